What follows belongs to an exercise in optimizing a design on an open flow for small area, a short achievable clock period and few clock cycles per item; a production flow would make more cautious choices. RTL that was checked went through simulation tests only; none was proved equivalent to the original. Order is by start time. A run may have started before the one above it ended, and the first run may already hold edits. Not every run is shown, and edits may drop behaviour that the tests do not exercise. The RTL of runs 1, 6 to 16, 20 to 25, 52 and 53 was laid out without a check of its function.

--- run.sh ---
#!/bin/bash
# synth_recipe.tcl (not shown) runs the flow's synth.tcl, then flattens the netlist and writes it again
# the make line also repeats each setting of config.mk as NAME=value (left out here)
make -C /OpenROAD-flow-scripts/flow DESIGN_CONFIG=/design/flow/config.mk WORK_HOME=/design/flow/orfs CLKGATE_MAP_FILE= SYNTH_SCRIPT=/design/flow/synth_recipe.tcl finish
--- config.mk ---
export PLATFORM = sky130hd
export DESIGN_NAME = axi_wr_slave
export DESIGN_NICKNAME = axi_wr_slave
export VERILOG_FILES = /design/flow/design.v
export SDC_FILE = /design/flow/constraint.sdc
export NUM_CORES = 4
export LEC_CHECK = 0
export CAP_MARGIN = 20
export CORE_MARGIN = 2
export CORE_UTILIZATION = 40
export SLEW_MARGIN = 20
--- constraint.sdc ---
create_clock -name core_clock -period 5.5 [get_ports {clk}]
set_input_delay 1.1000 -clock core_clock [delete_from_list [all_inputs] [get_ports {clk}]]
set_output_delay 1.1000 -clock core_clock [all_outputs]
set_load 0.01 [all_outputs]
--- design.v ---
`default_nettype none
package axi_wr_pkg;
    localparam int ADDR_W   = 32;
    localparam int DATA_W   = 32;
    localparam int STRB_W   = DATA_W / 8;
    localparam int ID_W     = 4;
    localparam int LEN_W    = 8;
    localparam int SIZE_W   = 3;
    localparam int MAX_SIZE = 2;
    localparam int PAGE_BIT = 12;
    localparam int AW_DEPTH = 4;
    localparam int W_DEPTH  = 16;
    localparam int B_DEPTH  = 4;
    localparam int AW_W  = ID_W + ADDR_W + LEN_W + SIZE_W + 2;
    localparam int W_W   = DATA_W + STRB_W + 1;
    localparam int B_W   = ID_W + 2;
    localparam int MEM_W = ID_W + ADDR_W + DATA_W + STRB_W + 1;
    typedef enum logic [1:0] {
        FIXED = 2'b00,
        INCR  = 2'b01,
        WRAP  = 2'b10,
        RSVD  = 2'b11
    } burst_e;
    typedef enum logic [1:0] {
        OKAY   = 2'b00,
        SLVERR = 2'b10
    } resp_e;
    typedef struct packed {
        logic [ID_W-1:0]   id;
        logic [ADDR_W-1:0] addr;
        logic [LEN_W-1:0]  len;
        logic [SIZE_W-1:0] size;
        burst_e            burst;
    } aw_cmd_t;
    typedef struct packed {
        logic [DATA_W-1:0] data;
        logic [STRB_W-1:0] strb;
        logic              last;
    } w_beat_t;
    typedef struct packed {
        logic [ID_W-1:0] id;
        resp_e           resp;
    } b_resp_t;
    typedef struct packed {
        logic [ID_W-1:0]   id;
        logic [ADDR_W-1:0] addr;
        logic [DATA_W-1:0] data;
        logic [STRB_W-1:0] strb;
        logic              last;
    } mem_wr_t;
endpackage
`default_nettype wire
`timescale 1ns/1ps
`default_nettype none
module sync_fifo #(
    parameter int WIDTH = 8,
    parameter int DEPTH = 4
) (
    input  wire logic             clk,
    input  wire logic             rst_n,
    input  wire logic             push,
    input  wire logic [WIDTH-1:0] din,
    output logic                  full,
    input  wire logic             pop,
    output logic      [WIDTH-1:0] dout,
    output logic                  empty
);
    logic [WIDTH-1:0]           mem [DEPTH];
    logic [$clog2(DEPTH)-1:0]   wr_ptr;
    logic [$clog2(DEPTH)-1:0]   rd_ptr;
    logic [$clog2(DEPTH+1)-1:0] count;
    logic                       do_push;
    logic                       do_pop;
    assign do_push = push && !full;
    assign do_pop  = pop && !empty;
    assign full  = (count == DEPTH);
    assign empty = (count == '0);
    assign dout  = mem[rd_ptr];
    always_ff @(posedge clk) begin
        if (do_push) begin
            mem[wr_ptr] <= din;
        end
    end
    always_ff @(posedge clk or negedge rst_n) begin
        if (!rst_n) begin
            wr_ptr <= '0;
            rd_ptr <= '0;
            count  <= '0;
        end else begin
            if (do_push) begin
                wr_ptr <= (wr_ptr == DEPTH - 1) ? '0 : wr_ptr + 1'b1;
            end
            if (do_pop) begin
                rd_ptr <= (rd_ptr == DEPTH - 1) ? '0 : rd_ptr + 1'b1;
            end
            case ({do_push, do_pop})
                2'b10:   count <= count + 1'b1;
                2'b01:   count <= count - 1'b1;
                default: count <= count;
            endcase
        end
    end
endmodule
`default_nettype wire
`timescale 1ns/1ps
`default_nettype none
module aw_decode (
    input  wire axi_wr_pkg::aw_cmd_t         cmd,
    output logic [axi_wr_pkg::ADDR_W-1:0]    aligned_addr,
    output logic [axi_wr_pkg::ADDR_W-1:0]    incr,
    output logic                             size_err
);
    logic [axi_wr_pkg::ADDR_W-1:0] align_mask;
    always_comb begin
        align_mask   = {axi_wr_pkg::ADDR_W{1'b1}} << cmd.size;
        aligned_addr = cmd.addr & align_mask;
    end
    always_comb begin
        if (cmd.burst == axi_wr_pkg::FIXED) begin
            incr = '0;
        end else begin
            incr = axi_wr_pkg::ADDR_W'(1) << cmd.size;
        end
    end
    assign size_err = (cmd.size > axi_wr_pkg::SIZE_W'(axi_wr_pkg::MAX_SIZE));
endmodule
`default_nettype wire
`timescale 1ns/1ps
`default_nettype none
module burst_engine (
    input  wire logic                      clk,
    input  wire logic                      rst_n,
    input  wire axi_wr_pkg::aw_cmd_t       cmd,
    input  wire logic                      cmd_empty,
    output logic                           cmd_pop,
    input  wire axi_wr_pkg::w_beat_t       beat,
    input  wire logic                      beat_empty,
    output logic                           beat_pop,
    output axi_wr_pkg::mem_wr_t            mem,
    output logic                           mem_we,
    input  wire logic                      mem_ready,
    output logic                           resp_push,
    output logic                           resp_size_err,
    output logic [axi_wr_pkg::ID_W-1:0]    resp_id,
    input  wire logic                      resp_busy
);
    typedef enum logic [1:0] {
        ST_FIRST,
        ST_BURST,
        ST_RESP
    } state_e;
    state_e                         state;
    logic [axi_wr_pkg::LEN_W-1:0]   cnt;
    logic [axi_wr_pkg::ID_W-1:0]    id_q;
    logic [axi_wr_pkg::LEN_W-1:0]   len_q;
    logic [axi_wr_pkg::ADDR_W-1:0]  start_q;
    logic [axi_wr_pkg::ADDR_W-1:0]  incr_q;
    logic                           size_err_q;
    logic [axi_wr_pkg::ADDR_W-1:0]  addr_q;
    logic [axi_wr_pkg::ADDR_W-1:0]  dec_aligned;
    logic [axi_wr_pkg::ADDR_W-1:0]  dec_incr;
    logic                           dec_size_err;
    logic [axi_wr_pkg::ADDR_W-1:0]  cur_addr;
    logic [axi_wr_pkg::ADDR_W-1:0]  page_ref;
    logic [axi_wr_pkg::ADDR_W-1:0]  sum_addr;
    logic [axi_wr_pkg::ADDR_W-1:0]  nxt_addr;
    logic                           first;
    logic                           last_beat;
    aw_decode u_aw_decode (
        .cmd          (cmd),
        .aligned_addr (dec_aligned),
        .incr         (dec_incr),
        .size_err     (dec_size_err)
    );
    assign first = (state == ST_FIRST);
    assign mem_we    = mem_ready && !beat_empty &&
                       ((first && !cmd_empty) || state == ST_BURST);
    assign beat_pop  = mem_we;
    assign cmd_pop   = mem_we && first;
    assign last_beat = first ? (cmd.len == '0) : (cnt == len_q);
    assign resp_push     = mem_we && last_beat;
    assign resp_size_err = first ? dec_size_err : size_err_q;
    assign resp_id       = first ? cmd.id : id_q;
    assign cur_addr = first ? cmd.addr : addr_q;
    assign page_ref = first ? cmd.addr : start_q;
    always_comb begin
        mem.id   = resp_id;
        mem.addr = cur_addr;
        mem.data = beat.data;
        mem.strb = beat.strb;
        mem.last = beat.last;
    end
    always_comb begin
        sum_addr = (first ? dec_aligned : addr_q) + (first ? dec_incr : incr_q);
        if (sum_addr[axi_wr_pkg::ADDR_W-1:axi_wr_pkg::PAGE_BIT] ==
            page_ref[axi_wr_pkg::ADDR_W-1:axi_wr_pkg::PAGE_BIT]) begin
            nxt_addr = sum_addr;
        end else begin
            nxt_addr = cur_addr;
        end
    end
    always_ff @(posedge clk or negedge rst_n) begin
        if (!rst_n) begin
            state <= ST_FIRST;
            cnt   <= '0;
        end else begin
            case (state)
                ST_FIRST: if (mem_we) begin
                    cnt   <= axi_wr_pkg::LEN_W'(1);
                    state <= last_beat ? ST_RESP : ST_BURST;
                end
                ST_BURST: if (mem_we) begin
                    cnt   <= cnt + 1'b1;
                    state <= last_beat ? ST_RESP : ST_BURST;
                end
                ST_RESP: if (!resp_busy) state <= ST_FIRST;
                default: state <= ST_FIRST;
            endcase
        end
    end
    always_ff @(posedge clk) begin
        if (cmd_pop) begin
            id_q       <= cmd.id;
            len_q      <= cmd.len;
            start_q    <= cmd.addr;
            incr_q     <= dec_incr;
            size_err_q <= dec_size_err;
        end
        if (mem_we) addr_q <= nxt_addr;
    end
endmodule
`default_nettype wire
`timescale 1ns/1ps
`default_nettype none
module wresp_gen (
    input  wire logic                      clk,
    input  wire logic                      rst_n,
    input  wire logic                      push,
    input  wire logic                      size_err,
    input  wire logic [axi_wr_pkg::ID_W-1:0] id,
    output logic                           busy,
    output axi_wr_pkg::b_resp_t            b,
    output logic                           b_valid,
    input  wire logic                      b_ready
);
    axi_wr_pkg::b_resp_t new_resp;
    axi_wr_pkg::b_resp_t hold_resp;
    axi_wr_pkg::b_resp_t fifo_din;
    logic                hold_valid;
    logic                fifo_push;
    logic                fifo_full;
    logic                fifo_empty;
    always_comb begin
        new_resp.id   = id;
        new_resp.resp = size_err ? axi_wr_pkg::SLVERR : axi_wr_pkg::OKAY;
    end
    assign fifo_din  = hold_valid ? hold_resp : new_resp;
    assign fifo_push = !fifo_full && (hold_valid || push);
    assign busy      = hold_valid;
    assign b_valid   = !fifo_empty;
    always_ff @(posedge clk or negedge rst_n) begin
        if (!rst_n) begin
            hold_valid <= 1'b0;
        end else if (hold_valid) begin
            if (!fifo_full) hold_valid <= 1'b0;
        end else if (push && fifo_full) begin
            hold_valid <= 1'b1;
        end
    end
    always_ff @(posedge clk) begin
        if (push && fifo_full && !hold_valid) hold_resp <= new_resp;
    end
    sync_fifo #(
        .WIDTH (axi_wr_pkg::B_W),
        .DEPTH (axi_wr_pkg::B_DEPTH)
    ) u_b_fifo (
        .clk   (clk),
        .rst_n (rst_n),
        .push  (fifo_push),
        .din   (fifo_din),
        .full  (fifo_full),
        .pop   (b_valid && b_ready),
        .dout  (b),
        .empty (fifo_empty)
    );
endmodule
`default_nettype wire
`timescale 1ns/1ps
`default_nettype none
module axi_wr_slave (
    input  wire logic                  clk,
    input  wire logic                  rst_n,
    input  wire axi_wr_pkg::aw_cmd_t   aw,
    input  wire logic                  aw_valid,
    output logic                       aw_ready,
    input  wire axi_wr_pkg::w_beat_t   w,
    input  wire logic                  w_valid,
    output logic                       w_ready,
    output axi_wr_pkg::b_resp_t        b,
    output logic                       b_valid,
    input  wire logic                  b_ready,
    output axi_wr_pkg::mem_wr_t        mem,
    output logic                       mem_we,
    input  wire logic                  mem_ready
);
    axi_wr_pkg::aw_cmd_t           aw_head;
    axi_wr_pkg::w_beat_t           w_head;
    logic                          aw_full;
    logic                          aw_empty;
    logic                          aw_pop;
    logic                          w_full;
    logic                          w_empty;
    logic                          w_pop;
    logic                          resp_push;
    logic                          resp_size_err;
    logic [axi_wr_pkg::ID_W-1:0]   resp_id;
    logic                          resp_busy;
    assign aw_ready = !aw_full;
    assign w_ready  = !w_full;
    sync_fifo #(
        .WIDTH (axi_wr_pkg::AW_W),
        .DEPTH (axi_wr_pkg::AW_DEPTH)
    ) u_aw_fifo (
        .clk   (clk),
        .rst_n (rst_n),
        .push  (aw_valid && aw_ready),
        .din   (aw),
        .full  (aw_full),
        .pop   (aw_pop),
        .dout  (aw_head),
        .empty (aw_empty)
    );
    sync_fifo #(
        .WIDTH (axi_wr_pkg::W_W),
        .DEPTH (axi_wr_pkg::W_DEPTH)
    ) u_w_fifo (
        .clk   (clk),
        .rst_n (rst_n),
        .push  (w_valid && w_ready),
        .din   (w),
        .full  (w_full),
        .pop   (w_pop),
        .dout  (w_head),
        .empty (w_empty)
    );
    burst_engine u_burst_engine (
        .clk           (clk),
        .rst_n         (rst_n),
        .cmd           (aw_head),
        .cmd_empty     (aw_empty),
        .cmd_pop       (aw_pop),
        .beat          (w_head),
        .beat_empty    (w_empty),
        .beat_pop      (w_pop),
        .mem           (mem),
        .mem_we        (mem_we),
        .mem_ready     (mem_ready),
        .resp_push     (resp_push),
        .resp_size_err (resp_size_err),
        .resp_id       (resp_id),
        .resp_busy     (resp_busy)
    );
    wresp_gen u_wresp_gen (
        .clk      (clk),
        .rst_n    (rst_n),
        .push     (resp_push),
        .size_err (resp_size_err),
        .id       (resp_id),
        .busy     (resp_busy),
        .b        (b),
        .b_valid  (b_valid),
        .b_ready  (b_ready)
    );
endmodule
`default_nettype wire
==> results of run 1 <==
## flip-flops by register name, indices dropped and copies added (netlist names), 3 cells and up
name                        flops
u_aw_fifo.count                 3
u_aw_fifo.mem                 196
u_burst_engine.addr_q          32
u_burst_engine.cnt              8
u_burst_engine.id_q             4
u_burst_engine.incr_q           8
u_burst_engine.len_q            8
u_burst_engine.start_q         20
u_w_fifo.count                  5
u_w_fifo.mem                  592
u_w_fifo.rd_ptr                 4
u_w_fifo.wr_ptr                 4
u_wresp_gen.hold_resp           5
u_wresp_gen.u_b_fifo.count      3
u_wresp_gen.u_b_fifo.mem       20
## routing by layer
layer  up-vias  GRT usage
li1       9077          -
met4        12     0.0593
met3       139     0.0357
met5         -          0
met2       563      0.291
met1     10438      0.248
## how the worst max path moves through the flow
stage	start	endpoint	slack (ns)	cells after the start
after floorplan	u_aw_fifo.rd_ptr[0]$_DFFE_PN0P_	u_burst_engine.addr_q[11]$_DFFE_PP_	0.01	21
after global placement	u_aw_fifo.rd_ptr[0]$_DFFE_PN0P_	u_burst_engine.addr_q[1]$_DFFE_PP_	0.49	15
after detailed placement	u_aw_fifo.rd_ptr[0]$_DFFE_PN0P_	u_burst_engine.addr_q[1]$_DFFE_PP_	0.38	15
after CTS	u_aw_fifo.rd_ptr[0]$_DFFE_PN0P_	u_burst_engine.addr_q[1]$_DFFE_PP_	0.39	15
after global routing	u_aw_fifo.rd_ptr[0]$_DFFE_PN0P_	u_burst_engine.addr_q[1]$_DFFE_PP_	0.04	15
final	u_aw_fifo.rd_ptr[0]$_DFFE_PN0P_	u_burst_engine.addr_q[1]$_DFFE_PP_	0.40	14
## stage by stage
| stage | instance area (um2) | hold WS, ns | setup WS [ns] | util |
|---|---|---|---|---|
| final | 44600 | 0.486 | 0.395 | 0.477 |
| after global routing | 44600 | 0.514 | 0.0357 | 0.477 |
| after CTS | 44600 | 0.493 | 0.388 | 0.477 |
| after detailed placement | 41400 | 0.481 | 0.376 | 0.442 |
| after global placement | 41400 | 0.476 | 0.487 | 0.442 |
| after floorplan | 37800 | 0.454 | 0.00987 | - |
## final cells by class
type,instances,share of cell area
clock buffers,113,0.0564
repair buffers,238,0.0521
diodes,4,0.000224
well taps,1254,0.0352
multi-input cells,1103,0.219
inverters,32,0.00269
flip-flops and latches,924,0.618
clock inverters,65,0.0165
## kinds of logic after synthesis
family                   after synthesis  synth area share
flip-flops                           924             0.730
AND/OR/NAND/NOR                      353            0.0433
AO/OA/AOI/OAI                        317            0.0562
multiplexers                         315             0.124
buffers and inverters                143            0.0153
XOR/XNOR                              83            0.0193
adder cells (fa/ha/maj)               34            0.0121
other                                  1         0.0000993
## cells in the final DEF (no fill, tap or decap), types with 37 or more instances in the layout
cell type	count
mux2_2	48
xnor2_1	55
nand2_1	165
buf_4	56
mux4_2	117
a221oi_1	37
nor2_1	52
a22oi_1	37
o21ai_0	94
clkdlybuf4s50_1	172
edfxtp_1	886
clkbuf_16	98
a21oi_1	68
mux2i_1	149
==> results.ini, run 1 <==
[min_path]
hold_end = u_w_fifo.count[4]$_DFFE_PN0P_
min_path_cells = 1
worstHoldPathType = flop to flop
holdCritStartpoint = u_w_fifo.count[4]$_DFFE_PN0P_

[run_status]
outcome = timing/DRC/antenna clean

[die]
die_w_um = 311
core.rowCount = 112
fp.dieH_um = 311
dieArea_um2 = 96900
start_util = 0.404
ios = 175
fp.coreArea_um2 = 93500

[yosys]
ys.flop_type = edfxtp_1
syn_nets = 2296
synthCells = 2170
synth_edf_count = 886
synth_cell_types = 78
syn-cell-area_um2 = 37800
synth_seq_cells = 924
yosys-top-cells-count = edfxtp_1 (886), nand2_1 (165), mux2i_1 (149)
synthDominantCellAreaShare = 0.705
ys_seq_area_frac = 0.730
yosysTopAreaCell = edfxtp_1
synth.area.top_cells = edfxtp_1 (70%), mux4_2 (7.0%), mux2i_1 (4.0%)
avgSynthCellArea_um2 = 17.4
yosysWarnings = 6
synthArstFlopShare = 0.0411
post-synth-top-count-cell = edfxtp_1

[cells_and_area]
drive_gt1_frac = 0.171
multiInputGateArea_um2 = 9770
final-seq-area_um2 = 27600
fin_nets = 2522
fillCellCount = 7796
syn_to_final_growth_pct = 18.2
stdcell_count = 3733

[worst_setup_path]
r2r-start = u_aw_fifo.rd_ptr[0]$_DFFE_PN0P_
cp_num_buf_inv = 1
path_class = flop to flop
max_stage_delay_ns = 0.60
critPathArrivalTime_ns = 5.53
end_kind = flop
cp.required_ns = 5.93
reg2reg_depth = 14
r2r_slack_ns = 0.40
r2r-end = u_burst_engine.addr_q[1]$_DFFE_PP_
crit_path_top_delay_cell = or4b_4
crit_family = simple AND/OR/NAND/NOR gates
cp_max_fo = 13
cp-start-kind = flop
crit_path_cell_trace = mux4_2 > or2_2 > o31ai_1 > ha_1 > a211oi_1 > o21bai_1 > a21oi_1 > nor4_4 > nand3_1 > mux2i_1 > or4b_4 > nor2_4 > buf_4 > mux2_2

[clock_tree]
path_clk_slew_ns = 0.06
cts_root_buf = clkbuf_16
insertion_delay_ns = 0.68
tritoncts = built
cts_resized = 0
clock_path_buffers = 3
h-tree-depth = 3
cts_made_buffers = 97
cts.sinks = 924
cts_hold_buffers = 0
cts_setup_buffers = 0

[route]
wl_met2_um = 42200
routed_wirelength_um = 87900
route.vias.total = 20229
wl_per_cell_um = 23.5
dr_wl_met3_um = 4810
routed.top_layer = met5
drc = 0
ant_nets = 0
avgViaCountPerCell = 5.42
drtPass1Iterations = 5
wl_met1_um = 38800
drt_iter0_drc = 1662

[global_routing]
grt_pass1_wl_um = 132000
grt_max_degree = 48
antenna_found_initial = 12
overflow = 0
gr-usage-all-layers = 0.181
first_global_vias = 21060

[place]
place_congestion = 0.866
io_buffers = 173
dp.cells = 3551
dp_hpwl_um = 54000

[sta]
period_minus_slack_ns = 5.10
hold_viol_final = 0
fin_skew_ns = 0.0395
max_slew_margin = 0.327
setup_tns_ns = 0
worstMarginPinSlew_ns = 1.01
setup-violations-final = 0
slew_violations = 0
fmax_mhz = 196
fin_crit_sh = 0.928
rsz0062_at_grt = false

[flow_run]
drv_cap = 0

Power of run 1 is not shown: the default activity estimate is doubtful for this run.
==> run 2, diff against run 1 <==
==> design.v (replaced) <==
`default_nettype none
package axi_wr_pkg;
    localparam int ADDR_W   = 32;
    localparam int DATA_W   = 32;
    localparam int STRB_W   = DATA_W / 8;
    localparam int ID_W     = 4;
    localparam int LEN_W    = 8;
    localparam int SIZE_W   = 3;
    localparam int MAX_SIZE = 2;
    localparam int PAGE_BIT = 12;
    localparam int AW_DEPTH = 4;
    localparam int W_DEPTH  = 16;
    localparam int B_DEPTH  = 4;
    localparam int AW_W  = ID_W + ADDR_W + LEN_W + SIZE_W + 2;
    localparam int W_W   = DATA_W + STRB_W + 1;
    localparam int B_W   = ID_W + 2;
    localparam int MEM_W = ID_W + ADDR_W + DATA_W + STRB_W + 1;
    typedef enum logic [1:0] {
        FIXED = 2'b00,
        INCR  = 2'b01,
        WRAP  = 2'b10,
        RSVD  = 2'b11
    } burst_e;
    typedef enum logic [1:0] {
        OKAY   = 2'b00,
        SLVERR = 2'b10
    } resp_e;
    typedef struct packed {
        logic [ID_W-1:0]   id;
        logic [ADDR_W-1:0] addr;
        logic [LEN_W-1:0]  len;
        logic [SIZE_W-1:0] size;
        burst_e            burst;
    } aw_cmd_t;
    typedef struct packed {
        logic [DATA_W-1:0] data;
        logic [STRB_W-1:0] strb;
        logic              last;
    } w_beat_t;
    typedef struct packed {
        logic [ID_W-1:0] id;
        resp_e           resp;
    } b_resp_t;
    typedef struct packed {
        logic [ID_W-1:0]   id;
        logic [ADDR_W-1:0] addr;
        logic [DATA_W-1:0] data;
        logic [STRB_W-1:0] strb;
        logic              last;
    } mem_wr_t;
endpackage
`default_nettype wire
`timescale 1ns/1ps
`default_nettype none
module sync_fifo #(
    parameter int WIDTH = 8,
    parameter int DEPTH = 4
) (
    input  wire logic             clk,
    input  wire logic             rst_n,
    input  wire logic             push,
    input  wire logic [WIDTH-1:0] din,
    output logic                  full,
    input  wire logic             pop,
    output logic      [WIDTH-1:0] dout,
    output logic                  empty
);
    logic [WIDTH-1:0]           mem [DEPTH];
    logic [$clog2(DEPTH)-1:0]   wr_ptr;
    logic [$clog2(DEPTH)-1:0]   rd_ptr;
    logic [$clog2(DEPTH+1)-1:0] count;
    logic                       do_push;
    logic                       do_pop;
    assign do_push = push && !full;
    assign do_pop  = pop && !empty;
    assign full  = (count == DEPTH);
    assign empty = (count == '0);
    assign dout  = mem[rd_ptr];
    always_ff @(posedge clk) begin
        if (do_push) begin
            mem[wr_ptr] <= din;
        end
    end
    always_ff @(posedge clk or negedge rst_n) begin
        if (!rst_n) begin
            wr_ptr <= '0;
            rd_ptr <= '0;
            count  <= '0;
        end else begin
            if (do_push) begin
                wr_ptr <= (wr_ptr == DEPTH - 1) ? '0 : wr_ptr + 1'b1;
            end
            if (do_pop) begin
                rd_ptr <= (rd_ptr == DEPTH - 1) ? '0 : rd_ptr + 1'b1;
            end
            case ({do_push, do_pop})
                2'b10:   count <= count + 1'b1;
                2'b01:   count <= count - 1'b1;
                default: count <= count;
            endcase
        end
    end
endmodule
`default_nettype wire
`timescale 1ns/1ps
`default_nettype none
module aw_decode (
    input  wire logic [axi_wr_pkg::SIZE_W-1:0]    size,
    input  wire logic [1:0]                       burst,
    input  wire logic [axi_wr_pkg::PAGE_BIT-1:0]  cur_addr,
    output logic      [axi_wr_pkg::PAGE_BIT-1:0]  nxt_addr,
    output logic                                  size_err
);
    logic [axi_wr_pkg::PAGE_BIT-1:0] aligned;
    logic [axi_wr_pkg::PAGE_BIT-1:0] incr;
    logic [axi_wr_pkg::PAGE_BIT:0]   sum;
    always_comb begin
        aligned = cur_addr & ({axi_wr_pkg::PAGE_BIT{1'b1}} << size);
        if (burst == axi_wr_pkg::FIXED) incr = '0;
        else                            incr = axi_wr_pkg::PAGE_BIT'(1) << size;
        sum = {1'b0, aligned} + {1'b0, incr};
        nxt_addr = sum[axi_wr_pkg::PAGE_BIT] ? cur_addr
                                             : sum[axi_wr_pkg::PAGE_BIT-1:0];
    end
    assign size_err = (size > axi_wr_pkg::SIZE_W'(axi_wr_pkg::MAX_SIZE));
endmodule
`default_nettype wire
`timescale 1ns/1ps
`default_nettype none
module burst_engine (
    input  wire logic                      clk,
    input  wire logic                      rst_n,
    input  wire axi_wr_pkg::aw_cmd_t       cmd,
    input  wire logic                      cmd_valid,
    output logic                           cmd_ready,
    input  wire axi_wr_pkg::w_beat_t       beat,
    input  wire logic                      beat_valid,
    output logic                           beat_ready,
    output axi_wr_pkg::mem_wr_t            mem,
    output logic                           mem_we,
    input  wire logic                      mem_ready,
    output logic                           resp_push,
    output logic                           resp_size_err,
    output logic [axi_wr_pkg::ID_W-1:0]    resp_id,
    input  wire logic                      resp_stall
);
    localparam int PB = axi_wr_pkg::PAGE_BIT;
    logic                           first_q;
    logic [axi_wr_pkg::LEN_W-1:0]   rem_q;
    logic [PB-1:0]                  addr_q;
    logic [PB-1:0]                  cur_addr;
    logic [PB-1:0]                  nxt_addr;
    logic                           last_beat;
    logic                           wr;
    assign last_beat = first_q ? (cmd.len == '0) : (rem_q == '0);
    assign cur_addr  = first_q ? cmd.addr[PB-1:0] : addr_q;
    aw_decode u_aw_decode (
        .size     (cmd.size),
        .burst    (cmd.burst),
        .cur_addr (cur_addr),
        .nxt_addr (nxt_addr),
        .size_err (resp_size_err)
    );
    assign mem_we     = cmd_valid && beat_valid && !(last_beat && resp_stall);
    assign wr         = mem_we && mem_ready;
    assign beat_ready = wr;
    assign cmd_ready  = wr && last_beat;
    assign resp_push  = cmd_ready;
    assign resp_id    = cmd.id;
    always_comb begin
        mem.id   = cmd.id;
        mem.addr = {cmd.addr[axi_wr_pkg::ADDR_W-1:PB], cur_addr};
        mem.data = beat.data;
        mem.strb = beat.strb;
        mem.last = beat.last;
    end
    always_ff @(posedge clk or negedge rst_n) begin
        if (!rst_n) begin
            first_q <= 1'b1;
        end else if (wr) begin
            first_q <= last_beat;
        end
    end
    always_ff @(posedge clk) begin
        if (wr) begin
            rem_q  <= (first_q ? cmd.len : rem_q) - 1'b1;
            addr_q <= nxt_addr;
        end
    end
endmodule
`default_nettype wire
`timescale 1ns/1ps
`default_nettype none
module wresp_gen (
    input  wire logic                        clk,
    input  wire logic                        rst_n,
    input  wire logic                        push,
    input  wire logic                        size_err,
    input  wire logic [axi_wr_pkg::ID_W-1:0] id,
    output logic                             stall,
    output axi_wr_pkg::b_resp_t              b,
    output logic                             b_valid,
    input  wire logic                        b_ready
);
    logic [axi_wr_pkg::ID_W-1:0] id_q;
    logic                        err_q;
    assign stall   = b_valid && !b_ready;
    assign b.id    = id_q;
    assign b.resp  = err_q ? axi_wr_pkg::SLVERR : axi_wr_pkg::OKAY;
    always_ff @(posedge clk or negedge rst_n) begin
        if (!rst_n) begin
            b_valid <= 1'b0;
        end else if (push) begin
            b_valid <= 1'b1;
        end else if (b_ready) begin
            b_valid <= 1'b0;
        end
    end
    always_ff @(posedge clk) begin
        if (push) begin
            id_q  <= id;
            err_q <= size_err;
        end
    end
endmodule
`default_nettype wire
`timescale 1ns/1ps
`default_nettype none
module axi_wr_slave (
    input  wire logic                  clk,
    input  wire logic                  rst_n,
    input  wire axi_wr_pkg::aw_cmd_t   aw,
    input  wire logic                  aw_valid,
    output logic                       aw_ready,
    input  wire axi_wr_pkg::w_beat_t   w,
    input  wire logic                  w_valid,
    output logic                       w_ready,
    output axi_wr_pkg::b_resp_t        b,
    output logic                       b_valid,
    input  wire logic                  b_ready,
    output axi_wr_pkg::mem_wr_t        mem,
    output logic                       mem_we,
    input  wire logic                  mem_ready
);
    logic                          resp_push;
    logic                          resp_size_err;
    logic [axi_wr_pkg::ID_W-1:0]   resp_id;
    logic                          resp_stall;
    burst_engine u_burst_engine (
        .clk           (clk),
        .rst_n         (rst_n),
        .cmd           (aw),
        .cmd_valid     (aw_valid),
        .cmd_ready     (aw_ready),
        .beat          (w),
        .beat_valid    (w_valid),
        .beat_ready    (w_ready),
        .mem           (mem),
        .mem_we        (mem_we),
        .mem_ready     (mem_ready),
        .resp_push     (resp_push),
        .resp_size_err (resp_size_err),
        .resp_id       (resp_id),
        .resp_stall    (resp_stall)
    );
    wresp_gen u_wresp_gen (
        .clk      (clk),
        .rst_n    (rst_n),
        .push     (resp_push),
        .size_err (resp_size_err),
        .id       (resp_id),
        .stall    (resp_stall),
        .b        (b),
        .b_valid  (b_valid),
        .b_ready  (b_ready)
    );
endmodule
`default_nettype wire
==> run 2 against run 1 <==
Still clean on timing, DRC and antenna; count of clock-buffer cells in the layout down 110; fmax grew 9.2%; via count shrank 92%; largest cell class is now multi-input gates; highest routed layer is now met4.
==> results.ini, run 2 <==
[min_path]
hold_end = u_burst_engine.rem_q[0]$_DFFE_PN_  ; was u_w_fifo.count[4]$_DFFE_PN0P_

[yosys]
yosys-top-cells-count = buf_4 (63), nor2_1 (27), edfxtp_1 (25)  ; was edfxtp_1 (886), nand2_1 (165), mux2i_1 (149)
synth-simple-area-share = 0.128  ; was 0.0433
synth_edf_count = 25  ; was 886
ys.flop_type = edfxtp_1  ; unchanged
synth_seq_cells = 27  ; was 924
ys_seq_area_frac = 0.323  ; was 0.730
synth_compound_area_frac = 0.136  ; was 0.0562
post-synth-top-count-cell = buf_4  ; was edfxtp_1
synth_cell_types = 48  ; was 78
synthAdderAreaFrac = 0.0535  ; was 0.0121
syn-cell-area_um2 = 2480  ; was 37800 um2
synthCells = 271  ; was 2170
synth_comb_area_leader = buffers and inverters  ; was multiplexers
yosysTopAreaCell = edfxtp_1  ; unchanged
synth.area.top_cells = edfxtp_1 (30%), buf_4 (19%), mux2i_1 (7.7%)  ; was edfxtp_1 (70%), mux4_2 (7.0%), mux2i_1 (4.0%)
synth_xor_area_frac = 0.0494  ; was 0.0193
syn_nets = 373  ; was 2296
avgSynthCellArea_um2 = 9.16  ; was 17.4 um2

[sta]
period_minus_slack_ns = 4.67  ; was 5.10 ns
rsz0062_at_grt = false  ; unchanged
worstMarginPinSlew_ns = 0.817  ; was 1.01 ns
fin_skew_ns = 0.00886  ; was 0.0395 ns
setup-violations-final = 0  ; unchanged
max_slew_margin = 0.455  ; was 0.327
fmax_mhz = 214  ; was 196 MHz
fin_crit_sh = 0.850  ; was 0.928
setup_tns_ns = 0  ; unchanged
slew_violations = 0  ; unchanged

[worst_setup_path]
cp_max_fo = 6  ; was 13
r2r-start = u_burst_engine.first_q$_DFFE_PN1N_  ; was u_aw_fifo.rd_ptr[0]$_DFFE_PN0P_
crit_family = simple AND/OR/NAND/NOR gates  ; unchanged
reg2reg_depth = 8  ; was 14
max_stage_delay_ns = 0.59  ; was 0.60 ns
crit_path_top_delay_cell = clkdlybuf4s50_1  ; was or4b_4
end_kind = output port  ; was flop
cp-start-kind = input port  ; was flop

[global_routing]
grt_util_met3 = 0.0228  ; was 0.0357
gr-usage-all-layers = 0.144  ; was 0.181
gr-usage-met2 = 0.240  ; was 0.291
overflow = 0  ; unchanged
grt-busiest-layer = met2  ; unchanged
first_global_vias = 1660  ; was 21060

[clock_tree]
cts_hold_buffers = 0  ; unchanged
insertion_delay_ns = 0.28  ; was 0.68 ns
tritoncts = built  ; unchanged
h-tree-depth = 1  ; was 3
cts_setup_buffers = 0  ; unchanged
cts_root_buf = clkbuf_8  ; was clkbuf_16
cts.sinks = 27  ; was 924
path_clk_slew_ns = 0.09  ; was 0.06 ns
cts_resized = 0  ; unchanged

[route]
avgViaCountPerCell = 5.05  ; was 5.42
drtPass1Iterations = 4  ; was 5
drc = 0  ; unchanged
drt_iter0_drc = 79  ; was 1662
ant_nets = 0  ; unchanged
wl_per_cell_um = 14.5  ; was 23.5 um

[cells_and_area]
largest_reg_flops = 12  ; was 592
final_cell_mix = clkdlybuf4s50_1 (59), nor2_1 (27), edfxtp_1 (25)  ; was edfxtp_1 (886), clkdlybuf4s50_1 (172), nand2_1 (165)
reg_top3 = u_burst_engine.addr_q (12), u_burst_engine.rem_q (8), u_wresp_gen.id_q (4)  ; was u_w_fifo.mem (592), u_aw_fifo.mem (196), u_burst_engine.addr_q (32)
final-seq-area_um2 = 802  ; was 27600 um2
fillCellCount = 583  ; was 7796

[die]
ios = 175  ; unchanged
fp.dieH_um = 82.8  ; was 311 um
die_w_um = 82.8  ; was 311 um
fp.coreArea_um2 = 5960  ; was 93500 um2
core.rowCount = 28  ; was 112

[run_status]
outcome = timing/DRC/antenna clean  ; unchanged

[flow_run]
drv_cap = 0  ; unchanged

[place]
io_buffers = 59  ; was 173

-- run 2: cell types whose count changed in the layout (fill, tap and decap cells not counted), moves of 90 or more --
| cell | before | now |
|---|---|---|
| clkdlybuf4s50_1 | 172 | 59 |
| edfxtp_1 | 886 | 25 |
| mux4_2 | 117 | 0 |
| clkbuf_16 | 98 | 0 |
| mux2i_1 | 149 | 19 |
| o21ai_0 | 94 | 4 |
| nand2_1 | 165 | 8 |
-- run 2: how the worst max path moves through the flow --
| stage | startpoint | slack (ns) | to |
|---|---|---|---|
| after floorplan | aw[7] | 1.75 | w_ready |
| after detailed placement | aw[7] | 0.80 | aw_ready |
| final | aw[7] | 0.83 | aw_ready |
| after global placement | aw[7] | 0.81 | aw_ready |
| after CTS | aw[7] | 0.79 | aw_ready |
| after global routing | aw[7] | 0.68 | aw_ready |
-- run 2: worst register-to-register path, cell delays in order, from the launching register on --
cell	delay, ns
dfstp_2	1.09
mux2i_1	0.38
a21oi_1	0.08
ha_1	0.37
a211o_1	0.34
or3_1	0.35
o221ai_2	0.63
nor2_1	0.09
a31o_1	0.20
-- run 2: layout make-up --
type / count / area share
multi-input combinational: 158 / 0.411
sequential: 27 / 0.295
timing repair buffer: 60 / 0.220
tap: 75 / 0.0345
inverter: 16 / 0.0221
clock buffer: 3 / 0.0152
clock inverter: 1 / 0.00276
-- run 2: metrics by stage --
stage,util,instances,hold WS (ns),cell area [um2],setup slack (ns)
finish,0.457,340,0.640,2720,0.825
global route,0.457,340,0.694,2720,0.682
CTS,0.457,340,0.649,2720,0.787
detailed placement,0.449,336,0.635,2670,0.798
global placement,0.449,336,0.611,2670,0.809
floorplan,-,271,0.576,2480,1.75
-- run 2: routing by layer --
metal	routed length [um]	up-vias
met5	0	-
met3	311	24
met1	2200	770
met2	2310	58
li1	-	865
met4	111	0
-- run 2: cells by family after synthesis --
kind of cell / after synthesis
buf+inv: 86
flops: 27
fa+ha+maj: 10
compound gates: 50
other cells: 1
simple gates: 63
mux: 20
xor+xnor: 14
Testbench counts for the RTL of run 2, summed over its fixed seeds: cycles 14,390, beats 13,386.
Power of run 2 is not shown: the default activity estimate is doubtful for this run.
==> run 3, diff against run 2 <==
--- a/config.mk
+++ b/config.mk
@@ -8,4 +8,5 @@
 export CAP_MARGIN = 20
 export CORE_MARGIN = 2
 export CORE_UTILIZATION = 40
+export SETUP_SLACK_MARGIN = 3
 export SLEW_MARGIN = 20
==> run 3 against run 2 <==
Clock skew decreased by 0.0033 ns; critical endpoint is now mem_we; critical path depth increased by 1; core utilization increased by 17 points; still clean on timing, DRC and antenna; cell count increased by 22%.
==> results.ini, run 3 <==
[run_status]
outcome = timing/DRC/antenna clean  ; unchanged

[global_routing]
overflow = 0  ; unchanged
antenna_found_initial = 0  ; unchanged
gr-usage-all-layers = 0.201  ; was 0.144
grt_max_degree = 18  ; was 36
grt_pass1_wl_um = 10300  ; was 7600 um
first_global_vias = 2163  ; was 1660

[cells_and_area]
final_cell_mix = buf_4 (48), buf_6 (45), edfxtp_1 (25)  ; was clkdlybuf4s50_1 (59), nor2_1 (27), edfxtp_1 (25)
diodes = 0  ; unchanged
final_common_cell = buf_4  ; was clkdlybuf4s50_1
final_area_um2 = 3740  ; was 2720 um2
reg_top3 = u_burst_engine.addr_q (12), u_burst_engine.rem_q (8), u_wresp_gen.id_q (4)  ; unchanged
largest_reg_flops = 12  ; unchanged
fin_nets = 442  ; was 368
drive_gt1_frac = 0.569  ; was 0.0528
top_register = u_burst_engine.addr_q  ; unchanged
syn_to_final_growth_pct = 50.6  ; was 9.68%

[worst_setup_path]
crit_start = aw[5]  ; was aw[7]
cp-start-kind = input port  ; unchanged
cp_num_buf_inv = 3  ; was 2
crit_top_cell = buf_6  ; was clkdlybuf4s50_1
cp.required_ns = 4.40  ; about the same
cp.depth = 8  ; was 7
critPathArrivalTime_ns = 2.42  ; was 3.57 ns
end_kind = output port  ; unchanged
reg2reg_depth = 14  ; was 8
path_class = input port to output port  ; unchanged
crit_path_top_delay_cell = or3_4  ; was clkdlybuf4s50_1
crit_family = simple AND/OR/NAND/NOR gates  ; unchanged
r2r-start = u_burst_engine.first_q$_DFFE_PN1N_  ; unchanged
cp_max_fo = 3  ; was 6
max_stage_delay_ns = 0.39  ; was 0.59 ns
crit_path_cell_trace = buf_6 > or3_4 > nor3_4 > nand3b_1 > a21oi_4 > buf_6 > a21oi_2 > buf_2  ; was clkdlybuf4s50_1 > or3_1 > nor3_1 > nand3b_1 > a21oi_4 > and2_1 > clkdlybuf4s50_1

[yosys]
synth_cell_types = 48  ; unchanged
ys.flop_type = edfxtp_1  ; unchanged
synth_seq_cells = 27  ; unchanged
yosys-top-cells-count = buf_4 (63), nor2_1 (27), edfxtp_1 (25)  ; unchanged
avgSynthCellArea_um2 = 9.16  ; unchanged
synth.area.top_cells = edfxtp_1 (30%), buf_4 (19%), mux2i_1 (7.7%)  ; unchanged
synth_edf_count = 25  ; unchanged
syn_nets = 373  ; unchanged
synthDominantCellAreaShare = 0.303  ; unchanged
syn-cell-area_um2 = 2480  ; unchanged
yosysWarnings = 3  ; unchanged
synthCells = 271  ; unchanged
yosysTopAreaCell = edfxtp_1  ; unchanged
ys_seq_area_frac = 0.323  ; unchanged
synthArstFlopShare = 0.0741  ; unchanged
post-synth-top-count-cell = buf_4  ; unchanged

[clock_tree]
clock_path_buffers = 2  ; unchanged
cts_made_buffers = 3  ; unchanged
cts_hold_buffers = 0  ; unchanged
cts_root_buf = clkbuf_8  ; unchanged
tritoncts = built  ; unchanged
insertion_delay_ns = 0.28  ; about the same
path_clk_slew_ns = 0.10  ; was 0.09 ns
cts.sinks = 27  ; unchanged
h-tree-depth = 1  ; unchanged

[die]
die_w_um = 82.8  ; unchanged
fp.coreArea_um2 = 5960  ; unchanged
ios = 175  ; unchanged
dieArea_um2 = 6850  ; unchanged
core.rowCount = 28  ; unchanged
fp.dieH_um = 82.8  ; unchanged
start_util = 0.417  ; unchanged

[min_path]
worstHoldPathType = flop to flop  ; unchanged
holdCritStartpoint = u_burst_engine.rem_q[0]$_DFFE_PN_  ; unchanged
min_path_cells = 1  ; unchanged

[route]
avgViaCountPerCell = 5.26  ; was 5.05
wl_per_cell_um = 17.6  ; was 14.5 um
drtPass1Iterations = 4  ; unchanged
route.vias.total = 2178  ; was 1717
drc = 0  ; unchanged
drt_iter0_drc = 89  ; was 79
routed_wirelength_um = 7290  ; was 4940 um
ant_nets = 0  ; unchanged

[sta]
fin_skew_ns = 0.00557  ; was 0.00886 ns
rsz0062_at_grt = true  ; was false
fin_crit_sh = 0.639  ; was 0.850
setup_tns_ns = 0  ; unchanged
setup-violations-final = 0  ; unchanged
hold_viol_final = 0  ; unchanged
fmax_mhz = 284  ; was 214 MHz
period_minus_slack_ns = 3.52  ; was 4.67 ns
worstMarginPinSlew_ns = 0.847  ; was 0.817 ns
slew_violations = 0  ; unchanged
max_slew_margin = 0.432  ; was 0.455

[place]
io_buffers = 59  ; unchanged
dpl_cell_area_um2 = 2820  ; was 2670 um2
place_congestion = 0.774  ; was 0.801
dp_hpwl_um = 3990  ; was 3860 um

[flow_run]
drv_cap = 0  ; unchanged

[run 3: cell counts after synthesis]
No cell type changed its count.
[run 3: layout make-up]
type                    instances  area (um2)
inverters                      16        60.1
clock buffers                   3        41.3
clock inverters                 1        7.51
well taps                      75        93.8
multi-input cells             160        1520
fillers                       483        2220
repair buffers                132        1210
flip-flops and latches         27         806
[run 3: kinds of logic (layout without fill, tap and decap cells)]
logic type / count (synthesis) / after routing / synth area share
mux: 20 / 20 / 0.0812
simple gates: 63 / 63 / 0.128
other cells: 1 / 1 / 0.00151
xor+xnor: 14 / 14 / 0.0494
buf+inv: 86 / 152 / 0.227
fa+ha+maj: 10 / 10 / 0.0535
flops: 27 / 27 / 0.323
compound gates: 50 / 52 / 0.136
[run 3: layer usage]
layer / wire length [um] / vias up / global-route usage
met2: 3800 / 92 / 0.340
met1: 2860 / 1031 / 0.251
li1: - / 1021 / -
met5: 0 / - / 0
met3: 437 / 34 / 0.0293
met4: 193 / 0 / 0.0984
[run 3: per-stage QoR]
step / instances / setup slack (ns) / hold WS [ns] / util
final: 414 / 1.98 / 0.623 / 0.628
after global routing: 414 / 1.93 / 0.663 / 0.628
after CTS: 407 / 1.88 / 0.628 / 0.594
after detailed placement: 335 / 0.987 / 0.618 / 0.474
after global placement: 335 / 1.03 / 0.607 / 0.474
after floorplan: 271 / 2.21 / 0.576 / -
[run 3: repair_timing]
item,CTS,global route
endpoints found under the hold margin,0,0
cloned,2,0
gates resized for setup,239,39
setup buffers,66,7
endpoints found under the setup margin,59,52
pin swaps,27,25
[run 3: path summary, 6_finish.rpt]
| path | endpoint | slack (ns) |
|---|---|---|
| hold / removal | u_burst_engine.rem_q[0]$_DFFE_PN_ | 0.62 |
| max in group asynchronous | u_burst_engine.first_q$_DFFE_PN1N_ | 4.33 |
| setup reg to reg | u_burst_engine.addr_q[5]$_DFFE_PN_ | 2.43 |
| hold reg to reg | u_burst_engine.rem_q[0]$_DFFE_PN_ | 0.62 |
| min in group asynchronous | u_wresp_gen.b_valid$_DFFE_PN0P_ | 0.97 |
| setup / recovery | mem_we | 1.98 |
Power of run 3 is not shown: the default activity estimate is doubtful for this run.
==> run 4, diff against run 3 <==
--- a/config.mk
+++ b/config.mk
@@ -8,5 +8,5 @@
 export CAP_MARGIN = 20
 export CORE_MARGIN = 2
 export CORE_UTILIZATION = 40
-export SETUP_SLACK_MARGIN = 3
+export SETUP_SLACK_MARGIN = 2
 export SLEW_MARGIN = 20
==> run 4 against run 3 <==
Die area unchanged; clock skew rose by 0.0014 ns; fmax rose by 0.83%; critical endpoint is now mem[46].
==> results.ini, run 4 <==
[sta]
setup_tns_ns = 0  ; unchanged
fmax_mhz = 287  ; was 284 MHz
fin_skew_ns = 0.00701  ; was 0.00557 ns
setup-violations-final = 0  ; unchanged
max_slew_margin = 0.629  ; was 0.432
worstMarginPinSlew_ns = 0.553  ; was 0.847 ns
fin_crit_sh = 0.634  ; was 0.639
period_minus_slack_ns = 3.49  ; was 3.52 ns
slew_violations = 0  ; unchanged
rsz0062_at_grt = true  ; unchanged
hold_viol_final = 0  ; unchanged

[cells_and_area]
syn_to_final_growth_pct = 18.5  ; was 50.6%
final_cell_mix = clkdlybuf4s50_1 (45), nor2_1 (27), edfxtp_1 (25)  ; was buf_4 (48), buf_6 (45), edfxtp_1 (25)
reg_top3 = u_burst_engine.addr_q (12), u_burst_engine.rem_q (8), u_wresp_gen.id_q (4)  ; unchanged
top_register = u_burst_engine.addr_q  ; unchanged
fin_nets = 381  ; was 442
final_area_um2 = 2940  ; was 3740 um2
largest_reg_flops = 12  ; unchanged
diodes = 0  ; unchanged
final_common_cell = clkdlybuf4s50_1  ; was buf_4
drive_gt1_frac = 0.176  ; was 0.569

[yosys]
syn-cell-area_um2 = 2480  ; unchanged
synthCells = 271  ; unchanged
avgSynthCellArea_um2 = 9.16  ; unchanged
synth_xor_area_frac = 0.0494  ; unchanged
synth_edf_count = 25  ; unchanged
yosysTopAreaCell = edfxtp_1  ; unchanged
synth-simple-area-share = 0.128  ; unchanged
synthArstFlopShare = 0.0741  ; unchanged
yosys-top-cells-count = buf_4 (63), nor2_1 (27), edfxtp_1 (25)  ; unchanged
synth_mux_area_frac = 0.0812  ; unchanged
synth_compound_area_frac = 0.136  ; unchanged
synth_comb_area_leader = buffers and inverters  ; unchanged
post-synth-top-count-cell = buf_4  ; unchanged
synth_cell_types = 48  ; unchanged
ys_seq_area_frac = 0.323  ; unchanged
syn_nets = 373  ; unchanged
yosysWarnings = 3  ; unchanged
synth_seq_cells = 27  ; unchanged
synthDominantCellAreaShare = 0.303  ; unchanged
synthAdderAreaFrac = 0.0535  ; unchanged
synth.area.top_cells = edfxtp_1 (30%), buf_4 (19%), mux2i_1 (7.7%)  ; unchanged
ys.flop_type = edfxtp_1  ; unchanged

[route]
ant_nets = 0  ; unchanged
routed_wirelength_um = 5210  ; was 7290 um
drt_iter0_drc = 91  ; was 89
drtPass1Iterations = 5  ; was 4
wl_met1_um = 2260  ; was 2860 um
avgViaCountPerCell = 5.12  ; was 5.26
wl_per_cell_um = 14.7  ; was 17.6 um
dr_wl_met3_um = 316  ; was 437 um
wl_met2_um = 2450  ; was 3800 um
drc = 0  ; unchanged
routed.top_layer = met4  ; unchanged
route.vias.total = 1806  ; was 2178

[global_routing]
grt-busiest-layer = met2  ; unchanged
use_met1 = 0.180  ; was 0.251
first_global_vias = 1722  ; was 2163
grt_pass1_wl_um = 7760  ; was 10300 um
overflow = 0  ; unchanged
grt_max_degree = 36  ; was 18
gr-usage-all-layers = 0.151  ; was 0.201
antenna_found_initial = 0  ; unchanged
grt_util_met3 = 0.0217  ; was 0.0293
gr-usage-met2 = 0.252  ; was 0.340

[clock_tree]
clock_path_buffers = 2  ; unchanged
cts_root_buf = clkbuf_8  ; unchanged
path_clk_slew_ns = 0.09  ; was 0.10 ns
cts.sinks = 27  ; unchanged
cts_made_buffers = 3  ; unchanged
cts_hold_buffers = 0  ; unchanged
insertion_delay_ns = 0.28  ; about the same
h-tree-depth = 1  ; unchanged
tritoncts = built  ; unchanged

[worst_setup_path]
path_class = input port to output port  ; unchanged
critPathArrivalTime_ns = 2.39  ; was 2.42 ns
cp_max_fo = 3  ; unchanged
cp-start-kind = input port  ; unchanged
end_kind = output port  ; unchanged
cp.required_ns = 4.40  ; about the same

[die]
start_util = 0.417  ; unchanged
fp.coreArea_um2 = 5960  ; unchanged
core.rowCount = 28  ; unchanged
fp.dieH_um = 82.8  ; unchanged
ios = 175  ; unchanged
die_w_um = 82.8  ; unchanged
dieArea_um2 = 6850  ; unchanged

[run_status]
outcome = timing/DRC/antenna clean  ; unchanged

[min_path]
worstHoldPathType = flop to flop  ; unchanged

[place]
io_buffers = 59  ; unchanged
dpl_cell_area_um2 = 2670  ; was 2820 um2
place_congestion = 0.826  ; was 0.774
dp_hpwl_um = 3850  ; was 3990 um

[flow_run]
drv_cap = 0  ; unchanged

==> run 4: cell counts after synthesis <==
No cell type changed its count.
==> run 4: metrics by stage <==
stage | hold WS, ns | std cells | worst slack (ns) | utilization
detailed placement | 0.621 | 336 | 0.787 | 0.449
global route | 0.675 | 353 | 1.94 | 0.493
CTS | 0.637 | 348 | 1.90 | 0.474
finish | 0.629 | 353 | 2.01 | 0.493
global placement | 0.605 | 336 | 0.814 | 0.449
floorplan | 0.576 | 271 | 2.00 | -
==> run 4: critical path, cell delays in order <==
cell             delay, ns
clkdlybuf4s50_1       0.44
mux2i_1               0.29
inv_1                 0.07
clkdlybuf4s50_1       0.48
==> run 4: path summary, 6_finish.rpt <==
| path | end | slack, ns | startpoint | depth (start not counted) |
|---|---|---|---|---|
| max reg2reg | u_burst_engine.addr_q[4]$_DFFE_PN_ | 2.40 | u_burst_engine.first_q$_DFFE_PN1N_ | 8 |
| max | mem[46] | 2.01 | aw[22] | 4 |
| min | u_burst_engine.rem_q[0]$_DFFE_PN_ | 0.63 | u_burst_engine.rem_q[0]$_DFFE_PN_ | 1 |
| min in group asynchronous | u_wresp_gen.b_valid$_DFFE_PN0P_ | 0.97 | rst_n | 1 |
| min reg2reg | u_burst_engine.rem_q[0]$_DFFE_PN_ | 0.63 | u_burst_engine.rem_q[0]$_DFFE_PN_ | 1 |
| max in group asynchronous | u_burst_engine.first_q$_DFFE_PN1N_ | 4.33 | rst_n | 1 |
==> run 4: layout make-up <==
| type | count | area [um2] |
|---|---|---|
| fillers | 581 | 3020 |
| flip-flops and latches | 27 | 806 |
| multi-input cells | 158 | 1220 |
| clock buffers | 3 | 41.3 |
| well taps | 75 | 93.8 |
| repair buffers | 73 | 712 |
| clock inverters | 1 | 7.51 |
| inverters | 16 | 60.1 |
==> run 4: timing repair <==
item                       in CTS  in global routing
pin swaps                       6                  6
setup buffers                   8                  5
setup endpoints to repair      18                 25
resized for setup              43                 18
==> run 4: kinds of logic after synthesis <==
kind of cell / Yosys count
other: 1
adders and majority gates: 10
buffers and inverters: 86
DFF: 27
muxes: 20
and+or+nand+nor: 63
xor gates and xnor gates: 14
AOI/OAI and AO/OA: 50
Power of run 4 is not shown: the default activity estimate is doubtful for this run.
==> run 5, diff against run 4 <==
==> flow/run.sh (new file) <==
#!/bin/bash
export BUFFER_PORTS_ARGS="-buffer_cell sky130_fd_sc_hd__buf_2"
bash standard.sh > standard.log 2>&1
==> standard.sh (new file) <==
#!/bin/bash
# synth_recipe.tcl (not shown) runs the flow's synth.tcl, then flattens the netlist and writes it again
# the make line also repeats each setting of config.mk as NAME=value (left out here)
make -C /OpenROAD-flow-scripts/flow DESIGN_CONFIG=/design/flow/config.mk WORK_HOME=/design/flow/orfs CLKGATE_MAP_FILE= SYNTH_SCRIPT=/design/flow/synth_recipe.tcl "${@:-finish}"
removed: run.sh
==> run 5 against run 4 <==
Still clean on timing, DRC and antenna; synthesized cell count unchanged; fmax down 2.6%; cell count down 0.57%; worst hold slack worse by 0.032 ns; global-route usage down 0.79 points; final area down 12%; non-clock buffer count down 3; critical path depth up 5; register-to-register slack worse by 0.21 ns; sequential share of layout area up 3.8 points; wire length down 2.4%.
==> results.ini, run 5 <==
[cells_and_area]
syn_to_final_growth_pct = 3.93  ; was 18.5%
final_common_cell = buf_2  ; was clkdlybuf4s50_1
multiInputGateArea_um2 = 1170  ; was 1220 um2
final_area_um2 = 2580  ; was 2940 um2
final-seq-area_um2 = 806  ; unchanged
reg_top3 = u_burst_engine.addr_q (12), u_burst_engine.rem_q (8), u_wresp_gen.id_q (4)  ; unchanged
fillCellCount = 605  ; was 581
drive_gt1_frac = 0.319  ; was 0.176
final_cell_mix = buf_2 (58), nor2_1 (27), edfxtp_1 (25)  ; was clkdlybuf4s50_1 (45), nor2_1 (27), edfxtp_1 (25)
diodes = 0  ; unchanged
largest_reg_flops = 12  ; unchanged
stdcell_count = 351  ; was 353
fin_nets = 379  ; was 381
top_register = u_burst_engine.addr_q  ; unchanged

[worst_setup_path]
cp.required_ns = 4.40  ; about the same
path_class = input port to output port  ; unchanged
crit_path_cell_trace = buf_6 > or3_4 > nor3_4 > nand3b_1 > a21oi_4 > buf_6 > buf_6 > a21oi_2 > buf_2  ; was clkdlybuf4s50_1 > mux2i_1 > inv_1 > clkdlybuf4s50_1
max_stage_delay_ns = 0.39  ; was 0.48 ns
critPathArrivalTime_ns = 2.48  ; was 2.39 ns
crit_path_top_delay_cell = or3_4  ; was clkdlybuf4s50_1
reg2reg_depth = 8  ; unchanged
crit_top_cell = buf_6  ; was clkdlybuf4s50_1
end_kind = output port  ; unchanged
cp_max_fo = 3  ; unchanged
cp-start-kind = input port  ; unchanged

[global_routing]
gr-usage-all-layers = 0.143  ; was 0.151
grt_pass1_wl_um = 7450  ; was 7760 um
first_global_vias = 1672  ; was 1722
grt_max_degree = 36  ; unchanged
antenna_found_initial = 0  ; unchanged
overflow = 0  ; unchanged

[run_status]
outcome = timing/DRC/antenna clean  ; unchanged

[clock_tree]
clock_path_buffers = 2  ; unchanged
path_clk_slew_ns = 0.08  ; was 0.09 ns
cts_made_buffers = 3  ; unchanged
insertion_delay_ns = 0.27  ; was 0.28 ns
tritoncts = built  ; unchanged
cts_root_buf = clkbuf_8  ; unchanged
cts.sinks = 27  ; unchanged
h-tree-depth = 1  ; unchanged
cts_hold_buffers = 0  ; unchanged

[sta]
slew_violations = 0  ; unchanged
worstMarginPinSlew_ns = 0.702  ; was 0.553 ns
period_minus_slack_ns = 3.58  ; was 3.49 ns
rsz0062_at_grt = true  ; unchanged
setup-violations-final = 0  ; unchanged
hold_viol_final = 0  ; unchanged
fin_crit_sh = 0.651  ; was 0.634
fmax_mhz = 279  ; was 287 MHz
max_slew_margin = 0.529  ; was 0.629
fin_skew_ns = 0.00114  ; was 0.00701 ns
setup_tns_ns = 0  ; unchanged

[yosys]
avgSynthCellArea_um2 = 9.16  ; unchanged
yosys-top-cells-count = buf_4 (63), nor2_1 (27), edfxtp_1 (25)  ; unchanged
yosysTopAreaCell = edfxtp_1  ; unchanged
yosysWarnings = 3  ; unchanged
synthCells = 271  ; unchanged
synth_edf_count = 25  ; unchanged
synth_cell_types = 48  ; unchanged
synthDominantCellAreaShare = 0.303  ; unchanged
post-synth-top-count-cell = buf_4  ; unchanged
synth_seq_cells = 27  ; unchanged
synth.area.top_cells = edfxtp_1 (30%), buf_4 (19%), mux2i_1 (7.7%)  ; unchanged
syn_nets = 373  ; unchanged
ys.flop_type = edfxtp_1  ; unchanged
syn-cell-area_um2 = 2480  ; unchanged
synthArstFlopShare = 0.0741  ; unchanged
ys_seq_area_frac = 0.323  ; unchanged

[die]
fp.dieH_um = 82.8  ; unchanged
start_util = 0.417  ; unchanged
fp.coreArea_um2 = 5960  ; unchanged
dieArea_um2 = 6850  ; unchanged
ios = 175  ; unchanged
core.rowCount = 28  ; unchanged
die_w_um = 82.8  ; unchanged

[route]
avgViaCountPerCell = 5.08  ; was 5.12
routed_wirelength_um = 5080  ; was 5210 um
ant_nets = 0  ; unchanged
route.vias.total = 1782  ; was 1806
wl_per_cell_um = 14.5  ; was 14.7 um
drt_iter0_drc = 58  ; was 91
drtPass1Iterations = 4  ; was 5
drc = 0  ; unchanged

[flow_run]
drv_cap = 0  ; unchanged

[min_path]
worstHoldPathType = input port to async pin  ; was flop to flop

[place]
place_congestion = 0.844  ; was 0.826
dp.cells = 336  ; unchanged
dpl_cell_area_um2 = 2380  ; was 2670 um2
io_buffers = 59  ; unchanged
dp_hpwl_um = 3750  ; was 3850 um

-- run 5: worst paths after layout --
| kind | end | start | slack, ns |
|---|---|---|---|
| max | mem_we | aw[6] | 1.92 |
| min | u_wresp_gen.b_valid$_DFFE_PN0P_ | rst_n | 0.60 |
| max reg2reg | u_burst_engine.addr_q[6]$_DFFE_PN_ | u_burst_engine.first_q$_DFFE_PN1N_ | 2.19 |
| min reg2reg | u_burst_engine.rem_q[0]$_DFFE_PN_ | u_burst_engine.rem_q[0]$_DFFE_PN_ | 0.62 |
| max in group asynchronous | u_burst_engine.first_q$_DFFE_PN1N_ | rst_n | 4.72 |
| min in group core_clock | u_burst_engine.rem_q[0]$_DFFE_PN_ | u_burst_engine.rem_q[0]$_DFFE_PN_ | 0.62 |
-- run 5: routing by layer --
metal / share of wire / GRT usage / vias up
met5: 0 / 0 / -
met4: 0.031 / 0.0787 / 0
met3: 0.071 / 0.0283 / 22
met2: 0.48 / 0.250 / 63
met1: 0.42 / 0.163 / 807
li1: - / - / 890
-- run 5: timing repair --
action | in CTS | in global routing
endpoints found under the setup margin | 13 | 12
gates resized for setup | 12 | 4
cloned | 1 | 1
pin swaps | 3 | 4
setup buffers | 7 | 2
-- run 5: cell families (layout without fill, tap and decap cells) --
group | after synthesis | count (layout) | synth area share
XOR/XNOR | 14 | 14 | 0.0494
AO/OA/AOI/OAI | 50 | 51 | 0.136
adder cells (fa/ha/maj) | 10 | 10 | 0.0535
multiplexers | 20 | 20 | 0.0812
buffers and inverters | 86 | 90 | 0.227
AND/OR/NAND/NOR | 63 | 63 | 0.128
other | 1 | 1 | 0.00151
flip-flops | 27 | 27 | 0.323
-- run 5: worst max-delay path: cells and delay by family --
family	cells	cell delay, ns
buffers and inverters	4	0.44
AO/OA/AOI/OAI	2	0.23
AND/OR/NAND/NOR	3	0.69
-- run 5: final cells by class --
type | instances | area share
clock buffers | 4 | 0.0175
inverters | 16 | 0.0233
multi-input cells | 159 | 0.456
flip-flops and latches | 27 | 0.312
well taps | 75 | 0.0364
repair buffers | 70 | 0.155
-- run 5: through the flow --
stage / utilization / hold WS, ns / setup slack (ns)
global placement: 0.399 / 0.607 / 1.57
CTS: 0.426 / 0.589 / 1.82
finish: 0.433 / 0.598 / 1.92
floorplan: - / 0.576 / 2.00
detailed placement: 0.399 / 0.612 / 1.56
global route: 0.433 / 0.585 / 1.85
Power of run 5 is not shown: the default activity estimate is doubtful for this run.
==> run 6, diff against run 5 <==
--- a/design.v
+++ b/design.v
@@ -142,18 +142,21 @@
     output logic                           resp_push,
     output logic                           resp_size_err,
     output logic [axi_wr_pkg::ID_W-1:0]    resp_id,
+    input  wire logic                      resp_full,
     input  wire logic                      resp_stall
 );
     localparam int PB = axi_wr_pkg::PAGE_BIT;
     logic                           first_q;
+    logic                           close_q;
+    logic                           last_q;
     logic [axi_wr_pkg::LEN_W-1:0]   rem_q;
     logic [PB-1:0]                  addr_q;
     logic [PB-1:0]                  cur_addr;
     logic [PB-1:0]                  nxt_addr;
-    logic                           last_beat;
+    logic [axi_wr_pkg::LEN_W-1:0]   rem_nxt;
+    logic                           ends;
     logic                           wr;
-    assign last_beat = first_q ? (cmd.len == '0) : (rem_q == '0);
-    assign cur_addr  = first_q ? cmd.addr[PB-1:0] : addr_q;
+    assign cur_addr = first_q ? cmd.addr[PB-1:0] : addr_q;
     aw_decode u_aw_decode (
         .size     (cmd.size),
         .burst    (cmd.burst),
@@ -161,11 +164,14 @@
         .nxt_addr (nxt_addr),
         .size_err (resp_size_err)
     );
-    assign mem_we     = cmd_valid && beat_valid && !(last_beat && resp_stall);
+    assign mem_we     = cmd_valid && beat_valid && !close_q &&
+                        !(last_q && resp_full && resp_stall);
     assign wr         = mem_we && mem_ready;
     assign beat_ready = wr;
-    assign cmd_ready  = wr && last_beat;
-    assign resp_push  = cmd_ready;
+    assign ends       = close_q ? (cmd_valid && !(resp_full && resp_stall))
+                                : (wr && last_q);
+    assign cmd_ready  = ends;
+    assign resp_push  = ends;
     assign resp_id    = cmd.id;
     always_comb begin
         mem.id   = cmd.id;
@@ -174,16 +180,27 @@
         mem.strb = beat.strb;
         mem.last = beat.last;
     end
+    assign rem_nxt = (first_q ? cmd.len : rem_q) - 1'b1;
     always_ff @(posedge clk or negedge rst_n) begin
         if (!rst_n) begin
             first_q <= 1'b1;
-        end else if (wr) begin
-            first_q <= last_beat;
+            close_q <= 1'b0;
+            last_q  <= 1'b0;
+        end else begin
+            if (ends) begin
+                first_q <= 1'b1;
+                close_q <= 1'b0;
+                last_q  <= 1'b0;
+            end else if (wr) begin
+                first_q <= 1'b0;
+                close_q <= first_q && (cmd.len == '0);
+                last_q  <= first_q ? (cmd.len == 8'd1) : (rem_q == 8'd1);
+            end
         end
     end
     always_ff @(posedge clk) begin
         if (wr) begin
-            rem_q  <= (first_q ? cmd.len : rem_q) - 1'b1;
+            rem_q  <= rem_nxt;
             addr_q <= nxt_addr;
         end
     end
@@ -197,6 +214,7 @@
     input  wire logic                        push,
     input  wire logic                        size_err,
     input  wire logic [axi_wr_pkg::ID_W-1:0] id,
+    output logic                             full,
     output logic                             stall,
     output axi_wr_pkg::b_resp_t              b,
     output logic                             b_valid,
@@ -204,7 +222,8 @@
 );
     logic [axi_wr_pkg::ID_W-1:0] id_q;
     logic                        err_q;
-    assign stall   = b_valid && !b_ready;
+    assign full    = b_valid;
+    assign stall   = !b_ready;
     assign b.id    = id_q;
     assign b.resp  = err_q ? axi_wr_pkg::SLVERR : axi_wr_pkg::OKAY;
     always_ff @(posedge clk or negedge rst_n) begin
@@ -245,6 +264,7 @@
     logic                          resp_push;
     logic                          resp_size_err;
     logic [axi_wr_pkg::ID_W-1:0]   resp_id;
+    logic                          resp_full;
     logic                          resp_stall;
     burst_engine u_burst_engine (
         .clk           (clk),
@@ -261,6 +281,7 @@
         .resp_push     (resp_push),
         .resp_size_err (resp_size_err),
         .resp_id       (resp_id),
+        .resp_full     (resp_full),
         .resp_stall    (resp_stall)
     );
     wresp_gen u_wresp_gen (
@@ -269,6 +290,7 @@
         .push     (resp_push),
         .size_err (resp_size_err),
         .id       (resp_id),
+        .full     (resp_full),
         .stall    (resp_stall),
         .b        (b),
         .b_valid  (b_valid),
--- a/config.mk
+++ b/config.mk
@@ -8,5 +8,5 @@
 export CAP_MARGIN = 20
 export CORE_MARGIN = 2
 export CORE_UTILIZATION = 40
-export SETUP_SLACK_MARGIN = 2
+export SETUP_SLACK_MARGIN = 3
 export SLEW_MARGIN = 20
==> run 6 against run 5 <==
Still clean on timing, DRC and antenna; first-iteration DRC count grew 93%; count of clock-buffer cells in the layout up 2; critical path depth grew 1; non-clock buffer count is 28 higher; fmax rose by 18%; clock skew is 0.0025 ns higher; final area is 31% higher.
==> results.ini, run 6 <==
[worst_setup_path]
crit_path_cell_trace = buf_6 > mux2_4 > nor4b_4 > ha_2 > inv_2 > fa_2 > nand2b_4 > a211oi_4 > o21a_4 > mux2_4  ; was buf_6 > or3_4 > nor3_4 > nand3b_1 > a21oi_4 > buf_6 > buf_6 > a21oi_2 > buf_2
cp_max_fo = 3  ; unchanged
cp.required_ns = 5.53  ; was 4.40 ns
max_stage_delay_ns = 0.34  ; was 0.39 ns
path_class = input port to flop  ; was input port to output port
cp_num_buf_inv = 2  ; was 4
crit_top_cell = mux2_4  ; was buf_6
cp-start-kind = input port  ; unchanged
crit_path_top_delay_cell = fa_2  ; was or3_4
critPathArrivalTime_ns = 3.06  ; was 2.48 ns
crit_family = adder cells  ; was simple AND/OR/NAND/NOR gates
r2r_slack_ns = 2.59  ; was 2.19 ns
end_kind = flop  ; was output port

[route]
routed.top_layer = met4  ; unchanged
wl_met1_um = 2650  ; was 2110 um
routed_wirelength_um = 6440  ; was 5080 um
dr_wl_met3_um = 375  ; was 359 um
wl_met2_um = 3270  ; was 2450 um
route.vias.total = 2103  ; was 1782
drt_iter0_drc = 112  ; was 58
drtPass1Iterations = 27  ; was 4
avgViaCountPerCell = 5.34  ; was 5.08
wl_per_cell_um = 16.3  ; was 14.5 um
drc = 0  ; unchanged
ant_nets = 0  ; unchanged

[yosys]
avgSynthCellArea_um2 = 9.58  ; was 9.16 um2
synthDominantCellAreaShare = 0.281  ; was 0.303
synthArstFlopShare = 0.138  ; was 0.0741
ys.flop_type = edfxtp_1  ; unchanged
synth_seq_cells = 29  ; was 27
yosysTopAreaCell = edfxtp_1  ; unchanged
synth_edf_count = 25  ; unchanged
synth.area.top_cells = edfxtp_1 (28%), buf_4 (18%), mux2i_1 (7.5%)  ; was edfxtp_1 (30%), buf_4 (19%), mux2i_1 (7.7%)
post-synth-top-count-cell = buf_4  ; unchanged
yosys-top-cells-count = buf_4 (64), edfxtp_1 (25), mux2i_1 (20)  ; was buf_4 (63), nor2_1 (27), edfxtp_1 (25)
yosysWarnings = 3  ; unchanged
syn-cell-area_um2 = 2670  ; was 2480 um2
synth_cell_types = 52  ; was 48
synthCells = 279  ; was 271
ys_seq_area_frac = 0.319  ; was 0.323
syn_nets = 382  ; was 373

[run_status]
outcome = timing/DRC/antenna clean  ; unchanged

[sta]
period_minus_slack_ns = 3.02  ; was 3.58 ns
setup_tns_ns = 0  ; unchanged
fin_skew_ns = 0.00364  ; was 0.00114 ns
setup-violations-final = 0  ; unchanged
slew_violations = 0  ; unchanged
fmax_mhz = 331  ; was 279 MHz
hold_viol_final = 0  ; unchanged
fin_crit_sh = 0.550  ; was 0.651
rsz0062_at_grt = true  ; unchanged

[clock_tree]
cts_resized = 49  ; was 12
tritoncts = built  ; unchanged
cts_root_buf = clkbuf_8  ; unchanged
cts_made_buffers = 5  ; was 3
cts.sinks = 29  ; was 27
cts_setup_buffers = 24  ; was 7
path_clk_slew_ns = 0.06  ; was 0.08 ns
clock_path_buffers = 2  ; unchanged
insertion_delay_ns = 0.28  ; was 0.27 ns
cts_hold_buffers = 0  ; unchanged
h-tree-depth = 2  ; was 1

[die]
dieArea_um2 = 7350  ; was 6850 um2
start_util = 0.416  ; was 0.417
fp.dieH_um = 85.7  ; was 82.8 um
die_w_um = 85.7  ; was 82.8 um
ios = 175  ; unchanged
core.rowCount = 29  ; was 28
fp.coreArea_um2 = 6420  ; was 5960 um2

[min_path]
worstHoldPathType = flop to flop  ; was input port to async pin

[place]
dp_hpwl_um = 4180  ; was 3750 um
place_congestion = 0.769  ; was 0.844
io_buffers = 59  ; unchanged

[flow_run]
drv_cap = 0  ; unchanged

[cells_and_area]
diodes = 0  ; unchanged
drive_gt1_frac = 0.495  ; was 0.319
fillCellCount = 582  ; was 605
fin_nets = 419  ; was 379
top_register = u_burst_engine.addr_q  ; unchanged
final_common_cell = buf_2  ; unchanged
reg_top3 = u_burst_engine.addr_q (12), u_burst_engine.rem_q (8), u_wresp_gen.id_q (4)  ; unchanged
largest_reg_flops = 12  ; unchanged
syn_to_final_growth_pct = 26.2  ; was 3.93%
final_cell_mix = buf_2 (41), buf_4 (30), edfxtp_1 (25)  ; was buf_2 (58), nor2_1 (27), edfxtp_1 (25)

[global_routing]
grt_pass1_wl_um = 9890  ; was 7450 um
antenna_found_initial = 0  ; unchanged
overflow = 0  ; unchanged
gr-usage-all-layers = 0.171  ; was 0.143
first_global_vias = 2024  ; was 1672
grt_max_degree = 17  ; was 36

==> run 6: path summary, 6_finish.rpt <==
check                                                   startpoint                                 end  depth (start not counted)
min in group asynchronous                                    rst_n  u_burst_engine.close_q$_DFFE_PN0P_                          1
worst min-delay path               u_wresp_gen.b_valid$_DFFE_PN0P_     u_wresp_gen.b_valid$_DFFE_PN0P_                          2
worst max-delay path                                        aw[13]  u_burst_engine.addr_q[0]$_DFFE_PP_                         10
worst max register to register  u_burst_engine.first_q$_DFFE_PN1P_  u_burst_engine.addr_q[0]$_DFFE_PP_                          9
max in group asynchronous                                    rst_n  u_burst_engine.first_q$_DFFE_PN1P_                          1
worst min register to register     u_wresp_gen.b_valid$_DFFE_PN0P_     u_wresp_gen.b_valid$_DFFE_PN0P_                          2
==> run 6: tightest hold or removal path: cells and delay by family, from the launching register on <==
| kind | cells | cell delay (ns) |
|---|---|---|
| DFF | 1 | 0.37 |
| and+or+nand+nor | 2 | 0.17 |
==> run 6: per-stage QoR <==
| stage | util | hold slack, ns | worst slack (ns) | area [um2] | std cells |
|---|---|---|---|---|---|
| final | 0.525 | 0.567 | 2.48 | 3370 | 394 |
| after global routing | 0.525 | 0.599 | 2.41 | 3370 | 394 |
| after CTS | 0.492 | 0.551 | 2.50 | 3160 | 379 |
| after detailed placement | 0.412 | 0.534 | 1.81 | 2650 | 346 |
| after global placement | 0.412 | 0.536 | 1.92 | 2650 | 346 |
| after floorplan | - | 0.561 | 2.06 | 2800 | 279 |
==> run 6: cells by family after synthesis <==
kind of cell	share of synthesized area
buffers and inverters	0.222
adder cells (fa/ha/maj)	0.0543
multiplexers	0.112
AO/OA/AOI/OAI	0.132
flip-flops	0.319
other	0.00140
XOR/XNOR	0.0295
AND/OR/NAND/NOR	0.130
==> run 6: layout make-up <==
class	instances	area, um2	share of cell area
well taps	77	96.3	0.0286
multi-input cells	162	1510	0.447
repair inverters	1	7.51	0.00223
inverters	19	75.1	0.0223
clock buffers	6	72.6	0.0215
repair buffers	98	746	0.221
clock inverters	2	10.0	0.00297
flip-flops and latches	29	856	0.254
==> run 6: metal layers <==
layer	GRT usage	up-vias
li1	-	987
met1	0.207	1012
met2	0.298	83
met3	0.0289	21
met4	0.0779	0
met5	0	-
Power of run 6 is not shown: the default activity estimate is doubtful for this run.
==> run 7, diff against run 6 <==
--- a/config.mk
+++ b/config.mk
@@ -8,5 +8,5 @@
 export CAP_MARGIN = 20
 export CORE_MARGIN = 2
 export CORE_UTILIZATION = 40
-export SETUP_SLACK_MARGIN = 3
+export SETUP_SLACK_MARGIN = 2
 export SLEW_MARGIN = 20
==> run 7 against run 6 <==
Cell count down 9.4%; critical endpoint unchanged; largest cell class unchanged; sequential share of layout area up 6.1 points; synthesized cell count unchanged; setup slack worse by 0.31 ns; final area down 19%; wire length down 20%; highest routed layer unchanged.
==> results.ini, run 7 <==
[run_status]
outcome = timing/DRC/antenna clean  ; unchanged

[yosys]
synth_comb_area_leader = buffers and inverters  ; unchanged
avgSynthCellArea_um2 = 9.58  ; unchanged
synth-simple-area-share = 0.130  ; unchanged
synthDominantCellAreaShare = 0.281  ; unchanged
synth_seq_cells = 29  ; unchanged
post-synth-top-count-cell = buf_4  ; unchanged
synth_compound_area_frac = 0.132  ; unchanged
syn_nets = 382  ; unchanged
syn-cell-area_um2 = 2670  ; unchanged
synth.area.top_cells = edfxtp_1 (28%), buf_4 (18%), mux2i_1 (7.5%)  ; unchanged
yosysTopAreaCell = edfxtp_1  ; unchanged
yosysWarnings = 3  ; unchanged
ys_seq_area_frac = 0.319  ; unchanged
synthArstFlopShare = 0.138  ; unchanged
yosys-top-cells-count = buf_4 (64), edfxtp_1 (25), mux2i_1 (20)  ; unchanged
ys.flop_type = edfxtp_1  ; unchanged
synth_cell_types = 52  ; unchanged
synth_edf_count = 25  ; unchanged
synth_xor_area_frac = 0.0295  ; unchanged
synthAdderAreaFrac = 0.0543  ; unchanged
synth_mux_area_frac = 0.112  ; unchanged
synthCells = 279  ; unchanged

[global_routing]
grt_pass1_wl_um = 8380  ; was 9890 um
gr-usage-all-layers = 0.142  ; was 0.171
antenna_found_initial = 0  ; unchanged
grt_max_degree = 34  ; was 17
overflow = 0  ; unchanged
first_global_vias = 1823  ; was 2024

[clock_tree]
cts_made_buffers = 5  ; unchanged
path_clk_slew_ns = 0.07  ; was 0.06 ns
insertion_delay_ns = 0.28  ; about the same
cts.sinks = 29  ; unchanged
tritoncts = built  ; unchanged
clock_path_buffers = 2  ; unchanged
cts_root_buf = clkbuf_8  ; unchanged
cts_hold_buffers = 0  ; unchanged
h-tree-depth = 2  ; unchanged

[cells_and_area]
largest_reg_flops = 12  ; unchanged
drive_gt1_frac = 0.314  ; was 0.495
final_cell_mix = buf_2 (59), edfxtp_1 (25), mux2i_1 (20)  ; was buf_2 (41), buf_4 (30), edfxtp_1 (25)
multiInputGateArea_um2 = 1240  ; was 1510 um2
fillCellCount = 647  ; was 582
final-seq-area_um2 = 856  ; unchanged
fin_nets = 382  ; was 419
final_common_cell = buf_2  ; unchanged
top_register = u_burst_engine.addr_q  ; unchanged
reg_top3 = u_burst_engine.addr_q (12), u_burst_engine.rem_q (8), u_wresp_gen.id_q (4)  ; unchanged
fin_util = 0.424  ; was 0.525
syn_to_final_growth_pct = 1.78  ; was 26.2%
diodes = 0  ; unchanged

[worst_setup_path]
r2r_slack_ns = 2.27  ; was 2.59 ns
cp_max_fo = 9  ; was 3
r2r-end = u_burst_engine.addr_q[0]$_DFFE_PP_  ; unchanged
critPathArrivalTime_ns = 3.37  ; was 3.06 ns
reg2reg_depth = 9  ; unchanged
r2r-start = u_burst_engine.first_q$_DFFE_PN1P_  ; unchanged
cp-start-kind = input port  ; unchanged
end_kind = flop  ; unchanged
path_class = input port to flop  ; unchanged
cp.required_ns = 5.53  ; about the same

[route]
drc = 0  ; unchanged
avgViaCountPerCell = 5.27  ; was 5.34
drt_iter0_drc = 91  ; was 112
routed_wirelength_um = 5170  ; was 6440 um
route.vias.total = 1882  ; was 2103
ant_nets = 0  ; unchanged
drtPass1Iterations = 28  ; was 27
wl_per_cell_um = 14.5  ; was 16.3 um

[sta]
hold_viol_final = 0  ; unchanged
whs_ns = 0.544  ; was 0.567 ns
rsz0062_at_grt = false  ; was true
fmax_mhz = 300  ; was 331 MHz
slew_violations = 0  ; unchanged
fin_skew_ns = 0.00718  ; was 0.00364 ns
period_minus_slack_ns = 3.33  ; was 3.02 ns
fin_crit_sh = 0.606  ; was 0.550
setup-violations-final = 0  ; unchanged
max_slew_margin = 0.605
setup_tns_ns = 0  ; unchanged
worstMarginPinSlew_ns = 0.589

[die]
die_w_um = 85.7  ; unchanged
ios = 175  ; unchanged
start_util = 0.416  ; unchanged
dieArea_um2 = 7350  ; unchanged
core.rowCount = 29  ; unchanged
fp.coreArea_um2 = 6420  ; unchanged
fp.dieH_um = 85.7  ; unchanged

[min_path]
worstHoldPathType = flop to flop  ; unchanged
holdCritStartpoint = u_wresp_gen.b_valid$_DFFE_PN0P_  ; unchanged
hold_end = u_wresp_gen.b_valid$_DFFE_PN0P_  ; unchanged
min_path_cells = 2  ; unchanged

[flow_run]
drv_cap = 0  ; unchanged

[place]
place_congestion = 0.850  ; was 0.769
dp_hpwl_um = 4070  ; was 4180 um
io_buffers = 59  ; unchanged

-- run 7: cell counts after synthesis --
Identical to the previous run, type by type.
-- run 7: layer usage --
| layer | global-route usage | up-vias | share of wire |
|---|---|---|---|
| met5 | 0 | - | 0 |
| met4 | 0.0635 | 0 | 0.010 |
| met3 | 0.0318 | 10 | 0.069 |
| met2 | 0.232 | 75 | 0.48 |
| met1 | 0.180 | 876 | 0.45 |
| li1 | - | 921 | - |
-- run 7: final cells by class --
class	instances	share of cell area
Inverter	19	0.0262
Tap cell	77	0.0354
Timing Repair Buffer	62	0.118
Multi-Input combinational cell	162	0.456
Sequential cell	29	0.315
Clock inverter	3	0.0239
Clock buffer	5	0.0253
-- run 7: kinds of logic after synthesis --
group,count (synthesis)
AO/OA/AOI/OAI,49
XOR/XNOR,9
adder cells (fa/ha/maj),11
buffers and inverters,88
flip-flops,29
multiplexers,28
other,1
AND/OR/NAND/NOR,64
-- run 7: worst max-delay path by stage --
stage | from | endpoint | slack, ns
2_1_floorplan | aw[4] | u_burst_engine.addr_q[0]$_DFFE_PP_ | 2.00
3_3_place_gp | aw[4] | u_burst_engine.addr_q[0]$_DFFE_PP_ | 1.89
3_5_place_dp | aw[4] | u_burst_engine.addr_q[0]$_DFFE_PP_ | 1.82
4_1_cts | u_burst_engine.first_q$_DFFE_PN1P_ | u_burst_engine.addr_q[0]$_DFFE_PP_ | 2.12
5_1_grt | aw[4] | u_burst_engine.addr_q[0]$_DFFE_PP_ | 2.02
6_report | aw[4] | u_burst_engine.addr_q[0]$_DFFE_PP_ | 2.17
-- run 7: per-stage QoR --
step | setup slack [ns] | cells | cell area [um2]
4_1_cts | 2.12 | 356 | 2710
3_5_place_dp | 1.82 | 348 | 2570
5_1_grt | 2.02 | 357 | 2720
6_report | 2.17 | 357 | 2720
3_3_place_gp | 1.89 | 348 | 2570
2_1_floorplan | 2.00 | 279 | 2690
-- run 7: repair_timing --
| action | 4_1_cts | 5_1_grt |
|---|---|---|
| pin swaps | 0 | 1 |
| endpoints found under the setup margin | 1 | 1 |
| gates resized for setup | 1 | 0 |
| setup buffers | 0 | 1 |
-- run 7: worst max-delay path, stage by stage --
cell and delay [ns]:
buf_2 0.15, o21bai_1 0.20, nor3_1 0.17, ha_1 0.22
inv_1 0.06, fa_1 0.39, nand2b_4 0.18, a211oi_4 0.38
o21a_4 0.21, mux2_4 0.30
Power of run 7 is not shown: the default activity estimate is doubtful for this run.
==> run 8, diff against run 7 <==
--- a/design.v
+++ b/design.v
@@ -108,19 +108,29 @@
     input  wire logic [axi_wr_pkg::SIZE_W-1:0]    size,
     input  wire logic [1:0]                       burst,
     input  wire logic [axi_wr_pkg::PAGE_BIT-1:0]  cur_addr,
-    output logic      [axi_wr_pkg::PAGE_BIT-1:0]  nxt_addr,
+    output logic      [axi_wr_pkg::PAGE_BIT-1:0]  sum_addr,
+    output logic                                  carry,
     output logic                                  size_err
 );
-    logic [axi_wr_pkg::PAGE_BIT-1:0] aligned;
-    logic [axi_wr_pkg::PAGE_BIT-1:0] incr;
-    logic [axi_wr_pkg::PAGE_BIT:0]   sum;
+    localparam int PB = axi_wr_pkg::PAGE_BIT;
+    logic [PB-1:0] low;      
+    logic [PB-1:0] ones;     
+    logic [PB:0]   run;      
+    logic          step;     
     always_comb begin
-        aligned = cur_addr & ({axi_wr_pkg::PAGE_BIT{1'b1}} << size);
-        if (burst == axi_wr_pkg::FIXED) incr = '0;
-        else                            incr = axi_wr_pkg::PAGE_BIT'(1) << size;
-        sum = {1'b0, aligned} + {1'b0, incr};
-        nxt_addr = sum[axi_wr_pkg::PAGE_BIT] ? cur_addr
-                                             : sum[axi_wr_pkg::PAGE_BIT-1:0];
+        for (int i = 0; i < PB; i++) begin
+            low[i] = (axi_wr_pkg::SIZE_W'(i) < size) && (i < 8);
+        end
+        ones = cur_addr | low;
+        run[0] = 1'b1;
+        for (int i = 0; i < PB; i++) begin
+            run[i+1] = run[i] && ones[i];
+        end
+        step = (burst != axi_wr_pkg::FIXED);
+        for (int i = 0; i < PB; i++) begin
+            sum_addr[i] = !low[i] && (cur_addr[i] ^ (step && run[i]));
+        end
+        carry = step && run[PB];
     end
     assign size_err = (size > axi_wr_pkg::SIZE_W'(axi_wr_pkg::MAX_SIZE));
 endmodule
@@ -150,18 +160,22 @@
     logic                           close_q;
     logic                           last_q;
     logic [axi_wr_pkg::LEN_W-1:0]   rem_q;
+    logic                           stay_q;
     logic [PB-1:0]                  addr_q;
+    logic                           use_cmd;
     logic [PB-1:0]                  cur_addr;
-    logic [PB-1:0]                  nxt_addr;
-    logic [axi_wr_pkg::LEN_W-1:0]   rem_nxt;
+    logic [PB-1:0]                  sum_addr;
+    logic                           carry;
     logic                           ends;
     logic                           wr;
-    assign cur_addr = first_q ? cmd.addr[PB-1:0] : addr_q;
+    assign use_cmd  = first_q || stay_q;
+    assign cur_addr = use_cmd ? cmd.addr[PB-1:0] : addr_q;
     aw_decode u_aw_decode (
         .size     (cmd.size),
         .burst    (cmd.burst),
         .cur_addr (cur_addr),
-        .nxt_addr (nxt_addr),
+        .sum_addr (sum_addr),
+        .carry    (carry),
         .size_err (resp_size_err)
     );
     assign mem_we     = cmd_valid && beat_valid && !close_q &&
@@ -180,7 +194,6 @@
         mem.strb = beat.strb;
         mem.last = beat.last;
     end
-    assign rem_nxt = (first_q ? cmd.len : rem_q) - 1'b1;
     always_ff @(posedge clk or negedge rst_n) begin
         if (!rst_n) begin
             first_q <= 1'b1;
@@ -193,15 +206,20 @@
                 last_q  <= 1'b0;
             end else if (wr) begin
                 first_q <= 1'b0;
-                close_q <= first_q && (cmd.len == '0);
-                last_q  <= first_q ? (cmd.len == 8'd1) : (rem_q == 8'd1);
+                close_q <= first_q && (cmd.len == 8'd0);
+                last_q  <= first_q ? (cmd.len == 8'd1) : (rem_q == 8'd2);
             end
         end
     end
     always_ff @(posedge clk) begin
         if (wr) begin
-            rem_q  <= rem_nxt;
-            addr_q <= nxt_addr;
+            rem_q <= first_q ? cmd.len : rem_q - 1'b1;
+        end
+        if (wr && first_q) begin
+            stay_q <= carry;
+        end
+        if (wr && !carry) begin
+            addr_q <= sum_addr;
         end
     end
 endmodule
--- a/config.mk
+++ b/config.mk
@@ -8,5 +8,5 @@
 export CAP_MARGIN = 20
 export CORE_MARGIN = 2
 export CORE_UTILIZATION = 40
-export SETUP_SLACK_MARGIN = 2
+export SETUP_SLACK_MARGIN = 2.6
 export SLEW_MARGIN = 20
==> run 8 against run 7 <==
Critical path type is now input port to output port; highest routed layer unchanged; critical path depth shrank 4; flip-flop and latch count grew 1; non-clock buffer count grew 6; core utilization rose by 1.7 points; final area shrank 9.8%; critical endpoint is now aw_ready.
==> results.ini, run 8 <==
[die]
ios = 175  ; unchanged
dieArea_um2 = 6450  ; was 7350 um2
fp.dieH_um = 80.3  ; was 85.7 um
fp.coreArea_um2 = 5570  ; was 6420 um2
core.rowCount = 27  ; was 29
die_w_um = 80.3  ; was 85.7 um
start_util = 0.418  ; was 0.416

[sta]
setup-violations-final = 0  ; unchanged
rsz0062_at_grt = true  ; was false
period_minus_slack_ns = 2.95  ; was 3.33 ns
fin_skew_ns = 0.00261  ; was 0.00718 ns
slew_violations = 0  ; unchanged
fin_crit_sh = 0.536  ; was 0.606
setup_tns_ns = 0  ; unchanged
hold_viol_final = 0  ; unchanged
fmax_mhz = 339  ; was 300 MHz

[route]
routed.top_layer = met4  ; unchanged
route.vias.total = 1642  ; was 1882
drt_iter0_drc = 19  ; was 91
wl_per_cell_um = 14.5  ; about the same
avgViaCountPerCell = 5.18  ; was 5.27
drtPass1Iterations = 4  ; was 28
wl_met1_um = 1920  ; was 2300 um
dr_wl_met3_um = 353  ; was 357 um
drc = 0  ; unchanged
wl_met2_um = 2250  ; was 2460 um
routed_wirelength_um = 4610  ; was 5170 um
ant_nets = 0  ; unchanged

[clock_tree]
cts_made_buffers = 5  ; unchanged
h-tree-depth = 2  ; unchanged
path_clk_slew_ns = 0.06  ; was 0.07 ns
cts_root_buf = clkbuf_8  ; unchanged
tritoncts = built  ; unchanged
cts.sinks = 30  ; was 29
clock_path_buffers = 2  ; unchanged
insertion_delay_ns = 0.28  ; about the same

[cells_and_area]
syn_to_final_growth_pct = 5.31  ; was 1.78%
top_register = u_burst_engine.addr_q  ; unchanged
fin_nets = 338  ; was 382
final_common_cell = buf_2  ; unchanged
largest_reg_flops = 12  ; unchanged
diodes = 0  ; unchanged
reg_top3 = u_burst_engine.addr_q (12), u_burst_engine.rem_q (8), u_wresp_gen.id_q (4)  ; unchanged
final-seq-area_um2 = 886  ; was 856 um2
fin_util = 0.440  ; was 0.424
final_cell_mix = buf_2 (56), edfxtp_1 (26), nor2_1 (13)  ; was buf_2 (59), edfxtp_1 (25), mux2i_1 (20)
fillCellCount = 544  ; was 647
final_area_um2 = 2450  ; was 2720 um2
drive_gt1_frac = 0.408  ; was 0.314
multiInputGateArea_um2 = 968  ; was 1240 um2

[yosys]
syn_nets = 333  ; was 382
synth_compound_area_frac = 0.150  ; was 0.132
avgSynthCellArea_um2 = 9.75  ; was 9.58 um2
synth_xor_area_frac = 0.0451  ; was 0.0295
post-synth-top-count-cell = buf_4  ; unchanged
synth.area.top_cells = edfxtp_1 (33%), buf_4 (21%), dfrtp_1 (3.2%)  ; was edfxtp_1 (28%), buf_4 (18%), mux2i_1 (7.5%)
yosysTopAreaCell = edfxtp_1  ; unchanged
yosys-top-cells-count = buf_4 (64), edfxtp_1 (26), nand2_1 (14), nor2_1 (14)  ; was buf_4 (64), edfxtp_1 (25), mux2i_1 (20)
synthCells = 239  ; was 279
synthAdderAreaFrac = 0.0107  ; was 0.0543
synth_seq_cells = 30  ; was 29
ys_seq_area_frac = 0.378  ; was 0.319
synthDominantCellAreaShare = 0.335  ; was 0.281
synth_comb_area_leader = buffers and inverters  ; unchanged
ys.flop_type = edfxtp_1  ; unchanged
synth_edf_count = 26  ; was 25
yosysWarnings = 3  ; unchanged
synth_cell_types = 53  ; was 52
synth_mux_area_frac = 0.0317  ; was 0.112
synthArstFlopShare = 0.133  ; was 0.138
synth-simple-area-share = 0.146  ; was 0.130
syn-cell-area_um2 = 2330  ; was 2670 um2

[place]
io_buffers = 59  ; unchanged
dp_hpwl_um = 3250  ; was 4070 um
dpl_cell_area_um2 = 2240  ; was 2570 um2
place_congestion = 0.739  ; was 0.850

[global_routing]
grt_max_degree = 30  ; was 34
overflow = 0  ; unchanged
first_global_vias = 1567  ; was 1823
gr-usage-all-layers = 0.143  ; was 0.142
grt_pass1_wl_um = 7180  ; was 8380 um
antenna_found_initial = 0  ; unchanged

[worst_setup_path]
r2r-start = u_burst_engine.first_q$_DFFE_PN1P_  ; unchanged
end_kind = output port  ; was flop
cp_max_fo = 4  ; was 9
r2r_slack_ns = 2.86  ; was 2.27 ns
critPathArrivalTime_ns = 1.85  ; was 3.37 ns
r2r-end = u_burst_engine.addr_q[3]$_DFFE_PP_  ; was u_burst_engine.addr_q[0]$_DFFE_PP_
path_class = input port to output port  ; was input port to flop
cp.required_ns = 4.40  ; was 5.53 ns
cp-start-kind = input port  ; unchanged
reg2reg_depth = 6  ; was 9

[flow_run]
drv_cap = 0  ; unchanged

[min_path]
worstHoldPathType = input port to async pin  ; was flop to flop

[run_status]
outcome = timing/DRC/antenna clean  ; unchanged

==> run 8: changes by cell type in the layout (fill, tap and decap cells not counted), sizes merged, moves of 5 or more <==
cell | previous run | this run
mux2i | 22 | 4
ha | 10 | 2
nand2b | 7 | 2
nand2 | 7 | 14
a21oi | 9 | 4
inv | 19 | 8
buf | 62 | 68
o211ai | 6 | 0
==> run 8: metal layers <==
metal | vias up | track usage
met1 | 773 | 0.169
met2 | 61 | 0.245
met5 | - | 0
li1 | 791 | -
met4 | 0 | 0.0407
met3 | 17 | 0.0506
==> run 8: repair_timing <==
action / 4_1_cts / 5_1_grt
hold buffers: 0 / 0
pin swaps: 5 / 0
setup buffers: 7 / 2
gates cloned: 1 / 0
endpoints found under the setup margin: 24 / 9
resized for setup: 7 / 3
==> run 8: stage by stage <==
stage	setup WS [ns]	cells	hold slack (ns)
after global routing	2.52	317	0.603
after CTS	2.53	315	0.609
after detailed placement	2.22	299	0.626
after global placement	2.26	299	0.618
final	2.55	317	0.617
after floorplan	2.51	239	0.574
==> run 8: final cells by class <==
class	count	area share
multi-input combinational	130	0.394
sequential	30	0.361
tap	72	0.0367
inverter	9	0.0153
timing repair buffer	68	0.155
clock buffer	7	0.0352
clock inverter	1	0.00204
==> run 8: worst max path at each step <==
stage	from	to	slack (ns)	cells after the start
after detailed placement	b_ready	w_ready	2.22	6
final	b_ready	aw_ready	2.55	6
after CTS	b_ready	aw_ready	2.53	6
after global routing	b_ready	aw_ready	2.52	6
after global placement	b_ready	w_ready	2.26	6
after floorplan	b_ready	aw_ready	2.51	4
==> run 8: critical path, stage by stage <==
cell and delay, ns:
buf_6 0.08, nor2b_4 0.04, a211oi_4 0.25, nand2_4 0.11, o21ai_4 0.15, buf_6 0.12
==> run 8: cells by family after synthesis <==
logic type / count (synthesis)
xor gates and xnor gates: 12
buffers and inverters: 80
AOI/OAI and AO/OA: 46
DFF: 30
adders and majority gates: 2
muxes: 7
and+or+nand+nor: 61
other: 1
Power of run 8 is not shown: the default activity estimate is doubtful for this run.
==> run 9, diff against run 8 <==
--- a/config.mk
+++ b/config.mk
@@ -8,5 +8,5 @@
 export CAP_MARGIN = 20
 export CORE_MARGIN = 2
 export CORE_UTILIZATION = 40
-export SETUP_SLACK_MARGIN = 2.6
+export SETUP_SLACK_MARGIN = 2
 export SLEW_MARGIN = 20
==> run 9 against run 8 <==
Clock skew grew 0.0081 ns; worst hold slack lost 0.022 ns; final area shrank 5.7%; global-route usage shrank 0.28 points; wire length shrank 4.9%; count of clock-buffer cells in the layout is the same; via count shrank 3.5%; synthesized cell count is the same; area after synthesis is the same; critical path type unchanged; highest routed layer unchanged.
==> results.ini, run 9 <==
[place]
io_buffers = 59  ; unchanged
post-place-ws_ns = 1.81  ; was 2.22 ns
place_congestion = 0.754  ; was 0.739
dpl_cell_area_um2 = 2210  ; was 2240 um2
dp_hpwl_um = 3280  ; was 3250 um

[yosys]
ys.flop_type = edfxtp_1  ; unchanged
syn_nets = 333  ; unchanged
post-synth-top-count-cell = buf_4  ; unchanged
ys_seq_area_frac = 0.378  ; unchanged
synthArstFlopShare = 0.133  ; unchanged
yosys-top-cells-count = buf_4 (64), edfxtp_1 (26), nand2_1 (14), nor2_1 (14)  ; unchanged
synth_seq_cells = 30  ; unchanged
synthDominantCellAreaShare = 0.335  ; unchanged
synth.area.top_cells = edfxtp_1 (33%), buf_4 (21%), dfrtp_1 (3.2%)  ; unchanged
synthCells = 239  ; unchanged
syn-cell-area_um2 = 2330  ; unchanged
yosysWarnings = 3  ; unchanged
avgSynthCellArea_um2 = 9.75  ; unchanged
synth_cell_types = 53  ; unchanged
yosysTopAreaCell = edfxtp_1  ; unchanged
synth_edf_count = 26  ; unchanged

[clock_tree]
cts_resized = 2  ; was 7
cts_setup_buffers = 0  ; was 7
cts_hold_buffers = 0  ; unchanged
insertion_delay_ns = 0.29  ; was 0.28 ns
clock_path_buffers = 2  ; unchanged
h-tree-depth = 2  ; unchanged
path_clk_slew_ns = 0.06  ; about the same
cts.sinks = 30  ; unchanged
cts_made_buffers = 5  ; unchanged
tritoncts = built  ; unchanged
cts_root_buf = clkbuf_8  ; unchanged

[route]
drc = 0  ; unchanged
drtPass1Iterations = 4  ; unchanged
ant_nets = 0  ; unchanged
drt_iter0_drc = 66  ; was 19
routed_wirelength_um = 4380  ; was 4610 um
route.vias.total = 1584  ; was 1642
wl_per_cell_um = 14.2  ; was 14.5 um
avgViaCountPerCell = 5.14  ; was 5.18

[cells_and_area]
final-seq-area_um2 = 882  ; was 886 um2
diodes = 0  ; unchanged
largest_reg_flops = 12  ; unchanged
final_area_um2 = 2320  ; was 2450 um2
fin_nets = 329  ; was 338
reg_top3 = u_burst_engine.addr_q (12), u_burst_engine.rem_q (8), u_wresp_gen.id_q (4)  ; unchanged
drive_gt1_frac = 0.360  ; was 0.408
syn_to_final_growth_pct = -0.644  ; was 5.31%
multiInputGateArea_um2 = 912  ; was 968 um2
final_cell_mix = buf_2 (59), edfxtp_1 (26), nor2_1 (14)  ; was buf_2 (56), edfxtp_1 (26), nor2_1 (13)
final_common_cell = buf_2  ; unchanged
fillCellCount = 573  ; was 544
top_register = u_burst_engine.addr_q  ; unchanged

[die]
die_w_um = 80.3  ; unchanged
fp.dieH_um = 80.3  ; unchanged
fp.coreArea_um2 = 5570  ; unchanged
ios = 175  ; unchanged
dieArea_um2 = 6450  ; unchanged
core.rowCount = 27  ; unchanged
start_util = 0.418  ; unchanged

[flow_run]
drv_cap = 0  ; unchanged

[sta]
worstMarginPinSlew_ns = 0.709
fin_crit_sh = 0.612  ; was 0.536
setup_tns_ns = 0  ; unchanged
timing.final.ws_setup_ns = 2.13  ; was 2.55 ns
max_slew_margin = 0.527
fin_skew_ns = 0.0107  ; was 0.00261 ns
slew_violations = 0  ; unchanged
period_minus_slack_ns = 3.37  ; was 2.95 ns
hold_viol_final = 0  ; unchanged
setup-violations-final = 0  ; unchanged
fmax_mhz = 297  ; was 339 MHz
rsz0062_at_grt = false  ; was true

[run_status]
outcome = timing/DRC/antenna clean  ; unchanged

[worst_setup_path]
critPathArrivalTime_ns = 2.27  ; was 1.85 ns
cp_num_buf_inv = 2  ; unchanged
path_class = input port to output port  ; unchanged
cp-start-kind = input port  ; unchanged
crit_path_top_delay_cell = a211oi_1  ; was a211oi_4
cp.required_ns = 4.40  ; about the same
max_stage_delay_ns = 0.33  ; was 0.25 ns
end_kind = output port  ; unchanged
crit_family = compound AO/OA/AOI/OAI gates  ; unchanged
cp_max_fo = 9  ; was 4
crit_top_cell = buf_2  ; was buf_6
crit_path_cell_trace = buf_2 > nor2b_1 > a211oi_1 > nand2_2 > o21ai_4 > buf_2  ; was buf_6 > nor2b_4 > a211oi_4 > nand2_4 > o21ai_4 > buf_6

[min_path]
worstHoldPathType = flop to flop  ; was input port to async pin

[global_routing]
antenna_found_initial = 0  ; unchanged
gr-usage-all-layers = 0.140  ; was 0.143
first_global_vias = 1478  ; was 1567
grt_max_degree = 29  ; was 30
overflow = 0  ; unchanged
grt_pass1_wl_um = 6940  ; was 7180 um

## run 9: kinds of logic (layout without fill, tap and decap cells)
| kind of cell | after synthesis | count (layout) | share of synthesized area |
|---|---|---|---|
| XOR/XNOR | 12 | 12 | 0.0451 |
| adder cells (fa/ha/maj) | 2 | 2 | 0.0107 |
| other | 1 | 1 | 0.00161 |
| AO/OA/AOI/OAI | 46 | 46 | 0.150 |
| flip-flops | 30 | 30 | 0.378 |
| AND/OR/NAND/NOR | 61 | 61 | 0.146 |
| buffers and inverters | 80 | 77 | 0.236 |
| multiplexers | 7 | 7 | 0.0317 |
## run 9: metrics by stage
stage	instances	hold WS, ns	utilization
after floorplan	239	0.555	-
after global placement	300	0.588	0.396
after detailed placement	300	0.590	0.396
after CTS	308	0.599	0.414
after global routing	308	0.603	0.415
final	308	0.596	0.415
## run 9: final timing paths
check | endpoint | slack [ns] | from | depth (start not counted)
worst max-delay path | aw_ready | 2.13 | b_ready | 6
worst min-delay path | u_burst_engine.last_q$_DFFE_PN0P_ | 0.60 | u_burst_engine.last_q$_DFFE_PN0P_ | 2
worst max register to register | u_burst_engine.addr_q[4]$_DFFE_PP_ | 2.71 | u_burst_engine.stay_q$_DFFE_PP_ | 6
worst min register to register | u_burst_engine.last_q$_DFFE_PN0P_ | 0.60 | u_burst_engine.last_q$_DFFE_PN0P_ | 2
max in group asynchronous | u_burst_engine.first_q$_DFFE_PN1P_ | 4.67 | rst_n | 1
min in group asynchronous | u_burst_engine.close_q$_DFFE_PN0P_ | 0.61 | rst_n | 1
## run 9: area by class of cell
type                    instances  area share
clock buffers                   7      0.0373
well taps                      72      0.0389
multi-input cells             129       0.394
flip-flops and latches         30       0.381
inverters                       9      0.0162
clock inverters                 1     0.00216
repair buffers                 60       0.131
## run 9: worst reg2reg max path: stages, from the launching register on
cell and delay, ns:
edfxtp_1 0.57, nor2_2 0.62, a31oi_1 0.26, o211a_1 0.33, nor4_2 0.41, a21oi_1 0.13, buf_4 0.21
## run 9: layer usage
metal | wire [um] | GRT usage | share of wire | up-vias
met2 | 2060 | 0.223 | 0.47 | 64
met4 | 87 | 0.0678 | 0.020 | 0
met3 | 293 | 0.0427 | 0.067 | 11
met5 | 0 | 0 | 0 | -
met1 | 1940 | 0.173 | 0.44 | 738
li1 | - | - | - | 771
Power of run 9 is not shown: the default activity estimate is doubtful for this run.
==> run 10, diff against run 9 <==
--- a/design.v
+++ b/design.v
@@ -157,6 +157,7 @@
 );
     localparam int PB = axi_wr_pkg::PAGE_BIT;
     logic                           first_q;
+    logic                           burst_q;
     logic                           close_q;
     logic                           last_q;
     logic [axi_wr_pkg::LEN_W-1:0]   rem_q;
@@ -178,12 +179,12 @@
         .carry    (carry),
         .size_err (resp_size_err)
     );
-    assign mem_we     = cmd_valid && beat_valid && !close_q &&
+    assign mem_we     = beat_valid && ((first_q && cmd_valid) || burst_q) &&
                         !(last_q && resp_full && resp_stall);
     assign wr         = mem_we && mem_ready;
     assign beat_ready = wr;
-    assign ends       = close_q ? (cmd_valid && !(resp_full && resp_stall))
-                                : (wr && last_q);
+    assign ends       = !(resp_full && resp_stall) &&
+                        (close_q || (last_q && beat_valid && mem_ready));
     assign cmd_ready  = ends;
     assign resp_push  = ends;
     assign resp_id    = cmd.id;
@@ -197,15 +198,18 @@
     always_ff @(posedge clk or negedge rst_n) begin
         if (!rst_n) begin
             first_q <= 1'b1;
+            burst_q <= 1'b0;
             close_q <= 1'b0;
             last_q  <= 1'b0;
         end else begin
             if (ends) begin
                 first_q <= 1'b1;
+                burst_q <= 1'b0;
                 close_q <= 1'b0;
                 last_q  <= 1'b0;
             end else if (wr) begin
                 first_q <= 1'b0;
+                burst_q <= !(first_q && (cmd.len == 8'd0));
                 close_q <= first_q && (cmd.len == 8'd0);
                 last_q  <= first_q ? (cmd.len == 8'd1) : (rem_q == 8'd2);
             end
--- a/config.mk
+++ b/config.mk
@@ -8,5 +8,5 @@
 export CAP_MARGIN = 20
 export CORE_MARGIN = 2
 export CORE_UTILIZATION = 40
-export SETUP_SLACK_MARGIN = 2
+export SETUP_SLACK_MARGIN = 2.8
 export SLEW_MARGIN = 20
==> run 10 against run 9 <==
Still clean on timing, DRC and antenna; die area is 4.5% higher; non-clock buffer count up 31; clock skew shrank 0.0082 ns; flip-flop and latch count increased by 1; core utilization is 9.3 points higher; sequential share of layout area shrank 7.8 points; final area is 30% higher; synthesized cell count is 4.2% higher; via count rose by 13%; critical endpoint is now w_ready.
==> results.ini, run 10 <==
[run_status]
outcome = timing/DRC/antenna clean  ; unchanged

[global_routing]
grt_util_met3 = 0.0435  ; was 0.0427
grt_max_degree = 15  ; was 29
use_met1 = 0.188  ; was 0.173
first_global_vias = 1735  ; was 1478
gr-usage-all-layers = 0.156  ; was 0.140
antenna_found_initial = 0  ; unchanged
grt_pass1_wl_um = 8000  ; was 6940 um
gr-usage-met2 = 0.268  ; was 0.223
grt-busiest-layer = met2  ; unchanged
overflow = 0  ; unchanged

[clock_tree]
insertion_delay_ns = 0.28  ; was 0.29 ns
tritoncts = built  ; unchanged
cts_made_buffers = 5  ; unchanged
cts_root_buf = clkbuf_8  ; unchanged
cts.sinks = 31  ; was 30
h-tree-depth = 2  ; unchanged
path_clk_slew_ns = 0.06  ; about the same
clock_path_buffers = 2  ; unchanged

[cells_and_area]
final_cell_mix = buf_2 (42), buf_4 (27), edfxtp_1 (26)  ; was buf_2 (59), edfxtp_1 (26), nor2_1 (14)
top_register = u_burst_engine.addr_q  ; unchanged
syn_to_final_growth_pct = 23.2  ; was -0.644%
largest_reg_flops = 12  ; unchanged
fin_nets = 370  ; was 329
diodes = 0  ; unchanged
fillCellCount = 548  ; was 573
reg_top3 = u_burst_engine.addr_q (12), u_burst_engine.rem_q (8), u_wresp_gen.id_q (4)  ; unchanged
drive_gt1_frac = 0.495  ; was 0.360
final_common_cell = buf_2  ; unchanged

[route]
routed_wirelength_um = 5210  ; was 4380 um
drt_iter0_drc = 68  ; was 66
ant_nets = 0  ; unchanged
drc = 0  ; unchanged
avgViaCountPerCell = 5.09  ; was 5.14
wl_per_cell_um = 14.8  ; was 14.2 um
dr_wl_met3_um = 329  ; was 293 um
routed.top_layer = met4  ; unchanged
route.vias.total = 1792  ; was 1584
wl_met2_um = 2630  ; was 2060 um
wl_met1_um = 2180  ; was 1940 um
drtPass1Iterations = 6  ; was 4

[die]
dieArea_um2 = 6740  ; was 6450 um2
fp.coreArea_um2 = 5920  ; was 5570 um2
ios = 175  ; unchanged
core.rowCount = 28  ; was 27
fp.dieH_um = 82.1  ; was 80.3 um
start_util = 0.412  ; was 0.418
die_w_um = 82.1  ; was 80.3 um

[yosys]
synthCells = 249  ; was 239
synth_edf_count = 26  ; unchanged
synth_seq_cells = 31  ; was 30
ys_seq_area_frac = 0.372  ; was 0.378
yosysTopAreaCell = edfxtp_1  ; unchanged
ys.flop_type = edfxtp_1  ; unchanged
synth_cell_types = 56  ; was 53
syn-cell-area_um2 = 2440  ; was 2330 um2
yosys-top-cells-count = buf_4 (63), edfxtp_1 (26), nand2_1 (18)  ; was buf_4 (64), edfxtp_1 (26), nand2_1 (14), nor2_1 (14)
synthDominantCellAreaShare = 0.320  ; was 0.335
yosysWarnings = 3  ; unchanged
syn_nets = 343  ; was 333
synthArstFlopShare = 0.161  ; was 0.133
post-synth-top-count-cell = buf_4  ; unchanged
avgSynthCellArea_um2 = 9.80  ; was 9.75 um2
synth.area.top_cells = edfxtp_1 (32%), buf_4 (19%), dfrtp_1 (4.1%)  ; was edfxtp_1 (33%), buf_4 (21%), dfrtp_1 (3.2%)

[sta]
hold_viol_final = 0  ; unchanged
period_minus_slack_ns = 2.92  ; was 3.37 ns
setup_tns_ns = 0  ; unchanged
setup-violations-final = 0  ; unchanged
rsz0062_at_grt = true  ; was false
fin_skew_ns = 0.00249  ; was 0.0107 ns
worstMarginPinSlew_ns = 0.552  ; was 0.709 ns
fin_crit_sh = 0.531  ; was 0.612
max_slew_margin = 0.632  ; was 0.527
slew_violations = 0  ; unchanged
fmax_mhz = 343  ; was 297 MHz

[worst_setup_path]
crit_start = aw_valid  ; was b_ready
path_class = input port to output port  ; unchanged
r2r-start = u_burst_engine.first_q$_DFFE_PN1P_  ; was u_burst_engine.stay_q$_DFFE_PP_
critPathArrivalTime_ns = 1.82  ; was 2.27 ns
cp.required_ns = 4.40  ; about the same
end_kind = output port  ; unchanged
cp_max_fo = 2  ; was 9
cp-start-kind = input port  ; unchanged

[min_path]
holdCritStartpoint = u_burst_engine.close_q$_DFFE_PN0P_  ; was u_burst_engine.last_q$_DFFE_PN0P_
worstHoldPathType = flop to flop  ; unchanged

[place]
dp_hpwl_um = 3490  ; was 3280 um
io_buffers = 59  ; unchanged
place_congestion = 0.862  ; was 0.754

[flow_run]
drv_cap = 0  ; unchanged

run 10: stage by stage:
stage | hold WS [ns] | utilization | instance area [um2] | worst slack (ns) | instances
2_1_floorplan | 0.457 | - | 2480 | 2.62 | 249
3_3_place_gp | 0.521 | 0.395 | 2340 | 2.20 | 312
3_5_place_dp | 0.507 | 0.395 | 2340 | 2.15 | 312
4_1_cts | 0.561 | 0.482 | 2860 | 2.61 | 343
5_1_grt | 0.574 | 0.508 | 3010 | 2.55 | 352
6_report | 0.563 | 0.508 | 3010 | 2.58 | 352
run 10: logic make-up (layout without fill, tap and decap cells):
kind of cell             count (synthesis)  count (layout)  share of synthesized area
AND/OR/NAND/NOR                         66              66                      0.155
buffers and inverters                   85             113                      0.238
flip-flops                              31              31                      0.372
other                                    1               1                    0.00154
XOR/XNOR                                14              14                     0.0502
adder cells (fa/ha/maj)                  2               2                     0.0102
multiplexers                            11              11                     0.0477
AO/OA/AOI/OAI                           39              39                      0.126
run 10: area by class of cell:
cell class | count | area, um2 | share of cell area
Multi-Input combinational cell | 133 | 1130 | 0.375
Tap cell | 75 | 93.8 | 0.0312
Clock buffer | 8 | 100 | 0.0333
Inverter | 14 | 70.1 | 0.0233
Sequential cell | 31 | 911 | 0.303
Timing Repair Buffer | 91 | 704 | 0.234
run 10: worst paths after layout:
| check | slack [ns] | end | cells after the start |
|---|---|---|---|
| max in group asynchronous | 4.67 | u_burst_engine.first_q$_DFFE_PN1P_ | 1 |
| min in group asynchronous | 0.62 | u_wresp_gen.b_valid$_DFFE_PN0P_ | 1 |
| min reg2reg | 0.56 | u_wresp_gen.b_valid$_DFFE_PN0P_ | 2 |
| max reg2reg | 3.02 | u_burst_engine.addr_q[4]$_DFFE_PP_ | 7 |
| max | 2.58 | w_ready | 6 |
| min | 0.56 | u_wresp_gen.b_valid$_DFFE_PN0P_ | 2 |
run 10: what timing repair did:
item / CTS / global route
endpoints found under the setup margin: 27 / 27
gates resized for setup: 42 / 17
gates cloned: 1 / 0
pin swaps: 4 / 10
setup buffers: 22 / 9
hold buffers: 0 / 0
run 10: critical path: stages:
cell	delay, ns
buf_6	0.07
a21oi_4	0.05
a311oi_4	0.31
nand2_2	0.13
clkinv_4	0.07
buf_6	0.09
Power of run 10 is not shown: the default activity estimate is doubtful for this run.
==> run 11, diff against run 10 <==
--- a/config.mk
+++ b/config.mk
@@ -7,6 +7,6 @@
 export LEC_CHECK = 0
 export CAP_MARGIN = 20
 export CORE_MARGIN = 2
-export CORE_UTILIZATION = 40
+export CORE_UTILIZATION = 60
 export SETUP_SLACK_MARGIN = 2.8
 export SLEW_MARGIN = 20
==> run 11 against run 10 <==
Still clean; non-clock buffer count is 15 higher; cell count is 2.8% lower; fmax hardly changed; setup slack worse by 0.0020 ns; die area is 32% lower; sequential share of layout area is 0.75 points lower; critical path type unchanged; critical endpoint unchanged.
==> results.ini, run 11 <==
[worst_setup_path]
r2r-end = u_burst_engine.addr_q[9]$_DFFE_PP_  ; was u_burst_engine.addr_q[4]$_DFFE_PP_
cp_max_fo = 2  ; unchanged
cp.required_ns = 4.40  ; about the same
r2r_slack_ns = 2.82  ; was 3.02 ns
path_class = input port to output port  ; unchanged
r2r-start = u_burst_engine.first_q$_DFFE_PN1P_  ; unchanged
critPathArrivalTime_ns = 1.82  ; about the same
end_kind = output port  ; unchanged
cp-start-kind = input port  ; unchanged
reg2reg_depth = 14  ; was 7

[min_path]
worstHoldPathType = flop to flop  ; unchanged
holdCritStartpoint = u_burst_engine.close_q$_DFFE_PN0P_  ; unchanged
min_path_cells = 2  ; unchanged
hold_end = u_wresp_gen.b_valid$_DFFE_PN0P_  ; unchanged

[sta]
slew_violations = 0  ; unchanged
setup_tns_ns = 0  ; unchanged
period_minus_slack_ns = 2.92  ; about the same
max_slew_margin = 0.654  ; was 0.632
worstMarginPinSlew_ns = 0.519  ; was 0.552 ns
fmax_mhz = 342  ; was 343 MHz
hold_viol_final = 0  ; unchanged
fin_skew_ns = 0.00425  ; was 0.00249 ns
whs_ns = 0.570  ; was 0.563 ns
rsz0062_at_grt = true  ; unchanged
fin_crit_sh = 0.531  ; about the same
setup-violations-final = 0  ; unchanged

[run_status]
outcome = timing/DRC/antenna clean  ; unchanged

[clock_tree]
cts_hold_buffers = 0  ; unchanged
insertion_delay_ns = 0.29  ; was 0.28 ns
clock_path_buffers = 2  ; unchanged
cts_made_buffers = 5  ; unchanged
h-tree-depth = 2  ; unchanged
cts.sinks = 31  ; unchanged
cts_root_buf = clkbuf_8  ; unchanged
tritoncts = built  ; unchanged
path_clk_slew_ns = 0.06  ; about the same

[yosys]
avgSynthCellArea_um2 = 9.80  ; unchanged
synthCells = 249  ; unchanged
yosysWarnings = 3  ; unchanged
synth_mux_area_frac = 0.0477  ; unchanged
ys.flop_type = edfxtp_1  ; unchanged
synthArstFlopShare = 0.161  ; unchanged
synth-simple-area-share = 0.155  ; unchanged
ys_seq_area_frac = 0.372  ; unchanged
synthDominantCellAreaShare = 0.320  ; unchanged
synth_edf_count = 26  ; unchanged
yosysTopAreaCell = edfxtp_1  ; unchanged
synth.area.top_cells = edfxtp_1 (32%), buf_4 (19%), dfrtp_1 (4.1%)  ; unchanged
synth_xor_area_frac = 0.0502  ; unchanged
synth_compound_area_frac = 0.126  ; unchanged
synthAdderAreaFrac = 0.0103  ; unchanged
synth_cell_types = 56  ; unchanged
syn_nets = 343  ; unchanged
syn-cell-area_um2 = 2440  ; unchanged
post-synth-top-count-cell = buf_4  ; unchanged
synth_comb_area_leader = buffers and inverters  ; unchanged
yosys-top-cells-count = buf_4 (63), edfxtp_1 (26), nand2_1 (18)  ; unchanged
synth_seq_cells = 31  ; unchanged

[die]
fp.dieH_um = 67.8  ; was 82.1 um
ios = 175  ; unchanged
die_w_um = 67.8  ; was 82.1 um
core.rowCount = 23  ; was 28
fp.coreArea_um2 = 3970  ; was 5920 um2
start_util = 0.615  ; was 0.412
dieArea_um2 = 4590  ; was 6740 um2

[flow_run]
drv_cap = 0  ; unchanged

[cells_and_area]
final_cell_mix = buf_2 (44), buf_4 (42), edfxtp_1 (26)  ; was buf_2 (42), buf_4 (27), edfxtp_1 (26)
fin_util = 0.777  ; was 0.508
syn_to_final_growth_pct = 26.3  ; was 23.2%
largest_reg_flops = 12  ; unchanged
diodes = 0  ; unchanged
fillCellCount = 262  ; was 548
top_register = u_burst_engine.addr_q  ; unchanged
final_common_cell = buf_2  ; unchanged
fin_nets = 385  ; was 370
reg_top3 = u_burst_engine.addr_q (12), u_burst_engine.rem_q (8), u_wresp_gen.id_q (4)  ; unchanged
drive_gt1_frac = 0.524  ; was 0.495

[route]
avgViaCountPerCell = 5.96  ; was 5.09
drtPass1Iterations = 5  ; was 6
drt_iter0_drc = 115  ; was 68
drc = 0  ; unchanged
wl_per_cell_um = 20.5  ; was 14.8 um
routed_wirelength_um = 7000  ; was 5210 um
route.vias.total = 2039  ; was 1792
ant_nets = 0  ; unchanged

[global_routing]
gr-usage-all-layers = 0.271  ; was 0.156
antenna_found_initial = 0  ; unchanged
grt-busiest-layer = met2  ; unchanged
overflow = 0  ; unchanged
first_global_vias = 1907  ; was 1735
grt_util_met3 = 0.108  ; was 0.0435
use_met1 = 0.269  ; was 0.188
grt_pass1_wl_um = 9120  ; was 8000 um
gr-usage-met2 = 0.484  ; was 0.268
grt_max_degree = 15  ; unchanged

[place]
place_congestion = 0.798  ; was 0.862
io_buffers = 59  ; unchanged
dp_hpwl_um = 4030  ; was 3490 um

## run 11: cell counts after synthesis
Identical to the previous run, type by type.
## run 11: stage by stage
| stage | cells | setup WS, ns | area [um2] |
|---|---|---|---|
| finish | 342 | 2.58 | 3080 |
| global route | 342 | 2.57 | 3080 |
| CTS | 327 | 2.60 | 2900 |
| detailed placement | 287 | 2.19 | 2310 |
| global placement | 287 | 2.21 | 2310 |
| floorplan | 249 | 2.62 | 2480 |
## run 11: critical path, stage by stage
cell and delay (ns):
buf_6 0.08, a21oi_4 0.05, a311oi_4 0.30, nand2_2 0.13, clkinv_4 0.08, buf_6 0.09
## run 11: area by class of cell
cell class	instances	area [um2]	area share
Tap cell	50	62.6	0.0203
Multi-Input combinational cell	133	1120	0.365
Timing Repair Buffer	106	777	0.252
Clock buffer	5	68.8	0.0223
Sequential cell	31	911	0.295
Clock inverter	3	67.6	0.0219
Inverter	14	72.6	0.0235
## run 11: timing repair
action / CTS / global route
pin swaps: 4 / 9
endpoints found under the setup margin: 27 / 26
resized for setup: 43 / 14
endpoints found under the hold margin: 0 / 0
setup buffers: 32 / 15
## run 11: routing by layer
layer	up-vias	share of wire	routed length [um]
met1	971	0.34	2350
li1	895	-	-
met4	0	0.037	262
met5	-	0	0
met3	25	0.10	709
met2	148	0.53	3680
## run 11: worst max-delay path by stage
| stage | to | from |
|---|---|---|
| 5_1_grt | w_ready | aw_valid |
| 2_1_floorplan | w_ready | b_ready |
| 4_1_cts | w_ready | b_ready |
| 6_report | w_ready | aw_valid |
| 3_5_place_dp | aw_ready | b_ready |
| 3_3_place_gp | aw_ready | b_ready |
## run 11: cells by family after synthesis
family          count (synthesis)
compound gates                 39
xor+xnor                       14
fa+ha+maj                       2
buf+inv                        85
simple gates                   66
flops                          31
other cells                     1
mux                            11
Power of run 11 is not shown: the default activity estimate is doubtful for this run.
==> run 12, diff against run 11 <==
--- a/design.v
+++ b/design.v
@@ -152,14 +152,16 @@
     output logic                           resp_push,
     output logic                           resp_size_err,
     output logic [axi_wr_pkg::ID_W-1:0]    resp_id,
-    input  wire logic                      resp_full,
-    input  wire logic                      resp_stall
+    input  wire logic                      resp_valid,
+    input  wire logic                      resp_ready
 );
     localparam int PB = axi_wr_pkg::PAGE_BIT;
-    logic                           first_q;
-    logic                           burst_q;
-    logic                           close_q;
-    logic                           last_q;
+    logic                           first_q;     
+    logic                           mid_q;       
+    logic                           last_q;      
+    logic                           close_q;     
+    logic                           last_go_q;   
+    logic                           close_go_q;  
     logic [axi_wr_pkg::LEN_W-1:0]   rem_q;
     logic                           stay_q;
     logic [PB-1:0]                  addr_q;
@@ -169,6 +171,11 @@
     logic                           carry;
     logic                           ends;
     logic                           wr;
+    logic                           first_d;
+    logic                           mid_d;
+    logic                           last_d;
+    logic                           close_d;
+    logic                           resp_valid_d;
     assign use_cmd  = first_q || stay_q;
     assign cur_addr = use_cmd ? cmd.addr[PB-1:0] : addr_q;
     aw_decode u_aw_decode (
@@ -179,12 +186,10 @@
         .carry    (carry),
         .size_err (resp_size_err)
     );
-    assign mem_we     = beat_valid && ((first_q && cmd_valid) || burst_q) &&
-                        !(last_q && resp_full && resp_stall);
+    assign mem_we     = beat_valid && ((first_q && cmd_valid) || mid_q || last_go_q);
     assign wr         = mem_we && mem_ready;
     assign beat_ready = wr;
-    assign ends       = !(resp_full && resp_stall) &&
-                        (close_q || (last_q && beat_valid && mem_ready));
+    assign ends       = close_go_q || (last_go_q && beat_valid && mem_ready);
     assign cmd_ready  = ends;
     assign resp_push  = ends;
     assign resp_id    = cmd.id;
@@ -195,24 +200,44 @@
         mem.strb = beat.strb;
         mem.last = beat.last;
     end
+    always_comb begin
+        first_d = first_q;
+        mid_d   = mid_q;
+        last_d  = last_q;
+        close_d = close_q;
+        if (ends) begin
+            first_d = 1'b1;
+            mid_d   = 1'b0;
+            last_d  = 1'b0;
+            close_d = 1'b0;
+        end else if (wr) begin
+            first_d = 1'b0;
+            if (first_q) begin
+                mid_d   = (cmd.len > 8'd1);
+                last_d  = (cmd.len == 8'd1);
+                close_d = (cmd.len == 8'd0);
+            end else begin
+                mid_d   = (rem_q > 8'd2);
+                last_d  = (rem_q == 8'd2);
+            end
+        end
+        resp_valid_d = ends || (resp_valid && !resp_ready);
+    end
     always_ff @(posedge clk or negedge rst_n) begin
         if (!rst_n) begin
-            first_q <= 1'b1;
-            burst_q <= 1'b0;
-            close_q <= 1'b0;
-            last_q  <= 1'b0;
+            first_q    <= 1'b1;
+            mid_q      <= 1'b0;
+            last_q     <= 1'b0;
+            close_q    <= 1'b0;
+            last_go_q  <= 1'b0;
+            close_go_q <= 1'b0;
         end else begin
-            if (ends) begin
-                first_q <= 1'b1;
-                burst_q <= 1'b0;
-                close_q <= 1'b0;
-                last_q  <= 1'b0;
-            end else if (wr) begin
-                first_q <= 1'b0;
-                burst_q <= !(first_q && (cmd.len == 8'd0));
-                close_q <= first_q && (cmd.len == 8'd0);
-                last_q  <= first_q ? (cmd.len == 8'd1) : (rem_q == 8'd2);
-            end
+            first_q    <= first_d;
+            mid_q      <= mid_d;
+            last_q     <= last_d;
+            close_q    <= close_d;
+            last_go_q  <= last_d && !resp_valid_d;
+            close_go_q <= close_d && !resp_valid_d;
         end
     end
     always_ff @(posedge clk) begin
@@ -236,18 +261,14 @@
     input  wire logic                        push,
     input  wire logic                        size_err,
     input  wire logic [axi_wr_pkg::ID_W-1:0] id,
-    output logic                             full,
-    output logic                             stall,
     output axi_wr_pkg::b_resp_t              b,
     output logic                             b_valid,
     input  wire logic                        b_ready
 );
     logic [axi_wr_pkg::ID_W-1:0] id_q;
     logic                        err_q;
-    assign full    = b_valid;
-    assign stall   = !b_ready;
-    assign b.id    = id_q;
-    assign b.resp  = err_q ? axi_wr_pkg::SLVERR : axi_wr_pkg::OKAY;
+    assign b.id   = id_q;
+    assign b.resp = err_q ? axi_wr_pkg::SLVERR : axi_wr_pkg::OKAY;
     always_ff @(posedge clk or negedge rst_n) begin
         if (!rst_n) begin
             b_valid <= 1'b0;
@@ -286,8 +307,6 @@
     logic                          resp_push;
     logic                          resp_size_err;
     logic [axi_wr_pkg::ID_W-1:0]   resp_id;
-    logic                          resp_full;
-    logic                          resp_stall;
     burst_engine u_burst_engine (
         .clk           (clk),
         .rst_n         (rst_n),
@@ -303,8 +322,8 @@
         .resp_push     (resp_push),
         .resp_size_err (resp_size_err),
         .resp_id       (resp_id),
-        .resp_full     (resp_full),
-        .resp_stall    (resp_stall)
+        .resp_valid    (b_valid),
+        .resp_ready    (b_ready)
     );
     wresp_gen u_wresp_gen (
         .clk      (clk),
@@ -312,8 +331,6 @@
         .push     (resp_push),
         .size_err (resp_size_err),
         .id       (resp_id),
-        .full     (resp_full),
-        .stall    (resp_stall),
         .b        (b),
         .b_valid  (b_valid),
         .b_ready  (b_ready)
--- a/config.mk
+++ b/config.mk
@@ -7,6 +7,6 @@
 export LEC_CHECK = 0
 export CAP_MARGIN = 20
 export CORE_MARGIN = 2
-export CORE_UTILIZATION = 60
-export SETUP_SLACK_MARGIN = 2.8
+export CORE_UTILIZATION = 40
+export SETUP_SLACK_MARGIN = 2.85
 export SLEW_MARGIN = 20
==> run 12 against run 11 <==
Worst hold slack got worse by 0.047 ns; largest cell class unchanged; die area rose by 47%; wire length fell by 13%; flip-flop and latch count rose by 2; sequential share of layout area rose by 0.34 points; still clean on timing, DRC and antenna; global-route usage fell by 9.5 points; non-clock buffer count rose by 9; critical path type unchanged; fmax rose by 1.7%.
==> results.ini, run 12 <==
[worst_setup_path]
critPathArrivalTime_ns = 1.77  ; was 1.82 ns
cp-start-kind = input port  ; unchanged
end_kind = output port  ; unchanged
path_class = input port to output port  ; unchanged
cp_max_fo = 3  ; was 2
cp.required_ns = 4.40  ; about the same

[sta]
worstMarginPinSlew_ns = 0.490  ; was 0.519 ns
setup-violations-final = 0  ; unchanged
hold_viol_final = 0  ; unchanged
slew_violations = 0  ; unchanged
rsz0062_at_grt = true  ; unchanged
max_slew_margin = 0.669  ; was 0.654
fin_skew_ns = 0.00409  ; was 0.00425 ns
fmax_mhz = 348  ; was 342 MHz
setup_tns_ns = 0  ; unchanged
period_minus_slack_ns = 2.87  ; was 2.92 ns
fin_crit_sh = 0.522  ; was 0.531

[global_routing]
overflow = 0  ; unchanged
antenna_found_initial = 0  ; unchanged
first_global_vias = 1813  ; was 1907
gr-usage-all-layers = 0.176  ; was 0.271
grt_max_degree = 15  ; unchanged
grt_pass1_wl_um = 8780  ; was 9120 um

[route]
drt_iter0_drc = 111  ; was 115
drc = 0  ; unchanged
avgViaCountPerCell = 5.20  ; was 5.96
wl_per_cell_um = 16.1  ; was 20.5 um
route.vias.total = 1965  ; was 2039
ant_nets = 0  ; unchanged
routed_wirelength_um = 6090  ; was 7000 um
drtPass1Iterations = 4  ; was 5

[yosys]
yosysTopAreaCell = edfxtp_1  ; unchanged
synthCells = 250  ; was 249
ys_seq_area_frac = 0.391  ; was 0.372
avgSynthCellArea_um2 = 9.79  ; was 9.80 um2
synth.area.top_cells = edfxtp_1 (32%), buf_4 (20%), dfrtp_1 (6.1%)  ; was edfxtp_1 (32%), buf_4 (19%), dfrtp_1 (4.1%)
yosysWarnings = 3  ; unchanged
yosys-top-cells-count = buf_4 (64), edfxtp_1 (26), nand2_1 (23)  ; was buf_4 (63), edfxtp_1 (26), nand2_1 (18)
synthArstFlopShare = 0.212  ; was 0.161
ys.flop_type = edfxtp_1  ; unchanged
synth_seq_cells = 33  ; was 31
synthDominantCellAreaShare = 0.319  ; was 0.320
synth_edf_count = 26  ; unchanged
post-synth-top-count-cell = buf_4  ; unchanged
syn-cell-area_um2 = 2450  ; was 2440 um2
syn_nets = 344  ; was 343
synth_cell_types = 53  ; was 56

[place]
dp_hpwl_um = 3660  ; was 4030 um
io_buffers = 59  ; unchanged
dpl_cell_area_um2 = 2350  ; was 2310 um2
place_congestion = 0.808  ; was 0.798

[clock_tree]
path_clk_slew_ns = 0.07  ; was 0.06 ns
tritoncts = built  ; unchanged
cts_hold_buffers = 0  ; unchanged
cts.sinks = 33  ; was 31
cts_root_buf = clkbuf_8  ; unchanged
clock_path_buffers = 2  ; unchanged
h-tree-depth = 2  ; unchanged
cts_made_buffers = 5  ; unchanged
insertion_delay_ns = 0.29  ; about the same

[cells_and_area]
largest_reg_flops = 12  ; unchanged
final_cell_mix = buf_4 (42), buf_2 (38), buf_6 (29)  ; was buf_2 (44), buf_4 (42), edfxtp_1 (26)
final_area_um2 = 3220  ; was 3080 um2
fillCellCount = 514  ; was 262
multiInputGateArea_um2 = 1080  ; was 1120 um2
reg_top3 = u_burst_engine.addr_q (12), u_burst_engine.rem_q (8), u_wresp_gen.id_q (4)  ; unchanged
syn_to_final_growth_pct = 31.4  ; was 26.3%
diodes = 0  ; unchanged
top_register = u_burst_engine.addr_q  ; unchanged
fin_nets = 396  ; was 385
final_common_cell = buf_4  ; was buf_2
drive_gt1_frac = 0.528  ; was 0.524
final-seq-area_um2 = 961  ; was 911 um2

[min_path]
worstHoldPathType = flop to flop  ; unchanged

[run_status]
outcome = timing/DRC/antenna clean  ; unchanged

[die]
ios = 175  ; unchanged
core.rowCount = 28  ; was 23
fp.coreArea_um2 = 5920  ; was 3970 um2
start_util = 0.413  ; was 0.615
fp.dieH_um = 82.2  ; was 67.8 um
dieArea_um2 = 6760  ; was 4590 um2
die_w_um = 82.2  ; was 67.8 um

[flow_run]
drv_cap = 0  ; unchanged

[run 12: area by class of cell]
type | instances | area share
clock buffer | 6 | 0.0226
clock inverter | 2 | 0.00311
inverter | 12 | 0.0171
multi-input combinational | 135 | 0.335
sequential | 33 | 0.299
tap | 75 | 0.0292
timing repair buffer | 115 | 0.294
[run 12: worst paths after layout]
kind | endpoint | startpoint | cells after the start | slack, ns
min in group asynchronous | u_wresp_gen.b_valid$_DFFE_PN0P_ | rst_n | 1 | 0.63
min | u_burst_engine.mid_q$_DFFE_PN0P_ | u_burst_engine.mid_q$_DFFE_PN0P_ | 2 | 0.52
min reg2reg | u_burst_engine.mid_q$_DFFE_PN0P_ | u_burst_engine.mid_q$_DFFE_PN0P_ | 2 | 0.52
max reg2reg | u_burst_engine.addr_q[5]$_DFFE_PP_ | u_burst_engine.first_q$_DFFE_PN1P_ | 14 | 2.91
max in group asynchronous | u_burst_engine.first_q$_DFFE_PN1P_ | rst_n | 1 | 4.64
max | w_ready | aw_valid | 5 | 2.63
[run 12: per-layer routing]
metal,vias to the layer above,share of wire,GRT usage
li1,911,-,-
met1,940,0.39,0.215
met2,91,0.49,0.291
met3,23,0.085,0.0478
met4,0,0.029,0.0733
met5,-,0,0
[run 12: logic make-up (layout without fill, tap and decap cells)]
logic type                 after synthesis  count (layout)  share of synthesized area
xor gates and xnor gates                12              12                     0.0429
muxes                                    9               9                     0.0373
other                                    1               1                    0.00153
adders and majority gates                2               2                     0.0102
and+or+nand+nor                         69              70                      0.161
DFF                                     33              33                      0.391
AOI/OAI and AO/OA                       41              41                      0.124
buffers and inverters                   83             135                      0.232
[run 12: repair_timing]
item / in CTS / in global routing
setup buffers: 41 / 15
resized for setup: 41 / 23
setup endpoints to repair: 27 / 28
gates cloned: 1 / 0
hold endpoints to repair: 0 / 0
pin swaps: 8 / 11
[run 12: stage by stage]
stage	worst slack, ns	hold WS [ns]	utilization	instances
2_1_floorplan	2.82	0.481	-	250
3_3_place_gp	2.48	0.509	0.398	313
3_5_place_dp	2.42	0.516	0.398	313
4_1_cts	2.60	0.529	0.506	363
5_1_grt	2.60	0.574	0.543	378
6_report	2.63	0.522	0.543	378
[run 12: critical path, stage by stage]
cell and delay, ns:
buf_6 0.09, a211o_1 0.30, nand3_4 0.13, inv_8 0.04
buf_6 0.11
Power of run 12 is not shown: the default activity estimate is doubtful for this run.
==> run 13, diff against run 12 <==
--- a/config.mk
+++ b/config.mk
@@ -8,5 +8,5 @@
 export CAP_MARGIN = 20
 export CORE_MARGIN = 2
 export CORE_UTILIZATION = 40
-export SETUP_SLACK_MARGIN = 2.85
+export SETUP_SLACK_MARGIN = 2.6
 export SLEW_MARGIN = 20
==> run 13 against run 12 <==
Fmax fell by 0.62%; via count fell by 13%; die area did not move; synthesized cell count did not move; global-route usage fell by 3.0 points; critical endpoint unchanged; worst hold slack improved by 0.0080 ns.
==> results.ini, run 13 <==
[run_status]
outcome = timing/DRC/antenna clean  ; unchanged

[clock_tree]
insertion_delay_ns = 0.28  ; was 0.29 ns
cts_root_buf = clkbuf_8  ; unchanged
cts_made_buffers = 5  ; unchanged
tritoncts = built  ; unchanged
h-tree-depth = 2  ; unchanged
cts_hold_buffers = 0  ; unchanged
clock_path_buffers = 2  ; unchanged
cts.sinks = 33  ; unchanged
path_clk_slew_ns = 0.06  ; was 0.07 ns

[sta]
setup-violations-final = 0  ; unchanged
hold_viol_final = 0  ; unchanged
rsz0062_at_grt = true  ; unchanged
worstMarginPinSlew_ns = 0.564  ; was 0.490 ns
setup_tns_ns = 0  ; unchanged
fin_crit_sh = 0.526  ; was 0.522
fmax_mhz = 346  ; was 348 MHz
period_minus_slack_ns = 2.89  ; was 2.87 ns
fin_skew_ns = 0.00709  ; was 0.00409 ns
slew_violations = 0  ; unchanged
max_slew_margin = 0.619  ; was 0.669

[cells_and_area]
diodes = 0  ; unchanged
reg_top3 = u_burst_engine.addr_q (12), u_burst_engine.rem_q (8), u_wresp_gen.id_q (4)  ; unchanged
top_register = u_burst_engine.addr_q  ; unchanged
syn_to_final_growth_pct = 6.85  ; was 31.4%
largest_reg_flops = 12  ; unchanged
final_cell_mix = buf_2 (57), edfxtp_1 (26), nand2_1 (23)  ; was buf_4 (42), buf_2 (38), buf_6 (29)
final-seq-area_um2 = 961  ; unchanged
multiInputGateArea_um2 = 1010  ; was 1080 um2
drive_gt1_frac = 0.402  ; was 0.528
fillCellCount = 577  ; was 514
fin_nets = 352  ; was 396
final_common_cell = buf_2  ; was buf_4

[global_routing]
first_global_vias = 1501  ; was 1813
grt_pass1_wl_um = 7330  ; was 8780 um
grt_max_degree = 17  ; was 15
gr-usage-all-layers = 0.146  ; was 0.176
overflow = 0  ; unchanged
antenna_found_initial = 0  ; unchanged

[die]
die_w_um = 82.2  ; unchanged
start_util = 0.413  ; unchanged
dieArea_um2 = 6760  ; unchanged
fp.dieH_um = 82.2  ; unchanged
fp.coreArea_um2 = 5920  ; unchanged
ios = 175  ; unchanged
core.rowCount = 28  ; unchanged

[yosys]
post-synth-top-count-cell = buf_4  ; unchanged
synthArstFlopShare = 0.212  ; unchanged
ys_seq_area_frac = 0.391  ; unchanged
yosys-top-cells-count = buf_4 (64), edfxtp_1 (26), nand2_1 (23)  ; unchanged
synth_cell_types = 53  ; unchanged
yosysTopAreaCell = edfxtp_1  ; unchanged
yosysWarnings = 3  ; unchanged
synth_seq_cells = 33  ; unchanged
synthCells = 250  ; unchanged
avgSynthCellArea_um2 = 9.79  ; unchanged
syn-cell-area_um2 = 2450  ; unchanged
synth.area.top_cells = edfxtp_1 (32%), buf_4 (20%), dfrtp_1 (6.1%)  ; unchanged
synthDominantCellAreaShare = 0.319  ; unchanged
syn_nets = 344  ; unchanged
ys.flop_type = edfxtp_1  ; unchanged
synth_edf_count = 26  ; unchanged

[place]
place_congestion = 0.768  ; was 0.808
io_buffers = 59  ; unchanged
dp_hpwl_um = 3610  ; was 3660 um

[worst_setup_path]
crit_start = aw_valid  ; unchanged
worstSetupEndpoint = w_ready  ; unchanged
r2r_slack_ns = 2.94  ; was 2.91 ns
r2r-start = u_burst_engine.first_q$_DFFE_PN1P_  ; unchanged
reg2reg_depth = 6  ; was 14
end_kind = output port  ; unchanged
path_class = input port to output port  ; unchanged
critPathArrivalTime_ns = 1.79  ; was 1.77 ns
cp-start-kind = input port  ; unchanged
cp_max_fo = 2  ; was 3
r2r-end = u_burst_engine.addr_q[9]$_DFFE_PP_  ; was u_burst_engine.addr_q[5]$_DFFE_PP_
cp.required_ns = 4.40  ; about the same

[route]
routed.top_layer = met4  ; unchanged
wl_met1_um = 2110  ; was 2400 um
wl_met2_um = 2390  ; was 3000 um
ant_nets = 0  ; unchanged
dr_wl_met3_um = 294  ; was 521 um
drt_iter0_drc = 97  ; was 111
routed_wirelength_um = 4960  ; was 6090 um
route.vias.total = 1700  ; was 1965
drc = 0  ; unchanged
drtPass1Iterations = 4  ; unchanged
wl_per_cell_um = 14.9  ; was 16.1 um
avgViaCountPerCell = 5.09  ; was 5.20

[flow_run]
drv_cap = 0  ; unchanged

[min_path]
holdCritStartpoint = u_burst_engine.last_q$_DFF_PN0_  ; was u_burst_engine.mid_q$_DFFE_PN0P_
worstHoldPathType = flop to flop  ; unchanged

run 13: cell count changes in the layout (fill, tap and decap cells not counted), sizes merged:
cell | previous run | this run
clkbuf | 6 | 8
clkinvlp | 0 | 1
inv | 12 | 11
buf | 115 | 71
clkinv | 2 | 0
run 13: worst max-delay path: stages:
cell        delay [ns]
buf_6             0.09
a211o_1           0.29
nand3_4           0.09
clkinvlp_4        0.10
buf_6             0.13
run 13: through the flow:
| stage | cells | utilization | setup slack [ns] | hold slack (ns) | cell area (um2) |
|---|---|---|---|---|---|
| 2_1_floorplan | 250 | - | 2.61 | 0.481 | 2450 |
| 3_3_place_gp | 313 | 0.392 | 2.24 | 0.498 | 2320 |
| 4_1_cts | 329 | 0.429 | 2.58 | 0.534 | 2540 |
| 3_5_place_dp | 313 | 0.392 | 2.16 | 0.519 | 2320 |
| 6_report | 334 | 0.442 | 2.61 | 0.530 | 2620 |
| 5_1_grt | 334 | 0.442 | 2.58 | 0.572 | 2620 |
run 13: cell families after synthesis:
group | Yosys count | synth area share
buffers and inverters | 83 | 0.232
AND/OR/NAND/NOR | 69 | 0.161
AO/OA/AOI/OAI | 41 | 0.124
flip-flops | 33 | 0.391
XOR/XNOR | 12 | 0.0429
multiplexers | 9 | 0.0373
adder cells (fa/ha/maj) | 2 | 0.0102
other | 1 | 0.00153
run 13: area by class of cell:
class,instances,share of cell area
clock buffers,8,0.0344
repair buffers,71,0.158
well taps,75,0.0359
multi-input cells,135,0.385
flip-flops and latches,33,0.367
inverters,12,0.0187
run 13: what timing repair did:
action                     4_1_cts  5_1_grt
setup buffers                    7        5
gates cloned                     1        0
setup endpoints to repair       23       20
resized for setup               13        5
pin swaps                        3        1
run 13: worst min-delay path by stage:
stage / to / slack, ns / depth (start not counted)
final: u_burst_engine.last_q$_DFF_PN0_ / 0.53 / 2
after global routing: u_burst_engine.close_q$_DFF_PN0_ / 0.57 / 2
after CTS: u_burst_engine.close_q$_DFF_PN0_ / 0.53 / 2
after detailed placement: u_burst_engine.last_q$_DFF_PN0_ / 0.52 / 2
after global placement: u_burst_engine.last_q$_DFF_PN0_ / 0.50 / 2
after floorplan: u_burst_engine.last_q$_DFF_PN0_ / 0.48 / 2
run 13: routing by layer:
layer | up-vias | track usage
met5 | - | 0
met4 | 0 | 0.0950
met3 | 25 | 0.0337
met2 | 64 | 0.230
met1 | 787 | 0.179
li1 | 824 | -
Power of run 13 is not shown: the default activity estimate is doubtful for this run.
==> run 14, diff against run 13 <==
--- a/design.v
+++ b/design.v
@@ -109,8 +109,7 @@
     input  wire logic [1:0]                       burst,
     input  wire logic [axi_wr_pkg::PAGE_BIT-1:0]  cur_addr,
     output logic      [axi_wr_pkg::PAGE_BIT-1:0]  sum_addr,
-    output logic                                  carry,
-    output logic                                  size_err
+    output logic                                  carry
 );
     localparam int PB = axi_wr_pkg::PAGE_BIT;
     logic [PB-1:0] low;      
@@ -132,7 +131,6 @@
         end
         carry = step && run[PB];
     end
-    assign size_err = (size > axi_wr_pkg::SIZE_W'(axi_wr_pkg::MAX_SIZE));
 endmodule
 `default_nettype wire
 `timescale 1ns/1ps
@@ -149,19 +147,14 @@
     output axi_wr_pkg::mem_wr_t            mem,
     output logic                           mem_we,
     input  wire logic                      mem_ready,
-    output logic                           resp_push,
-    output logic                           resp_size_err,
-    output logic [axi_wr_pkg::ID_W-1:0]    resp_id,
-    input  wire logic                      resp_valid,
+    output logic                           resp_valid,
     input  wire logic                      resp_ready
 );
     localparam int PB = axi_wr_pkg::PAGE_BIT;
     logic                           first_q;     
     logic                           mid_q;       
     logic                           last_q;      
-    logic                           close_q;     
-    logic                           last_go_q;   
-    logic                           close_go_q;  
+    logic                           resp_q;      
     logic [axi_wr_pkg::LEN_W-1:0]   rem_q;
     logic                           stay_q;
     logic [PB-1:0]                  addr_q;
@@ -169,13 +162,7 @@
     logic [PB-1:0]                  cur_addr;
     logic [PB-1:0]                  sum_addr;
     logic                           carry;
-    logic                           ends;
     logic                           wr;
-    logic                           first_d;
-    logic                           mid_d;
-    logic                           last_d;
-    logic                           close_d;
-    logic                           resp_valid_d;
     assign use_cmd  = first_q || stay_q;
     assign cur_addr = use_cmd ? cmd.addr[PB-1:0] : addr_q;
     aw_decode u_aw_decode (
@@ -183,16 +170,13 @@
         .burst    (cmd.burst),
         .cur_addr (cur_addr),
         .sum_addr (sum_addr),
-        .carry    (carry),
-        .size_err (resp_size_err)
+        .carry    (carry)
     );
-    assign mem_we     = beat_valid && ((first_q && cmd_valid) || mid_q || last_go_q);
+    assign mem_we     = beat_valid && ((first_q && cmd_valid) || mid_q || last_q);
     assign wr         = mem_we && mem_ready;
     assign beat_ready = wr;
-    assign ends       = close_go_q || (last_go_q && beat_valid && mem_ready);
-    assign cmd_ready  = ends;
-    assign resp_push  = ends;
-    assign resp_id    = cmd.id;
+    assign resp_valid = resp_q || (last_q && beat_valid && mem_ready);
+    assign cmd_ready  = resp_valid && resp_ready;
     always_comb begin
         mem.id   = cmd.id;
         mem.addr = {cmd.addr[axi_wr_pkg::ADDR_W-1:PB], cur_addr};
@@ -200,45 +184,29 @@
         mem.strb = beat.strb;
         mem.last = beat.last;
     end
-    always_comb begin
-        first_d = first_q;
-        mid_d   = mid_q;
-        last_d  = last_q;
-        close_d = close_q;
-        if (ends) begin
-            first_d = 1'b1;
-            mid_d   = 1'b0;
-            last_d  = 1'b0;
-            close_d = 1'b0;
+    always_ff @(posedge clk or negedge rst_n) begin
+        if (!rst_n) begin
+            first_q <= 1'b1;
+            mid_q   <= 1'b0;
+            last_q  <= 1'b0;
+            resp_q  <= 1'b0;
+        end else if (cmd_ready) begin
+            first_q <= 1'b1;
+            mid_q   <= 1'b0;
+            last_q  <= 1'b0;
+            resp_q  <= 1'b0;
         end else if (wr) begin
-            first_d = 1'b0;
+            first_q <= 1'b0;
             if (first_q) begin
-                mid_d   = (cmd.len > 8'd1);
-                last_d  = (cmd.len == 8'd1);
-                close_d = (cmd.len == 8'd0);
+                mid_q  <= (cmd.len > 8'd1);
+                last_q <= (cmd.len == 8'd1);
+                resp_q <= (cmd.len == 8'd0);
             end else begin
-                mid_d   = (rem_q > 8'd2);
-                last_d  = (rem_q == 8'd2);
+                mid_q  <= (rem_q > 8'd2);
+                last_q <= (rem_q == 8'd2);
+                resp_q <= last_q;
             end
         end
-        resp_valid_d = ends || (resp_valid && !resp_ready);
-    end
-    always_ff @(posedge clk or negedge rst_n) begin
-        if (!rst_n) begin
-            first_q    <= 1'b1;
-            mid_q      <= 1'b0;
-            last_q     <= 1'b0;
-            close_q    <= 1'b0;
-            last_go_q  <= 1'b0;
-            close_go_q <= 1'b0;
-        end else begin
-            first_q    <= first_d;
-            mid_q      <= mid_d;
-            last_q     <= last_d;
-            close_q    <= close_d;
-            last_go_q  <= last_d && !resp_valid_d;
-            close_go_q <= close_d && !resp_valid_d;
-        end
     end
     always_ff @(posedge clk) begin
         if (wr) begin
@@ -256,34 +224,13 @@
 `timescale 1ns/1ps
 `default_nettype none
 module wresp_gen (
-    input  wire logic                        clk,
-    input  wire logic                        rst_n,
-    input  wire logic                        push,
-    input  wire logic                        size_err,
-    input  wire logic [axi_wr_pkg::ID_W-1:0] id,
-    output axi_wr_pkg::b_resp_t              b,
-    output logic                             b_valid,
-    input  wire logic                        b_ready
+    input  wire axi_wr_pkg::aw_cmd_t         cmd,
+    output axi_wr_pkg::b_resp_t              b
 );
-    logic [axi_wr_pkg::ID_W-1:0] id_q;
-    logic                        err_q;
-    assign b.id   = id_q;
-    assign b.resp = err_q ? axi_wr_pkg::SLVERR : axi_wr_pkg::OKAY;
-    always_ff @(posedge clk or negedge rst_n) begin
-        if (!rst_n) begin
-            b_valid <= 1'b0;
-        end else if (push) begin
-            b_valid <= 1'b1;
-        end else if (b_ready) begin
-            b_valid <= 1'b0;
-        end
-    end
-    always_ff @(posedge clk) begin
-        if (push) begin
-            id_q  <= id;
-            err_q <= size_err;
-        end
-    end
+    logic size_err;
+    assign size_err = (cmd.size > axi_wr_pkg::SIZE_W'(axi_wr_pkg::MAX_SIZE));
+    assign b.id     = cmd.id;
+    assign b.resp   = size_err ? axi_wr_pkg::SLVERR : axi_wr_pkg::OKAY;
 endmodule
 `default_nettype wire
 `timescale 1ns/1ps
@@ -304,36 +251,24 @@
     output logic                       mem_we,
     input  wire logic                  mem_ready
 );
-    logic                          resp_push;
-    logic                          resp_size_err;
-    logic [axi_wr_pkg::ID_W-1:0]   resp_id;
     burst_engine u_burst_engine (
-        .clk           (clk),
-        .rst_n         (rst_n),
-        .cmd           (aw),
-        .cmd_valid     (aw_valid),
-        .cmd_ready     (aw_ready),
-        .beat          (w),
-        .beat_valid    (w_valid),
-        .beat_ready    (w_ready),
-        .mem           (mem),
-        .mem_we        (mem_we),
-        .mem_ready     (mem_ready),
-        .resp_push     (resp_push),
-        .resp_size_err (resp_size_err),
-        .resp_id       (resp_id),
-        .resp_valid    (b_valid),
-        .resp_ready    (b_ready)
+        .clk        (clk),
+        .rst_n      (rst_n),
+        .cmd        (aw),
+        .cmd_valid  (aw_valid),
+        .cmd_ready  (aw_ready),
+        .beat       (w),
+        .beat_valid (w_valid),
+        .beat_ready (w_ready),
+        .mem        (mem),
+        .mem_we     (mem_we),
+        .mem_ready  (mem_ready),
+        .resp_valid (b_valid),
+        .resp_ready (b_ready)
     );
     wresp_gen u_wresp_gen (
-        .clk      (clk),
-        .rst_n    (rst_n),
-        .push     (resp_push),
-        .size_err (resp_size_err),
-        .id       (resp_id),
-        .b        (b),
-        .b_valid  (b_valid),
-        .b_ready  (b_ready)
+        .cmd (aw),
+        .b   (b)
     );
 endmodule
 `default_nettype wire
--- a/config.mk
+++ b/config.mk
@@ -8,5 +8,5 @@
 export CAP_MARGIN = 20
 export CORE_MARGIN = 2
 export CORE_UTILIZATION = 40
-export SETUP_SLACK_MARGIN = 2.6
+export SETUP_SLACK_MARGIN = 2.7
 export SLEW_MARGIN = 20
==> run 14 against run 13 <==
Still clean on timing, DRC and antenna; sequential share of layout area fell by 5.5 points; final area fell by 9.9%; die area fell by 8.1%; core utilization fell by 0.85 points; largest cell class unchanged.
==> results.ini, run 14 <==
[place]
dp_hpwl_um = 3180  ; was 3610 um
dpl_cell_area_um2 = 2030  ; was 2320 um2
io_buffers = 47  ; was 59
dp.cells = 287  ; was 313
place_congestion = 0.809  ; was 0.768

[worst_setup_path]
cp.required_ns = 4.40  ; about the same
cp-start-kind = flop  ; was input port
end_kind = output port  ; unchanged
r2r_slack_ns = 2.92  ; was 2.94 ns
critPathArrivalTime_ns = 1.69  ; was 1.79 ns
cp_max_fo = 7  ; was 2
path_class = flop to output port  ; was input port to output port

[cells_and_area]
fin_util = 0.433  ; was 0.442
largest_reg_flops = 12  ; unchanged
reg_top3 = u_burst_engine.addr_q (12), u_burst_engine.rem_q (8)  ; was u_burst_engine.addr_q (12), u_burst_engine.rem_q (8), u_wresp_gen.id_q (4)
final_common_cell = buf_2  ; unchanged
drive_gt1_frac = 0.415  ; was 0.402
fillCellCount = 533  ; was 577
final_cell_mix = buf_2 (45), nand2_1 (21), edfxtp_1 (21)  ; was buf_2 (57), edfxtp_1 (26), nand2_1 (23)
top_register = u_burst_engine.addr_q  ; unchanged
syn_to_final_growth_pct = 5.25  ; was 6.85%
fin_nets = 331  ; was 352
diodes = 0  ; unchanged
final_area_um2 = 2360  ; was 2620 um2
stdcell_count = 308  ; was 334

[sta]
rsz0062_at_grt = true  ; unchanged
setup-violations-final = 0  ; unchanged
setup_tns_ns = 0  ; unchanged
period_minus_slack_ns = 2.79  ; was 2.89 ns
hold_viol_final = 0  ; unchanged
fin_crit_sh = 0.508  ; was 0.526
fin_skew_ns = 0.00215  ; was 0.00709 ns
fmax_mhz = 358  ; was 346 MHz
slew_violations = 0  ; unchanged

[clock_tree]
insertion_delay_ns = 0.27  ; was 0.28 ns
cts.sinks = 25  ; was 33
tritoncts = built  ; unchanged
cts_root_buf = clkbuf_8  ; unchanged
path_clk_slew_ns = 0.09  ; was 0.06 ns
cts_hold_buffers = 0  ; unchanged
h-tree-depth = 1  ; was 2
clock_path_buffers = 2  ; unchanged
cts_made_buffers = 3  ; was 5

[global_routing]
overflow = 0  ; unchanged
gr-usage-all-layers = 0.148  ; was 0.146
grt_max_degree = 16  ; was 17
use_met1 = 0.199  ; was 0.179
gr-usage-met2 = 0.239  ; was 0.230
grt_pass1_wl_um = 7360  ; was 7330 um
antenna_found_initial = 0  ; unchanged
first_global_vias = 1556  ; was 1501
grt_util_met3 = 0.0375  ; was 0.0337
grt-busiest-layer = met2  ; unchanged

[yosys]
yosysTopAreaCell = edfxtp_1  ; unchanged
syn_nets = 337  ; was 344
synthCells = 243  ; was 250
synthArstFlopShare = 0.160  ; was 0.212
yosys-top-cells-count = buf_4 (68), nand2_1 (22), edfxtp_1 (21)  ; was buf_4 (64), edfxtp_1 (26), nand2_1 (23)
synth_seq_cells = 25  ; was 33
synth.area.top_cells = edfxtp_1 (28%), buf_4 (23%), xnor2_1 (3.9%)  ; was edfxtp_1 (32%), buf_4 (20%), dfrtp_1 (6.1%)
syn-cell-area_um2 = 2240  ; was 2450 um2
ys_seq_area_frac = 0.327  ; was 0.391
synthDominantCellAreaShare = 0.282  ; was 0.319
avgSynthCellArea_um2 = 9.21  ; was 9.79 um2
synth_edf_count = 21  ; was 26
synth_cell_types = 53  ; unchanged
yosysWarnings = 2  ; was 3
post-synth-top-count-cell = buf_4  ; unchanged
ys.flop_type = edfxtp_1  ; unchanged

[flow_run]
drv_cap = 0  ; unchanged

[die]
ios = 175  ; unchanged
core.rowCount = 27  ; was 28
die_w_um = 78.8  ; was 82.2 um
dieArea_um2 = 6210  ; was 6760 um2
start_util = 0.412  ; was 0.413
fp.coreArea_um2 = 5440  ; was 5920 um2
fp.dieH_um = 78.8  ; was 82.2 um

[run_status]
outcome = timing/DRC/antenna clean  ; unchanged

[route]
routed_wirelength_um = 4510  ; was 4960 um
drtPass1Iterations = 4  ; unchanged
avgViaCountPerCell = 5.08  ; was 5.09
drc = 0  ; unchanged
ant_nets = 0  ; unchanged
drt_iter0_drc = 39  ; was 97
wl_per_cell_um = 14.6  ; was 14.9 um
route.vias.total = 1566  ; was 1700

[min_path]
worstHoldPathType = flop to flop  ; unchanged

[run 14: worst max-delay path, stage by stage, from the launching register on]
cell and delay, ns:
dfstp_4 0.68, nor2_4 0.06, buf_12 0.14, buf_8 0.12
mux2_4 0.30, buf_6 0.12
[run 14: final timing paths]
| check | start | endpoint | depth (start not counted) |
|---|---|---|---|
| setup / recovery | u_burst_engine.first_q$_DFFE_PN1P_ | mem[46] | 5 |
| hold / removal | u_burst_engine.resp_q$_DFFE_PN0P_ | u_burst_engine.resp_q$_DFFE_PN0P_ | 2 |
| setup reg to reg | u_burst_engine.first_q$_DFFE_PN1P_ | u_burst_engine.addr_q[6]$_DFFE_PP_ | 7 |
| hold reg to reg | u_burst_engine.resp_q$_DFFE_PN0P_ | u_burst_engine.resp_q$_DFFE_PN0P_ | 2 |
| max in group asynchronous | rst_n | u_burst_engine.first_q$_DFFE_PN1P_ | 1 |
| min in group asynchronous | rst_n | u_burst_engine.mid_q$_DFFE_PN0P_ | 1 |
[run 14: repair_timing]
action / CTS / global route
resized for setup: 22 / 8
setup endpoints to repair: 27 / 14
pin swaps: 4 / 1
setup buffers: 13 / 4
[run 14: cell type report]
| type | count | area, um2 | area share |
|---|---|---|---|
| well taps | 72 | 90.1 | 0.0382 |
| clock buffers | 4 | 45.0 | 0.0191 |
| inverters | 13 | 48.8 | 0.0207 |
| flip-flops and latches | 25 | 736 | 0.312 |
| multi-input cells | 130 | 1040 | 0.440 |
| repair buffers | 64 | 399 | 0.169 |
[run 14: cell families after synthesis]
group / Yosys count / synth area share
buffers and inverters: 88 / 0.269
AND/OR/NAND/NOR: 65 / 0.170
AO/OA/AOI/OAI: 41 / 0.134
flip-flops: 25 / 0.327
XOR/XNOR: 12 / 0.0470
multiplexers: 9 / 0.0408
adder cells (fa/ha/maj): 2 / 0.0112
other: 1 / 0.00168
[run 14: stage by stage]
step | hold WS, ns | worst slack [ns]
after floorplan | 0.494 | 2.75
after global routing | 0.605 | 2.66
after CTS | 0.575 | 2.71
after global placement | 0.532 | 2.35
after detailed placement | 0.522 | 2.33
final | 0.570 | 2.71
[run 14: per-layer routing]
metal  wire length, um  vias up
li1                  -      762
met4                66        0
met5                 0        -
met2              2190       55
met3               302       14
met1              1950      735
Power of run 14 is not shown: the default activity estimate is doubtful for this run.
==> run 15, diff against run 14 <==
--- a/config.mk
+++ b/config.mk
@@ -8,5 +8,5 @@
 export CAP_MARGIN = 20
 export CORE_MARGIN = 2
 export CORE_UTILIZATION = 40
-export SETUP_SLACK_MARGIN = 2.7
+export SETUP_SLACK_MARGIN = 2.5
 export SLEW_MARGIN = 20
==> run 15 against run 14 <==
Sequential share of layout area rose by 2.3 points; count of clock-buffer cells in the layout is the same; still clean on timing, DRC and antenna; flip-flop and latch count stayed put; clock skew up 0.0044 ns; die area stayed put; final area is 6.9% lower; largest cell class unchanged; cell count fell by 2.3%; wire length is 4.6% lower; worst hold slack worse by 0.023 ns; non-clock buffer count shrank 8; first-iteration DRC count fell by 38%.
==> results.ini, run 15 <==
[place]
dpl_cell_area_um2 = 2020  ; was 2030 um2
place_congestion = 0.778  ; was 0.809
io_buffers = 47  ; unchanged
dp_hpwl_um = 3130  ; was 3180 um

[yosys]
post-synth-top-count-cell = buf_4  ; unchanged
synthArstFlopShare = 0.160  ; unchanged
ys.flop_type = edfxtp_1  ; unchanged
synthCells = 243  ; unchanged
synthDominantCellAreaShare = 0.282  ; unchanged
avgSynthCellArea_um2 = 9.21  ; unchanged
yosysTopAreaCell = edfxtp_1  ; unchanged
syn-cell-area_um2 = 2240  ; unchanged
synth_seq_cells = 25  ; unchanged
ys_seq_area_frac = 0.327  ; unchanged
synth_edf_count = 21  ; unchanged
synth_cell_types = 53  ; unchanged
synth.area.top_cells = edfxtp_1 (28%), buf_4 (23%), xnor2_1 (3.9%)  ; unchanged
yosys-top-cells-count = buf_4 (68), nand2_1 (22), edfxtp_1 (21)  ; unchanged
syn_nets = 337  ; unchanged
yosysWarnings = 2  ; unchanged

[cells_and_area]
reg_top3 = u_burst_engine.addr_q (12), u_burst_engine.rem_q (8)  ; unchanged
fin_nets = 324  ; was 331
top_register = u_burst_engine.addr_q  ; unchanged
fillCellCount = 541  ; was 533
diodes = 0  ; unchanged
final_common_cell = buf_2  ; unchanged
largest_reg_flops = 12  ; unchanged
syn_to_final_growth_pct = -2.01  ; was 5.25%
final_area_um2 = 2190  ; was 2360 um2
final_cell_mix = buf_2 (47), nand2_1 (22), edfxtp_1 (21)  ; was buf_2 (45), nand2_1 (21), edfxtp_1 (21)
drive_gt1_frac = 0.362  ; was 0.415

[worst_setup_path]
cp_max_fo = 16  ; was 7
cp.required_ns = 4.40  ; about the same
end_kind = output port  ; unchanged
critPathArrivalTime_ns = 1.82  ; was 1.69 ns
path_class = input port to output port  ; was flop to output port
cp-start-kind = input port  ; was flop

[sta]
fmax_mhz = 342  ; was 358 MHz
fin_crit_sh = 0.531  ; was 0.508
rsz0062_at_grt = true  ; unchanged
hold_viol_final = 0  ; unchanged
fin_skew_ns = 0.00651  ; was 0.00215 ns
period_minus_slack_ns = 2.92  ; was 2.79 ns
slew_violations = 0  ; unchanged
whs_ns = 0.547  ; was 0.570 ns
setup_tns_ns = 0  ; unchanged
setup-violations-final = 0  ; unchanged

[die]
dieArea_um2 = 6210  ; unchanged
fp.dieH_um = 78.8  ; unchanged
fp.coreArea_um2 = 5440  ; unchanged
core.rowCount = 27  ; unchanged
die_w_um = 78.8  ; unchanged
start_util = 0.412  ; unchanged
ios = 175  ; unchanged

[clock_tree]
cts_root_buf = clkbuf_8  ; unchanged
h-tree-depth = 1  ; unchanged
path_clk_slew_ns = 0.09  ; about the same
insertion_delay_ns = 0.27  ; about the same
cts.sinks = 25  ; unchanged
tritoncts = built  ; unchanged
clock_path_buffers = 2  ; unchanged
cts_made_buffers = 3  ; unchanged

[min_path]
worstHoldPathType = flop to flop  ; unchanged

[route]
drc = 0  ; unchanged
route.vias.total = 1513  ; was 1566
avgViaCountPerCell = 5.03  ; was 5.08
drt_iter0_drc = 24  ; was 39
drtPass1Iterations = 4  ; unchanged
routed_wirelength_um = 4300  ; was 4510 um
ant_nets = 0  ; unchanged
wl_per_cell_um = 14.3  ; was 14.6 um

[global_routing]
overflow = 0  ; unchanged
antenna_found_initial = 0  ; unchanged
first_global_vias = 1466  ; was 1556
gr-usage-all-layers = 0.132  ; was 0.148
grt_pass1_wl_um = 6600  ; was 7360 um
grt_max_degree = 30  ; was 16

[run_status]
outcome = timing/DRC/antenna clean  ; unchanged

[flow_run]
drv_cap = 0  ; unchanged

[run 15: worst paths after layout]
check,from,endpoint,slack [ns],depth (start not counted)
worst max-delay path,aw_valid,w_ready,2.58,5
worst min-delay path,u_burst_engine.mid_q$_DFFE_PN0P_,u_burst_engine.mid_q$_DFFE_PN0P_,0.55,2
min in group asynchronous,rst_n,u_burst_engine.last_q$_DFFE_PN0P_,0.62,1
worst max register to register,u_burst_engine.first_q$_DFFE_PN1P_,u_burst_engine.addr_q[8]$_DFFE_PP_,2.93,6
max in group asynchronous,rst_n,u_burst_engine.first_q$_DFFE_PN1P_,4.68,1
worst min register to register,u_burst_engine.mid_q$_DFFE_PN0P_,u_burst_engine.mid_q$_DFFE_PN0P_,0.55,2
[run 15: repair_timing]
item,CTS,global route
setup buffers,2,6
resized for setup,5,6
hold buffers,0,0
endpoints found under the setup margin,20,20
cloned,0,1
pin swaps,1,1
[run 15: layer usage]
layer	wire length [um]	part of all wire	track usage	vias to the layer above
li1	-	-	-	752
met1	1890	0.44	0.161	692
met2	2050	0.48	0.223	57
met3	324	0.075	0.0455	12
met4	34	0.0079	0.0316	0
met5	0	0	0	-
[run 15: layout make-up]
type	count	area [um2]	area share
Inverter	13	48.8	0.0222
Sequential cell	25	736	0.335
Tap cell	72	90.1	0.0411
Timing Repair Buffer	56	313	0.143
Multi-Input combinational cell	131	961	0.438
Clock buffer	4	45.0	0.0205
[run 15: worst max-delay path: stages]
cell	delay (ns)
buf_2	0.10
a211oi_2	0.24
nor2_1	0.08
buf_6	0.16
buf_2	0.14
[run 15: kinds of logic (layout without fill, tap and decap cells)]
logic type	count (synthesis)	count (layout)	share of synthesized area
compound gates	41	41	0.134
simple gates	65	66	0.170
mux	9	9	0.0408
xor+xnor	12	12	0.0470
fa+ha+maj	2	2	0.0112
buf+inv	88	73	0.269
flops	25	25	0.327
other cells	1	1	0.00168
[run 15: through the flow]
stage | instances | util | worst slack, ns
3_3_place_gp | 288 | 0.372 | 2.32
4_1_cts | 294 | 0.387 | 2.47
6_report | 301 | 0.403 | 2.58
2_1_floorplan | 243 | - | 2.54
5_1_grt | 301 | 0.403 | 2.48
3_5_place_dp | 288 | 0.372 | 2.26
Power of run 15 is not shown: the default activity estimate is doubtful for this run.
==> run 16, diff against run 15 <==
==> flow/run.sh (replaced) <==
#!/bin/bash
export BUFFER_PORTS_ARGS="-buffer_cell sky130_fd_sc_hd__buf_1"
bash standard.sh > standard.log 2>&1
--- a/config.mk
+++ b/config.mk
@@ -5,6 +5,7 @@
 export SDC_FILE = /design/flow/constraint.sdc
 export NUM_CORES = 4
 export LEC_CHECK = 0
+export ABC_AREA = 1
 export CAP_MARGIN = 20
 export CORE_MARGIN = 2
 export CORE_UTILIZATION = 40
==> run 16 against run 15 <==
Still clean on timing, DRC and antenna; critical path depth is 1 higher; area after synthesis is 0.84% higher; clock skew is 0.0017 ns lower; die area is 0.80% higher; global-route usage hardly changed; flip-flop and latch count stayed put; count of clock-buffer cells in the layout stayed put; critical path type unchanged.
==> results.ini, run 16 <==
[yosys]
synth_cell_types = 38  ; was 53
yosysWarnings = 2  ; unchanged
yosysTopAreaCell = edfxtp_1  ; unchanged
synth_seq_cells = 25  ; unchanged
synthCells = 294  ; was 243
syn-cell-area_um2 = 2260  ; was 2240 um2
ys_seq_area_frac = 0.324  ; was 0.327
synth.area.top_cells = edfxtp_1 (28%), buf_4 (22%), nand2_1 (9.6%)  ; was edfxtp_1 (28%), buf_4 (23%), xnor2_1 (3.9%)
post-synth-top-count-cell = buf_4  ; unchanged
synth_edf_count = 21  ; unchanged
synthArstFlopShare = 0.160  ; unchanged
syn_nets = 388  ; was 337
ys.flop_type = edfxtp_1  ; unchanged
avgSynthCellArea_um2 = 7.68  ; was 9.21 um2
synthDominantCellAreaShare = 0.279  ; was 0.282
yosys-top-cells-count = buf_4 (67), nand2_1 (58), inv_1 (39)  ; was buf_4 (68), nand2_1 (22), edfxtp_1 (21)

[sta]
period_minus_slack_ns = 2.90  ; was 2.92 ns
whs_ns = 0.573  ; was 0.547 ns
rsz0062_at_grt = false  ; was true
setup-violations-final = 0  ; unchanged
worstMarginPinSlew_ns = 0.595
max_slew_margin = 0.603
fin_skew_ns = 0.00483  ; was 0.00651 ns
fin_crit_sh = 0.527  ; was 0.531
hold_viol_final = 0  ; unchanged
slew_violations = 0  ; unchanged
timing.final.ws_setup_ns = 2.60  ; was 2.58 ns
fmax_mhz = 345  ; was 342 MHz
setup_tns_ns = 0  ; unchanged

[cells_and_area]
top_register = u_burst_engine.addr_q  ; unchanged
diodes = 0  ; unchanged
final_area_um2 = 2080  ; was 2190 um2
final_common_cell = nand2_1  ; was buf_2
largest_reg_flops = 12  ; unchanged
final_cell_mix = nand2_1 (58), buf_1 (47), inv_1 (39)  ; was buf_2 (47), nand2_1 (22), edfxtp_1 (21)
reg_top3 = u_burst_engine.addr_q (12), u_burst_engine.rem_q (8)  ; unchanged
drive_gt1_frac = 0.126  ; was 0.362
syn_to_final_growth_pct = -7.87  ; was -2.01%
fin_nets = 373  ; was 324

[worst_setup_path]
cp.required_ns = 4.40  ; about the same
end_kind = output port  ; unchanged
r2r_slack_ns = 3.09  ; was 2.93 ns
critPathArrivalTime_ns = 1.80  ; was 1.82 ns
cp-start-kind = input port  ; unchanged
path_class = input port to output port  ; unchanged
cp_max_fo = 3  ; was 16

[global_routing]
gr-usage-all-layers = 0.131  ; was 0.132
antenna_found_initial = 0  ; unchanged
grt_pass1_wl_um = 6640  ; was 6600 um
grt_max_degree = 19  ; was 30
overflow = 0  ; unchanged
first_global_vias = 1543  ; was 1466

[clock_tree]
cts_root_buf = clkbuf_8  ; unchanged
h-tree-depth = 1  ; unchanged
clock_path_buffers = 2  ; unchanged
path_clk_slew_ns = 0.08  ; was 0.09 ns
cts_hold_buffers = 0  ; unchanged
tritoncts = built  ; unchanged
insertion_delay_ns = 0.27  ; about the same
cts.sinks = 25  ; unchanged
cts_made_buffers = 3  ; unchanged

[run_status]
outcome = timing/DRC/antenna clean  ; unchanged

[place]
io_buffers = 47  ; unchanged
dp_hpwl_um = 3070  ; was 3130 um
place_congestion = 0.823  ; was 0.778
post-place-ws_ns = 2.08  ; was 2.26 ns
dpl_cell_area_um2 = 1990  ; was 2020 um2

[die]
die_w_um = 79.1  ; was 78.8 um
fp.coreArea_um2 = 5470  ; was 5440 um2
dieArea_um2 = 6260  ; was 6210 um2
core.rowCount = 27  ; unchanged
fp.dieH_um = 79.1  ; was 78.8 um
ios = 175  ; unchanged
start_util = 0.412  ; about the same

[route]
ant_nets = 0  ; unchanged
route.vias.total = 1592  ; was 1513
wl_per_cell_um = 11.2  ; was 14.3 um
drtPass1Iterations = 4  ; unchanged
routed_wirelength_um = 3930  ; was 4300 um
drc = 0  ; unchanged
avgViaCountPerCell = 4.55  ; was 5.03
drt_iter0_drc = 50  ; was 24

[min_path]
worstHoldPathType = flop to flop  ; unchanged

[flow_run]
drv_cap = 0  ; unchanged

==> run 16: path summary, 6_finish.rpt <==
check | start | end | cells past startpoint
max in group asynchronous | rst_n | u_burst_engine.first_q$_DFFE_PN1P_ | 1
max | w_valid | aw_ready | 6
max reg2reg | u_burst_engine.first_q$_DFFE_PN1P_ | u_burst_engine.addr_q[5]$_DFFE_PP_ | 10
min in group asynchronous | rst_n | u_burst_engine.resp_q$_DFFE_PN0P_ | 1
min | u_burst_engine.mid_q$_DFFE_PN0P_ | u_burst_engine.mid_q$_DFFE_PN0P_ | 2
min reg2reg | u_burst_engine.mid_q$_DFFE_PN0P_ | u_burst_engine.mid_q$_DFFE_PN0P_ | 2
==> run 16: layer usage <==
layer | up-vias | wire length [um] | GRT usage
li1 | 828 | - | -
met4 | 0 | 35 | 0.0414
met3 | 8 | 307 | 0.0443
met1 | 699 | 1820 | 0.163
met5 | - | 0 | 0
met2 | 57 | 1770 | 0.215
==> run 16: kinds of logic after synthesis <==
logic type | Yosys count | synth area share
AND/OR/NAND/NOR | 114 | 0.251
buffers and inverters | 111 | 0.304
adder cells (fa/ha/maj) | 2 | 0.0111
XOR/XNOR | 5 | 0.0194
AO/OA/AOI/OAI | 36 | 0.0887
flip-flops | 25 | 0.324
other | 1 | 0.00166
==> run 16: area by class of cell <==
cell class,instances,area (um2)
Timing Repair Buffer,50,199
Multi-Input combinational cell,158,853
Tap cell,72,90.1
Sequential cell,25,736
Inverter,41,156
Fill cell,594,3390
Clock buffer,4,45.0
==> run 16: timing repair <==
item,CTS,global route
pin swaps,0,1
setup endpoints to repair,15,15
resized for setup,4,2
setup buffers,0,3
hold endpoints to repair,0,0
==> run 16: critical path, cell delays in order <==
cell     delay [ns]
buf_1          0.09
nand2_1        0.11
o21ai_2        0.17
nand2_1        0.09
inv_1          0.07
buf_1          0.17
==> run 16: metrics by stage <==
step,util,cells
CTS,0.375,347
floorplan,-,294
detailed placement,0.364,343
global route,0.380,350
finish,0.380,350
global placement,0.364,343
Power of run 16 is not shown: the default activity estimate is doubtful for this run.
==> run 17, diff against run 16 <==
--- a/design.v
+++ b/design.v
@@ -151,7 +151,7 @@
     input  wire logic                      resp_ready
 );
     localparam int PB = axi_wr_pkg::PAGE_BIT;
-    logic                           first_q;     
+    logic                           first;       
     logic                           mid_q;       
     logic                           last_q;      
     logic                           resp_q;      
@@ -163,7 +163,8 @@
     logic [PB-1:0]                  sum_addr;
     logic                           carry;
     logic                           wr;
-    assign use_cmd  = first_q || stay_q;
+    assign first    = !(mid_q || last_q || resp_q);
+    assign use_cmd  = first || stay_q;
     assign cur_addr = use_cmd ? cmd.addr[PB-1:0] : addr_q;
     aw_decode u_aw_decode (
         .size     (cmd.size),
@@ -172,7 +173,7 @@
         .sum_addr (sum_addr),
         .carry    (carry)
     );
-    assign mem_we     = beat_valid && ((first_q && cmd_valid) || mid_q || last_q);
+    assign mem_we     = beat_valid && (mid_q || last_q || (cmd_valid && !resp_q));
     assign wr         = mem_we && mem_ready;
     assign beat_ready = wr;
     assign resp_valid = resp_q || (last_q && beat_valid && mem_ready);
@@ -186,18 +187,15 @@
     end
     always_ff @(posedge clk or negedge rst_n) begin
         if (!rst_n) begin
-            first_q <= 1'b1;
             mid_q   <= 1'b0;
             last_q  <= 1'b0;
             resp_q  <= 1'b0;
         end else if (cmd_ready) begin
-            first_q <= 1'b1;
             mid_q   <= 1'b0;
             last_q  <= 1'b0;
             resp_q  <= 1'b0;
         end else if (wr) begin
-            first_q <= 1'b0;
-            if (first_q) begin
+            if (first) begin
                 mid_q  <= (cmd.len > 8'd1);
                 last_q <= (cmd.len == 8'd1);
                 resp_q <= (cmd.len == 8'd0);
@@ -210,9 +208,9 @@
     end
     always_ff @(posedge clk) begin
         if (wr) begin
-            rem_q <= first_q ? cmd.len : rem_q - 1'b1;
-        end
-        if (wr && first_q) begin
+            rem_q <= first ? cmd.len : rem_q - 1'b1;
+        end
+        if (wr && first) begin
             stay_q <= carry;
         end
         if (wr && !carry) begin
--- a/config.mk
+++ b/config.mk
@@ -8,6 +8,6 @@
 export ABC_AREA = 1
 export CAP_MARGIN = 20
 export CORE_MARGIN = 2
-export CORE_UTILIZATION = 40
+export CORE_UTILIZATION = 55
 export SETUP_SLACK_MARGIN = 2.5
 export SLEW_MARGIN = 20
==> run 17 against run 16 <==
Sequential share of layout area fell by 0.86 points; worst hold slack worse by 0.015 ns; first-iteration DRC count grew 18%; register-to-register slack improved by 0.04 ns; clock skew grew 0.0014 ns; non-clock buffer count is 3 lower; count of clock-buffer cells in the layout shrank 1; via count shrank 0.31%; die area decreased by 26%; area after synthesis decreased by 0.22%; global-route usage grew 2.9 points.
==> results.ini, run 17 <==
[yosys]
synth-simple-area-share = 0.249  ; was 0.251
synth_xor_area_frac = 0.0194  ; about the same
ys_seq_area_frac = 0.313  ; was 0.324
avgSynthCellArea_um2 = 7.99  ; was 7.68 um2
yosysTopAreaCell = edfxtp_1  ; unchanged
synthArstFlopShare = 0.125  ; was 0.160
yosysWarnings = 2  ; unchanged
syn-cell-area_um2 = 2250  ; was 2260 um2
synth_comb_area_leader = buffers and inverters  ; unchanged
post-synth-top-count-cell = buf_4  ; unchanged
synth.area.top_cells = edfxtp_1 (28%), buf_4 (22%), nand2_1 (8.0%)  ; was edfxtp_1 (28%), buf_4 (22%), nand2_1 (9.6%)
synth_edf_count = 21  ; unchanged
synth_compound_area_frac = 0.0933  ; was 0.0887
yosys-top-cells-count = buf_4 (67), nand2_1 (48), inv_1 (37)  ; was buf_4 (67), nand2_1 (58), inv_1 (39)
synth_mux_area_frac = 0.00500  ; was 0
synthAdderAreaFrac = 0.0111  ; about the same
synth_seq_cells = 24  ; was 25
synthCells = 282  ; was 294
synth_cell_types = 42  ; was 38
syn_nets = 376  ; was 388
ys.flop_type = edfxtp_1  ; unchanged
synthDominantCellAreaShare = 0.280  ; was 0.279

[clock_tree]
insertion_delay_ns = 0.27  ; about the same
cts_root_buf = clkbuf_8  ; unchanged
cts_made_buffers = 3  ; unchanged
h-tree-depth = 1  ; unchanged
cts_hold_buffers = 0  ; unchanged
cts.sinks = 24  ; was 25
cts_setup_buffers = 0  ; unchanged
tritoncts = built  ; unchanged
clock_path_buffers = 2  ; unchanged
path_clk_slew_ns = 0.09  ; was 0.08 ns

[die]
core.rowCount = 23  ; was 27
ios = 175  ; unchanged
die_w_um = 68.0  ; was 79.1 um
start_util = 0.567  ; was 0.412
fp.coreArea_um2 = 3970  ; was 5470 um2
dieArea_um2 = 4620  ; was 6260 um2
fp.dieH_um = 68.0  ; was 79.1 um

[place]
place_congestion = 0.748  ; was 0.823
dp_hpwl_um = 2910  ; was 3070 um
dp.cells = 309  ; was 343
post-place-ws_ns = 2.41  ; was 2.08 ns
io_buffers = 47  ; unchanged

[global_routing]
grt_util_met3 = 0.0477  ; was 0.0443
gr-usage-all-layers = 0.160  ; was 0.131
use_met1 = 0.203  ; was 0.163
grt_pass1_wl_um = 5640  ; was 6640 um
first_global_vias = 1333  ; was 1543
overflow = 0  ; unchanged
antenna_found_initial = 0  ; unchanged
gr-usage-met2 = 0.254  ; was 0.215
grt_max_degree = 22  ; was 19
grt-busiest-layer = met2  ; unchanged

[worst_setup_path]
cp_max_fo = 10  ; was 3
end_kind = output port  ; unchanged
r2r_slack_ns = 3.13  ; was 3.09 ns
path_class = input port to output port  ; unchanged
cp-start-kind = input port  ; unchanged
critPathArrivalTime_ns = 1.84  ; was 1.80 ns
reg2reg_depth = 12  ; was 10
r2r-end = u_burst_engine.addr_q[11]$_DFFE_PP_  ; was u_burst_engine.addr_q[5]$_DFFE_PP_
cp.required_ns = 4.40  ; about the same
r2r-start = u_burst_engine.last_q$_DFFE_PN0P_  ; was u_burst_engine.first_q$_DFFE_PN1P_

[sta]
fin_crit_sh = 0.535  ; was 0.527
fmax_mhz = 340  ; was 345 MHz
setup_tns_ns = 0  ; unchanged
fin_skew_ns = 0.00623  ; was 0.00483 ns
max_slew_margin = 0.636  ; was 0.603
setup-violations-final = 0  ; unchanged
rsz0062_at_grt = true  ; was false
period_minus_slack_ns = 2.94  ; was 2.90 ns
slew_violations = 0  ; unchanged
hold_viol_final = 0  ; unchanged
timing.final.ws_setup_ns = 2.56  ; was 2.60 ns
worstMarginPinSlew_ns = 0.541  ; was 0.595 ns

[run_status]
outcome = timing/DRC/antenna clean  ; unchanged

[flow_run]
drv_cap = 0  ; unchanged

[route]
ant_nets = 0  ; unchanged
drtPass1Iterations = 4  ; unchanged
route.vias.total = 1587  ; was 1592
drc = 0  ; unchanged
routed_wirelength_um = 3710  ; was 3930 um
wl_per_cell_um = 11.8  ; was 11.2 um
drt_iter0_drc = 59  ; was 50
avgViaCountPerCell = 5.05  ; was 4.55

[min_path]
worstHoldPathType = flop to flop  ; unchanged
min_path_cells = 2  ; unchanged
hold_end = u_burst_engine.resp_q$_DFFE_PN0P_  ; was u_burst_engine.mid_q$_DFFE_PN0P_
holdCritStartpoint = u_burst_engine.resp_q$_DFFE_PN0P_  ; was u_burst_engine.mid_q$_DFFE_PN0P_

[cells_and_area]
fin_util = 0.515  ; was 0.380
stdcell_count = 314  ; was 350
largest_reg_flops = 12  ; unchanged
final_cell_mix = nand2_1 (47), buf_1 (47), inv_1 (36)  ; was nand2_1 (58), buf_1 (47), inv_1 (39)
fin_nets = 359  ; was 373
diodes = 0  ; unchanged
syn_to_final_growth_pct = -9.22  ; was -7.87%
reg_top3 = u_burst_engine.addr_q (12), u_burst_engine.rem_q (8)  ; unchanged
drive_gt1_frac = 0.136  ; was 0.126
top_register = u_burst_engine.addr_q  ; unchanged

## run 17: metrics by stage
step                      instance area, um2  hold slack (ns)
final                                   2040            0.558
after global routing                    2040            0.614
after CTS                               2030            0.545
after detailed placement                1950            0.523
after global placement                  1950            0.531
after floorplan                         2250            0.496
## run 17: cell families (layout without fill, tap and decap cells)
family                   after synthesis  count (layout)
buffers and inverters                110              91
flip-flops                            24              24
AO/OA/AOI/OAI                         33              33
multiplexers                           1               1
other                                  1               1
AND/OR/NAND/NOR                      106             107
adder cells (fa/ha/maj)                2               2
XOR/XNOR                               5               5
## run 17: repair_timing
item,CTS,global route
pin swaps,0,2
setup endpoints to repair,1,2
cloned,0,1
gates resized for setup,2,2
## run 17: area by class of cell
cell class	count	area, um2
fill	388	1930
multi-input combinational	149	873
sequential	24	706
timing repair buffer	47	176
inverter	40	155
tap	50	62.6
clock buffer	3	41.3
clock inverter	1	30.0
## run 17: worst max-delay path by stage
stage             start      end  slack [ns]  cells past startpoint
2_1_floorplan  aw_valid  w_ready        2.62                      4
3_3_place_gp    w_valid  w_ready        2.47                      5
3_5_place_dp    w_valid  w_ready        2.41                      5
4_1_cts         w_valid  w_ready        2.50                      5
5_1_grt         w_valid  w_ready        2.48                      5
6_report       aw_valid  w_ready        2.56                      6
## run 17: layer usage
metal	share of wire	routed length, um
met5	0	0
met4	0.013	49
met3	0.073	271
met2	0.47	1730
met1	0.45	1660
## run 17: critical path: stages
cell	delay, ns
buf_1	0.07
nand2_1	0.06
a21boi_2	0.17
nand2_2	0.14
inv_4	0.14
buf_1	0.16
Testbench counts for the RTL of run 17, summed over its fixed seeds: cycles 15,030, beats 13,386.
Power of run 17 is not shown: the default activity estimate is doubtful for this run.
==> run 18, diff against run 17 <==
--- a/config.mk
+++ b/config.mk
@@ -8,6 +8,6 @@
 export ABC_AREA = 1
 export CAP_MARGIN = 20
 export CORE_MARGIN = 2
-export CORE_UTILIZATION = 55
+export CORE_UTILIZATION = 40
 export SETUP_SLACK_MARGIN = 2.5
 export SLEW_MARGIN = 20
==> run 18 against run 17 <==
Critical path type unchanged; fmax up 0.72%; count of clock-buffer cells in the layout up 1; via count down 0.13%; highest routed layer unchanged; flip-flop and latch count unchanged.
==> results.ini, run 18 <==
[min_path]
min_path_cells = 2  ; unchanged
holdCritStartpoint = u_burst_engine.resp_q$_DFFE_PN0P_  ; unchanged
hold_end = u_burst_engine.resp_q$_DFFE_PN0P_  ; unchanged
worstHoldPathType = flop to flop  ; unchanged

[sta]
fmax_mhz = 342  ; was 340 MHz
worstMarginPinSlew_ns = 0.545  ; was 0.541 ns
fin_skew_ns = 0.00501  ; was 0.00623 ns
setup-violations-final = 0  ; unchanged
fin_crit_sh = 0.531  ; was 0.535
period_minus_slack_ns = 2.92  ; was 2.94 ns
whs_ns = 0.568  ; was 0.558 ns
rsz0062_at_grt = true  ; unchanged
max_slew_margin = 0.633  ; was 0.636
slew_violations = 0  ; unchanged
setup_tns_ns = 0  ; unchanged
hold_viol_final = 0  ; unchanged

[route]
drc = 0  ; unchanged
routed_wirelength_um = 4070  ; was 3710 um
wl_per_cell_um = 12.1  ; was 11.8 um
drtPass1Iterations = 4  ; unchanged
route.vias.total = 1585  ; was 1587
drt_iter0_drc = 62  ; was 59
ant_nets = 0  ; unchanged
avgViaCountPerCell = 4.70  ; was 5.05

[cells_and_area]
fin_util = 0.375  ; was 0.515
drive_gt1_frac = 0.136  ; about the same
reg_top3 = u_burst_engine.addr_q (12), u_burst_engine.rem_q (8)  ; unchanged
final-seq-area_um2 = 706  ; unchanged
final_cell_mix = nand2_1 (47), buf_1 (47), inv_1 (35)  ; was nand2_1 (47), buf_1 (47), inv_1 (36)
largest_reg_flops = 12  ; unchanged
multiInputGateArea_um2 = 870  ; was 873 um2
top_register = u_burst_engine.addr_q  ; unchanged
fillCellCount = 612  ; was 388
diodes = 0  ; unchanged
syn_to_final_growth_pct = -8.89  ; was -9.22%
fin_nets = 360  ; was 359

[die]
fp.dieH_um = 79.0  ; was 68.0 um
dieArea_um2 = 6250  ; was 4620 um2
fp.coreArea_um2 = 5470  ; was 3970 um2
core.rowCount = 27  ; was 23
die_w_um = 79.0  ; was 68.0 um
start_util = 0.412  ; was 0.567
ios = 175  ; unchanged

[yosys]
syn-cell-area_um2 = 2250  ; unchanged
avgSynthCellArea_um2 = 7.99  ; unchanged
yosys-top-cells-count = buf_4 (67), nand2_1 (48), inv_1 (37)  ; unchanged
ys_seq_area_frac = 0.313  ; unchanged
post-synth-top-count-cell = buf_4  ; unchanged
synth.area.top_cells = edfxtp_1 (28%), buf_4 (22%), nand2_1 (8.0%)  ; unchanged
synth_seq_cells = 24  ; unchanged
synth_edf_count = 21  ; unchanged
synthCells = 282  ; unchanged
yosysTopAreaCell = edfxtp_1  ; unchanged
synthArstFlopShare = 0.125  ; unchanged
ys.flop_type = edfxtp_1  ; unchanged
synth_cell_types = 42  ; unchanged
yosysWarnings = 2  ; unchanged
synthDominantCellAreaShare = 0.280  ; unchanged
syn_nets = 376  ; unchanged

[worst_setup_path]
r2r_slack_ns = 3.13  ; about the same
path_class = input port to output port  ; unchanged
max_stage_delay_ns = 0.22  ; was 0.17 ns
end_kind = output port  ; unchanged
cp.required_ns = 4.40  ; about the same
crit_path_top_delay_cell = a21boi_1  ; was a21boi_2
crit_top_cell = buf_1  ; unchanged
cp-start-kind = input port  ; unchanged
cp_max_fo = 10  ; unchanged
crit_path_cell_trace = buf_1 > a21boi_1 > nand2_2 > inv_6 > buf_1  ; was buf_1 > nand2_1 > a21boi_2 > nand2_2 > inv_4 > buf_1
crit_family = buffers and inverters  ; unchanged
cp_num_buf_inv = 3  ; unchanged
reg2reg_depth = 12  ; unchanged
r2r-end = u_burst_engine.addr_q[5]$_DFFE_PP_  ; was u_burst_engine.addr_q[11]$_DFFE_PP_
critPathArrivalTime_ns = 1.82  ; was 1.84 ns
r2r-start = u_burst_engine.last_q$_DFFE_PN0P_  ; unchanged

[clock_tree]
cts.sinks = 24  ; unchanged
cts_made_buffers = 3  ; unchanged
cts_root_buf = clkbuf_8  ; unchanged
insertion_delay_ns = 0.27  ; about the same
clock_path_buffers = 2  ; unchanged
tritoncts = built  ; unchanged
path_clk_slew_ns = 0.09  ; about the same
cts_hold_buffers = 0  ; unchanged
h-tree-depth = 1  ; unchanged

[run_status]
outcome = timing/DRC/antenna clean  ; unchanged

[global_routing]
antenna_found_initial = 0  ; unchanged
first_global_vias = 1510  ; was 1333
grt_max_degree = 22  ; unchanged
overflow = 0  ; unchanged
gr-usage-all-layers = 0.130  ; was 0.160
grt_pass1_wl_um = 6530  ; was 5640 um

[flow_run]
drv_cap = 0  ; unchanged

[place]
dp_hpwl_um = 3100  ; was 2910 um
io_buffers = 47  ; unchanged
place_congestion = 0.858  ; was 0.748

-- run 18: cell families after synthesis --
logic type / share of synthesized area
buffers and inverters: 0.307
AND/OR/NAND/NOR: 0.249
AO/OA/AOI/OAI: 0.0933
flip-flops: 0.313
XOR/XNOR: 0.0194
adder cells (fa/ha/maj): 0.0111
other: 0.00167
multiplexers: 0.00500
-- run 18: worst max-delay path by stage --
stage / from / endpoint / slack (ns) / depth (start not counted)
after floorplan: aw_valid / w_ready / 2.62 / 4
final: w_valid / w_ready / 2.58 / 5
after global routing: mem_ready / aw_ready / 2.49 / 6
after CTS: u_burst_engine.last_q$_DFFE_PN0P_ / mem[47] / 2.55 / 5
after detailed placement: w_valid / w_ready / 2.39 / 5
after global placement: w_valid / w_ready / 2.44 / 5
-- run 18: per-stage QoR --
step                      cell area, um2  std cells  worst slack, ns
after floorplan                     2250        282             2.62
after detailed placement            1980        331             2.39
after global routing                2050        337             2.49
final                               2050        337             2.58
after global placement              1980        331             2.44
after CTS                           2040        336             2.55
-- run 18: area by class of cell --
class / count / share of cell area
well taps: 72 / 0.0439
multi-input cells: 149 / 0.424
repair buffers: 48 / 0.0896
flip-flops and latches: 24 / 0.344
inverters: 40 / 0.0768
clock buffers: 4 / 0.0220
-- run 18: timing repair --
item | in CTS | in global routing
setup buffers | 1 | 0
resized for setup | 3 | 2
pin swaps | 1 | 1
setup endpoints to repair | 1 | 2
cloned | 0 | 1
-- run 18: metal layers --
layer / GRT usage / vias up / part of all wire
li1: - / 798 / -
met1: 0.151 / 725 / 0.41
met2: 0.225 / 58 / 0.51
met3: 0.0500 / 4 / 0.077
met4: 0.0310 / 0 / 0.0057
met5: 0 / - / 0
-- run 18: worst register-to-register path: stages, from the launching register on --
cell     delay, ns
dfrtp_1       0.45
nor2_4        0.18
nand2_4       0.17
nand2_8       0.18
nand2_1       0.11
nand3_2       0.07
nand2_2       0.07
nor2_4        0.16
nand3_4       0.12
nor2_8        0.15
nand4_1       0.12
nand2_1       0.09
inv_1         0.20
Power of run 18 is not shown: the default activity estimate is doubtful for this run.
==> run 19, diff against run 18 <==
--- a/config.mk
+++ b/config.mk
@@ -9,5 +9,5 @@
 export CAP_MARGIN = 20
 export CORE_MARGIN = 2
 export CORE_UTILIZATION = 40
-export SETUP_SLACK_MARGIN = 2.5
+export SETUP_SLACK_MARGIN = 2.65
 export SLEW_MARGIN = 20
==> run 19 against run 18 <==
Via count up 3.8%; global-route usage up 0.51 points; synthesized cell count unchanged; critical path type unchanged; cell count up 3.9%; non-clock buffer count up 13; die area unchanged; flip-flop and latch count unchanged; area after synthesis unchanged; fmax up 4.4%; worst hold slack better by 0.018 ns; clock skew down 0.0015 ns.
==> results.ini, run 19 <==
[yosys]
synth.area.top_cells = edfxtp_1 (28%), buf_4 (22%), nand2_1 (8.0%)  ; unchanged
ys.flop_type = edfxtp_1  ; unchanged
synthArstFlopShare = 0.125  ; unchanged
syn_nets = 376  ; unchanged
avgSynthCellArea_um2 = 7.99  ; unchanged
synth_seq_cells = 24  ; unchanged
synth_mux_area_frac = 0.00500  ; unchanged
yosysTopAreaCell = edfxtp_1  ; unchanged
synth_edf_count = 21  ; unchanged
synth-simple-area-share = 0.249  ; unchanged
synth_xor_area_frac = 0.0194  ; unchanged
ys_seq_area_frac = 0.313  ; unchanged
synth_cell_types = 42  ; unchanged
synthCells = 282  ; unchanged
synthDominantCellAreaShare = 0.280  ; unchanged
synth_compound_area_frac = 0.0933  ; unchanged
synthAdderAreaFrac = 0.0111  ; unchanged
yosys-top-cells-count = buf_4 (67), nand2_1 (48), inv_1 (37)  ; unchanged
syn-cell-area_um2 = 2250  ; unchanged
synth_comb_area_leader = buffers and inverters  ; unchanged
yosysWarnings = 2  ; unchanged
post-synth-top-count-cell = buf_4  ; unchanged

[sta]
period_minus_slack_ns = 2.80  ; was 2.92 ns
timing.final.ws_setup_ns = 2.70  ; was 2.58 ns
worstMarginPinSlew_ns = 0.495  ; was 0.545 ns
slew_violations = 0  ; unchanged
setup_tns_ns = 0  ; unchanged
setup-violations-final = 0  ; unchanged
fin_crit_sh = 0.509  ; was 0.531
hold_viol_final = 0  ; unchanged
rsz0062_at_grt = true  ; unchanged
fmax_mhz = 357  ; was 342 MHz
max_slew_margin = 0.667  ; was 0.633
fin_skew_ns = 0.00348  ; was 0.00501 ns

[route]
route.vias.total = 1645  ; was 1585
drtPass1Iterations = 4  ; unchanged
drt_iter0_drc = 47  ; was 62
avgViaCountPerCell = 4.70  ; about the same
ant_nets = 0  ; unchanged
drc = 0  ; unchanged
routed_wirelength_um = 4210  ; was 4070 um
wl_per_cell_um = 12.0  ; was 12.1 um

[place]
place_congestion = 0.848  ; was 0.858
io_buffers = 47  ; unchanged
dp_hpwl_um = 3220  ; was 3100 um
dpl_cell_area_um2 = 1990  ; was 1980 um2
post-place-ws_ns = 2.49  ; was 2.39 ns

[cells_and_area]
top_register = u_burst_engine.addr_q  ; unchanged
final_common_cell = nand2_1
fin_util = 0.400  ; was 0.375
reg_top3 = u_burst_engine.addr_q (12), u_burst_engine.rem_q (8)  ; unchanged
final_cell_mix = nand2_1 (46), buf_1 (44), inv_1 (35)  ; was nand2_1 (47), buf_1 (47), inv_1 (35)
final_area_um2 = 2190  ; was 2050 um2
fin_nets = 373  ; was 360
drive_gt1_frac = 0.205  ; was 0.136
syn_to_final_growth_pct = -2.72  ; was -8.89%
largest_reg_flops = 12  ; unchanged
diodes = 0  ; unchanged

[clock_tree]
cts_root_buf = clkbuf_8  ; unchanged
cts_hold_buffers = 0  ; unchanged
cts_made_buffers = 3  ; unchanged
cts.sinks = 24  ; unchanged
tritoncts = built  ; unchanged
path_clk_slew_ns = 0.08  ; was 0.09 ns
h-tree-depth = 1  ; unchanged
clock_path_buffers = 2  ; unchanged
insertion_delay_ns = 0.27  ; about the same

[die]
start_util = 0.412  ; unchanged
ios = 175  ; unchanged
core.rowCount = 27  ; unchanged
dieArea_um2 = 6250  ; unchanged
fp.dieH_um = 79.0  ; unchanged
die_w_um = 79.0  ; unchanged
fp.coreArea_um2 = 5470  ; unchanged

[min_path]
worstHoldPathType = flop to flop  ; unchanged

[flow_run]
drv_cap = 0  ; unchanged

[run_status]
outcome = timing/DRC/antenna clean  ; unchanged

[worst_setup_path]
cp_max_fo = 4  ; was 10
critPathArrivalTime_ns = 1.70  ; was 1.82 ns
max_stage_delay_ns = 0.13  ; was 0.22 ns
crit_path_top_delay_cell = buf_2  ; was a21boi_1
end_kind = output port  ; unchanged
cp.required_ns = 4.40  ; about the same
cp-start-kind = input port  ; unchanged
crit_path_cell_trace = buf_1 > nand3_1 > nand2_1 > nand2_2 > inv_2 > buf_2  ; was buf_1 > a21boi_1 > nand2_2 > inv_6 > buf_1
path_class = input port to output port  ; unchanged

[global_routing]
gr-usage-all-layers = 0.135  ; was 0.130
first_global_vias = 1541  ; was 1510
overflow = 0  ; unchanged
grt_max_degree = 14  ; was 22
antenna_found_initial = 0  ; unchanged
grt_pass1_wl_um = 6750  ; was 6530 um

[run 19: layer usage]
metal  GRT usage  vias up  share of wire
li1            -      830              -
met1       0.170      742           0.42
met2       0.213       58           0.48
met3      0.0398       15          0.074
met4      0.0621        0          0.022
met5           0        -              0
[run 19: layout make-up]
cell class	count	area, um2
repair buffers	61	285
clock buffers	4	55.1
multi-input cells	149	896
well taps	72	90.1
fillers	608	3280
flip-flops and latches	24	707
inverters	40	158
[run 19: worst max-delay path: cells and delay by family]
kind | cells | cell delay [ns]
AND/OR/NAND/NOR | 3 | 0.28
buffers and inverters | 3 | 0.31
[run 19: final timing paths]
path	startpoint	endpoint	slack (ns)	depth (start not counted)
min in group asynchronous	rst_n	u_burst_engine.last_q$_DFFE_PN0P_	0.62	1
max in group asynchronous	rst_n	u_burst_engine.last_q$_DFFE_PN0P_	4.72	1
worst min register to register	u_burst_engine.mid_q$_DFFE_PN0P_	u_burst_engine.mid_q$_DFFE_PN0P_	0.59	2
worst min-delay path	u_burst_engine.mid_q$_DFFE_PN0P_	u_burst_engine.mid_q$_DFFE_PN0P_	0.59	2
worst max register to register	u_burst_engine.last_q$_DFFE_PN0P_	u_burst_engine.addr_q[1]$_DFFE_PP_	3.18	13
worst max-delay path	mem_ready	aw_ready	2.70	6
[run 19: per-stage QoR]
step	cells	hold slack, ns
6_report	350	0.586
4_1_cts	341	0.585
2_1_floorplan	282	0.496
3_3_place_gp	331	0.533
5_1_grt	350	0.620
3_5_place_dp	331	0.538
[run 19: logic make-up after synthesis]
family / Yosys count
other: 1
flip-flops: 24
adder cells (fa/ha/maj): 2
multiplexers: 1
AND/OR/NAND/NOR: 106
XOR/XNOR: 5
AO/OA/AOI/OAI: 33
buffers and inverters: 110
[run 19: what timing repair did]
action                     in CTS  in global routing
cloned                          1                  0
setup buffers                   5                  9
setup endpoints to repair       7                 12
pin swaps                       4                  2
gates resized for setup         5                  8
Power of run 19 is not shown: the default activity estimate is doubtful for this run.
==> run 20, diff against run 19 <==
--- a/design.v
+++ b/design.v
@@ -108,7 +108,8 @@
     input  wire logic [axi_wr_pkg::SIZE_W-1:0]    size,
     input  wire logic [1:0]                       burst,
     input  wire logic [axi_wr_pkg::PAGE_BIT-1:0]  cur_addr,
-    output logic      [axi_wr_pkg::PAGE_BIT-1:0]  sum_addr,
+    input  wire logic                             advance,
+    output logic      [axi_wr_pkg::PAGE_BIT-1:0]  nxt_addr,
     output logic                                  carry
 );
     localparam int PB = axi_wr_pkg::PAGE_BIT;
@@ -116,6 +117,7 @@
     logic [PB-1:0] ones;     
     logic [PB:0]   run;      
     logic          step;     
+    logic          go;       
     always_comb begin
         for (int i = 0; i < PB; i++) begin
             low[i] = (axi_wr_pkg::SIZE_W'(i) < size) && (i < 8);
@@ -126,10 +128,11 @@
             run[i+1] = run[i] && ones[i];
         end
         step = (burst != axi_wr_pkg::FIXED);
+        carry = step && run[PB];
+        go    = advance && !carry;
         for (int i = 0; i < PB; i++) begin
-            sum_addr[i] = !low[i] && (cur_addr[i] ^ (step && run[i]));
-        end
-        carry = step && run[PB];
+            nxt_addr[i] = !low[i] && (cur_addr[i] ^ (step && go && run[i]));
+        end
     end
 endmodule
 `default_nettype wire
@@ -160,7 +163,7 @@
     logic [PB-1:0]                  addr_q;
     logic                           use_cmd;
     logic [PB-1:0]                  cur_addr;
-    logic [PB-1:0]                  sum_addr;
+    logic [PB-1:0]                  nxt_addr;
     logic                           carry;
     logic                           wr;
     assign first    = !(mid_q || last_q || resp_q);
@@ -170,7 +173,8 @@
         .size     (cmd.size),
         .burst    (cmd.burst),
         .cur_addr (cur_addr),
-        .sum_addr (sum_addr),
+        .advance  (wr),
+        .nxt_addr (nxt_addr),
         .carry    (carry)
     );
     assign mem_we     = beat_valid && (mid_q || last_q || (cmd_valid && !resp_q));
@@ -207,14 +211,10 @@
         end
     end
     always_ff @(posedge clk) begin
-        if (wr) begin
-            rem_q <= first ? cmd.len : rem_q - 1'b1;
-        end
-        if (wr && first) begin
+        rem_q  <= first ? cmd.len : rem_q - {7'd0, wr};
+        addr_q <= nxt_addr;
+        if (first) begin
             stay_q <= carry;
-        end
-        if (wr && !carry) begin
-            addr_q <= sum_addr;
         end
     end
 endmodule
--- a/config.mk
+++ b/config.mk
@@ -9,5 +9,5 @@
 export CAP_MARGIN = 20
 export CORE_MARGIN = 2
 export CORE_UTILIZATION = 40
-export SETUP_SLACK_MARGIN = 2.65
+export SETUP_SLACK_MARGIN = 2.5
 export SLEW_MARGIN = 20
==> run 20 against run 19 <==
Cell count grew 2.6%; die area decreased by 3.8%; flip-flop and latch count unchanged; wire length down 5.7%; synthesized cell count rose by 11%; fmax fell by 4.1%; core utilization is 3.0 points lower; via count down 0.18%; critical path depth decreased by 1; critical path type unchanged; critical endpoint is now w_ready.
==> results.ini, run 20 <==
[yosys]
synth-simple-area-share = 0.341  ; was 0.249
synthCells = 312  ; was 282
synth_cell_types = 37  ; was 42
post-synth-top-count-cell = buf_4  ; unchanged
synth_seq_cells = 24  ; unchanged
ys_seq_area_frac = 0.234  ; was 0.313
synth_comb_area_leader = simple AND/OR/NAND/NOR gates  ; was buffers and inverters
synth_edf_count = 1  ; was 21
synthDominantCellAreaShare = 0.240  ; was 0.280
ys.flop_type = dfxtp_1  ; was edfxtp_1
synth_compound_area_frac = 0.0694  ; was 0.0933
syn_nets = 406  ; was 376
synth_xor_area_frac = 0.0122  ; was 0.0194
avgSynthCellArea_um2 = 6.93  ; was 7.99 um2
synth.area.top_cells = buf_4 (24%), dfxtp_1 (19%), nand2_1 (11%)  ; was edfxtp_1 (28%), buf_4 (22%), nand2_1 (8.0%)
synth_mux_area_frac = 0  ; was 0.00500
yosysTopAreaCell = buf_4  ; was edfxtp_1
synthAdderAreaFrac = 0.0116  ; was 0.0111
syn-cell-area_um2 = 2160  ; was 2250 um2
yosysWarnings = 2  ; unchanged
yosys-top-cells-count = buf_4 (69), nand2_1 (61), inv_1 (38)  ; was buf_4 (67), nand2_1 (48), inv_1 (37)
synthArstFlopShare = 0.125  ; unchanged

[clock_tree]
cts.sinks = 24  ; unchanged
tritoncts = built  ; unchanged
cts_root_buf = clkbuf_8  ; unchanged
path_clk_slew_ns = 0.09  ; was 0.08 ns
cts_hold_buffers = 0  ; unchanged
clock_path_buffers = 2  ; unchanged
cts_made_buffers = 3  ; unchanged
insertion_delay_ns = 0.27  ; about the same
cts_setup_buffers = 0  ; was 5
cts_resized = 0  ; was 5
h-tree-depth = 1  ; unchanged

[worst_setup_path]
r2r_slack_ns = 3.33  ; was 3.18 ns
critPathArrivalTime_ns = 1.82  ; was 1.70 ns
cp_max_fo = 7  ; was 4
path_class = input port to output port  ; unchanged
end_kind = output port  ; unchanged
cp.required_ns = 4.40  ; about the same
cp-start-kind = input port  ; unchanged

[die]
ios = 175  ; unchanged
fp.dieH_um = 77.5  ; was 79.0 um
dieArea_um2 = 6010  ; was 6250 um2
core.rowCount = 26  ; was 27
fp.coreArea_um2 = 5170  ; was 5470 um2
start_util = 0.418  ; was 0.412
die_w_um = 77.5  ; was 79.0 um

[cells_and_area]
drive_gt1_frac = 0.121  ; was 0.205
reg_top3 = u_burst_engine.addr_q (12), u_burst_engine.rem_q (8)  ; unchanged
largest_reg_flops = 12  ; unchanged
final_common_cell = nand2_1  ; unchanged
diodes = 0  ; unchanged
final_cell_mix = nand2_1 (60), buf_1 (47), inv_1 (38)  ; was nand2_1 (46), buf_1 (44), inv_1 (35)
syn_to_final_growth_pct = -11.5  ; was -2.72%
top_register = u_burst_engine.addr_q  ; unchanged
fin_nets = 384  ; was 373

[place]
io_buffers = 47  ; unchanged
dp_hpwl_um = 3040  ; was 3220 um
place_congestion = 0.781  ; was 0.848

[route]
routed_wirelength_um = 3970  ; was 4210 um
ant_nets = 0  ; unchanged
drc = 0  ; unchanged
avgViaCountPerCell = 4.57  ; was 4.70
drt_iter0_drc = 72  ; was 47
route.vias.total = 1642  ; was 1645
drtPass1Iterations = 4  ; unchanged
wl_per_cell_um = 11.1  ; was 12.0 um

[global_routing]
grt_pass1_wl_um = 6440  ; was 6750 um
first_global_vias = 1514  ; was 1541
antenna_found_initial = 0  ; unchanged
gr-usage-all-layers = 0.129  ; was 0.135
overflow = 0  ; unchanged
grt_max_degree = 22  ; was 14

[min_path]
worstHoldPathType = flop to flop  ; unchanged

[sta]
fin_crit_sh = 0.531  ; was 0.509
max_slew_margin = 0.320  ; was 0.667
setup-violations-final = 0  ; unchanged
fmax_mhz = 342  ; was 357 MHz
rsz0062_at_grt = true  ; unchanged
fin_skew_ns = 0.00103  ; was 0.00348 ns
hold_viol_final = 0  ; unchanged
period_minus_slack_ns = 2.92  ; was 2.80 ns
setup_tns_ns = 0  ; unchanged
worstMarginPinSlew_ns = 1.02  ; was 0.495 ns
slew_violations = 0  ; unchanged

[run_status]
outcome = timing/DRC/antenna clean  ; unchanged

[flow_run]
drv_cap = 0  ; unchanged

==> run 20: cell types whose count changed after synthesis, moves of 2 or more <==
cell and change:
nor2_4 +2, o21ai_0 -7, nand2_2 +4, o21ai_1 +2, dfxtp_1 +20, nand3_1 +11
nor2_1 +2, edfxtp_1 -20, buf_4 +2, nand2_1 +13
==> run 20: layout make-up <==
cell class / instances / area, um2
repair buffers: 47 / 176
fillers: 570 / 3260
flip-flops and latches: 24 / 505
clock inverters: 1 / 3.75
inverters: 39 / 146
clock buffers: 3 / 41.3
multi-input cells: 175 / 953
well taps: 70 / 87.6
==> run 20: worst paths after layout <==
kind | from | endpoint | cells after the start
setup / recovery | w_valid | w_ready | 5
hold / removal | u_burst_engine.rem_q[6]$_DFF_P_ | u_burst_engine.rem_q[6]$_DFF_P_ | 2
setup reg to reg | u_burst_engine.last_q$_DFFE_PN0P_ | u_burst_engine.addr_q[3]$_DFF_P_ | 12
hold reg to reg | u_burst_engine.rem_q[6]$_DFF_P_ | u_burst_engine.rem_q[6]$_DFF_P_ | 2
max in group asynchronous | rst_n | u_burst_engine.last_q$_DFFE_PN0P_ | 1
min in group asynchronous | rst_n | u_burst_engine.resp_q$_DFFE_PN0P_ | 1
==> run 20: layer usage <==
layer / global-route usage / vias to the layer above / share of wire
li1: - / 863 / -
met5: 0 / - / 0
met2: 0.210 / 60 / 0.45
met4: 0.0339 / 0 / 0.0050
met3: 0.0430 / 6 / 0.076
met1: 0.163 / 713 / 0.47
==> run 20: through the flow <==
step | utilization | setup WS, ns | std cells | cell area (um2) | hold slack, ns
3_5_place_dp | 0.359 | 2.54 | 355 | 1860 | 0.516
4_1_cts | 0.368 | 2.54 | 359 | 1900 | 0.534
5_1_grt | 0.370 | 2.48 | 359 | 1910 | 0.564
3_3_place_gp | 0.359 | 2.57 | 355 | 1860 | 0.502
6_report | 0.370 | 2.58 | 359 | 1910 | 0.529
2_1_floorplan | - | 2.67 | 312 | 2160 | 0.474
==> run 20: cell families (layout without fill, tap and decap cells) <==
family,Yosys count,count (layout)
other cells,1,1
buf+inv,113,90
fa+ha+maj,2,2
simple gates,143,143
flops,24,24
xor+xnor,3,3
compound gates,26,26
==> run 20: critical path, stage by stage <==
cell and delay (ns):
buf_1 0.09, a21boi_1 0.22, nand2_2 0.13, inv_1 0.12
buf_1 0.16
Power of run 20 is not shown: the default activity estimate is doubtful for this run.
==> run 21, diff against run 20 <==
--- a/config.mk
+++ b/config.mk
@@ -9,5 +9,7 @@
 export CAP_MARGIN = 20
 export CORE_MARGIN = 2
 export CORE_UTILIZATION = 40
+export CTS_CLUSTER_DIAMETER = 200
+export CTS_CLUSTER_SIZE = 40
 export SETUP_SLACK_MARGIN = 2.5
 export SLEW_MARGIN = 20
==> run 21 against run 20 <==
Sequential share of layout area did not move; non-clock buffer count did not move; global-route usage did not move; area after synthesis did not move; fmax did not move; still clean on timing, DRC and antenna; via count did not move; register-to-register slack barely moved; first-iteration DRC count did not move; clock skew did not move; cell count did not move.
==> results.ini, run 21 <==
[cells_and_area]
diodes = 0  ; unchanged
final_common_cell = nand2_1  ; unchanged
largest_reg_flops = 12  ; unchanged
final-seq-area_um2 = 505  ; unchanged
syn_to_final_growth_pct = -11.5  ; unchanged
fin_nets = 384  ; unchanged
drive_gt1_frac = 0.121  ; unchanged
final_cell_mix = nand2_1 (60), buf_1 (47), inv_1 (38)  ; unchanged
top_register = u_burst_engine.addr_q  ; unchanged
reg_top3 = u_burst_engine.addr_q (12), u_burst_engine.rem_q (8)  ; unchanged
fillCellCount = 570  ; unchanged
multiInputGateArea_um2 = 953  ; unchanged

[worst_setup_path]
cp_num_buf_inv = 3  ; unchanged
crit_path_top_delay_cell = a21boi_1  ; unchanged
r2r_slack_ns = 3.33  ; about the same
crit_top_cell = buf_1  ; unchanged
cp.required_ns = 4.40  ; about the same
path_class = input port to output port  ; unchanged
max_stage_delay_ns = 0.22  ; about the same
critPathArrivalTime_ns = 1.82  ; about the same
r2r-end = u_burst_engine.addr_q[3]$_DFF_P_  ; unchanged
r2r-start = u_burst_engine.last_q$_DFFE_PN0P_  ; unchanged
end_kind = output port  ; unchanged
cp_max_fo = 7  ; unchanged
crit_path_cell_trace = buf_1 > a21boi_1 > nand2_2 > inv_1 > buf_1  ; unchanged
reg2reg_depth = 12  ; unchanged
crit_family = buffers and inverters  ; unchanged
cp-start-kind = input port  ; unchanged

[min_path]
worstHoldPathType = flop to flop  ; unchanged
holdCritStartpoint = u_burst_engine.rem_q[6]$_DFF_P_  ; unchanged
min_path_cells = 2  ; unchanged
hold_end = u_burst_engine.rem_q[6]$_DFF_P_  ; unchanged

[place]
dp_hpwl_um = 3040  ; unchanged
io_buffers = 47  ; unchanged
place_congestion = 0.781  ; unchanged

[yosys]
yosysWarnings = 2  ; unchanged
syn-cell-area_um2 = 2160  ; unchanged
synthArstFlopShare = 0.125  ; unchanged
synthDominantCellAreaShare = 0.240  ; unchanged
synth_seq_cells = 24  ; unchanged
syn_nets = 406  ; unchanged
synth.area.top_cells = buf_4 (24%), dfxtp_1 (19%), nand2_1 (11%)  ; unchanged
synth_cell_types = 37  ; unchanged
yosysTopAreaCell = buf_4  ; unchanged
ys.flop_type = dfxtp_1  ; unchanged
avgSynthCellArea_um2 = 6.93  ; unchanged
ys_seq_area_frac = 0.234  ; unchanged
yosys-top-cells-count = buf_4 (69), nand2_1 (61), inv_1 (38)  ; unchanged
synth_edf_count = 1  ; unchanged
synthCells = 312  ; unchanged
post-synth-top-count-cell = buf_4  ; unchanged

[die]
core.rowCount = 26  ; unchanged
fp.coreArea_um2 = 5170  ; unchanged
start_util = 0.418  ; unchanged
ios = 175  ; unchanged
die_w_um = 77.5  ; unchanged
fp.dieH_um = 77.5  ; unchanged
dieArea_um2 = 6010  ; unchanged

[clock_tree]
tritoncts = built  ; unchanged
h-tree-depth = 1  ; unchanged
path_clk_slew_ns = 0.09  ; about the same
clock_path_buffers = 2  ; unchanged
cts_hold_buffers = 0  ; unchanged
cts_made_buffers = 3  ; unchanged
cts.sinks = 24  ; unchanged
insertion_delay_ns = 0.27  ; about the same
cts_root_buf = clkbuf_8  ; unchanged

[sta]
max_slew_margin = 0.320  ; unchanged
hold_viol_final = 0  ; unchanged
fin_skew_ns = 0.00103  ; unchanged
fin_crit_sh = 0.531  ; unchanged
setup_tns_ns = 0  ; unchanged
fmax_mhz = 342  ; unchanged
setup-violations-final = 0  ; unchanged
slew_violations = 0  ; unchanged
period_minus_slack_ns = 2.92  ; unchanged
rsz0062_at_grt = true  ; unchanged
worstMarginPinSlew_ns = 1.02  ; unchanged

[flow_run]
drv_cap = 0  ; unchanged

[route]
drt_iter0_drc = 72  ; unchanged
route.vias.total = 1642  ; unchanged
wl_per_cell_um = 11.1  ; unchanged
ant_nets = 0  ; unchanged
drc = 0  ; unchanged
routed_wirelength_um = 3970  ; unchanged
drtPass1Iterations = 4  ; unchanged
avgViaCountPerCell = 4.57  ; unchanged

[global_routing]
gr-usage-all-layers = 0.129  ; unchanged
antenna_found_initial = 0  ; unchanged
grt_pass1_wl_um = 6440  ; unchanged
grt_max_degree = 22  ; unchanged
first_global_vias = 1514  ; unchanged
overflow = 0  ; unchanged

[run_status]
outcome = timing/DRC/antenna clean  ; unchanged

==> run 21: cell counts after synthesis <==
Identical to the previous run, type by type.
==> run 21: worst max-delay path by stage <==
stage	startpoint	end	slack, ns	cells after the start
CTS	w_valid	w_ready	2.54	5
floorplan	aw_valid	w_ready	2.67	4
detailed placement	w_valid	w_ready	2.54	5
global route	w_valid	w_ready	2.48	5
finish	w_valid	w_ready	2.58	5
global placement	w_valid	w_ready	2.57	5
==> run 21: per-stage QoR <==
stage	hold slack, ns	std cells	area (um2)	setup WS (ns)	utilization
floorplan	0.474	312	2160	2.67	-
global route	0.564	359	1910	2.48	0.370
finish	0.529	359	1910	2.58	0.370
CTS	0.534	359	1900	2.54	0.368
detailed placement	0.516	355	1860	2.54	0.359
global placement	0.502	355	1860	2.57	0.359
==> run 21: worst register-to-register path, cell delays in order (launching register included) <==
cell and delay, ns:
dfrtp_1 0.45, nor2_4 0.13, nand2_4 0.19, nand2_8 0.20
nand2_1 0.09, nand3_1 0.11, nand2_1 0.14, nor2_4 0.20
nand4_4 0.23, nand3_1 0.18, nand2_1 0.06, nand2_1 0.05
inv_1 0.04
==> run 21: area by class of cell <==
cell class              instances  share of cell area
clock buffers                   3              0.0216
clock inverters                 1             0.00196
inverters                      39              0.0765
multi-input cells             175               0.498
flip-flops and latches         24               0.264
well taps                      70              0.0458
repair buffers                 47              0.0922
==> run 21: cell families (layout without fill, tap and decap cells) <==
family	count (synthesis)	in the layout	share of synthesized area
AND/OR/NAND/NOR	143	143	0.341
buffers and inverters	113	90	0.330
flip-flops	24	24	0.234
XOR/XNOR	3	3	0.0122
AO/OA/AOI/OAI	26	26	0.0694
adder cells (fa/ha/maj)	2	2	0.0116
other	1	1	0.00173
==> run 21: per-layer routing <==
metal,vias to the layer above,GRT usage,routed length (um)
li1,863,-,-
met1,713,0.163,1860
met2,60,0.210,1780
met3,6,0.0430,303
met4,0,0.0339,20
met5,-,0,0
==> run 21: timing repair <==
action,CTS,global route
setup buffers,0,0
gates resized for setup,0,2
endpoints found under the hold margin,0,0
setup endpoints to repair,0,2
Power of run 21 is not shown: the default activity estimate is doubtful for this run.
==> run 22, diff against run 21 <==
--- a/config.mk
+++ b/config.mk
@@ -9,7 +9,5 @@
 export CAP_MARGIN = 20
 export CORE_MARGIN = 2
 export CORE_UTILIZATION = 40
-export CTS_CLUSTER_DIAMETER = 200
-export CTS_CLUSTER_SIZE = 40
-export SETUP_SLACK_MARGIN = 2.5
+export SETUP_SLACK_MARGIN = 2.4
 export SLEW_MARGIN = 20
==> run 22 against run 21 <==
Global-route usage unchanged; flip-flop and latch count unchanged; count of clock-buffer cells in the layout unchanged; final area down 0.59%; synthesized cell count unchanged; cell count unchanged; wire length down 0.25%; worst hold slack better by 0.0022 ns; clock skew about the same.
==> results.ini, run 22 <==
[run_status]
outcome = timing/DRC/antenna clean  ; unchanged

[cells_and_area]
final_cell_mix = nand2_1 (61), buf_1 (47), inv_1 (38)  ; was nand2_1 (60), buf_1 (47), inv_1 (38)
final_area_um2 = 1900  ; was 1910 um2
top_register = u_burst_engine.addr_q  ; unchanged
stdcell_count = 359  ; unchanged
largest_reg_flops = 12  ; unchanged
final_common_cell = nand2_1  ; unchanged
diodes = 0  ; unchanged
reg_top3 = u_burst_engine.addr_q (12), u_burst_engine.rem_q (8)  ; unchanged
drive_gt1_frac = 0.118  ; was 0.121
fin_nets = 384  ; unchanged
syn_to_final_growth_pct = -12.0  ; was -11.5%
fin_util = 0.368  ; was 0.370
fillCellCount = 568  ; was 570

[global_routing]
gr-usage-met2 = 0.210  ; unchanged
first_global_vias = 1514  ; unchanged
grt_max_degree = 22  ; unchanged
gr-usage-all-layers = 0.129  ; unchanged
antenna_found_initial = 0  ; unchanged
grt-busiest-layer = met2  ; unchanged
overflow = 0  ; unchanged
grt_pass1_wl_um = 6440  ; unchanged
grt_util_met3 = 0.0430  ; unchanged
use_met1 = 0.163  ; unchanged

[clock_tree]
h-tree-depth = 1  ; unchanged
cts_setup_buffers = 0  ; unchanged
clock_path_buffers = 2  ; unchanged
tritoncts = built  ; unchanged
insertion_delay_ns = 0.27  ; about the same
cts_made_buffers = 3  ; unchanged
cts_hold_buffers = 0  ; unchanged
path_clk_slew_ns = 0.09  ; about the same
cts_root_buf = clkbuf_8  ; unchanged
cts_resized = 0  ; unchanged
cts.sinks = 24  ; unchanged

[die]
fp.dieH_um = 77.5  ; unchanged
start_util = 0.418  ; unchanged
die_w_um = 77.5  ; unchanged
core.rowCount = 26  ; unchanged
dieArea_um2 = 6010  ; unchanged
ios = 175  ; unchanged
fp.coreArea_um2 = 5170  ; unchanged

[worst_setup_path]
cp.depth = 5  ; unchanged
cp.required_ns = 4.40  ; about the same
crit_start = w_valid  ; unchanged
crit_path_top_delay_cell = a21boi_1  ; unchanged
crit_path_cell_trace = buf_1 > a21boi_1 > nand2_1 > inv_1 > buf_1  ; was buf_1 > a21boi_1 > nand2_2 > inv_1 > buf_1
cp-start-kind = input port  ; unchanged
reg2reg_depth = 12  ; unchanged
crit_family = buffers and inverters  ; unchanged
path_class = input port to output port  ; unchanged
crit_top_cell = buf_1  ; unchanged
r2r-start = u_burst_engine.last_q$_DFFE_PN0P_  ; unchanged
critPathArrivalTime_ns = 1.85  ; was 1.82 ns
end_kind = output port  ; unchanged
cp_max_fo = 7  ; unchanged
max_stage_delay_ns = 0.19  ; was 0.22 ns
cp_num_buf_inv = 3  ; unchanged

[yosys]
ys.flop_type = dfxtp_1  ; unchanged
synthCells = 312  ; unchanged
synth_edf_count = 1  ; unchanged
post-synth-top-count-cell = buf_4  ; unchanged
yosys-top-cells-count = buf_4 (69), nand2_1 (61), inv_1 (38)  ; unchanged
syn-cell-area_um2 = 2160  ; unchanged
syn_nets = 406  ; unchanged
yosysWarnings = 2  ; unchanged
avgSynthCellArea_um2 = 6.93  ; unchanged
synth_seq_cells = 24  ; unchanged
synthDominantCellAreaShare = 0.240  ; unchanged
yosysTopAreaCell = buf_4  ; unchanged
synth_cell_types = 37  ; unchanged
ys_seq_area_frac = 0.234  ; unchanged
synth.area.top_cells = buf_4 (24%), dfxtp_1 (19%), nand2_1 (11%)  ; unchanged
synthArstFlopShare = 0.125  ; unchanged

[min_path]
worstHoldPathType = flop to flop  ; unchanged
holdCritStartpoint = u_burst_engine.rem_q[6]$_DFF_P_  ; unchanged
min_path_cells = 2  ; unchanged

[sta]
period_minus_slack_ns = 2.95  ; was 2.92 ns
slew_violations = 0  ; unchanged
fin_crit_sh = 0.536  ; was 0.531
fin_skew_ns = 0.00108  ; was 0.00103 ns
fmax_mhz = 339  ; was 342 MHz
max_slew_margin = 0.313  ; was 0.320
rsz0062_at_grt = false  ; was true
setup_tns_ns = 0  ; unchanged
setup-violations-final = 0  ; unchanged
hold_viol_final = 0  ; unchanged
worstMarginPinSlew_ns = 1.03  ; was 1.02 ns

[route]
wl_per_cell_um = 11.0  ; was 11.1 um
routed_wirelength_um = 3960  ; was 3970 um
ant_nets = 0  ; unchanged
route.vias.total = 1663  ; was 1642
drtPass1Iterations = 4  ; unchanged
avgViaCountPerCell = 4.63  ; was 4.57
drt_iter0_drc = 63  ; was 72
drc = 0  ; unchanged

[place]
place_congestion = 0.781  ; unchanged
dpl_cell_area_um2 = 1860  ; unchanged
dp.cells = 355  ; unchanged
io_buffers = 47  ; unchanged
dp_hpwl_um = 3040  ; unchanged

[flow_run]
drv_cap = 0  ; unchanged

==> run 22: per-stage QoR <==
stage / setup WS, ns / hold slack (ns)
after floorplan: 2.67 / 0.474
after global placement: 2.57 / 0.502
after detailed placement: 2.54 / 0.516
after CTS: 2.54 / 0.534
after global routing: 2.43 / 0.564
final: 2.55 / 0.531
==> run 22: cell type report <==
class                   instances  area (um2)  share of cell area
flip-flops and latches         24         505               0.266
inverters                      39         146              0.0769
multi-input cells             175         942               0.495
clock inverters                 1        3.75             0.00197
clock buffers                   3        41.3              0.0217
well taps                      70        87.6              0.0460
repair buffers                 47         176              0.0927
==> run 22: worst reg2reg max path, stage by stage, from the launching register on <==
cell     delay (ns)
dfrtp_1        0.45
nor2_4         0.13
nand2_4        0.18
nand2_4        0.25
nand2_1        0.10
nand3_1        0.12
nand2_1        0.14
nor2_4         0.20
nand4_4        0.23
nand3_1        0.19
nand2_1        0.06
nand2_1        0.05
inv_1          0.04
==> run 22: cells by family after synthesis <==
family / synth area share
adders and majority gates: 0.0116
AOI/OAI and AO/OA: 0.0694
and+or+nand+nor: 0.341
xor gates and xnor gates: 0.0122
buffers and inverters: 0.330
DFF: 0.234
other: 0.00173
==> run 22: per-layer routing <==
layer | vias up | share of wire
met3 | 8 | 0.074
met5 | - | 0
met4 | 0 | 0.0063
met1 | 734 | 0.47
met2 | 58 | 0.45
li1 | 863 | -
==> run 22: final timing paths <==
check | end | slack, ns
worst max-delay path | w_ready | 2.55
worst min-delay path | u_burst_engine.rem_q[6]$_DFF_P_ | 0.53
worst max register to register | u_burst_engine.addr_q[3]$_DFF_P_ | 3.28
worst min register to register | u_burst_engine.rem_q[6]$_DFF_P_ | 0.53
max in group asynchronous | u_burst_engine.last_q$_DFFE_PN0P_ | 4.73
min in group asynchronous | u_burst_engine.resp_q$_DFFE_PN0P_ | 0.61
Power of run 22 is not shown: the default activity estimate is doubtful for this run.
==> run 23, diff against run 22 <==
--- a/design.v
+++ b/design.v
@@ -154,10 +154,10 @@
     input  wire logic                      resp_ready
 );
     localparam int PB = axi_wr_pkg::PAGE_BIT;
+    logic                           burst_q;     
+    logic                           resp_q;      
     logic                           first;       
-    logic                           mid_q;       
-    logic                           last_q;      
-    logic                           resp_q;      
+    logic                           last;        
     logic [axi_wr_pkg::LEN_W-1:0]   rem_q;
     logic                           stay_q;
     logic [PB-1:0]                  addr_q;
@@ -166,7 +166,8 @@
     logic [PB-1:0]                  nxt_addr;
     logic                           carry;
     logic                           wr;
-    assign first    = !(mid_q || last_q || resp_q);
+    assign first    = !(burst_q || resp_q);
+    assign last     = burst_q && (rem_q == 8'd1);
     assign use_cmd  = first || stay_q;
     assign cur_addr = use_cmd ? cmd.addr[PB-1:0] : addr_q;
     aw_decode u_aw_decode (
@@ -177,10 +178,10 @@
         .nxt_addr (nxt_addr),
         .carry    (carry)
     );
-    assign mem_we     = beat_valid && (mid_q || last_q || (cmd_valid && !resp_q));
+    assign mem_we     = beat_valid && (burst_q || (cmd_valid && !resp_q));
     assign wr         = mem_we && mem_ready;
     assign beat_ready = wr;
-    assign resp_valid = resp_q || (last_q && beat_valid && mem_ready);
+    assign resp_valid = resp_q || (last && beat_valid && mem_ready);
     assign cmd_ready  = resp_valid && resp_ready;
     always_comb begin
         mem.id   = cmd.id;
@@ -191,23 +192,14 @@
     end
     always_ff @(posedge clk or negedge rst_n) begin
         if (!rst_n) begin
-            mid_q   <= 1'b0;
-            last_q  <= 1'b0;
+            burst_q <= 1'b0;
             resp_q  <= 1'b0;
         end else if (cmd_ready) begin
-            mid_q   <= 1'b0;
-            last_q  <= 1'b0;
+            burst_q <= 1'b0;
             resp_q  <= 1'b0;
-        end else if (wr) begin
-            if (first) begin
-                mid_q  <= (cmd.len > 8'd1);
-                last_q <= (cmd.len == 8'd1);
-                resp_q <= (cmd.len == 8'd0);
-            end else begin
-                mid_q  <= (rem_q > 8'd2);
-                last_q <= (rem_q == 8'd2);
-                resp_q <= last_q;
-            end
+        end else if (wr && (first || last)) begin
+            burst_q <= first && (cmd.len != 8'd0);
+            resp_q  <= !(first && (cmd.len != 8'd0));
         end
     end
     always_ff @(posedge clk) begin
--- a/config.mk
+++ b/config.mk
@@ -9,5 +9,5 @@
 export CAP_MARGIN = 20
 export CORE_MARGIN = 2
 export CORE_UTILIZATION = 40
-export SETUP_SLACK_MARGIN = 2.4
+export SETUP_SLACK_MARGIN = 2.5
 export SLEW_MARGIN = 20
==> run 23 against run 22 <==
Worst hold slack better by 0.040 ns; die area decreased by 5.6%; register-to-register slack barely moved; final area down 3.6%; highest routed layer unchanged.
==> results.ini, run 23 <==
[clock_tree]
cts_root_buf = clkbuf_8  ; unchanged
h-tree-depth = 1  ; unchanged
tritoncts = built  ; unchanged
cts_made_buffers = 3  ; unchanged
cts.sinks = 23  ; was 24
clock_path_buffers = 2  ; unchanged
insertion_delay_ns = 0.28  ; was 0.27 ns
path_clk_slew_ns = 0.08  ; was 0.09 ns
cts_hold_buffers = 0  ; unchanged

[place]
io_buffers = 47  ; unchanged
dp_hpwl_um = 3450  ; was 3040 um
place_congestion = 0.889  ; was 0.781

[run_status]
outcome = timing/DRC/antenna clean  ; unchanged

[cells_and_area]
largest_reg_flops = 12  ; unchanged
multiInputGateArea_um2 = 883  ; was 942 um2
reg_top3 = u_burst_engine.addr_q (12), u_burst_engine.rem_q (8)  ; unchanged
final-seq-area_um2 = 480  ; was 505 um2
final_cell_mix = nand2_1 (72), buf_1 (47), inv_1 (35)  ; was nand2_1 (61), buf_1 (47), inv_1 (38)
syn_to_final_growth_pct = -9.78  ; was -12.0%
final_common_cell = nand2_1  ; unchanged
drive_gt1_frac = 0.127  ; was 0.118
fin_nets = 378  ; was 384
fillCellCount = 562  ; was 568
diodes = 0  ; unchanged
top_register = u_burst_engine.addr_q  ; unchanged

[die]
ios = 175  ; unchanged
fp.coreArea_um2 = 4820  ; was 5170 um2
die_w_um = 75.3  ; was 77.5 um
dieArea_um2 = 5670  ; was 6010 um2
core.rowCount = 25  ; was 26
fp.dieH_um = 75.3  ; was 77.5 um
start_util = 0.422  ; was 0.418

[route]
ant_nets = 0  ; unchanged
drtPass1Iterations = 4  ; unchanged
wl_per_cell_um = 12.3  ; was 11.0 um
route.vias.total = 1619  ; was 1663
drc = 0  ; unchanged
drt_iter0_drc = 68  ; was 63
avgViaCountPerCell = 4.63  ; about the same
routed_wirelength_um = 4310  ; was 3960 um

[worst_setup_path]
cp-start-kind = input port  ; unchanged
crit_top_cell = buf_1  ; unchanged
crit_path_top_delay_cell = nor2_1  ; was a21boi_1
crit_path_cell_trace = buf_1 > nand2_1 > nor2_1 > buf_1  ; was buf_1 > a21boi_1 > nand2_1 > inv_1 > buf_1
max_stage_delay_ns = 0.33  ; was 0.19 ns
path_class = input port to output port  ; unchanged
critPathArrivalTime_ns = 1.83  ; was 1.85 ns
end_kind = output port  ; unchanged
r2r_slack_ns = 3.29  ; was 3.28 ns
cp.required_ns = 4.40  ; about the same
cp_max_fo = 5  ; was 7

[sta]
fmax_mhz = 341  ; was 339 MHz
fin_skew_ns = 0.00778  ; was 0.00108 ns
rsz0062_at_grt = true  ; was false
fin_crit_sh = 0.533  ; was 0.536
period_minus_slack_ns = 2.93  ; was 2.95 ns
slew_violations = 0  ; unchanged
setup-violations-final = 0  ; unchanged
hold_viol_final = 0  ; unchanged
setup_tns_ns = 0  ; unchanged

[yosys]
yosys-top-cells-count = nand2_1 (72), buf_4 (67), inv_1 (35)  ; was buf_4 (69), nand2_1 (61), inv_1 (38)
ys_seq_area_frac = 0.236  ; was 0.234
synthCells = 300  ; was 312
synth_cell_types = 36  ; was 37
yosysTopAreaCell = buf_4  ; unchanged
synthDominantCellAreaShare = 0.247  ; was 0.240
syn-cell-area_um2 = 2030  ; was 2160 um2
ys.flop_type = dfxtp_1  ; unchanged
synth.area.top_cells = buf_4 (25%), dfxtp_1 (20%), nand2_1 (13%)  ; was buf_4 (24%), dfxtp_1 (19%), nand2_1 (11%)
yosysWarnings = 2  ; unchanged
synth_seq_cells = 23  ; was 24
post-synth-top-count-cell = nand2_1  ; was buf_4
synth_edf_count = 1  ; unchanged
syn_nets = 394  ; was 406
synthArstFlopShare = 0.0870  ; was 0.125
avgSynthCellArea_um2 = 6.78  ; was 6.93 um2

[global_routing]
grt_max_degree = 19  ; was 22
grt_pass1_wl_um = 6550  ; was 6440 um
gr-usage-all-layers = 0.152  ; was 0.129
antenna_found_initial = 0  ; unchanged
first_global_vias = 1449  ; was 1514
overflow = 0  ; unchanged

[flow_run]
drv_cap = 0  ; unchanged

[min_path]
worstHoldPathType = flop to flop  ; unchanged

-- run 23: cell count changes after synthesis, sizes merged, moves of 2 or more --
cell   change
nor2       -6
a22oi      -2
nor3       +2
nand3      -9
xnor2      +2
buf        -2
nand2      +9
-- run 23: cell type report --
cell class                      instances  area share
Clock inverter                          1     0.00273
Multi-Input combinational cell        168       0.481
Timing Repair Buffer                   50       0.108
Clock buffer                            3      0.0225
Sequential cell                        23       0.262
Tap cell                               67      0.0457
Inverter                               38      0.0777
-- run 23: path summary, 6_finish.rpt --
path,start,end,depth (start not counted)
setup reg to reg,u_burst_engine.burst_q$_DFFE_PN0P_,u_burst_engine.addr_q[5]$_DFF_P_,10
hold / removal,u_burst_engine.rem_q[7]$_DFF_P_,u_burst_engine.rem_q[7]$_DFF_P_,2
min in group asynchronous,rst_n,u_burst_engine.resp_q$_DFFE_PN0P_,1
hold reg to reg,u_burst_engine.rem_q[7]$_DFF_P_,u_burst_engine.rem_q[7]$_DFF_P_,2
setup / recovery,w_valid,w_ready,4
max in group asynchronous,rst_n,u_burst_engine.burst_q$_DFFE_PN0P_,1
-- run 23: timing repair --
item                                    CTS  global route
pin swaps                                 0             1
endpoints found under the setup margin    1             4
setup buffers                             0             2
gates resized for setup                   1             0
-- run 23: worst max-delay path: cells and delay by family --
kind	cells	cell delay [ns]
and+or+nand+nor	2	0.43
buffers and inverters	2	0.30
-- run 23: cells by family (layout without fill, tap and decap cells) --
kind of cell	after synthesis	in the layout	synth area share
flip-flops	23	23	0.236
AND/OR/NAND/NOR	139	139	0.336
AO/OA/AOI/OAI	21	21	0.0621
other	1	1	0.00184
XOR/XNOR	5	5	0.0215
buffers and inverters	109	92	0.330
adder cells (fa/ha/maj)	2	2	0.0123
-- run 23: routing by layer --
metal	up-vias	track usage	share of wire
met2	84	0.247	0.46
met5	-	0	0
li1	831	-	-
met1	689	0.189	0.42
met4	0	0.0838	0.027
met3	15	0.0291	0.087
-- run 23: metrics by stage --
stage	setup WS [ns]	cell area (um2)	utilization	instances	hold slack, ns
2_1_floorplan	2.64	2030	-	300	0.512
5_1_grt	2.47	1840	0.381	350	0.579
4_1_cts	2.55	1820	0.378	348	0.573
6_report	2.57	1840	0.381	350	0.571
3_5_place_dp	2.48	1770	0.368	344	0.549
3_3_place_gp	2.57	1770	0.368	344	0.544
Power of run 23 is not shown: the default activity estimate is doubtful for this run.
==> run 24, diff against run 23 <==
==> flow/run.sh (replaced) <==
#!/bin/bash
export BUFFER_PORTS_ARGS="-buffer_cell sky130_fd_sc_hd__buf_1"
export SETUP_MOVE_SEQUENCE="sizeup,swap"
bash standard.sh > standard.log 2>&1
--- a/config.mk
+++ b/config.mk
@@ -9,5 +9,5 @@
 export CAP_MARGIN = 20
 export CORE_MARGIN = 2
 export CORE_UTILIZATION = 40
-export SETUP_SLACK_MARGIN = 2.5
+export SETUP_SLACK_MARGIN = 2.7
 export SLEW_MARGIN = 20
==> run 24 against run 23 <==
Core utilization up 1.3 points; non-clock buffer count fell by 2; critical path type unchanged; still clean; largest cell class unchanged; final area is 3.3% higher; synthesized cell count unchanged; via count fell by 1.5%.
==> results.ini, run 24 <==
[run_status]
outcome = timing/DRC/antenna clean  ; unchanged

[worst_setup_path]
r2r-start = u_burst_engine.resp_q$_DFFE_PN0P_  ; was u_burst_engine.burst_q$_DFFE_PN0P_
critPathArrivalTime_ns = 1.70  ; was 1.83 ns
reg2reg_depth = 10  ; unchanged
crit_start = aw_valid  ; was w_valid
cp-start-kind = input port  ; unchanged
cp.required_ns = 4.40  ; about the same
crit_path_cell_trace = buf_1 > a21oi_1 > nor2_2 > buf_1  ; was buf_1 > nand2_1 > nor2_1 > buf_1
max_stage_delay_ns = 0.27  ; was 0.33 ns
r2r_slack_ns = 3.26  ; was 3.29 ns
end_kind = output port  ; unchanged
r2r-end = u_burst_engine.addr_q[5]$_DFF_P_  ; unchanged
cp_max_fo = 5  ; unchanged
crit_top_cell = buf_1  ; unchanged
crit_path_top_delay_cell = a21oi_1  ; was nor2_1
path_class = input port to output port  ; unchanged

[flow_run]
drv_cap = 0  ; unchanged

[clock_tree]
clock_path_buffers = 2  ; unchanged
cts_root_buf = clkbuf_8  ; unchanged
cts_hold_buffers = 0  ; unchanged
cts_setup_buffers = 0  ; unchanged
cts_made_buffers = 3  ; unchanged
path_clk_slew_ns = 0.08  ; about the same
h-tree-depth = 1  ; unchanged
tritoncts = built  ; unchanged
insertion_delay_ns = 0.26  ; was 0.28 ns
cts.sinks = 23  ; unchanged

[yosys]
synthCells = 300  ; unchanged
synthAdderAreaFrac = 0.0123  ; unchanged
synth-simple-area-share = 0.336  ; unchanged
synthArstFlopShare = 0.0870  ; unchanged
avgSynthCellArea_um2 = 6.78  ; unchanged
ys.flop_type = dfxtp_1  ; unchanged
syn-cell-area_um2 = 2030  ; unchanged
synth_comb_area_leader = simple AND/OR/NAND/NOR gates  ; unchanged
post-synth-top-count-cell = nand2_1  ; unchanged
ys_seq_area_frac = 0.236  ; unchanged
synth_edf_count = 1  ; unchanged
synth_cell_types = 36  ; unchanged
yosysWarnings = 2  ; unchanged
yosysTopAreaCell = buf_4  ; unchanged
synthDominantCellAreaShare = 0.247  ; unchanged
synth_xor_area_frac = 0.0215  ; unchanged
synth_seq_cells = 23  ; unchanged
yosys-top-cells-count = nand2_1 (72), buf_4 (67), inv_1 (35)  ; unchanged
synth_mux_area_frac = 0  ; unchanged
synth.area.top_cells = buf_4 (25%), dfxtp_1 (20%), nand2_1 (13%)  ; unchanged
syn_nets = 394  ; unchanged
synth_compound_area_frac = 0.0621  ; unchanged

[min_path]
min_path_cells = 2  ; unchanged
hold_end = u_burst_engine.rem_q[7]$_DFF_P_  ; unchanged
holdCritStartpoint = u_burst_engine.rem_q[7]$_DFF_P_  ; unchanged
worstHoldPathType = flop to flop  ; unchanged

[cells_and_area]
top_register = u_burst_engine.addr_q  ; unchanged
fillCellCount = 554  ; was 562
final_cell_mix = nand2_1 (68), buf_1 (41), inv_1 (33)  ; was nand2_1 (72), buf_1 (47), inv_1 (35)
largest_reg_flops = 12  ; unchanged
drive_gt1_frac = 0.192  ; was 0.127
fin_nets = 376  ; was 378
diodes = 0  ; unchanged
final_common_cell = nand2_1  ; unchanged
reg_top3 = u_burst_engine.addr_q (12), u_burst_engine.rem_q (8)  ; unchanged
syn_to_final_growth_pct = -6.77  ; was -9.78%

[die]
ios = 175  ; unchanged
core.rowCount = 25  ; unchanged
fp.coreArea_um2 = 4820  ; unchanged
start_util = 0.422  ; unchanged
fp.dieH_um = 75.3  ; unchanged
die_w_um = 75.3  ; unchanged
dieArea_um2 = 5670  ; unchanged

[route]
drtPass1Iterations = 5  ; was 4
drt_iter0_drc = 69  ; was 68
wl_per_cell_um = 11.9  ; was 12.3 um
avgViaCountPerCell = 4.58  ; was 4.63
drc = 0  ; unchanged
route.vias.total = 1595  ; was 1619
routed_wirelength_um = 4140  ; was 4310 um
ant_nets = 0  ; unchanged

[sta]
fmax_mhz = 357  ; was 341 MHz
fin_skew_ns = 0.00187  ; was 0.00778 ns
setup-violations-final = 0  ; unchanged
fin_crit_sh = 0.509  ; was 0.533
setup_tns_ns = 0  ; unchanged
slew_violations = 0  ; unchanged
rsz0062_at_grt = true  ; unchanged
hold_viol_final = 0  ; unchanged
period_minus_slack_ns = 2.80  ; was 2.93 ns

[global_routing]
first_global_vias = 1503  ; was 1449
grt_pass1_wl_um = 6690  ; was 6550 um
gr-usage-all-layers = 0.154  ; was 0.152
overflow = 0  ; unchanged
grt_max_degree = 19  ; unchanged
antenna_found_initial = 0  ; unchanged

[place]
place_congestion = 0.860  ; was 0.889
io_buffers = 47  ; unchanged
dp_hpwl_um = 3410  ; was 3450 um

## run 24: per-stage QoR
stage	hold slack, ns	setup slack (ns)	utilization	instance area (um2)	cells
global route	0.595	2.61	0.394	1900	348
CTS	0.573	2.70	0.382	1840	348
floorplan	0.512	2.76	-	2030	300
detailed placement	0.553	2.59	0.368	1770	344
global placement	0.544	2.62	0.368	1770	344
finish	0.567	2.70	0.394	1900	348
## run 24: worst max-delay path by stage
stage	to	slack, ns	cells after the start
2_1_floorplan	aw_ready	2.76	4
3_3_place_gp	w_ready	2.62	4
3_5_place_dp	w_ready	2.59	4
4_1_cts	mem[44]	2.70	6
5_1_grt	mem[46]	2.61	5
6_report	w_ready	2.70	4
## run 24: timing repair
item | in CTS | in global routing
resized for setup | 9 | 17
pin swaps | 2 | 7
endpoints found under the setup margin | 5 | 7
## run 24: worst max-delay path: cells and delay by family
family,cells,cell delay [ns]
AO/OA/AOI/OAI,1,0.27
buffers and inverters,2,0.22
AND/OR/NAND/NOR,1,0.12
## run 24: cell families after synthesis
family                   count (synthesis)
flip-flops                              23
adder cells (fa/ha/maj)                  2
other                                    1
AND/OR/NAND/NOR                        139
XOR/XNOR                                 5
AO/OA/AOI/OAI                           21
buffers and inverters                  109
## run 24: area by class of cell
| class | count | area, um2 | share of cell area |
|---|---|---|---|
| sequential | 23 | 483 | 0.255 |
| multi-input combinational | 168 | 938 | 0.495 |
| tap | 67 | 83.8 | 0.0442 |
| timing repair buffer | 48 | 204 | 0.108 |
| inverter | 38 | 143 | 0.0752 |
| clock buffer | 4 | 45.0 | 0.0237 |
## run 24: routing by layer
metal / wire length, um / track usage / vias to the layer above
met3: 303 / 0.0357 / 23
met1: 1740 / 0.183 / 685
met2: 1910 / 0.250 / 57
li1: - / - / 830
met4: 190 / 0.0975 / 0
met5: 0 / 0 / -
Power of run 24 is not shown: the default activity estimate is doubtful for this run.
==> run 25, diff against run 24 <==
--- a/config.mk
+++ b/config.mk
@@ -9,5 +9,5 @@
 export CAP_MARGIN = 20
 export CORE_MARGIN = 2
 export CORE_UTILIZATION = 40
-export SETUP_SLACK_MARGIN = 2.7
+export SETUP_SLACK_MARGIN = 2.6
 export SLEW_MARGIN = 20
==> run 25 against run 24 <==
Synthesized cell count unchanged; clock skew rose by 0.0072 ns; register-to-register slack about the same; via count up 1.3%; die area stayed put; final area shrank 2.0%; sequential share of layout area rose by 0.53 points; still clean on timing, DRC and antenna; flip-flop and latch count unchanged; critical endpoint unchanged; cell count unchanged; count of clock-buffer cells in the layout shrank 1; setup slack got worse by 0.0055 ns; wire length grew 4.3%.
==> results.ini, run 25 <==
[sta]
hold_viol_final = 0  ; unchanged
fin_skew_ns = 0.00911  ; was 0.00187 ns
setup_tns_ns = 0  ; unchanged
slew_violations = 0  ; unchanged
fin_crit_sh = 0.510  ; was 0.509
rsz0062_at_grt = true  ; unchanged
setup-violations-final = 0  ; unchanged
period_minus_slack_ns = 2.81  ; was 2.80 ns
fmax_mhz = 356  ; was 357 MHz

[worst_setup_path]
critPathArrivalTime_ns = 1.71  ; was 1.70 ns
crit_top_cell = buf_1  ; unchanged
cp_max_fo = 5  ; unchanged
max_stage_delay_ns = 0.26  ; was 0.27 ns
r2r_slack_ns = 3.26  ; about the same
crit_start = aw_valid  ; unchanged
crit_path_top_delay_cell = a21oi_1  ; unchanged
cp-start-kind = input port  ; unchanged
r2r-end = u_burst_engine.addr_q[5]$_DFF_P_  ; unchanged
crit_path_cell_trace = buf_1 > a21oi_1 > nor2_2 > buf_1  ; unchanged
end_kind = output port  ; unchanged
r2r-start = u_burst_engine.burst_q$_DFFE_PN0P_  ; was u_burst_engine.resp_q$_DFFE_PN0P_
reg2reg_depth = 10  ; unchanged
path_class = input port to output port  ; unchanged
cp.required_ns = 4.40  ; about the same

[cells_and_area]
diodes = 0  ; unchanged
multiInputGateArea_um2 = 912  ; was 938 um2
final-seq-area_um2 = 483  ; unchanged
final_common_cell = nand2_1  ; unchanged
final_area_um2 = 1860  ; was 1900 um2
final_cell_mix = nand2_1 (69), buf_1 (42), inv_1 (35)  ; was nand2_1 (68), buf_1 (41), inv_1 (33)
syn_to_final_growth_pct = -8.67  ; was -6.77%
fillCellCount = 560  ; was 554
largest_reg_flops = 12  ; unchanged
fin_nets = 376  ; unchanged
drive_gt1_frac = 0.171  ; was 0.192
reg_top3 = u_burst_engine.addr_q (12), u_burst_engine.rem_q (8)  ; unchanged
top_register = u_burst_engine.addr_q  ; unchanged

[min_path]
worstHoldPathType = flop to flop  ; unchanged
hold_end = u_burst_engine.rem_q[7]$_DFF_P_  ; unchanged
holdCritStartpoint = u_burst_engine.rem_q[7]$_DFF_P_  ; unchanged
min_path_cells = 2  ; unchanged

[global_routing]
grt_pass1_wl_um = 6550  ; was 6690 um
gr-usage-all-layers = 0.152  ; was 0.154
grt_max_degree = 19  ; unchanged
overflow = 0  ; unchanged
first_global_vias = 1448  ; was 1503
antenna_found_initial = 0  ; unchanged

[yosys]
synthDominantCellAreaShare = 0.247  ; unchanged
avgSynthCellArea_um2 = 6.78  ; unchanged
synth_seq_cells = 23  ; unchanged
synth_cell_types = 36  ; unchanged
yosysWarnings = 2  ; unchanged
syn-cell-area_um2 = 2030  ; unchanged
synth_edf_count = 1  ; unchanged
synthArstFlopShare = 0.0870  ; unchanged
synth.area.top_cells = buf_4 (25%), dfxtp_1 (20%), nand2_1 (13%)  ; unchanged
syn_nets = 394  ; unchanged
post-synth-top-count-cell = nand2_1  ; unchanged
synthCells = 300  ; unchanged
yosysTopAreaCell = buf_4  ; unchanged
ys.flop_type = dfxtp_1  ; unchanged
ys_seq_area_frac = 0.236  ; unchanged
yosys-top-cells-count = nand2_1 (72), buf_4 (67), inv_1 (35)  ; unchanged

[route]
wl_per_cell_um = 12.4  ; was 11.9 um
avgViaCountPerCell = 4.64  ; was 4.58
ant_nets = 0  ; unchanged
drc = 0  ; unchanged
drt_iter0_drc = 71  ; was 69
drtPass1Iterations = 6  ; was 5
routed_wirelength_um = 4320  ; was 4140 um
route.vias.total = 1616  ; was 1595

[place]
io_buffers = 47  ; unchanged
dpl_cell_area_um2 = 1770  ; unchanged
place_congestion = 0.889  ; was 0.860
dp_hpwl_um = 3450  ; was 3410 um

[die]
core.rowCount = 25  ; unchanged
start_util = 0.422  ; unchanged
die_w_um = 75.3  ; unchanged
fp.coreArea_um2 = 4820  ; unchanged
fp.dieH_um = 75.3  ; unchanged
ios = 175  ; unchanged
dieArea_um2 = 5670  ; unchanged

[clock_tree]
cts_made_buffers = 3  ; unchanged
path_clk_slew_ns = 0.08  ; about the same
cts.sinks = 23  ; unchanged
h-tree-depth = 1  ; unchanged
cts_setup_buffers = 0  ; unchanged
tritoncts = built  ; unchanged
cts_root_buf = clkbuf_8  ; unchanged
clock_path_buffers = 2  ; unchanged
cts_hold_buffers = 0  ; unchanged
insertion_delay_ns = 0.28  ; was 0.26 ns

[run_status]
outcome = timing/DRC/antenna clean  ; unchanged

[flow_run]
drv_cap = 0  ; unchanged

-- run 25: worst max path at each step --
stage	end	slack, ns	cells past startpoint
after detailed placement	aw_ready	2.48	6
after global routing	mem[45]	2.59	5
after floorplan	aw_ready	2.64	4
after global placement	aw_ready	2.57	6
after CTS	w_ready	2.55	4
final	w_ready	2.69	4
-- run 25: routing by layer --
| layer | vias up | routed length, um | GRT usage | part of all wire |
|---|---|---|---|---|
| li1 | 828 | - | - | - |
| met1 | 685 | 1780 | 0.189 | 0.41 |
| met2 | 88 | 2020 | 0.247 | 0.47 |
| met3 | 15 | 401 | 0.0291 | 0.093 |
| met4 | 0 | 119 | 0.0838 | 0.028 |
| met5 | - | 0 | 0 | 0 |
-- run 25: kinds of logic after synthesis --
kind of cell / count (synthesis) / share of synthesized area
AO/OA/AOI/OAI: 21 / 0.0621
XOR/XNOR: 5 / 0.0215
adder cells (fa/ha/maj): 2 / 0.0123
buffers and inverters: 109 / 0.330
flip-flops: 23 / 0.236
other: 1 / 0.00184
AND/OR/NAND/NOR: 139 / 0.336
-- run 25: per-stage QoR --
| stage | instances | utilization | worst slack (ns) | hold WS, ns |
|---|---|---|---|---|
| 2_1_floorplan | 300 | - | 2.64 | 0.512 |
| 3_3_place_gp | 344 | 0.368 | 2.57 | 0.544 |
| 3_5_place_dp | 344 | 0.368 | 2.48 | 0.549 |
| 4_1_cts | 348 | 0.379 | 2.55 | 0.573 |
| 5_1_grt | 348 | 0.386 | 2.59 | 0.582 |
| 6_report | 348 | 0.386 | 2.69 | 0.571 |
-- run 25: layout make-up --
type / count / area share
Inverter: 38 / 0.0768
Multi-Input combinational cell: 168 / 0.491
Sequential cell: 23 / 0.260
Timing Repair Buffer: 48 / 0.102
Clock buffer: 3 / 0.0222
Clock inverter: 1 / 0.00269
Tap cell: 67 / 0.0451
-- run 25: worst max-delay path: cells and delay by family --
family / cells / cell delay, ns
AO/OA/AOI/OAI: 1 / 0.26
AND/OR/NAND/NOR: 1 / 0.12
buffers and inverters: 2 / 0.22
-- run 25: timing repair --
action,CTS,global route
gates cloned,0,0
setup endpoints to repair,3,5
gates resized for setup,2,14
pin swaps,1,2
Power of run 25 is not shown: the default activity estimate is doubtful for this run.
==> run 26, diff against run 25 <==
--- a/design.v
+++ b/design.v
@@ -119,9 +119,14 @@
     logic          step;     
     logic          go;       
     always_comb begin
-        for (int i = 0; i < PB; i++) begin
-            low[i] = (axi_wr_pkg::SIZE_W'(i) < size) && (i < 8);
-        end
+        low     = '0;
+        low[0]  = size[2] || size[1] || size[0];
+        low[1]  = size[2] || size[1];
+        low[2]  = size[2] || (size[1] && size[0]);
+        low[3]  = size[2];
+        low[4]  = size[2] && (size[1] || size[0]);
+        low[5]  = size[2] && size[1];
+        low[6]  = size[2] && size[1] && size[0];
         ones = cur_addr | low;
         run[0] = 1'b1;
         for (int i = 0; i < PB; i++) begin
@@ -166,6 +171,8 @@
     logic [PB-1:0]                  nxt_addr;
     logic                           carry;
     logic                           wr;
+    logic [axi_wr_pkg::LEN_W-1:0]   rem_dec;
+    logic [axi_wr_pkg::LEN_W:0]     borrow;
     assign first    = !(burst_q || resp_q);
     assign last     = burst_q && (rem_q == 8'd1);
     assign use_cmd  = first || stay_q;
@@ -202,8 +209,15 @@
             resp_q  <= !(first && (cmd.len != 8'd0));
         end
     end
+    always_comb begin
+        borrow[0] = wr;
+        for (int i = 0; i < axi_wr_pkg::LEN_W; i++) begin
+            rem_dec[i]  = rem_q[i] ^ borrow[i];
+            borrow[i+1] = borrow[i] && !rem_q[i];
+        end
+    end
     always_ff @(posedge clk) begin
-        rem_q  <= first ? cmd.len : rem_q - {7'd0, wr};
+        rem_q  <= first ? cmd.len : rem_dec;
         addr_q <= nxt_addr;
         if (first) begin
             stay_q <= carry;
@@ -218,7 +232,7 @@
     output axi_wr_pkg::b_resp_t              b
 );
     logic size_err;
-    assign size_err = (cmd.size > axi_wr_pkg::SIZE_W'(axi_wr_pkg::MAX_SIZE));
+    assign size_err = cmd.size[2] || (cmd.size[1] && cmd.size[0]);
     assign b.id     = cmd.id;
     assign b.resp   = size_err ? axi_wr_pkg::SLVERR : axi_wr_pkg::OKAY;
 endmodule
--- a/config.mk
+++ b/config.mk
@@ -9,5 +9,5 @@
 export CAP_MARGIN = 20
 export CORE_MARGIN = 2
 export CORE_UTILIZATION = 40
-export SETUP_SLACK_MARGIN = 2.6
+export SETUP_SLACK_MARGIN = 2.8
 export SLEW_MARGIN = 20
==> run 26 against run 25 <==
Register-to-register slack worse by 0.09 ns; highest routed layer unchanged; count of clock-buffer cells in the layout stayed put; synthesized cell count is 8.7% lower; die area is 4.1% lower; critical path type is now flop to output port; critical path depth is 1 higher; clock skew is 0.0048 ns lower; final area is 8.6% higher; wire length is 0.83% higher.
==> results.ini, run 26 <==
[run_status]
outcome = timing/DRC/antenna clean  ; unchanged

[sta]
setup_tns_ns = 0  ; unchanged
whs_ns = 0.488  ; was 0.571 ns
fmax_mhz = 354  ; was 356 MHz
slew_violations = 0  ; unchanged
fin_skew_ns = 0.00431  ; was 0.00911 ns
max_slew_margin = 0.634
hold_viol_final = 0  ; unchanged
period_minus_slack_ns = 2.83  ; was 2.81 ns
fin_crit_sh = 0.514  ; was 0.510
worstMarginPinSlew_ns = 0.548
rsz0062_at_grt = true  ; unchanged
setup-violations-final = 0  ; unchanged

[flow_run]
drv_cap = 0  ; unchanged

[worst_setup_path]
end_kind = output port  ; unchanged
r2r-end = u_burst_engine.rem_q[7]$_DFF_P_  ; was u_burst_engine.addr_q[5]$_DFF_P_
cp.required_ns = 4.40  ; about the same
path_class = flop to output port  ; was input port to output port
reg2reg_depth = 14  ; was 10
r2r_slack_ns = 3.17  ; was 3.26 ns
cp_max_fo = 19  ; was 5
critPathArrivalTime_ns = 1.73  ; was 1.71 ns
r2r-start = u_burst_engine.resp_q$_DFFE_PN0P_  ; was u_burst_engine.burst_q$_DFFE_PN0P_
cp-start-kind = flop  ; was input port

[cells_and_area]
fin_util = 0.427  ; was 0.386
final_cell_mix = nand2_1 (48), inv_1 (28), buf_1 (28)  ; was nand2_1 (69), buf_1 (42), inv_1 (35)
fin_nets = 356  ; was 376
top_register = u_burst_engine.addr_q  ; unchanged
final_common_cell = nand2_1  ; unchanged
reg_top3 = u_burst_engine.addr_q (12), u_burst_engine.rem_q (8)  ; unchanged
drive_gt1_frac = 0.297  ; was 0.171
syn_to_final_growth_pct = 3.66  ; was -8.67%
final_area_um2 = 2020  ; was 1860 um2
fillCellCount = 519  ; was 560
diodes = 0  ; unchanged
largest_reg_flops = 12  ; unchanged

[clock_tree]
cts_hold_buffers = 0  ; unchanged
cts.sinks = 23  ; unchanged
tritoncts = built  ; unchanged
cts_made_buffers = 3  ; unchanged
path_clk_slew_ns = 0.09  ; was 0.08 ns
insertion_delay_ns = 0.27  ; was 0.28 ns
clock_path_buffers = 2  ; unchanged
h-tree-depth = 1  ; unchanged
cts_root_buf = clkbuf_8  ; unchanged

[yosys]
syn-cell-area_um2 = 1950  ; was 2030 um2
synth_edf_count = 1  ; unchanged
ys_seq_area_frac = 0.247  ; was 0.236
ys.flop_type = dfxtp_1  ; unchanged
syn_nets = 373  ; was 394
post-synth-top-count-cell = buf_4  ; was nand2_1
synthArstFlopShare = 0.0870  ; unchanged
synthDominantCellAreaShare = 0.258  ; was 0.247
yosysWarnings = 2  ; unchanged
synth_seq_cells = 23  ; unchanged
synth_cell_types = 34  ; was 36
synthCells = 274  ; was 300
yosysTopAreaCell = buf_4  ; unchanged
yosys-top-cells-count = buf_4 (67), nand2_1 (57), inv_1 (35)  ; was nand2_1 (72), buf_4 (67), inv_1 (35)
avgSynthCellArea_um2 = 7.11  ; was 6.78 um2
synth.area.top_cells = buf_4 (26%), dfxtp_1 (21%), nand2_1 (11%)  ; was buf_4 (25%), dfxtp_1 (20%), nand2_1 (13%)

[die]
start_util = 0.412  ; was 0.422
die_w_um = 73.8  ; was 75.3 um
core.rowCount = 25  ; unchanged
ios = 175  ; unchanged
fp.dieH_um = 73.8  ; was 75.3 um
fp.coreArea_um2 = 4720  ; was 4820 um2
dieArea_um2 = 5440  ; was 5670 um2

[route]
routed_wirelength_um = 4360  ; was 4320 um
drc = 0  ; unchanged
drtPass1Iterations = 5  ; was 6
avgViaCountPerCell = 4.67  ; was 4.64
route.vias.total = 1510  ; was 1616
wl_per_cell_um = 13.5  ; was 12.4 um
ant_nets = 0  ; unchanged
drt_iter0_drc = 48  ; was 71

[min_path]
hold_end = u_burst_engine.addr_q[11]$_DFF_P_  ; was u_burst_engine.rem_q[7]$_DFF_P_
holdCritStartpoint = u_burst_engine.addr_q[11]$_DFF_P_  ; was u_burst_engine.rem_q[7]$_DFF_P_
worstHoldPathType = flop to flop  ; unchanged
min_path_cells = 2  ; unchanged

[global_routing]
first_global_vias = 1456  ; was 1448
grt_max_degree = 20  ; was 19
overflow = 0  ; unchanged
antenna_found_initial = 0  ; unchanged
gr-usage-all-layers = 0.164  ; was 0.152
grt_pass1_wl_um = 6760  ; was 6550 um

[place]
dpl_cell_area_um2 = 1810  ; was 1770 um2
place_congestion = 0.759  ; was 0.889
dp_hpwl_um = 3570  ; was 3450 um
io_buffers = 47  ; unchanged

run 26: cell type report:
type                    count  area (um2)  area share
repair buffers             47         260       0.129
clock buffers               3        41.3      0.0205
clock inverters             1        7.51     0.00372
inverters                  36         138      0.0682
multi-input cells         146        1010       0.499
well taps                  67        83.8      0.0415
flip-flops and latches     23         480       0.238
run 26: what timing repair did:
action	4_1_cts	5_1_grt
cloned	0	0
resized for setup	22	35
endpoints found under the setup margin	12	16
setup buffers	0	0
pin swaps	8	15
run 26: kinds of logic after synthesis:
family	after synthesis	share of synthesized area
and+or+nand+nor	105	0.272
adders and majority gates	7	0.0450
AOI/OAI and AO/OA	32	0.0932
xor gates and xnor gates	1	0.00450
DFF	23	0.247
buffers and inverters	105	0.337
other	1	0.00193
run 26: worst max path at each step:
stage | from | end | slack [ns] | depth (start not counted)
finish | u_burst_engine.resp_q$_DFFE_PN0P_ | mem[46] | 2.67 | 5
global route | u_burst_engine.resp_q$_DFFE_PN0P_ | mem[46] | 2.54 | 5
CTS | u_burst_engine.burst_q$_DFFE_PN0P_ | mem[47] | 2.64 | 5
detailed placement | aw_valid | u_burst_engine.rem_q[7]$_DFF_P_ | 2.52 | 14
global placement | aw_valid | w_ready | 2.58 | 6
floorplan | aw_valid | u_burst_engine.rem_q[7]$_DFF_P_ | 2.77 | 13
run 26: worst max-delay path, stage by stage (launching register included):
cell      delay [ns]
dfrtp_1         0.43
nor2_4          0.37
nor2_4          0.20
o21ai_4         0.26
inv_2           0.06
clkbuf_2        0.12
run 26: stage by stage:
stage                     worst slack (ns)  instances
final                                 2.67        323
after global routing                  2.54        323
after CTS                             2.64        323
after detailed placement              2.52        319
after global placement                2.58        319
after floorplan                       2.77        274
run 26: routing by layer:
metal,track usage,vias up,share of wire
met3,0.0453,27,0.095
met4,0.105,0,0.042
met5,0,-,0
met2,0.284,78,0.49
met1,0.173,643,0.37
li1,-,762,-
Testbench counts for the RTL of run 26, summed over its fixed seeds: cycles 15,030, beats 13,386.
Power of run 26 is not shown: the default activity estimate is doubtful for this run.
==> run 27, diff against run 26 <==
--- a/config.mk
+++ b/config.mk
@@ -9,5 +9,5 @@
 export CAP_MARGIN = 20
 export CORE_MARGIN = 2
 export CORE_UTILIZATION = 40
-export SETUP_SLACK_MARGIN = 2.8
+export SETUP_SLACK_MARGIN = 2.6
 export SLEW_MARGIN = 20
==> run 27 against run 26 <==
Global-route usage shrank 2.8 points; fmax up 0.24%; clock skew grew 0.0012 ns; count of clock-buffer cells in the layout unchanged; worst hold slack worse by 0.011 ns; first-iteration DRC count shrank 19%; final area shrank 12%; largest cell class unchanged.
==> results.ini, run 27 <==
[run_status]
outcome = timing/DRC/antenna clean  ; unchanged

[global_routing]
antenna_found_initial = 0  ; unchanged
grt_max_degree = 20  ; unchanged
overflow = 0  ; unchanged
grt_pass1_wl_um = 5880  ; was 6760 um
gr-usage-all-layers = 0.136  ; was 0.164
first_global_vias = 1386  ; was 1456

[worst_setup_path]
cp_max_fo = 3  ; was 19
r2r_slack_ns = 3.09  ; was 3.17 ns
r2r-start = u_burst_engine.resp_q$_DFFE_PN0P_  ; unchanged
critPathArrivalTime_ns = 1.72  ; was 1.73 ns
reg2reg_depth = 14  ; unchanged
r2r-end = u_burst_engine.rem_q[7]$_DFF_P_  ; unchanged
end_kind = output port  ; unchanged
cp-start-kind = input port  ; was flop
cp.required_ns = 4.40  ; about the same
path_class = input port to output port  ; was flop to output port

[clock_tree]
cts_root_buf = clkbuf_8  ; unchanged
path_clk_slew_ns = 0.09  ; about the same
cts_setup_buffers = 0  ; unchanged
cts_made_buffers = 3  ; unchanged
clock_path_buffers = 2  ; unchanged
cts.sinks = 23  ; unchanged
insertion_delay_ns = 0.26  ; was 0.27 ns
h-tree-depth = 1  ; unchanged
tritoncts = built  ; unchanged

[yosys]
synth-simple-area-share = 0.272  ; unchanged
ys.flop_type = dfxtp_1  ; unchanged
synthAdderAreaFrac = 0.0450  ; unchanged
synthArstFlopShare = 0.0870  ; unchanged
syn-cell-area_um2 = 1950  ; unchanged
synth_seq_cells = 23  ; unchanged
synth.area.top_cells = buf_4 (26%), dfxtp_1 (21%), nand2_1 (11%)  ; unchanged
synth_xor_area_frac = 0.00450  ; unchanged
synth_comb_area_leader = buffers and inverters  ; unchanged
synth_mux_area_frac = 0  ; unchanged
synth_compound_area_frac = 0.0932  ; unchanged
syn_nets = 373  ; unchanged
post-synth-top-count-cell = buf_4  ; unchanged
avgSynthCellArea_um2 = 7.11  ; unchanged
yosysWarnings = 2  ; unchanged
ys_seq_area_frac = 0.247  ; unchanged
synth_cell_types = 34  ; unchanged
synth_edf_count = 1  ; unchanged
synthCells = 274  ; unchanged
synthDominantCellAreaShare = 0.258  ; unchanged
yosys-top-cells-count = buf_4 (67), nand2_1 (57), inv_1 (35)  ; unchanged
yosysTopAreaCell = buf_4  ; unchanged

[route]
drtPass1Iterations = 4  ; was 5
avgViaCountPerCell = 4.60  ; was 4.67
drc = 0  ; unchanged
route.vias.total = 1485  ; was 1510
wl_per_cell_um = 11.3  ; was 13.5 um
routed_wirelength_um = 3640  ; was 4360 um
drt_iter0_drc = 39  ; was 48
ant_nets = 0  ; unchanged

[cells_and_area]
fin_nets = 356  ; unchanged
diodes = 0  ; unchanged
final_common_cell = nand2_1  ; unchanged
largest_reg_flops = 12  ; unchanged
final_cell_mix = nand2_1 (57), buf_1 (46), inv_1 (34)  ; was nand2_1 (48), inv_1 (28), buf_1 (28)
drive_gt1_frac = 0.156  ; was 0.297
syn_to_final_growth_pct = -8.61  ; was 3.66%
reg_top3 = u_burst_engine.addr_q (12), u_burst_engine.rem_q (8)  ; unchanged
top_register = u_burst_engine.addr_q  ; unchanged

[die]
fp.dieH_um = 73.8  ; unchanged
ios = 175  ; unchanged
die_w_um = 73.8  ; unchanged
start_util = 0.412  ; unchanged
dieArea_um2 = 5440  ; unchanged
core.rowCount = 25  ; unchanged
fp.coreArea_um2 = 4720  ; unchanged

[min_path]
holdCritStartpoint = u_burst_engine.addr_q[11]$_DFF_P_  ; unchanged
min_path_cells = 2  ; unchanged
hold_end = u_burst_engine.addr_q[11]$_DFF_P_  ; unchanged
worstHoldPathType = flop to flop  ; unchanged

[place]
place_congestion = 0.798  ; was 0.759
io_buffers = 47  ; unchanged
dp_hpwl_um = 2900  ; was 3570 um

[sta]
worstMarginPinSlew_ns = 0.536  ; was 0.548 ns
setup-violations-final = 0  ; unchanged
rsz0062_at_grt = true  ; unchanged
max_slew_margin = 0.641  ; was 0.634
fin_skew_ns = 0.00546  ; was 0.00431 ns
setup_tns_ns = 0  ; unchanged
period_minus_slack_ns = 2.82  ; was 2.83 ns
fmax_mhz = 354  ; about the same
hold_viol_final = 0  ; unchanged
slew_violations = 0  ; unchanged
fin_crit_sh = 0.513  ; was 0.514

[flow_run]
drv_cap = 0  ; unchanged

[run 27: per-stage QoR]
step / utilization / instance area (um2) / cells / hold slack, ns / setup slack (ns)
2_1_floorplan: - / 1980 / 274 / 0.444 / 2.60
3_3_place_gp: 0.364 / 1720 / 319 / 0.453 / 2.54
3_5_place_dp: 0.364 / 1720 / 319 / 0.460 / 2.49
4_1_cts: 0.374 / 1770 / 323 / 0.482 / 2.60
5_1_grt: 0.377 / 1780 / 323 / 0.518 / 2.53
6_report: 0.377 / 1780 / 323 / 0.477 / 2.68
[run 27: cells by family after synthesis]
group	Yosys count
other	1
DFF	23
xor gates and xnor gates	1
buffers and inverters	105
adders and majority gates	7
and+or+nand+nor	105
AOI/OAI and AO/OA	32
[run 27: worst max-delay path by stage]
stage | slack [ns] | end | depth (start not counted) | from
2_1_floorplan | 2.60 | u_burst_engine.rem_q[7]$_DFF_P_ | 13 | aw_valid
5_1_grt | 2.53 | mem[47] | 6 | u_burst_engine.burst_q$_DFFE_PN0P_
6_report | 2.68 | w_ready | 6 | aw_valid
4_1_cts | 2.60 | mem[47] | 5 | u_burst_engine.resp_q$_DFFE_PN0P_
3_3_place_gp | 2.54 | u_burst_engine.rem_q[7]$_DFF_P_ | 14 | aw_valid
3_5_place_dp | 2.49 | u_burst_engine.rem_q[7]$_DFF_P_ | 14 | aw_valid
[run 27: final cells by class]
cell class | count | area (um2)
clock buffers | 3 | 41.3
flip-flops and latches | 23 | 480
clock inverters | 1 | 5.00
multi-input cells | 146 | 853
fillers | 526 | 2940
well taps | 67 | 83.8
repair buffers | 47 | 178
inverters | 36 | 138
[run 27: routing by layer]
metal / GRT usage / up-vias / share of wire
met4: 0.0222 / 0 / 0.0049
met3: 0.0590 / 4 / 0.090
met1: 0.168 / 660 / 0.45
met2: 0.223 / 57 / 0.45
met5: 0 / - / 0
li1: - / 764 / -
[run 27: repair_timing]
item | 4_1_cts | 5_1_grt
resized for setup | 0 | 4
endpoints found under the setup margin | 0 | 5
hold buffers | 0 | 0
[run 27: worst max-delay path, cell delays in order]
cell,delay [ns]
buf_1,0.07
nand2_1,0.07
a21oi_2,0.15
nand2_1,0.10
inv_2,0.10
clkbuf_2,0.13
Power of run 27 is not shown: the default activity estimate is doubtful for this run.
==> run 28, diff against run 27 <==
--- a/config.mk
+++ b/config.mk
@@ -5,7 +5,6 @@
 export SDC_FILE = /design/flow/constraint.sdc
 export NUM_CORES = 4
 export LEC_CHECK = 0
-export ABC_AREA = 1
 export CAP_MARGIN = 20
 export CORE_MARGIN = 2
 export CORE_UTILIZATION = 40
==> run 28 against run 27 <==
Still clean on timing, DRC and antenna; non-clock buffer count unchanged; sequential share of layout area decreased by 2.4 points; synthesized cell count decreased by 6.2%; clock skew up 0.0012 ns; global-route usage up 1.5 points; core utilization increased by 1.4 points; register-to-register slack better by 0.04 ns; cell count decreased by 5.9%; critical path type is now flop to output port.
==> results.ini, run 28 <==
[run_status]
outcome = timing/DRC/antenna clean  ; unchanged

[sta]
period_minus_slack_ns = 3.00  ; was 2.82 ns
fmax_mhz = 333  ; was 354 MHz
slew_violations = 0  ; unchanged
fin_crit_sh = 0.546  ; was 0.513
rsz0062_at_grt = true  ; unchanged
worstMarginPinSlew_ns = 0.552  ; was 0.536 ns
max_slew_margin = 0.628  ; was 0.641
setup_tns_ns = 0  ; unchanged
setup-violations-final = 0  ; unchanged
fin_skew_ns = 0.00662  ; was 0.00546 ns
hold_viol_final = 0  ; unchanged

[cells_and_area]
largest_reg_flops = 12  ; unchanged
fin_nets = 334  ; was 356
diodes = 0  ; unchanged
top_register = u_burst_engine.addr_q  ; unchanged
final_cell_mix = buf_1 (39), nand2_1 (29), dfxtp_1 (19)  ; was nand2_1 (57), buf_1 (46), inv_1 (34)
fillCellCount = 533  ; was 526
syn_to_final_growth_pct = -4.20  ; was -8.61%
drive_gt1_frac = 0.179  ; was 0.156
reg_top3 = u_burst_engine.addr_q (12), u_burst_engine.rem_q (8)  ; unchanged
final_area_um2 = 1970  ; was 1780 um2
final_common_cell = buf_1  ; was nand2_1

[yosys]
synthDominantCellAreaShare = 0.248  ; was 0.258
synth_cell_types = 54  ; was 34
synth_edf_count = 1  ; unchanged
syn_nets = 356  ; was 373
ys_seq_area_frac = 0.234  ; was 0.247
synthCells = 257  ; was 274
post-synth-top-count-cell = buf_4  ; unchanged
synth.area.top_cells = buf_4 (25%), dfxtp_1 (19%), nand2_1 (5.3%)  ; was buf_4 (26%), dfxtp_1 (21%), nand2_1 (11%)
syn-cell-area_um2 = 2050  ; was 1950 um2
yosysTopAreaCell = buf_4  ; unchanged
yosys-top-cells-count = buf_4 (68), nand2_1 (29), dfxtp_1 (20)  ; was buf_4 (67), nand2_1 (57), inv_1 (35)
synth_seq_cells = 23  ; unchanged
synthArstFlopShare = 0.0870  ; unchanged
yosysWarnings = 2  ; unchanged
avgSynthCellArea_um2 = 7.99  ; was 7.11 um2
ys.flop_type = dfxtp_1  ; unchanged

[route]
routed_wirelength_um = 4320  ; was 3640 um
drtPass1Iterations = 6  ; was 4
avgViaCountPerCell = 5.07  ; was 4.60
ant_nets = 0  ; unchanged
route.vias.total = 1541  ; was 1485
drt_iter0_drc = 19  ; was 39
wl_per_cell_um = 14.2  ; was 11.3 um
drc = 0  ; unchanged

[clock_tree]
cts_made_buffers = 3  ; unchanged
cts.sinks = 23  ; unchanged
cts_hold_buffers = 0  ; unchanged
clock_path_buffers = 2  ; unchanged
cts_root_buf = clkbuf_8  ; unchanged
h-tree-depth = 1  ; unchanged
tritoncts = built  ; unchanged
path_clk_slew_ns = 0.09  ; about the same
insertion_delay_ns = 0.27  ; was 0.26 ns

[min_path]
min_path_cells = 3  ; was 2
worstHoldPathType = flop to flop  ; unchanged
holdCritStartpoint = u_burst_engine.addr_q[11]$_DFF_P_  ; unchanged
hold_end = u_burst_engine.addr_q[11]$_DFF_P_  ; unchanged

[worst_setup_path]
r2r_slack_ns = 3.13  ; was 3.09 ns
cp_max_fo = 3  ; unchanged
reg2reg_depth = 6  ; was 14
crit_start = u_burst_engine.rem_q[3]$_DFF_P_  ; was aw_valid
r2r-end = u_burst_engine.addr_q[9]$_DFF_P_  ; was u_burst_engine.rem_q[7]$_DFF_P_
cp-start-kind = flop  ; was input port
end_kind = output port  ; unchanged
r2r-start = u_burst_engine.resp_q$_DFFE_PN0P_  ; unchanged
cp.required_ns = 4.40  ; about the same
path_class = flop to output port  ; was input port to output port
critPathArrivalTime_ns = 1.90  ; was 1.72 ns

[global_routing]
overflow = 0  ; unchanged
grt_max_degree = 22  ; was 20
antenna_found_initial = 0  ; unchanged
grt_pass1_wl_um = 6600  ; was 5880 um
first_global_vias = 1418  ; was 1386
gr-usage-all-layers = 0.152  ; was 0.136

[die]
dieArea_um2 = 5730  ; was 5440 um2
die_w_um = 75.7  ; was 73.8 um
fp.dieH_um = 75.7  ; was 73.8 um
start_util = 0.407  ; was 0.412
core.rowCount = 26  ; was 25
fp.coreArea_um2 = 5040  ; was 4720 um2
ios = 175  ; unchanged

[place]
dpl_cell_area_um2 = 1870  ; was 1720 um2
place_congestion = 0.729  ; was 0.798
io_buffers = 47  ; unchanged
dp_hpwl_um = 3520  ; was 2900 um

[flow_run]
drv_cap = 0  ; unchanged

[run 28: cell types whose count changed in the layout (fill, tap and decap cells not counted), sizes merged, moves of 4 or more]
cell    change
nand3       -8
nand2      -34
a21oi       +8
a21o        +4
clkbuf      +4
inv        -23
o21ai      -16
mux2i       +5
xnor2       +4
nor2        +5
o21bai      +4
[run 28: per-layer routing]
layer | global-route usage | share of wire
met1 | 0.181 | 0.40
met2 | 0.253 | 0.49
met3 | 0.0370 | 0.070
met4 | 0.0760 | 0.035
met5 | 0 | 0
[run 28: final cells by class]
class                      count  area, um2  share of cell area
multi-input combinational    147       1110               0.564
sequential                    23        484               0.246
timing repair buffer          47        193              0.0979
tap                           70       87.6              0.0445
inverter                      13       48.8              0.0248
clock buffer                   4       45.0              0.0229
[run 28: cells by family (layout without fill, tap and decap cells)]
| family | count (synthesis) | in the layout | share of synthesized area |
|---|---|---|---|
| XOR/XNOR | 6 | 6 | 0.0292 |
| flip-flops | 23 | 23 | 0.234 |
| buffers and inverters | 87 | 64 | 0.285 |
| multiplexers | 6 | 6 | 0.0335 |
| adder cells (fa/ha/maj) | 7 | 7 | 0.0426 |
| other | 1 | 1 | 0.00183 |
| AND/OR/NAND/NOR | 82 | 82 | 0.211 |
| AO/OA/AOI/OAI | 45 | 45 | 0.163 |
[run 28: timing repair]
action                                  in CTS  in global routing
setup buffers                                0                  0
pin swaps                                    3                  5
resized for setup                            9                 13
endpoints found under the setup margin       7                  7
[run 28: worst max path at each step]
stage	endpoint
after floorplan	u_burst_engine.rem_q[7]$_DFF_P_
after global placement	u_burst_engine.rem_q[7]$_DFF_P_
after detailed placement	u_burst_engine.rem_q[7]$_DFF_P_
after CTS	aw_ready
after global routing	aw_ready
final	aw_ready
[run 28: stage by stage]
step           setup WS, ns  hold WS [ns]  std cells   util
2_1_floorplan          2.55         0.508        257      -
3_3_place_gp           2.41         0.545        300  0.370
3_5_place_dp           2.37         0.554        300  0.370
4_1_cts                2.47         0.574        304  0.384
5_1_grt                2.39         0.594        304  0.390
6_report               2.50         0.569        304  0.390
[run 28: worst max-delay path, cell delays in order, from the launching register on]
cell and delay, ns:
dfxtp_1 0.31, or4_4 0.53, nor3_2 0.17, nand4_1 0.16, o21bai_1 0.19, and2_4 0.18, buf_6 0.10
Power of run 28 is not shown: the default activity estimate is doubtful for this run.
==> run 29, diff against run 28 <==
==> flow/run.sh (replaced) <==
#!/bin/bash
# Layout flow: the standard flow, with three changes in how the layout
# is made:
#  - after the standard synthesis, the combinational logic is mapped again
#    by ABC for area (the registers are kept as they are, same cells and
#    names), and the rest of the flow starts from that netlist;
#  - the port buffers are inserted as buf_1 cells instead of the default
#    delay buffers;
#  - timing repair only resizes cells and swaps pins.
# Each tool's output goes to a log file of its own in this folder.
set -euo pipefail

export BUFFER_PORTS_ARGS="-buffer_cell sky130_fd_sc_hd__buf_1"
export SETUP_MOVE_SEQUENCE="sizeup,swap"

RES=orfs/results/${FLOW_PLATFORM}/axi_wr_slave/base
LOGS=orfs/logs/${FLOW_PLATFORM}/axi_wr_slave/base
LIB=${FLOW_HOME}/platforms/${FLOW_PLATFORM}/lib/sky130_fd_sc_hd__tt_025C_1v80.lib
YOSYS=${FLOW_HOME}/../tools/install/yosys/bin/yosys
[[ -x $YOSYS ]] || YOSYS=yosys

# 1. Standard synthesis
bash standard.sh synth > synth.log 2>&1

# 2. Map the combinational logic again, for area
cp $RES/1_2_yosys.v $RES/1_2_yosys_std.v
DONT_USE=$(grep -m1 -o "^abc -script .*" $LOGS/1_2_yosys.log | grep -o -- "-dont_use [^ ]*" | tr '\n' ' ')
cat > reabc.ys <<EOS
read_liberty -ignore_miss_func $LIB
blackbox sky130_fd_sc_hd__*df* sky130_fd_sc_hd__*dl* sky130_fd_sc_hd__conb_1
read_verilog $RES/1_2_yosys_std.v
hierarchy -top ${FLOW_TOP}
flatten
opt -purge
abc -liberty $LIB $DONT_USE
read_liberty -lib -overwrite $LIB
opt_clean -purge
setundef -zero
splitnets
opt_clean -purge
hilomap -singleton -hicell sky130_fd_sc_hd__conb_1 HI -locell sky130_fd_sc_hd__conb_1 LO
insbuf -buf sky130_fd_sc_hd__buf_4 A X
check -assert
stat -liberty $LIB
write_verilog -noattr -nohex -nodec $RES/1_2_yosys.v
EOS
$YOSYS -s reabc.ys > reabc.log 2>&1

# 3. Rebuild the synthesis database from the new netlist, then the rest
rm -f $RES/1_synth.odb
bash standard.sh synth > synth_odb.log 2>&1
bash standard.sh > standard.log 2>&1
--- a/config.mk
+++ b/config.mk
@@ -5,6 +5,7 @@
 export SDC_FILE = /design/flow/constraint.sdc
 export NUM_CORES = 4
 export LEC_CHECK = 0
+export ABC_AREA = 1
 export CAP_MARGIN = 20
 export CORE_MARGIN = 2
 export CORE_UTILIZATION = 40
==> run 29 against run 28 <==
Clock skew grew 0.0048 ns; worst hold slack lost 0.076 ns; first-iteration DRC count grew to 2.7 times the previous value; final area shrank 20%; synthesized cell count shrank 10%; non-clock buffer count is the same; register-to-register slack lost 0.41 ns; wire length shrank 12%; critical path type unchanged.
==> results.ini, run 29 <==
[yosys]
syn-cell-area_um2 = 1810  ; was 2050 um2
syn_nets = 323  ; was 356
synthCells = 231  ; was 257
yosysWarnings = 2  ; unchanged
avgSynthCellArea_um2 = 7.83  ; was 7.99 um2

[cells_and_area]
stdcell_count = 255  ; was 304
diodes = 0  ; unchanged
final_common_cell = buf_1  ; unchanged
fin_nets = 296  ; was 334
largest_reg_flops = 12  ; unchanged
fillCellCount = 492  ; was 533
final_cell_mix = buf_1 (43), nor2_1 (22), dfxtp_1 (20)  ; was buf_1 (39), nand2_1 (29), dfxtp_1 (19)
reg_top3 = u_burst_engine.addr_q (12), u_burst_engine.rem_q (8)  ; unchanged
drive_gt1_frac = 0.123  ; was 0.179
syn_to_final_growth_pct = -13.1  ; was -4.20%
top_register = u_burst_engine.addr_q  ; unchanged

[die]
dieArea_um2 = 5070  ; was 5730 um2
die_w_um = 71.2  ; was 75.7 um
fp.coreArea_um2 = 4350  ; was 5040 um2
start_util = 0.415  ; was 0.407
core.rowCount = 24  ; was 26
ios = 175  ; unchanged
fp.dieH_um = 71.2  ; was 75.7 um

[global_routing]
gr-usage-all-layers = 0.143  ; was 0.152
overflow = 0  ; unchanged
antenna_found_initial = 0  ; unchanged
first_global_vias = 1202  ; was 1418
grt_pass1_wl_um = 5680  ; was 6600 um
grt_max_degree = 14  ; was 22

[sta]
period_minus_slack_ns = 2.88  ; was 3.00 ns
setup-violations-final = 0  ; unchanged
fin_crit_sh = 0.523  ; was 0.546
worstMarginPinSlew_ns = 0.679  ; was 0.552 ns
max_slew_margin = 0.547  ; was 0.628
fin_skew_ns = 0.0115  ; was 0.00662 ns
hold_viol_final = 0  ; unchanged
rsz0062_at_grt = true  ; unchanged
slew_violations = 0  ; unchanged
setup_tns_ns = 0  ; unchanged
fmax_mhz = 348  ; was 333 MHz

[clock_tree]
tritoncts = built  ; unchanged
clock_path_buffers = 2  ; unchanged
h-tree-depth = 1  ; unchanged
cts_made_buffers = 3  ; unchanged
cts_setup_buffers = 0  ; unchanged
cts_root_buf = clkbuf_8  ; unchanged
cts.sinks = 23  ; unchanged
insertion_delay_ns = 0.27  ; about the same
path_clk_slew_ns = 0.08  ; was 0.09 ns

[worst_setup_path]
max_stage_delay_ns = 0.45  ; was 0.53 ns
end_kind = output port  ; unchanged
crit_path_top_delay_cell = dfrtp_2  ; was or4_4
cp_max_fo = 12  ; was 3
path_class = flop to output port  ; unchanged
crit_path_cell_trace = o21bai_4 > mux2i_1 > clkinv_1 > buf_1  ; was or4_4 > nor3_2 > nand4_1 > o21bai_1 > and2_4 > buf_6
cp.required_ns = 4.40  ; about the same
r2r_slack_ns = 2.72  ; was 3.13 ns
cp_num_buf_inv = 2  ; was 1
cp-start-kind = flop  ; unchanged
crit_family = flip-flops  ; was simple AND/OR/NAND/NOR gates
critPathArrivalTime_ns = 1.78  ; was 1.90 ns

[route]
routed_wirelength_um = 3810  ; was 4320 um
wl_per_cell_um = 14.9  ; was 14.2 um
drtPass1Iterations = 4  ; was 6
avgViaCountPerCell = 5.03  ; was 5.07
drc = 0  ; unchanged
route.vias.total = 1283  ; was 1541
drt_iter0_drc = 52  ; was 19
ant_nets = 0  ; unchanged

[run_status]
outcome = timing/DRC/antenna clean  ; unchanged

[place]
place_congestion = 0.820  ; was 0.729
io_buffers = 47  ; unchanged
dp_hpwl_um = 3080  ; was 3520 um
dp.cells = 251  ; was 300

[min_path]
worstHoldPathType = flop to flop  ; unchanged

[flow_run]
drv_cap = 0  ; unchanged

==> run 29: cell type report <==
cell class | count | area, um2 | share of cell area
timing repair buffer | 47 | 181 | 0.115
multi-input combinational | 117 | 753 | 0.479
inverter | 12 | 45.0 | 0.0287
sequential | 23 | 482 | 0.307
clock buffer | 4 | 45.0 | 0.0287
tap | 52 | 65.1 | 0.0414
==> run 29: metrics by stage <==
| stage | setup WS [ns] | area (um2) | hold WS [ns] | utilization |
|---|---|---|---|---|
| floorplan | 2.64 | 1820 | 0.457 | - |
| global placement | 2.39 | 1470 | 0.477 | 0.337 |
| detailed placement | 2.37 | 1470 | 0.486 | 0.337 |
| CTS | 2.55 | 1540 | 0.497 | 0.353 |
| global route | 2.46 | 1570 | 0.533 | 0.361 |
| finish | 2.62 | 1570 | 0.493 | 0.361 |
==> run 29: final timing paths <==
check,from,to,cells past startpoint
worst max-delay path,u_burst_engine.burst_q$_DFFE_PN0P_,mem[44],4
worst min-delay path,u_burst_engine.rem_q[3]$_DFF_P_,u_burst_engine.rem_q[3]$_DFF_P_,2
worst max register to register,u_burst_engine.burst_q$_DFFE_PN0P_,u_burst_engine.addr_q[10]$_DFF_P_,8
worst min register to register,u_burst_engine.rem_q[3]$_DFF_P_,u_burst_engine.rem_q[3]$_DFF_P_,2
max in group asynchronous,rst_n,u_burst_engine.burst_q$_DFFE_PN0P_,1
min in group asynchronous,rst_n,u_burst_engine.resp_q$_DFFE_PN0P_,1
==> run 29: metal layers <==
metal / up-vias / GRT usage / share of wire / wire (um)
met4: 0 / 0.0964 / 0.040 / 152
met3: 23 / 0.0464 / 0.11 / 428
li1: 630 / - / - / -
met1: 548 / 0.152 / 0.38 / 1440
met2: 82 / 0.240 / 0.47 / 1780
met5: - / 0 / 0 / 0
==> run 29: repair_timing <==
action | in CTS | in global routing
pin swaps | 1 | 4
endpoints found under the hold margin | 0 | 0
endpoints found under the setup margin | 21 | 20
resized for setup | 9 | 20
hold buffers | 0 | 0
==> run 29: worst min-delay path, delay by kind of cell, from the launching register on <==
family | cells | cell delay [ns]
AO/OA/AOI/OAI | 2 | 0.13
flip-flops | 1 | 0.32
Power of run 29 is not shown: the default activity estimate is doubtful for this run.
==> run 30, diff against run 29 <==
--- a/design.v
+++ b/design.v
@@ -164,19 +164,21 @@
     logic                           first;       
     logic                           last;        
     logic [axi_wr_pkg::LEN_W-1:0]   rem_q;
-    logic                           stay_q;
+    logic                           use_cmd_q;
     logic [PB-1:0]                  addr_q;
-    logic                           use_cmd;
+    logic                           burst_d;
+    logic                           resp_d;
+    logic                           use_cmd_d;
     logic [PB-1:0]                  cur_addr;
     logic [PB-1:0]                  nxt_addr;
     logic                           carry;
+    logic                           issue;
     logic                           wr;
     logic [axi_wr_pkg::LEN_W-1:0]   rem_dec;
     logic [axi_wr_pkg::LEN_W:0]     borrow;
     assign first    = !(burst_q || resp_q);
     assign last     = burst_q && (rem_q == 8'd1);
-    assign use_cmd  = first || stay_q;
-    assign cur_addr = use_cmd ? cmd.addr[PB-1:0] : addr_q;
+    assign cur_addr = use_cmd_q ? cmd.addr[PB-1:0] : addr_q;
     aw_decode u_aw_decode (
         .size     (cmd.size),
         .burst    (cmd.burst),
@@ -185,8 +187,9 @@
         .nxt_addr (nxt_addr),
         .carry    (carry)
     );
-    assign mem_we     = beat_valid && (burst_q || (cmd_valid && !resp_q));
-    assign wr         = mem_we && mem_ready;
+    assign issue      = beat_valid && (burst_q || (cmd_valid && !resp_q));
+    assign mem_we     = rst_n && issue;
+    assign wr         = issue && mem_ready;
     assign beat_ready = wr;
     assign resp_valid = resp_q || (last && beat_valid && mem_ready);
     assign cmd_ready  = resp_valid && resp_ready;
@@ -197,16 +200,27 @@
         mem.strb = beat.strb;
         mem.last = beat.last;
     end
+    always_comb begin
+        burst_d = burst_q;
+        resp_d  = resp_q;
+        if (cmd_ready) begin
+            burst_d = 1'b0;
+            resp_d  = 1'b0;
+        end else if (wr && (first || last)) begin
+            burst_d = first && (cmd.len != 8'd0);
+            resp_d  = !(first && (cmd.len != 8'd0));
+        end
+        use_cmd_d = !(burst_d || resp_d) || (first ? carry : use_cmd_q);
+    end
     always_ff @(posedge clk or negedge rst_n) begin
         if (!rst_n) begin
-            burst_q <= 1'b0;
-            resp_q  <= 1'b0;
-        end else if (cmd_ready) begin
-            burst_q <= 1'b0;
-            resp_q  <= 1'b0;
-        end else if (wr && (first || last)) begin
-            burst_q <= first && (cmd.len != 8'd0);
-            resp_q  <= !(first && (cmd.len != 8'd0));
+            burst_q   <= 1'b0;
+            resp_q    <= 1'b0;
+            use_cmd_q <= 1'b1;
+        end else begin
+            burst_q   <= burst_d;
+            resp_q    <= resp_d;
+            use_cmd_q <= use_cmd_d;
         end
     end
     always_comb begin
@@ -219,9 +233,6 @@
     always_ff @(posedge clk) begin
         rem_q  <= first ? cmd.len : rem_dec;
         addr_q <= nxt_addr;
-        if (first) begin
-            stay_q <= carry;
-        end
     end
 endmodule
 `default_nettype wire
==> run 30 against run 29 <==
Synthesized cell count fell by 2.6%; highest routed layer unchanged; non-clock buffer count did not move; global-route usage fell by 2.4 points; critical endpoint is now aw_ready; still clean.
==> results.ini, run 30 <==
[worst_setup_path]
crit_path_top_delay_cell = and2_4  ; was dfrtp_2
cp.required_ns = 4.40  ; about the same
crit_path_cell_trace = buf_1 > nand2_2 > o21bai_4 > and2_4 > clkbuf_2  ; was o21bai_4 > mux2i_1 > clkinv_1 > buf_1
max_stage_delay_ns = 0.18  ; was 0.45 ns
cp_max_fo = 3  ; was 12
critPathArrivalTime_ns = 1.76  ; was 1.78 ns
r2r-start = u_burst_engine.use_cmd_q$_DFF_PN1_  ; was u_burst_engine.burst_q$_DFFE_PN0P_
end_kind = output port  ; unchanged
reg2reg_depth = 6  ; was 8
r2r-end = u_burst_engine.addr_q[6]$_DFF_P_  ; was u_burst_engine.addr_q[10]$_DFF_P_
cp-start-kind = input port  ; was flop
r2r_slack_ns = 2.87  ; was 2.72 ns
path_class = input port to output port  ; was flop to output port

[cells_and_area]
fillCellCount = 463  ; was 492
diodes = 0  ; unchanged
fin_nets = 290  ; was 296
drive_gt1_frac = 0.0812  ; was 0.123
stdcell_count = 249  ; was 255
final_common_cell = buf_1  ; unchanged
final_area_um2 = 1600  ; was 1570 um2
reg_top3 = u_burst_engine.addr_q (12), u_burst_engine.rem_q (8)  ; unchanged
largest_reg_flops = 12  ; unchanged
top_register = u_burst_engine.addr_q  ; unchanged
syn_to_final_growth_pct = -13.6  ; was -13.1%
final_cell_mix = buf_1 (45), dfxtp_1 (20), nor2_1 (16)  ; was buf_1 (43), nor2_1 (22), dfxtp_1 (20)

[sta]
rsz0062_at_grt = true  ; unchanged
fin_skew_ns = 0.00573  ; was 0.0115 ns
hold_viol_final = 0  ; unchanged
fin_crit_sh = 0.520  ; was 0.523
setup_tns_ns = 0  ; unchanged
fmax_mhz = 349  ; was 348 MHz
max_slew_margin = 0.607  ; was 0.547
period_minus_slack_ns = 2.86  ; was 2.88 ns
setup-violations-final = 0  ; unchanged
worstMarginPinSlew_ns = 0.590  ; was 0.679 ns
slew_violations = 0  ; unchanged

[min_path]
worstHoldPathType = flop to flop  ; unchanged
min_path_cells = 2  ; unchanged
hold_end = u_burst_engine.rem_q[0]$_DFF_P_  ; was u_burst_engine.rem_q[3]$_DFF_P_
holdCritStartpoint = u_burst_engine.rem_q[0]$_DFF_P_  ; was u_burst_engine.rem_q[3]$_DFF_P_

[die]
dieArea_um2 = 5170  ; was 5070 um2
die_w_um = 71.9  ; was 71.2 um
ios = 175  ; unchanged
fp.coreArea_um2 = 4410  ; was 4350 um2
core.rowCount = 24  ; unchanged
fp.dieH_um = 71.9  ; was 71.2 um
start_util = 0.418  ; was 0.415

[place]
dp_hpwl_um = 2490  ; was 3080 um
dp.cells = 245  ; was 251
place_congestion = 0.844  ; was 0.820
dpl_cell_area_um2 = 1490  ; was 1470 um2
io_buffers = 47  ; unchanged

[route]
ant_nets = 0  ; unchanged
wl_per_cell_um = 12.9  ; was 14.9 um
avgViaCountPerCell = 5.14  ; was 5.03
routed_wirelength_um = 3210  ; was 3810 um
drtPass1Iterations = 4  ; unchanged
drc = 0  ; unchanged
drt_iter0_drc = 56  ; was 52
route.vias.total = 1281  ; was 1283

[clock_tree]
clock_path_buffers = 2  ; unchanged
insertion_delay_ns = 0.27  ; about the same
cts.sinks = 23  ; unchanged
h-tree-depth = 1  ; unchanged
cts_made_buffers = 3  ; unchanged
cts_hold_buffers = 0  ; unchanged
cts_setup_buffers = 0  ; unchanged
cts_root_buf = clkbuf_8  ; unchanged
tritoncts = built  ; unchanged
path_clk_slew_ns = 0.08  ; about the same

[global_routing]
grt_max_degree = 14  ; unchanged
first_global_vias = 1197  ; was 1202
gr-usage-all-layers = 0.119  ; was 0.143
grt_pass1_wl_um = 5040  ; was 5680 um
antenna_found_initial = 0  ; unchanged
overflow = 0  ; unchanged

[yosys]
synthCells = 225  ; was 231
yosysWarnings = 2  ; unchanged
syn-cell-area_um2 = 1850  ; was 1810 um2
avgSynthCellArea_um2 = 8.20  ; was 7.83 um2
syn_nets = 317  ; was 323

[flow_run]
drv_cap = 0  ; unchanged

[run_status]
outcome = timing/DRC/antenna clean  ; unchanged

run 30: cell count changes in the layout (fill, tap and decap cells not counted), moves of 3 or more:
cell and change:
mux2_2 -3, mux2_1 +7, clkinv_1 -4, nor2_1 -6, a21oi_1 -8, nor3_1 -3
run 30: what timing repair did:
| action | in CTS | in global routing |
|---|---|---|
| endpoints found under the setup margin | 4 | 10 |
| pin swaps | 1 | 1 |
| gates cloned | 0 | 0 |
| gates resized for setup | 3 | 12 |
run 30: metrics by stage:
step	utilization	hold slack [ns]	worst slack [ns]
2_1_floorplan	-	0.461	2.71
3_3_place_gp	0.338	0.491	2.37
3_5_place_dp	0.338	0.494	2.30
4_1_cts	0.351	0.508	2.54
5_1_grt	0.361	0.530	2.53
6_report	0.361	0.508	2.64
run 30: worst max path at each step:
stage                                                    to  startpoint  cells past startpoint
after global routing      u_burst_engine.addr_q[11]$_DFF_P_       aw[4]                      7
after CTS                                          aw_ready     w_valid                      5
after floorplan                                    aw_ready     w_valid                      3
after global placement    u_burst_engine.addr_q[10]$_DFF_P_       aw[4]                      7
after detailed placement  u_burst_engine.addr_q[10]$_DFF_P_       aw[4]                      7
final                                              aw_ready     w_valid                      5
run 30: critical path, delay by kind of cell:
kind	cells	cell delay, ns
buffers and inverters	2	0.23
AOI/OAI and AO/OA	1	0.16
and+or+nand+nor	2	0.28
run 30: final cells by class:
| class | instances | area (um2) | area share |
|---|---|---|---|
| sequential | 23 | 477 | 0.299 |
| inverter | 6 | 22.5 | 0.0141 |
| clock buffer | 3 | 41.3 | 0.0259 |
| tap | 52 | 65.1 | 0.0408 |
| timing repair buffer | 47 | 179 | 0.112 |
| clock inverter | 1 | 5.00 | 0.00314 |
| multi-input combinational | 117 | 806 | 0.505 |
run 30: routing by layer:
layer	vias to the layer above	wire [um]	GRT usage
li1	632	-	-
met1	580	1430	0.140
met2	57	1470	0.198
met3	12	259	0.0472
met4	0	40	0.0398
met5	-	0	0
Testbench counts for the RTL of run 30, summed over its fixed seeds: cycles 15,030, beats 13,386.
Power of run 30 is not shown: the default activity estimate is doubtful for this run.
==> run 31, diff against run 30 <==
--- a/config.mk
+++ b/config.mk
@@ -9,5 +9,5 @@
 export CAP_MARGIN = 20
 export CORE_MARGIN = 2
 export CORE_UTILIZATION = 40
-export SETUP_SLACK_MARGIN = 2.6
+export SETUP_SLACK_MARGIN = 2.5
 export SLEW_MARGIN = 20
==> run 31 against run 30 <==
Global-route usage did not move; via count fell by 0.86%; highest routed layer unchanged; register-to-register slack got worse by 0.06 ns; synthesized cell count unchanged; worst hold slack worse by 0.0034 ns; final area decreased by 2.1%; first-iteration DRC count fell by 5.4%; clock skew grew 0.00072 ns; core utilization shrank 0.77 points; die area is the same.
==> results.ini, run 31 <==
[worst_setup_path]
crit_top_cell = buf_1
cp.required_ns = 4.40  ; about the same
crit_path_cell_trace = buf_1 > nand2_1 > o21bai_1 > and2_4 > buf_1  ; was buf_1 > nand2_2 > o21bai_4 > and2_4 > clkbuf_2
path_class = input port to output port  ; unchanged
cp-start-kind = input port  ; unchanged
max_stage_delay_ns = 0.21  ; was 0.18 ns
crit_family = simple AND/OR/NAND/NOR gates  ; unchanged
crit_path_top_delay_cell = o21bai_1  ; was and2_4
cp_max_fo = 3  ; unchanged
critPathArrivalTime_ns = 1.83  ; was 1.76 ns
cp_num_buf_inv = 2  ; unchanged
end_kind = output port  ; unchanged

[global_routing]
antenna_found_initial = 0  ; unchanged
overflow = 0  ; unchanged
gr-usage-all-layers = 0.119  ; unchanged
first_global_vias = 1205  ; was 1197
grt_max_degree = 14  ; unchanged
grt_pass1_wl_um = 5040  ; about the same

[sta]
fin_skew_ns = 0.00645  ; was 0.00573 ns
worstMarginPinSlew_ns = 0.705  ; was 0.590 ns
setup_tns_ns = 0  ; unchanged
max_slew_margin = 0.518  ; was 0.607
setup-violations-final = 0  ; unchanged
rsz0062_at_grt = true  ; unchanged
hold_viol_final = 0  ; unchanged
slew_violations = 0  ; unchanged
period_minus_slack_ns = 2.93  ; was 2.86 ns
fin_crit_sh = 0.532  ; was 0.520
fmax_mhz = 342  ; was 349 MHz

[die]
dieArea_um2 = 5170  ; unchanged
fp.coreArea_um2 = 4410  ; unchanged
ios = 175  ; unchanged
fp.dieH_um = 71.9  ; unchanged
start_util = 0.418  ; unchanged
die_w_um = 71.9  ; unchanged
core.rowCount = 24  ; unchanged

[route]
drt_iter0_drc = 53  ; was 56
wl_per_cell_um = 12.7  ; was 12.9 um
routed.top_layer = met4  ; unchanged
drc = 0  ; unchanged
routed_wirelength_um = 3150  ; was 3210 um
drtPass1Iterations = 4  ; unchanged
wl_met1_um = 1400  ; was 1430 um
route.vias.total = 1270  ; was 1281
wl_met2_um = 1450  ; was 1470 um
avgViaCountPerCell = 5.10  ; was 5.14
ant_nets = 0  ; unchanged
dr_wl_met3_um = 260  ; was 259 um

[cells_and_area]
final_common_cell = buf_1  ; unchanged
multiInputGateArea_um2 = 774  ; was 806 um2
final_cell_mix = buf_1 (47), dfxtp_1 (20), nand2_1 (16), nor2_1 (16), mux2_1 (8)  ; was buf_1 (45), dfxtp_1 (20), nor2_1 (16)
fin_nets = 290  ; unchanged
fillCellCount = 472  ; was 463
syn_to_final_growth_pct = -15.4  ; was -13.6%
final_area_um2 = 1560  ; was 1600 um2
drive_gt1_frac = 0.0508  ; was 0.0812
top_register = u_burst_engine.addr_q  ; unchanged
reg_top3 = u_burst_engine.addr_q (12), u_burst_engine.rem_q (8)  ; unchanged
largest_reg_flops = 12  ; unchanged
diodes = 0  ; unchanged
final-seq-area_um2 = 477  ; unchanged

[min_path]
worstHoldPathType = flop to flop  ; unchanged

[place]
dpl_cell_area_um2 = 1490  ; unchanged
place_congestion = 0.844  ; unchanged
dp_hpwl_um = 2490  ; unchanged
io_buffers = 47  ; unchanged

[clock_tree]
path_clk_slew_ns = 0.08  ; about the same
cts.sinks = 23  ; unchanged
clock_path_buffers = 2  ; unchanged
cts_root_buf = clkbuf_8  ; unchanged
cts_made_buffers = 3  ; unchanged
cts_setup_buffers = 0  ; unchanged
insertion_delay_ns = 0.27  ; about the same
tritoncts = built  ; unchanged
cts_hold_buffers = 0  ; unchanged
h-tree-depth = 1  ; unchanged

[yosys]
avgSynthCellArea_um2 = 8.20  ; unchanged
synthCells = 225  ; unchanged
syn-cell-area_um2 = 1850  ; unchanged
yosysWarnings = 2  ; unchanged
syn_nets = 317  ; unchanged

[flow_run]
drv_cap = 0  ; unchanged

[run_status]
outcome = timing/DRC/antenna clean  ; unchanged

[run 31: timing repair]
item	4_1_cts	5_1_grt
endpoints found under the setup margin	1	8
pin swaps	0	1
gates resized for setup	1	5
[run 31: final timing paths]
kind,from,endpoint,slack (ns),cells past startpoint
worst max-delay path,w_valid,aw_ready,2.57,5
worst min-delay path,u_burst_engine.rem_q[0]$_DFF_P_,u_burst_engine.rem_q[0]$_DFF_P_,0.50,2
worst max register to register,u_burst_engine.use_cmd_q$_DFF_PN1_,u_burst_engine.addr_q[6]$_DFF_P_,2.81,6
worst min register to register,u_burst_engine.rem_q[0]$_DFF_P_,u_burst_engine.rem_q[0]$_DFF_P_,0.50,2
max in group asynchronous,rst_n,u_burst_engine.use_cmd_q$_DFF_PN1_,4.61,1
min in group asynchronous,rst_n,u_burst_engine.burst_q$_DFF_PN0_,0.64,1
[run 31: cell type report]
cell class / count / share of cell area
multi-input cells: 117 / 0.496
flip-flops and latches: 23 / 0.305
repair buffers: 47 / 0.113
well taps: 52 / 0.0417
clock buffers: 3 / 0.0264
inverters: 6 / 0.0144
clock inverters: 1 / 0.00321
[run 31: routing by layer]
| metal | global-route usage | vias up |
|---|---|---|
| li1 | - | 630 |
| met1 | 0.139 | 571 |
| met3 | 0.0472 | 12 |
| met2 | 0.199 | 57 |
| met4 | 0.0398 | 0 |
| met5 | 0 | - |
[run 31: worst reg2reg max path, cell delays in order (launching register included)]
cell,delay (ns)
dfstp_2,0.74
mux2_1,0.42
o22ai_1,0.36
nand4bb_1,0.26
o2111ai_1,0.32
nor4bb_1,0.37
o21ba_1,0.17
[run 31: through the flow]
stage               utilization  cells  hold WS, ns  worst slack [ns]
floorplan                     -    225        0.461              2.71
global placement          0.338    245        0.491              2.37
detailed placement        0.338    245        0.494              2.30
CTS                       0.349    249        0.508              2.53
global route              0.354    249        0.530              2.44
finish                    0.354    249        0.505              2.57
Power of run 31 is not shown: the default activity estimate is doubtful for this run.
==> run 32, diff against run 31 <==
--- a/config.mk
+++ b/config.mk
@@ -9,5 +9,5 @@
 export CAP_MARGIN = 20
 export CORE_MARGIN = 2
 export CORE_UTILIZATION = 40
-export SETUP_SLACK_MARGIN = 2.5
+export SETUP_SLACK_MARGIN = 2.7
 export SLEW_MARGIN = 20
==> run 32 against run 31 <==
Critical path type unchanged; setup slack better by 0.094 ns; core utilization increased by 1.5 points; count of clock-buffer cells in the layout is the same.
==> results.ini, run 32 <==
[place]
dp_hpwl_um = 2490  ; unchanged
io_buffers = 47  ; unchanged
place_congestion = 0.844  ; unchanged

[clock_tree]
h-tree-depth = 1  ; unchanged
cts.sinks = 23  ; unchanged
cts_made_buffers = 3  ; unchanged
cts_root_buf = clkbuf_8  ; unchanged
clock_path_buffers = 2  ; unchanged
tritoncts = built  ; unchanged
cts_hold_buffers = 0  ; unchanged
cts_setup_buffers = 0  ; unchanged
path_clk_slew_ns = 0.08  ; about the same
insertion_delay_ns = 0.27  ; about the same

[worst_setup_path]
max_stage_delay_ns = 0.18  ; was 0.21 ns
crit_start = w_valid  ; unchanged
cp.required_ns = 4.40  ; about the same
crit_family = simple AND/OR/NAND/NOR gates  ; unchanged
crit_path_top_delay_cell = and2_4  ; was o21bai_1
crit_path_cell_trace = clkbuf_2 > nand2_2 > o21bai_4 > and2_4 > clkbuf_2  ; was buf_1 > nand2_1 > o21bai_1 > and2_4 > buf_1
end_kind = output port  ; unchanged
crit_top_cell = clkbuf_2  ; was buf_1
worstSetupEndpoint = aw_ready  ; unchanged
r2r-start = u_burst_engine.use_cmd_q$_DFF_PN1_  ; unchanged
r2r-end = u_burst_engine.addr_q[6]$_DFF_P_  ; unchanged
reg2reg_depth = 6  ; unchanged
cp.depth = 5  ; unchanged
r2r_slack_ns = 2.92  ; was 2.81 ns
cp-start-kind = input port  ; unchanged
cp_num_buf_inv = 2  ; unchanged
critPathArrivalTime_ns = 1.73  ; was 1.83 ns
cp_max_fo = 3  ; unchanged
path_class = input port to output port  ; unchanged

[min_path]
min_path_cells = 2  ; unchanged
worstHoldPathType = flop to flop  ; unchanged

[die]
fp.dieH_um = 71.9  ; unchanged
ios = 175  ; unchanged
dieArea_um2 = 5170  ; unchanged
start_util = 0.418  ; unchanged
fp.coreArea_um2 = 4410  ; unchanged
die_w_um = 71.9  ; unchanged
core.rowCount = 24  ; unchanged

[cells_and_area]
final_common_cell = buf_1  ; unchanged
syn_to_final_growth_pct = -11.7  ; was -15.4%
reg_top3 = u_burst_engine.addr_q (12), u_burst_engine.rem_q (8)  ; unchanged
drive_gt1_frac = 0.142  ; was 0.0508
multiInputGateArea_um2 = 828  ; was 774 um2
fillCellCount = 460  ; was 472
final-seq-area_um2 = 477  ; unchanged
final_cell_mix = buf_1 (41), dfxtp_1 (20), nor2_1 (16)  ; was buf_1 (47), dfxtp_1 (20), nand2_1 (16), nor2_1 (16), mux2_1 (8)
top_register = u_burst_engine.addr_q  ; unchanged
fin_nets = 290  ; unchanged
largest_reg_flops = 12  ; unchanged
diodes = 0  ; unchanged

[sta]
period_minus_slack_ns = 2.83  ; was 2.93 ns
worstMarginPinSlew_ns = 0.594  ; was 0.705 ns
setup_tns_ns = 0  ; unchanged
hold_viol_final = 0  ; unchanged
slew_violations = 0  ; unchanged
fin_skew_ns = 0.00558  ; was 0.00645 ns
setup-violations-final = 0  ; unchanged
max_slew_margin = 0.604  ; was 0.518
rsz0062_at_grt = true  ; unchanged
fmax_mhz = 353  ; was 342 MHz
fin_crit_sh = 0.515  ; was 0.532

[global_routing]
gr-usage-all-layers = 0.118  ; was 0.119
grt_pass1_wl_um = 5040  ; about the same
overflow = 0  ; unchanged
first_global_vias = 1201  ; was 1205
antenna_found_initial = 0  ; unchanged
grt_max_degree = 14  ; unchanged

[yosys]
yosysWarnings = 2  ; unchanged
synthCells = 225  ; unchanged
syn_nets = 317  ; unchanged
syn-cell-area_um2 = 1850  ; unchanged
avgSynthCellArea_um2 = 8.20  ; unchanged

[route]
ant_nets = 0  ; unchanged
route.vias.total = 1287  ; was 1270
wl_per_cell_um = 13.0  ; was 12.7 um
drtPass1Iterations = 4  ; unchanged
routed_wirelength_um = 3230  ; was 3150 um
drt_iter0_drc = 72  ; was 53
avgViaCountPerCell = 5.17  ; was 5.10
drc = 0  ; unchanged

[flow_run]
drv_cap = 0  ; unchanged

[run_status]
outcome = timing/DRC/antenna clean  ; unchanged

## run 32: how the worst min path moves through the flow
stage,from,slack (ns),endpoint
after floorplan,u_burst_engine.rem_q[0]$_DFF_P_,0.46,u_burst_engine.rem_q[0]$_DFF_P_
after global placement,u_burst_engine.rem_q[3]$_DFF_P_,0.49,u_burst_engine.rem_q[3]$_DFF_P_
after detailed placement,u_burst_engine.rem_q[3]$_DFF_P_,0.49,u_burst_engine.rem_q[3]$_DFF_P_
after CTS,u_burst_engine.rem_q[3]$_DFF_P_,0.51,u_burst_engine.rem_q[3]$_DFF_P_
after global routing,u_burst_engine.rem_q[6]$_DFF_P_,0.53,u_burst_engine.rem_q[6]$_DFF_P_
final,u_burst_engine.rem_q[0]$_DFF_P_,0.51,u_burst_engine.rem_q[0]$_DFF_P_
## run 32: repair_timing
item,4_1_cts,5_1_grt
pin swaps,1,4
endpoints found under the hold margin,0,0
gates resized for setup,9,21
endpoints found under the setup margin,11,18
## run 32: per-stage QoR
stage | hold slack, ns | util | area, um2 | cells | worst slack (ns)
global placement | 0.491 | 0.338 | 1490 | 245 | 2.37
CTS | 0.508 | 0.353 | 1560 | 249 | 2.57
finish | 0.509 | 0.369 | 1630 | 249 | 2.67
floorplan | 0.461 | - | 1850 | 225 | 2.71
global route | 0.530 | 0.369 | 1630 | 249 | 2.58
detailed placement | 0.494 | 0.338 | 1490 | 245 | 2.30
## run 32: metal layers
layer  vias up  routed length (um)  GRT usage
li1        633                   -          -
met1       581                1440      0.139
met2        61                1480      0.198
met3        12                 269     0.0472
met4         0                  40     0.0398
met5         -                   0          0
## run 32: layout make-up
cell class / count / area share
clock inverters: 1 / 0.00307
multi-input cells: 117 / 0.508
repair buffers: 47 / 0.117
well taps: 52 / 0.0399
flip-flops and latches: 23 / 0.293
clock buffers: 3 / 0.0253
inverters: 6 / 0.0138
## run 32: worst register-to-register path, cell delays in order (launching register included)
cell and delay (ns):
dfstp_2 0.77, mux2_1 0.40, or3_1 0.37, nand4bb_1 0.23, o2111ai_2 0.27, nor4bb_1 0.34, o21ba_1 0.17
Power of run 32 is not shown: the default activity estimate is doubtful for this run.
==> run 33, diff against run 32 <==
--- a/flow/run.sh
+++ b/flow/run.sh
@@ -2,7 +2,7 @@
 # Layout flow: the standard flow, with three changes in how the layout
 # is made:
 #  - after the standard synthesis, the combinational logic is mapped again
-#    by ABC for area (the registers are kept as they are, same cells and
+#    by ABC with its area-only mapper (the registers are kept as they are, same cells and
 #    names), and the rest of the flow starts from that netlist;
 #  - the port buffers are inserted as buf_1 cells instead of the default
 #    delay buffers;
@@ -32,7 +32,7 @@
 hierarchy -top ${FLOW_TOP}
 flatten
 opt -purge
-abc -liberty $LIB $DONT_USE
+abc -liberty $LIB $DONT_USE -script +strash;ifraig;dc2;rewrite,-z;refactor,-z;dch,-f;amap
 read_liberty -lib -overwrite $LIB
 opt_clean -purge
 setundef -zero
--- a/config.mk
+++ b/config.mk
@@ -9,5 +9,5 @@
 export CAP_MARGIN = 20
 export CORE_MARGIN = 2
 export CORE_UTILIZATION = 40
-export SETUP_SLACK_MARGIN = 2.7
+export SETUP_SLACK_MARGIN = 2.6
 export SLEW_MARGIN = 20
==> run 33 against run 32 <==
Via count up 2.5%; flip-flop and latch count stayed put; core utilization is 1.8 points higher; worst hold slack got worse by 0.0073 ns; sequential share of layout area is 1.1 points higher; critical endpoint unchanged; non-clock buffer count unchanged; global-route usage is 1.2 points higher.
==> results.ini, run 33 <==
[run_status]
outcome = timing/DRC/antenna clean  ; unchanged

[min_path]
worstHoldPathType = flop to flop  ; unchanged
min_path_cells = 2  ; unchanged

[die]
fp.coreArea_um2 = 4090  ; was 4410 um2
fp.dieH_um = 69.9  ; was 71.9 um
die_w_um = 69.9  ; was 71.9 um
ios = 175  ; unchanged
dieArea_um2 = 4880  ; was 5170 um2
start_util = 0.425  ; was 0.418
core.rowCount = 23  ; was 24

[cells_and_area]
top_register = u_burst_engine.addr_q  ; unchanged
largest_reg_flops = 12  ; unchanged
syn_to_final_growth_pct = -8.93  ; was -11.7%
reg_top3 = u_burst_engine.addr_q (12), u_burst_engine.rem_q (8)  ; unchanged
final_cell_mix = buf_1 (43), nor2_1 (25), dfxtp_1 (20)  ; was buf_1 (41), dfxtp_1 (20), nor2_1 (16)
final_common_cell = buf_1  ; unchanged
diodes = 0  ; unchanged
drive_gt1_frac = 0.164  ; was 0.142
stdcell_count = 257  ; was 249
fin_nets = 300  ; was 290
fillCellCount = 447  ; was 460

[sta]
fmax_mhz = 354  ; was 353 MHz
setup-violations-final = 0  ; unchanged
timing.final.ws_setup_ns = 2.67  ; about the same
fin_skew_ns = 0.00391  ; was 0.00558 ns
period_minus_slack_ns = 2.83  ; about the same
whs_ns = 0.502  ; was 0.509 ns
setup_tns_ns = 0  ; unchanged
rsz0062_at_grt = true  ; unchanged
max_slew_margin = 0.431  ; was 0.604
fin_crit_sh = 0.514  ; was 0.515
hold_viol_final = 0  ; unchanged
slew_violations = 0  ; unchanged
worstMarginPinSlew_ns = 0.844  ; was 0.594 ns

[yosys]
yosysWarnings = 2  ; unchanged
syn-cell-area_um2 = 1740  ; was 1850 um2
synthCells = 235  ; was 225
avgSynthCellArea_um2 = 7.39  ; was 8.20 um2
syn_nets = 327  ; was 317

[route]
avgViaCountPerCell = 5.13  ; was 5.17
drc = 0  ; unchanged
wl_per_cell_um = 13.1  ; was 13.0 um
routed_wirelength_um = 3360  ; was 3230 um
ant_nets = 0  ; unchanged
drtPass1Iterations = 4  ; unchanged
route.vias.total = 1319  ; was 1287
drt_iter0_drc = 26  ; was 72

[global_routing]
antenna_found_initial = 0  ; unchanged
first_global_vias = 1226  ; was 1201
gr-usage-all-layers = 0.130  ; was 0.118
overflow = 0  ; unchanged
grt_max_degree = 14  ; unchanged
grt_pass1_wl_um = 5240  ; was 5040 um

[worst_setup_path]
crit_path_cell_trace = buf_1 > nand2_1 > o21ai_2 > and2_4 > clkbuf_2  ; was clkbuf_2 > nand2_2 > o21bai_4 > and2_4 > clkbuf_2
cp_max_fo = 3  ; unchanged
end_kind = output port  ; unchanged
path_class = input port to output port  ; unchanged
cp.required_ns = 4.40  ; about the same
cp-start-kind = input port  ; unchanged
reg2reg_depth = 12  ; was 6
max_stage_delay_ns = 0.16  ; was 0.18 ns
crit_path_top_delay_cell = and2_4  ; unchanged
critPathArrivalTime_ns = 1.73  ; about the same

[clock_tree]
h-tree-depth = 1  ; unchanged
clock_path_buffers = 2  ; unchanged
path_clk_slew_ns = 0.08  ; about the same
insertion_delay_ns = 0.27  ; about the same
cts_made_buffers = 3  ; unchanged
cts_root_buf = clkbuf_8  ; unchanged
cts_setup_buffers = 0  ; unchanged
tritoncts = built  ; unchanged
cts.sinks = 23  ; unchanged

[place]
dp_hpwl_um = 2610  ; was 2490 um
io_buffers = 47  ; unchanged
dp.cells = 253  ; was 245
place_congestion = 0.867  ; was 0.844
post-place-ws_ns = 2.14  ; was 2.30 ns

[flow_run]
drv_cap = 0  ; unchanged

## run 33: metal layers
layer | GRT usage | vias to the layer above | wire, um
met1 | 0.161 | 597 | 1540
met5 | 0 | - | 0
li1 | - | 665 | -
met3 | 0.0476 | 10 | 267
met2 | 0.200 | 47 | 1490
met4 | 0.0641 | 0 | 64
## run 33: area by class of cell
cell class	instances	area, um2	area share
Inverter	22	103	0.0649
Timing Repair Buffer	47	190	0.120
Tap cell	50	62.6	0.0396
Multi-Input combinational cell	111	701	0.443
Clock buffer	4	45.0	0.0285
Sequential cell	23	480	0.304
## run 33: critical path: cells and delay by family
family	cells	cell delay, ns
AOI/OAI and AO/OA	1	0.15
buffers and inverters	2	0.21
and+or+nand+nor	2	0.26
## run 33: final timing paths
kind                                                     from  slack (ns)                            endpoint
min                         u_burst_engine.addr_q[11]$_DFF_P_        0.50   u_burst_engine.addr_q[11]$_DFF_P_
min reg2reg                 u_burst_engine.addr_q[11]$_DFF_P_        0.50   u_burst_engine.addr_q[11]$_DFF_P_
max in group asynchronous                               rst_n        4.62  u_burst_engine.use_cmd_q$_DFF_PN1_
max reg2reg                u_burst_engine.use_cmd_q$_DFF_PN1_        2.88    u_burst_engine.addr_q[2]$_DFF_P_
min in group asynchronous                               rst_n        0.64    u_burst_engine.burst_q$_DFF_PN0_
max                                                   w_valid        2.67                            aw_ready
## run 33: metrics by stage
| stage | instance area (um2) | utilization |
|---|---|---|
| after detailed placement | 1430 | 0.350 |
| after global placement | 1430 | 0.350 |
| final | 1580 | 0.387 |
| after CTS | 1490 | 0.363 |
| after floorplan | 1780 | - |
| after global routing | 1580 | 0.387 |
## run 33: what timing repair did
item,CTS,global route
setup endpoints to repair,24,18
pin swaps,4,11
gates resized for setup,7,30
hold buffers,0,0
Power of run 33 is not shown: the default activity estimate is doubtful for this run.
==> run 34, diff against run 33 <==
--- a/flow/run.sh
+++ b/flow/run.sh
@@ -6,12 +6,14 @@
 #    names), and the rest of the flow starts from that netlist;
 #  - the port buffers are inserted as buf_1 cells instead of the default
 #    delay buffers;
-#  - timing repair only resizes cells and swaps pins.
+#  - timing repair only resizes cells and swaps pins;
+#  - clock tree synthesis may use one large buffer for the few registers.
 # Each tool's output goes to a log file of its own in this folder.
 set -euo pipefail
 
 export BUFFER_PORTS_ARGS="-buffer_cell sky130_fd_sc_hd__buf_1"
 export SETUP_MOVE_SEQUENCE="sizeup,swap"
+export CTS_ARGS="-sink_clustering_enable -repair_clock_nets -root_buf sky130_fd_sc_hd__clkbuf_16 -buf_list sky130_fd_sc_hd__clkbuf_16 -sink_clustering_size 30 -sink_clustering_max_diameter 300"
 
 RES=orfs/results/${FLOW_PLATFORM}/axi_wr_slave/base
 LOGS=orfs/logs/${FLOW_PLATFORM}/axi_wr_slave/base
==> run 34 against run 33 <==
Still clean on timing, DRC and antenna; count of clock-buffer cells in the layout shrank 1; setup slack is essentially flat; flip-flop and latch count is the same; cell count is the same; final area grew 1.1%; critical path type unchanged; highest routed layer unchanged.
==> results.ini, run 34 <==
[cells_and_area]
syn_to_final_growth_pct = -7.93  ; was -8.93%
final-seq-area_um2 = 477  ; was 480 um2
reg_top3 = u_burst_engine.addr_q (12), u_burst_engine.rem_q (8)  ; unchanged
top_register = u_burst_engine.addr_q  ; unchanged
diodes = 0  ; unchanged
fin_util = 0.391  ; was 0.387
final_common_cell = buf_1  ; unchanged
final_cell_mix = buf_1 (43), nor2_1 (26), dfxtp_1 (20)  ; was buf_1 (43), nor2_1 (25), dfxtp_1 (20)
multiInputGateArea_um2 = 689  ; was 701 um2
drive_gt1_frac = 0.150  ; was 0.164
largest_reg_flops = 12  ; unchanged
fin_nets = 300  ; unchanged
fillCellCount = 452  ; was 447

[global_routing]
grt_pass1_wl_um = 5260  ; was 5240 um
gr-usage-met2 = 0.207  ; was 0.200
first_global_vias = 1242  ; was 1226
overflow = 0  ; unchanged
grt_max_degree = 14  ; unchanged
use_met1 = 0.155  ; was 0.161
grt_util_met3 = 0.0491  ; was 0.0476
antenna_found_initial = 0  ; unchanged
grt-busiest-layer = met2  ; unchanged
gr-usage-all-layers = 0.131  ; was 0.130

[worst_setup_path]
critPathArrivalTime_ns = 1.73  ; about the same
max_stage_delay_ns = 0.16  ; about the same
cp.depth = 5  ; unchanged
cp.required_ns = 4.40  ; about the same
crit_path_top_delay_cell = and2_4  ; unchanged
crit_family = simple AND/OR/NAND/NOR gates  ; unchanged
cp_num_buf_inv = 2  ; unchanged
end_kind = output port  ; unchanged
cp_max_fo = 3  ; unchanged
reg2reg_depth = 12  ; unchanged
cp-start-kind = input port  ; unchanged
crit_path_cell_trace = buf_1 > nand2_1 > o21ai_2 > and2_4 > clkbuf_2  ; unchanged
path_class = input port to output port  ; unchanged

[place]
io_buffers = 47  ; unchanged
dp_hpwl_um = 2610  ; unchanged
place_congestion = 0.867  ; unchanged

[yosys]
syn_nets = 327  ; unchanged
synthCells = 235  ; unchanged
avgSynthCellArea_um2 = 7.39  ; unchanged
yosysWarnings = 2  ; unchanged
syn-cell-area_um2 = 1740  ; unchanged

[die]
fp.coreArea_um2 = 4090  ; unchanged
core.rowCount = 23  ; unchanged
die_w_um = 69.9  ; unchanged
start_util = 0.425  ; unchanged
fp.dieH_um = 69.9  ; unchanged
dieArea_um2 = 4880  ; unchanged
ios = 175  ; unchanged

[sta]
slew_violations = 0  ; unchanged
hold_viol_final = 0  ; unchanged
fin_crit_sh = 0.514  ; about the same
fin_skew_ns = 0.00105  ; was 0.00391 ns
setup_tns_ns = 0  ; unchanged
max_slew_margin = 0.516  ; was 0.431
period_minus_slack_ns = 2.83  ; about the same
fmax_mhz = 354  ; about the same
worstMarginPinSlew_ns = 0.718  ; was 0.844 ns
setup-violations-final = 0  ; unchanged
rsz0062_at_grt = true  ; unchanged

[clock_tree]
cts.sinks = 23  ; unchanged
cts_root_buf = clkbuf_16  ; was clkbuf_8
cts_setup_buffers = 0  ; unchanged
insertion_delay_ns = 0.26  ; was 0.27 ns
cts_made_buffers = 3  ; unchanged
clock_path_buffers = 2  ; unchanged
h-tree-depth = 1  ; unchanged
tritoncts = built  ; unchanged
cts_hold_buffers = 0  ; unchanged
path_clk_slew_ns = 0.06  ; was 0.08 ns

[route]
drc = 0  ; unchanged
drt_iter0_drc = 29  ; was 26
avgViaCountPerCell = 5.19  ; was 5.13
route.vias.total = 1334  ; was 1319
routed_wirelength_um = 3390  ; was 3360 um
drtPass1Iterations = 4  ; unchanged
wl_per_cell_um = 13.2  ; was 13.1 um
ant_nets = 0  ; unchanged

[min_path]
worstHoldPathType = flop to flop  ; unchanged
min_path_cells = 2  ; unchanged

[run_status]
outcome = timing/DRC/antenna clean  ; unchanged

[flow_run]
drv_cap = 0  ; unchanged

[run 34: worst paths after layout]
| path | startpoint | endpoint | slack, ns |
|---|---|---|---|
| max | w_valid | aw_ready | 2.67 |
| min | u_burst_engine.addr_q[11]$_DFF_P_ | u_burst_engine.addr_q[11]$_DFF_P_ | 0.50 |
| max reg2reg | u_burst_engine.use_cmd_q$_DFF_PN1_ | u_burst_engine.addr_q[2]$_DFF_P_ | 2.88 |
| min reg2reg | u_burst_engine.addr_q[11]$_DFF_P_ | u_burst_engine.addr_q[11]$_DFF_P_ | 0.50 |
| max in group asynchronous | rst_n | u_burst_engine.use_cmd_q$_DFF_PN1_ | 4.61 |
| min in group asynchronous | rst_n | u_burst_engine.burst_q$_DFF_PN0_ | 0.65 |
[run 34: worst min-delay path, stage by stage (launching register included)]
cell and delay (ns):
dfxtp_1 0.30, o22ai_1 0.09, o21ai_0 0.07
[run 34: area by class of cell]
class / count / share of cell area
multi-input combinational: 111 / 0.431
sequential: 23 / 0.298
timing repair buffer: 47 / 0.118
inverter: 22 / 0.0642
clock buffer: 3 / 0.0469
tap: 50 / 0.0391
clock inverter: 1 / 0.00235
[run 34: repair_timing]
item	4_1_cts	5_1_grt
resized for setup	8	24
setup endpoints to repair	24	22
hold endpoints to repair	0	0
pin swaps	8	6
[run 34: per-layer routing]
layer / part of all wire / vias up
met4: 0.019 / 0
met2: 0.43 / 51
met5: 0 / -
met3: 0.082 / 10
li1: - / 665
met1: 0.47 / 608
[run 34: metrics by stage]
stage	setup slack (ns)	area, um2	cells	hold slack, ns
floorplan	2.60	1780	235	0.455
global placement	2.23	1430	253	0.484
detailed placement	2.14	1430	253	0.482
CTS	2.58	1520	257	0.496
global route	2.54	1600	257	0.540
finish	2.67	1600	257	0.496
Power of run 34 is not shown: the default activity estimate is doubtful for this run.
==> run 35, diff against run 34 <==
--- a/flow/run.sh
+++ b/flow/run.sh
@@ -6,14 +6,12 @@
 #    names), and the rest of the flow starts from that netlist;
 #  - the port buffers are inserted as buf_1 cells instead of the default
 #    delay buffers;
-#  - timing repair only resizes cells and swaps pins;
-#  - clock tree synthesis may use one large buffer for the few registers.
+#  - timing repair only resizes cells and swaps pins.
 # Each tool's output goes to a log file of its own in this folder.
 set -euo pipefail
 
 export BUFFER_PORTS_ARGS="-buffer_cell sky130_fd_sc_hd__buf_1"
 export SETUP_MOVE_SEQUENCE="sizeup,swap"
-export CTS_ARGS="-sink_clustering_enable -repair_clock_nets -root_buf sky130_fd_sc_hd__clkbuf_16 -buf_list sky130_fd_sc_hd__clkbuf_16 -sink_clustering_size 30 -sink_clustering_max_diameter 300"
 
 RES=orfs/results/${FLOW_PLATFORM}/axi_wr_slave/base
 LOGS=orfs/logs/${FLOW_PLATFORM}/axi_wr_slave/base
--- a/config.mk
+++ b/config.mk
@@ -9,5 +9,6 @@
 export CAP_MARGIN = 20
 export CORE_MARGIN = 2
 export CORE_UTILIZATION = 40
+export PLACE_DENSITY = 0.8
 export SETUP_SLACK_MARGIN = 2.6
 export SLEW_MARGIN = 20
==> run 35 against run 34 <==
Area after synthesis stayed put; critical endpoint unchanged; wire length is 15% higher; global-route usage is 2.0 points higher; largest cell class unchanged; final area is 1.2% higher; core utilization is 0.46 points higher.
==> results.ini, run 35 <==
[die]
fp.coreArea_um2 = 4090  ; unchanged
start_util = 0.425  ; unchanged
ios = 175  ; unchanged
core.rowCount = 23  ; unchanged
die_w_um = 69.9  ; unchanged
fp.dieH_um = 69.9  ; unchanged
dieArea_um2 = 4880  ; unchanged

[run_status]
outcome = timing/DRC/antenna clean  ; unchanged

[yosys]
syn-cell-area_um2 = 1740  ; unchanged
synthCells = 235  ; unchanged
syn_nets = 327  ; unchanged
yosysWarnings = 2  ; unchanged
avgSynthCellArea_um2 = 7.39  ; unchanged

[sta]
hold_viol_final = 0  ; unchanged
period_minus_slack_ns = 2.82  ; was 2.83 ns
setup-violations-final = 0  ; unchanged
slew_violations = 0  ; unchanged
worstMarginPinSlew_ns = 0.904  ; was 0.718 ns
fin_crit_sh = 0.513  ; was 0.514
max_slew_margin = 0.391  ; was 0.516
fin_skew_ns = 0.00719  ; was 0.00105 ns
setup_tns_ns = 0  ; unchanged
fmax_mhz = 355  ; was 354 MHz
rsz0062_at_grt = true  ; unchanged

[place]
dp_hpwl_um = 3080  ; was 2610 um
io_buffers = 47  ; unchanged
dpl_cell_area_um2 = 1430  ; unchanged
place_congestion = 0.884  ; was 0.867

[route]
wl_per_cell_um = 15.2  ; was 13.2 um
ant_nets = 0  ; unchanged
avgViaCountPerCell = 5.26  ; was 5.19
drc = 0  ; unchanged
route.vias.total = 1351  ; was 1334
routed_wirelength_um = 3900  ; was 3390 um
drt_iter0_drc = 74  ; was 29
drtPass1Iterations = 4  ; unchanged

[min_path]
hold_end = u_burst_engine.addr_q[11]$_DFF_P_  ; unchanged
min_path_cells = 2  ; unchanged
worstHoldPathType = flop to flop  ; unchanged
holdCritStartpoint = u_burst_engine.addr_q[11]$_DFF_P_  ; unchanged

[worst_setup_path]
cp.required_ns = 4.40  ; about the same
reg2reg_depth = 11  ; was 12
cp-start-kind = input port  ; unchanged
critPathArrivalTime_ns = 1.72  ; was 1.73 ns
r2r-start = u_burst_engine.use_cmd_q$_DFF_PN1_  ; unchanged
r2r-end = u_burst_engine.addr_q[6]$_DFF_P_  ; was u_burst_engine.addr_q[2]$_DFF_P_
end_kind = output port  ; unchanged
r2r_slack_ns = 2.89  ; was 2.88 ns
path_class = input port to output port  ; unchanged
cp_max_fo = 3  ; unchanged

[clock_tree]
cts_made_buffers = 3  ; unchanged
path_clk_slew_ns = 0.09  ; was 0.06 ns
cts_setup_buffers = 0  ; unchanged
tritoncts = built  ; unchanged
clock_path_buffers = 2  ; unchanged
h-tree-depth = 1  ; unchanged
cts_root_buf = clkbuf_8  ; was clkbuf_16
cts.sinks = 23  ; unchanged
insertion_delay_ns = 0.26  ; about the same

[cells_and_area]
final_area_um2 = 1620  ; was 1600 um2
final_cell_mix = buf_1 (41), nor2_1 (26), dfxtp_1 (20)  ; was buf_1 (43), nor2_1 (26), dfxtp_1 (20)
largest_reg_flops = 12  ; unchanged
final_common_cell = buf_1  ; unchanged
syn_to_final_growth_pct = -6.84  ; was -7.93%
top_register = u_burst_engine.addr_q  ; unchanged
reg_top3 = u_burst_engine.addr_q (12), u_burst_engine.rem_q (8)  ; unchanged
diodes = 0  ; unchanged
fin_nets = 300  ; unchanged
drive_gt1_frac = 0.193  ; was 0.150
fillCellCount = 437  ; was 452

[global_routing]
gr-usage-all-layers = 0.151  ; was 0.131
grt_max_degree = 14  ; unchanged
overflow = 0  ; unchanged
first_global_vias = 1316  ; was 1242
grt_pass1_wl_um = 6200  ; was 5260 um
antenna_found_initial = 0  ; unchanged

[flow_run]
drv_cap = 0  ; unchanged

==> run 35: cell type report <==
class	count	area, um2	share of cell area
Clock buffer	3	41.3	0.0255
Clock inverter	1	5.00	0.00309
Inverter	22	105	0.0650
Multi-Input combinational cell	111	727	0.449
Sequential cell	23	480	0.297
Tap cell	50	62.6	0.0387
Timing Repair Buffer	47	196	0.121
==> run 35: worst max-delay path by stage <==
| stage | start | end | slack [ns] | cells after the start |
|---|---|---|---|---|
| after global placement | aw[2] | u_burst_engine.addr_q[6]$_DFF_P_ | 2.28 | 12 |
| after global routing | aw[3] | u_burst_engine.addr_q[2]$_DFF_P_ | 2.53 | 12 |
| after CTS | w_valid | aw_ready | 2.59 | 5 |
| after detailed placement | aw[2] | u_burst_engine.addr_q[6]$_DFF_P_ | 2.17 | 12 |
| after floorplan | aw[4] | u_burst_engine.addr_q[6]$_DFF_P_ | 2.60 | 11 |
| final | w_valid | aw_ready | 2.68 | 5 |
==> run 35: timing repair <==
item                                    in CTS  in global routing
resized for setup                           12                 33
pin swaps                                    2                 12
hold buffers                                 0                  0
endpoints found under the setup margin      22                 23
endpoints found under the hold margin        0                  0
==> run 35: routing by layer <==
metal  vias up  GRT usage  part of all wire  routed length [um]
li1        662          -                 -                   -
met1       595      0.186              0.38                1470
met2        82      0.248              0.50                1960
met3        12     0.0462              0.11                 412
met4         0     0.0556             0.013                  52
met5         -          0                 0                   0
==> run 35: per-stage QoR <==
step            util  cells  setup slack (ns)  hold slack (ns)
2_1_floorplan      -    235              2.60            0.455
4_1_cts        0.368    257              2.59            0.509
5_1_grt        0.396    257              2.53            0.542
6_report       0.396    257              2.68            0.517
3_3_place_gp   0.350    253              2.28            0.480
3_5_place_dp   0.350    253              2.17            0.488
==> run 35: critical path, cell delays in order <==
cell,delay [ns]
clkbuf_2,0.10
nand2_2,0.07
o21ai_2,0.16
and2_4,0.17
buf_2,0.13
Power of run 35 is not shown: the default activity estimate is doubtful for this run.
==> run 36, diff against run 35 <==
--- a/config.mk
+++ b/config.mk
@@ -8,7 +8,7 @@
 export ABC_AREA = 1
 export CAP_MARGIN = 20
 export CORE_MARGIN = 2
-export CORE_UTILIZATION = 40
-export PLACE_DENSITY = 0.8
+export CORE_UTILIZATION = 60
+export CTS_BUF_LIST = sky130_fd_sc_hd__clkbuf_8
 export SETUP_SLACK_MARGIN = 2.6
 export SLEW_MARGIN = 20
==> run 36 against run 35 <==
Sequential share of layout area grew 1.5 points; worst hold slack lost 0.0044 ns; fmax shrank 0.76%; critical path type unchanged.
==> results.ini, run 36 <==
[run_status]
outcome = timing/DRC/antenna clean  ; unchanged

[route]
avgViaCountPerCell = 5.75  ; was 5.26
route.vias.total = 1368  ; was 1351
dr_wl_met3_um = 539  ; was 412 um
ant_nets = 0  ; unchanged
routed_wirelength_um = 3930  ; was 3900 um
drtPass1Iterations = 4  ; unchanged
drt_iter0_drc = 47  ; was 74
wl_per_cell_um = 16.5  ; was 15.2 um
routed.top_layer = met4  ; unchanged
drc = 0  ; unchanged
wl_met1_um = 1430  ; was 1470 um
wl_met2_um = 1820  ; was 1960 um

[clock_tree]
insertion_delay_ns = 0.26  ; about the same
path_clk_slew_ns = 0.08  ; was 0.09 ns
tritoncts = built  ; unchanged
h-tree-depth = 1  ; unchanged
cts.sinks = 23  ; unchanged
cts_hold_buffers = 0  ; unchanged
cts_made_buffers = 3  ; unchanged
clock_path_buffers = 2  ; unchanged
cts_root_buf = clkbuf_8  ; unchanged

[die]
die_w_um = 57.8  ; was 69.9 um
start_util = 0.630  ; was 0.425
dieArea_um2 = 3340  ; was 4880 um2
core.rowCount = 19  ; was 23
ios = 175  ; unchanged
fp.coreArea_um2 = 2760  ; was 4090 um2
taps = 31  ; was 50
fp.dieH_um = 57.8  ; was 69.9 um

[cells_and_area]
clock_area_frac = 0.0292  ; was 0.0286
n_all_inverters = 22  ; unchanged
multiInputGateArea_um2 = 696  ; was 727 um2
dominant_cells = multi-input gates  ; unchanged
layout.nonclk_buf_frac = 0.118  ; was 0.121
final_common_cell = buf_1  ; unchanged
largest_reg_flops = 12  ; unchanged
drive_gt1_frac = 0.169  ; was 0.193
nFlopsAndLatches = 23  ; unchanged
fillCellCount = 273  ; was 437
syn_to_final_growth_pct = -11.3  ; was -6.84%
final_cell_mix = buf_1 (43), nor2_1 (27), dfxtp_1 (20)  ; was buf_1 (41), nor2_1 (26), dfxtp_1 (20)
fin_nets = 300  ; unchanged
seq_area_frac = 0.312  ; was 0.297
clkbuf_count = 3  ; unchanged
top_register = u_burst_engine.addr_q  ; unchanged
multi_input_cells = 111  ; unchanged
reg_top3 = u_burst_engine.addr_q (12), u_burst_engine.rem_q (8)  ; unchanged
fin_util = 0.559  ; was 0.396
final-seq-area_um2 = 480  ; unchanged
diodes = 0  ; unchanged
n_all_buffers = 47  ; unchanged
multi_input_area_share = 0.452  ; was 0.449

[sta]
fin_skew_ns = 0.00362  ; was 0.00719 ns
slew_violations = 0  ; unchanged
hold_viol_final = 0  ; unchanged
period_minus_slack_ns = 2.84  ; was 2.82 ns
setup_tns_ns = 0  ; unchanged
fin_crit_sh = 0.517  ; was 0.513
fmax_mhz = 352  ; was 355 MHz
setup-violations-final = 0  ; unchanged
rsz0062_at_grt = true  ; unchanged
worstMarginPinSlew_ns = 0.652  ; was 0.904 ns
max_slew_margin = 0.561  ; was 0.391

[yosys]
yosysWarnings = 2  ; unchanged
avgSynthCellArea_um2 = 7.39  ; unchanged
syn-cell-area_um2 = 1740  ; unchanged
synthCells = 235  ; unchanged
syn_nets = 327  ; unchanged

[worst_setup_path]
critPathArrivalTime_ns = 1.74  ; was 1.72 ns
path_class = input port to output port  ; unchanged
cp_max_fo = 3  ; unchanged
max_stage_delay_ns = 0.17  ; about the same
end_kind = output port  ; unchanged
crit_family = simple AND/OR/NAND/NOR gates  ; unchanged
cp_num_buf_inv = 2  ; unchanged
crit_path_top_delay_cell = and2_4  ; unchanged
crit_path_cell_trace = buf_1 > nand2_2 > o21ai_2 > and2_4 > clkbuf_2  ; was clkbuf_2 > nand2_2 > o21ai_2 > and2_4 > buf_2
cp-start-kind = input port  ; unchanged
cp.required_ns = 4.40  ; about the same

[global_routing]
antenna_found_initial = 0  ; unchanged
grt_max_degree = 14  ; unchanged
first_global_vias = 1280  ; was 1316
overflow = 0  ; unchanged
gr-usage-all-layers = 0.227  ; was 0.151
grt_pass1_wl_um = 5870  ; was 6200 um

[min_path]
worstHoldPathType = flop to flop  ; unchanged

[place]
dp_hpwl_um = 3160  ; was 3080 um
io_buffers = 47  ; unchanged
place_congestion = 0.866  ; was 0.884

[flow_run]
drv_cap = 0  ; unchanged

## run 36: changes by cell type in the layout (fill, tap and decap cells not counted), moves of 2 or more
cell	previous run	this run
buf_1	41	43
buf_6	2	0
o22ai_2	3	5
clkinv_4	0	2
inv_8	2	0
## run 36: final timing paths
| path | slack (ns) | end | cells after the start | start |
|---|---|---|---|---|
| worst max-delay path | 2.66 | aw_ready | 5 | w_valid |
| min in group asynchronous | 0.64 | u_burst_engine.resp_q$_DFF_PN0_ | 1 | rst_n |
| worst max register to register | 2.83 | u_burst_engine.addr_q[2]$_DFF_P_ | 12 | u_burst_engine.use_cmd_q$_DFF_PN1_ |
| worst min-delay path | 0.51 | u_burst_engine.addr_q[11]$_DFF_P_ | 2 | u_burst_engine.addr_q[11]$_DFF_P_ |
| max in group asynchronous | 4.62 | u_burst_engine.use_cmd_q$_DFF_PN1_ | 1 | rst_n |
| worst min register to register | 0.51 | u_burst_engine.addr_q[11]$_DFF_P_ | 2 | u_burst_engine.addr_q[11]$_DFF_P_ |
## run 36: worst register-to-register path: stages (launching register included)
cell and delay [ns]:
dfstp_4 0.73, clkinv_4 0.15, o22ai_2 0.17, clkinv_1 0.11
nor3_1 0.22, nor2_1 0.08, o21ai_1 0.13, or4_4 0.20
nor3_4 0.05, or3_4 0.40, a31oi_1 0.20, nor2_1 0.07
nor2_1 0.10
## run 36: stage by stage
step           hold WS, ns  setup WS, ns  cells  instance area, um2
2_1_floorplan        0.455          2.60    235                1780
3_3_place_gp         0.476          2.24    234                1410
3_5_place_dp         0.498          2.15    234                1410
4_1_cts              0.517          2.59    238                1470
5_1_grt              0.546          2.56    238                1540
6_report             0.512          2.66    238                1540
## run 36: layer usage
| layer | track usage | up-vias |
|---|---|---|
| met5 | 0 | - |
| met2 | 0.359 | 107 |
| li1 | - | 656 |
| met3 | 0.0915 | 22 |
| met1 | 0.263 | 583 |
| met4 | 0.120 | 0 |
## run 36: repair_timing
action / 4_1_cts / 5_1_grt
cloned: 0 / 0
gates resized for setup: 9 / 19
pin swaps: 3 / 3
endpoints found under the setup margin: 22 / 17
setup buffers: 0 / 0
Power of run 36 is not shown: the default activity estimate is doubtful for this run.
==> run 37, diff against run 36 <==
--- a/config.mk
+++ b/config.mk
@@ -8,7 +8,7 @@
 export ABC_AREA = 1
 export CAP_MARGIN = 20
 export CORE_MARGIN = 2
-export CORE_UTILIZATION = 60
+export CORE_UTILIZATION = 55
 export CTS_BUF_LIST = sky130_fd_sc_hd__clkbuf_8
 export SETUP_SLACK_MARGIN = 2.6
 export SLEW_MARGIN = 20
==> run 37 against run 36 <==
Fmax is 0.20% higher; count of clock-buffer cells in the layout unchanged; via count is 2.5% higher; non-clock buffer count is the same; flip-flop and latch count unchanged; first-iteration DRC count decreased by 17%; global-route usage fell by 1.4 points; critical path depth unchanged; highest routed layer unchanged.
==> results.ini, run 37 <==
[run_status]
outcome = timing/DRC/antenna clean  ; unchanged

[cells_and_area]
syn_to_final_growth_pct = -7.56  ; was -11.3%
multiInputGateArea_um2 = 727  ; was 696 um2
final-seq-area_um2 = 480  ; unchanged
diodes = 0  ; unchanged
final_common_cell = buf_1  ; unchanged
fillCellCount = 304  ; was 273
top_register = u_burst_engine.addr_q  ; unchanged
largest_reg_flops = 12  ; unchanged
fin_nets = 300  ; unchanged
reg_top3 = u_burst_engine.addr_q (12), u_burst_engine.rem_q (8)  ; unchanged
final_cell_mix = buf_1 (42), nor2_1 (25), dfxtp_1 (20)  ; was buf_1 (43), nor2_1 (27), dfxtp_1 (20)
drive_gt1_frac = 0.184  ; was 0.169

[route]
wl_per_cell_um = 16.4  ; was 16.5 um
drc = 0  ; unchanged
drtPass1Iterations = 4  ; unchanged
ant_nets = 0  ; unchanged
routed_wirelength_um = 4120  ; was 3930 um
avgViaCountPerCell = 5.59  ; was 5.75
drt_iter0_drc = 39  ; was 47
route.vias.total = 1402  ; was 1368

[worst_setup_path]
crit_path_top_delay_cell = and2_4  ; unchanged
worstSetupEndpoint = aw_ready  ; unchanged
crit_start = w_valid  ; unchanged
cp.required_ns = 4.40  ; about the same
r2r-end = u_burst_engine.addr_q[2]$_DFF_P_  ; unchanged
crit_top_cell = clkbuf_2
crit_family = simple AND/OR/NAND/NOR gates  ; unchanged
cp_max_fo = 3  ; unchanged
reg2reg_depth = 12  ; unchanged
r2r_slack_ns = 2.85  ; was 2.83 ns
critPathArrivalTime_ns = 1.74  ; about the same
r2r-start = u_burst_engine.use_cmd_q$_DFF_PN1_  ; unchanged
cp_num_buf_inv = 2  ; unchanged
max_stage_delay_ns = 0.17  ; about the same
end_kind = output port  ; unchanged
path_class = input port to output port  ; unchanged
cp.depth = 5  ; unchanged
cp-start-kind = input port  ; unchanged
crit_path_cell_trace = clkbuf_2 > nand2_2 > o21ai_2 > and2_4 > clkbuf_2  ; was buf_1 > nand2_2 > o21ai_2 > and2_4 > clkbuf_2

[die]
die_w_um = 60.2  ; was 57.8 um
start_util = 0.574  ; was 0.630
fp.dieH_um = 60.2  ; was 57.8 um
dieArea_um2 = 3620  ; was 3340 um2
ios = 175  ; unchanged
fp.coreArea_um2 = 3030  ; was 2760 um2
core.rowCount = 20  ; was 19

[sta]
fin_skew_ns = 0.00176  ; was 0.00362 ns
fmax_mhz = 353  ; was 352 MHz
setup_tns_ns = 0  ; unchanged
fin_crit_sh = 0.516  ; was 0.517
hold_viol_final = 0  ; unchanged
slew_violations = 0  ; unchanged
rsz0062_at_grt = false  ; was true
max_slew_margin = 0.439  ; was 0.561
worstMarginPinSlew_ns = 0.832  ; was 0.652 ns
setup-violations-final = 0  ; unchanged
period_minus_slack_ns = 2.84  ; about the same

[place]
place_congestion = 0.906  ; was 0.866
io_buffers = 47  ; unchanged
dp_hpwl_um = 3130  ; was 3160 um

[clock_tree]
cts.sinks = 23  ; unchanged
cts_root_buf = clkbuf_8  ; unchanged
cts_made_buffers = 3  ; unchanged
tritoncts = built  ; unchanged
cts_setup_buffers = 0  ; unchanged
insertion_delay_ns = 0.26  ; about the same
h-tree-depth = 1  ; unchanged
clock_path_buffers = 2  ; unchanged
path_clk_slew_ns = 0.08  ; about the same

[min_path]
worstHoldPathType = flop to flop  ; unchanged

[yosys]
syn_nets = 327  ; unchanged
avgSynthCellArea_um2 = 7.39  ; unchanged
yosysWarnings = 2  ; unchanged
syn-cell-area_um2 = 1740  ; unchanged
synthCells = 235  ; unchanged

[global_routing]
antenna_found_initial = 0  ; unchanged
first_global_vias = 1266  ; was 1280
grt_max_degree = 14  ; unchanged
overflow = 0  ; unchanged
gr-usage-all-layers = 0.213  ; was 0.227
grt_pass1_wl_um = 5790  ; was 5870 um

[flow_run]
drv_cap = 0  ; unchanged

## run 37: worst min path at each step
stage	startpoint	to	depth (start not counted)
final	u_burst_engine.addr_q[11]$_DFF_P_	u_burst_engine.addr_q[11]$_DFF_P_	2
after global routing	u_burst_engine.addr_q[11]$_DFF_P_	u_burst_engine.addr_q[11]$_DFF_P_	2
after CTS	u_burst_engine.addr_q[11]$_DFF_P_	u_burst_engine.addr_q[11]$_DFF_P_	2
after detailed placement	u_burst_engine.addr_q[11]$_DFF_P_	u_burst_engine.addr_q[11]$_DFF_P_	2
after global placement	u_burst_engine.addr_q[11]$_DFF_P_	u_burst_engine.addr_q[11]$_DFF_P_	2
after floorplan	u_burst_engine.addr_q[11]$_DFF_P_	u_burst_engine.addr_q[11]$_DFF_P_	2
## run 37: through the flow
| stage | setup WS, ns | hold slack (ns) | cell area (um2) | std cells | util |
|---|---|---|---|---|---|
| after global routing | 2.60 | 0.552 | 1610 | 251 | 0.530 |
| after CTS | 2.56 | 0.503 | 1490 | 251 | 0.491 |
| after floorplan | 2.60 | 0.455 | 1780 | 235 | - |
| final | 2.66 | 0.501 | 1610 | 251 | 0.530 |
| after global placement | 2.26 | 0.477 | 1420 | 247 | 0.469 |
| after detailed placement | 2.14 | 0.483 | 1420 | 247 | 0.469 |
## run 37: final cells by class
type | count | area share
timing repair buffer | 47 | 0.122
inverter | 22 | 0.0639
clock inverter | 1 | 0.00234
tap | 44 | 0.0343
clock buffer | 3 | 0.0257
multi-input combinational | 111 | 0.453
sequential | 23 | 0.299
## run 37: repair_timing
action	CTS	global route
setup endpoints to repair	23	18
pin swaps	2	13
hold buffers	0	0
resized for setup	9	33
## run 37: routing by layer
| metal | up-vias | global-route usage | wire (um) |
|---|---|---|---|
| li1 | 650 | - | - |
| met1 | 627 | 0.228 | 1480 |
| met2 | 98 | 0.346 | 1940 |
| met3 | 27 | 0.104 | 559 |
| met4 | 0 | 0.108 | 142 |
| met5 | - | 0 | 0 |
## run 37: worst min-delay path, delay by kind of cell, from the launching register on
kind / cells / cell delay (ns)
compound gates: 2 / 0.16
flops: 1 / 0.31
Power of run 37 is not shown: the default activity estimate is doubtful for this run.
==> run 38, diff against run 37 <==
--- a/config.mk
+++ b/config.mk
@@ -8,7 +8,7 @@
 export ABC_AREA = 1
 export CAP_MARGIN = 20
 export CORE_MARGIN = 2
-export CORE_UTILIZATION = 55
+export CORE_UTILIZATION = 45
 export CTS_BUF_LIST = sky130_fd_sc_hd__clkbuf_8
 export SETUP_SLACK_MARGIN = 2.6
 export SLEW_MARGIN = 20
==> run 38 against run 37 <==
Count of clock-buffer cells in the layout is the same; setup slack gained 0.0073 ns; worst hold slack lost 0.0069 ns; non-clock buffer count is the same; still clean on timing, DRC and antenna; wire length shrank 10%.
==> results.ini, run 38 <==
[route]
route.vias.total = 1361  ; was 1402
routed_wirelength_um = 3710  ; was 4120 um
drc = 0  ; unchanged
avgViaCountPerCell = 5.34  ; was 5.59
drtPass1Iterations = 4  ; unchanged
drt_iter0_drc = 57  ; was 39
wl_per_cell_um = 14.5  ; was 16.4 um
ant_nets = 0  ; unchanged

[sta]
fmax_mhz = 353  ; about the same
period_minus_slack_ns = 2.83  ; was 2.84 ns
rsz0062_at_grt = true  ; was false
setup-violations-final = 0  ; unchanged
max_slew_margin = 0.387  ; was 0.439
worstMarginPinSlew_ns = 0.910  ; was 0.832 ns
slew_violations = 0  ; unchanged
timing.final.ws_setup_ns = 2.67  ; was 2.66 ns
fin_skew_ns = 0.00346  ; was 0.00176 ns
setup_tns_ns = 0  ; unchanged
fin_crit_sh = 0.514  ; was 0.516
hold_viol_final = 0  ; unchanged

[global_routing]
overflow = 0  ; unchanged
grt_pass1_wl_um = 5590  ; was 5790 um
antenna_found_initial = 0  ; unchanged
gr-usage-all-layers = 0.164  ; was 0.213
first_global_vias = 1174  ; was 1266
grt_max_degree = 14  ; unchanged

[flow_run]
drv_cap = 0  ; unchanged

[clock_tree]
clock_path_buffers = 2  ; unchanged
cts.sinks = 23  ; unchanged
cts_root_buf = clkbuf_8  ; unchanged
h-tree-depth = 1  ; unchanged
tritoncts = built  ; unchanged
insertion_delay_ns = 0.26  ; about the same
cts_made_buffers = 3  ; unchanged
path_clk_slew_ns = 0.08  ; about the same

[die]
start_util = 0.471  ; was 0.574
die_w_um = 66.1  ; was 60.2 um
fp.coreArea_um2 = 3690  ; was 3030 um2
dieArea_um2 = 4370  ; was 3620 um2
fp.dieH_um = 66.1  ; was 60.2 um
core.rowCount = 22  ; was 20
ios = 175  ; unchanged

[worst_setup_path]
path_class = input port to flop  ; was input port to output port
crit_family = simple AND/OR/NAND/NOR gates  ; unchanged
critPathArrivalTime_ns = 2.98  ; was 1.74 ns
end_kind = flop  ; was output port
crit_path_top_delay_cell = or4_4  ; was and2_4
cp-start-kind = input port  ; unchanged
cp.required_ns = 5.65  ; was 4.40 ns
max_stage_delay_ns = 0.56  ; was 0.17 ns
crit_top_cell = nor2_1  ; was clkbuf_2
cp_num_buf_inv = 3  ; was 2
crit_path_cell_trace = buf_2 > inv_6 > nor2_4 > inv_4 > o21ai_4 > nor2_1 > or4_4 > nor3_4 > or3_4 > nor2_1 > a21oi_1 > nor2_1  ; was clkbuf_2 > nand2_2 > o21ai_2 > and2_4 > clkbuf_2
cp_max_fo = 6  ; was 3

[cells_and_area]
final_cell_mix = buf_1 (42), nor2_1 (26), dfxtp_1 (20)  ; was buf_1 (42), nor2_1 (25), dfxtp_1 (20)
diodes = 0  ; unchanged
fin_util = 0.442  ; was 0.530
drive_gt1_frac = 0.198  ; was 0.184
largest_reg_flops = 12  ; unchanged
reg_top3 = u_burst_engine.addr_q (12), u_burst_engine.rem_q (8)  ; unchanged
fin_nets = 300  ; unchanged
final_common_cell = buf_1  ; unchanged
top_register = u_burst_engine.addr_q  ; unchanged
fillCellCount = 388  ; was 304
syn_to_final_growth_pct = -6.20  ; was -7.56%

[run_status]
outcome = timing/DRC/antenna clean  ; unchanged

[yosys]
syn_nets = 327  ; unchanged
yosysWarnings = 2  ; unchanged
synthCells = 235  ; unchanged
avgSynthCellArea_um2 = 7.39  ; unchanged
syn-cell-area_um2 = 1740  ; unchanged

[min_path]
worstHoldPathType = flop to flop  ; unchanged

[place]
place_congestion = 0.833  ; was 0.906
io_buffers = 47  ; unchanged
dp_hpwl_um = 2860  ; was 3130 um
post-place-ws_ns = 2.16  ; was 2.14 ns

run 38: final timing paths:
| kind | endpoint | cells past startpoint | slack, ns | start |
|---|---|---|---|---|
| min reg2reg | u_burst_engine.addr_q[11]$_DFF_P_ | 2 | 0.49 | u_burst_engine.addr_q[11]$_DFF_P_ |
| max | u_burst_engine.addr_q[3]$_DFF_P_ | 12 | 2.67 | aw[4] |
| max in group asynchronous | u_burst_engine.use_cmd_q$_DFF_PN1_ | 1 | 4.62 | rst_n |
| max reg2reg | u_burst_engine.addr_q[3]$_DFF_P_ | 11 | 2.85 | u_burst_engine.use_cmd_q$_DFF_PN1_ |
| min | u_burst_engine.addr_q[11]$_DFF_P_ | 2 | 0.49 | u_burst_engine.addr_q[11]$_DFF_P_ |
| min in group asynchronous | u_burst_engine.resp_q$_DFF_PN0_ | 1 | 0.64 | rst_n |
run 38: layer usage:
| layer | track usage | up-vias | wire, um |
|---|---|---|---|
| li1 | - | 660 | - |
| met1 | 0.197 | 607 | 1510 |
| met2 | 0.263 | 80 | 1810 |
| met3 | 0.0545 | 14 | 291 |
| met4 | 0.0765 | 0 | 95 |
| met5 | 0 | - | 0 |
run 38: what timing repair did:
item | CTS | global route
hold buffers | 0 | 0
pin swaps | 2 | 12
setup buffers | 0 | 0
setup endpoints to repair | 22 | 20
gates resized for setup | 7 | 39
gates cloned | 0 | 0
run 38: tightest hold or removal path: stages (launching register included):
cell	delay (ns)
dfxtp_1	0.31
o22ai_1	0.08
o21ai_0	0.07
run 38: cell type report:
class	count	area, um2	share of cell area
multi-input combinational	111	739	0.454
timing repair buffer	47	195	0.120
inverter	22	108	0.0661
tap	48	60.1	0.0369
clock inverter	1	5.00	0.00307
sequential	23	480	0.295
clock buffer	3	41.3	0.0253
run 38: per-stage QoR:
step / area [um2] / cells / hold slack [ns]
5_1_grt: 1630 / 255 / 0.525
3_5_place_dp: 1430 / 251 / 0.479
2_1_floorplan: 1780 / 235 / 0.455
6_report: 1630 / 255 / 0.495
3_3_place_gp: 1430 / 251 / 0.479
4_1_cts: 1490 / 255 / 0.499
Power of run 38 is not shown: the default activity estimate is doubtful for this run.
==> run 39, diff against run 38 <==
--- a/config.mk
+++ b/config.mk
@@ -8,7 +8,7 @@
 export ABC_AREA = 1
 export CAP_MARGIN = 20
 export CORE_MARGIN = 2
-export CORE_UTILIZATION = 45
+export CORE_UTILIZATION = 50
 export CTS_BUF_LIST = sky130_fd_sc_hd__clkbuf_8
 export SETUP_SLACK_MARGIN = 2.6
 export SLEW_MARGIN = 20
==> run 39 against run 38 <==
Still clean on timing, DRC and antenna; core utilization is 1.8 points higher; clock skew hardly changed; sequential share of layout area is 1.8 points higher; non-clock buffer count stayed put; critical path type is now input port to output port; highest routed layer unchanged.
==> results.ini, run 39 <==
[sta]
hold_viol_final = 0  ; unchanged
max_slew_margin = 0.494  ; was 0.387
period_minus_slack_ns = 2.82  ; was 2.83 ns
rsz0062_at_grt = true  ; unchanged
fin_crit_sh = 0.513  ; was 0.514
worstMarginPinSlew_ns = 0.752  ; was 0.910 ns
setup-violations-final = 0  ; unchanged
setup_tns_ns = 0  ; unchanged
timing.final.ws_setup_ns = 2.68  ; was 2.67 ns
fmax_mhz = 355  ; was 353 MHz
fin_skew_ns = 0.00322  ; was 0.00346 ns
slew_violations = 0  ; unchanged

[min_path]
worstHoldPathType = flop to flop  ; unchanged

[die]
start_util = 0.520  ; was 0.471
die_w_um = 62.9  ; was 66.1 um
fp.coreArea_um2 = 3340  ; was 3690 um2
dieArea_um2 = 3960  ; was 4370 um2
core.rowCount = 21  ; was 22
ios = 175  ; unchanged
fp.dieH_um = 62.9  ; was 66.1 um

[clock_tree]
tritoncts = built  ; unchanged
cts_root_buf = clkbuf_8  ; unchanged
cts_made_buffers = 3  ; unchanged
cts_setup_buffers = 0  ; unchanged
path_clk_slew_ns = 0.08  ; about the same
cts.sinks = 23  ; unchanged
insertion_delay_ns = 0.26  ; about the same
h-tree-depth = 1  ; unchanged
clock_path_buffers = 2  ; unchanged

[run_status]
outcome = timing/DRC/antenna clean  ; unchanged

[route]
drc = 0  ; unchanged
ant_nets = 0  ; unchanged
drtPass1Iterations = 4  ; unchanged
wl_per_cell_um = 15.5  ; was 14.5 um
routed_wirelength_um = 3920  ; was 3710 um
avgViaCountPerCell = 5.28  ; was 5.34
route.vias.total = 1337  ; was 1361
drt_iter0_drc = 30  ; was 57

[worst_setup_path]
cp_max_fo = 3  ; was 6
r2r_slack_ns = 2.80  ; was 2.85 ns
cp.required_ns = 4.40  ; was 5.65 ns
cp-start-kind = input port  ; unchanged
max_stage_delay_ns = 0.17  ; was 0.56 ns
path_class = input port to output port  ; was input port to flop
critPathArrivalTime_ns = 1.72  ; was 2.98 ns
crit_path_cell_trace = clkbuf_2 > nand2_2 > o21ai_2 > and2_4 > buf_2  ; was buf_2 > inv_6 > nor2_4 > inv_4 > o21ai_4 > nor2_1 > or4_4 > nor3_4 > or3_4 > nor2_1 > a21oi_1 > nor2_1
end_kind = output port  ; was flop
crit_path_top_delay_cell = and2_4  ; was or4_4

[cells_and_area]
fillCellCount = 360  ; was 388
multiInputGateArea_um2 = 669  ; was 739 um2
final_cell_mix = buf_1 (42), nor2_1 (27), dfxtp_1 (20)  ; was buf_1 (42), nor2_1 (26), dfxtp_1 (20)
final-seq-area_um2 = 480  ; unchanged
syn_to_final_growth_pct = -11.7  ; was -6.20%
final_area_um2 = 1530  ; was 1630 um2
drive_gt1_frac = 0.159  ; was 0.198
top_register = u_burst_engine.addr_q  ; unchanged
fin_nets = 300  ; unchanged
final_common_cell = buf_1  ; unchanged
largest_reg_flops = 12  ; unchanged
reg_top3 = u_burst_engine.addr_q (12), u_burst_engine.rem_q (8)  ; unchanged
diodes = 0  ; unchanged
fin_util = 0.460  ; was 0.442

[yosys]
yosysWarnings = 2  ; unchanged
syn-cell-area_um2 = 1740  ; unchanged
synthCells = 235  ; unchanged
syn_nets = 327  ; unchanged
avgSynthCellArea_um2 = 7.39  ; unchanged

[place]
io_buffers = 47  ; unchanged
post-place-ws_ns = 2.18  ; was 2.16 ns
dpl_cell_area_um2 = 1420  ; was 1430 um2
dp_hpwl_um = 3260  ; was 2860 um
place_congestion = 0.817  ; was 0.833

[global_routing]
grt_max_degree = 14  ; unchanged
antenna_found_initial = 0  ; unchanged
grt_pass1_wl_um = 6100  ; was 5590 um
gr-usage-all-layers = 0.191  ; was 0.164
first_global_vias = 1204  ; was 1174
overflow = 0  ; unchanged

[flow_run]
drv_cap = 0  ; unchanged

-- run 39: worst paths after layout --
path / end / from / depth (start not counted)
max: aw_ready / w_valid / 5
min: u_burst_engine.addr_q[11]$_DFF_P_ / u_burst_engine.addr_q[11]$_DFF_P_ / 2
max reg2reg: u_burst_engine.addr_q[2]$_DFF_P_ / u_burst_engine.use_cmd_q$_DFF_PN1_ / 12
min reg2reg: u_burst_engine.addr_q[11]$_DFF_P_ / u_burst_engine.addr_q[11]$_DFF_P_ / 2
max in group asynchronous: u_burst_engine.use_cmd_q$_DFF_PN1_ / rst_n / 1
min in group asynchronous: u_burst_engine.burst_q$_DFF_PN0_ / rst_n / 1
-- run 39: per-layer routing --
layer	share of wire	track usage	up-vias
met1	0.39	0.207	558
met3	0.14	0.105	24
met2	0.44	0.305	94
met4	0.031	0.0861	0
li1	-	-	661
met5	0	0	-
-- run 39: repair_timing --
item | CTS | global route
cloned | 0 | 0
pin swaps | 3 | 4
endpoints found under the setup margin | 21 | 16
hold buffers | 0 | 0
gates resized for setup | 8 | 15
-- run 39: through the flow --
step | std cells | hold slack [ns]
floorplan | 235 | 0.455
global placement | 249 | 0.482
detailed placement | 249 | 0.482
CTS | 253 | 0.502
global route | 253 | 0.546
finish | 253 | 0.498
-- run 39: area by class of cell --
| type | instances | share of cell area |
|---|---|---|
| sequential | 23 | 0.313 |
| multi-input combinational | 111 | 0.436 |
| clock inverter | 1 | 0.00326 |
| clock buffer | 3 | 0.0269 |
| timing repair buffer | 47 | 0.119 |
| tap | 46 | 0.0375 |
| inverter | 22 | 0.0636 |
-- run 39: worst max-delay path: cells and delay by family --
kind / cells / cell delay [ns]
compound gates: 1 / 0.15
buf+inv: 2 / 0.22
simple gates: 2 / 0.24
Power of run 39 is not shown: the default activity estimate is doubtful for this run.
==> run 40, diff against run 39 <==
--- a/config.mk
+++ b/config.mk
@@ -10,5 +10,5 @@
 export CORE_MARGIN = 2
 export CORE_UTILIZATION = 50
 export CTS_BUF_LIST = sky130_fd_sc_hd__clkbuf_8
-export SETUP_SLACK_MARGIN = 2.6
+export SETUP_SLACK_MARGIN = 2.7
 export SLEW_MARGIN = 20
==> run 40 against run 39 <==
Still clean on timing, DRC and antenna; first-iteration DRC count increased by 20%; core utilization up 4.5 points; critical path depth rose by 7; wire length up 3.7%; fmax rose by 2.2%; clock skew grew 0.0014 ns; global-route usage about the same; via count rose by 4.0%; synthesized cell count unchanged; flip-flop and latch count unchanged; register-to-register slack gained 0.08 ns; worst hold slack gained 0.0014 ns.
==> results.ini, run 40 <==
[clock_tree]
insertion_delay_ns = 0.27  ; was 0.26 ns
path_clk_slew_ns = 0.08  ; about the same
cts_setup_buffers = 0  ; unchanged
cts_hold_buffers = 0  ; unchanged
tritoncts = built  ; unchanged
clock_path_buffers = 2  ; unchanged
cts_made_buffers = 3  ; unchanged
cts.sinks = 23  ; unchanged
h-tree-depth = 1  ; unchanged
cts_root_buf = clkbuf_8  ; unchanged

[die]
ios = 175  ; unchanged
die_w_um = 62.9  ; unchanged
core.rowCount = 21  ; unchanged
fp.dieH_um = 62.9  ; unchanged
start_util = 0.520  ; unchanged
fp.coreArea_um2 = 3340  ; unchanged
dieArea_um2 = 3960  ; unchanged

[global_routing]
grt-busiest-layer = met2  ; unchanged
grt_max_degree = 14  ; unchanged
overflow = 0  ; unchanged
grt_pass1_wl_um = 6110  ; was 6100 um
antenna_found_initial = 0  ; unchanged
gr-usage-met2 = 0.295  ; was 0.305
use_met1 = 0.208  ; was 0.207
first_global_vias = 1271  ; was 1204
grt_util_met3 = 0.101  ; was 0.105
gr-usage-all-layers = 0.191  ; about the same

[worst_setup_path]
path_class = input port to flop  ; was input port to output port
crit_path_cell_trace = buf_8 > inv_8 > o21ai_4 > o22ai_4 > nor2_2 > o21ai_2 > or4_4 > nor3_4 > nor3_4 > o21ai_2 > nor2_2 > o21a_1  ; was clkbuf_2 > nand2_2 > o21ai_2 > and2_4 > buf_2
r2r-end = u_burst_engine.addr_q[2]$_DFF_P_  ; unchanged
r2r-start = u_burst_engine.use_cmd_q$_DFF_PN1_  ; unchanged
r2r_slack_ns = 2.88  ; was 2.80 ns
max_stage_delay_ns = 0.47  ; was 0.17 ns
cp_max_fo = 4  ; was 3
cp-start-kind = input port  ; unchanged
critPathArrivalTime_ns = 2.93  ; was 1.72 ns
cp.required_ns = 5.67  ; was 4.40 ns
crit_path_top_delay_cell = or4_4  ; was and2_4
reg2reg_depth = 12  ; unchanged
end_kind = flop  ; was output port

[sta]
fmax_mhz = 362  ; was 355 MHz
max_slew_margin = 0.368  ; was 0.494
fin_skew_ns = 0.00465  ; was 0.00322 ns
setup-violations-final = 0  ; unchanged
period_minus_slack_ns = 2.76  ; was 2.82 ns
fin_crit_sh = 0.502  ; was 0.513
setup_tns_ns = 0  ; unchanged
rsz0062_at_grt = true  ; unchanged
worstMarginPinSlew_ns = 0.938  ; was 0.752 ns
slew_violations = 0  ; unchanged
hold_viol_final = 0  ; unchanged

[cells_and_area]
fillCellCount = 346  ; was 360
final_common_cell = buf_1  ; unchanged
top_register = u_burst_engine.addr_q  ; unchanged
final_cell_mix = buf_1 (40), nor2_1 (23), dfxtp_1 (20)  ; was buf_1 (42), nor2_1 (27), dfxtp_1 (20)
diodes = 0  ; unchanged
drive_gt1_frac = 0.237  ; was 0.159
largest_reg_flops = 12  ; unchanged
reg_top3 = u_burst_engine.addr_q (12), u_burst_engine.rem_q (8)  ; unchanged
syn_to_final_growth_pct = -3.03  ; was -11.7%
fin_nets = 300  ; unchanged

[route]
routed_wirelength_um = 4070  ; was 3920 um
route.vias.total = 1390  ; was 1337
ant_nets = 0  ; unchanged
drt_iter0_drc = 36  ; was 30
wl_per_cell_um = 16.1  ; was 15.5 um
avgViaCountPerCell = 5.49  ; was 5.28
drc = 0  ; unchanged
drtPass1Iterations = 4  ; unchanged

[min_path]
min_path_cells = 2  ; unchanged
worstHoldPathType = flop to flop  ; unchanged
holdCritStartpoint = u_burst_engine.addr_q[11]$_DFF_P_  ; unchanged
hold_end = u_burst_engine.addr_q[11]$_DFF_P_  ; unchanged

[place]
io_buffers = 47  ; unchanged
place_congestion = 0.832  ; was 0.817
dp_hpwl_um = 3180  ; was 3260 um

[flow_run]
drv_cap = 0  ; unchanged

[yosys]
yosysWarnings = 2  ; unchanged
syn_nets = 327  ; unchanged
synthCells = 235  ; unchanged
avgSynthCellArea_um2 = 7.39  ; unchanged
syn-cell-area_um2 = 1740  ; unchanged

[run_status]
outcome = timing/DRC/antenna clean  ; unchanged

[run 40: worst max path at each step]
stage            start                                to  slack (ns)  cells after the start
2_1_floorplan    aw[2]  u_burst_engine.addr_q[6]$_DFF_P_        2.63                     11
4_1_cts        w_valid                          aw_ready        2.65                      5
3_5_place_dp     aw[2]  u_burst_engine.addr_q[6]$_DFF_P_        2.16                     12
5_1_grt          aw[2]  u_burst_engine.addr_q[6]$_DFF_P_        2.64                     12
6_report         aw[3]  u_burst_engine.addr_q[6]$_DFF_P_        2.74                     12
3_3_place_gp     aw[2]  u_burst_engine.addr_q[6]$_DFF_P_        2.21                     12
[run 40: through the flow]
stage / setup WS, ns / cell area, um2 / util / instances / hold slack [ns]
after floorplan: 2.63 / 1800 / - / 235 / 0.455
after global placement: 2.21 / 1440 / 0.432 / 249 / 0.476
after detailed placement: 2.16 / 1440 / 0.432 / 249 / 0.483
after CTS: 2.65 / 1530 / 0.457 / 253 / 0.502
after global routing: 2.64 / 1680 / 0.505 / 253 / 0.581
final: 2.74 / 1680 / 0.505 / 253 / 0.500
[run 40: area by class of cell]
cell class | instances | area, um2 | share of cell area
inverters | 22 | 116 | 0.0691
clock inverters | 1 | 3.75 | 0.00223
clock buffers | 3 | 41.3 | 0.0245
well taps | 46 | 57.6 | 0.0342
flip-flops and latches | 23 | 480 | 0.285
repair buffers | 47 | 224 | 0.133
multi-input cells | 111 | 761 | 0.452
[run 40: what timing repair did]
action / CTS / global route
pin swaps: 5 / 17
gates resized for setup: 15 / 43
setup endpoints to repair: 27 / 22
[run 40: routing by layer]
metal / wire length (um) / up-vias
met4: 171 / 0
met2: 1950 / 101
li1: - / 656
met1: 1430 / 607
met5: 0 / -
met3: 511 / 26
[run 40: worst max-delay path, delay by kind of cell]
family,cells,cell delay (ns)
buffers and inverters,2,0.12
AOI/OAI and AO/OA,5,0.67
and+or+nand+nor,5,1.03
Power of run 40 is not shown: the default activity estimate is doubtful for this run.
==> run 41, diff against run 40 <==
--- a/config.mk
+++ b/config.mk
@@ -10,5 +10,5 @@
 export CORE_MARGIN = 2
 export CORE_UTILIZATION = 50
 export CTS_BUF_LIST = sky130_fd_sc_hd__clkbuf_8
-export SETUP_SLACK_MARGIN = 2.7
+export SETUP_SLACK_MARGIN = 2.5
 export SLEW_MARGIN = 20
==> run 41 against run 40 <==
Global-route usage is 1.4 points lower; highest routed layer unchanged; final area is 11% lower; still clean; sequential share of layout area up 3.3 points; critical path depth down 7; non-clock buffer count did not move; synthesized cell count stayed put; clock skew is essentially flat; setup slack worse by 0.18 ns; count of clock-buffer cells in the layout did not move; critical endpoint is now aw_ready.
==> results.ini, run 41 <==
[worst_setup_path]
critPathArrivalTime_ns = 1.84  ; was 2.93 ns
r2r_slack_ns = 2.80  ; was 2.88 ns
crit_path_top_delay_cell = and2_1  ; was or4_4
crit_path_cell_trace = buf_1 > nand2_1 > o21ai_0 > and2_1 > buf_1  ; was buf_8 > inv_8 > o21ai_4 > o22ai_4 > nor2_2 > o21ai_2 > or4_4 > nor3_4 > nor3_4 > o21ai_2 > nor2_2 > o21a_1
cp.required_ns = 4.40  ; was 5.67 ns
end_kind = output port  ; was flop
crit_start = w_valid  ; was aw[3]
cp_max_fo = 3  ; was 4
cp-start-kind = input port  ; unchanged
max_stage_delay_ns = 0.21  ; was 0.47 ns
crit_top_cell = buf_1
path_class = input port to output port  ; was input port to flop
crit_family = simple AND/OR/NAND/NOR gates  ; unchanged
cp_num_buf_inv = 2  ; unchanged
r2r-start = u_burst_engine.use_cmd_q$_DFF_PN1_  ; unchanged

[cells_and_area]
final_common_cell = buf_1  ; unchanged
top_register = u_burst_engine.addr_q  ; unchanged
fillCellCount = 359  ; was 346
reg_top3 = u_burst_engine.addr_q (12), u_burst_engine.rem_q (8)  ; unchanged
diodes = 0  ; unchanged
final_cell_mix = buf_1 (46), nor2_1 (27), dfxtp_1 (20)  ; was buf_1 (40), nor2_1 (23), dfxtp_1 (20)
drive_gt1_frac = 0.116  ; was 0.237
largest_reg_flops = 12  ; unchanged
syn_to_final_growth_pct = -13.8  ; was -3.03%
fin_nets = 300  ; unchanged

[place]
dp_hpwl_um = 2830  ; was 3180 um
io_buffers = 47  ; unchanged
place_congestion = 0.804  ; was 0.832
post-place-ws_ns = 2.03  ; was 2.16 ns

[clock_tree]
cts.sinks = 23  ; unchanged
tritoncts = built  ; unchanged
h-tree-depth = 1  ; unchanged
cts_made_buffers = 3  ; unchanged
cts_root_buf = clkbuf_8  ; unchanged
cts_hold_buffers = 0  ; unchanged
insertion_delay_ns = 0.26  ; was 0.27 ns
clock_path_buffers = 2  ; unchanged
cts_setup_buffers = 0  ; unchanged
path_clk_slew_ns = 0.08  ; about the same

[global_routing]
first_global_vias = 1245  ; was 1271
gr-usage-all-layers = 0.177  ; was 0.191
grt_max_degree = 14  ; unchanged
overflow = 0  ; unchanged
antenna_found_initial = 0  ; unchanged
grt_pass1_wl_um = 5660  ; was 6110 um

[min_path]
holdCritStartpoint = u_burst_engine.addr_q[11]$_DFF_P_  ; unchanged
worstHoldPathType = flop to flop  ; unchanged

[sta]
rsz0062_at_grt = true  ; unchanged
period_minus_slack_ns = 2.94  ; was 2.76 ns
timing.final.ws_setup_ns = 2.56  ; was 2.74 ns
setup-violations-final = 0  ; unchanged
fin_crit_sh = 0.534  ; was 0.502
max_slew_margin = 0.553  ; was 0.368
hold_viol_final = 0  ; unchanged
slew_violations = 0  ; unchanged
fin_skew_ns = 0.00484  ; was 0.00465 ns
setup_tns_ns = 0  ; unchanged
worstMarginPinSlew_ns = 0.663  ; was 0.938 ns
fmax_mhz = 340  ; was 362 MHz

[die]
die_w_um = 62.9  ; unchanged
dieArea_um2 = 3960  ; unchanged
start_util = 0.520  ; unchanged
fp.coreArea_um2 = 3340  ; unchanged
core.rowCount = 21  ; unchanged
ios = 175  ; unchanged
fp.dieH_um = 62.9  ; unchanged

[route]
avgViaCountPerCell = 5.30  ; was 5.49
drtPass1Iterations = 4  ; unchanged
routed_wirelength_um = 3600  ; was 4070 um
drc = 0  ; unchanged
drt_iter0_drc = 54  ; was 36
route.vias.total = 1341  ; was 1390
ant_nets = 0  ; unchanged
wl_per_cell_um = 14.2  ; was 16.1 um

[flow_run]
drv_cap = 0  ; unchanged

[yosys]
syn_nets = 327  ; unchanged
syn-cell-area_um2 = 1740  ; unchanged
synthCells = 235  ; unchanged
yosysWarnings = 2  ; unchanged
avgSynthCellArea_um2 = 7.39  ; unchanged

[run_status]
outcome = timing/DRC/antenna clean  ; unchanged

-- run 41: timing repair --
action	in CTS	in global routing
setup endpoints to repair	17	20
hold endpoints to repair	0	0
pin swaps	0	3
resized for setup	4	22
-- run 41: worst paths after layout --
path / cells past startpoint / end
hold reg to reg: 2 / u_burst_engine.addr_q[11]$_DFF_P_
setup reg to reg: 12 / u_burst_engine.addr_q[2]$_DFF_P_
setup / recovery: 5 / aw_ready
max in group asynchronous: 1 / u_burst_engine.use_cmd_q$_DFF_PN1_
hold / removal: 2 / u_burst_engine.addr_q[11]$_DFF_P_
min in group asynchronous: 1 / u_burst_engine.resp_q$_DFF_PN0_
-- run 41: layout make-up --
type	instances	area [um2]	area share
timing repair buffer	47	178	0.119
tap	46	57.6	0.0384
multi-input combinational	111	654	0.437
clock buffer	3	41.3	0.0276
sequential	23	477	0.318
inverter	22	85.1	0.0568
clock inverter	1	5.00	0.00334
-- run 41: stage by stage --
stage,hold slack (ns),instances,utilization,cell area [um2]
floorplan,0.455,235,-,1740
global placement,0.495,249,0.415,1390
detailed placement,0.479,249,0.415,1390
CTS,0.499,253,0.430,1440
global route,0.542,253,0.449,1500
finish,0.496,253,0.449,1500
-- run 41: worst min-delay path, cell delays in order, from the launching register on --
cell	delay (ns)
dfxtp_1	0.32
o22ai_1	0.08
o21ai_0	0.07
-- run 41: routing by layer --
layer  global-route usage  share of wire  vias up
met4                0.128          0.055        0
met5                    0              0        -
met1                0.206           0.42      560
met3               0.0919           0.13       34
li1                     -              -      658
met2                0.245           0.40       89
Power of run 41 is not shown: the default activity estimate is doubtful for this run.
==> run 42, diff against run 41 <==
--- a/config.mk
+++ b/config.mk
@@ -10,5 +10,6 @@
 export CORE_MARGIN = 2
 export CORE_UTILIZATION = 50
 export CTS_BUF_LIST = sky130_fd_sc_hd__clkbuf_8
-export SETUP_SLACK_MARGIN = 2.5
+export SETUP_SLACK_MARGIN = 2.6
 export SLEW_MARGIN = 20
+export TNS_END_PERCENT = 10
==> run 42 against run 41 <==
Highest routed layer unchanged; largest cell class unchanged; worst hold slack about the same; critical path type unchanged; wire length increased by 8.0%; critical endpoint unchanged; global-route usage up 1.5 points; core utilization increased by 0.67 points.
==> results.ini, run 42 <==
[run_status]
outcome = timing/DRC/antenna clean  ; unchanged

[cells_and_area]
fin_nets = 300  ; unchanged
syn_to_final_growth_pct = -12.5  ; was -13.8%
largest_reg_flops = 12  ; unchanged
final_cell_mix = buf_1 (43), nor2_1 (27), dfxtp_1 (20)  ; was buf_1 (46), nor2_1 (27), dfxtp_1 (20)
diodes = 0  ; unchanged
final_common_cell = buf_1  ; unchanged
top_register = u_burst_engine.addr_q  ; unchanged
drive_gt1_frac = 0.145  ; was 0.116
reg_top3 = u_burst_engine.addr_q (12), u_burst_engine.rem_q (8)  ; unchanged
final-seq-area_um2 = 480  ; was 477 um2
multiInputGateArea_um2 = 657  ; was 654 um2
fillCellCount = 363  ; was 359

[die]
fp.coreArea_um2 = 3340  ; unchanged
start_util = 0.520  ; unchanged
die_w_um = 62.9  ; unchanged
dieArea_um2 = 3960  ; unchanged
fp.dieH_um = 62.9  ; unchanged
ios = 175  ; unchanged
core.rowCount = 21  ; unchanged

[sta]
max_slew_margin = 0.494  ; was 0.553
fin_crit_sh = 0.519  ; was 0.534
hold_viol_final = 0  ; unchanged
worstMarginPinSlew_ns = 0.751  ; was 0.663 ns
period_minus_slack_ns = 2.86  ; was 2.94 ns
fin_skew_ns = 0.00345  ; was 0.00484 ns
setup-violations-final = 0  ; unchanged
setup_tns_ns = 0  ; unchanged
fmax_mhz = 350  ; was 340 MHz
rsz0062_at_grt = true  ; unchanged
slew_violations = 0  ; unchanged

[place]
dp_hpwl_um = 3260  ; was 2830 um
io_buffers = 47  ; unchanged
place_congestion = 0.817  ; was 0.804

[global_routing]
first_global_vias = 1208  ; was 1245
overflow = 0  ; unchanged
antenna_found_initial = 0  ; unchanged
gr-usage-all-layers = 0.192  ; was 0.177
grt_pass1_wl_um = 6110  ; was 5660 um
grt_max_degree = 14  ; unchanged

[yosys]
avgSynthCellArea_um2 = 7.39  ; unchanged
synthCells = 235  ; unchanged
yosysWarnings = 2  ; unchanged
syn_nets = 327  ; unchanged
syn-cell-area_um2 = 1740  ; unchanged

[min_path]
worstHoldPathType = flop to flop  ; unchanged

[clock_tree]
clock_path_buffers = 2  ; unchanged
tritoncts = built  ; unchanged
cts.sinks = 23  ; unchanged
path_clk_slew_ns = 0.08  ; about the same
cts_root_buf = clkbuf_8  ; unchanged
cts_made_buffers = 3  ; unchanged
insertion_delay_ns = 0.26  ; about the same
h-tree-depth = 1  ; unchanged

[worst_setup_path]
cp-start-kind = input port  ; unchanged
crit_path_top_delay_cell = and2_4  ; was and2_1
end_kind = output port  ; unchanged
cp.required_ns = 4.40  ; about the same
crit_family = simple AND/OR/NAND/NOR gates  ; unchanged
path_class = input port to output port  ; unchanged
crit_path_cell_trace = buf_1 > nand2_2 > o21ai_2 > and2_4 > buf_2  ; was buf_1 > nand2_1 > o21ai_0 > and2_1 > buf_1
cp_max_fo = 3  ; unchanged
max_stage_delay_ns = 0.17  ; was 0.21 ns
critPathArrivalTime_ns = 1.76  ; was 1.84 ns
cp_num_buf_inv = 2  ; unchanged

[route]
avgViaCountPerCell = 5.28  ; was 5.30
drtPass1Iterations = 4  ; unchanged
drc = 0  ; unchanged
route.vias.total = 1335  ; was 1341
ant_nets = 0  ; unchanged
routed_wirelength_um = 3890  ; was 3600 um
wl_per_cell_um = 15.4  ; was 14.2 um
drt_iter0_drc = 32  ; was 54

[flow_run]
drv_cap = 0  ; unchanged

-- run 42: final cells by class --
cell class,count,share of cell area
multi-input cells,111,0.432
flip-flops and latches,23,0.316
repair buffers,47,0.119
inverters,22,0.0642
well taps,46,0.0379
clock buffers,3,0.0272
clock inverters,1,0.00329
-- run 42: per-stage QoR --
| stage | area, um2 | setup WS (ns) | instances | hold slack (ns) | util |
|---|---|---|---|---|---|
| after floorplan | 1780 | 2.60 | 235 | 0.455 | - |
| after global placement | 1420 | 2.26 | 249 | 0.482 | 0.427 |
| after detailed placement | 1420 | 2.18 | 249 | 0.482 | 0.427 |
| after CTS | 1480 | 2.55 | 253 | 0.502 | 0.443 |
| after global routing | 1520 | 2.57 | 253 | 0.546 | 0.456 |
| final | 1520 | 2.64 | 253 | 0.496 | 0.456 |
-- run 42: worst register-to-register path, cell delays in order, from the launching register on --
cell and delay (ns):
dfstp_4 0.72, clkinv_4 0.14, o22ai_1 0.25, clkinv_1 0.13, o22ai_1 0.21, nor2_1 0.06, o21ai_1 0.12, or4_4 0.19
nor3_4 0.05, or3_4 0.40, a31oi_1 0.19, nor2_1 0.07, nor2_1 0.08
-- run 42: metal layers --
layer | part of all wire | vias to the layer above | wire (um) | track usage
li1 | - | 661 | - | -
met1 | 0.38 | 556 | 1490 | 0.208
met2 | 0.44 | 94 | 1720 | 0.305
met3 | 0.14 | 24 | 552 | 0.105
met4 | 0.031 | 0 | 122 | 0.0861
met5 | 0 | - | 0 | 0
-- run 42: timing repair --
action                                  4_1_cts  5_1_grt
hold buffers                                  0        0
setup buffers                                 0        0
resized for setup                             5       15
endpoints found under the setup margin       21       18
pin swaps                                     2        4
-- run 42: worst paths after layout --
kind,from,to,slack (ns),depth (start not counted)
min in group asynchronous,rst_n,u_burst_engine.burst_q$_DFF_PN0_,0.65,1
max in group asynchronous,rst_n,u_burst_engine.use_cmd_q$_DFF_PN1_,4.61,1
worst max register to register,u_burst_engine.use_cmd_q$_DFF_PN1_,u_burst_engine.addr_q[2]$_DFF_P_,2.83,12
worst min register to register,u_burst_engine.addr_q[11]$_DFF_P_,u_burst_engine.addr_q[11]$_DFF_P_,0.50,2
worst max-delay path,w_valid,aw_ready,2.64,5
worst min-delay path,u_burst_engine.addr_q[11]$_DFF_P_,u_burst_engine.addr_q[11]$_DFF_P_,0.50,2
Power of run 42 is not shown: the default activity estimate is doubtful for this run.
==> run 43, diff against run 42 <==
--- a/config.mk
+++ b/config.mk
@@ -10,6 +10,6 @@
 export CORE_MARGIN = 2
 export CORE_UTILIZATION = 50
 export CTS_BUF_LIST = sky130_fd_sc_hd__clkbuf_8
-export SETUP_SLACK_MARGIN = 2.6
+export SETUP_SLACK_MARGIN = 2.7
 export SLEW_MARGIN = 20
 export TNS_END_PERCENT = 10
==> run 43 against run 42 <==
Non-clock buffer count did not move; via count increased by 1.1%; clock skew shrank 0.0014 ns; core utilization increased by 1.4 points; synthesized cell count is the same; wire length rose by 3.0%; setup slack better by 0.036 ns; critical path depth is the same.
==> results.ini, run 43 <==
[clock_tree]
insertion_delay_ns = 0.26  ; about the same
cts_hold_buffers = 0  ; unchanged
clock_path_buffers = 2  ; unchanged
cts_made_buffers = 3  ; unchanged
cts_root_buf = clkbuf_8  ; unchanged
cts.sinks = 23  ; unchanged
path_clk_slew_ns = 0.08  ; about the same
h-tree-depth = 1  ; unchanged
cts_setup_buffers = 0  ; unchanged
tritoncts = built  ; unchanged

[sta]
setup_tns_ns = 0  ; unchanged
period_minus_slack_ns = 2.82  ; was 2.86 ns
hold_viol_final = 0  ; unchanged
slew_violations = 0  ; unchanged
setup-violations-final = 0  ; unchanged
fin_crit_sh = 0.513  ; was 0.519
timing.final.ws_setup_ns = 2.68  ; was 2.64 ns
fin_skew_ns = 0.00207  ; was 0.00345 ns
rsz0062_at_grt = true  ; unchanged
worstMarginPinSlew_ns = 0.664  ; was 0.751 ns
whs_ns = 0.505  ; was 0.496 ns
max_slew_margin = 0.556  ; was 0.494
fmax_mhz = 355  ; was 350 MHz

[cells_and_area]
final_cell_mix = buf_1 (43), nor2_1 (27), dfxtp_1 (20)  ; unchanged
reg_top3 = u_burst_engine.addr_q (12), u_burst_engine.rem_q (8)  ; unchanged
largest_reg_flops = 12  ; unchanged
final_area_um2 = 1570  ; was 1520 um2
diodes = 0  ; unchanged
top_register = u_burst_engine.addr_q  ; unchanged
fin_nets = 300  ; unchanged
syn_to_final_growth_pct = -9.80  ; was -12.5%
drive_gt1_frac = 0.159  ; was 0.145
final_common_cell = buf_1  ; unchanged

[die]
core.rowCount = 21  ; unchanged
die_w_um = 62.9  ; unchanged
start_util = 0.520  ; unchanged
fp.dieH_um = 62.9  ; unchanged
ios = 175  ; unchanged
fp.coreArea_um2 = 3340  ; unchanged
dieArea_um2 = 3960  ; unchanged

[run_status]
outcome = timing/DRC/antenna clean  ; unchanged

[place]
io_buffers = 47  ; unchanged
place_congestion = 0.789  ; was 0.817
post-place-ws_ns = 2.16  ; was 2.18 ns
dpl_cell_area_um2 = 1440  ; was 1420 um2
dp_hpwl_um = 3320  ; was 3260 um

[global_routing]
gr-usage-all-layers = 0.195  ; was 0.192
grt_pass1_wl_um = 6210  ; was 6110 um
antenna_found_initial = 0  ; unchanged
overflow = 0  ; unchanged
grt_max_degree = 14  ; unchanged
first_global_vias = 1252  ; was 1208

[min_path]
worstHoldPathType = flop to flop  ; unchanged
min_path_cells = 2  ; unchanged

[worst_setup_path]
crit_path_top_delay_cell = and2_4  ; unchanged
cp.required_ns = 4.40  ; about the same
end_kind = output port  ; unchanged
path_class = input port to output port  ; unchanged
cp_max_fo = 3  ; unchanged
cp.depth = 5  ; unchanged
cp_num_buf_inv = 2  ; unchanged
crit_path_cell_trace = buf_1 > nand2_2 > o21ai_2 > and2_4 > buf_2  ; unchanged
max_stage_delay_ns = 0.16  ; was 0.17 ns
cp-start-kind = input port  ; unchanged
critPathArrivalTime_ns = 1.72  ; was 1.76 ns
reg2reg_depth = 12  ; unchanged
crit_family = simple AND/OR/NAND/NOR gates  ; unchanged

[flow_run]
drv_cap = 0  ; unchanged

[route]
drtPass1Iterations = 4  ; unchanged
wl_per_cell_um = 15.8  ; was 15.4 um
ant_nets = 0  ; unchanged
avgViaCountPerCell = 5.34  ; was 5.28
routed_wirelength_um = 4010  ; was 3890 um
route.vias.total = 1350  ; was 1335
drt_iter0_drc = 43  ; was 32
drc = 0  ; unchanged

[yosys]
syn-cell-area_um2 = 1740  ; unchanged
yosysWarnings = 2  ; unchanged
syn_nets = 327  ; unchanged
avgSynthCellArea_um2 = 7.39  ; unchanged
synthCells = 235  ; unchanged

[run 43: routing by layer]
metal,wire length [um],vias to the layer above,track usage
li1,-,653,-
met4,93,0,0.0694
met5,0,-,0.0278
met3,553,25,0.105
met1,1440,575,0.209
met2,1920,97,0.322
[run 43: repair_timing]
item / in CTS / in global routing
endpoints found under the setup margin: 28 / 18
resized for setup: 15 / 10
cloned: 0 / 0
endpoints found under the hold margin: 0 / 0
pin swaps: 4 / 6
[run 43: through the flow]
step                      instances   util
after floorplan                 235      -
after global placement          249  0.431
after detailed placement        249  0.431
after CTS                       253  0.456
after global routing            253  0.469
final                           253  0.469
[run 43: area by class of cell]
type | count | area (um2)
Fill cell | 367 | 1770
Sequential cell | 23 | 480
Clock buffer | 3 | 41.3
Timing Repair Buffer | 47 | 184
Clock inverter | 1 | 3.75
Tap cell | 46 | 57.6
Inverter | 22 | 105
Multi-Input combinational cell | 111 | 694
[run 43: path summary, 6_finish.rpt]
| check | from | end | slack [ns] |
|---|---|---|---|
| min in group asynchronous | rst_n | u_burst_engine.resp_q$_DFF_PN0_ | 0.65 |
| worst max register to register | u_burst_engine.use_cmd_q$_DFF_PN1_ | u_burst_engine.addr_q[2]$_DFF_P_ | 2.92 |
| max in group asynchronous | rst_n | u_burst_engine.use_cmd_q$_DFF_PN1_ | 4.61 |
| worst min-delay path | u_burst_engine.addr_q[11]$_DFF_P_ | u_burst_engine.addr_q[11]$_DFF_P_ | 0.51 |
| worst min register to register | u_burst_engine.addr_q[11]$_DFF_P_ | u_burst_engine.addr_q[11]$_DFF_P_ | 0.51 |
| worst max-delay path | w_valid | aw_ready | 2.68 |
[run 43: worst register-to-register path, delay by kind of cell (launching register included)]
family	cells	cell delay [ns]
buffers and inverters	2	0.27
AND/OR/NAND/NOR	7	1.03
AO/OA/AOI/OAI	3	0.48
flip-flops	1	0.73
Power of run 43 is not shown: the default activity estimate is doubtful for this run.
==> run 44, diff against run 43 <==
--- a/design.v
+++ b/design.v
@@ -136,7 +136,8 @@
         carry = step && run[PB];
         go    = advance && !carry;
         for (int i = 0; i < PB; i++) begin
-            nxt_addr[i] = !low[i] && (cur_addr[i] ^ (step && go && run[i]));
+            nxt_addr[i] = go ? (!low[i] && (cur_addr[i] ^ (step && run[i])))
+                             : cur_addr[i];
         end
     end
 endmodule
@@ -155,20 +156,25 @@
     output axi_wr_pkg::mem_wr_t            mem,
     output logic                           mem_we,
     input  wire logic                      mem_ready,
+    output logic [axi_wr_pkg::ID_W-1:0]    resp_id,
+    output logic [axi_wr_pkg::SIZE_W-1:0]  resp_size,
     output logic                           resp_valid,
     input  wire logic                      resp_ready
 );
     localparam int PB = axi_wr_pkg::PAGE_BIT;
+    localparam int AW = axi_wr_pkg::ADDR_W;
     logic                           burst_q;     
     logic                           resp_q;      
     logic                           first;       
     logic                           last;        
+    logic [axi_wr_pkg::ID_W-1:0]    id_q;
+    logic [AW-1:PB]                 page_q;
+    logic [axi_wr_pkg::SIZE_W-1:0]  size_q;
+    logic [1:0]                     burst_type_q;
     logic [axi_wr_pkg::LEN_W-1:0]   rem_q;
-    logic                           use_cmd_q;
     logic [PB-1:0]                  addr_q;
     logic                           burst_d;
     logic                           resp_d;
-    logic                           use_cmd_d;
     logic [PB-1:0]                  cur_addr;
     logic [PB-1:0]                  nxt_addr;
     logic                           carry;
@@ -178,24 +184,26 @@
     logic [axi_wr_pkg::LEN_W:0]     borrow;
     assign first    = !(burst_q || resp_q);
     assign last     = burst_q && (rem_q == 8'd1);
-    assign cur_addr = use_cmd_q ? cmd.addr[PB-1:0] : addr_q;
+    assign cur_addr = first ? cmd.addr[PB-1:0] : addr_q;
     aw_decode u_aw_decode (
-        .size     (cmd.size),
-        .burst    (cmd.burst),
+        .size     (first ? cmd.size : size_q),
+        .burst    (first ? cmd.burst : burst_type_q),
         .cur_addr (cur_addr),
         .advance  (wr),
         .nxt_addr (nxt_addr),
         .carry    (carry)
     );
-    assign issue      = beat_valid && (burst_q || (cmd_valid && !resp_q));
+    assign issue      = beat_valid && (burst_q || (cmd_valid && first));
     assign mem_we     = rst_n && issue;
     assign wr         = issue && mem_ready;
     assign beat_ready = wr;
+    assign cmd_ready  = wr && first;
     assign resp_valid = resp_q || (last && beat_valid && mem_ready);
-    assign cmd_ready  = resp_valid && resp_ready;
+    assign resp_id    = id_q;
+    assign resp_size  = size_q;
     always_comb begin
-        mem.id   = cmd.id;
-        mem.addr = {cmd.addr[axi_wr_pkg::ADDR_W-1:PB], cur_addr};
+        mem.id   = first ? cmd.id : id_q;
+        mem.addr = {first ? cmd.addr[AW-1:PB] : page_q, cur_addr};
         mem.data = beat.data;
         mem.strb = beat.strb;
         mem.last = beat.last;
@@ -203,24 +211,21 @@
     always_comb begin
         burst_d = burst_q;
         resp_d  = resp_q;
-        if (cmd_ready) begin
+        if (resp_valid && resp_ready) begin
             burst_d = 1'b0;
             resp_d  = 1'b0;
         end else if (wr && (first || last)) begin
             burst_d = first && (cmd.len != 8'd0);
             resp_d  = !(first && (cmd.len != 8'd0));
         end
-        use_cmd_d = !(burst_d || resp_d) || (first ? carry : use_cmd_q);
     end
     always_ff @(posedge clk or negedge rst_n) begin
         if (!rst_n) begin
-            burst_q   <= 1'b0;
-            resp_q    <= 1'b0;
-            use_cmd_q <= 1'b1;
+            burst_q <= 1'b0;
+            resp_q  <= 1'b0;
         end else begin
-            burst_q   <= burst_d;
-            resp_q    <= resp_d;
-            use_cmd_q <= use_cmd_d;
+            burst_q <= burst_d;
+            resp_q  <= resp_d;
         end
     end
     always_comb begin
@@ -233,18 +238,25 @@
     always_ff @(posedge clk) begin
         rem_q  <= first ? cmd.len : rem_dec;
         addr_q <= nxt_addr;
+        if (first) begin
+            id_q         <= cmd.id;
+            page_q       <= cmd.addr[AW-1:PB];
+            size_q       <= cmd.size;
+            burst_type_q <= cmd.burst;
+        end
     end
 endmodule
 `default_nettype wire
 `timescale 1ns/1ps
 `default_nettype none
 module wresp_gen (
-    input  wire axi_wr_pkg::aw_cmd_t         cmd,
-    output axi_wr_pkg::b_resp_t              b
+    input  wire logic [axi_wr_pkg::ID_W-1:0]   id,
+    input  wire logic [axi_wr_pkg::SIZE_W-1:0] size,
+    output axi_wr_pkg::b_resp_t                b
 );
     logic size_err;
-    assign size_err = cmd.size[2] || (cmd.size[1] && cmd.size[0]);
-    assign b.id     = cmd.id;
+    assign size_err = size[2] || (size[1] && size[0]);
+    assign b.id     = id;
     assign b.resp   = size_err ? axi_wr_pkg::SLVERR : axi_wr_pkg::OKAY;
 endmodule
 `default_nettype wire
@@ -266,6 +278,8 @@
     output logic                       mem_we,
     input  wire logic                  mem_ready
 );
+    logic [axi_wr_pkg::ID_W-1:0]   resp_id;
+    logic [axi_wr_pkg::SIZE_W-1:0] resp_size;
     burst_engine u_burst_engine (
         .clk        (clk),
         .rst_n      (rst_n),
@@ -278,12 +292,15 @@
         .mem        (mem),
         .mem_we     (mem_we),
         .mem_ready  (mem_ready),
+        .resp_id    (resp_id),
+        .resp_size  (resp_size),
         .resp_valid (b_valid),
         .resp_ready (b_ready)
     );
     wresp_gen u_wresp_gen (
-        .cmd (aw),
-        .b   (b)
+        .id   (resp_id),
+        .size (resp_size),
+        .b    (b)
     );
 endmodule
 `default_nettype wire
--- a/config.mk
+++ b/config.mk
@@ -10,6 +10,5 @@
 export CORE_MARGIN = 2
 export CORE_UTILIZATION = 50
 export CTS_BUF_LIST = sky130_fd_sc_hd__clkbuf_8
-export SETUP_SLACK_MARGIN = 2.7
+export SETUP_SLACK_MARGIN = 2.6
 export SLEW_MARGIN = 20
-export TNS_END_PERCENT = 10
==> run 44 against run 43 <==
Still clean; die area rose by 45%; wire length grew 41%; setup slack worse by 0.80 ns; core utilization up 9.0 points; register-to-register slack got worse by 0.95 ns; first-iteration DRC count increased by 74%; fmax decreased by 22%; worst hold slack lost 0.032 ns; sequential share of layout area up 5.9 points; final area grew 80%; via count up 53%; synthesized cell count grew 27%.
==> results.ini, run 44 <==
[run_status]
outcome = timing/DRC/antenna clean  ; unchanged

[global_routing]
overflow = 0  ; unchanged
gr-usage-all-layers = 0.190  ; was 0.195
grt_pass1_wl_um = 8200  ; was 6210 um
grt_max_degree = 52  ; was 14
antenna_found_initial = 0  ; unchanged
first_global_vias = 1806  ; was 1252

[worst_setup_path]
r2r-end = u_burst_engine.addr_q[8]$_DFF_P_  ; was u_burst_engine.addr_q[2]$_DFF_P_
r2r_slack_ns = 1.97  ; was 2.92 ns
crit_path_cell_trace = nor2_4 > clkinv_8 > o22ai_1 > clkinv_1 > buf_1  ; was buf_1 > nand2_2 > o21ai_2 > and2_4 > buf_2
critPathArrivalTime_ns = 2.52  ; was 1.72 ns
cp.required_ns = 4.40  ; about the same
crit_path_top_delay_cell = nor2_4  ; was and2_4
reg2reg_depth = 15  ; was 12
path_class = flop to output port  ; was input port to output port
max_stage_delay_ns = 0.66  ; was 0.16 ns
worstSetupEndpoint = mem[40]  ; was aw_ready
cp-start-kind = flop  ; was input port
crit_start = u_burst_engine.resp_q$_DFFE_PN0P_  ; was w_valid
end_kind = output port  ; unchanged
r2r-start = u_burst_engine.resp_q$_DFFE_PN0P_  ; was u_burst_engine.use_cmd_q$_DFF_PN1_
cp_max_fo = 51  ; was 3

[route]
ant_nets = 0  ; unchanged
drtPass1Iterations = 4  ; unchanged
avgViaCountPerCell = 5.19  ; was 5.34
wl_per_cell_um = 14.2  ; was 15.8 um
routed_wirelength_um = 5660  ; was 4010 um
route.vias.total = 2064  ; was 1350
drt_iter0_drc = 75  ; was 43
drc = 0  ; unchanged

[cells_and_area]
final_area_um2 = 2820  ; was 1570 um2
fillCellCount = 477  ; was 367
top_register = u_burst_engine.page_q  ; was u_burst_engine.addr_q
diodes = 0  ; unchanged
final_cell_mix = buf_1 (88), dfxtp_1 (49), nor2_1 (29)  ; was buf_1 (43), nor2_1 (27), dfxtp_1 (20)
final-seq-area_um2 = 1030  ; was 480 um2
multiInputGateArea_um2 = 1060  ; was 694 um2
final_common_cell = buf_1  ; unchanged
fin_nets = 419  ; was 300
reg_top3 = u_burst_engine.page_q (20), u_burst_engine.addr_q (12), u_burst_engine.rem_q (8)  ; was u_burst_engine.addr_q (12), u_burst_engine.rem_q (8)
largest_reg_flops = 20  ; was 12
drive_gt1_frac = 0.165  ; was 0.159
syn_to_final_growth_pct = 9.42  ; was -9.80%

[die]
fp.coreArea_um2 = 5040  ; was 3340 um2
start_util = 0.511  ; was 0.520
fp.dieH_um = 75.8  ; was 62.9 um
core.rowCount = 26  ; was 21
die_w_um = 75.8  ; was 62.9 um
dieArea_um2 = 5740  ; was 3960 um2
ios = 175  ; unchanged

[min_path]
worstHoldPathType = flop to flop  ; unchanged

[sta]
fin_skew_ns = 0.00825  ; was 0.00207 ns
worstMarginPinSlew_ns = 0.823  ; was 0.664 ns
setup_tns_ns = 0  ; unchanged
fmax_mhz = 276  ; was 355 MHz
setup-violations-final = 0  ; unchanged
max_slew_margin = 0.450  ; was 0.556
fin_crit_sh = 0.659  ; was 0.513
period_minus_slack_ns = 3.62  ; was 2.82 ns
hold_viol_final = 0  ; unchanged
rsz0062_at_grt = true  ; unchanged
slew_violations = 0  ; unchanged

[clock_tree]
cts_root_buf = clkbuf_8  ; unchanged
tritoncts = built  ; unchanged
insertion_delay_ns = 0.30  ; was 0.26 ns
clock_path_buffers = 2  ; unchanged
cts.sinks = 51  ; was 23
path_clk_slew_ns = 0.09  ; was 0.08 ns
h-tree-depth = 2  ; was 1
cts_made_buffers = 5  ; was 3

[yosys]
avgSynthCellArea_um2 = 8.65  ; was 7.39 um2
syn-cell-area_um2 = 2580  ; was 1740 um2
syn_nets = 390  ; was 327
synthCells = 298  ; was 235
yosysWarnings = 2  ; unchanged

[place]
place_congestion = 0.810  ; was 0.789
dpl_cell_area_um2 = 2570  ; was 1440 um2
dp_hpwl_um = 4160  ; was 3320 um
io_buffers = 99  ; was 47

[flow_run]
drv_cap = 0  ; unchanged

[run 44: layout make-up]
type	instances	area share
sequential	51	0.366
multi-input combinational	142	0.376
clock buffer	5	0.0244
inverter	26	0.0439
clock inverter	3	0.0155
tap	70	0.0311
timing repair buffer	101	0.143
[run 44: critical path, delay by kind of cell (launching register included)]
kind	cells	cell delay, ns
buffers and inverters	3	0.73
AOI/OAI and AO/OA	1	0.33
and+or+nand+nor	1	0.66
DFF	1	0.43
[run 44: how the worst min path moves through the flow]
stage                                                      start                                      to  cells past startpoint  slack [ns]
after detailed placement       u_burst_engine.page_q[21]$_DFF_P_       u_burst_engine.page_q[21]$_DFF_P_                      1        0.46
after CTS                      u_burst_engine.page_q[12]$_DFF_P_       u_burst_engine.page_q[12]$_DFF_P_                      1        0.48
after floorplan           u_burst_engine.burst_type_q[1]$_DFF_P_  u_burst_engine.burst_type_q[1]$_DFF_P_                      1        0.46
final                          u_burst_engine.page_q[12]$_DFF_P_       u_burst_engine.page_q[12]$_DFF_P_                      1        0.47
after global routing           u_burst_engine.page_q[18]$_DFF_P_       u_burst_engine.page_q[18]$_DFF_P_                      1        0.49
after global placement         u_burst_engine.page_q[12]$_DFF_P_       u_burst_engine.page_q[12]$_DFF_P_                      1        0.45
[run 44: timing repair]
action                                  in CTS  in global routing
setup buffers                                0                  0
endpoints found under the hold margin        0                  0
pin swaps                                   24                 16
gates resized for setup                     18                 17
hold buffers                                 0                  0
endpoints found under the setup margin      50                 53
[run 44: routing by layer]
| layer | part of all wire | GRT usage | vias up |
|---|---|---|---|
| met5 | 0 | 0 | - |
| met4 | 0.016 | 0.0624 | 0 |
| met3 | 0.067 | 0.0622 | 19 |
| met2 | 0.49 | 0.327 | 79 |
| met1 | 0.42 | 0.221 | 938 |
| li1 | - | - | 1028 |
[run 44: per-stage QoR]
| stage | cells | util | hold slack [ns] | worst slack, ns |
|---|---|---|---|---|
| 6_report | 398 | 0.559 | 0.473 | 1.88 |
| 5_1_grt | 398 | 0.559 | 0.489 | 1.67 |
| 4_1_cts | 398 | 0.551 | 0.478 | 1.88 |
| 3_5_place_dp | 390 | 0.510 | 0.456 | 1.85 |
| 3_3_place_gp | 390 | 0.510 | 0.454 | 1.95 |
| 2_1_floorplan | 298 | - | 0.462 | 2.14 |
Testbench counts for the RTL of run 44, summed over its fixed seeds: cycles 15,030, beats 13,386.
Power of run 44 is not shown: the default activity estimate is doubtful for this run.
==> run 45, diff against run 44 <==
--- a/flow/run.sh
+++ b/flow/run.sh
@@ -11,7 +11,7 @@
 set -euo pipefail
 
 export BUFFER_PORTS_ARGS="-buffer_cell sky130_fd_sc_hd__buf_1"
-export SETUP_MOVE_SEQUENCE="sizeup,swap"
+export SETUP_MOVE_SEQUENCE="unbuffer,sizeup,swap,buffer,clone"
 
 RES=orfs/results/${FLOW_PLATFORM}/axi_wr_slave/base
 LOGS=orfs/logs/${FLOW_PLATFORM}/axi_wr_slave/base
==> run 45 against run 44 <==
Still clean; global-route usage rose by 2.4 points; first-iteration DRC count decreased by 4.0%; non-clock buffer count increased by 37; fmax is 19% higher; worst hold slack improved by 0.0035 ns; critical path type is now input port to output port.
==> results.ini, run 45 <==
[die]
ios = 175  ; unchanged
start_util = 0.511  ; unchanged
fp.coreArea_um2 = 5040  ; unchanged
dieArea_um2 = 5740  ; unchanged
die_w_um = 75.8  ; unchanged
core.rowCount = 26  ; unchanged
fp.dieH_um = 75.8  ; unchanged

[route]
drtPass1Iterations = 4  ; unchanged
wl_per_cell_um = 15.2  ; was 14.2 um
ant_nets = 0  ; unchanged
routed_wirelength_um = 6660  ; was 5660 um
drt_iter0_drc = 72  ; was 75
avgViaCountPerCell = 5.23  ; was 5.19
wl_met2_um = 3350  ; was 2790 um
drc = 0  ; unchanged
route.vias.total = 2287  ; was 2064
wl_met1_um = 2760  ; was 2400 um
dr_wl_met3_um = 375  ; was 381 um
routed.top_layer = met4  ; unchanged

[worst_setup_path]
cp.required_ns = 4.40  ; about the same
path_class = input port to output port  ; was flop to output port
crit_path_cell_trace = buf_1 > nand2_2 > nor3_2 > nand4_1 > nor4_4 > nor2_2 > clkinv_1 > buf_2  ; was nor2_4 > clkinv_8 > o22ai_1 > clkinv_1 > buf_1
crit_start = mem_ready  ; was u_burst_engine.resp_q$_DFFE_PN0P_
cp_num_buf_inv = 3  ; unchanged
cp_max_fo = 2  ; was 51
crit_family = simple AND/OR/NAND/NOR gates  ; was buffers and inverters
r2r-start = u_burst_engine.burst_q$_DFFE_PN0P_  ; was u_burst_engine.resp_q$_DFFE_PN0P_
max_stage_delay_ns = 0.20  ; was 0.66 ns
crit_path_top_delay_cell = nor4_4  ; was nor2_4
critPathArrivalTime_ns = 1.93  ; was 2.52 ns
reg2reg_depth = 19  ; was 15
cp.depth = 8  ; was 5
end_kind = output port  ; unchanged
cp-start-kind = input port  ; was flop

[cells_and_area]
top_register = u_burst_engine.page_q  ; unchanged
reg_top3 = u_burst_engine.page_q (20), u_burst_engine.addr_q (12), u_burst_engine.rem_q (8)  ; unchanged
fillCellCount = 435  ; was 477
fin_nets = 458  ; was 419
final_area_um2 = 3310  ; was 2820 um2
drive_gt1_frac = 0.300  ; was 0.165
diodes = 0  ; unchanged
largest_reg_flops = 20  ; unchanged
final_cell_mix = buf_1 (86), dfxtp_1 (49), nor2_1 (26), a22o_1 (26), buf_4 (25)  ; was buf_1 (88), dfxtp_1 (49), nor2_1 (29)
final_common_cell = buf_1  ; unchanged
syn_to_final_growth_pct = 28.6  ; was 9.42%

[sta]
fmax_mhz = 330  ; was 276 MHz
fin_crit_sh = 0.552  ; was 0.659
setup-violations-final = 0  ; unchanged
slew_violations = 0  ; unchanged
rsz0062_at_grt = true  ; unchanged
setup_tns_ns = 0  ; unchanged
period_minus_slack_ns = 3.03  ; was 3.62 ns
hold_viol_final = 0  ; unchanged
timing.final.ws_setup_ns = 2.47  ; was 1.88 ns
fin_skew_ns = 0.00785  ; was 0.00825 ns

[global_routing]
antenna_found_initial = 0  ; unchanged
grt_max_degree = 27  ; was 52
first_global_vias = 1993  ; was 1806
overflow = 0  ; unchanged
grt_pass1_wl_um = 9090  ; was 8200 um
gr-usage-all-layers = 0.214  ; was 0.190

[clock_tree]
cts_root_buf = clkbuf_8  ; unchanged
cts.sinks = 51  ; unchanged
cts_made_buffers = 5  ; unchanged
h-tree-depth = 2  ; unchanged
clock_path_buffers = 2  ; unchanged
tritoncts = built  ; unchanged
insertion_delay_ns = 0.30  ; about the same
path_clk_slew_ns = 0.10  ; was 0.09 ns

[yosys]
synthCells = 298  ; unchanged
syn_nets = 390  ; unchanged
avgSynthCellArea_um2 = 8.65  ; unchanged
yosysWarnings = 2  ; unchanged
syn-cell-area_um2 = 2580  ; unchanged

[min_path]
holdCritStartpoint = u_burst_engine.page_q[17]$_DFF_P_  ; was u_burst_engine.page_q[12]$_DFF_P_
min_path_cells = 1  ; unchanged
worstHoldPathType = flop to flop  ; unchanged

[run_status]
outcome = timing/DRC/antenna clean  ; unchanged

[place]
io_buffers = 99  ; unchanged
place_congestion = 0.810  ; unchanged
dp_hpwl_um = 4160  ; unchanged
post-place-ws_ns = 1.85  ; unchanged
dpl_cell_area_um2 = 2570  ; unchanged

[flow_run]
drv_cap = 0  ; unchanged

-- run 45: per-stage QoR --
step | hold WS, ns | instances | util
2_1_floorplan | 0.462 | 298 | -
3_3_place_gp | 0.454 | 390 | 0.510
3_5_place_dp | 0.456 | 390 | 0.510
4_1_cts | 0.480 | 426 | 0.606
5_1_grt | 0.491 | 437 | 0.657
6_report | 0.477 | 437 | 0.657
-- run 45: layout make-up --
type	count	area (um2)	area share
tap	70	87.6	0.0264
sequential	51	1030	0.312
inverter	26	138	0.0416
clock buffer	5	68.8	0.0208
timing repair buffer	138	790	0.238
timing repair inverter	1	16.3	0.00491
clock inverter	3	43.8	0.0132
multi-input combinational	143	1130	0.343
-- run 45: metal layers --
metal	vias to the layer above	global-route usage
li1	1102	-
met1	1072	0.251
met2	90	0.364
met3	23	0.0635
met4	0	0.0858
met5	-	0
-- run 45: repair_timing --
action                                  4_1_cts  5_1_grt
gates cloned                                  2        1
endpoints found under the setup margin       50       42
hold buffers                                  0        0
gates resized for setup                      34       40
pin swaps                                    11       18
setup buffers                                26       10
-- run 45: worst paths after layout --
check / endpoint / slack (ns)
min in group asynchronous: u_burst_engine.burst_q$_DFFE_PN0P_ / 0.60
setup reg to reg: u_burst_engine.addr_q[8]$_DFF_P_ / 2.56
setup / recovery: b_valid / 2.47
max in group asynchronous: u_burst_engine.resp_q$_DFFE_PN0P_ / 4.71
hold reg to reg: u_burst_engine.page_q[17]$_DFF_P_ / 0.48
hold / removal: u_burst_engine.page_q[17]$_DFF_P_ / 0.48
Power of run 45 is not shown: the default activity estimate is doubtful for this run.
==> run 46, diff against run 45 <==
--- a/flow/run.sh
+++ b/flow/run.sh
@@ -1,12 +1,14 @@
 #!/bin/bash
-# Layout flow: the standard flow, with three changes in how the layout
+# Layout flow: the standard flow, with these changes in how the layout
 # is made:
 #  - after the standard synthesis, the combinational logic is mapped again
-#    by ABC with its area-only mapper (the registers are kept as they are, same cells and
-#    names), and the rest of the flow starts from that netlist;
+#    by ABC with its area-only mapper (the registers are kept as they are,
+#    same cells and names), and the rest of the flow starts from that
+#    netlist;
 #  - the port buffers are inserted as buf_1 cells instead of the default
 #    delay buffers;
-#  - timing repair only resizes cells and swaps pins.
+#  - timing repair may remove or insert buffers, resize, swap pins and
+#    clone gates.
 # Each tool's output goes to a log file of its own in this folder.
 set -euo pipefail
 
==> run 46 against run 45 <==
Final area unchanged; wire length unchanged; area after synthesis unchanged; flip-flop and latch count unchanged; sequential share of layout area unchanged; fmax unchanged; count of clock-buffer cells in the layout unchanged; critical path depth unchanged; cell count unchanged; first-iteration DRC count unchanged; clock skew unchanged.
==> results.ini, run 46 <==
[cells_and_area]
drive_gt1_frac = 0.300  ; unchanged
largest_reg_flops = 20  ; unchanged
syn_to_final_growth_pct = 28.6  ; unchanged
top_register = u_burst_engine.page_q  ; unchanged
fin_util = 0.657  ; unchanged
fin_nets = 458  ; unchanged
final_area_um2 = 3310  ; unchanged
final_common_cell = buf_1  ; unchanged
final_cell_mix = buf_1 (86), dfxtp_1 (49), nor2_1 (26), a22o_1 (26), buf_4 (25)  ; unchanged
reg_top3 = u_burst_engine.page_q (20), u_burst_engine.addr_q (12), u_burst_engine.rem_q (8)  ; unchanged
diodes = 0  ; unchanged

[die]
die_w_um = 75.8  ; unchanged
fp.dieH_um = 75.8  ; unchanged
ios = 175  ; unchanged
dieArea_um2 = 5740  ; unchanged
core.rowCount = 26  ; unchanged
start_util = 0.511  ; unchanged
fp.coreArea_um2 = 5040  ; unchanged

[place]
dpl_cell_area_um2 = 2570  ; unchanged
dp_hpwl_um = 4160  ; unchanged
io_buffers = 99  ; unchanged
place_congestion = 0.810  ; unchanged

[worst_setup_path]
crit_path_top_delay_cell = nor4_4  ; unchanged
end_kind = output port  ; unchanged
cp_num_buf_inv = 3  ; unchanged
max_stage_delay_ns = 0.20  ; about the same
crit_family = simple AND/OR/NAND/NOR gates  ; unchanged
critPathArrivalTime_ns = 1.93  ; about the same
cp_max_fo = 2  ; unchanged
path_class = input port to output port  ; unchanged
cp.required_ns = 4.40  ; about the same
cp-start-kind = input port  ; unchanged
crit_path_cell_trace = buf_1 > nand2_2 > nor3_2 > nand4_1 > nor4_4 > nor2_2 > clkinv_1 > buf_2  ; unchanged
crit_start = mem_ready  ; unchanged
r2r-start = u_burst_engine.burst_q$_DFFE_PN0P_  ; unchanged

[sta]
fin_crit_sh = 0.552  ; unchanged
slew_violations = 0  ; unchanged
setup_tns_ns = 0  ; unchanged
rsz0062_at_grt = true  ; unchanged
period_minus_slack_ns = 3.03  ; unchanged
fin_skew_ns = 0.00785  ; unchanged
fmax_mhz = 330  ; unchanged
hold_viol_final = 0  ; unchanged
setup-violations-final = 0  ; unchanged

[clock_tree]
cts_root_buf = clkbuf_8  ; unchanged
path_clk_slew_ns = 0.10  ; about the same
insertion_delay_ns = 0.30  ; about the same
tritoncts = built  ; unchanged
cts_made_buffers = 5  ; unchanged
h-tree-depth = 2  ; unchanged
clock_path_buffers = 2  ; unchanged
cts.sinks = 51  ; unchanged

[route]
drc = 0  ; unchanged
drt_iter0_drc = 72  ; unchanged
avgViaCountPerCell = 5.23  ; unchanged
route.vias.total = 2287  ; unchanged
routed_wirelength_um = 6660  ; unchanged
drtPass1Iterations = 4  ; unchanged
ant_nets = 0  ; unchanged
wl_per_cell_um = 15.2  ; unchanged

[min_path]
worstHoldPathType = flop to flop  ; unchanged
holdCritStartpoint = u_burst_engine.page_q[17]$_DFF_P_  ; unchanged

[global_routing]
use_met1 = 0.251  ; unchanged
overflow = 0  ; unchanged
grt_max_degree = 27  ; unchanged
grt-busiest-layer = met2  ; unchanged
first_global_vias = 1993  ; unchanged
grt_util_met3 = 0.0635  ; unchanged
grt_pass1_wl_um = 9090  ; unchanged
gr-usage-all-layers = 0.214  ; unchanged
antenna_found_initial = 0  ; unchanged
gr-usage-met2 = 0.364  ; unchanged

[yosys]
yosysWarnings = 2  ; unchanged
syn_nets = 390  ; unchanged
synthCells = 298  ; unchanged
syn-cell-area_um2 = 2580  ; unchanged
avgSynthCellArea_um2 = 8.65  ; unchanged

[flow_run]
drv_cap = 0  ; unchanged

[run_status]
outcome = timing/DRC/antenna clean  ; unchanged

## run 46: through the flow
step | instances | hold WS [ns] | setup WS, ns
after detailed placement | 390 | 0.456 | 1.85
after floorplan | 298 | 0.462 | 2.14
after global routing | 437 | 0.491 | 2.34
after global placement | 390 | 0.454 | 1.95
after CTS | 426 | 0.480 | 2.39
final | 437 | 0.477 | 2.47
## run 46: final timing paths
kind,slack (ns),cells after the start,to
max,2.47,8,b_valid
min,0.48,1,u_burst_engine.page_q[17]$_DFF_P_
max reg2reg,2.56,19,u_burst_engine.addr_q[8]$_DFF_P_
min reg2reg,0.48,1,u_burst_engine.page_q[17]$_DFF_P_
max in group asynchronous,4.71,1,u_burst_engine.resp_q$_DFFE_PN0P_
min in group asynchronous,0.60,1,u_burst_engine.burst_q$_DFFE_PN0P_
## run 46: per-layer routing
layer | routed length [um] | up-vias
met2 | 3350 | 90
met5 | 0 | -
met1 | 2760 | 1072
li1 | - | 1102
met3 | 375 | 23
met4 | 176 | 0
## run 46: final cells by class
class / count / area (um2)
fillers: 435 / 1730
inverters: 26 / 138
repair buffers: 138 / 790
clock inverters: 3 / 43.8
flip-flops and latches: 51 / 1030
repair inverters: 1 / 16.3
well taps: 70 / 87.6
multi-input cells: 143 / 1130
clock buffers: 5 / 68.8
## run 46: what timing repair did
item,4_1_cts,5_1_grt
setup buffers,26,10
resized for setup,34,40
setup endpoints to repair,50,42
hold buffers,0,0
cloned,2,1
pin swaps,11,18
Power of run 46 is not shown: the default activity estimate is doubtful for this run.
==> run 47, diff against run 46 <==
==> design.v: back to that of run 30 <==
--- a/flow/run.sh
+++ b/flow/run.sh
@@ -1,14 +1,12 @@
 #!/bin/bash
-# Layout flow: the standard flow, with these changes in how the layout
+# Layout flow: the standard flow, with three changes in how the layout
 # is made:
 #  - after the standard synthesis, the combinational logic is mapped again
-#    by ABC with its area-only mapper (the registers are kept as they are,
-#    same cells and names), and the rest of the flow starts from that
-#    netlist;
+#    by ABC with its area-only mapper (the registers are kept as they are, same cells and
+#    names), and the rest of the flow starts from that netlist;
 #  - the port buffers are inserted as buf_1 cells instead of the default
 #    delay buffers;
-#  - timing repair may remove or insert buffers, resize, swap pins and
-#    clone gates.
+#  - timing repair only resizes cells and swaps pins.
 # Each tool's output goes to a log file of its own in this folder.
 set -euo pipefail
 
==> run 47 against run 46 <==
Still clean on timing, DRC and antenna; cell count down 41%; setup slack better by 0.22 ns; clock skew down 0.0050 ns; critical path depth down 4; final area down 52%; flip-flop and latch count down 28; worst hold slack better by 0.021 ns; sequential share of layout area down 0.78 points; area after synthesis down 33%; die area down 31%; core utilization down 18 points.
==> results.ini, run 47 <==
[run_status]
outcome = timing/DRC/antenna clean  ; unchanged

[worst_setup_path]
cp_num_buf_inv = 3  ; unchanged
reg2reg_depth = 12  ; was 19
cp-start-kind = flop  ; was input port
cp.depth = 4  ; was 8
max_stage_delay_ns = 0.73  ; was 0.20 ns
crit_path_cell_trace = clkinv_4 > o22ai_1 > clkinv_1 > buf_1  ; was buf_1 > nand2_2 > nor3_2 > nand4_1 > nor4_4 > nor2_2 > clkinv_1 > buf_2
path_class = flop to output port  ; was input port to output port
crit_family = flip-flops  ; was simple AND/OR/NAND/NOR gates
critPathArrivalTime_ns = 1.71  ; was 1.93 ns
cp.required_ns = 4.40  ; about the same
crit_path_top_delay_cell = dfstp_4  ; was nor4_4
cp_max_fo = 13  ; was 2
end_kind = output port  ; unchanged

[clock_tree]
cts_hold_buffers = 0  ; unchanged
cts_root_buf = clkbuf_8  ; unchanged
insertion_delay_ns = 0.26  ; was 0.30 ns
path_clk_slew_ns = 0.08  ; was 0.10 ns
h-tree-depth = 1  ; was 2
cts.sinks = 23  ; was 51
tritoncts = built  ; unchanged
clock_path_buffers = 2  ; unchanged
cts_made_buffers = 3  ; was 5

[sta]
fmax_mhz = 356  ; was 330 MHz
period_minus_slack_ns = 2.81  ; was 3.03 ns
fin_crit_sh = 0.511  ; was 0.552
setup-violations-final = 0  ; unchanged
slew_violations = 0  ; unchanged
worstMarginPinSlew_ns = 0.760
fin_skew_ns = 0.00282  ; was 0.00785 ns
hold_viol_final = 0  ; unchanged
setup_tns_ns = 0  ; unchanged
timing.final.ws_setup_ns = 2.69  ; was 2.47 ns
max_slew_margin = 0.488
rsz0062_at_grt = true  ; unchanged

[cells_and_area]
final_cell_mix = buf_1 (42), nor2_1 (27), dfxtp_1 (20)  ; was buf_1 (86), dfxtp_1 (49), nor2_1 (26), a22o_1 (26), buf_4 (25)
fin_nets = 305  ; was 458
largest_reg_flops = 12  ; was 20
final_common_cell = buf_1  ; unchanged
drive_gt1_frac = 0.179  ; was 0.300
diodes = 0  ; unchanged
fillCellCount = 352  ; was 435
final_area_um2 = 1580  ; was 3310 um2
syn_to_final_growth_pct = -9.08  ; was 28.6%
top_register = u_burst_engine.addr_q  ; was u_burst_engine.page_q
stdcell_count = 258  ; was 437
reg_top3 = u_burst_engine.addr_q (12), u_burst_engine.rem_q (8)  ; was u_burst_engine.page_q (20), u_burst_engine.addr_q (12), u_burst_engine.rem_q (8)

[global_routing]
first_global_vias = 1219  ; was 1993
antenna_found_initial = 0  ; unchanged
gr-usage-all-layers = 0.193  ; was 0.214
overflow = 0  ; unchanged
grt_max_degree = 14  ; was 27
grt_pass1_wl_um = 6160  ; was 9090 um

[die]
fp.coreArea_um2 = 3340  ; was 5040 um2
fp.dieH_um = 62.9  ; was 75.8 um
dieArea_um2 = 3960  ; was 5740 um2
die_w_um = 62.9  ; was 75.8 um
start_util = 0.520  ; was 0.511
core.rowCount = 21  ; was 26
ios = 175  ; unchanged

[route]
ant_nets = 0  ; unchanged
drt_iter0_drc = 47  ; was 72
route.vias.total = 1355  ; was 2287
wl_per_cell_um = 15.5  ; was 15.2 um
routed_wirelength_um = 4010  ; was 6660 um
drtPass1Iterations = 4  ; unchanged
avgViaCountPerCell = 5.25  ; was 5.23
drc = 0  ; unchanged

[yosys]
avgSynthCellArea_um2 = 7.39  ; was 8.65 um2
yosysWarnings = 2  ; unchanged
syn-cell-area_um2 = 1740  ; was 2580 um2
synthCells = 235  ; was 298
syn_nets = 327  ; was 390

[place]
dp_hpwl_um = 3260  ; was 4160 um
io_buffers = 47  ; was 99
place_congestion = 0.817  ; was 0.810
post-place-ws_ns = 2.18  ; was 1.85 ns
dp.cells = 249  ; was 390
dpl_cell_area_um2 = 1420  ; was 2570 um2

[min_path]
worstHoldPathType = flop to flop  ; unchanged
min_path_cells = 2  ; was 1

[flow_run]
drv_cap = 0  ; unchanged

## run 47: worst min-delay path, delay by kind of cell, from the launching register on
family             cells  cell delay [ns]
AOI/OAI and AO/OA      2             0.16
DFF                    1             0.31
## run 47: worst paths after layout
path | from | endpoint | slack (ns)
hold reg to reg | u_burst_engine.addr_q[11]$_DFF_P_ | u_burst_engine.addr_q[11]$_DFF_P_ | 0.50
min in group asynchronous | rst_n | u_burst_engine.burst_q$_DFF_PN0_ | 0.65
setup / recovery | u_burst_engine.use_cmd_q$_DFF_PN1_ | mem[46] | 2.69
hold / removal | u_burst_engine.addr_q[11]$_DFF_P_ | u_burst_engine.addr_q[11]$_DFF_P_ | 0.50
setup reg to reg | u_burst_engine.use_cmd_q$_DFF_PN1_ | u_burst_engine.addr_q[2]$_DFF_P_ | 2.80
max in group asynchronous | rst_n | u_burst_engine.use_cmd_q$_DFF_PN1_ | 4.61
## run 47: metrics by stage
step | hold slack, ns | util
2_1_floorplan | 0.455 | -
3_5_place_dp | 0.482 | 0.427
3_3_place_gp | 0.482 | 0.427
5_1_grt | 0.546 | 0.473
4_1_cts | 0.502 | 0.450
6_report | 0.498 | 0.473
## run 47: timing repair
item / CTS / global route
setup endpoints to repair: 21 / 18
pin swaps: 2 / 4
resized for setup: 5 / 19
setup buffers: 3 / 2
## run 47: cell type report
class	instances	area [um2]	share of cell area
multi-input combinational	111	677	0.429
sequential	23	480	0.304
timing repair buffer	52	220	0.139
inverter	22	97.6	0.0618
tap	46	57.6	0.0365
clock buffer	3	41.3	0.0261
clock inverter	1	5.00	0.00317
## run 47: routing by layer
layer	vias to the layer above	track usage	wire length (um)
li1	672	-	-
met1	567	0.209	1520
met2	92	0.309	1800
met3	24	0.105	562
met4	0	0.0861	124
met5	-	0	0
Testbench counts for the RTL of run 47, summed over its fixed seeds: cycles 15,030, beats 13,386.
Power of run 47 is not shown: the default activity estimate is doubtful for this run.
==> run 48, diff against run 47 <==
--- a/flow/run.sh
+++ b/flow/run.sh
@@ -2,8 +2,9 @@
 # Layout flow: the standard flow, with three changes in how the layout
 # is made:
 #  - after the standard synthesis, the combinational logic is mapped again
-#    by ABC with its area-only mapper (the registers are kept as they are, same cells and
-#    names), and the rest of the flow starts from that netlist;
+#    by ABC with its area-only mapper, and the logic feeding the outputs
+#    once more for delay (the registers are kept as they are, same cells
+#    and names); the rest of the flow starts from that netlist;
 #  - the port buffers are inserted as buf_1 cells instead of the default
 #    delay buffers;
 #  - timing repair only resizes cells and swaps pins.
@@ -11,7 +12,7 @@
 set -euo pipefail
 
 export BUFFER_PORTS_ARGS="-buffer_cell sky130_fd_sc_hd__buf_1"
-export SETUP_MOVE_SEQUENCE="unbuffer,sizeup,swap,buffer,clone"
+export SETUP_MOVE_SEQUENCE="sizeup,swap"
 
 RES=orfs/results/${FLOW_PLATFORM}/axi_wr_slave/base
 LOGS=orfs/logs/${FLOW_PLATFORM}/axi_wr_slave/base
@@ -35,6 +36,14 @@
 abc -liberty $LIB $DONT_USE -script +strash;ifraig;dc2;rewrite,-z;refactor,-z;dch,-f;amap
 read_liberty -lib -overwrite $LIB
 opt_clean -purge
+# The logic between the registers or inputs and the outputs is mapped
+# again for delay: it sets the clock period
+select -set ocone o:* %ci*:-sky130_fd_sc_hd__dfxtp_1[CLK,D]:-sky130_fd_sc_hd__dfrtp_1[CLK,D,RESET_B]:-sky130_fd_sc_hd__dfstp_2[CLK,D,SET_B]
+select -set ocells @ocone t:* %i t:sky130_fd_sc_hd__*df* %d t:sky130_fd_sc_hd__conb_1 %d
+tee -o ocells.txt select -list @ocells
+abc -liberty $LIB $DONT_USE -D 1 @ocells
+read_liberty -lib -overwrite $LIB
+opt_clean -purge
 setundef -zero
 splitnets
 opt_clean -purge
==> run 48 against run 47 <==
Still clean; count of clock-buffer cells in the layout stayed put; die area stayed put; critical path depth is 1 higher; synthesized cell count stayed put; register-to-register slack hardly changed; largest cell class unchanged.
==> results.ini, run 48 <==
[sta]
hold_viol_final = 0  ; unchanged
fmax_mhz = 355  ; was 356 MHz
setup_tns_ns = 0  ; unchanged
fin_skew_ns = 0.00322  ; was 0.00282 ns
slew_violations = 0  ; unchanged
worstMarginPinSlew_ns = 0.752  ; was 0.760 ns
setup-violations-final = 0  ; unchanged
fin_crit_sh = 0.513  ; was 0.511
max_slew_margin = 0.494  ; was 0.488
rsz0062_at_grt = true  ; unchanged
period_minus_slack_ns = 2.82  ; was 2.81 ns

[route]
route.vias.total = 1337  ; was 1355
routed_wirelength_um = 3920  ; was 4010 um
drc = 0  ; unchanged
drtPass1Iterations = 4  ; unchanged
wl_per_cell_um = 15.5  ; about the same
drt_iter0_drc = 30  ; was 47
avgViaCountPerCell = 5.28  ; was 5.25
ant_nets = 0  ; unchanged

[cells_and_area]
final_cell_mix = buf_1 (42), nor2_1 (27), dfxtp_1 (20)  ; unchanged
final_common_cell = buf_1  ; unchanged
largest_reg_flops = 12  ; unchanged
diodes = 0  ; unchanged
syn_to_final_growth_pct = -11.7  ; was -9.08%
top_register = u_burst_engine.addr_q  ; unchanged
drive_gt1_frac = 0.159  ; was 0.179
reg_top3 = u_burst_engine.addr_q (12), u_burst_engine.rem_q (8)  ; unchanged
fin_nets = 300  ; was 305

[worst_setup_path]
cp.required_ns = 4.40  ; about the same
crit_family = simple AND/OR/NAND/NOR gates  ; was flip-flops
crit_path_top_delay_cell = and2_4  ; was dfstp_4
max_stage_delay_ns = 0.17  ; was 0.73 ns
cp_num_buf_inv = 2  ; was 3
crit_path_cell_trace = clkbuf_2 > nand2_2 > o21ai_2 > and2_4 > buf_2  ; was clkinv_4 > o22ai_1 > clkinv_1 > buf_1
end_kind = output port  ; unchanged
cp_max_fo = 3  ; was 13
critPathArrivalTime_ns = 1.72  ; was 1.71 ns
cp-start-kind = input port  ; was flop
path_class = input port to output port  ; was flop to output port
r2r-start = u_burst_engine.use_cmd_q$_DFF_PN1_  ; unchanged
crit_start = w_valid  ; was u_burst_engine.use_cmd_q$_DFF_PN1_

[die]
die_w_um = 62.9  ; unchanged
core.rowCount = 21  ; unchanged
fp.dieH_um = 62.9  ; unchanged
start_util = 0.520  ; unchanged
ios = 175  ; unchanged
fp.coreArea_um2 = 3340  ; unchanged
dieArea_um2 = 3960  ; unchanged

[global_routing]
grt_pass1_wl_um = 6100  ; was 6160 um
overflow = 0  ; unchanged
first_global_vias = 1204  ; was 1219
grt_max_degree = 14  ; unchanged
gr-usage-all-layers = 0.191  ; was 0.193
antenna_found_initial = 0  ; unchanged

[clock_tree]
cts_made_buffers = 3  ; unchanged
h-tree-depth = 1  ; unchanged
cts_root_buf = clkbuf_8  ; unchanged
cts.sinks = 23  ; unchanged
clock_path_buffers = 2  ; unchanged
insertion_delay_ns = 0.26  ; about the same
path_clk_slew_ns = 0.08  ; about the same
tritoncts = built  ; unchanged

[yosys]
syn-cell-area_um2 = 1740  ; unchanged
synthCells = 235  ; unchanged
syn_nets = 327  ; unchanged
yosysWarnings = 2  ; unchanged
avgSynthCellArea_um2 = 7.39  ; unchanged

[min_path]
worstHoldPathType = flop to flop  ; unchanged
holdCritStartpoint = u_burst_engine.addr_q[11]$_DFF_P_  ; unchanged

[place]
place_congestion = 0.817  ; unchanged
io_buffers = 47  ; unchanged
dp_hpwl_um = 3260  ; unchanged

[flow_run]
drv_cap = 0  ; unchanged

[run_status]
outcome = timing/DRC/antenna clean  ; unchanged

run 48: worst reg2reg max path, delay by kind of cell (launching register included):
family	cells	cell delay (ns)
flops	1	0.73
compound gates	4	0.77
buf+inv	2	0.28
simple gates	6	0.85
run 48: repair_timing:
item | in CTS | in global routing
hold buffers | 0 | 0
endpoints found under the setup margin | 21 | 16
setup buffers | 0 | 0
pin swaps | 3 | 4
gates resized for setup | 8 | 15
hold endpoints to repair | 0 | 0
run 48: metrics by stage:
stage                     instances  cell area, um2   util  worst slack [ns]  hold slack [ns]
after global placement          249            1420  0.427              2.26            0.482
after global routing            253            1530  0.460              2.58            0.546
after floorplan                 235            1780      -              2.60            0.455
after CTS                       253            1480  0.444              2.59            0.502
after detailed placement        249            1420  0.427              2.18            0.482
final                           253            1530  0.460              2.68            0.498
run 48: layout make-up:
class,instances,area (um2)
fillers,360,1800
inverters,22,97.6
flip-flops and latches,23,480
clock buffers,3,41.3
clock inverters,1,5.00
repair buffers,47,183
multi-input cells,111,669
well taps,46,57.6
run 48: worst paths after layout:
kind / slack, ns / endpoint / cells after the start
min: 0.50 / u_burst_engine.addr_q[11]$_DFF_P_ / 2
min in group asynchronous: 0.65 / u_burst_engine.burst_q$_DFF_PN0_ / 1
max: 2.68 / aw_ready / 5
min reg2reg: 0.50 / u_burst_engine.addr_q[11]$_DFF_P_ / 2
max in group asynchronous: 4.61 / u_burst_engine.use_cmd_q$_DFF_PN1_ / 1
max reg2reg: 2.80 / u_burst_engine.addr_q[2]$_DFF_P_ / 12
run 48: routing by layer:
metal  wire [um]  global-route usage
met4         123              0.0861
met3         562               0.105
met1        1510               0.207
met5           0                   0
met2        1720               0.305
Power of run 48 is not shown: the default activity estimate is doubtful for this run.
==> run 49, diff against run 48 <==
--- a/flow/run.sh
+++ b/flow/run.sh
@@ -40,9 +40,12 @@
 # again for delay: it sets the clock period
 select -set ocone o:* %ci*:-sky130_fd_sc_hd__dfxtp_1[CLK,D]:-sky130_fd_sc_hd__dfrtp_1[CLK,D,RESET_B]:-sky130_fd_sc_hd__dfstp_2[CLK,D,SET_B]
 select -set ocells @ocone t:* %i t:sky130_fd_sc_hd__*df* %d t:sky130_fd_sc_hd__conb_1 %d
-tee -o ocells.txt select -list @ocells
-abc -liberty $LIB $DONT_USE -D 1 @ocells
+setattr -set keep_hierarchy 1 t:* @ocells %d
+read_liberty -ignore_miss_func -overwrite $LIB
+flatten
+abc -liberty $LIB $DONT_USE -D 1 ${FLOW_TOP}
 read_liberty -lib -overwrite $LIB
+setattr -unset keep_hierarchy t:*
 opt_clean -purge
 setundef -zero
 splitnets
==> run 49 against run 48 <==
Global-route usage decreased by 2.2 points; sequential share of layout area decreased by 1.3 points; cell count increased by 0.79%; critical path depth unchanged; final area increased by 3.7%; register-to-register slack improved by 0.10 ns; die area increased by 3.7%; clock skew increased by 0.0035 ns; flip-flop and latch count unchanged; wire length decreased by 11%; non-clock buffer count unchanged; count of clock-buffer cells in the layout unchanged; critical endpoint unchanged.
==> results.ini, run 49 <==
[run_status]
outcome = timing/DRC/antenna clean  ; unchanged

[worst_setup_path]
r2r-end = u_burst_engine.addr_q[2]$_DFF_P_  ; unchanged
critPathArrivalTime_ns = 1.86  ; was 1.72 ns
cp.required_ns = 4.40  ; about the same
crit_family = simple AND/OR/NAND/NOR gates  ; unchanged
cp_num_buf_inv = 2  ; unchanged
worstSetupEndpoint = aw_ready  ; unchanged
r2r_slack_ns = 2.90  ; was 2.80 ns
reg2reg_depth = 10  ; was 12
crit_start = mem_ready  ; was w_valid
r2r-start = u_burst_engine.use_cmd_q$_DFF_PN1_  ; unchanged
crit_path_cell_trace = buf_1 > nand2_2 > nand4b_1 > a21boi_2 > buf_2  ; was clkbuf_2 > nand2_2 > o21ai_2 > and2_4 > buf_2
crit_path_top_delay_cell = a21boi_2  ; was and2_4
cp_max_fo = 3  ; unchanged
end_kind = output port  ; unchanged
max_stage_delay_ns = 0.24  ; was 0.17 ns
cp-start-kind = input port  ; unchanged
path_class = input port to output port  ; unchanged
cp.depth = 5  ; unchanged

[sta]
fin_skew_ns = 0.00671  ; was 0.00322 ns
hold_viol_final = 0  ; unchanged
fmax_mhz = 338  ; was 355 MHz
max_slew_margin = 0.536  ; was 0.494
setup-violations-final = 0  ; unchanged
setup_tns_ns = 0  ; unchanged
fin_crit_sh = 0.537  ; was 0.513
rsz0062_at_grt = true  ; unchanged
worstMarginPinSlew_ns = 0.688  ; was 0.752 ns
slew_violations = 0  ; unchanged
period_minus_slack_ns = 2.96  ; was 2.82 ns

[clock_tree]
cts_root_buf = clkbuf_8  ; unchanged
tritoncts = built  ; unchanged
path_clk_slew_ns = 0.08  ; about the same
cts.sinks = 23  ; unchanged
clock_path_buffers = 2  ; unchanged
cts_made_buffers = 3  ; unchanged
h-tree-depth = 1  ; unchanged
cts_hold_buffers = 0  ; unchanged
insertion_delay_ns = 0.26  ; about the same

[cells_and_area]
final_cell_mix = buf_1 (43), nor2_1 (28), dfxtp_1 (20)  ; was buf_1 (42), nor2_1 (27), dfxtp_1 (20)
final_common_cell = buf_1  ; unchanged
fin_nets = 302  ; was 300
drive_gt1_frac = 0.134  ; was 0.159
reg_top3 = u_burst_engine.addr_q (12), u_burst_engine.rem_q (8)  ; unchanged
top_register = u_burst_engine.addr_q  ; unchanged
syn_to_final_growth_pct = -11.9  ; was -11.7%
diodes = 0  ; unchanged
largest_reg_flops = 12  ; unchanged

[global_routing]
first_global_vias = 1276  ; was 1204
gr-usage-all-layers = 0.169  ; was 0.191
antenna_found_initial = 0  ; unchanged
grt_pass1_wl_um = 5680  ; was 6100 um
overflow = 0  ; unchanged
grt_max_degree = 14  ; unchanged

[die]
fp.dieH_um = 64.1  ; was 62.9 um
dieArea_um2 = 4110  ; was 3960 um2
start_util = 0.533  ; was 0.520
fp.coreArea_um2 = 3390  ; was 3340 um2
core.rowCount = 21  ; unchanged
die_w_um = 64.1  ; was 62.9 um
ios = 175  ; unchanged

[yosys]
syn-cell-area_um2 = 1810  ; was 1740 um2
avgSynthCellArea_um2 = 7.62  ; was 7.39 um2
syn_nets = 329  ; was 327
synthCells = 237  ; was 235
yosysWarnings = 2  ; unchanged

[route]
drt_iter0_drc = 21  ; was 30
drtPass1Iterations = 4  ; unchanged
wl_per_cell_um = 13.7  ; was 15.5 um
ant_nets = 0  ; unchanged
avgViaCountPerCell = 5.21  ; was 5.28
drc = 0  ; unchanged
route.vias.total = 1328  ; was 1337
routed_wirelength_um = 3500  ; was 3920 um

[place]
io_buffers = 47  ; unchanged
dp_hpwl_um = 2870  ; was 3260 um
place_congestion = 0.791  ; was 0.817

[min_path]
holdCritStartpoint = u_burst_engine.rem_q[1]$_DFF_P_  ; was u_burst_engine.addr_q[11]$_DFF_P_
worstHoldPathType = flop to flop  ; unchanged

[flow_run]
drv_cap = 0  ; unchanged

## run 49: changes by cell type in the layout (fill, tap and decap cells not counted), moves of 2 or more
cell      delta
clkbuf_2     -2
o22ai_1      -7
mux2_1      +12
o22a_1       -2
o21ai_2      -2
o22ai_2      -2
## run 49: per-layer routing
metal  part of all wire  vias up  global-route usage
met5                  0        -                   0
li1                   -      655                   -
met2               0.44       85               0.280
met4              0.035        0              0.0798
met1               0.39      562               0.182
met3               0.13       26              0.0775
## run 49: how the worst min path moves through the flow
| stage | to | depth (start not counted) | slack [ns] |
|---|---|---|---|
| after global routing | u_burst_engine.rem_q[3]$_DFF_P_ | 2 | 0.58 |
| after CTS | u_burst_engine.rem_q[1]$_DFF_P_ | 2 | 0.56 |
| after detailed placement | u_burst_engine.rem_q[1]$_DFF_P_ | 2 | 0.55 |
| after global placement | u_burst_engine.rem_q[1]$_DFF_P_ | 2 | 0.55 |
| final | u_burst_engine.rem_q[1]$_DFF_P_ | 2 | 0.56 |
| after floorplan | u_burst_engine.rem_q[1]$_DFF_P_ | 2 | 0.52 |
## run 49: timing repair
| item | 4_1_cts | 5_1_grt |
|---|---|---|
| pin swaps | 4 | 4 |
| setup buffers | 0 | 0 |
| endpoints found under the hold margin | 0 | 0 |
| resized for setup | 6 | 13 |
| endpoints found under the setup margin | 10 | 13 |
## run 49: layout make-up
type	instances	area, um2
inverter	22	93.8
fill	347	1800
sequential	23	477
timing repair buffer	47	188
clock inverter	1	5.00
multi-input combinational	113	728
clock buffer	3	41.3
tap	46	57.6
## run 49: metrics by stage
step	util	area (um2)	hold WS (ns)	instances	worst slack, ns
floorplan	-	1850	0.522	237	2.60
global placement	0.440	1490	0.549	251	2.25
detailed placement	0.440	1490	0.549	251	2.15
CTS	0.457	1550	0.559	255	2.54
global route	0.469	1590	0.582	255	2.46
finish	0.469	1590	0.558	255	2.54
## run 49: worst min-delay path, delay by kind of cell, from the launching register on
kind	cells	cell delay (ns)
AO/OA/AOI/OAI	2	0.19
flip-flops	1	0.33
Power of run 49 is not shown: the default activity estimate is doubtful for this run.
==> run 50, diff against run 49 <==
--- a/flow/run.sh
+++ b/flow/run.sh
@@ -2,9 +2,8 @@
 # Layout flow: the standard flow, with three changes in how the layout
 # is made:
 #  - after the standard synthesis, the combinational logic is mapped again
-#    by ABC with its area-only mapper, and the logic feeding the outputs
-#    once more for delay (the registers are kept as they are, same cells
-#    and names); the rest of the flow starts from that netlist;
+#    by ABC with its area-only mapper (the registers are kept as they are, same cells and
+#    names), and the rest of the flow starts from that netlist;
 #  - the port buffers are inserted as buf_1 cells instead of the default
 #    delay buffers;
 #  - timing repair only resizes cells and swaps pins.
@@ -36,17 +35,6 @@
 abc -liberty $LIB $DONT_USE -script +strash;ifraig;dc2;rewrite,-z;refactor,-z;dch,-f;amap
 read_liberty -lib -overwrite $LIB
 opt_clean -purge
-# The logic between the registers or inputs and the outputs is mapped
-# again for delay: it sets the clock period
-select -set ocone o:* %ci*:-sky130_fd_sc_hd__dfxtp_1[CLK,D]:-sky130_fd_sc_hd__dfrtp_1[CLK,D,RESET_B]:-sky130_fd_sc_hd__dfstp_2[CLK,D,SET_B]
-select -set ocells @ocone t:* %i t:sky130_fd_sc_hd__*df* %d t:sky130_fd_sc_hd__conb_1 %d
-setattr -set keep_hierarchy 1 t:* @ocells %d
-read_liberty -ignore_miss_func -overwrite $LIB
-flatten
-abc -liberty $LIB $DONT_USE -D 1 ${FLOW_TOP}
-read_liberty -lib -overwrite $LIB
-setattr -unset keep_hierarchy t:*
-opt_clean -purge
 setundef -zero
 splitnets
 opt_clean -purge
--- a/config.mk
+++ b/config.mk
@@ -8,7 +8,7 @@
 export ABC_AREA = 1
 export CAP_MARGIN = 20
 export CORE_MARGIN = 2
-export CORE_UTILIZATION = 50
+export CORE_UTILIZATION = 52
 export CTS_BUF_LIST = sky130_fd_sc_hd__clkbuf_8
 export SETUP_SLACK_MARGIN = 2.6
 export SLEW_MARGIN = 20
==> run 50 against run 49 <==
Die area shrank 7.0%; wire length up 20%; highest routed layer unchanged; cell count decreased by 1.6%; largest cell class unchanged; count of clock-buffer cells in the layout unchanged; still clean on timing, DRC and antenna.
==> results.ini, run 50 <==
[die]
fp.dieH_um = 61.8  ; was 64.1 um
core.rowCount = 20  ; was 21
fp.coreArea_um2 = 3100  ; was 3390 um2
start_util = 0.560  ; was 0.533
ios = 175  ; unchanged
die_w_um = 61.8  ; was 64.1 um
dieArea_um2 = 3820  ; was 4110 um2

[place]
io_buffers = 47  ; unchanged
dp_hpwl_um = 3600  ; was 2870 um
place_congestion = 0.877  ; was 0.791
post-place-ws_ns = 2.18  ; was 2.15 ns

[worst_setup_path]
path_class = input port to output port  ; unchanged
max_stage_delay_ns = 0.17  ; was 0.24 ns
reg2reg_depth = 12  ; was 10
crit_path_cell_trace = buf_1 > nand2_1 > o21ai_1 > and2_4 > buf_2  ; was buf_1 > nand2_2 > nand4b_1 > a21boi_2 > buf_2
cp-start-kind = input port  ; unchanged
r2r_slack_ns = 2.75  ; was 2.90 ns
end_kind = output port  ; unchanged
r2r-end = u_burst_engine.addr_q[2]$_DFF_P_  ; unchanged
crit_path_top_delay_cell = o21ai_1  ; was a21boi_2
cp_max_fo = 3  ; unchanged
cp.required_ns = 4.40  ; about the same
r2r-start = u_burst_engine.use_cmd_q$_DFF_PN1_  ; unchanged
critPathArrivalTime_ns = 1.73  ; was 1.86 ns

[sta]
rsz0062_at_grt = true  ; unchanged
fmax_mhz = 353  ; was 338 MHz
max_slew_margin = 0.503  ; was 0.536
worstMarginPinSlew_ns = 0.738  ; was 0.688 ns
slew_violations = 0  ; unchanged
hold_viol_final = 0  ; unchanged
fin_skew_ns = 0.00304  ; was 0.00671 ns
fin_crit_sh = 0.515  ; was 0.537
setup_tns_ns = 0  ; unchanged
timing.final.ws_setup_ns = 2.67  ; was 2.54 ns
period_minus_slack_ns = 2.83  ; was 2.96 ns
setup-violations-final = 0  ; unchanged

[route]
wl_per_cell_um = 16.8  ; was 13.7 um
ant_nets = 0  ; unchanged
drc = 0  ; unchanged
routed_wirelength_um = 4210  ; was 3500 um
avgViaCountPerCell = 5.35  ; was 5.21
drt_iter0_drc = 36  ; was 21
route.vias.total = 1344  ; was 1328
drtPass1Iterations = 4  ; unchanged

[clock_tree]
tritoncts = built  ; unchanged
cts.sinks = 23  ; unchanged
insertion_delay_ns = 0.26  ; about the same
cts_setup_buffers = 0  ; unchanged
cts_root_buf = clkbuf_8  ; unchanged
h-tree-depth = 1  ; unchanged
path_clk_slew_ns = 0.08  ; about the same
cts_hold_buffers = 0  ; unchanged
cts_made_buffers = 3  ; unchanged
clock_path_buffers = 2  ; unchanged

[global_routing]
grt_pass1_wl_um = 5830  ; was 5680 um
first_global_vias = 1214  ; was 1276
grt_max_degree = 14  ; unchanged
antenna_found_initial = 0  ; unchanged
gr-usage-all-layers = 0.210  ; was 0.169
overflow = 0  ; unchanged

[cells_and_area]
final_cell_mix = buf_1 (44), nor2_1 (27), dfxtp_1 (20)  ; was buf_1 (43), nor2_1 (28), dfxtp_1 (20)
fin_nets = 300  ; was 302
reg_top3 = u_burst_engine.addr_q (12), u_burst_engine.rem_q (8)  ; unchanged
drive_gt1_frac = 0.130  ; was 0.134
diodes = 0  ; unchanged
syn_to_final_growth_pct = -12.7  ; was -11.9%
final_common_cell = buf_1  ; unchanged
largest_reg_flops = 12  ; unchanged
top_register = u_burst_engine.addr_q  ; unchanged
fillCellCount = 337  ; was 347

[run_status]
outcome = timing/DRC/antenna clean  ; unchanged

[min_path]
min_path_cells = 2  ; unchanged
hold_end = u_burst_engine.addr_q[11]$_DFF_P_  ; was u_burst_engine.rem_q[1]$_DFF_P_
worstHoldPathType = flop to flop  ; unchanged
holdCritStartpoint = u_burst_engine.addr_q[11]$_DFF_P_  ; was u_burst_engine.rem_q[1]$_DFF_P_

[yosys]
syn_nets = 327  ; was 329
avgSynthCellArea_um2 = 7.39  ; was 7.62 um2
syn-cell-area_um2 = 1740  ; was 1810 um2
yosysWarnings = 2  ; unchanged
synthCells = 235  ; was 237

[flow_run]
drv_cap = 0  ; unchanged

## run 50: area by class of cell
class	count	area, um2	share of cell area
Multi-Input combinational cell	111	658	0.434
Tap cell	44	55.1	0.0363
Timing Repair Buffer	47	180	0.119
Clock buffer	3	41.3	0.0272
Inverter	22	97.6	0.0644
Clock inverter	1	3.75	0.00248
Sequential cell	23	480	0.317
## run 50: how the worst max path moves through the flow
stage	to	depth (start not counted)	slack (ns)	from
floorplan	u_burst_engine.addr_q[6]$_DFF_P_	11	2.60	aw[4]
global placement	u_burst_engine.addr_q[6]$_DFF_P_	12	2.27	aw[2]
detailed placement	u_burst_engine.addr_q[6]$_DFF_P_	12	2.18	aw[2]
CTS	w_ready	4	2.60	aw_valid
global route	u_burst_engine.addr_q[2]$_DFF_P_	12	2.55	u_burst_engine.use_cmd_q$_DFF_PN1_
finish	aw_ready	5	2.67	w_valid
## run 50: per-stage QoR
stage | instances | area [um2] | util | hold WS (ns)
floorplan | 235 | 1780 | - | 0.455
global placement | 247 | 1420 | 0.458 | 0.482
CTS | 251 | 1480 | 0.477 | 0.497
finish | 251 | 1520 | 0.489 | 0.498
global route | 251 | 1520 | 0.489 | 0.564
detailed placement | 247 | 1420 | 0.458 | 0.477
## run 50: repair_timing
item / in CTS / in global routing
endpoints found under the hold margin: 0 / 0
pin swaps: 0 / 4
setup endpoints to repair: 20 / 22
resized for setup: 7 / 12
## run 50: critical path, delay by kind of cell
kind,cells,cell delay (ns)
AO/OA/AOI/OAI,1,0.17
buffers and inverters,2,0.21
AND/OR/NAND/NOR,2,0.25
## run 50: per-layer routing
metal | up-vias | track usage | wire, um
met1 | 578 | 0.221 | 1440
li1 | 653 | - | -
met2 | 99 | 0.367 | 2070
met4 | 0 | 0.0699 | 77
met5 | - | 0 | 0
met3 | 14 | 0.101 | 626
Power of run 50 is not shown: the default activity estimate is doubtful for this run.
==> run 51, diff against run 50 <==
--- a/config.mk
+++ b/config.mk
@@ -8,7 +8,9 @@
 export ABC_AREA = 1
 export CAP_MARGIN = 20
 export CORE_MARGIN = 2
-export CORE_UTILIZATION = 52
+export CORE_UTILIZATION = 50
 export CTS_BUF_LIST = sky130_fd_sc_hd__clkbuf_8
+export GPL_ROUTABILITY_DRIVEN = 0
+export GPL_TIMING_DRIVEN = 0
 export SETUP_SLACK_MARGIN = 2.6
 export SLEW_MARGIN = 20
==> run 51 against run 50 <==
Largest cell class is now non-clock buffers; worst hold slack improved by 0.019 ns; area after synthesis did not move; critical endpoint unchanged; critical path depth did not move; core utilization rose by 23 points; highest routed layer unchanged; fmax fell by 0.87%; via count rose by 35%.
==> results.ini, run 51 <==
[sta]
rsz0062_at_grt = true  ; unchanged
fin_skew_ns = 0.00570  ; was 0.00304 ns
fmax_mhz = 350  ; was 353 MHz
slew_violations = 0  ; unchanged
setup-violations-final = 0  ; unchanged
period_minus_slack_ns = 2.86  ; was 2.83 ns
worstMarginPinSlew_ns = 0.703  ; was 0.738 ns
max_slew_margin = 0.527  ; was 0.503
hold_viol_final = 0  ; unchanged
fin_crit_sh = 0.519  ; was 0.515
setup_tns_ns = 0  ; unchanged

[route]
route.vias.total = 1821  ; was 1344
drc = 0  ; unchanged
drt_iter0_drc = 30  ; was 36
routed_wirelength_um = 4420  ; was 4210 um
ant_nets = 0  ; unchanged
drtPass1Iterations = 4  ; unchanged
wl_per_cell_um = 11.1  ; was 16.8 um
avgViaCountPerCell = 4.59  ; was 5.35

[worst_setup_path]
end_kind = output port  ; unchanged
crit_path_top_delay_cell = and2_4  ; was o21ai_1
max_stage_delay_ns = 0.17  ; about the same
critPathArrivalTime_ns = 1.76  ; was 1.73 ns
reg2reg_depth = 12  ; unchanged
cp.required_ns = 4.40  ; about the same
cp_max_fo = 3  ; unchanged
path_class = input port to output port  ; unchanged
cp-start-kind = input port  ; unchanged
crit_path_cell_trace = buf_1 > nand2_2 > o21ai_2 > and2_4 > buf_2  ; was buf_1 > nand2_1 > o21ai_1 > and2_4 > buf_2

[die]
start_util = 0.520  ; was 0.560
die_w_um = 62.9  ; was 61.8 um
ios = 175  ; unchanged
fp.dieH_um = 62.9  ; was 61.8 um
fp.coreArea_um2 = 3340  ; was 3100 um2
core.rowCount = 21  ; was 20
dieArea_um2 = 3960  ; was 3820 um2

[clock_tree]
cts.sinks = 23  ; unchanged
cts_setup_buffers = 0  ; unchanged
tritoncts = built  ; unchanged
clock_path_buffers = 2  ; unchanged
cts_hold_buffers = 0  ; unchanged
cts_made_buffers = 3  ; unchanged
h-tree-depth = 1  ; unchanged
cts_root_buf = clkbuf_8  ; unchanged
insertion_delay_ns = 0.27  ; was 0.26 ns
path_clk_slew_ns = 0.08  ; about the same

[global_routing]
gr-usage-all-layers = 0.215  ; was 0.210
grt_pass1_wl_um = 7040  ; was 5830 um
first_global_vias = 1640  ; was 1214
overflow = 0  ; unchanged
antenna_found_initial = 0  ; unchanged
grt_max_degree = 14  ; unchanged

[yosys]
syn_nets = 327  ; unchanged
syn-cell-area_um2 = 1740  ; unchanged
synthCells = 235  ; unchanged
yosysWarnings = 2  ; unchanged
avgSynthCellArea_um2 = 7.39  ; unchanged

[cells_and_area]
reg_top3 = u_burst_engine.addr_q (12), u_burst_engine.rem_q (8)  ; unchanged
drive_gt1_frac = 0.328  ; was 0.130
final_cell_mix = buf_1 (108), buf_4 (79), nor2_1 (27)  ; was buf_1 (44), nor2_1 (27), dfxtp_1 (20)
final_common_cell = buf_1  ; unchanged
fin_nets = 444  ; was 300
largest_reg_flops = 12  ; unchanged
diodes = 0  ; unchanged
top_register = u_burst_engine.addr_q  ; unchanged
syn_to_final_growth_pct = 38.4  ; was -12.7%

[place]
io_buffers = 112  ; was 47
dp_hpwl_um = 3730  ; was 3600 um

[run_status]
outcome = timing/DRC/antenna clean  ; unchanged

[min_path]
worstHoldPathType = flop to flop  ; unchanged
min_path_cells = 2  ; unchanged

[flow_run]
drv_cap = 0  ; unchanged

run 51: repair_timing:
| action | CTS | global route |
|---|---|---|
| resized for setup | 10 | 20 |
| setup endpoints to repair | 23 | 22 |
| pin swaps | 2 | 3 |
| hold endpoints to repair | 0 | 0 |
run 51: final timing paths:
check | start | to | slack, ns
worst min-delay path | u_burst_engine.addr_q[11]$_DFF_P_ | u_burst_engine.addr_q[11]$_DFF_P_ | 0.52
worst min register to register | u_burst_engine.addr_q[11]$_DFF_P_ | u_burst_engine.addr_q[11]$_DFF_P_ | 0.52
worst max register to register | u_burst_engine.use_cmd_q$_DFF_PN1_ | u_burst_engine.addr_q[2]$_DFF_P_ | 2.86
worst max-delay path | w_valid | aw_ready | 2.64
max in group asynchronous | rst_n | u_burst_engine.use_cmd_q$_DFF_PN1_ | 4.62
min in group asynchronous | rst_n | u_burst_engine.resp_q$_DFF_PN0_ | 0.64
run 51: through the flow:
step	hold WS, ns	util	instance area, um2	std cells	setup WS (ns)
after floorplan	0.455	-	1780	235	2.60
after global placement	0.475	0.678	2260	393	2.12
after detailed placement	0.498	0.678	2260	393	2.12
after CTS	0.520	0.698	2330	397	2.55
after global routing	0.556	0.720	2400	397	2.55
final	0.517	0.720	2400	397	2.64
run 51: per-layer routing:
| layer | global-route usage | vias up | wire length, um |
|---|---|---|---|
| met1 | 0.259 | 763 | 1810 |
| met4 | 0.0611 | 0 | 43 |
| met2 | 0.364 | 99 | 2130 |
| met5 | 0 | - | 0 |
| met3 | 0.0667 | 6 | 436 |
| li1 | - | 953 | - |
run 51: area by class of cell:
| type | count | area (um2) |
|---|---|---|
| multi-input combinational | 111 | 701 |
| timing repair buffer | 112 | 425 |
| buffer | 79 | 593 |
| inverter | 22 | 100 |
| sequential | 23 | 480 |
| clock inverter | 1 | 5.00 |
| fill | 285 | 933 |
| tap | 46 | 57.6 |
| clock buffer | 3 | 41.3 |
run 51: worst max-delay path, delay by kind of cell:
kind | cells | cell delay (ns)
AND/OR/NAND/NOR | 2 | 0.25
buffers and inverters | 2 | 0.25
AO/OA/AOI/OAI | 1 | 0.15
Power of run 51 is not shown: the default activity estimate is doubtful for this run.
==> run 52, diff against run 51 <==
--- a/design.v
+++ b/design.v
@@ -164,11 +164,11 @@
     logic                           first;       
     logic                           last;        
     logic [axi_wr_pkg::LEN_W-1:0]   rem_q;
-    logic                           use_cmd_q;
+    logic                           use_reg_q;
     logic [PB-1:0]                  addr_q;
     logic                           burst_d;
     logic                           resp_d;
-    logic                           use_cmd_d;
+    logic                           use_reg_d;
     logic [PB-1:0]                  cur_addr;
     logic [PB-1:0]                  nxt_addr;
     logic                           carry;
@@ -178,7 +178,7 @@
     logic [axi_wr_pkg::LEN_W:0]     borrow;
     assign first    = !(burst_q || resp_q);
     assign last     = burst_q && (rem_q == 8'd1);
-    assign cur_addr = use_cmd_q ? cmd.addr[PB-1:0] : addr_q;
+    assign cur_addr = use_reg_q ? addr_q : cmd.addr[PB-1:0];
     aw_decode u_aw_decode (
         .size     (cmd.size),
         .burst    (cmd.burst),
@@ -210,17 +210,17 @@
             burst_d = first && (cmd.len != 8'd0);
             resp_d  = !(first && (cmd.len != 8'd0));
         end
-        use_cmd_d = !(burst_d || resp_d) || (first ? carry : use_cmd_q);
+        use_reg_d = (burst_d || resp_d) && (first ? !carry : use_reg_q);
     end
     always_ff @(posedge clk or negedge rst_n) begin
         if (!rst_n) begin
             burst_q   <= 1'b0;
             resp_q    <= 1'b0;
-            use_cmd_q <= 1'b1;
+            use_reg_q <= 1'b0;
         end else begin
             burst_q   <= burst_d;
             resp_q    <= resp_d;
-            use_cmd_q <= use_cmd_d;
+            use_reg_q <= use_reg_d;
         end
     end
     always_comb begin
--- a/config.mk
+++ b/config.mk
@@ -10,7 +10,5 @@
 export CORE_MARGIN = 2
 export CORE_UTILIZATION = 50
 export CTS_BUF_LIST = sky130_fd_sc_hd__clkbuf_8
-export GPL_ROUTABILITY_DRIVEN = 0
-export GPL_TIMING_DRIVEN = 0
 export SETUP_SLACK_MARGIN = 2.6
 export SLEW_MARGIN = 20
==> run 52 against run 51 <==
Largest cell class is now multi-input gates; critical path type unchanged; critical path depth grew 2; critical endpoint unchanged; clock skew fell by 0.0023 ns; wire length shrank 12%; cell count shrank 36%; non-clock buffer count fell by 144; global-route usage fell by 3.3 points.
==> results.ini, run 52 <==
[global_routing]
grt_max_degree = 14  ; unchanged
grt_pass1_wl_um = 5820  ; was 7040 um
first_global_vias = 1273  ; was 1640
gr-usage-all-layers = 0.181  ; was 0.215
antenna_found_initial = 0  ; unchanged
overflow = 0  ; unchanged

[route]
drtPass1Iterations = 4  ; unchanged
routed_wirelength_um = 3890  ; was 4420 um
avgViaCountPerCell = 5.38  ; was 4.59
drt_iter0_drc = 31  ; was 30
drc = 0  ; unchanged
ant_nets = 0  ; unchanged
wl_per_cell_um = 15.2  ; was 11.1 um
route.vias.total = 1377  ; was 1821

[place]
dp.cells = 252  ; was 393
io_buffers = 47  ; was 112
dp_hpwl_um = 3050  ; was 3730 um
place_congestion = 0.774

[worst_setup_path]
r2r_slack_ns = 2.82  ; was 2.86 ns
cp-start-kind = input port  ; unchanged
crit_start = mem_ready  ; was w_valid
r2r-end = u_burst_engine.addr_q[6]$_DFF_P_  ; was u_burst_engine.addr_q[2]$_DFF_P_
max_stage_delay_ns = 0.22  ; was 0.17 ns
cp.depth = 7  ; was 5
path_class = input port to output port  ; unchanged
crit_family = simple AND/OR/NAND/NOR gates  ; was buffers and inverters
crit_path_top_delay_cell = nor4_2  ; was and2_4
critPathArrivalTime_ns = 2.10  ; was 1.76 ns
cp_max_fo = 3  ; unchanged
crit_path_cell_trace = buf_6 > nor4b_4 > nand4_1 > nor4_2 > nor2_2 > nor2b_2 > buf_2  ; was buf_1 > nand2_2 > o21ai_2 > and2_4 > buf_2
reg2reg_depth = 15  ; was 12
worstSetupEndpoint = aw_ready  ; unchanged
end_kind = output port  ; unchanged
cp_num_buf_inv = 2  ; unchanged
cp.required_ns = 4.40  ; about the same
r2r-start = u_burst_engine.use_reg_q$_DFF_PN0_  ; was u_burst_engine.use_cmd_q$_DFF_PN1_

[sta]
fin_skew_ns = 0.00335  ; was 0.00570 ns
fin_crit_sh = 0.582  ; was 0.519
worstMarginPinSlew_ns = 0.655  ; was 0.703 ns
period_minus_slack_ns = 3.20  ; was 2.86 ns
fmax_mhz = 312  ; was 350 MHz
rsz0062_at_grt = true  ; unchanged
setup_tns_ns = 0  ; unchanged
hold_viol_final = 0  ; unchanged
whs_ns = 0.471  ; was 0.517 ns
slew_violations = 0  ; unchanged
max_slew_margin = 0.562  ; was 0.527
setup-violations-final = 0  ; unchanged

[cells_and_area]
final_common_cell = buf_1  ; unchanged
largest_reg_flops = 12  ; unchanged
top_register = u_burst_engine.addr_q  ; unchanged
stdcell_count = 256  ; was 397
drive_gt1_frac = 0.214  ; was 0.328
syn_to_final_growth_pct = -7.65  ; was 38.4%
diodes = 0  ; unchanged
final_cell_mix = buf_1 (41), nor2_1 (28), dfxtp_1 (20)  ; was buf_1 (108), buf_4 (79), nor2_1 (27)
fin_nets = 303  ; was 444
reg_top3 = u_burst_engine.addr_q (12), u_burst_engine.rem_q (8)  ; unchanged

[clock_tree]
cts.sinks = 23  ; unchanged
cts_hold_buffers = 0  ; unchanged
tritoncts = built  ; unchanged
h-tree-depth = 1  ; unchanged
cts_root_buf = clkbuf_8  ; unchanged
clock_path_buffers = 2  ; unchanged
cts_made_buffers = 3  ; unchanged
path_clk_slew_ns = 0.08  ; about the same
insertion_delay_ns = 0.26  ; was 0.27 ns

[yosys]
syn_nets = 330  ; was 327
synthCells = 238  ; was 235
yosysWarnings = 2  ; unchanged
avgSynthCellArea_um2 = 7.35  ; was 7.39 um2
syn-cell-area_um2 = 1750  ; was 1740 um2

[min_path]
worstHoldPathType = flop to flop  ; unchanged

[die]
dieArea_um2 = 3990  ; was 3960 um2
ios = 175  ; unchanged
fp.dieH_um = 63.1  ; was 62.9 um
die_w_um = 63.1  ; was 62.9 um
start_util = 0.524  ; was 0.520
core.rowCount = 21  ; unchanged
fp.coreArea_um2 = 3340  ; unchanged

[flow_run]
drv_cap = 0  ; unchanged

[run_status]
outcome = timing/DRC/antenna clean  ; unchanged

-- run 52: worst min-delay path: stages (launching register included) --
cell,delay (ns)
dfxtp_1,0.32
o22ai_1,0.07
nand2_1,0.06
-- run 52: timing repair --
| item | in CTS | in global routing |
|---|---|---|
| endpoints found under the hold margin | 0 | 0 |
| gates resized for setup | 11 | 27 |
| endpoints found under the setup margin | 21 | 11 |
| setup buffers | 0 | 0 |
| cloned | 0 | 0 |
| pin swaps | 2 | 11 |
-- run 52: worst min path at each step --
| stage | from | to | slack [ns] | depth (start not counted) |
|---|---|---|---|---|
| finish | u_burst_engine.addr_q[11]$_DFF_P_ | u_burst_engine.addr_q[11]$_DFF_P_ | 0.47 | 2 |
| global route | u_burst_engine.addr_q[11]$_DFF_P_ | u_burst_engine.addr_q[11]$_DFF_P_ | 0.51 | 2 |
| CTS | u_burst_engine.addr_q[11]$_DFF_P_ | u_burst_engine.addr_q[11]$_DFF_P_ | 0.47 | 2 |
| detailed placement | u_burst_engine.addr_q[11]$_DFF_P_ | u_burst_engine.addr_q[11]$_DFF_P_ | 0.45 | 2 |
| global placement | u_burst_engine.addr_q[11]$_DFF_P_ | u_burst_engine.addr_q[11]$_DFF_P_ | 0.46 | 2 |
| floorplan | u_burst_engine.addr_q[11]$_DFF_P_ | u_burst_engine.addr_q[11]$_DFF_P_ | 0.43 | 2 |
-- run 52: final cells by class --
type / count / area [um2]
fill: 363 / 1720
timing repair buffer: 47 / 196
multi-input combinational: 113 / 747
clock buffer: 3 / 41.3
clock inverter: 1 / 3.75
tap: 46 / 57.6
inverter: 23 / 92.6
sequential: 23 / 477
-- run 52: layer usage --
| layer | vias up | track usage | part of all wire |
|---|---|---|---|
| met5 | - | 0 | 0 |
| met4 | 0 | 0.100 | 0.036 |
| met3 | 25 | 0.134 | 0.15 |
| met2 | 93 | 0.274 | 0.47 |
| met1 | 596 | 0.180 | 0.35 |
| li1 | 663 | - | - |
-- run 52: per-stage QoR --
| stage | area [um2] | setup slack (ns) | util |
|---|---|---|---|
| 2_1_floorplan | 1820 | 2.55 | - |
| 3_5_place_dp | 1460 | 2.12 | 0.439 |
| 3_3_place_gp | 1460 | 2.21 | 0.439 |
| 5_1_grt | 1620 | 2.19 | 0.484 |
| 6_report | 1620 | 2.30 | 0.484 |
| 4_1_cts | 1530 | 2.24 | 0.459 |
Power of run 52 is not shown: the default activity estimate is doubtful for this run.
==> run 53, diff against run 52 <==
--- a/design.v
+++ b/design.v
@@ -162,13 +162,14 @@
     logic                           burst_q;     
     logic                           resp_q;      
     logic                           first;       
-    logic                           last;        
+    logic                           last_q;      
     logic [axi_wr_pkg::LEN_W-1:0]   rem_q;
     logic                           use_reg_q;
     logic [PB-1:0]                  addr_q;
     logic                           burst_d;
     logic                           resp_d;
     logic                           use_reg_d;
+    logic [axi_wr_pkg::LEN_W-1:0]   rem_d;
     logic [PB-1:0]                  cur_addr;
     logic [PB-1:0]                  nxt_addr;
     logic                           carry;
@@ -177,7 +178,6 @@
     logic [axi_wr_pkg::LEN_W-1:0]   rem_dec;
     logic [axi_wr_pkg::LEN_W:0]     borrow;
     assign first    = !(burst_q || resp_q);
-    assign last     = burst_q && (rem_q == 8'd1);
     assign cur_addr = use_reg_q ? addr_q : cmd.addr[PB-1:0];
     aw_decode u_aw_decode (
         .size     (cmd.size),
@@ -191,7 +191,7 @@
     assign mem_we     = rst_n && issue;
     assign wr         = issue && mem_ready;
     assign beat_ready = wr;
-    assign resp_valid = resp_q || (last && beat_valid && mem_ready);
+    assign resp_valid = resp_q || (last_q && beat_valid && mem_ready);
     assign cmd_ready  = resp_valid && resp_ready;
     always_comb begin
         mem.id   = cmd.id;
@@ -206,7 +206,7 @@
         if (cmd_ready) begin
             burst_d = 1'b0;
             resp_d  = 1'b0;
-        end else if (wr && (first || last)) begin
+        end else if (wr && (first || last_q)) begin
             burst_d = first && (cmd.len != 8'd0);
             resp_d  = !(first && (cmd.len != 8'd0));
         end
@@ -217,10 +217,12 @@
             burst_q   <= 1'b0;
             resp_q    <= 1'b0;
             use_reg_q <= 1'b0;
+            last_q    <= 1'b0;
         end else begin
             burst_q   <= burst_d;
             resp_q    <= resp_d;
             use_reg_q <= use_reg_d;
+            last_q    <= burst_d && (rem_d == 8'd1);
         end
     end
     always_comb begin
@@ -230,8 +232,9 @@
             borrow[i+1] = borrow[i] && !rem_q[i];
         end
     end
+    assign rem_d = first ? cmd.len : rem_dec;
     always_ff @(posedge clk) begin
-        rem_q  <= first ? cmd.len : rem_dec;
+        rem_q  <= rem_d;
         addr_q <= nxt_addr;
     end
 endmodule
==> run 53 against run 52 <==
Clock skew is 0.00080 ns lower; fmax up 4.6%; area after synthesis up 2.9%; final area grew 15%; flip-flop and latch count grew 1; setup slack improved by 0.14 ns; synthesized cell count increased by 3.8%; via count rose by 2.3%; critical path depth rose by 4; first-iteration DRC count rose by 39%; register-to-register slack worse by 0.19 ns; critical path type is now input port to flop; highest routed layer unchanged.
==> results.ini, run 53 <==
[sta]
fmax_mhz = 327  ; was 312 MHz
fin_skew_ns = 0.00256  ; was 0.00335 ns
period_minus_slack_ns = 3.06  ; was 3.20 ns
setup_tns_ns = 0  ; unchanged
whs_ns = 0.493  ; was 0.471 ns
fin_crit_sh = 0.556  ; was 0.582
hold_viol_final = 0  ; unchanged
slew_violations = 0  ; unchanged
setup-violations-final = 0  ; unchanged
rsz0062_at_grt = true  ; unchanged

[worst_setup_path]
reg2reg_depth = 15  ; unchanged
end_kind = flop  ; was output port
max_stage_delay_ns = 0.42  ; was 0.22 ns
r2r-start = u_burst_engine.use_reg_q$_DFF_PN0_  ; unchanged
r2r_slack_ns = 2.63  ; was 2.82 ns
cp-start-kind = input port  ; unchanged
cp_max_fo = 6  ; was 3
critPathArrivalTime_ns = 3.25  ; was 2.10 ns
worstSetupEndpoint = u_burst_engine.last_q$_DFF_PN0_  ; was aw_ready
path_class = input port to flop  ; was input port to output port
crit_path_top_delay_cell = or4_4  ; was nor4_2
r2r-end = u_burst_engine.addr_q[10]$_DFF_P_  ; was u_burst_engine.addr_q[6]$_DFF_P_
crit_start = w_valid  ; was mem_ready
crit_path_cell_trace = buf_8 > nand2_4 > nor2_4 > clkinv_4 > or3_4 > or3_4 > nor2_4 > nor2_1 > o32a_1 > or4_4 > nor3_2  ; was buf_6 > nor4b_4 > nand4_1 > nor4_2 > nor2_2 > nor2b_2 > buf_2
cp.required_ns = 5.69  ; was 4.40 ns

[route]
drtPass1Iterations = 4  ; unchanged
route.vias.total = 1408  ; was 1377
drc = 0  ; unchanged
drt_iter0_drc = 43  ; was 31
wl_per_cell_um = 15.3  ; was 15.2 um
ant_nets = 0  ; unchanged
routed_wirelength_um = 4060  ; was 3890 um
avgViaCountPerCell = 5.31  ; was 5.38

[run_status]
outcome = timing/DRC/antenna clean  ; unchanged

[clock_tree]
cts.sinks = 24  ; was 23
cts_setup_buffers = 0  ; unchanged
insertion_delay_ns = 0.26  ; about the same
tritoncts = built  ; unchanged
cts_root_buf = clkbuf_8  ; unchanged
h-tree-depth = 1  ; unchanged
cts_made_buffers = 3  ; unchanged
path_clk_slew_ns = 0.08  ; about the same
clock_path_buffers = 2  ; unchanged

[cells_and_area]
diodes = 0  ; unchanged
final_cell_mix = buf_1 (39), nor2_1 (30), dfxtp_1 (20)  ; was buf_1 (41), nor2_1 (28), dfxtp_1 (20)
final_common_cell = buf_1  ; unchanged
fin_nets = 312  ; was 303
fillCellCount = 324  ; was 363
fin_util = 0.548  ; was 0.484
reg_top3 = u_burst_engine.addr_q (12), u_burst_engine.rem_q (8)  ; unchanged
final_area_um2 = 1860  ; was 1620 um2
top_register = u_burst_engine.addr_q  ; unchanged
largest_reg_flops = 12  ; unchanged
drive_gt1_frac = 0.251  ; was 0.214
syn_to_final_growth_pct = 3.13  ; was -7.65%

[die]
fp.dieH_um = 64.0  ; was 63.1 um
ios = 175  ; unchanged
core.rowCount = 21  ; unchanged
die_w_um = 64.0  ; was 63.1 um
start_util = 0.531  ; was 0.524
fp.coreArea_um2 = 3390  ; was 3340 um2
dieArea_um2 = 4100  ; was 3990 um2

[place]
dp_hpwl_um = 3270  ; was 3050 um
place_congestion = 0.791  ; was 0.774
io_buffers = 47  ; unchanged
dpl_cell_area_um2 = 1590  ; was 1460 um2

[min_path]
worstHoldPathType = flop to flop  ; unchanged

[yosys]
yosysWarnings = 2  ; unchanged
syn-cell-area_um2 = 1800  ; was 1750 um2
synthCells = 247  ; was 238
syn_nets = 339  ; was 330
avgSynthCellArea_um2 = 7.29  ; was 7.35 um2

[global_routing]
antenna_found_initial = 0  ; unchanged
grt_pass1_wl_um = 6320  ; was 5820 um
gr-usage-all-layers = 0.194  ; was 0.181
grt_max_degree = 15  ; was 14
first_global_vias = 1387  ; was 1273
overflow = 0  ; unchanged

[flow_run]
drv_cap = 0  ; unchanged

## run 53: layout make-up
class	instances	area, um2	share of cell area
clock buffer	3	41.3	0.0222
clock inverter	1	30.0	0.0162
inverter	28	163	0.0876
multi-input combinational	116	815	0.439
sequential	24	504	0.272
tap	46	57.6	0.0310
timing repair buffer	47	246	0.133
## run 53: stage by stage
| stage | worst slack, ns | instances |
|---|---|---|
| after detailed placement | 1.76 | 261 |
| after global placement | 1.80 | 261 |
| final | 2.44 | 265 |
| after CTS | 2.39 | 265 |
| after floorplan | 2.23 | 247 |
| after global routing | 2.32 | 265 |
## run 53: worst min-delay path by stage
stage,start,end,depth (start not counted)
after floorplan,u_burst_engine.addr_q[11]$_DFF_P_,u_burst_engine.addr_q[11]$_DFF_P_,2
after CTS,u_burst_engine.rem_q[3]$_DFF_P_,u_burst_engine.rem_q[3]$_DFF_P_,2
after detailed placement,u_burst_engine.addr_q[11]$_DFF_P_,u_burst_engine.addr_q[11]$_DFF_P_,2
after global placement,u_burst_engine.addr_q[11]$_DFF_P_,u_burst_engine.addr_q[11]$_DFF_P_,2
final,u_burst_engine.addr_q[11]$_DFF_P_,u_burst_engine.addr_q[11]$_DFF_P_,2
after global routing,u_burst_engine.rem_q[1]$_DFF_P_,u_burst_engine.rem_q[1]$_DFF_P_,2
## run 53: timing repair
item | 4_1_cts | 5_1_grt
setup endpoints to repair | 27 | 17
gates resized for setup | 22 | 39
hold buffers | 0 | 0
pin swaps | 2 | 11
## run 53: per-layer routing
metal / part of all wire / track usage / vias up
met3: 0.13 / 0.0968 / 29
li1: - / - / 687
met5: 0 / 0 / -
met1: 0.35 / 0.202 / 597
met4: 0.044 / 0.0924 / 0
met2: 0.48 / 0.323 / 95
## run 53: worst max-delay path, delay by kind of cell
kind	cells	cell delay (ns)
buffers and inverters	2	0.18
AO/OA/AOI/OAI	1	0.35
AND/OR/NAND/NOR	8	1.60
Power of run 53 is not shown: the default activity estimate is doubtful for this run.
==> run 54, diff against run 53 <==
==> design.v: back to that of run 30 <==
--- a/flow/run.sh
+++ b/flow/run.sh
@@ -12,6 +12,7 @@
 
 export BUFFER_PORTS_ARGS="-buffer_cell sky130_fd_sc_hd__buf_1"
 export SETUP_MOVE_SEQUENCE="sizeup,swap"
+export POST_FLOORPLAN_TCL="$PWD/flow/restructure.tcl"
 
 RES=orfs/results/${FLOW_PLATFORM}/axi_wr_slave/base
 LOGS=orfs/logs/${FLOW_PLATFORM}/axi_wr_slave/base
==> flow/restructure.tcl (new file) <==
# Timing-driven logic restructuring of the paths that set the clock period,
# run after the floorplan step.
set tie_lo [split $::env(TIELO_CELL_AND_PORT)]
set tie_hi [split $::env(TIEHI_CELL_AND_PORT)]
file mkdir $::env(RESULTS_DIR)/rmp
restructure -liberty_file [lindex $::env(LIB_FILES) 0] -target timing \
  -slack_threshold 3.0 -depth_threshold 2 \
  -tielo_port [lindex $tie_lo 0]/[lindex $tie_lo 1] \
  -tiehi_port [lindex $tie_hi 0]/[lindex $tie_hi 1] \
  -work_dir $::env(RESULTS_DIR)/rmp \
  -abc_logfile $::env(RESULTS_DIR)/rmp/abc.log
report_worst_slack
==> run 54 against run 53 <==
Still clean; die area fell by 3.3%; register-to-register slack improved by 0.17 ns; flip-flop and latch count down 1; count of clock-buffer cells in the layout unchanged; cell count decreased by 4.5%; clock skew rose by 0.00066 ns; worst hold slack improved by 0.0051 ns; sequential share of layout area up 4.2 points; non-clock buffer count stayed put; setup slack improved by 0.24 ns; core utilization fell by 8.8 points; wire length fell by 3.5%; critical endpoint is now aw_ready; largest cell class unchanged.
==> results.ini, run 54 <==
[run_status]
outcome = timing/DRC/antenna clean  ; unchanged

[clock_tree]
cts_made_buffers = 3  ; unchanged
cts.sinks = 23  ; was 24
cts_root_buf = clkbuf_8  ; unchanged
clock_path_buffers = 2  ; unchanged
path_clk_slew_ns = 0.08  ; about the same
tritoncts = built  ; unchanged
insertion_delay_ns = 0.26  ; about the same
h-tree-depth = 1  ; unchanged

[route]
avgViaCountPerCell = 5.28  ; was 5.31
route.vias.total = 1337  ; was 1408
drc = 0  ; unchanged
drtPass1Iterations = 4  ; unchanged
drt_iter0_drc = 30  ; was 43
ant_nets = 0  ; unchanged
wl_per_cell_um = 15.5  ; was 15.3 um
routed_wirelength_um = 3920  ; was 4060 um

[cells_and_area]
drive_gt1_frac = 0.159  ; was 0.251
largest_reg_flops = 12  ; unchanged
syn_to_final_growth_pct = -11.7  ; was 3.13%
top_register = u_burst_engine.addr_q  ; unchanged
final_cell_mix = buf_1 (42), nor2_1 (27), dfxtp_1 (20)  ; was buf_1 (39), nor2_1 (30), dfxtp_1 (20)
fin_nets = 300  ; was 312
final_common_cell = buf_1  ; unchanged
diodes = 0  ; unchanged
reg_top3 = u_burst_engine.addr_q (12), u_burst_engine.rem_q (8)  ; unchanged

[global_routing]
overflow = 0  ; unchanged
grt_pass1_wl_um = 6100  ; was 6320 um
grt_max_degree = 14  ; was 15
first_global_vias = 1204  ; was 1387
antenna_found_initial = 0  ; unchanged
gr-usage-all-layers = 0.191  ; was 0.194

[yosys]
avgSynthCellArea_um2 = 7.39  ; was 7.29 um2
synthCells = 235  ; was 247
syn_nets = 327  ; was 339
syn-cell-area_um2 = 1740  ; was 1800 um2
yosysWarnings = 2  ; unchanged

[worst_setup_path]
cp_max_fo = 3  ; was 6
cp-start-kind = input port  ; unchanged
critPathArrivalTime_ns = 1.72  ; was 3.25 ns
cp.required_ns = 4.40  ; was 5.69 ns
path_class = input port to output port  ; was input port to flop
end_kind = output port  ; was flop

[die]
fp.coreArea_um2 = 3340  ; was 3390 um2
die_w_um = 62.9  ; was 64.0 um
core.rowCount = 21  ; unchanged
dieArea_um2 = 3960  ; was 4100 um2
start_util = 0.520  ; was 0.531
fp.dieH_um = 62.9  ; was 64.0 um
ios = 175  ; unchanged

[sta]
hold_viol_final = 0  ; unchanged
setup_tns_ns = 0  ; unchanged
fin_crit_sh = 0.513  ; was 0.556
fmax_mhz = 355  ; was 327 MHz
worstMarginPinSlew_ns = 0.752
timing.final.ws_setup_ns = 2.68  ; was 2.44 ns
rsz0062_at_grt = true  ; unchanged
setup-violations-final = 0  ; unchanged
period_minus_slack_ns = 2.82  ; was 3.06 ns
fin_skew_ns = 0.00322  ; was 0.00256 ns
max_slew_margin = 0.494
slew_violations = 0  ; unchanged

[flow_run]
drv_cap = 0  ; unchanged

[place]
place_congestion = 0.817  ; was 0.791
dp_hpwl_um = 3260  ; was 3270 um
post-place-ws_ns = 2.18  ; was 1.76 ns
io_buffers = 47  ; unchanged

[min_path]
worstHoldPathType = flop to flop  ; unchanged

[run 54: cell type report]
cell class	count	area (um2)
well taps	46	57.6
flip-flops and latches	23	480
inverters	22	97.6
fillers	360	1800
multi-input cells	111	669
repair buffers	47	183
clock buffers	3	41.3
clock inverters	1	5.00
[run 54: what timing repair did]
action / 4_1_cts / 5_1_grt
setup buffers: 0 / 0
cloned: 0 / 0
resized for setup: 8 / 15
pin swaps: 3 / 4
endpoints found under the setup margin: 21 / 16
hold buffers: 0 / 0
[run 54: per-layer routing]
layer	track usage	share of wire	vias to the layer above
met5	0	0	-
met4	0.0861	0.031	0
met3	0.105	0.14	24
met2	0.305	0.44	94
met1	0.207	0.39	558
li1	-	-	661
[run 54: final timing paths]
| kind | start | endpoint | slack (ns) | cells past startpoint |
|---|---|---|---|---|
| setup / recovery | w_valid | aw_ready | 2.68 | 5 |
| hold / removal | u_burst_engine.addr_q[11]$_DFF_P_ | u_burst_engine.addr_q[11]$_DFF_P_ | 0.50 | 2 |
| setup reg to reg | u_burst_engine.use_cmd_q$_DFF_PN1_ | u_burst_engine.addr_q[2]$_DFF_P_ | 2.80 | 12 |
| hold reg to reg | u_burst_engine.addr_q[11]$_DFF_P_ | u_burst_engine.addr_q[11]$_DFF_P_ | 0.50 | 2 |
| max in group asynchronous | rst_n | u_burst_engine.use_cmd_q$_DFF_PN1_ | 4.61 | 1 |
| min in group asynchronous | rst_n | u_burst_engine.burst_q$_DFF_PN0_ | 0.65 | 1 |
[run 54: critical path: stages]
cell and delay [ns]:
clkbuf_2 0.10, nand2_2 0.07, o21ai_2 0.15, and2_4 0.17, buf_2 0.12
[run 54: through the flow]
step	hold WS, ns	cells	cell area [um2]	utilization
floorplan	0.455	235	1780	-
detailed placement	0.482	249	1420	0.427
global route	0.546	253	1530	0.460
global placement	0.482	249	1420	0.427
finish	0.498	253	1530	0.460
CTS	0.502	253	1480	0.444
Testbench counts for the RTL of run 54, summed over its fixed seeds: cycles 15,030, beats 13,386.
Power of run 54 is not shown: the default activity estimate is doubtful for this run.

[static timing again, ports no longer ideal]
The flow's constraints put no driver on any port. The routed layouts listed below were extracted and timed again, unchanged, in two steps.
Step 1 (the two cells are an assumption about what drives the block):
set clk [get_ports {clk}]
set_driving_cell -lib_cell sky130_fd_sc_hd__clkbuf_16 $clk
set_driving_cell -lib_cell sky130_fd_sc_hd__buf_2 [delete_from_list [all_inputs] $clk]
Step 2 moves the port delays by t, midway between the first and last clock arrival at a register: inputs arrive t later, outputs are due t later. That takes back most of the time a late clock gives input paths.
Three values: ideal ports, drivers, drivers and shift; two values: the first two.
| run | t, ns | slack for setup (ns) | hold WS [ns] |
|---|---|---|---|
| run 1 | 0.723 | 0.395 / 0.395 / 0.395 | 0.486 / 0.486 / 0.486 |
| run 2 | 0.296 | 0.825 / 0.802 / 0.802 | 0.640 / 0.640 / 0.640 |
| run 3 | 0.304 | 1.985 / 1.949 / 1.949 | 0.623 / 0.623 / 0.623 |
| run 4 | 0.300 | 2.014 / 1.987 / 1.838 | 0.629 / 0.629 / 0.629 |
| run 5 | 0.297 | 1.921 / 1.888 / 1.861 | 0.598 / 0.595 / 0.618 |
| run 6 | 0.304 | 2.477 / 2.465 / 2.160 | 0.567 / 0.567 / 0.567 |
| run 7 | 0.307 | 2.166 / 2.170 / 1.862 | 0.544 / 0.544 / 0.544 |
| run 8 | 0.297 | 2.551 / 2.507 / 2.507 | 0.617 / 0.617 / 0.625 |
| run 9 | 0.309 | 2.135 / 2.111 / 2.111 | 0.596 / 0.596 / 0.596 |
| run 10 | 0.302 | 2.581 / 2.537 / 2.537 | 0.563 / 0.563 / 0.563 |
| run 11 | 0.308 | 2.579 / 2.530 / 2.493 | 0.570 / 0.570 / 0.570 |
| run 12 | 0.319 | 2.628 / 2.594 / 2.594 | 0.522 / 0.522 / 0.522 |
| run 13 | 0.305 | 2.610 / 2.576 / 2.558 | 0.530 / 0.530 / 0.530 |
| run 14 | 0.293 | 2.708 / 2.684 / 2.595 | 0.570 / 0.570 / 0.570 |
| run 15 | 0.293 | 2.580 / 2.561 / 2.487 | 0.547 / 0.547 / 0.547 |
| run 16 | 0.290 | 2.601 / 2.574 / 2.574 | 0.573 / 0.573 / 0.573 |
| run 17 | 0.286 | 2.556 / 2.530 / 2.530 | 0.558 / 0.558 / 0.558 |
| run 18 | 0.291 | 2.577 / 2.555 / 2.555 | 0.568 / 0.568 / 0.568 |
| run 19 | 0.293 | 2.701 / 2.678 / 2.579 | 0.586 / 0.586 / 0.586 |
| run 20 | 0.289 | 2.580 / 2.557 / 2.557 | 0.529 / 0.529 / 0.529 |
| run 21 | 0.289 | 2.580 / 2.557 / 2.557 | 0.529 / 0.529 / 0.529 |
| run 22 | 0.291 | 2.552 / 2.530 / 2.530 | 0.531 / 0.531 / 0.531 |
| run 23 | 0.297 | 2.570 / 2.548 / 2.548 | 0.571 / 0.571 / 0.571 |
| run 24 | 0.288 | 2.700 / 2.676 / 2.676 | 0.567 / 0.567 / 0.567 |
| run 25 | 0.297 | 2.695 / 2.669 / 2.669 | 0.571 / 0.571 / 0.571 |
| run 26 | 0.297 | 2.672 / 2.648 / 2.576 | 0.488 / 0.488 / 0.488 |
| run 27 | 0.285 | 2.679 / 2.656 / 2.487 | 0.477 / 0.477 / 0.477 |
| run 28 | 0.291 | 2.496 / 2.471 / 2.466 | 0.569 / 0.569 / 0.569 |
| run 29 | 0.287 | 2.623 / 2.600 / 2.466 | 0.493 / 0.493 / 0.493 |
| run 30 | 0.286 | 2.639 / 2.617 / 2.439 | 0.508 / 0.508 / 0.508 |
| run 31 | 0.286 | 2.574 / 2.552 / 2.410 | 0.505 / 0.505 / 0.505 |
| run 32 | 0.286 | 2.668 / 2.645 / 2.491 | 0.509 / 0.509 / 0.509 |
| run 33 | 0.287 | 2.673 / 2.648 / 2.385 | 0.502 / 0.502 / 0.502 |
| run 34 | 0.283 | 2.673 / 2.648 / 2.427 | 0.496 / 0.496 / 0.496 |
| run 35 | 0.278 | 2.679 / 2.649 / 2.390 | 0.517 / 0.517 / 0.517 |
| run 36 | 0.288 | 2.658 / 2.624 / 2.459 | 0.512 / 0.512 / 0.512 |
| run 37 | 0.282 | 2.663 / 2.637 / 2.416 | 0.501 / 0.501 / 0.501 |
| run 38 | 0.285 | 2.671 / 2.672 / 2.388 | 0.495 / 0.495 / 0.495 |
| run 39 | 0.280 | 2.679 / 2.654 / 2.448 | 0.498 / 0.498 / 0.498 |
| run 40 | 0.287 | 2.739 / 2.711 / 2.424 | 0.500 / 0.500 / 0.500 |
| run 41 | 0.287 | 2.563 / 2.540 / 2.349 | 0.496 / 0.496 / 0.496 |
| run 42 | 0.280 | 2.643 / 2.617 / 2.452 | 0.496 / 0.496 / 0.496 |
| run 43 | 0.280 | 2.679 / 2.657 / 2.446 | 0.505 / 0.505 / 0.505 |
| run 44 | 0.325 | 1.877 / 1.851 / 1.953 | 0.473 / 0.473 / 0.473 |
| run 45 | 0.327 | 2.465 / 2.440 / 2.174 | 0.477 / 0.477 / 0.477 |
| run 46 | 0.327 | 2.465 / 2.440 / 2.174 | 0.477 / 0.477 / 0.477 |
| run 47 | 0.280 | 2.687 / 2.664 / 2.411 | 0.498 / 0.498 / 0.498 |
| run 48 | 0.280 | 2.679 / 2.654 / 2.448 | 0.498 / 0.498 / 0.498 |
| run 49 | 0.283 | 2.544 / 2.522 / 2.453 | 0.558 / 0.558 / 0.558 |
| run 50 | 0.280 | 2.670 / 2.645 / 2.413 | 0.498 / 0.498 / 0.498 |
| run 51 | 0.286 | 2.645 / 2.608 / 2.387 | 0.517 / 0.517 / 0.517 |
| run 52 | 0.287 | 2.300 / 2.259 / 2.259 | 0.471 / 0.471 / 0.471 |
| run 53 | 0.283 | 2.440 / 2.412 / 2.129 | 0.493 / 0.493 / 0.493 |
| run 54 | 0.280 | 2.679 / 2.654 / 2.448 | 0.498 / 0.498 / 0.498 |
After both steps setup and hold are still met in every run listed. For run 6, which loses most, drivers alone change the setup slack by -0.012 ns; drivers and shift together by -0.317 ns.
